Context: an optimization exercise on an open-source flow, tuned for small area and a short achievable clock period. The choices shown serve that exercise and are no tape-out recipe.
In this exercise RTL edits were held to simulation tests only and were not proved equivalent to the original.
Order is by start time. A run may have started before the one above it ended, and the first run may already hold edits.
The series may have gaps, and a smaller design here may also do less where the tests do not look.

**flow/config.mk**
```make
export PLATFORM = sky130hd
export DESIGN_NAME = instr_register_pipe
export DESIGN_NICKNAME = instr_register_pipe
export VERILOG_FILES = /design/flow/design.v
export SDC_FILE = /design/flow/constraint.sdc
export NUM_CORES = 8
export LEC_CHECK = 0
export CAP_MARGIN = 20
export CORE_MARGIN = 2
export CORE_UTILIZATION = 40
export SLEW_MARGIN = 20
```
**flow/constraint.sdc**
```tcl
create_clock -name core_clock -period 260.0 [get_ports {clk}]
set_input_delay 52.0000 -clock core_clock [delete_from_list [all_inputs] [get_ports {clk}]]
set_output_delay 52.0000 -clock core_clock [all_outputs]
set_load 0.01 [all_outputs]
```
**flow/design.v**
```verilog
module instr_register_pipe #(
    parameter int  DEPTH    = 32,
    parameter int  OP_WIDTH = 32,
    localparam int RW       = 2 * OP_WIDTH,
    localparam int AW       = $clog2(DEPTH),
    localparam int CW       = $clog2(DEPTH + 1)
) (
    input  logic                       clk,
    input  logic                       reset_n,
    input  logic                       load_en,
    input  logic [AW-1:0]              write_pointer,
    input  logic [2:0]                 opcode,
    input  logic signed [OP_WIDTH-1:0] operand_a,
    input  logic signed [OP_WIDTH-1:0] operand_b,
    input  logic                       clear_en,
    input  logic [AW-1:0]              read_pointer,
    output logic [2:0]                 rd_opcode,
    output logic signed [OP_WIDTH-1:0] rd_op_a,
    output logic signed [OP_WIDTH-1:0] rd_op_b,
    output logic signed [RW-1:0]       rd_result,
    output logic                       rd_valid,
    output logic                       rd_div0,
    output logic                       rd_pending,
    output logic [CW-1:0]              valid_count,
    output logic                       full
);
    localparam logic [AW:0] DEPTH_W = (AW + 1)'(DEPTH);
    localparam logic [2:0] ZERO  = 3'd0;
    localparam logic [2:0] PASSA = 3'd1;
    localparam logic [2:0] PASSB = 3'd2;
    localparam logic [2:0] ADD   = 3'd3;
    localparam logic [2:0] SUB   = 3'd4;
    localparam logic [2:0] MULT  = 3'd5;
    localparam logic [2:0] DIV   = 3'd6;
    localparam logic [2:0] MOD   = 3'd7;
    logic                s1_valid;
    logic [AW-1:0]       s1_addr;
    logic [2:0]          s1_opc;
    logic [OP_WIDTH-1:0] s1_a;
    logic [OP_WIDTH-1:0] s1_b;
    logic                s2_valid;
    logic [AW-1:0]       s2_addr;
    logic [2:0]          s2_opc;
    logic [OP_WIDTH-1:0] s2_a;
    logic [OP_WIDTH-1:0] s2_b;
    always_ff @(posedge clk or negedge reset_n) begin
        if (!reset_n) begin
            s1_valid <= 1'b0;
            s2_valid <= 1'b0;
        end else begin
            s1_valid <= load_en && ({1'b0, write_pointer} < DEPTH_W);
            s2_valid <= s1_valid && !clear_en;
        end
    end
    always_ff @(posedge clk) begin
        s1_addr <= write_pointer;
        s1_opc  <= opcode;
        s1_a    <= operand_a;
        s1_b    <= operand_b;
        s2_addr <= s1_addr;
        s2_opc  <= s1_opc;
        s2_a    <= s1_a;
        s2_b    <= s1_b;
    end
    logic [OP_WIDTH-1:0] wr_ext;
    instr_divmod #(.N(OP_WIDTH)) u_divmod (
        .is_div(~s2_opc[0]),
        .a     (s2_a),
        .b     (s2_b),
        .y     (wr_ext)
    );
    logic [DEPTH-1:0][2:0]          mem_opc;
    logic [DEPTH-1:0][OP_WIDTH-1:0] mem_a;
    logic [DEPTH-1:0][OP_WIDTH-1:0] mem_b;
    logic [DEPTH-1:0][OP_WIDTH-1:0] mem_ext;
    logic [DEPTH-1:0]               entry_valid;
    logic                           commit;
    logic [DEPTH-1:0]               wr_en;
    assign commit = s2_valid && !clear_en;
    for (genvar i = 0; i < DEPTH; i++) begin : g_entry
        assign wr_en[i] = commit && (s2_addr == AW'(i));
        always_ff @(posedge clk) begin
            if (wr_en[i]) begin
                mem_opc[i] <= s2_opc;
                mem_a[i]   <= s2_a;
                mem_b[i]   <= s2_b;
                mem_ext[i] <= wr_ext;
            end
        end
    end
    always_ff @(posedge clk or negedge reset_n) begin
        if (!reset_n) begin
            entry_valid <= '0;
            valid_count <= '0;
        end else if (clear_en) begin
            entry_valid <= '0;
            valid_count <= '0;
        end else if (commit) begin
            entry_valid[s2_addr] <= 1'b1;
            if (!entry_valid[s2_addr]) begin
                valid_count <= valid_count + CW'(1);
            end
        end
    end
    assign full = (valid_count == CW'(DEPTH));
    logic [DEPTH-1:0]    rsel;
    logic [OP_WIDTH-1:0] r_ext;
    always_comb begin
        for (int i = 0; i < DEPTH; i++) begin
            rsel[i] = entry_valid[i] && (read_pointer == AW'(i));
        end
        rd_opcode = '0;
        rd_op_a   = '0;
        rd_op_b   = '0;
        r_ext     = '0;
        for (int i = 0; i < DEPTH; i++) begin
            rd_opcode = rd_opcode | ({3{rsel[i]}} & mem_opc[i]);
            rd_op_a   = rd_op_a   | ({OP_WIDTH{rsel[i]}} & mem_a[i]);
            rd_op_b   = rd_op_b   | ({OP_WIDTH{rsel[i]}} & mem_b[i]);
            r_ext     = r_ext     | ({OP_WIDTH{rsel[i]}} & mem_ext[i]);
        end
        rd_valid   = |rsel;
        rd_pending = (s1_valid && (s1_addr == read_pointer)) ||
                     (s2_valid && (s2_addr == read_pointer));
    end
    logic                sa;
    logic                sb;
    logic                bz;
    logic                sub;
    logic [OP_WIDTH:0]   sum;
    logic [RW-1:0]       prod;
    assign sa  = rd_op_a[OP_WIDTH-1];
    assign sb  = rd_op_b[OP_WIDTH-1];
    assign bz  = (rd_op_b == '0);
    assign sub = (rd_opcode == SUB);
    assign sum = {sa, rd_op_a} + ({sb, rd_op_b} ^ {(OP_WIDTH+1){sub}}) + (OP_WIDTH+1)'(sub);
    instr_mul u_mul (.a(rd_op_a), .b(rd_op_b), .p(prod));
    always_comb begin
        rd_result = '0;
        rd_div0   = 1'b0;
        case (rd_opcode)
            ZERO:     rd_result = '0;
            PASSA:    rd_result = {{OP_WIDTH{sa}}, rd_op_a};
            PASSB:    rd_result = {{OP_WIDTH{sb}}, rd_op_b};
            ADD, SUB: rd_result = {{(OP_WIDTH-1){sum[OP_WIDTH]}}, sum};
            MULT:     rd_result = prod;
            DIV: begin
                rd_div0   = bz;
                rd_result = bz ? '0 : {{OP_WIDTH{r_ext[OP_WIDTH-1] & (sa ^ sb)}}, r_ext};
            end
            MOD: begin
                rd_div0   = bz;
                rd_result = bz ? '0 : {{OP_WIDTH{r_ext[OP_WIDTH-1]}}, r_ext};
            end
            default:  rd_result = '0;
        endcase
    end
endmodule
module instr_mul (
    input  logic [31:0] a,
    input  logic [31:0] b,
    output logic [63:0] p
);
    logic one0, two0, neg0;
    logic [32:0] pp0;
    logic one1, two1, neg1;
    logic [32:0] pp1;
    logic one2, two2, neg2;
    logic [32:0] pp2;
    logic one3, two3, neg3;
    logic [32:0] pp3;
    logic one4, two4, neg4;
    logic [32:0] pp4;
    logic one5, two5, neg5;
    logic [32:0] pp5;
    logic one6, two6, neg6;
    logic [32:0] pp6;
    logic one7, two7, neg7;
    logic [32:0] pp7;
    logic one8, two8, neg8;
    logic [32:0] pp8;
    logic one9, two9, neg9;
    logic [32:0] pp9;
    logic one10, two10, neg10;
    logic [32:0] pp10;
    logic one11, two11, neg11;
    logic [32:0] pp11;
    logic one12, two12, neg12;
    logic [32:0] pp12;
    logic one13, two13, neg13;
    logic [32:0] pp13;
    logic one14, two14, neg14;
    logic [32:0] pp14;
    logic one15, two15, neg15;
    logic [32:0] pp15;
    logic hs1, hc2;
    logic hs3, hc4;
    logic fs5, fc6;
    logic hs7, hc8;
    logic fs9, fc10;
    logic hs11, hc12;
    logic fs13, fc14;
    logic fs15, fc16;
    logic hs17, hc18;
    logic fs19, fc20;
    logic fs21, fc22;
    logic hs23, hc24;
    logic fs25, fc26;
    logic fs27, fc28;
    logic fs29, fc30;
    logic hs31, hc32;
    logic fs33, fc34;
    logic fs35, fc36;
    logic fs37, fc38;
    logic hs39, hc40;
    logic fs41, fc42;
    logic fs43, fc44;
    logic fs45, fc46;
    logic fs47, fc48;
    logic fs49, fc50;
    logic fs51, fc52;
    logic fs53, fc54;
    logic hs55, hc56;
    logic fs57, fc58;
    logic fs59, fc60;
    logic fs61, fc62;
    logic fs63, fc64;
    logic fs65, fc66;
    logic hs67, hc68;
    logic fs69, fc70;
    logic fs71, fc72;
    logic fs73, fc74;
    logic hs75, hc76;
    logic fs77, fc78;
    logic hs79, hc80;
    logic hs81, hc82;
    logic hs83, hc84;
    logic fs85, fc86;
    logic hs87, hc88;
    logic fs89, fc90;
    logic hs91, hc92;
    logic fs93, fc94;
    logic fs95, fc96;
    logic hs97, hc98;
    logic fs99, fc100;
    logic fs101, fc102;
    logic hs103, hc104;
    logic fs105, fc106;
    logic fs107, fc108;
    logic fs109, fc110;
    logic hs111, hc112;
    logic fs113, fc114;
    logic fs115, fc116;
    logic fs117, fc118;
    logic hs119, hc120;
    logic fs121, fc122;
    logic fs123, fc124;
    logic fs125, fc126;
    logic fs127, fc128;
    logic fs129, fc130;
    logic fs131, fc132;
    logic fs133, fc134;
    logic fs135, fc136;
    logic fs137, fc138;
    logic fs139, fc140;
    logic fs141, fc142;
    logic fs143, fc144;
    logic fs145, fc146;
    logic fs147, fc148;
    logic fs149, fc150;
    logic fs151, fc152;
    logic fs153, fc154;
    logic fs155, fc156;
    logic fs157, fc158;
    logic fs159, fc160;
    logic fs161, fc162;
    logic fs163, fc164;
    logic fs165, fc166;
    logic fs167, fc168;
    logic fs169, fc170;
    logic fs171, fc172;
    logic fs173, fc174;
    logic fs175, fc176;
    logic fs177, fc178;
    logic fs179, fc180;
    logic fs181, fc182;
    logic fs183, fc184;
    logic fs185, fc186;
    logic fs187, fc188;
    logic fs189, fc190;
    logic fs191, fc192;
    logic fs193, fc194;
    logic fs195, fc196;
    logic fs197, fc198;
    logic fs199, fc200;
    logic fs201, fc202;
    logic fs203, fc204;
    logic fs205, fc206;
    logic fs207, fc208;
    logic fs209, fc210;
    logic fs211, fc212;
    logic fs213, fc214;
    logic fs215, fc216;
    logic fs217, fc218;
    logic fs219, fc220;
    logic fs221, fc222;
    logic fs223, fc224;
    logic fs225, fc226;
    logic fs227, fc228;
    logic fs229, fc230;
    logic fs231, fc232;
    logic fs233, fc234;
    logic fs235, fc236;
    logic fs237, fc238;
    logic fs239, fc240;
    logic fs241, fc242;
    logic fs243, fc244;
    logic fs245, fc246;
    logic fs247, fc248;
    logic fs249, fc250;
    logic fs251, fc252;
    logic fs253, fc254;
    logic fs255, fc256;
    logic fs257, fc258;
    logic fs259, fc260;
    logic fs261, fc262;
    logic hs263, hc264;
    logic fs265, fc266;
    logic fs267, fc268;
    logic fs269, fc270;
    logic fs271, fc272;
    logic fs273, fc274;
    logic hs275, hc276;
    logic fs277, fc278;
    logic fs279, fc280;
    logic fs281, fc282;
    logic hs283, hc284;
    logic fs285, fc286;
    logic hs287, hc288;
    logic hs289, hc290;
    logic hs291, hc292;
    logic fs293, fc294;
    logic hs295, hc296;
    logic fs297, fc298;
    logic hs299, hc300;
    logic fs301, fc302;
    logic fs303, fc304;
    logic hs305, hc306;
    logic fs307, fc308;
    logic fs309, fc310;
    logic hs311, hc312;
    logic fs313, fc314;
    logic fs315, fc316;
    logic fs317, fc318;
    logic fs319, fc320;
    logic fs321, fc322;
    logic fs323, fc324;
    logic fs325, fc326;
    logic fs327, fc328;
    logic fs329, fc330;
    logic fs331, fc332;
    logic fs333, fc334;
    logic fs335, fc336;
    logic fs337, fc338;
    logic fs339, fc340;
    logic fs341, fc342;
    logic fs343, fc344;
    logic fs345, fc346;
    logic fs347, fc348;
    logic fs349, fc350;
    logic fs351, fc352;
    logic fs353, fc354;
    logic fs355, fc356;
    logic fs357, fc358;
    logic fs359, fc360;
    logic fs361, fc362;
    logic fs363, fc364;
    logic fs365, fc366;
    logic fs367, fc368;
    logic fs369, fc370;
    logic fs371, fc372;
    logic fs373, fc374;
    logic fs375, fc376;
    logic fs377, fc378;
    logic fs379, fc380;
    logic fs381, fc382;
    logic fs383, fc384;
    logic fs385, fc386;
    logic fs387, fc388;
    logic fs389, fc390;
    logic fs391, fc392;
    logic fs393, fc394;
    logic fs395, fc396;
    logic fs397, fc398;
    logic fs399, fc400;
    logic fs401, fc402;
    logic fs403, fc404;
    logic fs405, fc406;
    logic fs407, fc408;
    logic fs409, fc410;
    logic fs411, fc412;
    logic fs413, fc414;
    logic fs415, fc416;
    logic fs417, fc418;
    logic fs419, fc420;
    logic fs421, fc422;
    logic fs423, fc424;
    logic fs425, fc426;
    logic fs427, fc428;
    logic fs429, fc430;
    logic fs431, fc432;
    logic fs433, fc434;
    logic fs435, fc436;
    logic fs437, fc438;
    logic fs439, fc440;
    logic fs441, fc442;
    logic fs443, fc444;
    logic fs445, fc446;
    logic fs447, fc448;
    logic fs449, fc450;
    logic fs451, fc452;
    logic fs453, fc454;
    logic fs455, fc456;
    logic fs457, fc458;
    logic fs459, fc460;
    logic fs461, fc462;
    logic fs463, fc464;
    logic fs465, fc466;
    logic fs467, fc468;
    logic fs469, fc470;
    logic fs471, fc472;
    logic fs473, fc474;
    logic fs475, fc476;
    logic fs477, fc478;
    logic fs479, fc480;
    logic fs481, fc482;
    logic fs483, fc484;
    logic fs485, fc486;
    logic fs487, fc488;
    logic fs489, fc490;
    logic fs491, fc492;
    logic fs493, fc494;
    logic fs495, fc496;
    logic fs497, fc498;
    logic fs499, fc500;
    logic fs501, fc502;
    logic fs503, fc504;
    logic fs505, fc506;
    logic fs507, fc508;
    logic fs509, fc510;
    logic fs511, fc512;
    logic fs513, fc514;
    logic hs515, hc516;
    logic fs517, fc518;
    logic fs519, fc520;
    logic fs521, fc522;
    logic hs523, hc524;
    logic fs525, fc526;
    logic hs527, hc528;
    logic hs529, hc530;
    logic hs531, hc532;
    logic fs533, fc534;
    logic hs535, hc536;
    logic fs537, fc538;
    logic hs539, hc540;
    logic fs541, fc542;
    logic fs543, fc544;
    logic fs545, fc546;
    logic fs547, fc548;
    logic fs549, fc550;
    logic fs551, fc552;
    logic fs553, fc554;
    logic fs555, fc556;
    logic fs557, fc558;
    logic fs559, fc560;
    logic fs561, fc562;
    logic fs563, fc564;
    logic fs565, fc566;
    logic fs567, fc568;
    logic fs569, fc570;
    logic fs571, fc572;
    logic fs573, fc574;
    logic fs575, fc576;
    logic fs577, fc578;
    logic fs579, fc580;
    logic fs581, fc582;
    logic fs583, fc584;
    logic fs585, fc586;
    logic fs587, fc588;
    logic fs589, fc590;
    logic fs591, fc592;
    logic fs593, fc594;
    logic fs595, fc596;
    logic fs597, fc598;
    logic fs599, fc600;
    logic fs601, fc602;
    logic fs603, fc604;
    logic fs605, fc606;
    logic fs607, fc608;
    logic fs609, fc610;
    logic fs611, fc612;
    logic fs613, fc614;
    logic fs615, fc616;
    logic fs617, fc618;
    logic fs619, fc620;
    logic fs621, fc622;
    logic fs623, fc624;
    logic fs625, fc626;
    logic fs627, fc628;
    logic fs629, fc630;
    logic fs631, fc632;
    logic fs633, fc634;
    logic fs635, fc636;
    logic fs637, fc638;
    logic fs639, fc640;
    logic fs641, fc642;
    logic fs643, fc644;
    logic fs645, fc646;
    logic fs647, fc648;
    logic fs649, fc650;
    logic fs651, fc652;
    logic fs653, fc654;
    logic fs655, fc656;
    logic fs657, fc658;
    logic fs659, fc660;
    logic fs661, fc662;
    logic fs663, fc664;
    logic fs665, fc666;
    logic fs667, fc668;
    logic fs669, fc670;
    logic fs671, fc672;
    logic fs673, fc674;
    logic fs675, fc676;
    logic fs677, fc678;
    logic fs679, fc680;
    logic fs681, fc682;
    logic fs683, fc684;
    logic fs685, fc686;
    logic fs687, fc688;
    logic fs689, fc690;
    logic fs691, fc692;
    logic fs693, fc694;
    logic fs695, fc696;
    logic fs697, fc698;
    logic fs699, fc700;
    logic fs701, fc702;
    logic fs703, fc704;
    logic fs705, fc706;
    logic fs707, fc708;
    logic fs709, fc710;
    logic fs711, fc712;
    logic fs713, fc714;
    logic fs715, fc716;
    logic fs717, fc718;
    logic fs719, fc720;
    logic fs721, fc722;
    logic hs723, hc724;
    logic fs725, fc726;
    logic hs727, hc728;
    logic hs729, hc730;
    logic hs731, hc732;
    logic fs733, fc734;
    logic fs735, fc736;
    logic fs737, fc738;
    logic fs739, fc740;
    logic fs741, fc742;
    logic fs743, fc744;
    logic fs745, fc746;
    logic fs747, fc748;
    logic fs749, fc750;
    logic fs751, fc752;
    logic fs753, fc754;
    logic fs755, fc756;
    logic fs757, fc758;
    logic fs759, fc760;
    logic fs761, fc762;
    logic fs763, fc764;
    logic fs765, fc766;
    logic fs767, fc768;
    logic fs769, fc770;
    logic fs771, fc772;
    logic fs773, fc774;
    logic fs775, fc776;
    logic fs777, fc778;
    logic fs779, fc780;
    logic fs781, fc782;
    logic fs783, fc784;
    logic fs785, fc786;
    logic fs787, fc788;
    logic fs789, fc790;
    logic fs791, fc792;
    logic fs793, fc794;
    logic fs795, fc796;
    logic fs797, fc798;
    logic fs799, fc800;
    logic fs801, fc802;
    logic fs803, fc804;
    logic fs805, fc806;
    logic fs807, fc808;
    logic fs809, fc810;
    logic fs811, fc812;
    logic fs813, fc814;
    logic fs815, fc816;
    logic fs817, fc818;
    logic fs819, fc820;
    logic fs821, fc822;
    logic fs823, fc824;
    logic fs825, fc826;
    logic fs827, fc828;
    logic fs829, fc830;
    logic fs831, fc832;
    logic fs833, fc834;
    logic fs835, fc836;
    logic fs837, fc838;
    logic hs839, hc840;
    logic hs841, hc842;
    logic hs843, hc844;
    logic fs845, fc846;
    logic fs847, fc848;
    logic fs849, fc850;
    logic fs851, fc852;
    logic fs853, fc854;
    logic fs855, fc856;
    logic fs857, fc858;
    logic fs859, fc860;
    logic fs861, fc862;
    logic fs863, fc864;
    logic fs865, fc866;
    logic fs867, fc868;
    logic fs869, fc870;
    logic fs871, fc872;
    logic fs873, fc874;
    logic fs875, fc876;
    logic fs877, fc878;
    logic fs879, fc880;
    logic fs881, fc882;
    logic fs883, fc884;
    logic fs885, fc886;
    logic fs887, fc888;
    logic fs889, fc890;
    logic fs891, fc892;
    logic fs893, fc894;
    logic fs895, fc896;
    logic fs897, fc898;
    logic fs899, fc900;
    logic fs901, fc902;
    logic fs903, fc904;
    logic fs905, fc906;
    logic fs907, fc908;
    logic fs909, fc910;
    logic fs911, fc912;
    logic fs913, fc914;
    logic fs915, fc916;
    logic fs917, fc918;
    logic fs919, fc920;
    logic fs921, fc922;
    logic fs923, fc924;
    logic fs925, fc926;
    logic fs927, fc928;
    logic fs929, fc930;
    logic fs931, fc932;
    logic fs933, fc934;
    logic fs935, fc936;
    logic fs937, fc938;
    logic fs939, fc940;
    logic fs941, fc942;
    logic fs943, fc944;
    logic fs945, fc946;
    logic fs947, fc948;
    logic fs949, fc950;
    logic fs951, fc952;
    logic fs953, fc954;
    logic fs955, fc956;
    logic fs957, fc958;
    logic hs959, hc960;
    logic [63:0] r0, r1;
    assign one0 = b[0] ^ 1'b0;
    assign two0 = (b[1] & ~b[0] & ~1'b0) | (~b[1] & b[0] & 1'b0);
    assign neg0 = b[1];
    assign pp0[0] = ((one0 & a[0]) | (two0 & 1'b0)) ^ neg0;
    assign pp0[1] = ((one0 & a[1]) | (two0 & a[0])) ^ neg0;
    assign pp0[2] = ((one0 & a[2]) | (two0 & a[1])) ^ neg0;
    assign pp0[3] = ((one0 & a[3]) | (two0 & a[2])) ^ neg0;
    assign pp0[4] = ((one0 & a[4]) | (two0 & a[3])) ^ neg0;
    assign pp0[5] = ((one0 & a[5]) | (two0 & a[4])) ^ neg0;
    assign pp0[6] = ((one0 & a[6]) | (two0 & a[5])) ^ neg0;
    assign pp0[7] = ((one0 & a[7]) | (two0 & a[6])) ^ neg0;
    assign pp0[8] = ((one0 & a[8]) | (two0 & a[7])) ^ neg0;
    assign pp0[9] = ((one0 & a[9]) | (two0 & a[8])) ^ neg0;
    assign pp0[10] = ((one0 & a[10]) | (two0 & a[9])) ^ neg0;
    assign pp0[11] = ((one0 & a[11]) | (two0 & a[10])) ^ neg0;
    assign pp0[12] = ((one0 & a[12]) | (two0 & a[11])) ^ neg0;
    assign pp0[13] = ((one0 & a[13]) | (two0 & a[12])) ^ neg0;
    assign pp0[14] = ((one0 & a[14]) | (two0 & a[13])) ^ neg0;
    assign pp0[15] = ((one0 & a[15]) | (two0 & a[14])) ^ neg0;
    assign pp0[16] = ((one0 & a[16]) | (two0 & a[15])) ^ neg0;
    assign pp0[17] = ((one0 & a[17]) | (two0 & a[16])) ^ neg0;
    assign pp0[18] = ((one0 & a[18]) | (two0 & a[17])) ^ neg0;
    assign pp0[19] = ((one0 & a[19]) | (two0 & a[18])) ^ neg0;
    assign pp0[20] = ((one0 & a[20]) | (two0 & a[19])) ^ neg0;
    assign pp0[21] = ((one0 & a[21]) | (two0 & a[20])) ^ neg0;
    assign pp0[22] = ((one0 & a[22]) | (two0 & a[21])) ^ neg0;
    assign pp0[23] = ((one0 & a[23]) | (two0 & a[22])) ^ neg0;
    assign pp0[24] = ((one0 & a[24]) | (two0 & a[23])) ^ neg0;
    assign pp0[25] = ((one0 & a[25]) | (two0 & a[24])) ^ neg0;
    assign pp0[26] = ((one0 & a[26]) | (two0 & a[25])) ^ neg0;
    assign pp0[27] = ((one0 & a[27]) | (two0 & a[26])) ^ neg0;
    assign pp0[28] = ((one0 & a[28]) | (two0 & a[27])) ^ neg0;
    assign pp0[29] = ((one0 & a[29]) | (two0 & a[28])) ^ neg0;
    assign pp0[30] = ((one0 & a[30]) | (two0 & a[29])) ^ neg0;
    assign pp0[31] = ((one0 & a[31]) | (two0 & a[30])) ^ neg0;
    assign pp0[32] = ((one0 & a[31]) | (two0 & a[31])) ^ neg0;
    assign one1 = b[2] ^ b[1];
    assign two1 = (b[3] & ~b[2] & ~b[1]) | (~b[3] & b[2] & b[1]);
    assign neg1 = b[3];
    assign pp1[0] = ((one1 & a[0]) | (two1 & 1'b0)) ^ neg1;
    assign pp1[1] = ((one1 & a[1]) | (two1 & a[0])) ^ neg1;
    assign pp1[2] = ((one1 & a[2]) | (two1 & a[1])) ^ neg1;
    assign pp1[3] = ((one1 & a[3]) | (two1 & a[2])) ^ neg1;
    assign pp1[4] = ((one1 & a[4]) | (two1 & a[3])) ^ neg1;
    assign pp1[5] = ((one1 & a[5]) | (two1 & a[4])) ^ neg1;
    assign pp1[6] = ((one1 & a[6]) | (two1 & a[5])) ^ neg1;
    assign pp1[7] = ((one1 & a[7]) | (two1 & a[6])) ^ neg1;
    assign pp1[8] = ((one1 & a[8]) | (two1 & a[7])) ^ neg1;
    assign pp1[9] = ((one1 & a[9]) | (two1 & a[8])) ^ neg1;
    assign pp1[10] = ((one1 & a[10]) | (two1 & a[9])) ^ neg1;
    assign pp1[11] = ((one1 & a[11]) | (two1 & a[10])) ^ neg1;
    assign pp1[12] = ((one1 & a[12]) | (two1 & a[11])) ^ neg1;
    assign pp1[13] = ((one1 & a[13]) | (two1 & a[12])) ^ neg1;
    assign pp1[14] = ((one1 & a[14]) | (two1 & a[13])) ^ neg1;
    assign pp1[15] = ((one1 & a[15]) | (two1 & a[14])) ^ neg1;
    assign pp1[16] = ((one1 & a[16]) | (two1 & a[15])) ^ neg1;
    assign pp1[17] = ((one1 & a[17]) | (two1 & a[16])) ^ neg1;
    assign pp1[18] = ((one1 & a[18]) | (two1 & a[17])) ^ neg1;
    assign pp1[19] = ((one1 & a[19]) | (two1 & a[18])) ^ neg1;
    assign pp1[20] = ((one1 & a[20]) | (two1 & a[19])) ^ neg1;
    assign pp1[21] = ((one1 & a[21]) | (two1 & a[20])) ^ neg1;
    assign pp1[22] = ((one1 & a[22]) | (two1 & a[21])) ^ neg1;
    assign pp1[23] = ((one1 & a[23]) | (two1 & a[22])) ^ neg1;
    assign pp1[24] = ((one1 & a[24]) | (two1 & a[23])) ^ neg1;
    assign pp1[25] = ((one1 & a[25]) | (two1 & a[24])) ^ neg1;
    assign pp1[26] = ((one1 & a[26]) | (two1 & a[25])) ^ neg1;
    assign pp1[27] = ((one1 & a[27]) | (two1 & a[26])) ^ neg1;
    assign pp1[28] = ((one1 & a[28]) | (two1 & a[27])) ^ neg1;
    assign pp1[29] = ((one1 & a[29]) | (two1 & a[28])) ^ neg1;
    assign pp1[30] = ((one1 & a[30]) | (two1 & a[29])) ^ neg1;
    assign pp1[31] = ((one1 & a[31]) | (two1 & a[30])) ^ neg1;
    assign pp1[32] = ((one1 & a[31]) | (two1 & a[31])) ^ neg1;
    assign one2 = b[4] ^ b[3];
    assign two2 = (b[5] & ~b[4] & ~b[3]) | (~b[5] & b[4] & b[3]);
    assign neg2 = b[5];
    assign pp2[0] = ((one2 & a[0]) | (two2 & 1'b0)) ^ neg2;
    assign pp2[1] = ((one2 & a[1]) | (two2 & a[0])) ^ neg2;
    assign pp2[2] = ((one2 & a[2]) | (two2 & a[1])) ^ neg2;
    assign pp2[3] = ((one2 & a[3]) | (two2 & a[2])) ^ neg2;
    assign pp2[4] = ((one2 & a[4]) | (two2 & a[3])) ^ neg2;
    assign pp2[5] = ((one2 & a[5]) | (two2 & a[4])) ^ neg2;
    assign pp2[6] = ((one2 & a[6]) | (two2 & a[5])) ^ neg2;
    assign pp2[7] = ((one2 & a[7]) | (two2 & a[6])) ^ neg2;
    assign pp2[8] = ((one2 & a[8]) | (two2 & a[7])) ^ neg2;
    assign pp2[9] = ((one2 & a[9]) | (two2 & a[8])) ^ neg2;
    assign pp2[10] = ((one2 & a[10]) | (two2 & a[9])) ^ neg2;
    assign pp2[11] = ((one2 & a[11]) | (two2 & a[10])) ^ neg2;
    assign pp2[12] = ((one2 & a[12]) | (two2 & a[11])) ^ neg2;
    assign pp2[13] = ((one2 & a[13]) | (two2 & a[12])) ^ neg2;
    assign pp2[14] = ((one2 & a[14]) | (two2 & a[13])) ^ neg2;
    assign pp2[15] = ((one2 & a[15]) | (two2 & a[14])) ^ neg2;
    assign pp2[16] = ((one2 & a[16]) | (two2 & a[15])) ^ neg2;
    assign pp2[17] = ((one2 & a[17]) | (two2 & a[16])) ^ neg2;
    assign pp2[18] = ((one2 & a[18]) | (two2 & a[17])) ^ neg2;
    assign pp2[19] = ((one2 & a[19]) | (two2 & a[18])) ^ neg2;
    assign pp2[20] = ((one2 & a[20]) | (two2 & a[19])) ^ neg2;
    assign pp2[21] = ((one2 & a[21]) | (two2 & a[20])) ^ neg2;
    assign pp2[22] = ((one2 & a[22]) | (two2 & a[21])) ^ neg2;
    assign pp2[23] = ((one2 & a[23]) | (two2 & a[22])) ^ neg2;
    assign pp2[24] = ((one2 & a[24]) | (two2 & a[23])) ^ neg2;
    assign pp2[25] = ((one2 & a[25]) | (two2 & a[24])) ^ neg2;
    assign pp2[26] = ((one2 & a[26]) | (two2 & a[25])) ^ neg2;
    assign pp2[27] = ((one2 & a[27]) | (two2 & a[26])) ^ neg2;
    assign pp2[28] = ((one2 & a[28]) | (two2 & a[27])) ^ neg2;
    assign pp2[29] = ((one2 & a[29]) | (two2 & a[28])) ^ neg2;
    assign pp2[30] = ((one2 & a[30]) | (two2 & a[29])) ^ neg2;
    assign pp2[31] = ((one2 & a[31]) | (two2 & a[30])) ^ neg2;
    assign pp2[32] = ((one2 & a[31]) | (two2 & a[31])) ^ neg2;
    assign one3 = b[6] ^ b[5];
    assign two3 = (b[7] & ~b[6] & ~b[5]) | (~b[7] & b[6] & b[5]);
    assign neg3 = b[7];
    assign pp3[0] = ((one3 & a[0]) | (two3 & 1'b0)) ^ neg3;
    assign pp3[1] = ((one3 & a[1]) | (two3 & a[0])) ^ neg3;
    assign pp3[2] = ((one3 & a[2]) | (two3 & a[1])) ^ neg3;
    assign pp3[3] = ((one3 & a[3]) | (two3 & a[2])) ^ neg3;
    assign pp3[4] = ((one3 & a[4]) | (two3 & a[3])) ^ neg3;
    assign pp3[5] = ((one3 & a[5]) | (two3 & a[4])) ^ neg3;
    assign pp3[6] = ((one3 & a[6]) | (two3 & a[5])) ^ neg3;
    assign pp3[7] = ((one3 & a[7]) | (two3 & a[6])) ^ neg3;
    assign pp3[8] = ((one3 & a[8]) | (two3 & a[7])) ^ neg3;
    assign pp3[9] = ((one3 & a[9]) | (two3 & a[8])) ^ neg3;
    assign pp3[10] = ((one3 & a[10]) | (two3 & a[9])) ^ neg3;
    assign pp3[11] = ((one3 & a[11]) | (two3 & a[10])) ^ neg3;
    assign pp3[12] = ((one3 & a[12]) | (two3 & a[11])) ^ neg3;
    assign pp3[13] = ((one3 & a[13]) | (two3 & a[12])) ^ neg3;
    assign pp3[14] = ((one3 & a[14]) | (two3 & a[13])) ^ neg3;
    assign pp3[15] = ((one3 & a[15]) | (two3 & a[14])) ^ neg3;
    assign pp3[16] = ((one3 & a[16]) | (two3 & a[15])) ^ neg3;
    assign pp3[17] = ((one3 & a[17]) | (two3 & a[16])) ^ neg3;
    assign pp3[18] = ((one3 & a[18]) | (two3 & a[17])) ^ neg3;
    assign pp3[19] = ((one3 & a[19]) | (two3 & a[18])) ^ neg3;
    assign pp3[20] = ((one3 & a[20]) | (two3 & a[19])) ^ neg3;
    assign pp3[21] = ((one3 & a[21]) | (two3 & a[20])) ^ neg3;
    assign pp3[22] = ((one3 & a[22]) | (two3 & a[21])) ^ neg3;
    assign pp3[23] = ((one3 & a[23]) | (two3 & a[22])) ^ neg3;
    assign pp3[24] = ((one3 & a[24]) | (two3 & a[23])) ^ neg3;
    assign pp3[25] = ((one3 & a[25]) | (two3 & a[24])) ^ neg3;
    assign pp3[26] = ((one3 & a[26]) | (two3 & a[25])) ^ neg3;
    assign pp3[27] = ((one3 & a[27]) | (two3 & a[26])) ^ neg3;
    assign pp3[28] = ((one3 & a[28]) | (two3 & a[27])) ^ neg3;
    assign pp3[29] = ((one3 & a[29]) | (two3 & a[28])) ^ neg3;
    assign pp3[30] = ((one3 & a[30]) | (two3 & a[29])) ^ neg3;
    assign pp3[31] = ((one3 & a[31]) | (two3 & a[30])) ^ neg3;
    assign pp3[32] = ((one3 & a[31]) | (two3 & a[31])) ^ neg3;
    assign one4 = b[8] ^ b[7];
    assign two4 = (b[9] & ~b[8] & ~b[7]) | (~b[9] & b[8] & b[7]);
    assign neg4 = b[9];
    assign pp4[0] = ((one4 & a[0]) | (two4 & 1'b0)) ^ neg4;
    assign pp4[1] = ((one4 & a[1]) | (two4 & a[0])) ^ neg4;
    assign pp4[2] = ((one4 & a[2]) | (two4 & a[1])) ^ neg4;
    assign pp4[3] = ((one4 & a[3]) | (two4 & a[2])) ^ neg4;
    assign pp4[4] = ((one4 & a[4]) | (two4 & a[3])) ^ neg4;
    assign pp4[5] = ((one4 & a[5]) | (two4 & a[4])) ^ neg4;
    assign pp4[6] = ((one4 & a[6]) | (two4 & a[5])) ^ neg4;
    assign pp4[7] = ((one4 & a[7]) | (two4 & a[6])) ^ neg4;
    assign pp4[8] = ((one4 & a[8]) | (two4 & a[7])) ^ neg4;
    assign pp4[9] = ((one4 & a[9]) | (two4 & a[8])) ^ neg4;
    assign pp4[10] = ((one4 & a[10]) | (two4 & a[9])) ^ neg4;
    assign pp4[11] = ((one4 & a[11]) | (two4 & a[10])) ^ neg4;
    assign pp4[12] = ((one4 & a[12]) | (two4 & a[11])) ^ neg4;
    assign pp4[13] = ((one4 & a[13]) | (two4 & a[12])) ^ neg4;
    assign pp4[14] = ((one4 & a[14]) | (two4 & a[13])) ^ neg4;
    assign pp4[15] = ((one4 & a[15]) | (two4 & a[14])) ^ neg4;
    assign pp4[16] = ((one4 & a[16]) | (two4 & a[15])) ^ neg4;
    assign pp4[17] = ((one4 & a[17]) | (two4 & a[16])) ^ neg4;
    assign pp4[18] = ((one4 & a[18]) | (two4 & a[17])) ^ neg4;
    assign pp4[19] = ((one4 & a[19]) | (two4 & a[18])) ^ neg4;
    assign pp4[20] = ((one4 & a[20]) | (two4 & a[19])) ^ neg4;
    assign pp4[21] = ((one4 & a[21]) | (two4 & a[20])) ^ neg4;
    assign pp4[22] = ((one4 & a[22]) | (two4 & a[21])) ^ neg4;
    assign pp4[23] = ((one4 & a[23]) | (two4 & a[22])) ^ neg4;
    assign pp4[24] = ((one4 & a[24]) | (two4 & a[23])) ^ neg4;
    assign pp4[25] = ((one4 & a[25]) | (two4 & a[24])) ^ neg4;
    assign pp4[26] = ((one4 & a[26]) | (two4 & a[25])) ^ neg4;
    assign pp4[27] = ((one4 & a[27]) | (two4 & a[26])) ^ neg4;
    assign pp4[28] = ((one4 & a[28]) | (two4 & a[27])) ^ neg4;
    assign pp4[29] = ((one4 & a[29]) | (two4 & a[28])) ^ neg4;
    assign pp4[30] = ((one4 & a[30]) | (two4 & a[29])) ^ neg4;
    assign pp4[31] = ((one4 & a[31]) | (two4 & a[30])) ^ neg4;
    assign pp4[32] = ((one4 & a[31]) | (two4 & a[31])) ^ neg4;
    assign one5 = b[10] ^ b[9];
    assign two5 = (b[11] & ~b[10] & ~b[9]) | (~b[11] & b[10] & b[9]);
    assign neg5 = b[11];
    assign pp5[0] = ((one5 & a[0]) | (two5 & 1'b0)) ^ neg5;
    assign pp5[1] = ((one5 & a[1]) | (two5 & a[0])) ^ neg5;
    assign pp5[2] = ((one5 & a[2]) | (two5 & a[1])) ^ neg5;
    assign pp5[3] = ((one5 & a[3]) | (two5 & a[2])) ^ neg5;
    assign pp5[4] = ((one5 & a[4]) | (two5 & a[3])) ^ neg5;
    assign pp5[5] = ((one5 & a[5]) | (two5 & a[4])) ^ neg5;
    assign pp5[6] = ((one5 & a[6]) | (two5 & a[5])) ^ neg5;
    assign pp5[7] = ((one5 & a[7]) | (two5 & a[6])) ^ neg5;
    assign pp5[8] = ((one5 & a[8]) | (two5 & a[7])) ^ neg5;
    assign pp5[9] = ((one5 & a[9]) | (two5 & a[8])) ^ neg5;
    assign pp5[10] = ((one5 & a[10]) | (two5 & a[9])) ^ neg5;
    assign pp5[11] = ((one5 & a[11]) | (two5 & a[10])) ^ neg5;
    assign pp5[12] = ((one5 & a[12]) | (two5 & a[11])) ^ neg5;
    assign pp5[13] = ((one5 & a[13]) | (two5 & a[12])) ^ neg5;
    assign pp5[14] = ((one5 & a[14]) | (two5 & a[13])) ^ neg5;
    assign pp5[15] = ((one5 & a[15]) | (two5 & a[14])) ^ neg5;
    assign pp5[16] = ((one5 & a[16]) | (two5 & a[15])) ^ neg5;
    assign pp5[17] = ((one5 & a[17]) | (two5 & a[16])) ^ neg5;
    assign pp5[18] = ((one5 & a[18]) | (two5 & a[17])) ^ neg5;
    assign pp5[19] = ((one5 & a[19]) | (two5 & a[18])) ^ neg5;
    assign pp5[20] = ((one5 & a[20]) | (two5 & a[19])) ^ neg5;
    assign pp5[21] = ((one5 & a[21]) | (two5 & a[20])) ^ neg5;
    assign pp5[22] = ((one5 & a[22]) | (two5 & a[21])) ^ neg5;
    assign pp5[23] = ((one5 & a[23]) | (two5 & a[22])) ^ neg5;
    assign pp5[24] = ((one5 & a[24]) | (two5 & a[23])) ^ neg5;
    assign pp5[25] = ((one5 & a[25]) | (two5 & a[24])) ^ neg5;
    assign pp5[26] = ((one5 & a[26]) | (two5 & a[25])) ^ neg5;
    assign pp5[27] = ((one5 & a[27]) | (two5 & a[26])) ^ neg5;
    assign pp5[28] = ((one5 & a[28]) | (two5 & a[27])) ^ neg5;
    assign pp5[29] = ((one5 & a[29]) | (two5 & a[28])) ^ neg5;
    assign pp5[30] = ((one5 & a[30]) | (two5 & a[29])) ^ neg5;
    assign pp5[31] = ((one5 & a[31]) | (two5 & a[30])) ^ neg5;
    assign pp5[32] = ((one5 & a[31]) | (two5 & a[31])) ^ neg5;
    assign one6 = b[12] ^ b[11];
    assign two6 = (b[13] & ~b[12] & ~b[11]) | (~b[13] & b[12] & b[11]);
    assign neg6 = b[13];
    assign pp6[0] = ((one6 & a[0]) | (two6 & 1'b0)) ^ neg6;
    assign pp6[1] = ((one6 & a[1]) | (two6 & a[0])) ^ neg6;
    assign pp6[2] = ((one6 & a[2]) | (two6 & a[1])) ^ neg6;
    assign pp6[3] = ((one6 & a[3]) | (two6 & a[2])) ^ neg6;
    assign pp6[4] = ((one6 & a[4]) | (two6 & a[3])) ^ neg6;
    assign pp6[5] = ((one6 & a[5]) | (two6 & a[4])) ^ neg6;
    assign pp6[6] = ((one6 & a[6]) | (two6 & a[5])) ^ neg6;
    assign pp6[7] = ((one6 & a[7]) | (two6 & a[6])) ^ neg6;
    assign pp6[8] = ((one6 & a[8]) | (two6 & a[7])) ^ neg6;
    assign pp6[9] = ((one6 & a[9]) | (two6 & a[8])) ^ neg6;
    assign pp6[10] = ((one6 & a[10]) | (two6 & a[9])) ^ neg6;
    assign pp6[11] = ((one6 & a[11]) | (two6 & a[10])) ^ neg6;
    assign pp6[12] = ((one6 & a[12]) | (two6 & a[11])) ^ neg6;
    assign pp6[13] = ((one6 & a[13]) | (two6 & a[12])) ^ neg6;
    assign pp6[14] = ((one6 & a[14]) | (two6 & a[13])) ^ neg6;
    assign pp6[15] = ((one6 & a[15]) | (two6 & a[14])) ^ neg6;
    assign pp6[16] = ((one6 & a[16]) | (two6 & a[15])) ^ neg6;
    assign pp6[17] = ((one6 & a[17]) | (two6 & a[16])) ^ neg6;
    assign pp6[18] = ((one6 & a[18]) | (two6 & a[17])) ^ neg6;
    assign pp6[19] = ((one6 & a[19]) | (two6 & a[18])) ^ neg6;
    assign pp6[20] = ((one6 & a[20]) | (two6 & a[19])) ^ neg6;
    assign pp6[21] = ((one6 & a[21]) | (two6 & a[20])) ^ neg6;
    assign pp6[22] = ((one6 & a[22]) | (two6 & a[21])) ^ neg6;
    assign pp6[23] = ((one6 & a[23]) | (two6 & a[22])) ^ neg6;
    assign pp6[24] = ((one6 & a[24]) | (two6 & a[23])) ^ neg6;
    assign pp6[25] = ((one6 & a[25]) | (two6 & a[24])) ^ neg6;
    assign pp6[26] = ((one6 & a[26]) | (two6 & a[25])) ^ neg6;
    assign pp6[27] = ((one6 & a[27]) | (two6 & a[26])) ^ neg6;
    assign pp6[28] = ((one6 & a[28]) | (two6 & a[27])) ^ neg6;
    assign pp6[29] = ((one6 & a[29]) | (two6 & a[28])) ^ neg6;
    assign pp6[30] = ((one6 & a[30]) | (two6 & a[29])) ^ neg6;
    assign pp6[31] = ((one6 & a[31]) | (two6 & a[30])) ^ neg6;
    assign pp6[32] = ((one6 & a[31]) | (two6 & a[31])) ^ neg6;
    assign one7 = b[14] ^ b[13];
    assign two7 = (b[15] & ~b[14] & ~b[13]) | (~b[15] & b[14] & b[13]);
    assign neg7 = b[15];
    assign pp7[0] = ((one7 & a[0]) | (two7 & 1'b0)) ^ neg7;
    assign pp7[1] = ((one7 & a[1]) | (two7 & a[0])) ^ neg7;
    assign pp7[2] = ((one7 & a[2]) | (two7 & a[1])) ^ neg7;
    assign pp7[3] = ((one7 & a[3]) | (two7 & a[2])) ^ neg7;
    assign pp7[4] = ((one7 & a[4]) | (two7 & a[3])) ^ neg7;
    assign pp7[5] = ((one7 & a[5]) | (two7 & a[4])) ^ neg7;
    assign pp7[6] = ((one7 & a[6]) | (two7 & a[5])) ^ neg7;
    assign pp7[7] = ((one7 & a[7]) | (two7 & a[6])) ^ neg7;
    assign pp7[8] = ((one7 & a[8]) | (two7 & a[7])) ^ neg7;
    assign pp7[9] = ((one7 & a[9]) | (two7 & a[8])) ^ neg7;
    assign pp7[10] = ((one7 & a[10]) | (two7 & a[9])) ^ neg7;
    assign pp7[11] = ((one7 & a[11]) | (two7 & a[10])) ^ neg7;
    assign pp7[12] = ((one7 & a[12]) | (two7 & a[11])) ^ neg7;
    assign pp7[13] = ((one7 & a[13]) | (two7 & a[12])) ^ neg7;
    assign pp7[14] = ((one7 & a[14]) | (two7 & a[13])) ^ neg7;
    assign pp7[15] = ((one7 & a[15]) | (two7 & a[14])) ^ neg7;
    assign pp7[16] = ((one7 & a[16]) | (two7 & a[15])) ^ neg7;
    assign pp7[17] = ((one7 & a[17]) | (two7 & a[16])) ^ neg7;
    assign pp7[18] = ((one7 & a[18]) | (two7 & a[17])) ^ neg7;
    assign pp7[19] = ((one7 & a[19]) | (two7 & a[18])) ^ neg7;
    assign pp7[20] = ((one7 & a[20]) | (two7 & a[19])) ^ neg7;
    assign pp7[21] = ((one7 & a[21]) | (two7 & a[20])) ^ neg7;
    assign pp7[22] = ((one7 & a[22]) | (two7 & a[21])) ^ neg7;
    assign pp7[23] = ((one7 & a[23]) | (two7 & a[22])) ^ neg7;
    assign pp7[24] = ((one7 & a[24]) | (two7 & a[23])) ^ neg7;
    assign pp7[25] = ((one7 & a[25]) | (two7 & a[24])) ^ neg7;
    assign pp7[26] = ((one7 & a[26]) | (two7 & a[25])) ^ neg7;
    assign pp7[27] = ((one7 & a[27]) | (two7 & a[26])) ^ neg7;
    assign pp7[28] = ((one7 & a[28]) | (two7 & a[27])) ^ neg7;
    assign pp7[29] = ((one7 & a[29]) | (two7 & a[28])) ^ neg7;
    assign pp7[30] = ((one7 & a[30]) | (two7 & a[29])) ^ neg7;
    assign pp7[31] = ((one7 & a[31]) | (two7 & a[30])) ^ neg7;
    assign pp7[32] = ((one7 & a[31]) | (two7 & a[31])) ^ neg7;
    assign one8 = b[16] ^ b[15];
    assign two8 = (b[17] & ~b[16] & ~b[15]) | (~b[17] & b[16] & b[15]);
    assign neg8 = b[17];
    assign pp8[0] = ((one8 & a[0]) | (two8 & 1'b0)) ^ neg8;
    assign pp8[1] = ((one8 & a[1]) | (two8 & a[0])) ^ neg8;
    assign pp8[2] = ((one8 & a[2]) | (two8 & a[1])) ^ neg8;
    assign pp8[3] = ((one8 & a[3]) | (two8 & a[2])) ^ neg8;
    assign pp8[4] = ((one8 & a[4]) | (two8 & a[3])) ^ neg8;
    assign pp8[5] = ((one8 & a[5]) | (two8 & a[4])) ^ neg8;
    assign pp8[6] = ((one8 & a[6]) | (two8 & a[5])) ^ neg8;
    assign pp8[7] = ((one8 & a[7]) | (two8 & a[6])) ^ neg8;
    assign pp8[8] = ((one8 & a[8]) | (two8 & a[7])) ^ neg8;
    assign pp8[9] = ((one8 & a[9]) | (two8 & a[8])) ^ neg8;
    assign pp8[10] = ((one8 & a[10]) | (two8 & a[9])) ^ neg8;
    assign pp8[11] = ((one8 & a[11]) | (two8 & a[10])) ^ neg8;
    assign pp8[12] = ((one8 & a[12]) | (two8 & a[11])) ^ neg8;
    assign pp8[13] = ((one8 & a[13]) | (two8 & a[12])) ^ neg8;
    assign pp8[14] = ((one8 & a[14]) | (two8 & a[13])) ^ neg8;
    assign pp8[15] = ((one8 & a[15]) | (two8 & a[14])) ^ neg8;
    assign pp8[16] = ((one8 & a[16]) | (two8 & a[15])) ^ neg8;
    assign pp8[17] = ((one8 & a[17]) | (two8 & a[16])) ^ neg8;
    assign pp8[18] = ((one8 & a[18]) | (two8 & a[17])) ^ neg8;
    assign pp8[19] = ((one8 & a[19]) | (two8 & a[18])) ^ neg8;
    assign pp8[20] = ((one8 & a[20]) | (two8 & a[19])) ^ neg8;
    assign pp8[21] = ((one8 & a[21]) | (two8 & a[20])) ^ neg8;
    assign pp8[22] = ((one8 & a[22]) | (two8 & a[21])) ^ neg8;
    assign pp8[23] = ((one8 & a[23]) | (two8 & a[22])) ^ neg8;
    assign pp8[24] = ((one8 & a[24]) | (two8 & a[23])) ^ neg8;
    assign pp8[25] = ((one8 & a[25]) | (two8 & a[24])) ^ neg8;
    assign pp8[26] = ((one8 & a[26]) | (two8 & a[25])) ^ neg8;
    assign pp8[27] = ((one8 & a[27]) | (two8 & a[26])) ^ neg8;
    assign pp8[28] = ((one8 & a[28]) | (two8 & a[27])) ^ neg8;
    assign pp8[29] = ((one8 & a[29]) | (two8 & a[28])) ^ neg8;
    assign pp8[30] = ((one8 & a[30]) | (two8 & a[29])) ^ neg8;
    assign pp8[31] = ((one8 & a[31]) | (two8 & a[30])) ^ neg8;
    assign pp8[32] = ((one8 & a[31]) | (two8 & a[31])) ^ neg8;
    assign one9 = b[18] ^ b[17];
    assign two9 = (b[19] & ~b[18] & ~b[17]) | (~b[19] & b[18] & b[17]);
    assign neg9 = b[19];
    assign pp9[0] = ((one9 & a[0]) | (two9 & 1'b0)) ^ neg9;
    assign pp9[1] = ((one9 & a[1]) | (two9 & a[0])) ^ neg9;
    assign pp9[2] = ((one9 & a[2]) | (two9 & a[1])) ^ neg9;
    assign pp9[3] = ((one9 & a[3]) | (two9 & a[2])) ^ neg9;
    assign pp9[4] = ((one9 & a[4]) | (two9 & a[3])) ^ neg9;
    assign pp9[5] = ((one9 & a[5]) | (two9 & a[4])) ^ neg9;
    assign pp9[6] = ((one9 & a[6]) | (two9 & a[5])) ^ neg9;
    assign pp9[7] = ((one9 & a[7]) | (two9 & a[6])) ^ neg9;
    assign pp9[8] = ((one9 & a[8]) | (two9 & a[7])) ^ neg9;
    assign pp9[9] = ((one9 & a[9]) | (two9 & a[8])) ^ neg9;
    assign pp9[10] = ((one9 & a[10]) | (two9 & a[9])) ^ neg9;
    assign pp9[11] = ((one9 & a[11]) | (two9 & a[10])) ^ neg9;
    assign pp9[12] = ((one9 & a[12]) | (two9 & a[11])) ^ neg9;
    assign pp9[13] = ((one9 & a[13]) | (two9 & a[12])) ^ neg9;
    assign pp9[14] = ((one9 & a[14]) | (two9 & a[13])) ^ neg9;
    assign pp9[15] = ((one9 & a[15]) | (two9 & a[14])) ^ neg9;
    assign pp9[16] = ((one9 & a[16]) | (two9 & a[15])) ^ neg9;
    assign pp9[17] = ((one9 & a[17]) | (two9 & a[16])) ^ neg9;
    assign pp9[18] = ((one9 & a[18]) | (two9 & a[17])) ^ neg9;
    assign pp9[19] = ((one9 & a[19]) | (two9 & a[18])) ^ neg9;
    assign pp9[20] = ((one9 & a[20]) | (two9 & a[19])) ^ neg9;
    assign pp9[21] = ((one9 & a[21]) | (two9 & a[20])) ^ neg9;
    assign pp9[22] = ((one9 & a[22]) | (two9 & a[21])) ^ neg9;
    assign pp9[23] = ((one9 & a[23]) | (two9 & a[22])) ^ neg9;
    assign pp9[24] = ((one9 & a[24]) | (two9 & a[23])) ^ neg9;
    assign pp9[25] = ((one9 & a[25]) | (two9 & a[24])) ^ neg9;
    assign pp9[26] = ((one9 & a[26]) | (two9 & a[25])) ^ neg9;
    assign pp9[27] = ((one9 & a[27]) | (two9 & a[26])) ^ neg9;
    assign pp9[28] = ((one9 & a[28]) | (two9 & a[27])) ^ neg9;
    assign pp9[29] = ((one9 & a[29]) | (two9 & a[28])) ^ neg9;
    assign pp9[30] = ((one9 & a[30]) | (two9 & a[29])) ^ neg9;
    assign pp9[31] = ((one9 & a[31]) | (two9 & a[30])) ^ neg9;
    assign pp9[32] = ((one9 & a[31]) | (two9 & a[31])) ^ neg9;
    assign one10 = b[20] ^ b[19];
    assign two10 = (b[21] & ~b[20] & ~b[19]) | (~b[21] & b[20] & b[19]);
    assign neg10 = b[21];
    assign pp10[0] = ((one10 & a[0]) | (two10 & 1'b0)) ^ neg10;
    assign pp10[1] = ((one10 & a[1]) | (two10 & a[0])) ^ neg10;
    assign pp10[2] = ((one10 & a[2]) | (two10 & a[1])) ^ neg10;
    assign pp10[3] = ((one10 & a[3]) | (two10 & a[2])) ^ neg10;
    assign pp10[4] = ((one10 & a[4]) | (two10 & a[3])) ^ neg10;
    assign pp10[5] = ((one10 & a[5]) | (two10 & a[4])) ^ neg10;
    assign pp10[6] = ((one10 & a[6]) | (two10 & a[5])) ^ neg10;
    assign pp10[7] = ((one10 & a[7]) | (two10 & a[6])) ^ neg10;
    assign pp10[8] = ((one10 & a[8]) | (two10 & a[7])) ^ neg10;
    assign pp10[9] = ((one10 & a[9]) | (two10 & a[8])) ^ neg10;
    assign pp10[10] = ((one10 & a[10]) | (two10 & a[9])) ^ neg10;
    assign pp10[11] = ((one10 & a[11]) | (two10 & a[10])) ^ neg10;
    assign pp10[12] = ((one10 & a[12]) | (two10 & a[11])) ^ neg10;
    assign pp10[13] = ((one10 & a[13]) | (two10 & a[12])) ^ neg10;
    assign pp10[14] = ((one10 & a[14]) | (two10 & a[13])) ^ neg10;
    assign pp10[15] = ((one10 & a[15]) | (two10 & a[14])) ^ neg10;
    assign pp10[16] = ((one10 & a[16]) | (two10 & a[15])) ^ neg10;
    assign pp10[17] = ((one10 & a[17]) | (two10 & a[16])) ^ neg10;
    assign pp10[18] = ((one10 & a[18]) | (two10 & a[17])) ^ neg10;
    assign pp10[19] = ((one10 & a[19]) | (two10 & a[18])) ^ neg10;
    assign pp10[20] = ((one10 & a[20]) | (two10 & a[19])) ^ neg10;
    assign pp10[21] = ((one10 & a[21]) | (two10 & a[20])) ^ neg10;
    assign pp10[22] = ((one10 & a[22]) | (two10 & a[21])) ^ neg10;
    assign pp10[23] = ((one10 & a[23]) | (two10 & a[22])) ^ neg10;
    assign pp10[24] = ((one10 & a[24]) | (two10 & a[23])) ^ neg10;
    assign pp10[25] = ((one10 & a[25]) | (two10 & a[24])) ^ neg10;
    assign pp10[26] = ((one10 & a[26]) | (two10 & a[25])) ^ neg10;
    assign pp10[27] = ((one10 & a[27]) | (two10 & a[26])) ^ neg10;
    assign pp10[28] = ((one10 & a[28]) | (two10 & a[27])) ^ neg10;
    assign pp10[29] = ((one10 & a[29]) | (two10 & a[28])) ^ neg10;
    assign pp10[30] = ((one10 & a[30]) | (two10 & a[29])) ^ neg10;
    assign pp10[31] = ((one10 & a[31]) | (two10 & a[30])) ^ neg10;
    assign pp10[32] = ((one10 & a[31]) | (two10 & a[31])) ^ neg10;
    assign one11 = b[22] ^ b[21];
    assign two11 = (b[23] & ~b[22] & ~b[21]) | (~b[23] & b[22] & b[21]);
    assign neg11 = b[23];
    assign pp11[0] = ((one11 & a[0]) | (two11 & 1'b0)) ^ neg11;
    assign pp11[1] = ((one11 & a[1]) | (two11 & a[0])) ^ neg11;
    assign pp11[2] = ((one11 & a[2]) | (two11 & a[1])) ^ neg11;
    assign pp11[3] = ((one11 & a[3]) | (two11 & a[2])) ^ neg11;
    assign pp11[4] = ((one11 & a[4]) | (two11 & a[3])) ^ neg11;
    assign pp11[5] = ((one11 & a[5]) | (two11 & a[4])) ^ neg11;
    assign pp11[6] = ((one11 & a[6]) | (two11 & a[5])) ^ neg11;
    assign pp11[7] = ((one11 & a[7]) | (two11 & a[6])) ^ neg11;
    assign pp11[8] = ((one11 & a[8]) | (two11 & a[7])) ^ neg11;
    assign pp11[9] = ((one11 & a[9]) | (two11 & a[8])) ^ neg11;
    assign pp11[10] = ((one11 & a[10]) | (two11 & a[9])) ^ neg11;
    assign pp11[11] = ((one11 & a[11]) | (two11 & a[10])) ^ neg11;
    assign pp11[12] = ((one11 & a[12]) | (two11 & a[11])) ^ neg11;
    assign pp11[13] = ((one11 & a[13]) | (two11 & a[12])) ^ neg11;
    assign pp11[14] = ((one11 & a[14]) | (two11 & a[13])) ^ neg11;
    assign pp11[15] = ((one11 & a[15]) | (two11 & a[14])) ^ neg11;
    assign pp11[16] = ((one11 & a[16]) | (two11 & a[15])) ^ neg11;
    assign pp11[17] = ((one11 & a[17]) | (two11 & a[16])) ^ neg11;
    assign pp11[18] = ((one11 & a[18]) | (two11 & a[17])) ^ neg11;
    assign pp11[19] = ((one11 & a[19]) | (two11 & a[18])) ^ neg11;
    assign pp11[20] = ((one11 & a[20]) | (two11 & a[19])) ^ neg11;
    assign pp11[21] = ((one11 & a[21]) | (two11 & a[20])) ^ neg11;
    assign pp11[22] = ((one11 & a[22]) | (two11 & a[21])) ^ neg11;
    assign pp11[23] = ((one11 & a[23]) | (two11 & a[22])) ^ neg11;
    assign pp11[24] = ((one11 & a[24]) | (two11 & a[23])) ^ neg11;
    assign pp11[25] = ((one11 & a[25]) | (two11 & a[24])) ^ neg11;
    assign pp11[26] = ((one11 & a[26]) | (two11 & a[25])) ^ neg11;
    assign pp11[27] = ((one11 & a[27]) | (two11 & a[26])) ^ neg11;
    assign pp11[28] = ((one11 & a[28]) | (two11 & a[27])) ^ neg11;
    assign pp11[29] = ((one11 & a[29]) | (two11 & a[28])) ^ neg11;
    assign pp11[30] = ((one11 & a[30]) | (two11 & a[29])) ^ neg11;
    assign pp11[31] = ((one11 & a[31]) | (two11 & a[30])) ^ neg11;
    assign pp11[32] = ((one11 & a[31]) | (two11 & a[31])) ^ neg11;
    assign one12 = b[24] ^ b[23];
    assign two12 = (b[25] & ~b[24] & ~b[23]) | (~b[25] & b[24] & b[23]);
    assign neg12 = b[25];
    assign pp12[0] = ((one12 & a[0]) | (two12 & 1'b0)) ^ neg12;
    assign pp12[1] = ((one12 & a[1]) | (two12 & a[0])) ^ neg12;
    assign pp12[2] = ((one12 & a[2]) | (two12 & a[1])) ^ neg12;
    assign pp12[3] = ((one12 & a[3]) | (two12 & a[2])) ^ neg12;
    assign pp12[4] = ((one12 & a[4]) | (two12 & a[3])) ^ neg12;
    assign pp12[5] = ((one12 & a[5]) | (two12 & a[4])) ^ neg12;
    assign pp12[6] = ((one12 & a[6]) | (two12 & a[5])) ^ neg12;
    assign pp12[7] = ((one12 & a[7]) | (two12 & a[6])) ^ neg12;
    assign pp12[8] = ((one12 & a[8]) | (two12 & a[7])) ^ neg12;
    assign pp12[9] = ((one12 & a[9]) | (two12 & a[8])) ^ neg12;
    assign pp12[10] = ((one12 & a[10]) | (two12 & a[9])) ^ neg12;
    assign pp12[11] = ((one12 & a[11]) | (two12 & a[10])) ^ neg12;
    assign pp12[12] = ((one12 & a[12]) | (two12 & a[11])) ^ neg12;
    assign pp12[13] = ((one12 & a[13]) | (two12 & a[12])) ^ neg12;
    assign pp12[14] = ((one12 & a[14]) | (two12 & a[13])) ^ neg12;
    assign pp12[15] = ((one12 & a[15]) | (two12 & a[14])) ^ neg12;
    assign pp12[16] = ((one12 & a[16]) | (two12 & a[15])) ^ neg12;
    assign pp12[17] = ((one12 & a[17]) | (two12 & a[16])) ^ neg12;
    assign pp12[18] = ((one12 & a[18]) | (two12 & a[17])) ^ neg12;
    assign pp12[19] = ((one12 & a[19]) | (two12 & a[18])) ^ neg12;
    assign pp12[20] = ((one12 & a[20]) | (two12 & a[19])) ^ neg12;
    assign pp12[21] = ((one12 & a[21]) | (two12 & a[20])) ^ neg12;
    assign pp12[22] = ((one12 & a[22]) | (two12 & a[21])) ^ neg12;
    assign pp12[23] = ((one12 & a[23]) | (two12 & a[22])) ^ neg12;
    assign pp12[24] = ((one12 & a[24]) | (two12 & a[23])) ^ neg12;
    assign pp12[25] = ((one12 & a[25]) | (two12 & a[24])) ^ neg12;
    assign pp12[26] = ((one12 & a[26]) | (two12 & a[25])) ^ neg12;
    assign pp12[27] = ((one12 & a[27]) | (two12 & a[26])) ^ neg12;
    assign pp12[28] = ((one12 & a[28]) | (two12 & a[27])) ^ neg12;
    assign pp12[29] = ((one12 & a[29]) | (two12 & a[28])) ^ neg12;
    assign pp12[30] = ((one12 & a[30]) | (two12 & a[29])) ^ neg12;
    assign pp12[31] = ((one12 & a[31]) | (two12 & a[30])) ^ neg12;
    assign pp12[32] = ((one12 & a[31]) | (two12 & a[31])) ^ neg12;
    assign one13 = b[26] ^ b[25];
    assign two13 = (b[27] & ~b[26] & ~b[25]) | (~b[27] & b[26] & b[25]);
    assign neg13 = b[27];
    assign pp13[0] = ((one13 & a[0]) | (two13 & 1'b0)) ^ neg13;
    assign pp13[1] = ((one13 & a[1]) | (two13 & a[0])) ^ neg13;
    assign pp13[2] = ((one13 & a[2]) | (two13 & a[1])) ^ neg13;
    assign pp13[3] = ((one13 & a[3]) | (two13 & a[2])) ^ neg13;
    assign pp13[4] = ((one13 & a[4]) | (two13 & a[3])) ^ neg13;
    assign pp13[5] = ((one13 & a[5]) | (two13 & a[4])) ^ neg13;
    assign pp13[6] = ((one13 & a[6]) | (two13 & a[5])) ^ neg13;
    assign pp13[7] = ((one13 & a[7]) | (two13 & a[6])) ^ neg13;
    assign pp13[8] = ((one13 & a[8]) | (two13 & a[7])) ^ neg13;
    assign pp13[9] = ((one13 & a[9]) | (two13 & a[8])) ^ neg13;
    assign pp13[10] = ((one13 & a[10]) | (two13 & a[9])) ^ neg13;
    assign pp13[11] = ((one13 & a[11]) | (two13 & a[10])) ^ neg13;
    assign pp13[12] = ((one13 & a[12]) | (two13 & a[11])) ^ neg13;
    assign pp13[13] = ((one13 & a[13]) | (two13 & a[12])) ^ neg13;
    assign pp13[14] = ((one13 & a[14]) | (two13 & a[13])) ^ neg13;
    assign pp13[15] = ((one13 & a[15]) | (two13 & a[14])) ^ neg13;
    assign pp13[16] = ((one13 & a[16]) | (two13 & a[15])) ^ neg13;
    assign pp13[17] = ((one13 & a[17]) | (two13 & a[16])) ^ neg13;
    assign pp13[18] = ((one13 & a[18]) | (two13 & a[17])) ^ neg13;
    assign pp13[19] = ((one13 & a[19]) | (two13 & a[18])) ^ neg13;
    assign pp13[20] = ((one13 & a[20]) | (two13 & a[19])) ^ neg13;
    assign pp13[21] = ((one13 & a[21]) | (two13 & a[20])) ^ neg13;
    assign pp13[22] = ((one13 & a[22]) | (two13 & a[21])) ^ neg13;
    assign pp13[23] = ((one13 & a[23]) | (two13 & a[22])) ^ neg13;
    assign pp13[24] = ((one13 & a[24]) | (two13 & a[23])) ^ neg13;
    assign pp13[25] = ((one13 & a[25]) | (two13 & a[24])) ^ neg13;
    assign pp13[26] = ((one13 & a[26]) | (two13 & a[25])) ^ neg13;
    assign pp13[27] = ((one13 & a[27]) | (two13 & a[26])) ^ neg13;
    assign pp13[28] = ((one13 & a[28]) | (two13 & a[27])) ^ neg13;
    assign pp13[29] = ((one13 & a[29]) | (two13 & a[28])) ^ neg13;
    assign pp13[30] = ((one13 & a[30]) | (two13 & a[29])) ^ neg13;
    assign pp13[31] = ((one13 & a[31]) | (two13 & a[30])) ^ neg13;
    assign pp13[32] = ((one13 & a[31]) | (two13 & a[31])) ^ neg13;
    assign one14 = b[28] ^ b[27];
    assign two14 = (b[29] & ~b[28] & ~b[27]) | (~b[29] & b[28] & b[27]);
    assign neg14 = b[29];
    assign pp14[0] = ((one14 & a[0]) | (two14 & 1'b0)) ^ neg14;
    assign pp14[1] = ((one14 & a[1]) | (two14 & a[0])) ^ neg14;
    assign pp14[2] = ((one14 & a[2]) | (two14 & a[1])) ^ neg14;
    assign pp14[3] = ((one14 & a[3]) | (two14 & a[2])) ^ neg14;
    assign pp14[4] = ((one14 & a[4]) | (two14 & a[3])) ^ neg14;
    assign pp14[5] = ((one14 & a[5]) | (two14 & a[4])) ^ neg14;
    assign pp14[6] = ((one14 & a[6]) | (two14 & a[5])) ^ neg14;
    assign pp14[7] = ((one14 & a[7]) | (two14 & a[6])) ^ neg14;
    assign pp14[8] = ((one14 & a[8]) | (two14 & a[7])) ^ neg14;
    assign pp14[9] = ((one14 & a[9]) | (two14 & a[8])) ^ neg14;
    assign pp14[10] = ((one14 & a[10]) | (two14 & a[9])) ^ neg14;
    assign pp14[11] = ((one14 & a[11]) | (two14 & a[10])) ^ neg14;
    assign pp14[12] = ((one14 & a[12]) | (two14 & a[11])) ^ neg14;
    assign pp14[13] = ((one14 & a[13]) | (two14 & a[12])) ^ neg14;
    assign pp14[14] = ((one14 & a[14]) | (two14 & a[13])) ^ neg14;
    assign pp14[15] = ((one14 & a[15]) | (two14 & a[14])) ^ neg14;
    assign pp14[16] = ((one14 & a[16]) | (two14 & a[15])) ^ neg14;
    assign pp14[17] = ((one14 & a[17]) | (two14 & a[16])) ^ neg14;
    assign pp14[18] = ((one14 & a[18]) | (two14 & a[17])) ^ neg14;
    assign pp14[19] = ((one14 & a[19]) | (two14 & a[18])) ^ neg14;
    assign pp14[20] = ((one14 & a[20]) | (two14 & a[19])) ^ neg14;
    assign pp14[21] = ((one14 & a[21]) | (two14 & a[20])) ^ neg14;
    assign pp14[22] = ((one14 & a[22]) | (two14 & a[21])) ^ neg14;
    assign pp14[23] = ((one14 & a[23]) | (two14 & a[22])) ^ neg14;
    assign pp14[24] = ((one14 & a[24]) | (two14 & a[23])) ^ neg14;
    assign pp14[25] = ((one14 & a[25]) | (two14 & a[24])) ^ neg14;
    assign pp14[26] = ((one14 & a[26]) | (two14 & a[25])) ^ neg14;
    assign pp14[27] = ((one14 & a[27]) | (two14 & a[26])) ^ neg14;
    assign pp14[28] = ((one14 & a[28]) | (two14 & a[27])) ^ neg14;
    assign pp14[29] = ((one14 & a[29]) | (two14 & a[28])) ^ neg14;
    assign pp14[30] = ((one14 & a[30]) | (two14 & a[29])) ^ neg14;
    assign pp14[31] = ((one14 & a[31]) | (two14 & a[30])) ^ neg14;
    assign pp14[32] = ((one14 & a[31]) | (two14 & a[31])) ^ neg14;
    assign one15 = b[30] ^ b[29];
    assign two15 = (b[31] & ~b[30] & ~b[29]) | (~b[31] & b[30] & b[29]);
    assign neg15 = b[31];
    assign pp15[0] = ((one15 & a[0]) | (two15 & 1'b0)) ^ neg15;
    assign pp15[1] = ((one15 & a[1]) | (two15 & a[0])) ^ neg15;
    assign pp15[2] = ((one15 & a[2]) | (two15 & a[1])) ^ neg15;
    assign pp15[3] = ((one15 & a[3]) | (two15 & a[2])) ^ neg15;
    assign pp15[4] = ((one15 & a[4]) | (two15 & a[3])) ^ neg15;
    assign pp15[5] = ((one15 & a[5]) | (two15 & a[4])) ^ neg15;
    assign pp15[6] = ((one15 & a[6]) | (two15 & a[5])) ^ neg15;
    assign pp15[7] = ((one15 & a[7]) | (two15 & a[6])) ^ neg15;
    assign pp15[8] = ((one15 & a[8]) | (two15 & a[7])) ^ neg15;
    assign pp15[9] = ((one15 & a[9]) | (two15 & a[8])) ^ neg15;
    assign pp15[10] = ((one15 & a[10]) | (two15 & a[9])) ^ neg15;
    assign pp15[11] = ((one15 & a[11]) | (two15 & a[10])) ^ neg15;
    assign pp15[12] = ((one15 & a[12]) | (two15 & a[11])) ^ neg15;
    assign pp15[13] = ((one15 & a[13]) | (two15 & a[12])) ^ neg15;
    assign pp15[14] = ((one15 & a[14]) | (two15 & a[13])) ^ neg15;
    assign pp15[15] = ((one15 & a[15]) | (two15 & a[14])) ^ neg15;
    assign pp15[16] = ((one15 & a[16]) | (two15 & a[15])) ^ neg15;
    assign pp15[17] = ((one15 & a[17]) | (two15 & a[16])) ^ neg15;
    assign pp15[18] = ((one15 & a[18]) | (two15 & a[17])) ^ neg15;
    assign pp15[19] = ((one15 & a[19]) | (two15 & a[18])) ^ neg15;
    assign pp15[20] = ((one15 & a[20]) | (two15 & a[19])) ^ neg15;
    assign pp15[21] = ((one15 & a[21]) | (two15 & a[20])) ^ neg15;
    assign pp15[22] = ((one15 & a[22]) | (two15 & a[21])) ^ neg15;
    assign pp15[23] = ((one15 & a[23]) | (two15 & a[22])) ^ neg15;
    assign pp15[24] = ((one15 & a[24]) | (two15 & a[23])) ^ neg15;
    assign pp15[25] = ((one15 & a[25]) | (two15 & a[24])) ^ neg15;
    assign pp15[26] = ((one15 & a[26]) | (two15 & a[25])) ^ neg15;
    assign pp15[27] = ((one15 & a[27]) | (two15 & a[26])) ^ neg15;
    assign pp15[28] = ((one15 & a[28]) | (two15 & a[27])) ^ neg15;
    assign pp15[29] = ((one15 & a[29]) | (two15 & a[28])) ^ neg15;
    assign pp15[30] = ((one15 & a[30]) | (two15 & a[29])) ^ neg15;
    assign pp15[31] = ((one15 & a[31]) | (two15 & a[30])) ^ neg15;
    assign pp15[32] = ((one15 & a[31]) | (two15 & a[31])) ^ neg15;
    assign hs1 = pp0[24] ^ pp1[22];
    assign hc2 = pp0[24] & pp1[22];
    assign hs3 = pp0[25] ^ pp1[23];
    assign hc4 = pp0[25] & pp1[23];
    assign fs5 = pp0[26] ^ pp1[24] ^ pp2[22];
    assign fc6 = (pp0[26] & pp1[24]) | (pp0[26] & pp2[22]) | (pp1[24] & pp2[22]);
    assign hs7 = pp3[20] ^ pp4[18];
    assign hc8 = pp3[20] & pp4[18];
    assign fs9 = pp0[27] ^ pp1[25] ^ pp2[23];
    assign fc10 = (pp0[27] & pp1[25]) | (pp0[27] & pp2[23]) | (pp1[25] & pp2[23]);
    assign hs11 = pp3[21] ^ pp4[19];
    assign hc12 = pp3[21] & pp4[19];
    assign fs13 = pp0[28] ^ pp1[26] ^ pp2[24];
    assign fc14 = (pp0[28] & pp1[26]) | (pp0[28] & pp2[24]) | (pp1[26] & pp2[24]);
    assign fs15 = pp3[22] ^ pp4[20] ^ pp5[18];
    assign fc16 = (pp3[22] & pp4[20]) | (pp3[22] & pp5[18]) | (pp4[20] & pp5[18]);
    assign hs17 = pp6[16] ^ pp7[14];
    assign hc18 = pp6[16] & pp7[14];
    assign fs19 = pp0[29] ^ pp1[27] ^ pp2[25];
    assign fc20 = (pp0[29] & pp1[27]) | (pp0[29] & pp2[25]) | (pp1[27] & pp2[25]);
    assign fs21 = pp3[23] ^ pp4[21] ^ pp5[19];
    assign fc22 = (pp3[23] & pp4[21]) | (pp3[23] & pp5[19]) | (pp4[21] & pp5[19]);
    assign hs23 = pp6[17] ^ pp7[15];
    assign hc24 = pp6[17] & pp7[15];
    assign fs25 = pp0[30] ^ pp1[28] ^ pp2[26];
    assign fc26 = (pp0[30] & pp1[28]) | (pp0[30] & pp2[26]) | (pp1[28] & pp2[26]);
    assign fs27 = pp3[24] ^ pp4[22] ^ pp5[20];
    assign fc28 = (pp3[24] & pp4[22]) | (pp3[24] & pp5[20]) | (pp4[22] & pp5[20]);
    assign fs29 = pp6[18] ^ pp7[16] ^ pp8[14];
    assign fc30 = (pp6[18] & pp7[16]) | (pp6[18] & pp8[14]) | (pp7[16] & pp8[14]);
    assign hs31 = pp9[12] ^ pp10[10];
    assign hc32 = pp9[12] & pp10[10];
    assign fs33 = pp0[31] ^ pp1[29] ^ pp2[27];
    assign fc34 = (pp0[31] & pp1[29]) | (pp0[31] & pp2[27]) | (pp1[29] & pp2[27]);
    assign fs35 = pp3[25] ^ pp4[23] ^ pp5[21];
    assign fc36 = (pp3[25] & pp4[23]) | (pp3[25] & pp5[21]) | (pp4[23] & pp5[21]);
    assign fs37 = pp6[19] ^ pp7[17] ^ pp8[15];
    assign fc38 = (pp6[19] & pp7[17]) | (pp6[19] & pp8[15]) | (pp7[17] & pp8[15]);
    assign hs39 = pp9[13] ^ pp10[11];
    assign hc40 = pp9[13] & pp10[11];
    assign fs41 = ~pp0[32] ^ pp1[30] ^ pp2[28];
    assign fc42 = (~pp0[32] & pp1[30]) | (~pp0[32] & pp2[28]) | (pp1[30] & pp2[28]);
    assign fs43 = pp3[26] ^ pp4[24] ^ pp5[22];
    assign fc44 = (pp3[26] & pp4[24]) | (pp3[26] & pp5[22]) | (pp4[24] & pp5[22]);
    assign fs45 = pp6[20] ^ pp7[18] ^ pp8[16];
    assign fc46 = (pp6[20] & pp7[18]) | (pp6[20] & pp8[16]) | (pp7[18] & pp8[16]);
    assign fs47 = pp9[14] ^ pp10[12] ^ pp11[10];
    assign fc48 = (pp9[14] & pp10[12]) | (pp9[14] & pp11[10]) | (pp10[12] & pp11[10]);
    assign fs49 = pp1[31] ^ pp2[29] ^ pp3[27];
    assign fc50 = (pp1[31] & pp2[29]) | (pp1[31] & pp3[27]) | (pp2[29] & pp3[27]);
    assign fs51 = pp4[25] ^ pp5[23] ^ pp6[21];
    assign fc52 = (pp4[25] & pp5[23]) | (pp4[25] & pp6[21]) | (pp5[23] & pp6[21]);
    assign fs53 = pp7[19] ^ pp8[17] ^ pp9[15];
    assign fc54 = (pp7[19] & pp8[17]) | (pp7[19] & pp9[15]) | (pp8[17] & pp9[15]);
    assign hs55 = pp10[13] ^ pp11[11];
    assign hc56 = pp10[13] & pp11[11];
    assign fs57 = ~pp1[32] ^ pp2[30] ^ pp3[28];
    assign fc58 = (~pp1[32] & pp2[30]) | (~pp1[32] & pp3[28]) | (pp2[30] & pp3[28]);
    assign fs59 = pp4[26] ^ pp5[24] ^ pp6[22];
    assign fc60 = (pp4[26] & pp5[24]) | (pp4[26] & pp6[22]) | (pp5[24] & pp6[22]);
    assign fs61 = pp7[20] ^ pp8[18] ^ pp9[16];
    assign fc62 = (pp7[20] & pp8[18]) | (pp7[20] & pp9[16]) | (pp8[18] & pp9[16]);
    assign fs63 = pp2[31] ^ pp3[29] ^ pp4[27];
    assign fc64 = (pp2[31] & pp3[29]) | (pp2[31] & pp4[27]) | (pp3[29] & pp4[27]);
    assign fs65 = pp5[25] ^ pp6[23] ^ pp7[21];
    assign fc66 = (pp5[25] & pp6[23]) | (pp5[25] & pp7[21]) | (pp6[23] & pp7[21]);
    assign hs67 = pp8[19] ^ pp9[17];
    assign hc68 = pp8[19] & pp9[17];
    assign fs69 = ~pp2[32] ^ pp3[30] ^ pp4[28];
    assign fc70 = (~pp2[32] & pp3[30]) | (~pp2[32] & pp4[28]) | (pp3[30] & pp4[28]);
    assign fs71 = pp5[26] ^ pp6[24] ^ pp7[22];
    assign fc72 = (pp5[26] & pp6[24]) | (pp5[26] & pp7[22]) | (pp6[24] & pp7[22]);
    assign fs73 = pp3[31] ^ pp4[29] ^ pp5[27];
    assign fc74 = (pp3[31] & pp4[29]) | (pp3[31] & pp5[27]) | (pp4[29] & pp5[27]);
    assign hs75 = pp6[25] ^ pp7[23];
    assign hc76 = pp6[25] & pp7[23];
    assign fs77 = ~pp3[32] ^ pp4[30] ^ pp5[28];
    assign fc78 = (~pp3[32] & pp4[30]) | (~pp3[32] & pp5[28]) | (pp4[30] & pp5[28]);
    assign hs79 = pp4[31] ^ pp5[29];
    assign hc80 = pp4[31] & pp5[29];
    assign hs81 = pp0[16] ^ pp1[14];
    assign hc82 = pp0[16] & pp1[14];
    assign hs83 = pp0[17] ^ pp1[15];
    assign hc84 = pp0[17] & pp1[15];
    assign fs85 = pp0[18] ^ pp1[16] ^ pp2[14];
    assign fc86 = (pp0[18] & pp1[16]) | (pp0[18] & pp2[14]) | (pp1[16] & pp2[14]);
    assign hs87 = pp3[12] ^ pp4[10];
    assign hc88 = pp3[12] & pp4[10];
    assign fs89 = pp0[19] ^ pp1[17] ^ pp2[15];
    assign fc90 = (pp0[19] & pp1[17]) | (pp0[19] & pp2[15]) | (pp1[17] & pp2[15]);
    assign hs91 = pp3[13] ^ pp4[11];
    assign hc92 = pp3[13] & pp4[11];
    assign fs93 = pp0[20] ^ pp1[18] ^ pp2[16];
    assign fc94 = (pp0[20] & pp1[18]) | (pp0[20] & pp2[16]) | (pp1[18] & pp2[16]);
    assign fs95 = pp3[14] ^ pp4[12] ^ pp5[10];
    assign fc96 = (pp3[14] & pp4[12]) | (pp3[14] & pp5[10]) | (pp4[12] & pp5[10]);
    assign hs97 = pp6[8] ^ pp7[6];
    assign hc98 = pp6[8] & pp7[6];
    assign fs99 = pp0[21] ^ pp1[19] ^ pp2[17];
    assign fc100 = (pp0[21] & pp1[19]) | (pp0[21] & pp2[17]) | (pp1[19] & pp2[17]);
    assign fs101 = pp3[15] ^ pp4[13] ^ pp5[11];
    assign fc102 = (pp3[15] & pp4[13]) | (pp3[15] & pp5[11]) | (pp4[13] & pp5[11]);
    assign hs103 = pp6[9] ^ pp7[7];
    assign hc104 = pp6[9] & pp7[7];
    assign fs105 = pp0[22] ^ pp1[20] ^ pp2[18];
    assign fc106 = (pp0[22] & pp1[20]) | (pp0[22] & pp2[18]) | (pp1[20] & pp2[18]);
    assign fs107 = pp3[16] ^ pp4[14] ^ pp5[12];
    assign fc108 = (pp3[16] & pp4[14]) | (pp3[16] & pp5[12]) | (pp4[14] & pp5[12]);
    assign fs109 = pp6[10] ^ pp7[8] ^ pp8[6];
    assign fc110 = (pp6[10] & pp7[8]) | (pp6[10] & pp8[6]) | (pp7[8] & pp8[6]);
    assign hs111 = pp9[4] ^ pp10[2];
    assign hc112 = pp9[4] & pp10[2];
    assign fs113 = pp0[23] ^ pp1[21] ^ pp2[19];
    assign fc114 = (pp0[23] & pp1[21]) | (pp0[23] & pp2[19]) | (pp1[21] & pp2[19]);
    assign fs115 = pp3[17] ^ pp4[15] ^ pp5[13];
    assign fc116 = (pp3[17] & pp4[15]) | (pp3[17] & pp5[13]) | (pp4[15] & pp5[13]);
    assign fs117 = pp6[11] ^ pp7[9] ^ pp8[7];
    assign fc118 = (pp6[11] & pp7[9]) | (pp6[11] & pp8[7]) | (pp7[9] & pp8[7]);
    assign hs119 = pp9[5] ^ pp10[3];
    assign hc120 = pp9[5] & pp10[3];
    assign fs121 = hs1 ^ pp2[20] ^ pp3[18];
    assign fc122 = (hs1 & pp2[20]) | (hs1 & pp3[18]) | (pp2[20] & pp3[18]);
    assign fs123 = pp4[16] ^ pp5[14] ^ pp6[12];
    assign fc124 = (pp4[16] & pp5[14]) | (pp4[16] & pp6[12]) | (pp5[14] & pp6[12]);
    assign fs125 = pp7[10] ^ pp8[8] ^ pp9[6];
    assign fc126 = (pp7[10] & pp8[8]) | (pp7[10] & pp9[6]) | (pp8[8] & pp9[6]);
    assign fs127 = pp10[4] ^ pp11[2] ^ pp12[0];
    assign fc128 = (pp10[4] & pp11[2]) | (pp10[4] & pp12[0]) | (pp11[2] & pp12[0]);
    assign fs129 = hc2 ^ hs3 ^ pp2[21];
    assign fc130 = (hc2 & hs3) | (hc2 & pp2[21]) | (hs3 & pp2[21]);
    assign fs131 = pp3[19] ^ pp4[17] ^ pp5[15];
    assign fc132 = (pp3[19] & pp4[17]) | (pp3[19] & pp5[15]) | (pp4[17] & pp5[15]);
    assign fs133 = pp6[13] ^ pp7[11] ^ pp8[9];
    assign fc134 = (pp6[13] & pp7[11]) | (pp6[13] & pp8[9]) | (pp7[11] & pp8[9]);
    assign fs135 = pp9[7] ^ pp10[5] ^ pp11[3];
    assign fc136 = (pp9[7] & pp10[5]) | (pp9[7] & pp11[3]) | (pp10[5] & pp11[3]);
    assign fs137 = hc4 ^ fs5 ^ hs7;
    assign fc138 = (hc4 & fs5) | (hc4 & hs7) | (fs5 & hs7);
    assign fs139 = pp5[16] ^ pp6[14] ^ pp7[12];
    assign fc140 = (pp5[16] & pp6[14]) | (pp5[16] & pp7[12]) | (pp6[14] & pp7[12]);
    assign fs141 = pp8[10] ^ pp9[8] ^ pp10[6];
    assign fc142 = (pp8[10] & pp9[8]) | (pp8[10] & pp10[6]) | (pp9[8] & pp10[6]);
    assign fs143 = pp11[4] ^ pp12[2] ^ pp13[0];
    assign fc144 = (pp11[4] & pp12[2]) | (pp11[4] & pp13[0]) | (pp12[2] & pp13[0]);
    assign fs145 = fc6 ^ hc8 ^ fs9;
    assign fc146 = (fc6 & hc8) | (fc6 & fs9) | (hc8 & fs9);
    assign fs147 = hs11 ^ pp5[17] ^ pp6[15];
    assign fc148 = (hs11 & pp5[17]) | (hs11 & pp6[15]) | (pp5[17] & pp6[15]);
    assign fs149 = pp7[13] ^ pp8[11] ^ pp9[9];
    assign fc150 = (pp7[13] & pp8[11]) | (pp7[13] & pp9[9]) | (pp8[11] & pp9[9]);
    assign fs151 = pp10[7] ^ pp11[5] ^ pp12[3];
    assign fc152 = (pp10[7] & pp11[5]) | (pp10[7] & pp12[3]) | (pp11[5] & pp12[3]);
    assign fs153 = fc10 ^ hc12 ^ fs13;
    assign fc154 = (fc10 & hc12) | (fc10 & fs13) | (hc12 & fs13);
    assign fs155 = fs15 ^ hs17 ^ pp8[12];
    assign fc156 = (fs15 & hs17) | (fs15 & pp8[12]) | (hs17 & pp8[12]);
    assign fs157 = pp9[10] ^ pp10[8] ^ pp11[6];
    assign fc158 = (pp9[10] & pp10[8]) | (pp9[10] & pp11[6]) | (pp10[8] & pp11[6]);
    assign fs159 = pp12[4] ^ pp13[2] ^ pp14[0];
    assign fc160 = (pp12[4] & pp13[2]) | (pp12[4] & pp14[0]) | (pp13[2] & pp14[0]);
    assign fs161 = fc14 ^ fc16 ^ hc18;
    assign fc162 = (fc14 & fc16) | (fc14 & hc18) | (fc16 & hc18);
    assign fs163 = fs19 ^ fs21 ^ hs23;
    assign fc164 = (fs19 & fs21) | (fs19 & hs23) | (fs21 & hs23);
    assign fs165 = pp8[13] ^ pp9[11] ^ pp10[9];
    assign fc166 = (pp8[13] & pp9[11]) | (pp8[13] & pp10[9]) | (pp9[11] & pp10[9]);
    assign fs167 = pp11[7] ^ pp12[5] ^ pp13[3];
    assign fc168 = (pp11[7] & pp12[5]) | (pp11[7] & pp13[3]) | (pp12[5] & pp13[3]);
    assign fs169 = fc20 ^ fc22 ^ hc24;
    assign fc170 = (fc20 & fc22) | (fc20 & hc24) | (fc22 & hc24);
    assign fs171 = fs25 ^ fs27 ^ fs29;
    assign fc172 = (fs25 & fs27) | (fs25 & fs29) | (fs27 & fs29);
    assign fs173 = hs31 ^ pp11[8] ^ pp12[6];
    assign fc174 = (hs31 & pp11[8]) | (hs31 & pp12[6]) | (pp11[8] & pp12[6]);
    assign fs175 = pp13[4] ^ pp14[2] ^ pp15[0];
    assign fc176 = (pp13[4] & pp14[2]) | (pp13[4] & pp15[0]) | (pp14[2] & pp15[0]);
    assign fs177 = fc26 ^ fc28 ^ fc30;
    assign fc178 = (fc26 & fc28) | (fc26 & fc30) | (fc28 & fc30);
    assign fs179 = hc32 ^ fs33 ^ fs35;
    assign fc180 = (hc32 & fs33) | (hc32 & fs35) | (fs33 & fs35);
    assign fs181 = fs37 ^ hs39 ^ pp11[9];
    assign fc182 = (fs37 & hs39) | (fs37 & pp11[9]) | (hs39 & pp11[9]);
    assign fs183 = pp12[7] ^ pp13[5] ^ pp14[3];
    assign fc184 = (pp12[7] & pp13[5]) | (pp12[7] & pp14[3]) | (pp13[5] & pp14[3]);
    assign fs185 = fc34 ^ fc36 ^ fc38;
    assign fc186 = (fc34 & fc36) | (fc34 & fc38) | (fc36 & fc38);
    assign fs187 = hc40 ^ fs41 ^ fs43;
    assign fc188 = (hc40 & fs41) | (hc40 & fs43) | (fs41 & fs43);
    assign fs189 = fs45 ^ fs47 ^ pp12[8];
    assign fc190 = (fs45 & fs47) | (fs45 & pp12[8]) | (fs47 & pp12[8]);
    assign fs191 = pp13[6] ^ pp14[4] ^ pp15[2];
    assign fc192 = (pp13[6] & pp14[4]) | (pp13[6] & pp15[2]) | (pp14[4] & pp15[2]);
    assign fs193 = fc42 ^ fc44 ^ fc46;
    assign fc194 = (fc42 & fc44) | (fc42 & fc46) | (fc44 & fc46);
    assign fs195 = fc48 ^ fs49 ^ fs51;
    assign fc196 = (fc48 & fs49) | (fc48 & fs51) | (fs49 & fs51);
    assign fs197 = fs53 ^ hs55 ^ pp12[9];
    assign fc198 = (fs53 & hs55) | (fs53 & pp12[9]) | (hs55 & pp12[9]);
    assign fs199 = pp13[7] ^ pp14[5] ^ pp15[3];
    assign fc200 = (pp13[7] & pp14[5]) | (pp13[7] & pp15[3]) | (pp14[5] & pp15[3]);
    assign fs201 = fc50 ^ fc52 ^ fc54;
    assign fc202 = (fc50 & fc52) | (fc50 & fc54) | (fc52 & fc54);
    assign fs203 = hc56 ^ fs57 ^ fs59;
    assign fc204 = (hc56 & fs57) | (hc56 & fs59) | (fs57 & fs59);
    assign fs205 = fs61 ^ pp10[14] ^ pp11[12];
    assign fc206 = (fs61 & pp10[14]) | (fs61 & pp11[12]) | (pp10[14] & pp11[12]);
    assign fs207 = pp12[10] ^ pp13[8] ^ pp14[6];
    assign fc208 = (pp12[10] & pp13[8]) | (pp12[10] & pp14[6]) | (pp13[8] & pp14[6]);
    assign fs209 = fc58 ^ fc60 ^ fc62;
    assign fc210 = (fc58 & fc60) | (fc58 & fc62) | (fc60 & fc62);
    assign fs211 = fs63 ^ fs65 ^ hs67;
    assign fc212 = (fs63 & fs65) | (fs63 & hs67) | (fs65 & hs67);
    assign fs213 = pp10[15] ^ pp11[13] ^ pp12[11];
    assign fc214 = (pp10[15] & pp11[13]) | (pp10[15] & pp12[11]) | (pp11[13] & pp12[11]);
    assign fs215 = pp13[9] ^ pp14[7] ^ pp15[5];
    assign fc216 = (pp13[9] & pp14[7]) | (pp13[9] & pp15[5]) | (pp14[7] & pp15[5]);
    assign fs217 = fc64 ^ fc66 ^ hc68;
    assign fc218 = (fc64 & fc66) | (fc64 & hc68) | (fc66 & hc68);
    assign fs219 = fs69 ^ fs71 ^ pp8[20];
    assign fc220 = (fs69 & fs71) | (fs69 & pp8[20]) | (fs71 & pp8[20]);
    assign fs221 = pp9[18] ^ pp10[16] ^ pp11[14];
    assign fc222 = (pp9[18] & pp10[16]) | (pp9[18] & pp11[14]) | (pp10[16] & pp11[14]);
    assign fs223 = pp12[12] ^ pp13[10] ^ pp14[8];
    assign fc224 = (pp12[12] & pp13[10]) | (pp12[12] & pp14[8]) | (pp13[10] & pp14[8]);
    assign fs225 = fc70 ^ fc72 ^ fs73;
    assign fc226 = (fc70 & fc72) | (fc70 & fs73) | (fc72 & fs73);
    assign fs227 = hs75 ^ pp8[21] ^ pp9[19];
    assign fc228 = (hs75 & pp8[21]) | (hs75 & pp9[19]) | (pp8[21] & pp9[19]);
    assign fs229 = pp10[17] ^ pp11[15] ^ pp12[13];
    assign fc230 = (pp10[17] & pp11[15]) | (pp10[17] & pp12[13]) | (pp11[15] & pp12[13]);
    assign fs231 = pp13[11] ^ pp14[9] ^ pp15[7];
    assign fc232 = (pp13[11] & pp14[9]) | (pp13[11] & pp15[7]) | (pp14[9] & pp15[7]);
    assign fs233 = fc74 ^ hc76 ^ fs77;
    assign fc234 = (fc74 & hc76) | (fc74 & fs77) | (hc76 & fs77);
    assign fs235 = pp6[26] ^ pp7[24] ^ pp8[22];
    assign fc236 = (pp6[26] & pp7[24]) | (pp6[26] & pp8[22]) | (pp7[24] & pp8[22]);
    assign fs237 = pp9[20] ^ pp10[18] ^ pp11[16];
    assign fc238 = (pp9[20] & pp10[18]) | (pp9[20] & pp11[16]) | (pp10[18] & pp11[16]);
    assign fs239 = pp12[14] ^ pp13[12] ^ pp14[10];
    assign fc240 = (pp12[14] & pp13[12]) | (pp12[14] & pp14[10]) | (pp13[12] & pp14[10]);
    assign fs241 = fc78 ^ hs79 ^ pp6[27];
    assign fc242 = (fc78 & hs79) | (fc78 & pp6[27]) | (hs79 & pp6[27]);
    assign fs243 = pp7[25] ^ pp8[23] ^ pp9[21];
    assign fc244 = (pp7[25] & pp8[23]) | (pp7[25] & pp9[21]) | (pp8[23] & pp9[21]);
    assign fs245 = pp10[19] ^ pp11[17] ^ pp12[15];
    assign fc246 = (pp10[19] & pp11[17]) | (pp10[19] & pp12[15]) | (pp11[17] & pp12[15]);
    assign fs247 = pp13[13] ^ pp14[11] ^ pp15[9];
    assign fc248 = (pp13[13] & pp14[11]) | (pp13[13] & pp15[9]) | (pp14[11] & pp15[9]);
    assign fs249 = hc80 ^ ~pp4[32] ^ pp5[30];
    assign fc250 = (hc80 & ~pp4[32]) | (hc80 & pp5[30]) | (~pp4[32] & pp5[30]);
    assign fs251 = pp6[28] ^ pp7[26] ^ pp8[24];
    assign fc252 = (pp6[28] & pp7[26]) | (pp6[28] & pp8[24]) | (pp7[26] & pp8[24]);
    assign fs253 = pp9[22] ^ pp10[20] ^ pp11[18];
    assign fc254 = (pp9[22] & pp10[20]) | (pp9[22] & pp11[18]) | (pp10[20] & pp11[18]);
    assign fs255 = pp12[16] ^ pp13[14] ^ pp14[12];
    assign fc256 = (pp12[16] & pp13[14]) | (pp12[16] & pp14[12]) | (pp13[14] & pp14[12]);
    assign fs257 = pp5[31] ^ pp6[29] ^ pp7[27];
    assign fc258 = (pp5[31] & pp6[29]) | (pp5[31] & pp7[27]) | (pp6[29] & pp7[27]);
    assign fs259 = pp8[25] ^ pp9[23] ^ pp10[21];
    assign fc260 = (pp8[25] & pp9[23]) | (pp8[25] & pp10[21]) | (pp9[23] & pp10[21]);
    assign fs261 = pp11[19] ^ pp12[17] ^ pp13[15];
    assign fc262 = (pp11[19] & pp12[17]) | (pp11[19] & pp13[15]) | (pp12[17] & pp13[15]);
    assign hs263 = pp14[13] ^ pp15[11];
    assign hc264 = pp14[13] & pp15[11];
    assign fs265 = ~pp5[32] ^ pp6[30] ^ pp7[28];
    assign fc266 = (~pp5[32] & pp6[30]) | (~pp5[32] & pp7[28]) | (pp6[30] & pp7[28]);
    assign fs267 = pp8[26] ^ pp9[24] ^ pp10[22];
    assign fc268 = (pp8[26] & pp9[24]) | (pp8[26] & pp10[22]) | (pp9[24] & pp10[22]);
    assign fs269 = pp11[20] ^ pp12[18] ^ pp13[16];
    assign fc270 = (pp11[20] & pp12[18]) | (pp11[20] & pp13[16]) | (pp12[18] & pp13[16]);
    assign fs271 = pp6[31] ^ pp7[29] ^ pp8[27];
    assign fc272 = (pp6[31] & pp7[29]) | (pp6[31] & pp8[27]) | (pp7[29] & pp8[27]);
    assign fs273 = pp9[25] ^ pp10[23] ^ pp11[21];
    assign fc274 = (pp9[25] & pp10[23]) | (pp9[25] & pp11[21]) | (pp10[23] & pp11[21]);
    assign hs275 = pp12[19] ^ pp13[17];
    assign hc276 = pp12[19] & pp13[17];
    assign fs277 = ~pp6[32] ^ pp7[30] ^ pp8[28];
    assign fc278 = (~pp6[32] & pp7[30]) | (~pp6[32] & pp8[28]) | (pp7[30] & pp8[28]);
    assign fs279 = pp9[26] ^ pp10[24] ^ pp11[22];
    assign fc280 = (pp9[26] & pp10[24]) | (pp9[26] & pp11[22]) | (pp10[24] & pp11[22]);
    assign fs281 = pp7[31] ^ pp8[29] ^ pp9[27];
    assign fc282 = (pp7[31] & pp8[29]) | (pp7[31] & pp9[27]) | (pp8[29] & pp9[27]);
    assign hs283 = pp10[25] ^ pp11[23];
    assign hc284 = pp10[25] & pp11[23];
    assign fs285 = ~pp7[32] ^ pp8[30] ^ pp9[28];
    assign fc286 = (~pp7[32] & pp8[30]) | (~pp7[32] & pp9[28]) | (pp8[30] & pp9[28]);
    assign hs287 = pp8[31] ^ pp9[29];
    assign hc288 = pp8[31] & pp9[29];
    assign hs289 = pp0[10] ^ pp1[8];
    assign hc290 = pp0[10] & pp1[8];
    assign hs291 = pp0[11] ^ pp1[9];
    assign hc292 = pp0[11] & pp1[9];
    assign fs293 = pp0[12] ^ pp1[10] ^ pp2[8];
    assign fc294 = (pp0[12] & pp1[10]) | (pp0[12] & pp2[8]) | (pp1[10] & pp2[8]);
    assign hs295 = pp3[6] ^ pp4[4];
    assign hc296 = pp3[6] & pp4[4];
    assign fs297 = pp0[13] ^ pp1[11] ^ pp2[9];
    assign fc298 = (pp0[13] & pp1[11]) | (pp0[13] & pp2[9]) | (pp1[11] & pp2[9]);
    assign hs299 = pp3[7] ^ pp4[5];
    assign hc300 = pp3[7] & pp4[5];
    assign fs301 = pp0[14] ^ pp1[12] ^ pp2[10];
    assign fc302 = (pp0[14] & pp1[12]) | (pp0[14] & pp2[10]) | (pp1[12] & pp2[10]);
    assign fs303 = pp3[8] ^ pp4[6] ^ pp5[4];
    assign fc304 = (pp3[8] & pp4[6]) | (pp3[8] & pp5[4]) | (pp4[6] & pp5[4]);
    assign hs305 = pp6[2] ^ pp7[0];
    assign hc306 = pp6[2] & pp7[0];
    assign fs307 = pp0[15] ^ pp1[13] ^ pp2[11];
    assign fc308 = (pp0[15] & pp1[13]) | (pp0[15] & pp2[11]) | (pp1[13] & pp2[11]);
    assign fs309 = pp3[9] ^ pp4[7] ^ pp5[5];
    assign fc310 = (pp3[9] & pp4[7]) | (pp3[9] & pp5[5]) | (pp4[7] & pp5[5]);
    assign hs311 = pp6[3] ^ pp7[1];
    assign hc312 = pp6[3] & pp7[1];
    assign fs313 = hs81 ^ pp2[12] ^ pp3[10];
    assign fc314 = (hs81 & pp2[12]) | (hs81 & pp3[10]) | (pp2[12] & pp3[10]);
    assign fs315 = pp4[8] ^ pp5[6] ^ pp6[4];
    assign fc316 = (pp4[8] & pp5[6]) | (pp4[8] & pp6[4]) | (pp5[6] & pp6[4]);
    assign fs317 = pp7[2] ^ pp8[0] ^ neg8;
    assign fc318 = (pp7[2] & pp8[0]) | (pp7[2] & neg8) | (pp8[0] & neg8);
    assign fs319 = hc82 ^ hs83 ^ pp2[13];
    assign fc320 = (hc82 & hs83) | (hc82 & pp2[13]) | (hs83 & pp2[13]);
    assign fs321 = pp3[11] ^ pp4[9] ^ pp5[7];
    assign fc322 = (pp3[11] & pp4[9]) | (pp3[11] & pp5[7]) | (pp4[9] & pp5[7]);
    assign fs323 = pp6[5] ^ pp7[3] ^ pp8[1];
    assign fc324 = (pp6[5] & pp7[3]) | (pp6[5] & pp8[1]) | (pp7[3] & pp8[1]);
    assign fs325 = hc84 ^ fs85 ^ hs87;
    assign fc326 = (hc84 & fs85) | (hc84 & hs87) | (fs85 & hs87);
    assign fs327 = pp5[8] ^ pp6[6] ^ pp7[4];
    assign fc328 = (pp5[8] & pp6[6]) | (pp5[8] & pp7[4]) | (pp6[6] & pp7[4]);
    assign fs329 = pp8[2] ^ pp9[0] ^ neg9;
    assign fc330 = (pp8[2] & pp9[0]) | (pp8[2] & neg9) | (pp9[0] & neg9);
    assign fs331 = fc86 ^ hc88 ^ fs89;
    assign fc332 = (fc86 & hc88) | (fc86 & fs89) | (hc88 & fs89);
    assign fs333 = hs91 ^ pp5[9] ^ pp6[7];
    assign fc334 = (hs91 & pp5[9]) | (hs91 & pp6[7]) | (pp5[9] & pp6[7]);
    assign fs335 = pp7[5] ^ pp8[3] ^ pp9[1];
    assign fc336 = (pp7[5] & pp8[3]) | (pp7[5] & pp9[1]) | (pp8[3] & pp9[1]);
    assign fs337 = fc90 ^ hc92 ^ fs93;
    assign fc338 = (fc90 & hc92) | (fc90 & fs93) | (hc92 & fs93);
    assign fs339 = fs95 ^ hs97 ^ pp8[4];
    assign fc340 = (fs95 & hs97) | (fs95 & pp8[4]) | (hs97 & pp8[4]);
    assign fs341 = pp9[2] ^ pp10[0] ^ neg10;
    assign fc342 = (pp9[2] & pp10[0]) | (pp9[2] & neg10) | (pp10[0] & neg10);
    assign fs343 = fc94 ^ fc96 ^ hc98;
    assign fc344 = (fc94 & fc96) | (fc94 & hc98) | (fc96 & hc98);
    assign fs345 = fs99 ^ fs101 ^ hs103;
    assign fc346 = (fs99 & fs101) | (fs99 & hs103) | (fs101 & hs103);
    assign fs347 = pp8[5] ^ pp9[3] ^ pp10[1];
    assign fc348 = (pp8[5] & pp9[3]) | (pp8[5] & pp10[1]) | (pp9[3] & pp10[1]);
    assign fs349 = fc100 ^ fc102 ^ hc104;
    assign fc350 = (fc100 & fc102) | (fc100 & hc104) | (fc102 & hc104);
    assign fs351 = fs105 ^ fs107 ^ fs109;
    assign fc352 = (fs105 & fs107) | (fs105 & fs109) | (fs107 & fs109);
    assign fs353 = hs111 ^ pp11[0] ^ neg11;
    assign fc354 = (hs111 & pp11[0]) | (hs111 & neg11) | (pp11[0] & neg11);
    assign fs355 = fc106 ^ fc108 ^ fc110;
    assign fc356 = (fc106 & fc108) | (fc106 & fc110) | (fc108 & fc110);
    assign fs357 = hc112 ^ fs113 ^ fs115;
    assign fc358 = (hc112 & fs113) | (hc112 & fs115) | (fs113 & fs115);
    assign fs359 = fs117 ^ hs119 ^ pp11[1];
    assign fc360 = (fs117 & hs119) | (fs117 & pp11[1]) | (hs119 & pp11[1]);
    assign fs361 = fc114 ^ fc116 ^ fc118;
    assign fc362 = (fc114 & fc116) | (fc114 & fc118) | (fc116 & fc118);
    assign fs363 = hc120 ^ fs121 ^ fs123;
    assign fc364 = (hc120 & fs121) | (hc120 & fs123) | (fs121 & fs123);
    assign fs365 = fs125 ^ fs127 ^ neg12;
    assign fc366 = (fs125 & fs127) | (fs125 & neg12) | (fs127 & neg12);
    assign fs367 = fc122 ^ fc124 ^ fc126;
    assign fc368 = (fc122 & fc124) | (fc122 & fc126) | (fc124 & fc126);
    assign fs369 = fc128 ^ fs129 ^ fs131;
    assign fc370 = (fc128 & fs129) | (fc128 & fs131) | (fs129 & fs131);
    assign fs371 = fs133 ^ fs135 ^ pp12[1];
    assign fc372 = (fs133 & fs135) | (fs133 & pp12[1]) | (fs135 & pp12[1]);
    assign fs373 = fc130 ^ fc132 ^ fc134;
    assign fc374 = (fc130 & fc132) | (fc130 & fc134) | (fc132 & fc134);
    assign fs375 = fc136 ^ fs137 ^ fs139;
    assign fc376 = (fc136 & fs137) | (fc136 & fs139) | (fs137 & fs139);
    assign fs377 = fs141 ^ fs143 ^ neg13;
    assign fc378 = (fs141 & fs143) | (fs141 & neg13) | (fs143 & neg13);
    assign fs379 = fc138 ^ fc140 ^ fc142;
    assign fc380 = (fc138 & fc140) | (fc138 & fc142) | (fc140 & fc142);
    assign fs381 = fc144 ^ fs145 ^ fs147;
    assign fc382 = (fc144 & fs145) | (fc144 & fs147) | (fs145 & fs147);
    assign fs383 = fs149 ^ fs151 ^ pp13[1];
    assign fc384 = (fs149 & fs151) | (fs149 & pp13[1]) | (fs151 & pp13[1]);
    assign fs385 = fc146 ^ fc148 ^ fc150;
    assign fc386 = (fc146 & fc148) | (fc146 & fc150) | (fc148 & fc150);
    assign fs387 = fc152 ^ fs153 ^ fs155;
    assign fc388 = (fc152 & fs153) | (fc152 & fs155) | (fs153 & fs155);
    assign fs389 = fs157 ^ fs159 ^ neg14;
    assign fc390 = (fs157 & fs159) | (fs157 & neg14) | (fs159 & neg14);
    assign fs391 = fc154 ^ fc156 ^ fc158;
    assign fc392 = (fc154 & fc156) | (fc154 & fc158) | (fc156 & fc158);
    assign fs393 = fc160 ^ fs161 ^ fs163;
    assign fc394 = (fc160 & fs161) | (fc160 & fs163) | (fs161 & fs163);
    assign fs395 = fs165 ^ fs167 ^ pp14[1];
    assign fc396 = (fs165 & fs167) | (fs165 & pp14[1]) | (fs167 & pp14[1]);
    assign fs397 = fc162 ^ fc164 ^ fc166;
    assign fc398 = (fc162 & fc164) | (fc162 & fc166) | (fc164 & fc166);
    assign fs399 = fc168 ^ fs169 ^ fs171;
    assign fc400 = (fc168 & fs169) | (fc168 & fs171) | (fs169 & fs171);
    assign fs401 = fs173 ^ fs175 ^ neg15;
    assign fc402 = (fs173 & fs175) | (fs173 & neg15) | (fs175 & neg15);
    assign fs403 = fc170 ^ fc172 ^ fc174;
    assign fc404 = (fc170 & fc172) | (fc170 & fc174) | (fc172 & fc174);
    assign fs405 = fc176 ^ fs177 ^ fs179;
    assign fc406 = (fc176 & fs177) | (fc176 & fs179) | (fs177 & fs179);
    assign fs407 = fs181 ^ fs183 ^ pp15[1];
    assign fc408 = (fs181 & fs183) | (fs181 & pp15[1]) | (fs183 & pp15[1]);
    assign fs409 = fc178 ^ fc180 ^ fc182;
    assign fc410 = (fc178 & fc180) | (fc178 & fc182) | (fc180 & fc182);
    assign fs411 = fc184 ^ fs185 ^ fs187;
    assign fc412 = (fc184 & fs185) | (fc184 & fs187) | (fs185 & fs187);
    assign fs413 = fs189 ^ fs191 ^ 1'b1;
    assign fc414 = (fs189 & fs191) | (fs189 & 1'b1) | (fs191 & 1'b1);
    assign fs415 = fc186 ^ fc188 ^ fc190;
    assign fc416 = (fc186 & fc188) | (fc186 & fc190) | (fc188 & fc190);
    assign fs417 = fc192 ^ fs193 ^ fs195;
    assign fc418 = (fc192 & fs193) | (fc192 & fs195) | (fs193 & fs195);
    assign fs419 = fs197 ^ fs199 ^ 1'b1;
    assign fc420 = (fs197 & fs199) | (fs197 & 1'b1) | (fs199 & 1'b1);
    assign fs421 = fc194 ^ fc196 ^ fc198;
    assign fc422 = (fc194 & fc196) | (fc194 & fc198) | (fc196 & fc198);
    assign fs423 = fc200 ^ fs201 ^ fs203;
    assign fc424 = (fc200 & fs201) | (fc200 & fs203) | (fs201 & fs203);
    assign fs425 = fs205 ^ fs207 ^ pp15[4];
    assign fc426 = (fs205 & fs207) | (fs205 & pp15[4]) | (fs207 & pp15[4]);
    assign fs427 = fc202 ^ fc204 ^ fc206;
    assign fc428 = (fc202 & fc204) | (fc202 & fc206) | (fc204 & fc206);
    assign fs429 = fc208 ^ fs209 ^ fs211;
    assign fc430 = (fc208 & fs209) | (fc208 & fs211) | (fs209 & fs211);
    assign fs431 = fs213 ^ fs215 ^ 1'b1;
    assign fc432 = (fs213 & fs215) | (fs213 & 1'b1) | (fs215 & 1'b1);
    assign fs433 = fc210 ^ fc212 ^ fc214;
    assign fc434 = (fc210 & fc212) | (fc210 & fc214) | (fc212 & fc214);
    assign fs435 = fc216 ^ fs217 ^ fs219;
    assign fc436 = (fc216 & fs217) | (fc216 & fs219) | (fs217 & fs219);
    assign fs437 = fs221 ^ fs223 ^ pp15[6];
    assign fc438 = (fs221 & fs223) | (fs221 & pp15[6]) | (fs223 & pp15[6]);
    assign fs439 = fc218 ^ fc220 ^ fc222;
    assign fc440 = (fc218 & fc220) | (fc218 & fc222) | (fc220 & fc222);
    assign fs441 = fc224 ^ fs225 ^ fs227;
    assign fc442 = (fc224 & fs225) | (fc224 & fs227) | (fs225 & fs227);
    assign fs443 = fs229 ^ fs231 ^ 1'b1;
    assign fc444 = (fs229 & fs231) | (fs229 & 1'b1) | (fs231 & 1'b1);
    assign fs445 = fc226 ^ fc228 ^ fc230;
    assign fc446 = (fc226 & fc228) | (fc226 & fc230) | (fc228 & fc230);
    assign fs447 = fc232 ^ fs233 ^ fs235;
    assign fc448 = (fc232 & fs233) | (fc232 & fs235) | (fs233 & fs235);
    assign fs449 = fs237 ^ fs239 ^ pp15[8];
    assign fc450 = (fs237 & fs239) | (fs237 & pp15[8]) | (fs239 & pp15[8]);
    assign fs451 = fc234 ^ fc236 ^ fc238;
    assign fc452 = (fc234 & fc236) | (fc234 & fc238) | (fc236 & fc238);
    assign fs453 = fc240 ^ fs241 ^ fs243;
    assign fc454 = (fc240 & fs241) | (fc240 & fs243) | (fs241 & fs243);
    assign fs455 = fs245 ^ fs247 ^ 1'b1;
    assign fc456 = (fs245 & fs247) | (fs245 & 1'b1) | (fs247 & 1'b1);
    assign fs457 = fc242 ^ fc244 ^ fc246;
    assign fc458 = (fc242 & fc244) | (fc242 & fc246) | (fc244 & fc246);
    assign fs459 = fc248 ^ fs249 ^ fs251;
    assign fc460 = (fc248 & fs249) | (fc248 & fs251) | (fs249 & fs251);
    assign fs461 = fs253 ^ fs255 ^ pp15[10];
    assign fc462 = (fs253 & fs255) | (fs253 & pp15[10]) | (fs255 & pp15[10]);
    assign fs463 = fc250 ^ fc252 ^ fc254;
    assign fc464 = (fc250 & fc252) | (fc250 & fc254) | (fc252 & fc254);
    assign fs465 = fc256 ^ fs257 ^ fs259;
    assign fc466 = (fc256 & fs257) | (fc256 & fs259) | (fs257 & fs259);
    assign fs467 = fs261 ^ hs263 ^ 1'b1;
    assign fc468 = (fs261 & hs263) | (fs261 & 1'b1) | (hs263 & 1'b1);
    assign fs469 = fc258 ^ fc260 ^ fc262;
    assign fc470 = (fc258 & fc260) | (fc258 & fc262) | (fc260 & fc262);
    assign fs471 = hc264 ^ fs265 ^ fs267;
    assign fc472 = (hc264 & fs265) | (hc264 & fs267) | (fs265 & fs267);
    assign fs473 = fs269 ^ pp14[14] ^ pp15[12];
    assign fc474 = (fs269 & pp14[14]) | (fs269 & pp15[12]) | (pp14[14] & pp15[12]);
    assign fs475 = fc266 ^ fc268 ^ fc270;
    assign fc476 = (fc266 & fc268) | (fc266 & fc270) | (fc268 & fc270);
    assign fs477 = fs271 ^ fs273 ^ hs275;
    assign fc478 = (fs271 & fs273) | (fs271 & hs275) | (fs273 & hs275);
    assign fs479 = pp14[15] ^ pp15[13] ^ 1'b1;
    assign fc480 = (pp14[15] & pp15[13]) | (pp14[15] & 1'b1) | (pp15[13] & 1'b1);
    assign fs481 = fc272 ^ fc274 ^ hc276;
    assign fc482 = (fc272 & fc274) | (fc272 & hc276) | (fc274 & hc276);
    assign fs483 = fs277 ^ fs279 ^ pp12[20];
    assign fc484 = (fs277 & fs279) | (fs277 & pp12[20]) | (fs279 & pp12[20]);
    assign fs485 = pp13[18] ^ pp14[16] ^ pp15[14];
    assign fc486 = (pp13[18] & pp14[16]) | (pp13[18] & pp15[14]) | (pp14[16] & pp15[14]);
    assign fs487 = fc278 ^ fc280 ^ fs281;
    assign fc488 = (fc278 & fc280) | (fc278 & fs281) | (fc280 & fs281);
    assign fs489 = hs283 ^ pp12[21] ^ pp13[19];
    assign fc490 = (hs283 & pp12[21]) | (hs283 & pp13[19]) | (pp12[21] & pp13[19]);
    assign fs491 = pp14[17] ^ pp15[15] ^ 1'b1;
    assign fc492 = (pp14[17] & pp15[15]) | (pp14[17] & 1'b1) | (pp15[15] & 1'b1);
    assign fs493 = fc282 ^ hc284 ^ fs285;
    assign fc494 = (fc282 & hc284) | (fc282 & fs285) | (hc284 & fs285);
    assign fs495 = pp10[26] ^ pp11[24] ^ pp12[22];
    assign fc496 = (pp10[26] & pp11[24]) | (pp10[26] & pp12[22]) | (pp11[24] & pp12[22]);
    assign fs497 = pp13[20] ^ pp14[18] ^ pp15[16];
    assign fc498 = (pp13[20] & pp14[18]) | (pp13[20] & pp15[16]) | (pp14[18] & pp15[16]);
    assign fs499 = fc286 ^ hs287 ^ pp10[27];
    assign fc500 = (fc286 & hs287) | (fc286 & pp10[27]) | (hs287 & pp10[27]);
    assign fs501 = pp11[25] ^ pp12[23] ^ pp13[21];
    assign fc502 = (pp11[25] & pp12[23]) | (pp11[25] & pp13[21]) | (pp12[23] & pp13[21]);
    assign fs503 = pp14[19] ^ pp15[17] ^ 1'b1;
    assign fc504 = (pp14[19] & pp15[17]) | (pp14[19] & 1'b1) | (pp15[17] & 1'b1);
    assign fs505 = hc288 ^ ~pp8[32] ^ pp9[30];
    assign fc506 = (hc288 & ~pp8[32]) | (hc288 & pp9[30]) | (~pp8[32] & pp9[30]);
    assign fs507 = pp10[28] ^ pp11[26] ^ pp12[24];
    assign fc508 = (pp10[28] & pp11[26]) | (pp10[28] & pp12[24]) | (pp11[26] & pp12[24]);
    assign fs509 = pp13[22] ^ pp14[20] ^ pp15[18];
    assign fc510 = (pp13[22] & pp14[20]) | (pp13[22] & pp15[18]) | (pp14[20] & pp15[18]);
    assign fs511 = pp9[31] ^ pp10[29] ^ pp11[27];
    assign fc512 = (pp9[31] & pp10[29]) | (pp9[31] & pp11[27]) | (pp10[29] & pp11[27]);
    assign fs513 = pp12[25] ^ pp13[23] ^ pp14[21];
    assign fc514 = (pp12[25] & pp13[23]) | (pp12[25] & pp14[21]) | (pp13[23] & pp14[21]);
    assign hs515 = pp15[19] ^ 1'b1;
    assign hc516 = pp15[19] & 1'b1;
    assign fs517 = ~pp9[32] ^ pp10[30] ^ pp11[28];
    assign fc518 = (~pp9[32] & pp10[30]) | (~pp9[32] & pp11[28]) | (pp10[30] & pp11[28]);
    assign fs519 = pp12[26] ^ pp13[24] ^ pp14[22];
    assign fc520 = (pp12[26] & pp13[24]) | (pp12[26] & pp14[22]) | (pp13[24] & pp14[22]);
    assign fs521 = pp10[31] ^ pp11[29] ^ pp12[27];
    assign fc522 = (pp10[31] & pp11[29]) | (pp10[31] & pp12[27]) | (pp11[29] & pp12[27]);
    assign hs523 = pp13[25] ^ pp14[23];
    assign hc524 = pp13[25] & pp14[23];
    assign fs525 = ~pp10[32] ^ pp11[30] ^ pp12[28];
    assign fc526 = (~pp10[32] & pp11[30]) | (~pp10[32] & pp12[28]) | (pp11[30] & pp12[28]);
    assign hs527 = pp11[31] ^ pp12[29];
    assign hc528 = pp11[31] & pp12[29];
    assign hs529 = pp0[6] ^ pp1[4];
    assign hc530 = pp0[6] & pp1[4];
    assign hs531 = pp0[7] ^ pp1[5];
    assign hc532 = pp0[7] & pp1[5];
    assign fs533 = pp0[8] ^ pp1[6] ^ pp2[4];
    assign fc534 = (pp0[8] & pp1[6]) | (pp0[8] & pp2[4]) | (pp1[6] & pp2[4]);
    assign hs535 = pp3[2] ^ pp4[0];
    assign hc536 = pp3[2] & pp4[0];
    assign fs537 = pp0[9] ^ pp1[7] ^ pp2[5];
    assign fc538 = (pp0[9] & pp1[7]) | (pp0[9] & pp2[5]) | (pp1[7] & pp2[5]);
    assign hs539 = pp3[3] ^ pp4[1];
    assign hc540 = pp3[3] & pp4[1];
    assign fs541 = hs289 ^ pp2[6] ^ pp3[4];
    assign fc542 = (hs289 & pp2[6]) | (hs289 & pp3[4]) | (pp2[6] & pp3[4]);
    assign fs543 = pp4[2] ^ pp5[0] ^ neg5;
    assign fc544 = (pp4[2] & pp5[0]) | (pp4[2] & neg5) | (pp5[0] & neg5);
    assign fs545 = hc290 ^ hs291 ^ pp2[7];
    assign fc546 = (hc290 & hs291) | (hc290 & pp2[7]) | (hs291 & pp2[7]);
    assign fs547 = pp3[5] ^ pp4[3] ^ pp5[1];
    assign fc548 = (pp3[5] & pp4[3]) | (pp3[5] & pp5[1]) | (pp4[3] & pp5[1]);
    assign fs549 = hc292 ^ fs293 ^ hs295;
    assign fc550 = (hc292 & fs293) | (hc292 & hs295) | (fs293 & hs295);
    assign fs551 = pp5[2] ^ pp6[0] ^ neg6;
    assign fc552 = (pp5[2] & pp6[0]) | (pp5[2] & neg6) | (pp6[0] & neg6);
    assign fs553 = fc294 ^ hc296 ^ fs297;
    assign fc554 = (fc294 & hc296) | (fc294 & fs297) | (hc296 & fs297);
    assign fs555 = hs299 ^ pp5[3] ^ pp6[1];
    assign fc556 = (hs299 & pp5[3]) | (hs299 & pp6[1]) | (pp5[3] & pp6[1]);
    assign fs557 = fc298 ^ hc300 ^ fs301;
    assign fc558 = (fc298 & hc300) | (fc298 & fs301) | (hc300 & fs301);
    assign fs559 = fs303 ^ hs305 ^ neg7;
    assign fc560 = (fs303 & hs305) | (fs303 & neg7) | (hs305 & neg7);
    assign fs561 = fc302 ^ fc304 ^ hc306;
    assign fc562 = (fc302 & fc304) | (fc302 & hc306) | (fc304 & hc306);
    assign fs563 = fs307 ^ fs309 ^ hs311;
    assign fc564 = (fs307 & fs309) | (fs307 & hs311) | (fs309 & hs311);
    assign fs565 = fc308 ^ fc310 ^ hc312;
    assign fc566 = (fc308 & fc310) | (fc308 & hc312) | (fc310 & hc312);
    assign fs567 = fs313 ^ fs315 ^ fs317;
    assign fc568 = (fs313 & fs315) | (fs313 & fs317) | (fs315 & fs317);
    assign fs569 = fc314 ^ fc316 ^ fc318;
    assign fc570 = (fc314 & fc316) | (fc314 & fc318) | (fc316 & fc318);
    assign fs571 = fs319 ^ fs321 ^ fs323;
    assign fc572 = (fs319 & fs321) | (fs319 & fs323) | (fs321 & fs323);
    assign fs573 = fc320 ^ fc322 ^ fc324;
    assign fc574 = (fc320 & fc322) | (fc320 & fc324) | (fc322 & fc324);
    assign fs575 = fs325 ^ fs327 ^ fs329;
    assign fc576 = (fs325 & fs327) | (fs325 & fs329) | (fs327 & fs329);
    assign fs577 = fc326 ^ fc328 ^ fc330;
    assign fc578 = (fc326 & fc328) | (fc326 & fc330) | (fc328 & fc330);
    assign fs579 = fs331 ^ fs333 ^ fs335;
    assign fc580 = (fs331 & fs333) | (fs331 & fs335) | (fs333 & fs335);
    assign fs581 = fc332 ^ fc334 ^ fc336;
    assign fc582 = (fc332 & fc334) | (fc332 & fc336) | (fc334 & fc336);
    assign fs583 = fs337 ^ fs339 ^ fs341;
    assign fc584 = (fs337 & fs339) | (fs337 & fs341) | (fs339 & fs341);
    assign fs585 = fc338 ^ fc340 ^ fc342;
    assign fc586 = (fc338 & fc340) | (fc338 & fc342) | (fc340 & fc342);
    assign fs587 = fs343 ^ fs345 ^ fs347;
    assign fc588 = (fs343 & fs345) | (fs343 & fs347) | (fs345 & fs347);
    assign fs589 = fc344 ^ fc346 ^ fc348;
    assign fc590 = (fc344 & fc346) | (fc344 & fc348) | (fc346 & fc348);
    assign fs591 = fs349 ^ fs351 ^ fs353;
    assign fc592 = (fs349 & fs351) | (fs349 & fs353) | (fs351 & fs353);
    assign fs593 = fc350 ^ fc352 ^ fc354;
    assign fc594 = (fc350 & fc352) | (fc350 & fc354) | (fc352 & fc354);
    assign fs595 = fs355 ^ fs357 ^ fs359;
    assign fc596 = (fs355 & fs357) | (fs355 & fs359) | (fs357 & fs359);
    assign fs597 = fc356 ^ fc358 ^ fc360;
    assign fc598 = (fc356 & fc358) | (fc356 & fc360) | (fc358 & fc360);
    assign fs599 = fs361 ^ fs363 ^ fs365;
    assign fc600 = (fs361 & fs363) | (fs361 & fs365) | (fs363 & fs365);
    assign fs601 = fc362 ^ fc364 ^ fc366;
    assign fc602 = (fc362 & fc364) | (fc362 & fc366) | (fc364 & fc366);
    assign fs603 = fs367 ^ fs369 ^ fs371;
    assign fc604 = (fs367 & fs369) | (fs367 & fs371) | (fs369 & fs371);
    assign fs605 = fc368 ^ fc370 ^ fc372;
    assign fc606 = (fc368 & fc370) | (fc368 & fc372) | (fc370 & fc372);
    assign fs607 = fs373 ^ fs375 ^ fs377;
    assign fc608 = (fs373 & fs375) | (fs373 & fs377) | (fs375 & fs377);
    assign fs609 = fc374 ^ fc376 ^ fc378;
    assign fc610 = (fc374 & fc376) | (fc374 & fc378) | (fc376 & fc378);
    assign fs611 = fs379 ^ fs381 ^ fs383;
    assign fc612 = (fs379 & fs381) | (fs379 & fs383) | (fs381 & fs383);
    assign fs613 = fc380 ^ fc382 ^ fc384;
    assign fc614 = (fc380 & fc382) | (fc380 & fc384) | (fc382 & fc384);
    assign fs615 = fs385 ^ fs387 ^ fs389;
    assign fc616 = (fs385 & fs387) | (fs385 & fs389) | (fs387 & fs389);
    assign fs617 = fc386 ^ fc388 ^ fc390;
    assign fc618 = (fc386 & fc388) | (fc386 & fc390) | (fc388 & fc390);
    assign fs619 = fs391 ^ fs393 ^ fs395;
    assign fc620 = (fs391 & fs393) | (fs391 & fs395) | (fs393 & fs395);
    assign fs621 = fc392 ^ fc394 ^ fc396;
    assign fc622 = (fc392 & fc394) | (fc392 & fc396) | (fc394 & fc396);
    assign fs623 = fs397 ^ fs399 ^ fs401;
    assign fc624 = (fs397 & fs399) | (fs397 & fs401) | (fs399 & fs401);
    assign fs625 = fc398 ^ fc400 ^ fc402;
    assign fc626 = (fc398 & fc400) | (fc398 & fc402) | (fc400 & fc402);
    assign fs627 = fs403 ^ fs405 ^ fs407;
    assign fc628 = (fs403 & fs405) | (fs403 & fs407) | (fs405 & fs407);
    assign fs629 = fc404 ^ fc406 ^ fc408;
    assign fc630 = (fc404 & fc406) | (fc404 & fc408) | (fc406 & fc408);
    assign fs631 = fs409 ^ fs411 ^ fs413;
    assign fc632 = (fs409 & fs411) | (fs409 & fs413) | (fs411 & fs413);
    assign fs633 = fc410 ^ fc412 ^ fc414;
    assign fc634 = (fc410 & fc412) | (fc410 & fc414) | (fc412 & fc414);
    assign fs635 = fs415 ^ fs417 ^ fs419;
    assign fc636 = (fs415 & fs417) | (fs415 & fs419) | (fs417 & fs419);
    assign fs637 = fc416 ^ fc418 ^ fc420;
    assign fc638 = (fc416 & fc418) | (fc416 & fc420) | (fc418 & fc420);
    assign fs639 = fs421 ^ fs423 ^ fs425;
    assign fc640 = (fs421 & fs423) | (fs421 & fs425) | (fs423 & fs425);
    assign fs641 = fc422 ^ fc424 ^ fc426;
    assign fc642 = (fc422 & fc424) | (fc422 & fc426) | (fc424 & fc426);
    assign fs643 = fs427 ^ fs429 ^ fs431;
    assign fc644 = (fs427 & fs429) | (fs427 & fs431) | (fs429 & fs431);
    assign fs645 = fc428 ^ fc430 ^ fc432;
    assign fc646 = (fc428 & fc430) | (fc428 & fc432) | (fc430 & fc432);
    assign fs647 = fs433 ^ fs435 ^ fs437;
    assign fc648 = (fs433 & fs435) | (fs433 & fs437) | (fs435 & fs437);
    assign fs649 = fc434 ^ fc436 ^ fc438;
    assign fc650 = (fc434 & fc436) | (fc434 & fc438) | (fc436 & fc438);
    assign fs651 = fs439 ^ fs441 ^ fs443;
    assign fc652 = (fs439 & fs441) | (fs439 & fs443) | (fs441 & fs443);
    assign fs653 = fc440 ^ fc442 ^ fc444;
    assign fc654 = (fc440 & fc442) | (fc440 & fc444) | (fc442 & fc444);
    assign fs655 = fs445 ^ fs447 ^ fs449;
    assign fc656 = (fs445 & fs447) | (fs445 & fs449) | (fs447 & fs449);
    assign fs657 = fc446 ^ fc448 ^ fc450;
    assign fc658 = (fc446 & fc448) | (fc446 & fc450) | (fc448 & fc450);
    assign fs659 = fs451 ^ fs453 ^ fs455;
    assign fc660 = (fs451 & fs453) | (fs451 & fs455) | (fs453 & fs455);
    assign fs661 = fc452 ^ fc454 ^ fc456;
    assign fc662 = (fc452 & fc454) | (fc452 & fc456) | (fc454 & fc456);
    assign fs663 = fs457 ^ fs459 ^ fs461;
    assign fc664 = (fs457 & fs459) | (fs457 & fs461) | (fs459 & fs461);
    assign fs665 = fc458 ^ fc460 ^ fc462;
    assign fc666 = (fc458 & fc460) | (fc458 & fc462) | (fc460 & fc462);
    assign fs667 = fs463 ^ fs465 ^ fs467;
    assign fc668 = (fs463 & fs465) | (fs463 & fs467) | (fs465 & fs467);
    assign fs669 = fc464 ^ fc466 ^ fc468;
    assign fc670 = (fc464 & fc466) | (fc464 & fc468) | (fc466 & fc468);
    assign fs671 = fs469 ^ fs471 ^ fs473;
    assign fc672 = (fs469 & fs471) | (fs469 & fs473) | (fs471 & fs473);
    assign fs673 = fc470 ^ fc472 ^ fc474;
    assign fc674 = (fc470 & fc472) | (fc470 & fc474) | (fc472 & fc474);
    assign fs675 = fs475 ^ fs477 ^ fs479;
    assign fc676 = (fs475 & fs477) | (fs475 & fs479) | (fs477 & fs479);
    assign fs677 = fc476 ^ fc478 ^ fc480;
    assign fc678 = (fc476 & fc478) | (fc476 & fc480) | (fc478 & fc480);
    assign fs679 = fs481 ^ fs483 ^ fs485;
    assign fc680 = (fs481 & fs483) | (fs481 & fs485) | (fs483 & fs485);
    assign fs681 = fc482 ^ fc484 ^ fc486;
    assign fc682 = (fc482 & fc484) | (fc482 & fc486) | (fc484 & fc486);
    assign fs683 = fs487 ^ fs489 ^ fs491;
    assign fc684 = (fs487 & fs489) | (fs487 & fs491) | (fs489 & fs491);
    assign fs685 = fc488 ^ fc490 ^ fc492;
    assign fc686 = (fc488 & fc490) | (fc488 & fc492) | (fc490 & fc492);
    assign fs687 = fs493 ^ fs495 ^ fs497;
    assign fc688 = (fs493 & fs495) | (fs493 & fs497) | (fs495 & fs497);
    assign fs689 = fc494 ^ fc496 ^ fc498;
    assign fc690 = (fc494 & fc496) | (fc494 & fc498) | (fc496 & fc498);
    assign fs691 = fs499 ^ fs501 ^ fs503;
    assign fc692 = (fs499 & fs501) | (fs499 & fs503) | (fs501 & fs503);
    assign fs693 = fc500 ^ fc502 ^ fc504;
    assign fc694 = (fc500 & fc502) | (fc500 & fc504) | (fc502 & fc504);
    assign fs695 = fs505 ^ fs507 ^ fs509;
    assign fc696 = (fs505 & fs507) | (fs505 & fs509) | (fs507 & fs509);
    assign fs697 = fc506 ^ fc508 ^ fc510;
    assign fc698 = (fc506 & fc508) | (fc506 & fc510) | (fc508 & fc510);
    assign fs699 = fs511 ^ fs513 ^ hs515;
    assign fc700 = (fs511 & fs513) | (fs511 & hs515) | (fs513 & hs515);
    assign fs701 = fc512 ^ fc514 ^ hc516;
    assign fc702 = (fc512 & fc514) | (fc512 & hc516) | (fc514 & hc516);
    assign fs703 = fs517 ^ fs519 ^ pp15[20];
    assign fc704 = (fs517 & fs519) | (fs517 & pp15[20]) | (fs519 & pp15[20]);
    assign fs705 = fc518 ^ fc520 ^ fs521;
    assign fc706 = (fc518 & fc520) | (fc518 & fs521) | (fc520 & fs521);
    assign fs707 = hs523 ^ pp15[21] ^ 1'b1;
    assign fc708 = (hs523 & pp15[21]) | (hs523 & 1'b1) | (pp15[21] & 1'b1);
    assign fs709 = fc522 ^ hc524 ^ fs525;
    assign fc710 = (fc522 & hc524) | (fc522 & fs525) | (hc524 & fs525);
    assign fs711 = pp13[26] ^ pp14[24] ^ pp15[22];
    assign fc712 = (pp13[26] & pp14[24]) | (pp13[26] & pp15[22]) | (pp14[24] & pp15[22]);
    assign fs713 = fc526 ^ hs527 ^ pp13[27];
    assign fc714 = (fc526 & hs527) | (fc526 & pp13[27]) | (hs527 & pp13[27]);
    assign fs715 = pp14[25] ^ pp15[23] ^ 1'b1;
    assign fc716 = (pp14[25] & pp15[23]) | (pp14[25] & 1'b1) | (pp15[23] & 1'b1);
    assign fs717 = hc528 ^ ~pp11[32] ^ pp12[30];
    assign fc718 = (hc528 & ~pp11[32]) | (hc528 & pp12[30]) | (~pp11[32] & pp12[30]);
    assign fs719 = pp13[28] ^ pp14[26] ^ pp15[24];
    assign fc720 = (pp13[28] & pp14[26]) | (pp13[28] & pp15[24]) | (pp14[26] & pp15[24]);
    assign fs721 = pp12[31] ^ pp13[29] ^ pp14[27];
    assign fc722 = (pp12[31] & pp13[29]) | (pp12[31] & pp14[27]) | (pp13[29] & pp14[27]);
    assign hs723 = pp15[25] ^ 1'b1;
    assign hc724 = pp15[25] & 1'b1;
    assign fs725 = ~pp12[32] ^ pp13[30] ^ pp14[28];
    assign fc726 = (~pp12[32] & pp13[30]) | (~pp12[32] & pp14[28]) | (pp13[30] & pp14[28]);
    assign hs727 = pp13[31] ^ pp14[29];
    assign hc728 = pp13[31] & pp14[29];
    assign hs729 = pp0[4] ^ pp1[2];
    assign hc730 = pp0[4] & pp1[2];
    assign hs731 = pp0[5] ^ pp1[3];
    assign hc732 = pp0[5] & pp1[3];
    assign fs733 = hs529 ^ pp2[2] ^ pp3[0];
    assign fc734 = (hs529 & pp2[2]) | (hs529 & pp3[0]) | (pp2[2] & pp3[0]);
    assign fs735 = hc530 ^ hs531 ^ pp2[3];
    assign fc736 = (hc530 & hs531) | (hc530 & pp2[3]) | (hs531 & pp2[3]);
    assign fs737 = hc532 ^ fs533 ^ hs535;
    assign fc738 = (hc532 & fs533) | (hc532 & hs535) | (fs533 & hs535);
    assign fs739 = fc534 ^ hc536 ^ fs537;
    assign fc740 = (fc534 & hc536) | (fc534 & fs537) | (hc536 & fs537);
    assign fs741 = fc538 ^ hc540 ^ fs541;
    assign fc742 = (fc538 & hc540) | (fc538 & fs541) | (hc540 & fs541);
    assign fs743 = fc542 ^ fc544 ^ fs545;
    assign fc744 = (fc542 & fc544) | (fc542 & fs545) | (fc544 & fs545);
    assign fs745 = fc546 ^ fc548 ^ fs549;
    assign fc746 = (fc546 & fc548) | (fc546 & fs549) | (fc548 & fs549);
    assign fs747 = fc550 ^ fc552 ^ fs553;
    assign fc748 = (fc550 & fc552) | (fc550 & fs553) | (fc552 & fs553);
    assign fs749 = fc554 ^ fc556 ^ fs557;
    assign fc750 = (fc554 & fc556) | (fc554 & fs557) | (fc556 & fs557);
    assign fs751 = fc558 ^ fc560 ^ fs561;
    assign fc752 = (fc558 & fc560) | (fc558 & fs561) | (fc560 & fs561);
    assign fs753 = fc562 ^ fc564 ^ fs565;
    assign fc754 = (fc562 & fc564) | (fc562 & fs565) | (fc564 & fs565);
    assign fs755 = fc566 ^ fc568 ^ fs569;
    assign fc756 = (fc566 & fc568) | (fc566 & fs569) | (fc568 & fs569);
    assign fs757 = fc570 ^ fc572 ^ fs573;
    assign fc758 = (fc570 & fc572) | (fc570 & fs573) | (fc572 & fs573);
    assign fs759 = fc574 ^ fc576 ^ fs577;
    assign fc760 = (fc574 & fc576) | (fc574 & fs577) | (fc576 & fs577);
    assign fs761 = fc578 ^ fc580 ^ fs581;
    assign fc762 = (fc578 & fc580) | (fc578 & fs581) | (fc580 & fs581);
    assign fs763 = fc582 ^ fc584 ^ fs585;
    assign fc764 = (fc582 & fc584) | (fc582 & fs585) | (fc584 & fs585);
    assign fs765 = fc586 ^ fc588 ^ fs589;
    assign fc766 = (fc586 & fc588) | (fc586 & fs589) | (fc588 & fs589);
    assign fs767 = fc590 ^ fc592 ^ fs593;
    assign fc768 = (fc590 & fc592) | (fc590 & fs593) | (fc592 & fs593);
    assign fs769 = fc594 ^ fc596 ^ fs597;
    assign fc770 = (fc594 & fc596) | (fc594 & fs597) | (fc596 & fs597);
    assign fs771 = fc598 ^ fc600 ^ fs601;
    assign fc772 = (fc598 & fc600) | (fc598 & fs601) | (fc600 & fs601);
    assign fs773 = fc602 ^ fc604 ^ fs605;
    assign fc774 = (fc602 & fc604) | (fc602 & fs605) | (fc604 & fs605);
    assign fs775 = fc606 ^ fc608 ^ fs609;
    assign fc776 = (fc606 & fc608) | (fc606 & fs609) | (fc608 & fs609);
    assign fs777 = fc610 ^ fc612 ^ fs613;
    assign fc778 = (fc610 & fc612) | (fc610 & fs613) | (fc612 & fs613);
    assign fs779 = fc614 ^ fc616 ^ fs617;
    assign fc780 = (fc614 & fc616) | (fc614 & fs617) | (fc616 & fs617);
    assign fs781 = fc618 ^ fc620 ^ fs621;
    assign fc782 = (fc618 & fc620) | (fc618 & fs621) | (fc620 & fs621);
    assign fs783 = fc622 ^ fc624 ^ fs625;
    assign fc784 = (fc622 & fc624) | (fc622 & fs625) | (fc624 & fs625);
    assign fs785 = fc626 ^ fc628 ^ fs629;
    assign fc786 = (fc626 & fc628) | (fc626 & fs629) | (fc628 & fs629);
    assign fs787 = fc630 ^ fc632 ^ fs633;
    assign fc788 = (fc630 & fc632) | (fc630 & fs633) | (fc632 & fs633);
    assign fs789 = fc634 ^ fc636 ^ fs637;
    assign fc790 = (fc634 & fc636) | (fc634 & fs637) | (fc636 & fs637);
    assign fs791 = fc638 ^ fc640 ^ fs641;
    assign fc792 = (fc638 & fc640) | (fc638 & fs641) | (fc640 & fs641);
    assign fs793 = fc642 ^ fc644 ^ fs645;
    assign fc794 = (fc642 & fc644) | (fc642 & fs645) | (fc644 & fs645);
    assign fs795 = fc646 ^ fc648 ^ fs649;
    assign fc796 = (fc646 & fc648) | (fc646 & fs649) | (fc648 & fs649);
    assign fs797 = fc650 ^ fc652 ^ fs653;
    assign fc798 = (fc650 & fc652) | (fc650 & fs653) | (fc652 & fs653);
    assign fs799 = fc654 ^ fc656 ^ fs657;
    assign fc800 = (fc654 & fc656) | (fc654 & fs657) | (fc656 & fs657);
    assign fs801 = fc658 ^ fc660 ^ fs661;
    assign fc802 = (fc658 & fc660) | (fc658 & fs661) | (fc660 & fs661);
    assign fs803 = fc662 ^ fc664 ^ fs665;
    assign fc804 = (fc662 & fc664) | (fc662 & fs665) | (fc664 & fs665);
    assign fs805 = fc666 ^ fc668 ^ fs669;
    assign fc806 = (fc666 & fc668) | (fc666 & fs669) | (fc668 & fs669);
    assign fs807 = fc670 ^ fc672 ^ fs673;
    assign fc808 = (fc670 & fc672) | (fc670 & fs673) | (fc672 & fs673);
    assign fs809 = fc674 ^ fc676 ^ fs677;
    assign fc810 = (fc674 & fc676) | (fc674 & fs677) | (fc676 & fs677);
    assign fs811 = fc678 ^ fc680 ^ fs681;
    assign fc812 = (fc678 & fc680) | (fc678 & fs681) | (fc680 & fs681);
    assign fs813 = fc682 ^ fc684 ^ fs685;
    assign fc814 = (fc682 & fc684) | (fc682 & fs685) | (fc684 & fs685);
    assign fs815 = fc686 ^ fc688 ^ fs689;
    assign fc816 = (fc686 & fc688) | (fc686 & fs689) | (fc688 & fs689);
    assign fs817 = fc690 ^ fc692 ^ fs693;
    assign fc818 = (fc690 & fc692) | (fc690 & fs693) | (fc692 & fs693);
    assign fs819 = fc694 ^ fc696 ^ fs697;
    assign fc820 = (fc694 & fc696) | (fc694 & fs697) | (fc696 & fs697);
    assign fs821 = fc698 ^ fc700 ^ fs701;
    assign fc822 = (fc698 & fc700) | (fc698 & fs701) | (fc700 & fs701);
    assign fs823 = fc702 ^ fc704 ^ fs705;
    assign fc824 = (fc702 & fc704) | (fc702 & fs705) | (fc704 & fs705);
    assign fs825 = fc706 ^ fc708 ^ fs709;
    assign fc826 = (fc706 & fc708) | (fc706 & fs709) | (fc708 & fs709);
    assign fs827 = fc710 ^ fc712 ^ fs713;
    assign fc828 = (fc710 & fc712) | (fc710 & fs713) | (fc712 & fs713);
    assign fs829 = fc714 ^ fc716 ^ fs717;
    assign fc830 = (fc714 & fc716) | (fc714 & fs717) | (fc716 & fs717);
    assign fs831 = fc718 ^ fc720 ^ fs721;
    assign fc832 = (fc718 & fc720) | (fc718 & fs721) | (fc720 & fs721);
    assign fs833 = fc722 ^ hc724 ^ fs725;
    assign fc834 = (fc722 & hc724) | (fc722 & fs725) | (hc724 & fs725);
    assign fs835 = fc726 ^ hs727 ^ pp15[27];
    assign fc836 = (fc726 & hs727) | (fc726 & pp15[27]) | (hs727 & pp15[27]);
    assign fs837 = hc728 ^ ~pp13[32] ^ pp14[30];
    assign fc838 = (hc728 & ~pp13[32]) | (hc728 & pp14[30]) | (~pp13[32] & pp14[30]);
    assign hs839 = pp14[31] ^ pp15[29];
    assign hc840 = pp14[31] & pp15[29];
    assign hs841 = pp0[2] ^ pp1[0];
    assign hc842 = pp0[2] & pp1[0];
    assign hs843 = pp0[3] ^ pp1[1];
    assign hc844 = pp0[3] & pp1[1];
    assign fs845 = hs729 ^ pp2[0] ^ neg2;
    assign fc846 = (hs729 & pp2[0]) | (hs729 & neg2) | (pp2[0] & neg2);
    assign fs847 = hc730 ^ hs731 ^ pp2[1];
    assign fc848 = (hc730 & hs731) | (hc730 & pp2[1]) | (hs731 & pp2[1]);
    assign fs849 = hc732 ^ fs733 ^ neg3;
    assign fc850 = (hc732 & fs733) | (hc732 & neg3) | (fs733 & neg3);
    assign fs851 = fc734 ^ fs735 ^ pp3[1];
    assign fc852 = (fc734 & fs735) | (fc734 & pp3[1]) | (fs735 & pp3[1]);
    assign fs853 = fc736 ^ fs737 ^ neg4;
    assign fc854 = (fc736 & fs737) | (fc736 & neg4) | (fs737 & neg4);
    assign fs855 = fc738 ^ fs739 ^ hs539;
    assign fc856 = (fc738 & fs739) | (fc738 & hs539) | (fs739 & hs539);
    assign fs857 = fc740 ^ fs741 ^ fs543;
    assign fc858 = (fc740 & fs741) | (fc740 & fs543) | (fs741 & fs543);
    assign fs859 = fc742 ^ fs743 ^ fs547;
    assign fc860 = (fc742 & fs743) | (fc742 & fs547) | (fs743 & fs547);
    assign fs861 = fc744 ^ fs745 ^ fs551;
    assign fc862 = (fc744 & fs745) | (fc744 & fs551) | (fs745 & fs551);
    assign fs863 = fc746 ^ fs747 ^ fs555;
    assign fc864 = (fc746 & fs747) | (fc746 & fs555) | (fs747 & fs555);
    assign fs865 = fc748 ^ fs749 ^ fs559;
    assign fc866 = (fc748 & fs749) | (fc748 & fs559) | (fs749 & fs559);
    assign fs867 = fc750 ^ fs751 ^ fs563;
    assign fc868 = (fc750 & fs751) | (fc750 & fs563) | (fs751 & fs563);
    assign fs869 = fc752 ^ fs753 ^ fs567;
    assign fc870 = (fc752 & fs753) | (fc752 & fs567) | (fs753 & fs567);
    assign fs871 = fc754 ^ fs755 ^ fs571;
    assign fc872 = (fc754 & fs755) | (fc754 & fs571) | (fs755 & fs571);
    assign fs873 = fc756 ^ fs757 ^ fs575;
    assign fc874 = (fc756 & fs757) | (fc756 & fs575) | (fs757 & fs575);
    assign fs875 = fc758 ^ fs759 ^ fs579;
    assign fc876 = (fc758 & fs759) | (fc758 & fs579) | (fs759 & fs579);
    assign fs877 = fc760 ^ fs761 ^ fs583;
    assign fc878 = (fc760 & fs761) | (fc760 & fs583) | (fs761 & fs583);
    assign fs879 = fc762 ^ fs763 ^ fs587;
    assign fc880 = (fc762 & fs763) | (fc762 & fs587) | (fs763 & fs587);
    assign fs881 = fc764 ^ fs765 ^ fs591;
    assign fc882 = (fc764 & fs765) | (fc764 & fs591) | (fs765 & fs591);
    assign fs883 = fc766 ^ fs767 ^ fs595;
    assign fc884 = (fc766 & fs767) | (fc766 & fs595) | (fs767 & fs595);
    assign fs885 = fc768 ^ fs769 ^ fs599;
    assign fc886 = (fc768 & fs769) | (fc768 & fs599) | (fs769 & fs599);
    assign fs887 = fc770 ^ fs771 ^ fs603;
    assign fc888 = (fc770 & fs771) | (fc770 & fs603) | (fs771 & fs603);
    assign fs889 = fc772 ^ fs773 ^ fs607;
    assign fc890 = (fc772 & fs773) | (fc772 & fs607) | (fs773 & fs607);
    assign fs891 = fc774 ^ fs775 ^ fs611;
    assign fc892 = (fc774 & fs775) | (fc774 & fs611) | (fs775 & fs611);
    assign fs893 = fc776 ^ fs777 ^ fs615;
    assign fc894 = (fc776 & fs777) | (fc776 & fs615) | (fs777 & fs615);
    assign fs895 = fc778 ^ fs779 ^ fs619;
    assign fc896 = (fc778 & fs779) | (fc778 & fs619) | (fs779 & fs619);
    assign fs897 = fc780 ^ fs781 ^ fs623;
    assign fc898 = (fc780 & fs781) | (fc780 & fs623) | (fs781 & fs623);
    assign fs899 = fc782 ^ fs783 ^ fs627;
    assign fc900 = (fc782 & fs783) | (fc782 & fs627) | (fs783 & fs627);
    assign fs901 = fc784 ^ fs785 ^ fs631;
    assign fc902 = (fc784 & fs785) | (fc784 & fs631) | (fs785 & fs631);
    assign fs903 = fc786 ^ fs787 ^ fs635;
    assign fc904 = (fc786 & fs787) | (fc786 & fs635) | (fs787 & fs635);
    assign fs905 = fc788 ^ fs789 ^ fs639;
    assign fc906 = (fc788 & fs789) | (fc788 & fs639) | (fs789 & fs639);
    assign fs907 = fc790 ^ fs791 ^ fs643;
    assign fc908 = (fc790 & fs791) | (fc790 & fs643) | (fs791 & fs643);
    assign fs909 = fc792 ^ fs793 ^ fs647;
    assign fc910 = (fc792 & fs793) | (fc792 & fs647) | (fs793 & fs647);
    assign fs911 = fc794 ^ fs795 ^ fs651;
    assign fc912 = (fc794 & fs795) | (fc794 & fs651) | (fs795 & fs651);
    assign fs913 = fc796 ^ fs797 ^ fs655;
    assign fc914 = (fc796 & fs797) | (fc796 & fs655) | (fs797 & fs655);
    assign fs915 = fc798 ^ fs799 ^ fs659;
    assign fc916 = (fc798 & fs799) | (fc798 & fs659) | (fs799 & fs659);
    assign fs917 = fc800 ^ fs801 ^ fs663;
    assign fc918 = (fc800 & fs801) | (fc800 & fs663) | (fs801 & fs663);
    assign fs919 = fc802 ^ fs803 ^ fs667;
    assign fc920 = (fc802 & fs803) | (fc802 & fs667) | (fs803 & fs667);
    assign fs921 = fc804 ^ fs805 ^ fs671;
    assign fc922 = (fc804 & fs805) | (fc804 & fs671) | (fs805 & fs671);
    assign fs923 = fc806 ^ fs807 ^ fs675;
    assign fc924 = (fc806 & fs807) | (fc806 & fs675) | (fs807 & fs675);
    assign fs925 = fc808 ^ fs809 ^ fs679;
    assign fc926 = (fc808 & fs809) | (fc808 & fs679) | (fs809 & fs679);
    assign fs927 = fc810 ^ fs811 ^ fs683;
    assign fc928 = (fc810 & fs811) | (fc810 & fs683) | (fs811 & fs683);
    assign fs929 = fc812 ^ fs813 ^ fs687;
    assign fc930 = (fc812 & fs813) | (fc812 & fs687) | (fs813 & fs687);
    assign fs931 = fc814 ^ fs815 ^ fs691;
    assign fc932 = (fc814 & fs815) | (fc814 & fs691) | (fs815 & fs691);
    assign fs933 = fc816 ^ fs817 ^ fs695;
    assign fc934 = (fc816 & fs817) | (fc816 & fs695) | (fs817 & fs695);
    assign fs935 = fc818 ^ fs819 ^ fs699;
    assign fc936 = (fc818 & fs819) | (fc818 & fs699) | (fs819 & fs699);
    assign fs937 = fc820 ^ fs821 ^ fs703;
    assign fc938 = (fc820 & fs821) | (fc820 & fs703) | (fs821 & fs703);
    assign fs939 = fc822 ^ fs823 ^ fs707;
    assign fc940 = (fc822 & fs823) | (fc822 & fs707) | (fs823 & fs707);
    assign fs941 = fc824 ^ fs825 ^ fs711;
    assign fc942 = (fc824 & fs825) | (fc824 & fs711) | (fs825 & fs711);
    assign fs943 = fc826 ^ fs827 ^ fs715;
    assign fc944 = (fc826 & fs827) | (fc826 & fs715) | (fs827 & fs715);
    assign fs945 = fc828 ^ fs829 ^ fs719;
    assign fc946 = (fc828 & fs829) | (fc828 & fs719) | (fs829 & fs719);
    assign fs947 = fc830 ^ fs831 ^ hs723;
    assign fc948 = (fc830 & fs831) | (fc830 & hs723) | (fs831 & hs723);
    assign fs949 = fc832 ^ fs833 ^ pp15[26];
    assign fc950 = (fc832 & fs833) | (fc832 & pp15[26]) | (fs833 & pp15[26]);
    assign fs951 = fc834 ^ fs835 ^ 1'b1;
    assign fc952 = (fc834 & fs835) | (fc834 & 1'b1) | (fs835 & 1'b1);
    assign fs953 = fc836 ^ fs837 ^ pp15[28];
    assign fc954 = (fc836 & fs837) | (fc836 & pp15[28]) | (fs837 & pp15[28]);
    assign fs955 = fc838 ^ hs839 ^ 1'b1;
    assign fc956 = (fc838 & hs839) | (fc838 & 1'b1) | (hs839 & 1'b1);
    assign fs957 = hc840 ^ ~pp14[32] ^ pp15[30];
    assign fc958 = (hc840 & ~pp14[32]) | (hc840 & pp15[30]) | (~pp14[32] & pp15[30]);
    assign hs959 = pp15[31] ^ 1'b1;
    assign hc960 = pp15[31] & 1'b1;
    assign r0[0] = pp0[0];
    assign r1[0] = neg0;
    assign r0[1] = pp0[1];
    assign r1[1] = 1'b0;
    assign r0[2] = hs841;
    assign r1[2] = neg1;
    assign r0[3] = hc842;
    assign r1[3] = hs843;
    assign r0[4] = hc844;
    assign r1[4] = fs845;
    assign r0[5] = fc846;
    assign r1[5] = fs847;
    assign r0[6] = fc848;
    assign r1[6] = fs849;
    assign r0[7] = fc850;
    assign r1[7] = fs851;
    assign r0[8] = fc852;
    assign r1[8] = fs853;
    assign r0[9] = fc854;
    assign r1[9] = fs855;
    assign r0[10] = fc856;
    assign r1[10] = fs857;
    assign r0[11] = fc858;
    assign r1[11] = fs859;
    assign r0[12] = fc860;
    assign r1[12] = fs861;
    assign r0[13] = fc862;
    assign r1[13] = fs863;
    assign r0[14] = fc864;
    assign r1[14] = fs865;
    assign r0[15] = fc866;
    assign r1[15] = fs867;
    assign r0[16] = fc868;
    assign r1[16] = fs869;
    assign r0[17] = fc870;
    assign r1[17] = fs871;
    assign r0[18] = fc872;
    assign r1[18] = fs873;
    assign r0[19] = fc874;
    assign r1[19] = fs875;
    assign r0[20] = fc876;
    assign r1[20] = fs877;
    assign r0[21] = fc878;
    assign r1[21] = fs879;
    assign r0[22] = fc880;
    assign r1[22] = fs881;
    assign r0[23] = fc882;
    assign r1[23] = fs883;
    assign r0[24] = fc884;
    assign r1[24] = fs885;
    assign r0[25] = fc886;
    assign r1[25] = fs887;
    assign r0[26] = fc888;
    assign r1[26] = fs889;
    assign r0[27] = fc890;
    assign r1[27] = fs891;
    assign r0[28] = fc892;
    assign r1[28] = fs893;
    assign r0[29] = fc894;
    assign r1[29] = fs895;
    assign r0[30] = fc896;
    assign r1[30] = fs897;
    assign r0[31] = fc898;
    assign r1[31] = fs899;
    assign r0[32] = fc900;
    assign r1[32] = fs901;
    assign r0[33] = fc902;
    assign r1[33] = fs903;
    assign r0[34] = fc904;
    assign r1[34] = fs905;
    assign r0[35] = fc906;
    assign r1[35] = fs907;
    assign r0[36] = fc908;
    assign r1[36] = fs909;
    assign r0[37] = fc910;
    assign r1[37] = fs911;
    assign r0[38] = fc912;
    assign r1[38] = fs913;
    assign r0[39] = fc914;
    assign r1[39] = fs915;
    assign r0[40] = fc916;
    assign r1[40] = fs917;
    assign r0[41] = fc918;
    assign r1[41] = fs919;
    assign r0[42] = fc920;
    assign r1[42] = fs921;
    assign r0[43] = fc922;
    assign r1[43] = fs923;
    assign r0[44] = fc924;
    assign r1[44] = fs925;
    assign r0[45] = fc926;
    assign r1[45] = fs927;
    assign r0[46] = fc928;
    assign r1[46] = fs929;
    assign r0[47] = fc930;
    assign r1[47] = fs931;
    assign r0[48] = fc932;
    assign r1[48] = fs933;
    assign r0[49] = fc934;
    assign r1[49] = fs935;
    assign r0[50] = fc936;
    assign r1[50] = fs937;
    assign r0[51] = fc938;
    assign r1[51] = fs939;
    assign r0[52] = fc940;
    assign r1[52] = fs941;
    assign r0[53] = fc942;
    assign r1[53] = fs943;
    assign r0[54] = fc944;
    assign r1[54] = fs945;
    assign r0[55] = fc946;
    assign r1[55] = fs947;
    assign r0[56] = fc948;
    assign r1[56] = fs949;
    assign r0[57] = fc950;
    assign r1[57] = fs951;
    assign r0[58] = fc952;
    assign r1[58] = fs953;
    assign r0[59] = fc954;
    assign r1[59] = fs955;
    assign r0[60] = fc956;
    assign r1[60] = fs957;
    assign r0[61] = fc958;
    assign r1[61] = hs959;
    assign r0[62] = hc960;
    assign r1[62] = ~pp15[32];
    assign r0[63] = 1'b1;
    assign r1[63] = 1'b0;
    assign p = r0 + r1;
endmodule
module instr_div #(parameter int N = 32) (
    input  logic [N-1:0] x,
    input  logic [N-1:0] d,
    output logic [N-1:0] q,
    output logic [N-1:0] r
);
    localparam int L  = $clog2(N);
    localparam int WW = N + 3;        
    logic [N-1:0]   dn [L+1];
    logic [2*N-1:0] xn [L+1];
    logic [L-1:0]   sh;
    assign dn[0] = d;
    assign xn[0] = {{N{1'b0}}, x};
    for (genvar t = 0; t < L; t++) begin : g_norm
        localparam int SH = 1 << (L - 1 - t);
        assign sh[L-1-t] = ~|dn[t][N-1 -: SH];
        assign dn[t+1]   = sh[L-1-t] ? (dn[t] << SH) : dn[t];
        assign xn[t+1]   = sh[L-1-t] ? (xn[t] << SH) : xn[t];
    end
    logic [N-1:0]  dv;
    logic [WW-1:0] dpos;
    logic [WW-1:0] dneg;
    assign dv   = dn[L];
    assign dpos = {{(WW-N){1'b0}}, dv};
    assign dneg = ~dpos;
    logic [WW-1:0] ws [N+1];
    logic [WW-1:0] wc [N+1];
    logic [N-1:0]  qp;
    logic [N-1:0]  qm;
    assign ws[0] = {{(WW-N){1'b0}}, xn[L][2*N-1:N]};
    assign wc[0] = '0;
    for (genvar j = 1; j <= N; j++) begin : g_it
        logic [WW-1:0] s2;
        logic [WW-1:0] c2;
        logic [3:0]    et;
        logic [3:0]    eu;
        logic          c3;
        logic          x3;
        logic          zro;
        logic          pos;
        logic          neg;
        logic [WW-1:0] op;
        logic [WW-1:0] cy;
        assign s2  = {ws[j-1][WW-2:0], xn[L][N-j]};
        assign c2  = {wc[j-1][WW-2:0], 1'b0};
        assign et  = s2[WW-1 -: 4];
        assign eu  = c2[WW-1 -: 4];
        assign c3  = (et[2] & eu[2]) |
                     ((et[2] | eu[2]) & ((et[1] & eu[1]) | ((et[1] | eu[1]) & et[0] & eu[0])));
        assign x3  = et[3] ^ eu[3];
        assign pos = ~(x3 ^ c3);
        assign zro = x3 & (et[2] ^ eu[2]) & (et[1] ^ eu[1]) & (et[0] ^ eu[0]);
        assign neg = ~pos & ~zro;
        assign op  = ({WW{pos}} & dneg) | ({WW{neg}} & dpos);
        assign ws[j] = s2 ^ c2 ^ op;
        assign cy    = (s2 & c2) | (s2 & op) | (c2 & op);
        assign wc[j] = {cy[WW-2:0], pos};
        assign qp[N-j] = pos;
        assign qm[N-j] = neg;
    end
    logic [WW-1:0] wf;
    logic          wneg;
    logic [N-1:0]  rn;
    assign wf   = ws[N] + wc[N];
    assign wneg = wf[WW-1];
    assign q    = qp - qm - {{(N-1){1'b0}}, wneg};
    assign rn   = wneg ? (wf[N-1:0] + dv) : wf[N-1:0];
    assign r    = rn >> sh;
endmodule
module instr_divmod #(parameter int N = 32) (
    input  logic         is_div,
    input  logic [N-1:0] a,
    input  logic [N-1:0] b,
    output logic [N-1:0] y
);
    logic         sa;
    logic         sb;
    assign sa = a[N-1];
    assign sb = b[N-1];
    logic [N-1:0] ma;
    logic [N-1:0] mb;
    assign ma = sa ? (~a + N'(1)) : a;
    assign mb = sb ? (~b + N'(1)) : b;
    logic [N-1:0] uq;
    logic [N-1:0] ur;
    instr_div #(.N(N)) u_div (.x(ma), .d(mb), .q(uq), .r(ur));
    logic [N-1:0] mag;
    logic         neg;
    assign mag = is_div ? uq : ur;
    assign neg = is_div ? (sa ^ sb) : sa;
    assign y   = neg ? (~mag + N'(1)) : mag;
endmodule
```
**flow/run.sh**
```bash
#!/bin/bash
# synth_recipe.tcl (not shown) runs the flow's synth.tcl, then flattens the netlist and writes it again
# the make line also repeats each setting of config.mk as NAME=value (left out here)
make -C /OpenROAD-flow-scripts/flow DESIGN_CONFIG=/design/flow/config.mk WORK_HOME=/design/flow/orfs CLKGATE_MAP_FILE= SYNTH_SCRIPT=/design/flow/synth_recipe.tcl finish
```
==> summary.md, run 1 <==
| Metric | Value |
|---|---|
| Status | `no timing/DRC/antenna violations` |
| Postcts setup bufs | `0` |
| Final nets | `19446` |
| Critical Path Source Type | `primary input` |
| Commonest non-fill, non-tap cells in the layout | `edfxtp_1 (3168), fa_1 (1408), a21oi_1 (1338)` |
| Max incr delay on CP | `820 ps` |
| CTS Root Cell | `clkbuf_16` |
| Clock buffer count from CTS | `339` |
| Synthesized area | `204000 um^2` |
| Met3 GRT Util | `0.0750` |
| Die area | `516000 um^2` |
| Worst Setup End Kind | `primary output` |
| Critical Path AT | `66170 ps` |
| Busiest grt layer | `met2` |
| FF+latch area | `99000 um^2` |
| Largest net degree at the start of global routing | `87` |
| Vias in the first global route | `151551` |
| Commonest non-fill, non-tap cell in the layout | `edfxtp_1` |
| Die X | `719 um` |
| Post-synthesis adder-cell area fraction | `0.169` |
| Area leader, netlist | `edfxtp_1` |
| Worst min-delay path category | `register to register` |
| DR iter-0 viols | `26777` |
| Post-synthesis mux area share | `0.0179` |
| DRT Pass-1 Iters | `20` |
| Ys Warns | `6` |
| Die Height | `719 um` |
| Post-DP HPWL | `556 mm` |
| Avg WL per Cell | `35.2 um` |
| Worst-path clk slew | `60 ps` |
| Flops & latches, synth | `3352` |
| Core area | `509000 um^2` |
| Peak Freq | `0.00846 GHz` |
| First-pass GRT wire length | `1200 mm` |
| DRC viols | `0` |
| Number of top-level pins | `222` |
| Sum of negative setup slack | `0 ps` |
| Mean Syn Cell Area | `11.5 um^2` |
| Initial antenna violation count | `36` |
| Std cell rows | `262` |
| Fill cells | `46667` |
| Multi-input gate area | `96900 um^2` |
| Seq/Total Area, Yosys | `0.485` |
| Post-synth top flop | `edfxtp_1` |
| GRT overflow | `0` |
| Async SR Flop Fraction | `0.0119` |
| TritonCTS clock tree | `done` |
| Synth cell types | `117` |
| Post-synth EDFFs | `3168` |
| Vias | `161411` |
| RSZ-0062 raised after global routing | `false` |
| Crit-path most repeated cell | `buf_4` |
| Routability cong. | `0.984` |
| Actual slew at the worst max-slew pin | `1260 ps` |
| Clk latency of the worst-skew pair | `940 ps` |
| Max-cap violations | `0` |
| Area Growth Syn to Fin | `10.7%` |
| Starting Density | `0.401` |
| Routed WL | `864 mm` |
| Final Cycle Share | `0.454` |
| Xor/xnor cell area share of the yosys netlist | `0.0219` |
| Main combinational cell family by area after synthesis | `compound AO/OA/AOI/OAI gates` |
| Kind of critical path | `primary input to primary output` |
| Worst Path Required | `208000 ps` |
| Via-per-instance ratio | `6.58` |
| Post-synthesis compound-gate area fraction | `0.179` |
| I/O Buffers | `221` |
| Max FO, Critical Path | `68` |
| Critical path's slowest cell | `clkdlybuf4s50_1` |
| Hold Vio Cnt, Final | `0` |
| Max Transition Viols Final | `0` |
| Bufs on Longest Clock Path | `4` |
| Yosys top cell area share | `0.466` |
| Post-CTS Hold Buffers | `0` |
| Relative slew slack | `0.157` |
| Synth top area cells | `edfxtp_1 (47%), fa_1 (14%), a22oi_1 (4.9%)` |
| GRT Resource Usage Total | `0.324` |
| Count of antenna-violating nets left after detailed routing | `0` |
| Syn Inst Count | `17835` |
| Final setup fails | `0` |
| Cts repair resizes | `0` |
| Simple-gate share of the synthesized area | `0.0793` |
| Tmin final | `118170 ps` |
| M1 GR Usage | `0.445` |
| Final clock skew | `114 ps` |
| Share of layout cells above drive strength 1 | `0.0858` |
| Clk sinks | `3352` |
| H-tree levels | `5` |
| Met2 GRT Util | `0.491` |
[cell type report]
class,count,share of cell area
sequential,3352,0.438
multi-input combinational,11869,0.429
inverter,1073,0.0178
tap,6732,0.0372
clock inverter,202,0.00750
timing repair buffer,849,0.0316
clock buffer,413,0.0390
antenna,30,0.000332
[flip-flops by register name (all words and copies together), names as in the netlist, 3 cells and up]
name / flops
s2_opc: 3
s1_addr: 5
s1_opc: 3
s2_b: 32
mem_b: 1024
entry_valid: 32
s1_b: 32
s2_addr: 5
mem_opc: 96
s1_a: 32
mem_a: 1024
mem_ext: 1024
s2_a: 32
valid_count: 6
[critical path, delay by kind of cell]
| kind | cells | cell delay [ps] |
|---|---|---|
| xor gates and xnor gates | 1 | 90 |
| AOI/OAI and AO/OA | 18 | 5550 |
| and+or+nand+nor | 5 | 1740 |
| adders and majority gates | 5 | 2310 |
| buffers and inverters | 11 | 4230 |
[layer usage]
metal	wire length [um]	share of wire	vias up
li1	-	-	65609
met1	334000	0.39	81537
met2	375000	0.43	12129
met3	108000	0.12	2114
met4	46600	0.054	22
met5	137	0.00016	-
[cells by family (layout without fill, tap and decap cells)]
kind of cell | Yosys count | count (layout)
other cells | 2 | 32
flops | 3352 | 3352
mux | 351 | 351
xor+xnor | 477 | 477
simple gates | 3519 | 3519
buf+inv | 2614 | 2537
fa+ha+maj | 1916 | 1916
compound gates | 5604 | 5604
[path summary, 6_finish.rpt]
check | from | end | slack, ps | depth (start not counted)
hold / removal | s1_b[8] | s2_b[8] | 310 | 0
max in group asynchronous | reset_n | entry_valid[10] | 208160 | 1
setup reg to reg | s2_b[17] | mem_ext[272] | 153610 | 384
hold reg to reg | s1_b[8] | s2_b[8] | 310 | 0
setup / recovery | read_pointer[3] | rd_result[62] | 141830 | 40
min in group asynchronous | reset_n | valid_count[5] | 51250 | 1
[cell usage after synthesis, drive strengths merged (29+ instances only)]
cell    number
or4         42
o21bai      55
and3        59
a21o        76
a211oi      62
o211ai      37
clkbuf    1285
nand2b      41
xor2       171
nand2     1285
o221ai      94
dfrtp       40
nor4        91
maj3        35
o22ai      213
nand3      420
a221o       64
nor2       868
nand4      212
nor3       189
o21a        37
ha         473
fa        1408
buf        256
mux2i      323
a222oi      29
o21ai     1285
clkinv      32
a221oi     421
a31oi      135
a22o       183
xnor2      294
edfxtp    3168
a22oi     1335
and2       101
inv       1041
nor2b       59
dfxtp      144
o31ai       32
or3         47
a21oi     1348
[stage by stage]
stage	setup slack, ps	utilization	area [um^2]	instances	hold slack [ps]
after global routing	141600	0.444	226000	24499	324
after floorplan	145480	-	204000	17835	310
after detailed placement	141840	0.423	215000	23866	312
after CTS	141820	0.444	226000	24481	310
after global placement	140760	0.423	215000	23860	312
final	141830	0.444	226000	24520	305
Power of run 1 is not shown: default switching activity piles up to over one toggle a cycle in this logic, so the estimate is an artifact.
==> inputs of run 2 (changes only) <==
--- a/flow/config.mk
+++ b/flow/config.mk
@@ -8,4 +8,4 @@
 export CAP_MARGIN = 20
 export CORE_MARGIN = 2
-export CORE_UTILIZATION = 40
+export CORE_UTILIZATION = 65
 export SLEW_MARGIN = 20
==> run 2 against run 1 <==
Compared with the run above:
- still clean on timing, DRC and antenna
- global-route usage rose by 17 points
- sequential share of layout area rose by 0.90 points
- clock skew fell by 19 ps
- register-to-register slack improved by 280 ps
- final cell count fell by 11%
- first-iteration DRC count rose by 16%
- clock-buffer cell count fell by 34
- final area fell by 2.0%
- critical path type unchanged
==> summary.md, run 2 <==
| Metric | Value |
|---|---|
| Status | `no timing/DRC/antenna violations (unchanged)` |
| Worst min-delay path category | `register to register (unchanged)` |
| Synthesized area | `204000 um^2 (unchanged)` |
| Max incr delay on CP | `1080 ps (was 820 ps)` |
| Largest registers | `mem_a x1024, mem_b x1024, mem_ext x1024 (unchanged)` |
| Max Transition Viols Final | `0 (unchanged)` |
| Die Height | `565 um (was 719 um)` |
| Area leader, netlist | `edfxtp_1 (unchanged)` |
| Synth top area cells | `edfxtp_1 (47%), fa_1 (14%), a22oi_1 (4.9%) (unchanged)` |
| Via-per-instance ratio | `7.48 (was 6.58)` |
| Postcts setup bufs | `0 (unchanged)` |
| Final nets | `19355 (was 19446)` |
| Top-count cell post-synth | `edfxtp_1 (unchanged)` |
| Seq/Total Area, Yosys | `0.485 (unchanged)` |
| Final clock skew | `95.5 ps (was 114 ps)` |
| Ys Warns | `6 (unchanged)` |
| Number of top-level pins | `222 (unchanged)` |
| Die X | `565 um (was 719 um)` |
| Worst-path clk slew | `70 ps (was 60 ps)` |
| Mean Syn Cell Area | `11.5 um^2 (unchanged)` |
| Cts repair resizes | `0 (unchanged)` |
| Commonest non-fill, non-tap cell in the layout | `edfxtp_1 (unchanged)` |
| Commonest non-fill, non-tap cells in the layout | `edfxtp_1 (3168), fa_1 (1408), a21oi_1 (1336) (was edfxtp_1 (3168), fa_1 (1408), a21oi_1 (1338))` |
| Std cell rows | `205 (was 262)` |
| Clk sinks | `3352 (unchanged)` |
| Synth cell types | `117 (unchanged)` |
| Area Growth Syn to Fin | `8.49% (was 10.7%)` |
| Avg WL per Cell | `36.5 um (was 35.2 um)` |
| Routability cong. | `1.02 (was 0.984)` |
| DR iter-0 viols | `31190 (was 26777)` |
| H-tree levels | `5 (unchanged)` |
| Bufs on Longest Clock Path | `4 (unchanged)` |
| Worst Setup End Kind | `primary output (unchanged)` |
| Critical Path Source Type | `primary input (unchanged)` |
| Max-cap violations | `0 (unchanged)` |
| Hold Vio Cnt, Final | `0 (unchanged)` |
| Routed WL | `794 mm (was 864 mm)` |
| Syn Inst Count | `17835 (unchanged)` |
| First-pass GRT wire length | `1120 mm (was 1200 mm)` |
| Cells on worst reg2reg path | `379 (was 384)` |
| Count of antenna-violating nets left after detailed routing | `0 (unchanged)` |
| Peak Freq | `0.00847 GHz (was 0.00846 GHz)` |
| Worst R2R Setup Slack | `153890 ps (was 153610 ps)` |
| Hold Path Stages | `0 (unchanged)` |
| TritonCTS clock tree | `done (unchanged)` |
| GRT overflow | `0 (unchanged)` |
| Die area | `319000 um^2 (was 516000 um^2)` |
| Post-CTS Hold Buffers | `0 (unchanged)` |
| Sum of negative setup slack | `0 ps (unchanged)` |
| Share of layout cells above drive strength 1 | `0.0800 (was 0.0858)` |
| I/O Buffers | `221 (unchanged)` |
| GRT Resource Usage Total | `0.496 (was 0.324)` |
| Final setup fails | `0 (unchanged)` |
| Yosys top cell area share | `0.466 (unchanged)` |
| Post-DP HPWL | `498 mm (was 556 mm)` |
| Max FO, Critical Path | `39 (was 68)` |
| Largest net degree at the start of global routing | `100 (was 87)` |
| Worst Path Required | `208000 ps (about the same)` |
| Post-synth EDFFs | `3168 (unchanged)` |
| Initial antenna violation count | `41 (was 36)` |
| DRC viols | `0 (unchanged)` |
| Kind of critical path | `primary input to primary output (unchanged)` |
| Flops & latches, synth | `3352 (unchanged)` |
| Actual slew at the worst max-slew pin | `1340 ps (was 1260 ps)` |
| Clk latency of the worst-skew pair | `890 ps (was 940 ps)` |
| Vias | `163112 (was 161411)` |
| Vias in the first global route | `154943 (was 151551)` |
| Relative slew slack | `0.102 (was 0.157)` |
| RSZ-0062 raised after global routing | `false (unchanged)` |
| CTS Root Cell | `clkbuf_16 (unchanged)` |
| Async SR Flop Fraction | `0.0119 (unchanged)` |
| Critical path's slowest cell | `a2111oi_1 (was clkdlybuf4s50_1)` |
| Core area | `312000 um^2 (was 509000 um^2)` |
| Post-synth top flop | `edfxtp_1 (unchanged)` |
| Final Cycle Share | `0.454 (about the same)` |
| Tmin final | `118070 ps (was 118170 ps)` |
| Starting Density | `0.654 (was 0.401)` |
| Critical Path AT | `66070 ps (was 66170 ps)` |
| DRT Pass-1 Iters | `17 (was 20)` |
| Clock buffer count from CTS | `295 (was 339)` |
| Most frequent cells after synthesis | `edfxtp_1 (3168), fa_1 (1408), a21oi_1 (1346) (unchanged)` |
[run 2: path summary, 6_finish.rpt]
check                                startpoint              end
min in group asynchronous               reset_n   valid_count[0]
worst min-delay path                   s1_b[15]         s2_b[15]
max in group asynchronous               reset_n  entry_valid[20]
worst max register to register         s2_b[17]     mem_ext[727]
worst max-delay path            read_pointer[2]    rd_result[62]
worst min register to register         s1_b[15]         s2_b[15]
[run 2: cell families after synthesis]
kind of cell / after synthesis / share of synthesized area
other cells: 2 / 0.0000368
mux: 351 / 0.0179
compound gates: 5604 / 0.179
flops: 3352 / 0.485
simple gates: 3519 / 0.0793
fa+ha+maj: 1916 / 0.169
xor+xnor: 477 / 0.0219
buf+inv: 2614 / 0.0483
[run 2: metrics by stage]
stage           util  cells  setup WS, ps  hold slack [ps]  cell area, um^2
2_1_floorplan      -  17835        145480              310           204000
3_3_place_gp   0.679  21231        142520              310           212000
3_5_place_dp   0.679  21233        142640              312           212000
4_1_cts        0.709  21763        142590              326           221000
5_1_grt        0.710  21769        141570              330           222000
6_report       0.710  21795        141930              323           222000
[run 2: final cells by class]
type	count	area, um^2
Tap cell	4140	5180
Inverter	1073	4030
Timing Repair Buffer	802	6920
Sequential cell	3352	99000
Fill cell	21758	90600
Clock inverter	151	1510
Antenna cell	29	72.6
Clock buffer	379	8000
Multi-Input combinational cell	11869	96800
[run 2: critical path, delay by kind of cell]
family,cells,cell delay [ps]
compound gates,22,6060
xor+xnor,1,100
fa+ha+maj,4,1890
buf+inv,8,4110
simple gates,5,1790
[run 2: metal layers]
| metal | wire length (um) | vias up | global-route usage | part of all wire |
|---|---|---|---|---|
| met4 | 72000 | 32 | 0.346 | 0.091 |
| met2 | 331000 | 15134 | 0.709 | 0.42 |
| met3 | 135000 | 3615 | 0.180 | 0.17 |
| li1 | - | 65364 | - | - |
| met5 | 479 | - | 0.00208 | 0.00060 |
| met1 | 257000 | 78967 | 0.632 | 0.32 |
Power of run 2 is left out for the same reason.
==> inputs of run 3 (changes only) <==
--- a/flow/design.v
+++ b/flow/design.v
@@ -53,19 +53,60 @@
         end
     end
+    localparam int DK = OP_WIDTH / 2;
+    localparam int DL = $clog2(OP_WIDTH);
+    logic [OP_WIDTH+2:0]    d1_ws;
+    logic [OP_WIDTH+2:0]    d1_wc;
+    logic [OP_WIDTH-1:0]    d1_dv;
+    logic [OP_WIDTH-DK-1:0] d1_nrest;
+    logic [DL-1:0]          d1_sh;
+    logic [DK-1:0]          d1_qp;
+    logic [DK-1:0]          d1_qm;
+    instr_div_front #(.N(OP_WIDTH), .K(DK)) u_div1 (
+        .a    (s1_a),
+        .b    (s1_b),
+        .ws   (d1_ws),
+        .wc   (d1_wc),
+        .dv   (d1_dv),
+        .nrest(d1_nrest),
+        .sh   (d1_sh),
+        .qp   (d1_qp),
+        .qm   (d1_qm)
+    );
+    logic [OP_WIDTH+2:0]    s2_ws;
+    logic [OP_WIDTH+2:0]    s2_wc;
+    logic [OP_WIDTH-1:0]    s2_dv;
+    logic [OP_WIDTH-DK-1:0] s2_nrest;
+    logic [DL-1:0]          s2_sh;
+    logic [DK-1:0]          s2_qp;
+    logic [DK-1:0]          s2_qm;
     always_ff @(posedge clk) begin
-        s1_addr <= write_pointer;
-        s1_opc  <= opcode;
-        s1_a    <= operand_a;
-        s1_b    <= operand_b;
-        s2_addr <= s1_addr;
-        s2_opc  <= s1_opc;
-        s2_a    <= s1_a;
-        s2_b    <= s1_b;
+        s1_addr  <= write_pointer;
+        s1_opc   <= opcode;
+        s1_a     <= operand_a;
+        s1_b     <= operand_b;
+        s2_addr  <= s1_addr;
+        s2_opc   <= s1_opc;
+        s2_a     <= s1_a;
+        s2_b     <= s1_b;
+        s2_ws    <= d1_ws;
+        s2_wc    <= d1_wc;
+        s2_dv    <= d1_dv;
+        s2_nrest <= d1_nrest;
+        s2_sh    <= d1_sh;
+        s2_qp    <= d1_qp;
+        s2_qm    <= d1_qm;
     end
     logic [OP_WIDTH-1:0] wr_ext;
-    instr_divmod #(.N(OP_WIDTH)) u_divmod (
+    instr_div_back #(.N(OP_WIDTH), .K(DK)) u_div2 (
         .is_div(~s2_opc[0]),
-        .a     (s2_a),
-        .b     (s2_b),
+        .sa    (s2_a[OP_WIDTH-1]),
+        .sb    (s2_b[OP_WIDTH-1]),
+        .ws_i  (s2_ws),
+        .wc_i  (s2_wc),
+        .dv    (s2_dv),
+        .nrest (s2_nrest),
+        .sh    (s2_sh),
+        .qp_i  (s2_qp),
+        .qm_i  (s2_qm),
         .y     (wr_ext)
     );
@@ -2341,36 +2382,53 @@
     assign p = r0 + r1;
 endmodule
-module instr_div #(parameter int N = 32) (
-    input  logic [N-1:0] x,
-    input  logic [N-1:0] d,
-    output logic [N-1:0] q,
-    output logic [N-1:0] r
+module instr_rca #(parameter int W = 32) (
+    input  logic [W-1:0] x,
+    input  logic [W-1:0] z,
+    input  logic         ci,
+    output logic [W-1:0] y
 );
-    localparam int L  = $clog2(N);
-    localparam int WW = N + 3;        
-    logic [N-1:0]   dn [L+1];
-    logic [2*N-1:0] xn [L+1];
-    logic [L-1:0]   sh;
-    assign dn[0] = d;
-    assign xn[0] = {{N{1'b0}}, x};
-    for (genvar t = 0; t < L; t++) begin : g_norm
-        localparam int SH = 1 << (L - 1 - t);
-        assign sh[L-1-t] = ~|dn[t][N-1 -: SH];
-        assign dn[t+1]   = sh[L-1-t] ? (dn[t] << SH) : dn[t];
-        assign xn[t+1]   = sh[L-1-t] ? (xn[t] << SH) : xn[t];
+    always_comb begin
+        logic c;
+        c = ci;
+        for (int k = 0; k < W; k++) begin
+            y[k] = x[k] ^ z[k] ^ c;
+            c    = (x[k] & z[k]) | (x[k] & c) | (z[k] & c);
+        end
     end
-    logic [N-1:0]  dv;
+endmodule
+module instr_cneg #(parameter int W = 32) (
+    input  logic         neg,
+    input  logic [W-1:0] x,
+    output logic [W-1:0] y
+);
+    always_comb begin
+        logic seen;
+        seen = 1'b0;
+        for (int k = 0; k < W; k++) begin
+            y[k] = x[k] ^ (neg & seen);
+            seen = seen | x[k];
+        end
+    end
+endmodule
+module instr_srt_steps #(parameter int N = 32, parameter int S = 16) (
+    input  logic [N+2:0] ws_i,
+    input  logic [N+2:0] wc_i,
+    input  logic [N-1:0] dv,
+    input  logic [S-1:0] nb,        
+    output logic [N+2:0] ws_o,
+    output logic [N+2:0] wc_o,
+    output logic [S-1:0] qp,        
+    output logic [S-1:0] qm
+);
+    localparam int WW = N + 3;
     logic [WW-1:0] dpos;
     logic [WW-1:0] dneg;
-    assign dv   = dn[L];
     assign dpos = {{(WW-N){1'b0}}, dv};
     assign dneg = ~dpos;
-    logic [WW-1:0] ws [N+1];
-    logic [WW-1:0] wc [N+1];
-    logic [N-1:0]  qp;
-    logic [N-1:0]  qm;
-    assign ws[0] = {{(WW-N){1'b0}}, xn[L][2*N-1:N]};
-    assign wc[0] = '0;
-    for (genvar j = 1; j <= N; j++) begin : g_it
+    logic [WW-1:0] ws [S+1];
+    logic [WW-1:0] wc [S+1];
+    assign ws[0] = ws_i;
+    assign wc[0] = wc_i;
+    for (genvar j = 1; j <= S; j++) begin : g_it
         logic [WW-1:0] s2;
         logic [WW-1:0] c2;
@@ -2384,5 +2442,5 @@
         logic [WW-1:0] op;
         logic [WW-1:0] cy;
-        assign s2  = {ws[j-1][WW-2:0], xn[L][N-j]};
+        assign s2  = {ws[j-1][WW-2:0], nb[S-j]};
         assign c2  = {wc[j-1][WW-2:0], 1'b0};
         assign et  = s2[WW-1 -: 4];
@@ -2394,41 +2452,108 @@
         assign zro = x3 & (et[2] ^ eu[2]) & (et[1] ^ eu[1]) & (et[0] ^ eu[0]);
         assign neg = ~pos & ~zro;
-        assign op  = ({WW{pos}} & dneg) | ({WW{neg}} & dpos);
+        assign op    = ({WW{pos}} & dneg) | ({WW{neg}} & dpos);
         assign ws[j] = s2 ^ c2 ^ op;
         assign cy    = (s2 & c2) | (s2 & op) | (c2 & op);
         assign wc[j] = {cy[WW-2:0], pos};
-        assign qp[N-j] = pos;
-        assign qm[N-j] = neg;
+        assign qp[S-j] = pos;
+        assign qm[S-j] = neg;
     end
-    logic [WW-1:0] wf;
-    logic          wneg;
-    logic [N-1:0]  rn;
-    assign wf   = ws[N] + wc[N];
-    assign wneg = wf[WW-1];
-    assign q    = qp - qm - {{(N-1){1'b0}}, wneg};
-    assign rn   = wneg ? (wf[N-1:0] + dv) : wf[N-1:0];
-    assign r    = rn >> sh;
+    assign ws_o = ws[S];
+    assign wc_o = wc[S];
 endmodule
-module instr_divmod #(parameter int N = 32) (
-    input  logic         is_div,
-    input  logic [N-1:0] a,
-    input  logic [N-1:0] b,
-    output logic [N-1:0] y
+module instr_div_front #(parameter int N = 32, parameter int K = 16) (
+    input  logic [N-1:0]   a,
+    input  logic [N-1:0]   b,
+    output logic [N+2:0]   ws,
+    output logic [N+2:0]   wc,
+    output logic [N-1:0]   dv,      
+    output logic [N-K-1:0] nrest,   
+    output logic [$clog2(N)-1:0] sh,
+    output logic [K-1:0]   qp,
+    output logic [K-1:0]   qm
 );
-    logic         sa;
-    logic         sb;
-    assign sa = a[N-1];
-    assign sb = b[N-1];
+    localparam int L = $clog2(N);
     logic [N-1:0] ma;
     logic [N-1:0] mb;
-    assign ma = sa ? (~a + N'(1)) : a;
-    assign mb = sb ? (~b + N'(1)) : b;
+    instr_cneg #(.W(N)) u_ma (.neg(a[N-1]), .x(a), .y(ma));
+    instr_cneg #(.W(N)) u_mb (.neg(b[N-1]), .x(b), .y(mb));
+    logic [N-1:0] dn [L+1];
+    logic [N-1:0] xr [L+1];
+    assign dn[0] = mb;
+    assign xr[0] = ma;
+    for (genvar t = 0; t < L; t++) begin : g_norm
+        localparam int SH = 1 << (L - 1 - t);
+        assign sh[L-1-t] = ~|dn[t][N-1 -: SH];
+        assign dn[t+1]   = sh[L-1-t] ? {dn[t][N-1-SH:0], {SH{1'b0}}} : dn[t];
+        assign xr[t+1]   = sh[L-1-t] ? {xr[t][N-1-SH:0], xr[t][N-1 -: SH]} : xr[t];
+    end
+    assign dv = dn[L];
+    logic [N-1:0] lowmask;
+    logic [N-1:0] nhi;
+    logic [N-1:0] nlo;
+    always_comb begin
+        for (int k = 0; k < N; k++) begin
+            lowmask[k] = (k < sh);
+        end
+    end
+    assign nhi = xr[L] & lowmask;
+    assign nlo = xr[L] & ~lowmask;
+    instr_srt_steps #(.N(N), .S(K)) u_steps (
+        .ws_i({3'b000, nhi}),
+        .wc_i('0),
+        .dv  (dv),
+        .nb  (nlo[N-1 -: K]),
+        .ws_o(ws),
+        .wc_o(wc),
+        .qp  (qp),
+        .qm  (qm)
+    );
+    assign nrest = nlo[N-K-1:0];
+endmodule
+module instr_div_back #(parameter int N = 32, parameter int K = 16) (
+    input  logic                 is_div,
+    input  logic                 sa,
+    input  logic                 sb,
+    input  logic [N+2:0]         ws_i,
+    input  logic [N+2:0]         wc_i,
+    input  logic [N-1:0]         dv,
+    input  logic [N-K-1:0]       nrest,
+    input  logic [$clog2(N)-1:0] sh,
+    input  logic [K-1:0]         qp_i,
+    input  logic [K-1:0]         qm_i,
+    output logic [N-1:0]         y
+);
+    localparam int WW = N + 3;
+    localparam int L  = $clog2(N);
+    logic [WW-1:0]  ws;
+    logic [WW-1:0]  wc;
+    logic [N-K-1:0] qp_l;
+    logic [N-K-1:0] qm_l;
+    instr_srt_steps #(.N(N), .S(N-K)) u_steps (
+        .ws_i(ws_i),
+        .wc_i(wc_i),
+        .dv  (dv),
+        .nb  (nrest),
+        .ws_o(ws),
+        .wc_o(wc),
+        .qp  (qp_l),
+        .qm  (qm_l)
+    );
+    logic [WW-1:0] wf;
+    logic          wneg;
+    instr_rca #(.W(WW)) u_wf (.x(ws), .z(wc), .ci(1'b0), .y(wf));
+    assign wneg = wf[WW-1];
     logic [N-1:0] uq;
-    logic [N-1:0] ur;
-    instr_div #(.N(N)) u_div (.x(ma), .d(mb), .q(uq), .r(ur));
+    instr_rca #(.W(N)) u_q (.x({qp_i, qp_l}), .z(~{qm_i, qm_l}), .ci(~wneg), .y(uq));
+    logic [N-1:0] rn;
+    instr_rca #(.W(N)) u_r (.x(wf[N-1:0]), .z(dv & {N{wneg}}), .ci(1'b0), .y(rn));
+    logic [N-1:0] rr [L+1];
+    assign rr[0] = rn;
+    for (genvar t = 0; t < L; t++) begin : g_dn
+        localparam int SH = 1 << t;
+        assign rr[t+1] = sh[t] ? {{SH{1'b0}}, rr[t][N-1:SH]} : rr[t];
+    end
     logic [N-1:0] mag;
-    logic         neg;
-    assign mag = is_div ? uq : ur;
-    assign neg = is_div ? (sa ^ sb) : sa;
-    assign y   = neg ? (~mag + N'(1)) : mag;
+    assign mag = is_div ? uq : rr[L];
+    instr_cneg #(.W(N)) u_y (.neg(is_div ? (sa ^ sb) : sa), .x(mag), .y(y));
 endmodule
--- a/flow/config.mk
+++ b/flow/config.mk
@@ -8,4 +8,5 @@
 export CAP_MARGIN = 20
 export CORE_MARGIN = 2
-export CORE_UTILIZATION = 65
+export CORE_UTILIZATION = 50
+export CTS_BUF_LIST = sky130_fd_sc_hd__clkbuf_4 sky130_fd_sc_hd__clkbuf_8
 export SLEW_MARGIN = 20
==> run 3 against run 2 <==
Compared with the run above:
- largest cell class unchanged
- non-clock buffer count rose by 15
- via count fell by 5.5%
- first-iteration DRC count fell by 23%
==> summary.md, run 3 <==
| Metric | Value |
|---|---|
| I/O Buffers | `221 (unchanged)` |
| Bufs on Longest Clock Path | `4 (unchanged)` |
| Critical Path Source Type | `primary input (unchanged)` |
| Async SR Flop Fraction | `0.0114 (was 0.0119)` |
| Post-CTS Hold Buffers | `0 (unchanged)` |
| Post-DP HPWL | `515 mm (was 498 mm)` |
| Yosys top cell area share | `0.467 (was 0.466)` |
| Buf/Inv on CP | `10 (was 8)` |
| Sum of negative setup slack | `0 ps (unchanged)` |
| Die X | `642 um (was 565 um)` |
| Final setup fails | `0 (unchanged)` |
| Crit-path most repeated cell | `fa_1` |
| Reg2reg end | `mem_ext[403] (was mem_ext[727])` |
| Clk latency of the worst-skew pair | `1250 ps (was 890 ps)` |
| RR Startpoint | `s2_ws[31] (was s2_b[17])` |
| Hold Vio Cnt, Final | `0 (unchanged)` |
| CTS Root Cell | `clkbuf_8 (was clkbuf_16)` |
| Largest registers | `mem_a x1024, mem_b x1024, mem_ext x1024 (unchanged)` |
| Synth top area cells | `edfxtp_1 (47%), fa_1 (15%), a22oi_1 (4.8%) (was edfxtp_1 (47%), fa_1 (14%), a22oi_1 (4.9%))` |
| Worst Setup End Kind | `primary output (unchanged)` |
| Post-synth top flop | `edfxtp_1 (unchanged)` |
| Synth cell types | `113 (was 117)` |
| Ys Warns | `14 (was 6)` |
| Flops & latches, synth | `3502 (was 3352)` |
| DRT Pass-1 Iters | `9 (was 17)` |
| Cells on worst reg2reg path | `262 (was 379)` |
| Die Height | `642 um (was 565 um)` |
| First-pass GRT wire length | `1140 mm (was 1120 mm)` |
| Largest net degree at the start of global routing | `75 (was 100)` |
| DR iter-0 viols | `24109 (was 31190)` |
| Avg WL per Cell | `35.4 um (was 36.5 um)` |
| Hold Path Sink | `s2_opc[0] (was s2_b[15])` |
| Seq/Total Area, Yosys | `0.501 (was 0.485)` |
| Fin Hold WS | `344 ps (was 323 ps)` |
| Worst min-delay path category | `register to register (unchanged)` |
| TritonCTS clock tree | `done (unchanged)` |
| GRT overflow | `0 (unchanged)` |
| Critical Path AT | `66220 ps (was 66070 ps)` |
| Max-cap violations | `0 (unchanged)` |
| Vias in the first global route | `149846 (was 154943)` |
| Worst Path Required | `208000 ps (about the same)` |
| Worst R2R Setup Slack | `186240 ps (was 153890 ps)` |
| Critical path's slowest cell | `clkdlybuf4s50_1 (was a2111oi_1)` |
| GRT Resource Usage Total | `0.387 (was 0.496)` |
| Most frequent cells after synthesis | `edfxtp_1 (3168), fa_1 (1482), nand2_1 (1410) (was edfxtp_1 (3168), fa_1 (1408), a21oi_1 (1346))` |
| Mean Syn Cell Area | `11.9 um^2 (was 11.5 um^2)` |
| Initial antenna violation count | `29 (was 41)` |
| Post-synth EDFFs | `3168 (unchanged)` |
| RSZ-0062 raised after global routing | `false (unchanged)` |
| Die area | `412000 um^2 (was 319000 um^2)` |
| Vias | `154162 (was 163112)` |
| Commonest non-fill, non-tap cells in the layout | `edfxtp_1 (3168), fa_1 (1482), nand2_1 (1407) (was edfxtp_1 (3168), fa_1 (1408), a21oi_1 (1336))` |
| Syn Inst Count | `17157 (was 17835)` |
| Status | `no timing/DRC/antenna violations (unchanged)` |
| Area Growth Syn to Fin | `10.1% (was 8.49%)` |
| Final Cycle Share | `0.455 (was 0.454)` |
| Synthesized area | `204000 um^2 (about the same)` |
| Routability cong. | `0.973 (was 1.02)` |
| Count of antenna-violating nets left after detailed routing | `0 (unchanged)` |
| Crit-path leading delay family | `buffers and inverters (was compound AO/OA/AOI/OAI gates)` |
| Clock buffer count from CTS | `570 (was 295)` |
| Std cell rows | `234 (was 205)` |
| DRC viols | `0 (unchanged)` |
| Commonest non-fill, non-tap cell in the layout | `edfxtp_1 (unchanged)` |
| Kind of critical path | `primary input to primary output (unchanged)` |
| Worst-path clk slew | `60 ps (was 70 ps)` |
| Peak Freq | `0.00846 GHz (was 0.00847 GHz)` |
| Max incr delay on CP | `1010 ps (was 1080 ps)` |
| Actual slew at the worst max-slew pin | `1330 ps (was 1340 ps)` |
| Starting Density | `0.502 (was 0.654)` |
| Number of top-level pins | `222 (unchanged)` |
| Cts repair resizes | `0 (unchanged)` |
| Top-count cell post-synth | `edfxtp_1 (unchanged)` |
| Max Transition Viols Final | `0 (unchanged)` |
| Core area | `406000 um^2 (was 312000 um^2)` |
| Max FO, Critical Path | `32 (was 39)` |
| Share of layout cells above drive strength 1 | `0.114 (was 0.0800)` |
| Hold Path Stages | `0 (unchanged)` |
| Relative slew slack | `0.110 (was 0.102)` |
| Routed WL | `813 mm (was 794 mm)` |
| Tmin final | `118220 ps (was 118070 ps)` |
| Postcts setup bufs | `0 (unchanged)` |
| Via-per-instance ratio | `6.72 (was 7.48)` |
| Final clock skew | `113 ps (was 95.5 ps)` |
| Final nets | `18979 (was 19355)` |
| H-tree levels | `6 (was 5)` |
| Area leader, netlist | `edfxtp_1 (unchanged)` |
| Clk sinks | `3502 (was 3352)` |
| Hold Path Origin | `s1_opc[0] (was s1_b[15])` |
| Layout Utilization | `0.552 (was 0.710)` |
run 3: cell types whose count changed after synthesis, moves of 138 or more:
cell	delta
o21ai_0	-335
mux2i_1	+220
nand3_1	-192
a21oi_1	-189
dfxtp_1	+150
a221oi_1	-138
run 3: worst max path at each step:
stage                    start            end  slack [ps]  cells after the start
2_1_floorplan  read_pointer[4]  rd_result[60]      145490                     43
3_3_place_gp   read_pointer[2]  rd_result[62]      141880                     41
3_5_place_dp   read_pointer[2]  rd_result[62]      142040                     40
4_1_cts        read_pointer[2]  rd_result[62]      142020                     41
5_1_grt        read_pointer[4]  rd_result[60]      141340                     40
6_report       read_pointer[2]  rd_result[62]      141780                     40
run 3: worst reg2reg max path, delay by kind of cell, from the launching register on:
family	cells	cell delay [ps]
adders and majority gates	95	36130
muxes	2	640
DFF	1	360
buffers and inverters	43	9330
and+or+nand+nor	49	8710
xor gates and xnor gates	39	12000
AOI/OAI and AO/OA	34	6230
run 3: final cells by class:
cell class | instances | area, um^2
inverters | 1182 | 4440
diodes | 40 | 100
repair buffers | 817 | 6920
clock inverters | 182 | 1260
well taps | 5428 | 6790
multi-input cells | 10965 | 92500
fillers | 34475 | 182000
flip-flops and latches | 3502 | 102000
clock buffers | 827 | 9970
run 3: logic make-up (layout without fill, tap and decap cells):
kind of cell | after synthesis | in the layout | share of synthesized area
other cells | 2 | 42 | 0.0000369
buf+inv | 2690 | 3008 | 0.0503
xor+xnor | 431 | 431 | 0.0207
simple gates | 3288 | 3288 | 0.0725
mux | 628 | 628 | 0.0321
flops | 3502 | 3502 | 0.501
fa+ha+maj | 1898 | 1898 | 0.171
compound gates | 4718 | 4718 | 0.152
run 3: layer usage:
layer  share of wire  global-route usage  vias up  wire length (um)
li1                -                   -    62717                 -
met1            0.36               0.501    77554            291000
met4           0.069               0.221       18             56300
met2            0.45               0.604    11534            366000
met5         0.00016                   0        -               127
met3            0.12              0.0872     2339            100000
run 3: metrics by stage:
step	cells	setup slack, ps	cell area (um^2)
floorplan	17157	145490	204000
global placement	21890	141880	213000
detailed placement	21891	142040	213000
CTS	22900	142020	224000
global route	22925	141340	224000
finish	22943	141780	224000
Power of run 3 is left out for the same reason.
==> inputs of run 4 (changes only) <==
==> flow/flow/run.sh (new file) <==
#!/bin/bash
# The standard layout (standard.sh), with extra settings appended to its config.mk:
# clock tree from small clock buffers without dummy loads, and plain buffers on the ports.
cp config.mk config_orig.txt
cat flow/extra_config.mk >> config.mk
bash standard.sh > standard.log 2>&1
==> flow/flow/extra_config.mk (new file) <==
export CTS_ARGS = -sink_clustering_enable -repair_clock_nets -dont_use_dummy_load -buf_list {sky130_fd_sc_hd__clkbuf_4 sky130_fd_sc_hd__clkbuf_8}
export BUFFER_PORTS_ARGS = -buffer_cell sky130_fd_sc_hd__buf_2
==> flow/standard.sh (new file) <==
#!/bin/bash
# synth_recipe.tcl (not shown) runs the flow's synth.tcl, then flattens the netlist and writes it again
# the make line also repeats each setting of config.mk as NAME=value (left out here)
make -C /OpenROAD-flow-scripts/flow DESIGN_CONFIG=/design/flow/config.mk WORK_HOME=/design/flow/orfs CLKGATE_MAP_FILE= SYNTH_SCRIPT=/design/flow/synth_recipe.tcl "${@:-finish}"
--- a/flow/config.mk
+++ b/flow/config.mk
@@ -9,4 +9,5 @@
 export CORE_MARGIN = 2
 export CORE_UTILIZATION = 50
-export CTS_BUF_LIST = sky130_fd_sc_hd__clkbuf_4 sky130_fd_sc_hd__clkbuf_8
 export SLEW_MARGIN = 20
+export CTS_ARGS = -sink_clustering_enable -repair_clock_nets -dont_use_dummy_load -buf_list {sky130_fd_sc_hd__clkbuf_4 sky130_fd_sc_hd__clkbuf_8}
+export BUFFER_PORTS_ARGS = -buffer_cell sky130_fd_sc_hd__buf_2
removed: flow/run.sh
==> run 4 against run 3 <==
Compared with the run above:
- final cell count decreased by 2.0%
- clock-buffer cell count shrank 260
- fmax rose by 0.74%
- synthesized cell count is the same
- critical path depth is the same
- sequential cell count did not move
- register-to-register slack got worse by 450 ps
- core utilization fell by 1.1 points
- critical path type unchanged
==> summary.md, run 4 <==
| Metric | Value |
|---|---|
| Clk sinks | `3502 (unchanged)` |
| Top-count cell post-synth | `edfxtp_1 (unchanged)` |
| Initial antenna violation count | `42 (was 29)` |
| Post-Place Cell Area | `211000 um^2 (was 213000 um^2)` |
| FF+latch area | `102000 um^2 (about the same)` |
| Critical path's slowest cell | `and3_1 (was clkdlybuf4s50_1)` |
| Syn Inst Count | `17157 (unchanged)` |
| Async SR Flop Fraction | `0.0114 (unchanged)` |
| CTS Root Cell | `clkbuf_8 (unchanged)` |
| Vias | `152587 (was 154162)` |
| Post-synth EDFFs | `3168 (unchanged)` |
| Die X | `642 um (unchanged)` |
| RSZ-0062 raised after global routing | `false (unchanged)` |
| Critical Path AT | `65350 ps (was 66220 ps)` |
| Post-synthesis mux area share | `0.0321 (unchanged)` |
| Largest registers | `mem_a x1024, mem_b x1024, mem_ext x1024 (unchanged)` |
| RR Startpoint | `s2_ws[31] (unchanged)` |
| Worst setup endpoint | `rd_result[58] (was rd_result[62])` |
| Relative slew slack | `0.151 (was 0.110)` |
| Most frequent cells after synthesis | `edfxtp_1 (3168), fa_1 (1482), nand2_1 (1410) (unchanged)` |
| Routed WL | `802 mm (was 813 mm)` |
| Routability cong. | `0.987 (was 0.973)` |
| Post-synthesis compound-gate area fraction | `0.152 (unchanged)` |
| Worst Setup End Kind | `primary output (unchanged)` |
| Core area | `406000 um^2 (unchanged)` |
| Design area | `220000 um^2 (was 224000 um^2)` |
| Die area | `412000 um^2 (unchanged)` |
| Synthesized area | `204000 um^2 (unchanged)` |
| Layout Utilization | `0.541 (was 0.552)` |
| Worst Path Required | `208000 ps (about the same)` |
| Tmin final | `117350 ps (was 118220 ps)` |
| Fill cells | `34517 (was 34475)` |
| Via-per-instance ratio | `6.79 (was 6.72)` |
| Commonest non-fill, non-tap cell in the layout | `edfxtp_1 (unchanged)` |
| Final Cycle Share | `0.451 (was 0.455)` |
| Max-cap violations | `0 (unchanged)` |
| Mean Syn Cell Area | `11.9 um^2 (unchanged)` |
| Synth top area cells | `edfxtp_1 (47%), fa_1 (15%), a22oi_1 (4.8%) (unchanged)` |
| Die Height | `642 um (unchanged)` |
| TritonCTS clock tree | `done (unchanged)` |
| Area leader, netlist | `edfxtp_1 (unchanged)` |
| Cts repair resizes | `0 (unchanged)` |
| Critical Path Source Type | `primary input (unchanged)` |
| Xor/xnor cell area share of the yosys netlist | `0.0207 (unchanged)` |
| Main combinational cell family by area after synthesis | `adder cells (unchanged)` |
| Simple-gate share of the synthesized area | `0.0725 (unchanged)` |
| Fin Hold WS | `316 ps (was 344 ps)` |
| Count of antenna-violating nets left after detailed routing | `0 (unchanged)` |
| DRT Pass-1 Iters | `13 (was 9)` |
| Status | `no timing/DRC/antenna violations (unchanged)` |
| Cells on worst reg2reg path | `269 (was 262)` |
| GRT Resource Usage Total | `0.382 (was 0.387)` |
| Crit-path most repeated cell | `buf_4 (was fa_1)` |
| Post-synthesis adder-cell area fraction | `0.171 (unchanged)` |
| Peak Freq | `0.00852 GHz (was 0.00846 GHz)` |
| Synth cell types | `113 (unchanged)` |
| Ys Warns | `14 (unchanged)` |
| Multi-input gate area | `92500 um^2 (about the same)` |
| Final setup fails | `0 (unchanged)` |
| Postcts setup bufs | `0 (unchanged)` |
| Worst min-delay path category | `register to register (unchanged)` |
| Post-DP HPWL | `508 mm (was 515 mm)` |
| Sum of negative setup slack | `0 ps (unchanged)` |
| Max FO, Critical Path | `39 (was 32)` |
| H-tree levels | `6 (unchanged)` |
| Max incr delay on CP | `790 ps (was 1010 ps)` |
| Vias in the first global route | `147155 (was 149846)` |
| Number of top-level pins | `222 (unchanged)` |
| Area Growth Syn to Fin | `7.87% (was 10.1%)` |
| Starting Density | `0.502 (unchanged)` |
| Yosys top cell area share | `0.467 (unchanged)` |
| Final nets | `18967 (was 18979)` |
| CP Launch Point | `read_pointer[0] (was read_pointer[2])` |
| Kind of critical path | `primary input to primary output (unchanged)` |
| Worst-path clk slew | `50 ps (was 60 ps)` |
| Avg WL per Cell | `35.7 um (was 35.4 um)` |
| Max Transition Viols Final | `0 (unchanged)` |
| I/O Buffers | `221 (unchanged)` |
| Std cell rows | `234 (unchanged)` |
| Seq/Total Area, Yosys | `0.501 (unchanged)` |
| Clock buffer count from CTS | `567 (was 570)` |
| Bufs on Longest Clock Path | `4 (unchanged)` |
| Clk latency of the worst-skew pair | `1250 ps (about the same)` |
| Largest net degree at the start of global routing | `86 (was 75)` |
| Hold Vio Cnt, Final | `0 (unchanged)` |
| DR iter-0 viols | `24101 (was 24109)` |
| Share of layout cells above drive strength 1 | `0.109 (was 0.114)` |
| Commonest non-fill, non-tap cells in the layout | `edfxtp_1 (3168), fa_1 (1482), nand2_1 (1404) (was edfxtp_1 (3168), fa_1 (1482), nand2_1 (1407))` |
| Actual slew at the worst max-slew pin | `1270 ps (was 1330 ps)` |
| Worst R2R Setup Slack | `185790 ps (was 186240 ps)` |
| Reg2reg end | `mem_ext[947] (was mem_ext[403])` |
| Post-synth top flop | `edfxtp_1 (unchanged)` |
| GRT overflow | `0 (unchanged)` |
| Post-CTS Hold Buffers | `0 (unchanged)` |
| Final clock skew | `184 ps (was 113 ps)` |
| First-pass GRT wire length | `1130 mm (was 1140 mm)` |
| DRC viols | `0 (unchanged)` |
| Flops & latches, synth | `3502 (unchanged)` |
## run 4: cell counts after synthesis
No cell type changed its count.
## run 4: cell type report
cell class / instances / share of cell area
Sequential cell: 3502 / 0.465
Antenna cell: 35 / 0.000399
Clock buffer: 567 / 0.0355
Timing Repair Buffer: 808 / 0.0269
Inverter: 1182 / 0.0202
Tap cell: 5428 / 0.0309
Multi-Input combinational cell: 10965 / 0.421
## run 4: worst min path at each step
| stage | from | endpoint | slack [ps] | cells after the start |
|---|---|---|---|---|
| 2_1_floorplan | s1_opc[0] | s2_opc[0] | 310 | 0 |
| 3_3_place_gp | s1_opc[1] | s2_opc[1] | 310 | 0 |
| 3_5_place_dp | s1_opc[1] | s2_opc[1] | 310 | 0 |
| 4_1_cts | s1_opc[2] | s2_opc[2] | 320 | 0 |
| 5_1_grt | s1_opc[1] | s2_opc[1] | 330 | 0 |
| 6_report | s1_opc[2] | s2_opc[2] | 320 | 0 |
## run 4: logic make-up after synthesis
logic type               Yosys count
AO/OA/AOI/OAI                   4718
XOR/XNOR                         431
adder cells (fa/ha/maj)         1898
buffers and inverters           2690
flip-flops                      3502
multiplexers                     628
other                              2
AND/OR/NAND/NOR                 3288
## run 4: stage by stage
step / worst slack [ps] / instances
2_1_floorplan: 145490 / 17157
3_3_place_gp: 142820 / 21876
3_5_place_dp: 142880 / 21877
4_1_cts: 142830 / 22444
5_1_grt: 142460 / 22472
6_report: 142650 / 22487
## run 4: worst max-delay path: cells and delay by family
| kind | cells | cell delay [ps] |
|---|---|---|
| and+or+nand+nor | 12 | 3340 |
| AOI/OAI and AO/OA | 9 | 2540 |
| xor gates and xnor gates | 1 | 180 |
| buffers and inverters | 11 | 4000 |
| adders and majority gates | 7 | 3020 |
## run 4: metal layers
layer / up-vias / global-route usage / routed length (um)
li1: 62248 / - / -
met1: 76770 / 0.504 / 289000
met2: 11359 / 0.602 / 365000
met3: 2186 / 0.0790 / 97700
met4: 24 / 0.192 / 50300
met5: - / 0 / 153
Power of run 4 is left out for the same reason.
==> inputs of run 5 (changes only) <==
==> flow/flow/run.sh (replaced) <==
#!/bin/bash
# The standard layout (standard.sh) with extra settings appended to its config.mk
# (flow/extra_config.mk): yosys's early ABC pass skipped so full adders are extracted from
# plain gates, a clock tree without dummy loads, plain buffers on the ports, and gate
# sizing that keeps improving the slowest paths past the 260 ns requirement.
cp config.mk config_orig.txt
cat flow/extra_config.mk >> config.mk
bash standard.sh > standard.log 2>&1
==> flow/flow/extra_config.mk (replaced) <==
export SYNTH_ARGS = -noabc
export CTS_ARGS = -sink_clustering_enable -repair_clock_nets -dont_use_dummy_load -sink_clustering_size 25 -sink_clustering_max_diameter 150
export BUFFER_PORTS_ARGS = -buffer_cell sky130_fd_sc_hd__buf_2
export SETUP_SLACK_MARGIN = 146
export SETUP_MOVE_SEQUENCE = sizeup,swap
export SKIP_LAST_GASP = 1
==> flow/config.mk (replaced) <==
export PLATFORM = sky130hd
export DESIGN_NAME = instr_register_pipe
export DESIGN_NICKNAME = instr_register_pipe
export VERILOG_FILES = /design/flow/design.v
export SDC_FILE = /design/flow/constraint.sdc
export NUM_CORES = 8
export LEC_CHECK = 0
export ABC_AREA = 1
export CAP_MARGIN = 20
export CORE_MARGIN = 2
export CORE_UTILIZATION = 50
export SLEW_MARGIN = 20
export SYNTH_ARGS = -noabc
export CTS_ARGS = -sink_clustering_enable -repair_clock_nets -dont_use_dummy_load -sink_clustering_size 25 -sink_clustering_max_diameter 150
export BUFFER_PORTS_ARGS = -buffer_cell sky130_fd_sc_hd__buf_2
export SETUP_SLACK_MARGIN = 146
export SETUP_MOVE_SEQUENCE = sizeup,swap
export SKIP_LAST_GASP = 1
==> run 5 against run 4 <==
Compared with the run above:
- largest cell class unchanged
- clock skew shrank 54 ps
- global-route usage shrank 0.96 points
- critical path depth grew 3
- core utilization shrank 0.38 points
- worst setup slack gained 3200 ps
- sequential cell count is the same
- critical endpoint is now rd_result[62]
==> summary.md, run 5 <==
| Metric | Value |
|---|---|
| Status | `no timing/DRC/antenna violations (unchanged)` |
| Synth top area cells | `edfxtp_1 (49%), fa_1 (16%), nand2_1 (6.6%) (was edfxtp_1 (47%), fa_1 (15%), a22oi_1 (4.8%))` |
| Core area | `388000 um^2 (was 406000 um^2)` |
| Async SR Flop Fraction | `0.0114 (unchanged)` |
| Worst Path Required | `208000 ps (about the same)` |
| Actual slew at the worst max-slew pin | `1350 ps (was 1270 ps)` |
| Post-Place Cell Area | `203000 um^2 (was 211000 um^2)` |
| Max Transition Viols Final | `0 (unchanged)` |
| GRT overflow | `0 (unchanged)` |
| Via-per-instance ratio | `6.38 (was 6.79)` |
| DRC viols | `0 (unchanged)` |
| Area Growth Syn to Fin | `7.28% (was 7.87%)` |
| Synth cell types | `76 (was 113)` |
| Count of antenna-violating nets left after detailed routing | `0 (unchanged)` |
| Mean Syn Cell Area | `11.7 um^2 (was 11.9 um^2)` |
| I/O Buffers | `221 (unchanged)` |
| CTS Root Cell | `clkbuf_16 (was clkbuf_8)` |
| Largest registers | `mem_a x1024, mem_b x1024, mem_ext x1024 (unchanged)` |
| Die area | `394000 um^2 (was 412000 um^2)` |
| TritonCTS clock tree | `done (unchanged)` |
| Commonest non-fill, non-tap cells in the layout | `nand2_1 (3419), edfxtp_1 (3168), fa_1 (1497) (was edfxtp_1 (3168), fa_1 (1482), nand2_1 (1404))` |
| Initial antenna violation count | `43 (was 42)` |
| Post-synth EDFFs | `3168 (unchanged)` |
| Tmin final | `114120 ps (was 117350 ps)` |
| Worst-path clk slew | `100 ps (was 50 ps)` |
| Clock buffer count from CTS | `166 (was 567)` |
| Sum of negative setup slack | `0 ps (unchanged)` |
| Flops & latches, synth | `3502 (unchanged)` |
| Worst min-delay path category | `register to register (unchanged)` |
| Layout Utilization | `0.537 (was 0.541)` |
| Final nets | `18441 (was 18967)` |
| Max-cap violations | `0 (unchanged)` |
| Crit-path most repeated cell | `nand2_1 (was buf_4)` |
| Most frequent cells after synthesis | `nand2_1 (3438), edfxtp_1 (3168), fa_1 (1508) (was edfxtp_1 (3168), fa_1 (1482), nand2_1 (1410))` |
| Worst Setup End Kind | `primary output (unchanged)` |
| Die X | `628 um (was 642 um)` |
| Relative slew slack | `0.0934 (was 0.151)` |
| Peak Freq | `0.00876 GHz (was 0.00852 GHz)` |
| Commonest non-fill, non-tap cell in the layout | `nand2_1 (was edfxtp_1)` |
| CP Launch Point | `read_pointer[2] (was read_pointer[0])` |
| Hold Vio Cnt, Final | `0 (unchanged)` |
| First-pass GRT wire length | `1030 mm (was 1130 mm)` |
| Syn Inst Count | `16635 (was 17157)` |
| Vias in the first global route | `132401 (was 147155)` |
| Critical Path AT | `62120 ps (was 65350 ps)` |
| Post-DP HPWL | `486 mm (was 508 mm)` |
| Yosys top cell area share | `0.489 (was 0.467)` |
| Bufs on Longest Clock Path | `4 (unchanged)` |
| H-tree levels | `4 (was 6)` |
| Hold Path Origin | `s1_opc[0] (was s1_opc[2])` |
| GRT Resource Usage Total | `0.372 (was 0.382)` |
| Post-synth top flop | `edfxtp_1 (unchanged)` |
| DRT Pass-1 Iters | `6 (was 13)` |
| Kind of critical path | `primary input to primary output (unchanged)` |
| Post-CTS Hold Buffers | `0 (unchanged)` |
| RSZ-0062 raised after global routing | `true (was false)` |
| Design area | `209000 um^2 (was 220000 um^2)` |
| Starting Density | `0.501 (was 0.502)` |
| Buf/Inv on CP | `9 (was 11)` |
| Fin Hold WS | `333 ps (was 316 ps)` |
| Max FO, Critical Path | `37 (was 39)` |
| Synthesized area | `194000 um^2 (was 204000 um^2)` |
| Avg WL per Cell | `34.1 um (was 35.7 um)` |
| Std cell rows | `229 (was 234)` |
| Area leader, netlist | `edfxtp_1 (unchanged)` |
| Ys Warns | `14 (unchanged)` |
| Clk sinks | `3502 (unchanged)` |
| DR iter-0 viols | `19162 (was 24101)` |
| Share of layout cells above drive strength 1 | `0.0836 (was 0.109)` |
| Die Height | `628 um (was 642 um)` |
| Crit-path leading delay family | `adder cells (was buffers and inverters)` |
| Max incr delay on CP | `760 ps (was 790 ps)` |
| RR Startpoint | `s2_ws[31] (unchanged)` |
| Seq/Total Area, Yosys | `0.525 (was 0.501)` |
| Top-count cell post-synth | `nand2_1 (was edfxtp_1)` |
| Critical path's slowest cell | `nand2_1 (was and3_1)` |
| Number of top-level pins | `222 (unchanged)` |
| Routability cong. | `1.06 (was 0.987)` |
| Largest net degree at the start of global routing | `88 (was 86)` |
| Vias | `138405 (was 152587)` |
| Final clock skew | `130 ps (was 184 ps)` |
| Clk latency of the worst-skew pair | `930 ps (was 1250 ps)` |
| Final Cycle Share | `0.439 (was 0.451)` |
| Critical Path Source Type | `primary input (unchanged)` |
| Final setup fails | `0 (unchanged)` |
| Routed WL | `741 mm (was 802 mm)` |
run 5: changes by cell type after synthesis, sizes merged, moves of 205 or more:
cell / previous run / this run
a21oi: 1160 / 317
mux2i: 544 / 12
o21ai: 935 / 1353
a22oi: 1294 / 75
xor2: 179 / 636
clkbuf: 1184 / 728
nand2: 1411 / 3494
nand4: 140 / 345
o22ai: 271 / 514
a22o: 61 / 473
nor2: 846 / 464
run 5: metrics by stage:
| stage | worst slack, ps | std cells |
|---|---|---|
| 2_1_floorplan | 146050 | 16635 |
| 3_3_place_gp | 143710 | 21493 |
| 3_5_place_dp | 143850 | 21494 |
| 4_1_cts | 145990 | 21660 |
| 5_1_grt | 145490 | 21670 |
| 6_report | 145880 | 21690 |
run 5: metal layers:
layer / vias to the layer above / track usage / wire, um
met2: 8282 / 0.595 / 340000
li1: 57864 / - / -
met4: 4 / 0.165 / 39800
met3: 1441 / 0.0731 / 79400
met1: 70814 / 0.496 / 281000
met5: - / 0 / 23
run 5: cell families after synthesis:
group           count (synthesis)  share of synthesized area
xor+xnor                      717                     0.0327
other cells                     2                  0.0000386
flops                        3502                      0.525
fa+ha+maj                    1891                      0.180
simple gates                 4925                      0.107
mux                            12                   0.000618
compound gates               3327                      0.110
buf+inv                      2259                     0.0457
run 5: final timing paths:
kind	endpoint	slack, ps	cells past startpoint
max	rd_result[62]	145880	43
max reg2reg	mem_ext[798]	185070	302
min in group asynchronous	entry_valid[3]	51180	1
max in group asynchronous	valid_count[3]	208160	1
min reg2reg	s2_opc[0]	330	0
min	s2_opc[0]	330	0
run 5: worst reg2reg max path: cells and delay by family, from the launching register on:
kind                       cells  cell delay [ps]
and+or+nand+nor               99            16160
buffers and inverters         55             9210
adders and majority gates     95            37120
AOI/OAI and AO/OA             47            10660
DFF                            1              350
xor gates and xnor gates       6             1130
run 5: area by class of cell:
class	instances	area [um^2]
tap	5197	6500
timing repair buffer	720	5680
clock buffer	166	4150
multi-input combinational	10874	85300
antenna	26	65.1
fill	33037	180000
inverter	1205	4900
sequential	3502	102000
run 5: what timing repair did:
item                                    in CTS  in global routing
setup buffers                                0                  0
pin swaps                                   26                 63
hold endpoints to repair                     0                  0
resized for setup                          198                147
endpoints found under the setup margin      44                 36
Power of run 5 is left out for the same reason.
==> inputs of run 6 (changes only) <==
--- a/flow/design.v
+++ b/flow/design.v
@@ -53,18 +53,18 @@
         end
     end
-    localparam int DK = OP_WIDTH / 2;
+    localparam int DK = 10;
     localparam int DL = $clog2(OP_WIDTH);
-    logic [OP_WIDTH+2:0]    d1_ws;
-    logic [OP_WIDTH+2:0]    d1_wc;
-    logic [OP_WIDTH-1:0]    d1_dv;
-    logic [OP_WIDTH-DK-1:0] d1_nrest;
-    logic [DL-1:0]          d1_sh;
-    logic [DK-1:0]          d1_qp;
-    logic [DK-1:0]          d1_qm;
-    instr_div_front #(.N(OP_WIDTH), .K(DK)) u_div1 (
+    logic [OP_WIDTH+2:0]      d1_ws;
+    logic [OP_WIDTH+2:0]      d1_wc;
+    logic [OP_WIDTH-1:0]      d1_dv;
+    logic [OP_WIDTH+1-2*DK:0] d1_nrest;
+    logic [DL-1:0]            d1_sh;
+    logic [2*DK-1:0]          d1_qp;
+    logic [2*DK-1:0]          d1_qm;
+    instr_div4_front #(.N(OP_WIDTH), .K(DK)) u_div1 (
         .a    (s1_a),
         .b    (s1_b),
-        .ws   (d1_ws),
-        .wc   (d1_wc),
+        .ws_o (d1_ws),
+        .wc_o (d1_wc),
         .dv   (d1_dv),
         .nrest(d1_nrest),
@@ -73,11 +73,11 @@
         .qm   (d1_qm)
     );
-    logic [OP_WIDTH+2:0]    s2_ws;
-    logic [OP_WIDTH+2:0]    s2_wc;
-    logic [OP_WIDTH-1:0]    s2_dv;
-    logic [OP_WIDTH-DK-1:0] s2_nrest;
-    logic [DL-1:0]          s2_sh;
-    logic [DK-1:0]          s2_qp;
-    logic [DK-1:0]          s2_qm;
+    logic [OP_WIDTH+2:0]      s2_ws;
+    logic [OP_WIDTH+2:0]      s2_wc;
+    logic [OP_WIDTH-1:0]      s2_dv;
+    logic [OP_WIDTH+1-2*DK:0] s2_nrest;
+    logic [DL-1:0]            s2_sh;
+    logic [2*DK-1:0]          s2_qp;
+    logic [2*DK-1:0]          s2_qm;
     always_ff @(posedge clk) begin
         s1_addr  <= write_pointer;
@@ -98,5 +98,5 @@
     end
     logic [OP_WIDTH-1:0] wr_ext;
-    instr_div_back #(.N(OP_WIDTH), .K(DK)) u_div2 (
+    instr_div4_back #(.N(OP_WIDTH), .K(DK)) u_div2 (
         .is_div(~s2_opc[0]),
         .sa    (s2_a[OP_WIDTH-1]),
@@ -2382,100 +2382,33 @@
     assign p = r0 + r1;
 endmodule
-module instr_rca #(parameter int W = 32) (
-    input  logic [W-1:0] x,
-    input  logic [W-1:0] z,
-    input  logic         ci,
-    output logic [W-1:0] y
-);
-    always_comb begin
-        logic c;
-        c = ci;
-        for (int k = 0; k < W; k++) begin
-            y[k] = x[k] ^ z[k] ^ c;
-            c    = (x[k] & z[k]) | (x[k] & c) | (z[k] & c);
-        end
-    end
-endmodule
-module instr_cneg #(parameter int W = 32) (
-    input  logic         neg,
-    input  logic [W-1:0] x,
-    output logic [W-1:0] y
-);
-    always_comb begin
-        logic seen;
-        seen = 1'b0;
-        for (int k = 0; k < W; k++) begin
-            y[k] = x[k] ^ (neg & seen);
-            seen = seen | x[k];
-        end
-    end
-endmodule
-module instr_srt_steps #(parameter int N = 32, parameter int S = 16) (
-    input  logic [N+2:0] ws_i,
-    input  logic [N+2:0] wc_i,
-    input  logic [N-1:0] dv,
-    input  logic [S-1:0] nb,        
-    output logic [N+2:0] ws_o,
-    output logic [N+2:0] wc_o,
-    output logic [S-1:0] qp,        
-    output logic [S-1:0] qm
-);
-    localparam int WW = N + 3;
-    logic [WW-1:0] dpos;
-    logic [WW-1:0] dneg;
-    assign dpos = {{(WW-N){1'b0}}, dv};
-    assign dneg = ~dpos;
-    logic [WW-1:0] ws [S+1];
-    logic [WW-1:0] wc [S+1];
-    assign ws[0] = ws_i;
-    assign wc[0] = wc_i;
-    for (genvar j = 1; j <= S; j++) begin : g_it
-        logic [WW-1:0] s2;
-        logic [WW-1:0] c2;
-        logic [3:0]    et;
-        logic [3:0]    eu;
-        logic          c3;
-        logic          x3;
-        logic          zro;
-        logic          pos;
-        logic          neg;
-        logic [WW-1:0] op;
-        logic [WW-1:0] cy;
-        assign s2  = {ws[j-1][WW-2:0], nb[S-j]};
-        assign c2  = {wc[j-1][WW-2:0], 1'b0};
-        assign et  = s2[WW-1 -: 4];
-        assign eu  = c2[WW-1 -: 4];
-        assign c3  = (et[2] & eu[2]) |
-                     ((et[2] | eu[2]) & ((et[1] & eu[1]) | ((et[1] | eu[1]) & et[0] & eu[0])));
-        assign x3  = et[3] ^ eu[3];
-        assign pos = ~(x3 ^ c3);
-        assign zro = x3 & (et[2] ^ eu[2]) & (et[1] ^ eu[1]) & (et[0] ^ eu[0]);
-        assign neg = ~pos & ~zro;
-        assign op    = ({WW{pos}} & dneg) | ({WW{neg}} & dpos);
-        assign ws[j] = s2 ^ c2 ^ op;
-        assign cy    = (s2 & c2) | (s2 & op) | (c2 & op);
-        assign wc[j] = {cy[WW-2:0], pos};
-        assign qp[S-j] = pos;
-        assign qm[S-j] = neg;
-    end
-    assign ws_o = ws[S];
-    assign wc_o = wc[S];
-endmodule
-module instr_div_front #(parameter int N = 32, parameter int K = 16) (
-    input  logic [N-1:0]   a,
-    input  logic [N-1:0]   b,
-    output logic [N+2:0]   ws,
-    output logic [N+2:0]   wc,
-    output logic [N-1:0]   dv,      
-    output logic [N-K-1:0] nrest,   
+module instr_div4_front #(parameter int N = 32, parameter int K = 10) (
+    input  logic [N-1:0]         a,
+    input  logic [N-1:0]         b,
+    output logic [N+2:0]         ws_o,
+    output logic [N+2:0]         wc_o,
+    output logic [N-1:0]         dv,       
+    output logic [N+1-2*K:0]     nrest,    
     output logic [$clog2(N)-1:0] sh,
-    output logic [K-1:0]   qp,
-    output logic [K-1:0]   qm
+    output logic [2*K-1:0]       qp,       
+    output logic [2*K-1:0]       qm        
 );
-    localparam int L = $clog2(N);
+    localparam int L  = $clog2(N);
+    localparam int WW = N + 3;
+    localparam int NS = N / 2 + 1;
+    localparam int S  = K;
     logic [N-1:0] ma;
     logic [N-1:0] mb;
-    instr_cneg #(.W(N)) u_ma (.neg(a[N-1]), .x(a), .y(ma));
-    instr_cneg #(.W(N)) u_mb (.neg(b[N-1]), .x(b), .y(mb));
+    always_comb begin
+        logic seen_a;
+        logic seen_b;
+        seen_a = 1'b0;
+        seen_b = 1'b0;
+        for (int k = 0; k < N; k++) begin
+            ma[k]  = a[k] ^ (a[N-1] & seen_a);
+            mb[k]  = b[k] ^ (b[N-1] & seen_b);
+            seen_a = seen_a | a[k];
+            seen_b = seen_b | b[k];
+        end
+    end
     logic [N-1:0] dn [L+1];
     logic [N-1:0] xr [L+1];
@@ -2488,8 +2421,8 @@
         assign xr[t+1]   = sh[L-1-t] ? {xr[t][N-1-SH:0], xr[t][N-1 -: SH]} : xr[t];
     end
-    assign dv = dn[L];
     logic [N-1:0] lowmask;
     logic [N-1:0] nhi;
     logic [N-1:0] nlo;
+    assign dv = dn[L];
     always_comb begin
         for (int k = 0; k < N; k++) begin
@@ -2497,19 +2430,79 @@
         end
     end
-    assign nhi = xr[L] & lowmask;
-    assign nlo = xr[L] & ~lowmask;
-    instr_srt_steps #(.N(N), .S(K)) u_steps (
-        .ws_i({3'b000, nhi}),
-        .wc_i('0),
-        .dv  (dv),
-        .nb  (nlo[N-1 -: K]),
-        .ws_o(ws),
-        .wc_o(wc),
-        .qp  (qp),
-        .qm  (qm)
-    );
-    assign nrest = nlo[N-K-1:0];
+    assign nhi = xr[L] & lowmask;       
+    assign nlo = xr[L] & ~lowmask;      
+    logic signed [6:0] m2;
+    logic signed [6:0] m1;
+    logic signed [6:0] m0;
+    logic signed [6:0] mm1;
+    always_comb begin
+        m1 = (dv[N-2 -: 4] >= 4'd7) ? 7'sd6 : 7'sd4;
+        m0 = (dv[N-2 -: 4] >= 4'd7) ? -7'sd7 : -7'sd5;
+        case (dv[N-2 -: 4])
+            4'd0:        begin m2 = 7'sd12; mm1 = -7'sd13; end
+            4'd1, 4'd2:  begin m2 = 7'sd13; mm1 = -7'sd14; end
+            4'd3:        begin m2 = 7'sd14; mm1 = -7'sd15; end
+            4'd4:        begin m2 = 7'sd15; mm1 = -7'sd16; end
+            4'd5:        begin m2 = 7'sd15; mm1 = -7'sd16; end
+            4'd6:        begin m2 = 7'sd17; mm1 = -7'sd18; end
+            4'd7, 4'd8:  begin m2 = 7'sd17; mm1 = -7'sd18; end
+            4'd9:        begin m2 = 7'sd19; mm1 = -7'sd20; end
+            4'd10, 4'd11: begin m2 = 7'sd19; mm1 = -7'sd20; end
+            4'd12:       begin m2 = 7'sd21; mm1 = -7'sd22; end
+            4'd13, 4'd14: begin m2 = 7'sd21; mm1 = -7'sd22; end
+            default:     begin m2 = 7'sd22; mm1 = -7'sd23; end
+        endcase
+    end
+    logic [WW-1:0] dpos;
+    logic [WW-1:0] dpos2;
+    assign dpos  = {{(WW-N){1'b0}}, dv};
+    assign dpos2 = {{(WW-N-1){1'b0}}, dv, 1'b0};
+    logic [2*NS-1:0] nball;
+    logic [2*S-1:0]  nb;
+    assign nball = {nhi[1:0], nlo};
+    assign nb    = nball[2*NS-1 -: 2*S];
+    assign nrest = nball[2*NS-2*S-1:0];
+    logic [WW-1:0] ws [S+1];
+    logic [WW-1:0] wc [S+1];
+    assign ws[0] = {{(WW-N+2){1'b0}}, nhi[N-1:2]};
+    assign wc[0] = '0;
+    for (genvar j = 1; j <= S; j++) begin : g_it
+        logic [WW-1:0] s4;
+        logic [WW-1:0] c4;
+        logic signed [6:0] yh;
+        logic          ge2;
+        logic          ge1;
+        logic          ge0;
+        logic          gem1;
+        logic          pos;
+        logic          neg;
+        logic          mag1;
+        logic          mag2;
+        logic [WW-1:0] qd;
+        logic [WW-1:0] op;
+        logic [WW-1:0] cy;
+        assign s4   = {ws[j-1][WW-3:0], nb[2*(S-j)+1 -: 2]};
+        assign c4   = {wc[j-1][WW-3:0], 2'b00};
+        assign yh   = s4[WW-1 -: 7] + c4[WW-1 -: 7];
+        assign ge2  = (yh >= m2);
+        assign ge1  = (yh >= m1);
+        assign ge0  = (yh >= m0);
+        assign gem1 = (yh >= mm1);
+        assign pos  = ge1;
+        assign neg  = ~ge0;
+        assign mag2 = ge2 | ~gem1;
+        assign mag1 = (ge1 & ~ge2) | (gem1 & ~ge0);
+        assign qd   = ({WW{mag1}} & dpos) | ({WW{mag2}} & dpos2);
+        assign op   = qd ^ {WW{pos}};
+        assign ws[j] = s4 ^ c4 ^ op;
+        assign cy    = (s4 & c4) | (s4 & op) | (c4 & op);
+        assign wc[j] = {cy[WW-2:0], pos};
+        assign qp[2*(S-j)+1 -: 2] = {mag2 & pos, mag1 & pos};
+        assign qm[2*(S-j)+1 -: 2] = {mag2 & neg, mag1 & neg};
+    end
+    assign ws_o = ws[S];
+    assign wc_o = wc[S];
 endmodule
-module instr_div_back #(parameter int N = 32, parameter int K = 16) (
+module instr_div4_back #(parameter int N = 32, parameter int K = 10) (
     input  logic                 is_div,
     input  logic                 sa,
@@ -2518,34 +2511,117 @@
     input  logic [N+2:0]         wc_i,
     input  logic [N-1:0]         dv,
-    input  logic [N-K-1:0]       nrest,
+    input  logic [N+1-2*K:0]     nrest,
     input  logic [$clog2(N)-1:0] sh,
-    input  logic [K-1:0]         qp_i,
-    input  logic [K-1:0]         qm_i,
+    input  logic [2*K-1:0]       qp_i,
+    input  logic [2*K-1:0]       qm_i,
     output logic [N-1:0]         y
 );
-    localparam int WW = N + 3;
     localparam int L  = $clog2(N);
-    logic [WW-1:0]  ws;
-    logic [WW-1:0]  wc;
-    logic [N-K-1:0] qp_l;
-    logic [N-K-1:0] qm_l;
-    instr_srt_steps #(.N(N), .S(N-K)) u_steps (
-        .ws_i(ws_i),
-        .wc_i(wc_i),
-        .dv  (dv),
-        .nb  (nrest),
-        .ws_o(ws),
-        .wc_o(wc),
-        .qp  (qp_l),
-        .qm  (qm_l)
-    );
+    localparam int WW = N + 3;
+    localparam int NS = N / 2 + 1;
+    localparam int S  = NS - K;
+    logic signed [6:0] m2;
+    logic signed [6:0] m1;
+    logic signed [6:0] m0;
+    logic signed [6:0] mm1;
+    always_comb begin
+        m1 = (dv[N-2 -: 4] >= 4'd7) ? 7'sd6 : 7'sd4;
+        m0 = (dv[N-2 -: 4] >= 4'd7) ? -7'sd7 : -7'sd5;
+        case (dv[N-2 -: 4])
+            4'd0:        begin m2 = 7'sd12; mm1 = -7'sd13; end
+            4'd1, 4'd2:  begin m2 = 7'sd13; mm1 = -7'sd14; end
+            4'd3:        begin m2 = 7'sd14; mm1 = -7'sd15; end
+            4'd4:        begin m2 = 7'sd15; mm1 = -7'sd16; end
+            4'd5:        begin m2 = 7'sd15; mm1 = -7'sd16; end
+            4'd6:        begin m2 = 7'sd17; mm1 = -7'sd18; end
+            4'd7, 4'd8:  begin m2 = 7'sd17; mm1 = -7'sd18; end
+            4'd9:        begin m2 = 7'sd19; mm1 = -7'sd20; end
+            4'd10, 4'd11: begin m2 = 7'sd19; mm1 = -7'sd20; end
+            4'd12:       begin m2 = 7'sd21; mm1 = -7'sd22; end
+            4'd13, 4'd14: begin m2 = 7'sd21; mm1 = -7'sd22; end
+            default:     begin m2 = 7'sd22; mm1 = -7'sd23; end
+        endcase
+    end
+    logic [WW-1:0] dpos;
+    logic [WW-1:0] dpos2;
+    assign dpos  = {{(WW-N){1'b0}}, dv};
+    assign dpos2 = {{(WW-N-1){1'b0}}, dv, 1'b0};
+    logic [2*S-1:0] nb;
+    assign nb = nrest;
+    logic [WW-1:0]  ws [S+1];
+    logic [WW-1:0]  wc [S+1];
+    logic [2*S-1:0] qpl;
+    logic [2*S-1:0] qml;
+    logic [2*NS-1:0] qp;
+    logic [2*NS-1:0] qm;
+    assign ws[0] = ws_i;
+    assign wc[0] = wc_i;
+    for (genvar j = 1; j <= S; j++) begin : g_it
+        logic [WW-1:0] s4;
+        logic [WW-1:0] c4;
+        logic signed [6:0] yh;
+        logic          ge2;
+        logic          ge1;
+        logic          ge0;
+        logic          gem1;
+        logic          pos;
+        logic          neg;
+        logic          mag1;
+        logic          mag2;
+        logic [WW-1:0] qd;
+        logic [WW-1:0] op;
+        logic [WW-1:0] cy;
+        assign s4   = {ws[j-1][WW-3:0], nb[2*(S-j)+1 -: 2]};
+        assign c4   = {wc[j-1][WW-3:0], 2'b00};
+        assign yh   = s4[WW-1 -: 7] + c4[WW-1 -: 7];
+        assign ge2  = (yh >= m2);
+        assign ge1  = (yh >= m1);
+        assign ge0  = (yh >= m0);
+        assign gem1 = (yh >= mm1);
+        assign pos  = ge1;
+        assign neg  = ~ge0;
+        assign mag2 = ge2 | ~gem1;
+        assign mag1 = (ge1 & ~ge2) | (gem1 & ~ge0);
+        assign qd   = ({WW{mag1}} & dpos) | ({WW{mag2}} & dpos2);
+        assign op   = qd ^ {WW{pos}};
+        assign ws[j] = s4 ^ c4 ^ op;
+        assign cy    = (s4 & c4) | (s4 & op) | (c4 & op);
+        assign wc[j] = {cy[WW-2:0], pos};
+        assign qpl[2*(S-j)+1 -: 2] = {mag2 & pos, mag1 & pos};
+        assign qml[2*(S-j)+1 -: 2] = {mag2 & neg, mag1 & neg};
+    end
+    assign qp = {qp_i, qpl};
+    assign qm = {qm_i, qml};
     logic [WW-1:0] wf;
     logic          wneg;
-    instr_rca #(.W(WW)) u_wf (.x(ws), .z(wc), .ci(1'b0), .y(wf));
+    logic [N-1:0]  uq;
+    logic [N-1:0]  rn;
+    logic [N-1:0]  qpa;
+    logic [N-1:0]  qma;
+    logic [N-1:0]  dadd;
+    assign qpa = qp[N-1:0];
+    assign qma = ~qm[N-1:0];
+    always_comb begin
+        logic c;
+        c = 1'b0;
+        for (int k = 0; k < WW; k++) begin
+            wf[k] = ws[S][k] ^ wc[S][k] ^ c;
+            c     = (ws[S][k] & wc[S][k]) | (ws[S][k] & c) | (wc[S][k] & c);
+        end
+    end
     assign wneg = wf[WW-1];
-    logic [N-1:0] uq;
-    instr_rca #(.W(N)) u_q (.x({qp_i, qp_l}), .z(~{qm_i, qm_l}), .ci(~wneg), .y(uq));
-    logic [N-1:0] rn;
-    instr_rca #(.W(N)) u_r (.x(wf[N-1:0]), .z(dv & {N{wneg}}), .ci(1'b0), .y(rn));
+    assign dadd = dv & {N{wneg}};
+    always_comb begin
+        logic cq;
+        logic cr;
+        cq = ~wneg;
+        cr = 1'b0;
+        for (int k = 0; k < N; k++) begin
+            uq[k] = qpa[k] ^ qma[k] ^ cq;
+            cq    = (qpa[k] & qma[k]) | (qpa[k] & cq) | (qma[k] & cq);
+            rn[k] = wf[k] ^ dadd[k] ^ cr;
+            cr    = (wf[k] & dadd[k]) | (wf[k] & cr) | (dadd[k] & cr);
+        end
+    end
     logic [N-1:0] rr [L+1];
     assign rr[0] = rn;
@@ -2555,5 +2631,14 @@
     end
     logic [N-1:0] mag;
+    logic         ng;
     assign mag = is_div ? uq : rr[L];
-    instr_cneg #(.W(N)) u_y (.neg(is_div ? (sa ^ sb) : sa), .x(mag), .y(y));
+    assign ng  = is_div ? (sa ^ sb) : sa;
+    always_comb begin
+        logic seen;
+        seen = 1'b0;
+        for (int k = 0; k < N; k++) begin
+            y[k] = mag[k] ^ (ng & seen);
+            seen = seen | mag[k];
+        end
+    end
 endmodule
==> run 6 against run 5 <==
Compared with the run above:
- global-route usage fell by 2.6 points
- sequential cell count rose by 11
- clock skew fell by 19 ps
- routed wire length fell by 10%
- die area fell by 3.9%
- register-to-register slack improved by 11000 ps
- fmax fell by 0.62%
- sequential share of layout area rose by 1.8 points
- synthesized area fell by 3.9%
- non-clock buffer count fell by 40
- clock-buffer cell count fell by 1
==> summary.md, run 6 <==
| Metric | Value |
|---|---|
| Synth cell types | `77 (was 76)` |
| Die X | `615 um (was 628 um)` |
| Synthesized area | `187000 um^2 (was 194000 um^2)` |
| Std cell rows | `224 (was 229)` |
| Final Cycle Share | `0.442 (was 0.439)` |
| GRT Resource Usage Total | `0.346 (was 0.372)` |
| Busiest grt layer | `met2 (unchanged)` |
| DRC viols | `0 (unchanged)` |
| Area leader, netlist | `edfxtp_1 (unchanged)` |
| Clk sinks | `3513 (was 3502)` |
| Status | `no timing/DRC/antenna violations (unchanged)` |
| Most frequent cells after synthesis | `edfxtp_1 (3168), nand2_1 (2652), xor2_1 (1175) (was nand2_1 (3438), edfxtp_1 (3168), fa_1 (1508))` |
| Yosys top cell area share | `0.509 (was 0.489)` |
| H-tree levels | `4 (unchanged)` |
| Core area | `372000 um^2 (was 388000 um^2)` |
| Async SR Flop Fraction | `0.0114 (about the same)` |
| Clock buffer count from CTS | `165 (was 166)` |
| Peak Freq | `0.00871 GHz (was 0.00876 GHz)` |
| Count of antenna-violating nets left after detailed routing | `0 (unchanged)` |
| Syn Inst Count | `15601 (was 16635)` |
| Final setup fails | `0 (unchanged)` |
| CTS Root Cell | `clkbuf_16 (unchanged)` |
| Max FO, Critical Path | `35 (was 37)` |
| Final nets | `17124 (was 18441)` |
| GRT overflow | `0 (unchanged)` |
| Critical path's slowest cell | `fa_1 (was nand2_1)` |
| Largest registers | `mem_a x1024, mem_b x1024, mem_ext x1024 (unchanged)` |
| Share of layout cells above drive strength 1 | `0.0918 (was 0.0836)` |
| Worst-path clk slew | `90 ps (was 100 ps)` |
| Crit-path leading delay family | `compound AO/OA/AOI/OAI gates (was adder cells)` |
| Routed WL | `667 mm (was 741 mm)` |
| Critical Path Source Type | `primary input (unchanged)` |
| Die Height | `615 um (was 628 um)` |
| Met2 GRT Util | `0.546 (was 0.595)` |
| DR iter-0 viols | `17815 (was 19162)` |
| Synth top area cells | `edfxtp_1 (51%), fa_1 (11%), xor2_1 (5.5%) (was edfxtp_1 (49%), fa_1 (16%), nand2_1 (6.6%))` |
| Worst min-delay path category | `register to register (unchanged)` |
| Commonest non-fill, non-tap cell in the layout | `edfxtp_1 (was nand2_1)` |
| Actual slew at the worst max-slew pin | `1210 ps (was 1350 ps)` |
| Seq/Total Area, Yosys | `0.547 (was 0.525)` |
| DRT Pass-1 Iters | `8 (was 6)` |
| Post-synth EDFFs | `3168 (unchanged)` |
| Worst Setup End Kind | `primary output (unchanged)` |
| Ys Warns | `10 (was 14)` |
| Bufs on Longest Clock Path | `4 (unchanged)` |
| Area Growth Syn to Fin | `8.01% (was 7.28%)` |
| Sum of negative setup slack | `0 ps (unchanged)` |
| Max incr delay on CP | `590 ps (was 760 ps)` |
| Post-DP HPWL | `429 mm (was 486 mm)` |
| First-pass GRT wire length | `943 mm (was 1030 mm)` |
| Post-CTS Hold Buffers | `0 (unchanged)` |
| Kind of critical path | `primary input to primary output (unchanged)` |
| Post-synth top flop | `edfxtp_1 (unchanged)` |
| Hold Vio Cnt, Final | `0 (unchanged)` |
| Crit-path most repeated cell | `a221oi_2 (was nand2_1)` |
| Max Transition Viols Final | `0 (unchanged)` |
| Vias in the first global route | `126153 (was 132401)` |
| Final clock skew | `111 ps (was 130 ps)` |
| Tmin final | `114830 ps (was 114120 ps)` |
| Max-cap violations | `0 (unchanged)` |
| Number of top-level pins | `222 (unchanged)` |
| Vias | `131137 (was 138405)` |
| Critical Path AT | `62830 ps (was 62120 ps)` |
| Worst Path Required | `208000 ps (about the same)` |
| I/O Buffers | `221 (unchanged)` |
| M1 GR Usage | `0.471 (was 0.496)` |
| RSZ-0062 raised after global routing | `true (unchanged)` |
| Starting Density | `0.502 (was 0.501)` |
| Relative slew slack | `0.190 (was 0.0934)` |
| Mean Syn Cell Area | `12.0 um^2 (was 11.7 um^2)` |
| Initial antenna violation count | `29 (was 43)` |
| Top-count cell post-synth | `edfxtp_1 (was nand2_1)` |
| Met3 GRT Util | `0.0574 (was 0.0731)` |
| Via-per-instance ratio | `6.40 (was 6.38)` |
| Commonest non-fill, non-tap cells in the layout | `edfxtp_1 (3168), nand2_1 (2617), xor2_1 (1148) (was nand2_1 (3419), edfxtp_1 (3168), fa_1 (1497))` |
| TritonCTS clock tree | `done (unchanged)` |
| Routability cong. | `0.963 (was 1.06)` |
| Die area | `379000 um^2 (was 394000 um^2)` |
| Clk latency of the worst-skew pair | `910 ps (was 930 ps)` |
| Avg WL per Cell | `32.5 um (was 34.1 um)` |
| Buf/Inv on CP | `8 (was 9)` |
| Flops & latches, synth | `3513 (was 3502)` |
| Largest net degree at the start of global routing | `100 (was 88)` |
==> run 6: cell count changes after synthesis, sizes merged, moves of 53 or more <==
cell / change
inv: -78
xor2: +539
nand2: -826
a21oi: +57
o21ai: -875
a22o: -79
buf: -108
fa: -494
ha: +146
a22oi: +152
o22ai: +330
o21a: +53
==> run 6: per-stage QoR <==
step	hold slack [ps]	cell area, um^2	std cells	utilization	worst slack, ps
after floorplan	310	187000	15601	-	146020
after global placement	310	195000	20303	0.525	142670
after detailed placement	314	195000	20304	0.525	142860
after CTS	332	201000	20469	0.539	145050
after global routing	341	202000	20482	0.542	144650
final	330	202000	20496	0.542	145170
==> run 6: repair_timing <==
item	4_1_cts	5_1_grt
pin swaps	99	140
resized for setup	318	204
setup endpoints to repair	45	43
setup buffers	0	0
==> run 6: kinds of logic (layout without fill, tap and decap cells) <==
| kind of cell | Yosys count | after routing | share of synthesized area |
|---|---|---|---|
| adders and majority gates | 1543 | 1543 | 0.144 |
| xor gates and xnor gates | 1216 | 1216 | 0.0570 |
| DFF | 3513 | 3513 | 0.547 |
| AOI/OAI and AO/OA | 3033 | 3033 | 0.111 |
| muxes | 23 | 23 | 0.00123 |
| and+or+nand+nor | 4211 | 4211 | 0.0976 |
| other | 1 | 27 | 0.0000201 |
| buffers and inverters | 2061 | 1958 | 0.0421 |
==> run 6: cell type report <==
type	instances	area, um^2
diodes	26	65.1
inverters	1113	4310
repair buffers	680	5700
clock buffers	165	4130
multi-input cells	10027	79100
flip-flops and latches	3513	102000
well taps	4972	6220
fillers	31745	170000
==> run 6: layer usage <==
metal,share of wire,vias to the layer above
met5,0.00017,-
met1,0.38,66674
li1,-,55625
met2,0.46,7498
met4,0.057,18
met3,0.10,1322
==> run 6: final timing paths <==
kind                                 startpoint               to  slack [ps]  cells past startpoint
worst max-delay path            read_pointer[0]    rd_result[62]      145170                     57
worst min-delay path                  s1_opc[0]        s2_opc[0]         330                      0
worst max register to register        s2_dv[29]     mem_ext[990]      195870                    219
worst min register to register        s1_opc[0]        s2_opc[0]         330                      0
max in group asynchronous               reset_n  entry_valid[29]      208450                      1
min in group asynchronous               reset_n   valid_count[1]       51160                      1
Power of run 6 is left out for the same reason.
==> inputs of run 7 (changes only) <==
--- a/flow/design.v
+++ b/flow/design.v
@@ -62,15 +62,136 @@
     logic [2*DK-1:0]          d1_qp;
     logic [2*DK-1:0]          d1_qm;
-    instr_div4_front #(.N(OP_WIDTH), .K(DK)) u_div1 (
-        .a    (s1_a),
-        .b    (s1_b),
-        .ws_o (d1_ws),
-        .wc_o (d1_wc),
-        .dv   (d1_dv),
-        .nrest(d1_nrest),
-        .sh   (d1_sh),
-        .qp   (d1_qp),
-        .qm   (d1_qm)
-    );
+    if (1) begin : u_div1
+        localparam int N = OP_WIDTH;
+        localparam int K = DK;
+        logic [N-1:0] a;
+        logic [N-1:0] b;
+        assign a = s1_a;
+        assign b = s1_b;
+        logic [N+2:0]         ws_o;
+        logic [N+2:0]         wc_o;
+        logic [N-1:0]         dv;
+        logic [N+1-2*K:0]     nrest;
+        logic [$clog2(N)-1:0] sh;
+        logic [2*K-1:0]       qp;
+        logic [2*K-1:0]       qm;
+        localparam int L  = $clog2(N);
+        localparam int WW = N + 3;
+        localparam int NS = N / 2 + 1;
+        localparam int S  = K;
+        logic [N-1:0] ma;
+        logic [N-1:0] mb;
+        always_comb begin
+            logic seen_a;
+            logic seen_b;
+            seen_a = 1'b0;
+            seen_b = 1'b0;
+            for (int k = 0; k < N; k++) begin
+                ma[k]  = a[k] ^ (a[N-1] & seen_a);
+                mb[k]  = b[k] ^ (b[N-1] & seen_b);
+                seen_a = seen_a | a[k];
+                seen_b = seen_b | b[k];
+            end
+        end
+        logic [N-1:0] dn [L+1];
+        logic [N-1:0] xr [L+1];
+        assign dn[0] = mb;
+        assign xr[0] = ma;
+        for (genvar t = 0; t < L; t++) begin : g_norm
+            localparam int SH = 1 << (L - 1 - t);
+            assign sh[L-1-t] = ~|dn[t][N-1 -: SH];
+            assign dn[t+1]   = sh[L-1-t] ? {dn[t][N-1-SH:0], {SH{1'b0}}} : dn[t];
+            assign xr[t+1]   = sh[L-1-t] ? {xr[t][N-1-SH:0], xr[t][N-1 -: SH]} : xr[t];
+        end
+        logic [N-1:0] lowmask;
+        logic [N-1:0] nhi;
+        logic [N-1:0] nlo;
+        assign dv = dn[L];
+        always_comb begin
+            for (int k = 0; k < N; k++) begin
+                lowmask[k] = (k < sh);
+            end
+        end
+        assign nhi = xr[L] & lowmask;       
+        assign nlo = xr[L] & ~lowmask;      
+        logic signed [6:0] m2;
+        logic signed [6:0] m1;
+        logic signed [6:0] m0;
+        logic signed [6:0] mm1;
+        always_comb begin
+            m1 = (dv[N-2 -: 4] >= 4'd7) ? 7'sd6 : 7'sd4;
+            m0 = (dv[N-2 -: 4] >= 4'd7) ? -7'sd7 : -7'sd5;
+            case (dv[N-2 -: 4])
+                4'd0:        begin m2 = 7'sd12; mm1 = -7'sd13; end
+                4'd1, 4'd2:  begin m2 = 7'sd13; mm1 = -7'sd14; end
+                4'd3:        begin m2 = 7'sd14; mm1 = -7'sd15; end
+                4'd4:        begin m2 = 7'sd15; mm1 = -7'sd16; end
+                4'd5:        begin m2 = 7'sd15; mm1 = -7'sd16; end
+                4'd6:        begin m2 = 7'sd17; mm1 = -7'sd18; end
+                4'd7, 4'd8:  begin m2 = 7'sd17; mm1 = -7'sd18; end
+                4'd9:        begin m2 = 7'sd19; mm1 = -7'sd20; end
+                4'd10, 4'd11: begin m2 = 7'sd19; mm1 = -7'sd20; end
+                4'd12:       begin m2 = 7'sd21; mm1 = -7'sd22; end
+                4'd13, 4'd14: begin m2 = 7'sd21; mm1 = -7'sd22; end
+                default:     begin m2 = 7'sd22; mm1 = -7'sd23; end
+            endcase
+        end
+        logic [WW-1:0] dpos;
+        logic [WW-1:0] dpos2;
+        assign dpos  = {{(WW-N){1'b0}}, dv};
+        assign dpos2 = {{(WW-N-1){1'b0}}, dv, 1'b0};
+        logic [2*NS-1:0] nball;
+        logic [2*S-1:0]  nb;
+        assign nball = {nhi[1:0], nlo};
+        assign nb    = nball[2*NS-1 -: 2*S];
+        assign nrest = nball[2*NS-2*S-1:0];
+        logic [WW-1:0] ws [S+1];
+        logic [WW-1:0] wc [S+1];
+        assign ws[0] = {{(WW-N+2){1'b0}}, nhi[N-1:2]};
+        assign wc[0] = '0;
+        for (genvar j = 1; j <= S; j++) begin : g_it
+            logic [WW-1:0] s4;
+            logic [WW-1:0] c4;
+            logic signed [6:0] yh;
+            logic          ge2;
+            logic          ge1;
+            logic          ge0;
+            logic          gem1;
+            logic          pos;
+            logic          neg;
+            logic          mag1;
+            logic          mag2;
+            logic [WW-1:0] qd;
+            logic [WW-1:0] op;
+            logic [WW-1:0] cy;
+            assign s4   = {ws[j-1][WW-3:0], nb[2*(S-j)+1 -: 2]};
+            assign c4   = {wc[j-1][WW-3:0], 2'b00};
+            assign yh   = s4[WW-1 -: 7] + c4[WW-1 -: 7];
+            assign ge2  = (yh >= m2);
+            assign ge1  = (yh >= m1);
+            assign ge0  = (yh >= m0);
+            assign gem1 = (yh >= mm1);
+            assign pos  = ge1;
+            assign neg  = ~ge0;
+            assign mag2 = ge2 | ~gem1;
+            assign mag1 = (ge1 & ~ge2) | (gem1 & ~ge0);
+            assign qd   = ({WW{mag1}} & dpos) | ({WW{mag2}} & dpos2);
+            assign op   = qd ^ {WW{pos}};
+            assign ws[j] = s4 ^ c4 ^ op;
+            assign cy    = (s4 & c4) | (s4 & op) | (c4 & op);
+            assign wc[j] = {cy[WW-2:0], pos};
+            assign qp[2*(S-j)+1 -: 2] = {mag2 & pos, mag1 & pos};
+            assign qm[2*(S-j)+1 -: 2] = {mag2 & neg, mag1 & neg};
+        end
+        assign ws_o = ws[S];
+        assign wc_o = wc[S];
+        assign d1_ws    = ws_o;
+        assign d1_wc    = wc_o;
+        assign d1_dv    = dv;
+        assign d1_nrest = nrest;
+        assign d1_sh    = sh;
+        assign d1_qp    = qp;
+        assign d1_qm    = qm;
+    end
     logic [OP_WIDTH+2:0]      s2_ws;
     logic [OP_WIDTH+2:0]      s2_wc;
@@ -98,17 +219,155 @@
     end
     logic [OP_WIDTH-1:0] wr_ext;
-    instr_div4_back #(.N(OP_WIDTH), .K(DK)) u_div2 (
-        .is_div(~s2_opc[0]),
-        .sa    (s2_a[OP_WIDTH-1]),
-        .sb    (s2_b[OP_WIDTH-1]),
-        .ws_i  (s2_ws),
-        .wc_i  (s2_wc),
-        .dv    (s2_dv),
-        .nrest (s2_nrest),
-        .sh    (s2_sh),
-        .qp_i  (s2_qp),
-        .qm_i  (s2_qm),
-        .y     (wr_ext)
-    );
+    if (1) begin : u_div2
+        localparam int N = OP_WIDTH;
+        localparam int K = DK;
+        logic                 is_div;
+        logic                 sa;
+        logic                 sb;
+        logic [N+2:0]         ws_i;
+        logic [N+2:0]         wc_i;
+        logic [N-1:0]         dv;
+        logic [N+1-2*K:0]     nrest;
+        logic [$clog2(N)-1:0] sh;
+        logic [2*K-1:0]       qp_i;
+        logic [2*K-1:0]       qm_i;
+        logic [N-1:0]         y;
+        assign is_div = ~s2_opc[0];
+        assign sa     = s2_a[OP_WIDTH-1];
+        assign sb     = s2_b[OP_WIDTH-1];
+        assign ws_i   = s2_ws;
+        assign wc_i   = s2_wc;
+        assign dv     = s2_dv;
+        assign nrest  = s2_nrest;
+        assign sh     = s2_sh;
+        assign qp_i   = s2_qp;
+        assign qm_i   = s2_qm;
+        localparam int L  = $clog2(N);
+        localparam int WW = N + 3;
+        localparam int NS = N / 2 + 1;
+        localparam int S  = NS - K;
+        logic signed [6:0] m2;
+        logic signed [6:0] m1;
+        logic signed [6:0] m0;
+        logic signed [6:0] mm1;
+        always_comb begin
+            m1 = (dv[N-2 -: 4] >= 4'd7) ? 7'sd6 : 7'sd4;
+            m0 = (dv[N-2 -: 4] >= 4'd7) ? -7'sd7 : -7'sd5;
+            case (dv[N-2 -: 4])
+                4'd0:        begin m2 = 7'sd12; mm1 = -7'sd13; end
+                4'd1, 4'd2:  begin m2 = 7'sd13; mm1 = -7'sd14; end
+                4'd3:        begin m2 = 7'sd14; mm1 = -7'sd15; end
+                4'd4:        begin m2 = 7'sd15; mm1 = -7'sd16; end
+                4'd5:        begin m2 = 7'sd15; mm1 = -7'sd16; end
+                4'd6:        begin m2 = 7'sd17; mm1 = -7'sd18; end
+                4'd7, 4'd8:  begin m2 = 7'sd17; mm1 = -7'sd18; end
+                4'd9:        begin m2 = 7'sd19; mm1 = -7'sd20; end
+                4'd10, 4'd11: begin m2 = 7'sd19; mm1 = -7'sd20; end
+                4'd12:       begin m2 = 7'sd21; mm1 = -7'sd22; end
+                4'd13, 4'd14: begin m2 = 7'sd21; mm1 = -7'sd22; end
+                default:     begin m2 = 7'sd22; mm1 = -7'sd23; end
+            endcase
+        end
+        logic [WW-1:0] dpos;
+        logic [WW-1:0] dpos2;
+        assign dpos  = {{(WW-N){1'b0}}, dv};
+        assign dpos2 = {{(WW-N-1){1'b0}}, dv, 1'b0};
+        logic [2*S-1:0] nb;
+        assign nb = nrest;
+        logic [WW-1:0]  ws [S+1];
+        logic [WW-1:0]  wc [S+1];
+        logic [2*S-1:0] qpl;
+        logic [2*S-1:0] qml;
+        logic [2*NS-1:0] qp;
+        logic [2*NS-1:0] qm;
+        assign ws[0] = ws_i;
+        assign wc[0] = wc_i;
+        for (genvar j = 1; j <= S; j++) begin : g_it
+            logic [WW-1:0] s4;
+            logic [WW-1:0] c4;
+            logic signed [6:0] yh;
+            logic          ge2;
+            logic          ge1;
+            logic          ge0;
+            logic          gem1;
+            logic          pos;
+            logic          neg;
+            logic          mag1;
+            logic          mag2;
+            logic [WW-1:0] qd;
+            logic [WW-1:0] op;
+            logic [WW-1:0] cy;
+            assign s4   = {ws[j-1][WW-3:0], nb[2*(S-j)+1 -: 2]};
+            assign c4   = {wc[j-1][WW-3:0], 2'b00};
+            assign yh   = s4[WW-1 -: 7] + c4[WW-1 -: 7];
+            assign ge2  = (yh >= m2);
+            assign ge1  = (yh >= m1);
+            assign ge0  = (yh >= m0);
+            assign gem1 = (yh >= mm1);
+            assign pos  = ge1;
+            assign neg  = ~ge0;
+            assign mag2 = ge2 | ~gem1;
+            assign mag1 = (ge1 & ~ge2) | (gem1 & ~ge0);
+            assign qd   = ({WW{mag1}} & dpos) | ({WW{mag2}} & dpos2);
+            assign op   = qd ^ {WW{pos}};
+            assign ws[j] = s4 ^ c4 ^ op;
+            assign cy    = (s4 & c4) | (s4 & op) | (c4 & op);
+            assign wc[j] = {cy[WW-2:0], pos};
+            assign qpl[2*(S-j)+1 -: 2] = {mag2 & pos, mag1 & pos};
+            assign qml[2*(S-j)+1 -: 2] = {mag2 & neg, mag1 & neg};
+        end
+        assign qp = {qp_i, qpl};
+        assign qm = {qm_i, qml};
+        logic [WW-1:0] wf;
+        logic          wneg;
+        logic [N-1:0]  uq;
+        logic [N-1:0]  rn;
+        logic [N-1:0]  qpa;
+        logic [N-1:0]  qma;
+        logic [N-1:0]  dadd;
+        assign qpa = qp[N-1:0];
+        assign qma = ~qm[N-1:0];
+        always_comb begin
+            logic c;
+            c = 1'b0;
+            for (int k = 0; k < WW; k++) begin
+                wf[k] = ws[S][k] ^ wc[S][k] ^ c;
+                c     = (ws[S][k] & wc[S][k]) | (ws[S][k] & c) | (wc[S][k] & c);
+            end
+        end
+        assign wneg = wf[WW-1];
+        assign dadd = dv & {N{wneg}};
+        always_comb begin
+            logic cq;
+            logic cr;
+            cq = ~wneg;
+            cr = 1'b0;
+            for (int k = 0; k < N; k++) begin
+                uq[k] = qpa[k] ^ qma[k] ^ cq;
+                cq    = (qpa[k] & qma[k]) | (qpa[k] & cq) | (qma[k] & cq);
+                rn[k] = wf[k] ^ dadd[k] ^ cr;
+                cr    = (wf[k] & dadd[k]) | (wf[k] & cr) | (dadd[k] & cr);
+            end
+        end
+        logic [N-1:0] rr [L+1];
+        assign rr[0] = rn;
+        for (genvar t = 0; t < L; t++) begin : g_dn
+            localparam int SH = 1 << t;
+            assign rr[t+1] = sh[t] ? {{SH{1'b0}}, rr[t][N-1:SH]} : rr[t];
+        end
+        logic [N-1:0] mag;
+        logic         ng;
+        assign mag = is_div ? uq : rr[L];
+        assign ng  = is_div ? (sa ^ sb) : sa;
+        always_comb begin
+            logic seen;
+            seen = 1'b0;
+            for (int k = 0; k < N; k++) begin
+                y[k] = mag[k] ^ (ng & seen);
+                seen = seen | mag[k];
+            end
+        end
+        assign wr_ext = y;
+    end
     logic [DEPTH-1:0][2:0]          mem_opc;
     logic [DEPTH-1:0][OP_WIDTH-1:0] mem_a;
@@ -2382,263 +2641,2 @@
     assign p = r0 + r1;
 endmodule
-module instr_div4_front #(parameter int N = 32, parameter int K = 10) (
-    input  logic [N-1:0]         a,
-    input  logic [N-1:0]         b,
-    output logic [N+2:0]         ws_o,
-    output logic [N+2:0]         wc_o,
-    output logic [N-1:0]         dv,       
-    output logic [N+1-2*K:0]     nrest,    
-    output logic [$clog2(N)-1:0] sh,
-    output logic [2*K-1:0]       qp,       
-    output logic [2*K-1:0]       qm        
-);
-    localparam int L  = $clog2(N);
-    localparam int WW = N + 3;
-    localparam int NS = N / 2 + 1;
-    localparam int S  = K;
-    logic [N-1:0] ma;
-    logic [N-1:0] mb;
-    always_comb begin
-        logic seen_a;
-        logic seen_b;
-        seen_a = 1'b0;
-        seen_b = 1'b0;
-        for (int k = 0; k < N; k++) begin
-            ma[k]  = a[k] ^ (a[N-1] & seen_a);
-            mb[k]  = b[k] ^ (b[N-1] & seen_b);
-            seen_a = seen_a | a[k];
-            seen_b = seen_b | b[k];
-        end
-    end
-    logic [N-1:0] dn [L+1];
-    logic [N-1:0] xr [L+1];
-    assign dn[0] = mb;
-    assign xr[0] = ma;
-    for (genvar t = 0; t < L; t++) begin : g_norm
-        localparam int SH = 1 << (L - 1 - t);
-        assign sh[L-1-t] = ~|dn[t][N-1 -: SH];
-        assign dn[t+1]   = sh[L-1-t] ? {dn[t][N-1-SH:0], {SH{1'b0}}} : dn[t];
-        assign xr[t+1]   = sh[L-1-t] ? {xr[t][N-1-SH:0], xr[t][N-1 -: SH]} : xr[t];
-    end
-    logic [N-1:0] lowmask;
-    logic [N-1:0] nhi;
-    logic [N-1:0] nlo;
-    assign dv = dn[L];
-    always_comb begin
-        for (int k = 0; k < N; k++) begin
-            lowmask[k] = (k < sh);
-        end
-    end
-    assign nhi = xr[L] & lowmask;       
-    assign nlo = xr[L] & ~lowmask;      
-    logic signed [6:0] m2;
-    logic signed [6:0] m1;
-    logic signed [6:0] m0;
-    logic signed [6:0] mm1;
-    always_comb begin
-        m1 = (dv[N-2 -: 4] >= 4'd7) ? 7'sd6 : 7'sd4;
-        m0 = (dv[N-2 -: 4] >= 4'd7) ? -7'sd7 : -7'sd5;
-        case (dv[N-2 -: 4])
-            4'd0:        begin m2 = 7'sd12; mm1 = -7'sd13; end
-            4'd1, 4'd2:  begin m2 = 7'sd13; mm1 = -7'sd14; end
-            4'd3:        begin m2 = 7'sd14; mm1 = -7'sd15; end
-            4'd4:        begin m2 = 7'sd15; mm1 = -7'sd16; end
-            4'd5:        begin m2 = 7'sd15; mm1 = -7'sd16; end
-            4'd6:        begin m2 = 7'sd17; mm1 = -7'sd18; end
-            4'd7, 4'd8:  begin m2 = 7'sd17; mm1 = -7'sd18; end
-            4'd9:        begin m2 = 7'sd19; mm1 = -7'sd20; end
-            4'd10, 4'd11: begin m2 = 7'sd19; mm1 = -7'sd20; end
-            4'd12:       begin m2 = 7'sd21; mm1 = -7'sd22; end
-            4'd13, 4'd14: begin m2 = 7'sd21; mm1 = -7'sd22; end
-            default:     begin m2 = 7'sd22; mm1 = -7'sd23; end
-        endcase
-    end
-    logic [WW-1:0] dpos;
-    logic [WW-1:0] dpos2;
-    assign dpos  = {{(WW-N){1'b0}}, dv};
-    assign dpos2 = {{(WW-N-1){1'b0}}, dv, 1'b0};
-    logic [2*NS-1:0] nball;
-    logic [2*S-1:0]  nb;
-    assign nball = {nhi[1:0], nlo};
-    assign nb    = nball[2*NS-1 -: 2*S];
-    assign nrest = nball[2*NS-2*S-1:0];
-    logic [WW-1:0] ws [S+1];
-    logic [WW-1:0] wc [S+1];
-    assign ws[0] = {{(WW-N+2){1'b0}}, nhi[N-1:2]};
-    assign wc[0] = '0;
-    for (genvar j = 1; j <= S; j++) begin : g_it
-        logic [WW-1:0] s4;
-        logic [WW-1:0] c4;
-        logic signed [6:0] yh;
-        logic          ge2;
-        logic          ge1;
-        logic          ge0;
-        logic          gem1;
-        logic          pos;
-        logic          neg;
-        logic          mag1;
-        logic          mag2;
-        logic [WW-1:0] qd;
-        logic [WW-1:0] op;
-        logic [WW-1:0] cy;
-        assign s4   = {ws[j-1][WW-3:0], nb[2*(S-j)+1 -: 2]};
-        assign c4   = {wc[j-1][WW-3:0], 2'b00};
-        assign yh   = s4[WW-1 -: 7] + c4[WW-1 -: 7];
-        assign ge2  = (yh >= m2);
-        assign ge1  = (yh >= m1);
-        assign ge0  = (yh >= m0);
-        assign gem1 = (yh >= mm1);
-        assign pos  = ge1;
-        assign neg  = ~ge0;
-        assign mag2 = ge2 | ~gem1;
-        assign mag1 = (ge1 & ~ge2) | (gem1 & ~ge0);
-        assign qd   = ({WW{mag1}} & dpos) | ({WW{mag2}} & dpos2);
-        assign op   = qd ^ {WW{pos}};
-        assign ws[j] = s4 ^ c4 ^ op;
-        assign cy    = (s4 & c4) | (s4 & op) | (c4 & op);
-        assign wc[j] = {cy[WW-2:0], pos};
-        assign qp[2*(S-j)+1 -: 2] = {mag2 & pos, mag1 & pos};
-        assign qm[2*(S-j)+1 -: 2] = {mag2 & neg, mag1 & neg};
-    end
-    assign ws_o = ws[S];
-    assign wc_o = wc[S];
-endmodule
-module instr_div4_back #(parameter int N = 32, parameter int K = 10) (
-    input  logic                 is_div,
-    input  logic                 sa,
-    input  logic                 sb,
-    input  logic [N+2:0]         ws_i,
-    input  logic [N+2:0]         wc_i,
-    input  logic [N-1:0]         dv,
-    input  logic [N+1-2*K:0]     nrest,
-    input  logic [$clog2(N)-1:0] sh,
-    input  logic [2*K-1:0]       qp_i,
-    input  logic [2*K-1:0]       qm_i,
-    output logic [N-1:0]         y
-);
-    localparam int L  = $clog2(N);
-    localparam int WW = N + 3;
-    localparam int NS = N / 2 + 1;
-    localparam int S  = NS - K;
-    logic signed [6:0] m2;
-    logic signed [6:0] m1;
-    logic signed [6:0] m0;
-    logic signed [6:0] mm1;
-    always_comb begin
-        m1 = (dv[N-2 -: 4] >= 4'd7) ? 7'sd6 : 7'sd4;
-        m0 = (dv[N-2 -: 4] >= 4'd7) ? -7'sd7 : -7'sd5;
-        case (dv[N-2 -: 4])
-            4'd0:        begin m2 = 7'sd12; mm1 = -7'sd13; end
-            4'd1, 4'd2:  begin m2 = 7'sd13; mm1 = -7'sd14; end
-            4'd3:        begin m2 = 7'sd14; mm1 = -7'sd15; end
-            4'd4:        begin m2 = 7'sd15; mm1 = -7'sd16; end
-            4'd5:        begin m2 = 7'sd15; mm1 = -7'sd16; end
-            4'd6:        begin m2 = 7'sd17; mm1 = -7'sd18; end
-            4'd7, 4'd8:  begin m2 = 7'sd17; mm1 = -7'sd18; end
-            4'd9:        begin m2 = 7'sd19; mm1 = -7'sd20; end
-            4'd10, 4'd11: begin m2 = 7'sd19; mm1 = -7'sd20; end
-            4'd12:       begin m2 = 7'sd21; mm1 = -7'sd22; end
-            4'd13, 4'd14: begin m2 = 7'sd21; mm1 = -7'sd22; end
-            default:     begin m2 = 7'sd22; mm1 = -7'sd23; end
-        endcase
-    end
-    logic [WW-1:0] dpos;
-    logic [WW-1:0] dpos2;
-    assign dpos  = {{(WW-N){1'b0}}, dv};
-    assign dpos2 = {{(WW-N-1){1'b0}}, dv, 1'b0};
-    logic [2*S-1:0] nb;
-    assign nb = nrest;
-    logic [WW-1:0]  ws [S+1];
-    logic [WW-1:0]  wc [S+1];
-    logic [2*S-1:0] qpl;
-    logic [2*S-1:0] qml;
-    logic [2*NS-1:0] qp;
-    logic [2*NS-1:0] qm;
-    assign ws[0] = ws_i;
-    assign wc[0] = wc_i;
-    for (genvar j = 1; j <= S; j++) begin : g_it
-        logic [WW-1:0] s4;
-        logic [WW-1:0] c4;
-        logic signed [6:0] yh;
-        logic          ge2;
-        logic          ge1;
-        logic          ge0;
-        logic          gem1;
-        logic          pos;
-        logic          neg;
-        logic          mag1;
-        logic          mag2;
-        logic [WW-1:0] qd;
-        logic [WW-1:0] op;
-        logic [WW-1:0] cy;
-        assign s4   = {ws[j-1][WW-3:0], nb[2*(S-j)+1 -: 2]};
-        assign c4   = {wc[j-1][WW-3:0], 2'b00};
-        assign yh   = s4[WW-1 -: 7] + c4[WW-1 -: 7];
-        assign ge2  = (yh >= m2);
-        assign ge1  = (yh >= m1);
-        assign ge0  = (yh >= m0);
-        assign gem1 = (yh >= mm1);
-        assign pos  = ge1;
-        assign neg  = ~ge0;
-        assign mag2 = ge2 | ~gem1;
-        assign mag1 = (ge1 & ~ge2) | (gem1 & ~ge0);
-        assign qd   = ({WW{mag1}} & dpos) | ({WW{mag2}} & dpos2);
-        assign op   = qd ^ {WW{pos}};
-        assign ws[j] = s4 ^ c4 ^ op;
-        assign cy    = (s4 & c4) | (s4 & op) | (c4 & op);
-        assign wc[j] = {cy[WW-2:0], pos};
-        assign qpl[2*(S-j)+1 -: 2] = {mag2 & pos, mag1 & pos};
-        assign qml[2*(S-j)+1 -: 2] = {mag2 & neg, mag1 & neg};
-    end
-    assign qp = {qp_i, qpl};
-    assign qm = {qm_i, qml};
-    logic [WW-1:0] wf;
-    logic          wneg;
-    logic [N-1:0]  uq;
-    logic [N-1:0]  rn;
-    logic [N-1:0]  qpa;
-    logic [N-1:0]  qma;
-    logic [N-1:0]  dadd;
-    assign qpa = qp[N-1:0];
-    assign qma = ~qm[N-1:0];
-    always_comb begin
-        logic c;
-        c = 1'b0;
-        for (int k = 0; k < WW; k++) begin
-            wf[k] = ws[S][k] ^ wc[S][k] ^ c;
-            c     = (ws[S][k] & wc[S][k]) | (ws[S][k] & c) | (wc[S][k] & c);
-        end
-    end
-    assign wneg = wf[WW-1];
-    assign dadd = dv & {N{wneg}};
-    always_comb begin
-        logic cq;
-        logic cr;
-        cq = ~wneg;
-        cr = 1'b0;
-        for (int k = 0; k < N; k++) begin
-            uq[k] = qpa[k] ^ qma[k] ^ cq;
-            cq    = (qpa[k] & qma[k]) | (qpa[k] & cq) | (qma[k] & cq);
-            rn[k] = wf[k] ^ dadd[k] ^ cr;
-            cr    = (wf[k] & dadd[k]) | (wf[k] & cr) | (dadd[k] & cr);
-        end
-    end
-    logic [N-1:0] rr [L+1];
-    assign rr[0] = rn;
-    for (genvar t = 0; t < L; t++) begin : g_dn
-        localparam int SH = 1 << t;
-        assign rr[t+1] = sh[t] ? {{SH{1'b0}}, rr[t][N-1:SH]} : rr[t];
-    end
-    logic [N-1:0] mag;
-    logic         ng;
-    assign mag = is_div ? uq : rr[L];
-    assign ng  = is_div ? (sa ^ sb) : sa;
-    always_comb begin
-        logic seen;
-        seen = 1'b0;
-        for (int k = 0; k < N; k++) begin
-            y[k] = mag[k] ^ (ng & seen);
-            seen = seen | mag[k];
-        end
-    end
-endmodule
==> flow/flow/run.sh (replaced) <==
#!/bin/bash
# The standard layout (standard.sh) with extra settings appended to its config.mk
# (flow/extra_config.mk): a clock tree without dummy loads, plain buffers on the ports,
# and gate sizing that keeps improving the slowest paths past the 260 ns requirement.
cp config.mk config_orig.txt
cat flow/extra_config.mk >> config.mk
bash standard.sh > standard.log 2>&1
==> flow/flow/extra_config.mk (replaced) <==
export CTS_ARGS = -sink_clustering_enable -repair_clock_nets -dont_use_dummy_load -sink_clustering_size 25 -sink_clustering_max_diameter 150
export BUFFER_PORTS_ARGS = -buffer_cell sky130_fd_sc_hd__buf_2
export SETUP_SLACK_MARGIN = 146
export SETUP_MOVE_SEQUENCE = sizeup,swap
export SKIP_LAST_GASP = 1
--- a/flow/config.mk
+++ b/flow/config.mk
@@ -11,5 +11,5 @@
 export CORE_UTILIZATION = 50
 export SLEW_MARGIN = 20
-export SYNTH_ARGS = -noabc
+export SYNTH_HIERARCHICAL = 1
 export CTS_ARGS = -sink_clustering_enable -repair_clock_nets -dont_use_dummy_load -sink_clustering_size 25 -sink_clustering_max_diameter 150
 export BUFFER_PORTS_ARGS = -buffer_cell sky130_fd_sc_hd__buf_2
==> run 7 against run 6 <==
Compared with the run above:
- final area is 4.6% higher
- final cell count rose by 7.7%
- critical path depth is 7 lower
- sequential cell count unchanged
- synthesized cell count is 9.5% higher
- register-to-register slack better by 300 ps
- worst setup slack better by 500 ps
- hold slack worse by 25 ps
- via count is 5.1% higher
==> summary.md, run 7 <==
| Metric | Value |
|---|---|
| Synth top area cells | `edfxtp_1 (50%), fa_1 (10%), nand2_1 (6.4%) (was edfxtp_1 (51%), fa_1 (11%), xor2_1 (5.5%))` |
| Post-synth EDFFs | `3168 (unchanged)` |
| Worst Path Required | `208000 ps (about the same)` |
| Post-layout worst setup margin | `145670 ps (was 145170 ps)` |
| Routed WL | `692 mm (was 667 mm)` |
| Std cell rows | `227 (was 224)` |
| Kind of critical path | `primary input to primary output (unchanged)` |
| RR Startpoint | `s2_dv[27] (was s2_dv[29])` |
| Largest net degree at the start of global routing | `100 (unchanged)` |
| Relative slew slack | `0.150 (was 0.190)` |
| Syn Inst Count | `17081 (was 15601)` |
| Number of top-level pins | `222 (unchanged)` |
| Final setup fails | `0 (unchanged)` |
| Core area | `382000 um^2 (was 372000 um^2)` |
| Bufs on Longest Clock Path | `4 (unchanged)` |
| Status | `no timing/DRC/antenna violations (unchanged)` |
| Worst R2R Setup Slack | `196170 ps (was 195870 ps)` |
| H-tree levels | `4 (unchanged)` |
| GRT overflow | `0 (unchanged)` |
| Place WS | `143820 ps (was 142860 ps)` |
| Count of antenna-violating nets left after detailed routing | `0 (unchanged)` |
| Routability cong. | `1.01 (was 0.963)` |
| Max Transition Viols Final | `0 (unchanged)` |
| Die X | `624 um (was 615 um)` |
| Die Height | `624 um (was 615 um)` |
| Critical path's slowest cell | `nand4_1 (was fa_1)` |
| Area leader, netlist | `edfxtp_1 (unchanged)` |
| Commonest non-fill, non-tap cell in the layout | `edfxtp_1 (unchanged)` |
| Cells on worst reg2reg path | `230 (was 219)` |
| Avg WL per Cell | `31.3 um (was 32.5 um)` |
| Final Cycle Share | `0.440 (was 0.442)` |
| Worst min-delay path category | `register to register (unchanged)` |
| I/O Buffers | `221 (unchanged)` |
| Critical Path AT | `62330 ps (was 62830 ps)` |
| Post-synth top flop | `edfxtp_1 (unchanged)` |
| Vias in the first global route | `133335 (was 126153)` |
| Sum of negative setup slack | `0 ps (unchanged)` |
| Synth cell types | `88 (was 77)` |
| Postcts setup bufs | `0 (unchanged)` |
| DRT Pass-1 Iters | `6 (was 8)` |
| Async SR Flop Fraction | `0.0114 (unchanged)` |
| Reg2reg end | `mem_ext[1023] (was mem_ext[990])` |
| Max FO, Critical Path | `52 (was 35)` |
| CTS Root Cell | `clkbuf_16 (unchanged)` |
| Worst setup endpoint | `rd_result[47] (was rd_result[62])` |
| Fill cells | `32647 (was 31745)` |
| Clock buffer count from CTS | `165 (unchanged)` |
| Largest registers | `mem_a x1024, mem_b x1024, mem_ext x1024 (unchanged)` |
| Via-per-instance ratio | `6.24 (was 6.40)` |
| Max-cap violations | `0 (unchanged)` |
| Flops & latches, synth | `3513 (unchanged)` |
| Mean Syn Cell Area | `11.2 um^2 (was 12.0 um^2)` |
| Worst Setup End Kind | `primary output (unchanged)` |
| Critical Path Source Type | `primary input (unchanged)` |
| DR iter-0 viols | `16798 (was 17815)` |
| Area Growth Syn to Fin | `9.91% (was 8.01%)` |
| Synthesized area | `192000 um^2 (was 187000 um^2)` |
| Commonest non-fill, non-tap cells in the layout | `edfxtp_1 (3168), nand2_1 (3100), inv_1 (1757) (was edfxtp_1 (3168), nand2_1 (2617), xor2_1 (1148))` |
| Worst-path clk slew | `90 ps (about the same)` |
| Final nets | `18629 (was 17124)` |
| Clk sinks | `3513 (unchanged)` |
| CP Launch Point | `read_pointer[0] (unchanged)` |
| Initial antenna violation count | `40 (was 29)` |
| Yosys top cell area share | `0.495 (was 0.509)` |
| Post-CTS Hold Buffers | `0 (unchanged)` |
| First-pass GRT wire length | `983 mm (was 943 mm)` |
| RSZ-0062 raised after global routing | `true (unchanged)` |
| Final clock skew | `140 ps (was 111 ps)` |
| Ys Warns | `14 (was 10)` |
| Tmin final | `114330 ps (was 114830 ps)` |
| Multi-input gate area | `84600 um^2 (was 79100 um^2)` |
| Clk latency of the worst-skew pair | `960 ps (was 910 ps)` |
| Most frequent cells after synthesis | `nand2_1 (3262), edfxtp_1 (3168), inv_1 (1869) (was edfxtp_1 (3168), nand2_1 (2652), xor2_1 (1175))` |
| TritonCTS clock tree | `done (unchanged)` |
| Share of layout cells above drive strength 1 | `0.125 (was 0.0918)` |
| Top-count cell post-synth | `nand2_1 (was edfxtp_1)` |
| Seq/Total Area, Yosys | `0.532 (was 0.547)` |
| Hold Path Origin | `s1_opc[0] (unchanged)` |
| Peak Freq | `0.00875 GHz (was 0.00871 GHz)` |
| Max incr delay on CP | `660 ps (was 590 ps)` |
| DRC viols | `0 (unchanged)` |
| FF+latch area | `102000 um^2 (about the same)` |
| GRT Resource Usage Total | `0.351 (was 0.346)` |
| Starting Density | `0.503 (was 0.502)` |
| Die area | `389000 um^2 (was 379000 um^2)` |
| Hold Vio Cnt, Final | `0 (unchanged)` |
| Post-DP HPWL | `473 mm (was 429 mm)` |
| Actual slew at the worst max-slew pin | `1260 ps (was 1210 ps)` |
| Vias | `137835 (was 131137)` |
==> run 7: logic make-up after synthesis <==
family / after synthesis / share of synthesized area
AND/OR/NAND/NOR: 4986 / 0.111
multiplexers: 26 / 0.00135
other: 1 / 0.0000195
adder cells (fa/ha/maj): 1519 / 0.138
flip-flops: 3513 / 0.532
AO/OA/AOI/OAI: 2951 / 0.103
buffers and inverters: 2861 / 0.0584
XOR/XNOR: 1224 / 0.0559
==> run 7: area by class of cell <==
type | count | share of cell area
Inverter | 1926 | 0.0355
Clock buffer | 165 | 0.0196
Sequential cell | 3513 | 0.484
Timing Repair Buffer | 716 | 0.0299
Antenna cell | 19 | 0.000225
Tap cell | 5038 | 0.0299
Multi-Input combinational cell | 10707 | 0.401
==> run 7: per-module statistics from Yosys (local to each module, per instance) <==
module               area, um^2  flip-flops and latches
instr_register_pipe      167000                    3513
instr_mul                 25200                       0
==> run 7: routing by layer <==
metal  GRT usage  vias to the layer above  routed length (um)
li1            -                    59311                   -
met1       0.455                    69560              261000
met2       0.562                     7431              319000
met3      0.0728                     1513               71100
met4       0.177                       20               41700
met5           0                        -                 130
==> run 7: worst max-delay path, delay by kind of cell <==
kind                       cells  cell delay [ps]
and+or+nand+nor               21             2900
buffers and inverters         13             2130
adders and majority gates      7             3320
xor gates and xnor gates       1              170
AOI/OAI and AO/OA              8             1520
==> run 7: how the worst min path moves through the flow <==
stage / endpoint / cells past startpoint / slack (ps)
4_1_cts: s2_opc[0] / 0 / 310
6_report: s2_opc[0] / 0 / 310
5_1_grt: s2_opc[0] / 0 / 310
2_1_floorplan: s2_opc[0] / 0 / 310
3_3_place_gp: s2_opc[1] / 0 / 310
3_5_place_dp: s2_opc[1] / 0 / 320
==> run 7: through the flow <==
stage / std cells / instance area, um^2 / hold slack (ps) / utilization
4_1_cts: 22057 / 208000 / 309 / 0.545
2_1_floorplan: 17081 / 192000 / 310 / -
3_5_place_dp: 21892 / 200000 / 318 / 0.524
6_report: 22084 / 211000 / 306 / 0.552
3_3_place_gp: 21888 / 200000 / 311 / 0.524
5_1_grt: 22066 / 211000 / 308 / 0.552
==> run 7: repair_timing <==
item | in CTS | in global routing
setup endpoints to repair | 57 | 54
pin swaps | 185 | 328
gates resized for setup | 910 | 601
Power of run 7 is left out for the same reason.
==> inputs of run 8 (changes only) <==
==> flow/run.sh (new file) <==
#!/bin/bash
# synth_recipe.tcl (not shown) runs the flow's synth.tcl, then flattens the netlist and writes it again
# the make line also repeats each setting of config.mk as NAME=value (left out here)
make -C /OpenROAD-flow-scripts/flow DESIGN_CONFIG=/design/flow/config.mk WORK_HOME=/design/flow/orfs CLKGATE_MAP_FILE= SYNTH_SCRIPT=/design/flow/synth_recipe.tcl finish
==> flow/config.mk (replaced) <==
export PLATFORM = sky130hd
export DESIGN_NAME = instr_register_pipe
export DESIGN_NICKNAME = instr_register_pipe
export VERILOG_FILES = /design/flow/design.v
export SDC_FILE = /design/flow/constraint.sdc
export NUM_CORES = 8
export LEC_CHECK = 0
export ABC_AREA = 1
export CAP_MARGIN = 20
export CORE_MARGIN = 2
export CORE_UTILIZATION = 50
export CTS_CLUSTER_DIAMETER = 150
export CTS_CLUSTER_SIZE = 25
export SLEW_MARGIN = 20
export SYNTH_HIERARCHICAL = 1
removed: flow/flow/run.sh
removed: flow/flow/extra_config.mk
removed: flow/standard.sh
==> run 8 against run 7 <==
Compared with the run above:
- still clean on timing, DRC and antenna
- non-clock buffer count shrank 6
- final area shrank 2.1%
- final cell count is 0.52% higher
- hold slack improved by 38 ps
- sequential cell count unchanged
- fmax down 2.5%
- critical path depth decreased by 5
==> summary.md, run 8 <==
| Metric | Value |
|---|---|
| RSZ-0062 raised after global routing | `false (was true)` |
| Routability cong. | `1.03 (was 1.01)` |
| Routed WL | `711 mm (was 692 mm)` |
| CP Launch Point | `read_pointer[1] (was read_pointer[0])` |
| Relative slew slack | `0.205 (was 0.150)` |
| Crit-path most repeated cell | `fa_1` |
| Async SR Flop Fraction | `0.0114 (unchanged)` |
| Yosys top cell area share | `0.495 (unchanged)` |
| Largest registers | `mem_a x1024, mem_b x1024, mem_ext x1024 (unchanged)` |
| Post-Place Cell Area | `202000 um^2 (was 200000 um^2)` |
| Area Growth Syn to Fin | `7.54% (was 9.91%)` |
| Synth top area cells | `edfxtp_1 (50%), fa_1 (10%), nand2_1 (6.4%) (unchanged)` |
| CTS Root Cell | `clkbuf_16 (unchanged)` |
| Die area | `389000 um^2 (unchanged)` |
| Sum of negative setup slack | `0 ps (unchanged)` |
| TritonCTS clock tree | `done (unchanged)` |
| H-tree levels | `4 (unchanged)` |
| Kind of critical path | `primary input to primary output (unchanged)` |
| Worst-path clk slew | `100 ps (was 90 ps)` |
| Seq/Total Area, Yosys | `0.532 (unchanged)` |
| Peak Freq | `0.00853 GHz (was 0.00875 GHz)` |
| Critical Path Source Type | `primary input (unchanged)` |
| Final setup fails | `0 (unchanged)` |
| Mean Syn Cell Area | `11.2 um^2 (unchanged)` |
| Top-count cell post-synth | `nand2_1 (unchanged)` |
| DRT Pass-1 Iters | `9 (was 6)` |
| Cts repair resizes | `0 (was 910)` |
| First-pass GRT wire length | `1010 mm (was 983 mm)` |
| Clk latency of the worst-skew pair | `980 ps (was 960 ps)` |
| Tmin final | `117240 ps (was 114330 ps)` |
| Fill cells | `33009 (was 32647)` |
| Die X | `624 um (unchanged)` |
| Count of antenna-violating nets left after detailed routing | `0 (unchanged)` |
| Worst Path Required | `208000 ps (about the same)` |
| Layout Utilization | `0.540 (was 0.552)` |
| Postcts setup bufs | `0 (unchanged)` |
| Commonest non-fill, non-tap cell in the layout | `nand2_1 (was edfxtp_1)` |
| Synthesized area | `192000 um^2 (unchanged)` |
| Actual slew at the worst max-slew pin | `1190 ps (was 1260 ps)` |
| RR Startpoint | `s2_dv[27] (unchanged)` |
| Max Transition Viols Final | `0 (unchanged)` |
| Final Cycle Share | `0.451 (was 0.440)` |
| Commonest non-fill, non-tap cells in the layout | `nand2_1 (3247), edfxtp_1 (3168), inv_1 (1847) (was edfxtp_1 (3168), nand2_1 (3100), inv_1 (1757))` |
| Ys Warns | `14 (unchanged)` |
| Share of layout cells above drive strength 1 | `0.0639 (was 0.125)` |
| Avg WL per Cell | `32.0 um (was 31.3 um)` |
| Fin Hold WS | `344 ps (was 306 ps)` |
| Worst Setup End Kind | `primary output (unchanged)` |
| Status | `no timing/DRC/antenna violations (unchanged)` |
| Starting Density | `0.503 (unchanged)` |
| GRT Resource Usage Total | `0.361 (was 0.351)` |
| Std cell rows | `227 (unchanged)` |
| Hold Path Origin | `s1_opc[0] (unchanged)` |
| Max-cap violations | `0 (unchanged)` |
| I/O Buffers | `221 (unchanged)` |
| DR iter-0 viols | `18126 (was 16798)` |
| Largest net degree at the start of global routing | `100 (unchanged)` |
| Synth cell types | `88 (unchanged)` |
| Syn Inst Count | `17081 (unchanged)` |
| Final nets | `18624 (was 18629)` |
| Post-DP HPWL | `479 mm (was 473 mm)` |
| Critical Path AT | `65230 ps (was 62330 ps)` |
| Post-synth top flop | `edfxtp_1 (unchanged)` |
| GRT overflow | `0 (unchanged)` |
| Number of top-level pins | `222 (unchanged)` |
| Most frequent cells after synthesis | `nand2_1 (3262), edfxtp_1 (3168), inv_1 (1869) (unchanged)` |
| Critical path's slowest cell | `inv_1 (was nand4_1)` |
| Clk sinks | `3513 (unchanged)` |
| Area leader, netlist | `edfxtp_1 (unchanged)` |
| Initial antenna violation count | `49 (was 40)` |
| Via-per-instance ratio | `6.27 (was 6.24)` |
| Hold Vio Cnt, Final | `0 (unchanged)` |
| Flops & latches, synth | `3513 (unchanged)` |
| Post-synth EDFFs | `3168 (unchanged)` |
| Design area | `207000 um^2 (was 211000 um^2)` |
| Core area | `382000 um^2 (unchanged)` |
| Clock buffer count from CTS | `166 (was 165)` |
| Vias in the first global route | `134826 (was 133335)` |
| DRC viols | `0 (unchanged)` |
| Worst min-delay path category | `register to register (unchanged)` |
| Die Height | `624 um (unchanged)` |
| Bufs on Longest Clock Path | `4 (unchanged)` |
| Max incr delay on CP | `820 ps (was 660 ps)` |
| Max FO, Critical Path | `25 (was 52)` |
| Vias | `139139 (was 137835)` |
| Post-CTS Hold Buffers | `0 (unchanged)` |
| Final clock skew | `127 ps (was 140 ps)` |
-- run 8: kinds of logic after synthesis --
logic type | synth area share
other cells | 0.0000195
xor+xnor | 0.0559
buf+inv | 0.0584
flops | 0.532
mux | 0.00135
compound gates | 0.103
fa+ha+maj | 0.138
simple gates | 0.111
-- run 8: area by class of cell --
type	count	area, um^2	share of cell area
flip-flops and latches	3513	102000	0.495
diodes	35	87.6	0.000424
multi-input cells	10707	79600	0.385
clock inverters	15	270	0.00131
inverters	1926	7240	0.0350
repair buffers	710	6260	0.0303
well taps	5038	6300	0.0305
clock buffers	254	4590	0.0222
-- run 8: per-stage QoR --
step / worst slack (ps) / std cells
final: 142770 / 22198
after global routing: 142160 / 22166
after CTS: 143080 / 22159
after detailed placement: 143120 / 21890
after global placement: 143110 / 21889
after floorplan: 146870 / 17081
-- run 8: worst paths after layout --
check / slack (ps) / end / depth (start not counted)
worst max-delay path: 142770 / rd_result[28] / 45
worst max register to register: 195890 / mem_ext[189] / 225
max in group asynchronous: 208200 / s1_valid / 1
min in group asynchronous: 51170 / entry_valid[18] / 1
worst min-delay path: 340 / s2_opc[0] / 0
worst min register to register: 340 / s2_opc[0] / 0
-- run 8: per-layer routing --
metal | track usage | vias to the layer above | wire length, um
met5 | 0 | - | 202
met4 | 0.191 | 22 | 45600
met3 | 0.0808 | 1763 | 75900
met2 | 0.575 | 8102 | 325000
met1 | 0.463 | 69885 | 264000
li1 | - | 59367 | -
-- run 8: worst max-delay path, delay by kind of cell --
family          cells  cell delay (ps)
compound gates     11             2360
xor+xnor            2              640
simple gates       14             2710
buf+inv            11             3950
fa+ha+maj           7             3450
-- run 8: modules after synthesis, one instance, submodules excluded --
module	cells	copies in the design	area, um^2	flops+latches
instr_register_pipe	13692	1	167000	3513
instr_mul	3389	1	25200	0
Power of run 8 is left out for the same reason.
==> inputs of run 9 (changes only) <==
==> flow/design.v: back to that of run 6 <==
==> flow/flow/run.sh (new file) <==
#!/bin/bash
# The standard layout (standard.sh) with extra settings appended to its config.mk
# (flow/extra_config.mk): a clock tree without dummy loads, plain buffers on the ports,
# and gate sizing that keeps improving the slowest paths past the 260 ns requirement.
cp config.mk config_orig.txt
cat flow/extra_config.mk >> config.mk
bash standard.sh > standard.log 2>&1
==> flow/flow/extra_config.mk (new file) <==
export CTS_ARGS = -sink_clustering_enable -repair_clock_nets -dont_use_dummy_load -sink_clustering_size 25 -sink_clustering_max_diameter 150
export BUFFER_PORTS_ARGS = -buffer_cell sky130_fd_sc_hd__buf_2
export SETUP_SLACK_MARGIN = 146
export SETUP_MOVE_SEQUENCE = sizeup,swap
export SKIP_LAST_GASP = 1
==> flow/standard.sh (new file) <==
#!/bin/bash
# synth_recipe.tcl (not shown) runs the flow's synth.tcl, then flattens the netlist and writes it again
# the make line also repeats each setting of config.mk as NAME=value (left out here)
make -C /OpenROAD-flow-scripts/flow DESIGN_CONFIG=/design/flow/config.mk WORK_HOME=/design/flow/orfs CLKGATE_MAP_FILE= SYNTH_SCRIPT=/design/flow/synth_recipe.tcl "${@:-finish}"
--- a/flow/config.mk
+++ b/flow/config.mk
@@ -10,6 +10,8 @@
 export CORE_MARGIN = 2
 export CORE_UTILIZATION = 50
-export CTS_CLUSTER_DIAMETER = 150
-export CTS_CLUSTER_SIZE = 25
 export SLEW_MARGIN = 20
-export SYNTH_HIERARCHICAL = 1
+export CTS_ARGS = -sink_clustering_enable -repair_clock_nets -dont_use_dummy_load -sink_clustering_size 25 -sink_clustering_max_diameter 150
+export BUFFER_PORTS_ARGS = -buffer_cell sky130_fd_sc_hd__buf_2
+export SETUP_SLACK_MARGIN = 146
+export SETUP_MOVE_SEQUENCE = sizeup,swap
+export SKIP_LAST_GASP = 1
removed: flow/run.sh
==> run 9 against run 8 <==
Compared with the run above:
- still clean on timing, DRC and antenna
- synthesized area fell by 0.99%
- first-iteration DRC count rose by 7.4%
- critical path depth increased by 26
- die area is 0.98% lower
- clock skew is 48 ps lower
- via count is 1.2% lower
- sequential cell count unchanged
- routed wire length grew 1.3%
- non-clock buffer count grew 20
- worst setup slack gained 1900 ps
- final area shrank 0.86%
- synthesized cell count down 4.1%
- critical endpoint is now rd_result[61]
- largest cell class unchanged
==> summary.md, run 9 <==
| Metric | Value |
|---|---|
| Status | `no timing/DRC/antenna violations (unchanged)` |
| Worst-path clk slew | `110 ps (was 100 ps)` |
| Sum of negative setup slack | `0 ps (unchanged)` |
| DRC viols | `0 (unchanged)` |
| GRT overflow | `0 (unchanged)` |
| Critical Path AT | `63300 ps (was 65230 ps)` |
| Share of layout cells above drive strength 1 | `0.0914 (was 0.0639)` |
| Mean Syn Cell Area | `11.6 um^2 (was 11.2 um^2)` |
| TritonCTS clock tree | `done (unchanged)` |
| Postcts setup bufs | `0 (unchanged)` |
| Fill cells | `32344 (was 33009)` |
| FF+latch area | `102000 um^2 (about the same)` |
| First-pass GRT wire length | `1010 mm (about the same)` |
| Synth top area cells | `edfxtp_1 (50%), fa_1 (11%), xor2_1 (5.3%) (was edfxtp_1 (50%), fa_1 (10%), nand2_1 (6.4%))` |
| Post-Place Cell Area | `199000 um^2 (was 202000 um^2)` |
| Count of antenna-violating nets left after detailed routing | `0 (unchanged)` |
| Tmin final | `115300 ps (was 117240 ps)` |
| Async SR Flop Fraction | `0.0114 (unchanged)` |
| Via-per-instance ratio | `6.43 (was 6.27)` |
| DR iter-0 viols | `19471 (was 18126)` |
| Post-DP HPWL | `456 mm (was 479 mm)` |
| Number of top-level pins | `222 (unchanged)` |
| Max Transition Viols Final | `0 (unchanged)` |
| Worst Setup End Kind | `primary output (unchanged)` |
| Core area | `379000 um^2 (was 382000 um^2)` |
| Multi-input gate area | `79100 um^2 (was 79600 um^2)` |
| Routability cong. | `1.01 (was 1.03)` |
| Max incr delay on CP | `700 ps (was 820 ps)` |
| H-tree levels | `4 (unchanged)` |
| Final clock skew | `78.9 ps (was 127 ps)` |
| Post-layout worst setup margin | `144700 ps (was 142770 ps)` |
| Clock buffer count from CTS | `165 (was 166)` |
| Die X | `621 um (was 624 um)` |
| Syn Inst Count | `16389 (was 17081)` |
| Worst min-delay path category | `register to register (unchanged)` |
| Peak Freq | `0.00867 GHz (was 0.00853 GHz)` |
| Routed WL | `720 mm (was 711 mm)` |
| Actual slew at the worst max-slew pin | `1230 ps (was 1190 ps)` |
| Avg WL per Cell | `33.7 um (was 32.0 um)` |
| Area Growth Syn to Fin | `7.69% (was 7.54%)` |
| Hold Vio Cnt, Final | `0 (unchanged)` |
| GRT Resource Usage Total | `0.370 (was 0.361)` |
| I/O Buffers | `221 (unchanged)` |
| Synthesized area | `190000 um^2 (was 192000 um^2)` |
| Post-synth EDFFs | `3168 (unchanged)` |
| Non-filler cells, final | `21395 (was 22198)` |
| Relative slew slack | `0.179 (was 0.205)` |
| Largest net degree at the start of global routing | `100 (unchanged)` |
| Commonest non-fill, non-tap cells in the layout | `edfxtp_1 (3168), nand2_1 (2576), inv_1 (1774) (was nand2_1 (3247), edfxtp_1 (3168), inv_1 (1847))` |
| Kind of critical path | `primary input to primary output (unchanged)` |
| Clk latency of the worst-skew pair | `910 ps (was 980 ps)` |
| Critical Path Source Type | `primary input (unchanged)` |
| Worst Path Required | `208000 ps (about the same)` |
| Starting Density | `0.502 (was 0.503)` |
| Critical path's slowest cell | `nor2_4 (was inv_1)` |
| Die Height | `621 um (was 624 um)` |
| Most frequent cells after synthesis | `edfxtp_1 (3168), nand2_1 (2603), inv_1 (1804) (was nand2_1 (3262), edfxtp_1 (3168), inv_1 (1869))` |
| Vias | `137487 (was 139139)` |
| Flops & latches, synth | `3513 (unchanged)` |
| Ys Warns | `10 (was 14)` |
| Final nets | `17952 (was 18624)` |
| Placed cells | `21200 (was 21890)` |
| Max-cap violations | `0 (unchanged)` |
| Place WS | `141740 ps (was 143120 ps)` |
| RSZ-0062 raised after global routing | `true (was false)` |
| Initial antenna violation count | `34 (was 49)` |
| CTS Root Cell | `clkbuf_16 (unchanged)` |
| Seq/Total Area, Yosys | `0.537 (was 0.532)` |
| DRT Pass-1 Iters | `9 (unchanged)` |
| Std cell rows | `226 (was 227)` |
| Bufs on Longest Clock Path | `4 (unchanged)` |
| Clk sinks | `3513 (unchanged)` |
| Final Cycle Share | `0.443 (was 0.451)` |
| Die area | `385000 um^2 (was 389000 um^2)` |
| Final setup fails | `0 (unchanged)` |
| Max FO, Critical Path | `52 (was 25)` |
| Yosys top cell area share | `0.500 (was 0.495)` |
| Commonest non-fill, non-tap cell in the layout | `edfxtp_1 (was nand2_1)` |
| Top-count cell post-synth | `edfxtp_1 (was nand2_1)` |
| Crit-path most repeated cell | `nor2_1 (was fa_1)` |
| Design area | `205000 um^2 (was 207000 um^2)` |
| Post-synth top flop | `edfxtp_1 (unchanged)` |
| Synth cell types | `96 (was 88)` |
| Largest registers | `mem_a x1024, mem_b x1024, mem_ext x1024 (unchanged)` |
| Vias in the first global route | `130759 (was 134826)` |
| Area leader, netlist | `edfxtp_1 (unchanged)` |
-- run 9: cell types whose count changed after synthesis, sizes merged, moves of 72 or more --
cell / before / now
nand2: 3340 / 2661
a22o: 119 / 454
a221oi: 598 / 354
nand3: 518 / 350
buf: 285 / 210
inv: 1908 / 1834
clkbuf: 642 / 714
-- run 9: metrics by stage --
| stage | hold WS (ps) | utilization |
|---|---|---|
| floorplan | 310 | - |
| finish | 336 | 0.541 |
| global placement | 314 | 0.525 |
| global route | 347 | 0.541 |
| detailed placement | 317 | 0.525 |
| CTS | 343 | 0.539 |
-- run 9: final cells by class --
cell class                      instances  area share
Tap cell                             5016      0.0306
Clock buffer                          165      0.0202
Inverter                             1863      0.0347
Timing Repair Buffer                  730      0.0286
Antenna cell                           30    0.000366
Multi-Input combinational cell      10078       0.386
Sequential cell                      3513       0.499
-- run 9: timing repair --
item | CTS | global route
hold endpoints to repair | 0 | 0
endpoints found under the setup margin | 49 | 44
resized for setup | 288 | 121
hold buffers | 0 | 0
pin swaps | 46 | 38
-- run 9: per-layer routing --
metal  up-vias  share of wire  global-route usage
li1      57428              -                   -
met1     69639           0.37               0.489
met2      8715           0.46               0.587
met3      1685           0.11              0.0759
met4        20          0.057               0.171
met5         -        0.00020                   0
-- run 9: worst paths after layout --
kind                                       from              end  slack, ps  cells after the start
worst max-delay path            read_pointer[4]    rd_result[61]     144700                     71
worst min-delay path                  s1_opc[2]        s2_opc[2]        340                      0
worst max register to register        s2_wc[26]     mem_ext[159]     196450                    233
worst min register to register        s1_opc[2]        s2_opc[2]        340                      0
max in group asynchronous               reset_n  entry_valid[14]     208070                      1
min in group asynchronous               reset_n         s2_valid      51300                      1
-- run 9: cell families after synthesis --
| family | share of synthesized area |
|---|---|
| AND/OR/NAND/NOR | 0.0981 |
| buffers and inverters | 0.0583 |
| XOR/XNOR | 0.0549 |
| adder cells (fa/ha/maj) | 0.140 |
| AO/OA/AOI/OAI | 0.110 |
| multiplexers | 0.00147 |
| flip-flops | 0.537 |
| other | 0.0000197 |
-- run 9: critical path, delay by kind of cell --
kind                       cells  cell delay [ps]
adders and majority gates      4             1590
AOI/OAI and AO/OA             17             3130
and+or+nand+nor               35             4140
buffers and inverters         15             2180
Power of run 9 is left out for the same reason.
==> inputs of run 10 (changes only) <==
--- a/flow/design.v
+++ b/flow/design.v
@@ -716,4 +716,17 @@
     logic hs959, hc960;
     logic [63:0] r0, r1;
+    logic c16;
+    logic [8:0] sa16, sb16;
+    logic c24;
+    logic [8:0] sa24, sb24;
+    logic c32;
+    logic [8:0] sa32, sb32;
+    logic c40;
+    logic [8:0] sa40, sb40;
+    logic c48;
+    logic [8:0] sa48, sb48;
+    logic c56;
+    logic [8:0] sa56, sb56;
+    logic c64;
     assign one0 = b[0] ^ 1'b0;
     assign two0 = (b[1] & ~b[0] & ~1'b0) | (~b[1] & b[0] & 1'b0);
@@ -2380,5 +2393,23 @@
     assign r0[63] = 1'b1;
     assign r1[63] = 1'b0;
-    assign p = r0 + r1;
+    assign {c16, p[15:0]} = {1'b0, r0[15:0]} + {1'b0, r1[15:0]};
+    assign sa16 = {1'b0, r0[23:16]} + {1'b0, r1[23:16]};
+    assign sb16 = {1'b0, r0[23:16]} + {1'b0, r1[23:16]} + 9'd1;
+    assign {c24, p[23:16]} = c16 ? sb16 : sa16;
+    assign sa24 = {1'b0, r0[31:24]} + {1'b0, r1[31:24]};
+    assign sb24 = {1'b0, r0[31:24]} + {1'b0, r1[31:24]} + 9'd1;
+    assign {c32, p[31:24]} = c24 ? sb24 : sa24;
+    assign sa32 = {1'b0, r0[39:32]} + {1'b0, r1[39:32]};
+    assign sb32 = {1'b0, r0[39:32]} + {1'b0, r1[39:32]} + 9'd1;
+    assign {c40, p[39:32]} = c32 ? sb32 : sa32;
+    assign sa40 = {1'b0, r0[47:40]} + {1'b0, r1[47:40]};
+    assign sb40 = {1'b0, r0[47:40]} + {1'b0, r1[47:40]} + 9'd1;
+    assign {c48, p[47:40]} = c40 ? sb40 : sa40;
+    assign sa48 = {1'b0, r0[55:48]} + {1'b0, r1[55:48]};
+    assign sb48 = {1'b0, r0[55:48]} + {1'b0, r1[55:48]} + 9'd1;
+    assign {c56, p[55:48]} = c48 ? sb48 : sa48;
+    assign sa56 = {1'b0, r0[63:56]} + {1'b0, r1[63:56]};
+    assign sb56 = {1'b0, r0[63:56]} + {1'b0, r1[63:56]} + 9'd1;
+    assign {c64, p[63:56]} = c56 ? sb56 : sa56;
 endmodule
 module instr_div4_front #(parameter int N = 32, parameter int K = 10) (
==> run 10 against run 9 <==
Compared with the run above:
- fmax rose by 0.77%
- via count fell by 0.24%
- largest cell class unchanged
- hold slack improved by 9.4 ps
- critical path depth is 17 lower
- first-iteration DRC count decreased by 0.91%
- clock-buffer cell count is 1 lower
==> summary.md, run 10 <==
| Metric | Value |
|---|---|
| Status | `no timing/DRC/antenna violations (unchanged)` |
| Bufs on Longest Clock Path | `4 (unchanged)` |
| First-pass GRT wire length | `995 mm (was 1010 mm)` |
| Kind of critical path | `primary input to primary output (unchanged)` |
| Routability cong. | `0.985 (was 1.01)` |
| Syn Inst Count | `16561 (was 16389)` |
| Die area | `385000 um^2 (about the same)` |
| CTS Root Cell | `clkbuf_16 (unchanged)` |
| Worst Path Required | `208000 ps (about the same)` |
| Seq/Total Area, Yosys | `0.538 (was 0.537)` |
| Max-cap violations | `0 (unchanged)` |
| Critical path's slowest cell | `buf_4 (was nor2_4)` |
| Std cell rows | `226 (unchanged)` |
| H-tree levels | `4 (unchanged)` |
| Postcts setup bufs | `0 (unchanged)` |
| Max incr delay on CP | `660 ps (was 700 ps)` |
| Vias | `137156 (was 137487)` |
| Largest net degree at the start of global routing | `100 (unchanged)` |
| Die X | `620 um (was 621 um)` |
| Clock buffer count from CTS | `164 (was 165)` |
| Synth top area cells | `edfxtp_1 (50%), fa_1 (11%), nand2_1 (5.6%) (was edfxtp_1 (50%), fa_1 (11%), xor2_1 (5.3%))` |
| Async SR Flop Fraction | `0.0114 (unchanged)` |
| Post-DP HPWL | `456 mm (about the same)` |
| Avg WL per Cell | `33.0 um (was 33.7 um)` |
| RR Startpoint | `s2_ws[26] (was s2_wc[26])` |
| CP Launch Point | `read_pointer[0] (was read_pointer[4])` |
| Worst-path clk slew | `100 ps (was 110 ps)` |
| DRC viols | `0 (unchanged)` |
| Largest registers | `mem_a x1024, mem_b x1024, mem_ext x1024 (unchanged)` |
| Final Cycle Share | `0.440 (was 0.443)` |
| Number of top-level pins | `222 (unchanged)` |
| Hold Vio Cnt, Final | `0 (unchanged)` |
| Commonest non-fill, non-tap cells in the layout | `edfxtp_1 (3168), nand2_1 (2796), inv_1 (1775) (was edfxtp_1 (3168), nand2_1 (2576), inv_1 (1774))` |
| Commonest non-fill, non-tap cell in the layout | `edfxtp_1 (unchanged)` |
| Worst Setup End Kind | `primary output (unchanged)` |
| Max FO, Critical Path | `30 (was 52)` |
| Synth cell types | `73 (was 96)` |
| Final clock skew | `126 ps (was 78.9 ps)` |
| Tmin final | `114430 ps (was 115300 ps)` |
| GRT overflow | `0 (unchanged)` |
| Die Height | `620 um (was 621 um)` |
| Top-count cell post-synth | `edfxtp_1 (unchanged)` |
| Synthesized area | `190000 um^2 (about the same)` |
| Peak Freq | `0.00874 GHz (was 0.00867 GHz)` |
| DR iter-0 viols | `19293 (was 19471)` |
| Uppermost layer routed | `met5 (unchanged)` |
| Final setup fails | `0 (unchanged)` |
| Flops & latches, synth | `3513 (unchanged)` |
| Starting Density | `0.502 (about the same)` |
| Via-per-instance ratio | `6.37 (was 6.43)` |
| DRT Pass-1 Iters | `10 (was 9)` |
| Clk latency of the worst-skew pair | `940 ps (was 910 ps)` |
| Core area | `379000 um^2 (about the same)` |
| Sum of negative setup slack | `0 ps (unchanged)` |
| Wire length on met2 | `323 mm (was 329 mm)` |
| GRT Resource Usage Total | `0.365 (was 0.370)` |
| Critical Path Source Type | `primary input (unchanged)` |
| Post-synth EDFFs | `3168 (unchanged)` |
| Count of antenna-violating nets left after detailed routing | `0 (unchanged)` |
| Area leader, netlist | `edfxtp_1 (unchanged)` |
| Area Growth Syn to Fin | `8.16% (was 7.69%)` |
| Crit-path most repeated cell | `inv_1 (was nor2_1)` |
| Vias in the first global route | `130092 (was 130759)` |
| Share of layout cells above drive strength 1 | `0.0849 (was 0.0914)` |
| Ys Warns | `10 (unchanged)` |
| I/O Buffers | `221 (unchanged)` |
| Routed WL | `710 mm (was 720 mm)` |
| Routed wire length on met3 | `78.1 mm (was 80.8 mm)` |
| Actual slew at the worst max-slew pin | `1250 ps (was 1230 ps)` |
| Most frequent cells after synthesis | `edfxtp_1 (3168), nand2_1 (2834), inv_1 (1826) (was edfxtp_1 (3168), nand2_1 (2603), inv_1 (1804))` |
| Initial antenna violation count | `37 (was 34)` |
| Critical Path AT | `62430 ps (was 63300 ps)` |
| Mean Syn Cell Area | `11.5 um^2 (was 11.6 um^2)` |
| Worst min-delay path category | `register to register (unchanged)` |
| RSZ-0062 raised after global routing | `true (unchanged)` |
| Post-synth top flop | `edfxtp_1 (unchanged)` |
| Relative slew slack | `0.159 (was 0.179)` |
| Max Transition Viols Final | `0 (unchanged)` |
| Met1 WL | `269 mm (about the same)` |
| Hold Path Origin | `s1_opc[1] (was s1_opc[2])` |
| Clk sinks | `3513 (unchanged)` |
| TritonCTS clock tree | `done (unchanged)` |
| Final nets | `18107 (was 17952)` |
| Yosys top cell area share | `0.501 (was 0.500)` |
==> run 10: changes by cell type after synthesis, sizes merged, moves of 18 or more <==
cell,delta
a22o,-39
nand2,+201
o22ai,-21
a31oi,-23
xor2,+25
nand3,+26
nor2,-18
==> run 10: repair_timing <==
item | CTS | global route
hold buffers | 0 | 0
endpoints found under the setup margin | 47 | 37
pin swaps | 78 | 75
gates resized for setup | 415 | 151
==> run 10: cell type report <==
class / instances / area, um^2
clock buffers: 164 / 4100
well taps: 5016 / 6280
repair buffers: 705 / 6190
fillers: 32253 / 173000
multi-input cells: 10245 / 79400
inverters: 1865 / 7100
flip-flops and latches: 3513 / 102000
diodes: 21 / 52.6
==> run 10: layer usage <==
metal | vias to the layer above | track usage
met5 | - | 0
met4 | 18 | 0.170
met3 | 1664 | 0.0716
met2 | 8441 | 0.576
met1 | 69314 | 0.488
li1 | 57719 | -
==> run 10: worst paths after layout <==
path | end | slack, ps | cells after the start
max in group asynchronous | entry_valid[18] | 208130 | 1
max | rd_result[63] | 145570 | 54
max reg2reg | mem_ext[255] | 194180 | 237
min reg2reg | s2_opc[1] | 350 | 0
min | s2_opc[1] | 350 | 0
min in group asynchronous | entry_valid[16] | 51260 | 1
==> run 10: cell families (layout without fill, tap and decap cells) <==
kind of cell | Yosys count | after routing | share of synthesized area
simple gates | 4463 | 4463 | 0.100
flops | 3513 | 3513 | 0.538
compound gates | 2995 | 2995 | 0.106
buf+inv | 2803 | 2734 | 0.0557
fa+ha+maj | 1532 | 1532 | 0.141
xor+xnor | 1222 | 1222 | 0.0564
mux | 32 | 32 | 0.00169
other cells | 1 | 22 | 0.0000197
==> run 10: critical path: cells and delay by family <==
family | cells | cell delay [ps]
compound gates | 10 | 1760
xor+xnor | 2 | 490
fa+ha+maj | 8 | 3450
buf+inv | 18 | 3070
simple gates | 16 | 1450
==> run 10: per-stage QoR <==
step           utilization  worst slack, ps  cells  area [um^2]  hold slack, ps
2_1_floorplan            -           146000  16561       190000             310
3_3_place_gp         0.526           143700  21342       199000             322
3_5_place_dp         0.526           143740  21342       199000             320
4_1_cts              0.541           145580  21506       205000             351
5_1_grt              0.542           145150  21513       205000             354
6_report             0.543           145570  21529       205000             346
Power of run 10 is left out for the same reason.
==> inputs of run 11 (changes only) <==
==> flow/flow/run.sh (replaced) <==
#!/bin/bash
# The standard layout (standard.sh) with extra settings appended to its config.mk
# (flow/extra_config.mk): yosys's early ABC pass skipped so full adders are extracted from
# plain gates, a clock tree without dummy loads, plain buffers on the ports, and gate
# sizing that keeps improving the slowest paths past the 260 ns requirement.
cp config.mk config_orig.txt
cat flow/extra_config.mk >> config.mk
bash standard.sh > standard.log 2>&1
--- a/flow/flow/extra_config.mk
+++ b/flow/flow/extra_config.mk
@@ -1,2 +1,3 @@
+export SYNTH_ARGS = -noabc
 export CTS_ARGS = -sink_clustering_enable -repair_clock_nets -dont_use_dummy_load -sink_clustering_size 25 -sink_clustering_max_diameter 150
 export BUFFER_PORTS_ARGS = -buffer_cell sky130_fd_sc_hd__buf_2
--- a/flow/config.mk
+++ b/flow/config.mk
@@ -11,4 +11,5 @@
 export CORE_UTILIZATION = 50
 export SLEW_MARGIN = 20
+export SYNTH_ARGS = -noabc
 export CTS_ARGS = -sink_clustering_enable -repair_clock_nets -dont_use_dummy_load -sink_clustering_size 25 -sink_clustering_max_diameter 150
 export BUFFER_PORTS_ARGS = -buffer_cell sky130_fd_sc_hd__buf_2
==> run 11 against run 10 <==
Compared with the run above:
- clock skew grew 8.6 ps
- core utilization about the same
- clock-buffer cell count unchanged
- synthesized cell count shrank 6.1%
- hold slack gained 22 ps
- die area is 1.4% lower
- sequential share of layout area increased by 0.83 points
- sequential cell count did not move
- final cell count decreased by 5.1%
==> summary.md, run 11 <==
| Metric | Value |
|---|---|
| Core area | `372000 um^2 (was 379000 um^2)` |
| Die X | `616 um (was 620 um)` |
| Actual slew at the worst max-slew pin | `1260 ps (was 1250 ps)` |
| Largest net degree at the start of global routing | `85 (was 100)` |
| Ys Warns | `10 (unchanged)` |
| Final nets | `17078 (was 18107)` |
| Largest registers | `mem_a x1024, mem_b x1024, mem_ext x1024 (unchanged)` |
| Critical path's slowest cell | `nor3_4 (was buf_4)` |
| Critical Path Source Type | `primary input (unchanged)` |
| Worst-path clk slew | `100 ps (about the same)` |
| Vias in the first global route | `126363 (was 130092)` |
| Buf/Inv on CP | `19 (was 18)` |
| Sum of negative setup slack | `0 ps (unchanged)` |
| Starting Density | `0.502 (about the same)` |
| TritonCTS clock tree | `done (unchanged)` |
| First-pass GRT wire length | `958 mm (was 995 mm)` |
| Post-DP HPWL | `423 mm (was 456 mm)` |
| Avg WL per Cell | `33.4 um (was 33.0 um)` |
| DRT Pass-1 Iters | `7 (was 10)` |
| Relative slew slack | `0.158 (was 0.159)` |
| Max Transition Viols Final | `0 (unchanged)` |
| Crit-path leading delay family | `adder cells (unchanged)` |
| CTS Root Cell | `clkbuf_16 (unchanged)` |
| Synth cell types | `77 (was 73)` |
| Count of antenna-violating nets left after detailed routing | `0 (unchanged)` |
| DRC viols | `0 (unchanged)` |
| Worst min-delay path category | `register to register (unchanged)` |
| GRT overflow | `0 (unchanged)` |
| Mean Syn Cell Area | `12.0 um^2 (was 11.5 um^2)` |
| Max incr delay on CP | `730 ps (was 660 ps)` |
| Std cell rows | `224 (was 226)` |
| Bufs on Longest Clock Path | `4 (unchanged)` |
| Final Cycle Share | `0.441 (was 0.440)` |
| Final clock skew | `134 ps (was 126 ps)` |
| Worst Path Required | `208000 ps (about the same)` |
| Flops & latches, synth | `3513 (unchanged)` |
| Critical Path AT | `62680 ps (was 62430 ps)` |
| Die area | `379000 um^2 (was 385000 um^2)` |
| Seq/Total Area, Yosys | `0.546 (was 0.538)` |
| Crit-path most repeated cell | `nand2_1 (was inv_1)` |
| Max FO, Critical Path | `33 (was 30)` |
| Top-count cell post-synth | `edfxtp_1 (unchanged)` |
| Multi-input gate area | `79200 um^2 (was 79400 um^2)` |
| GRT Resource Usage Total | `0.353 (was 0.365)` |
| Die Height | `616 um (was 620 um)` |
| Clk latency of the worst-skew pair | `980 ps (was 940 ps)` |
| RR Startpoint | `s2_dv[27] (was s2_ws[26])` |
| Syn Inst Count | `15558 (was 16561)` |
| Commonest non-fill, non-tap cell in the layout | `edfxtp_1 (unchanged)` |
| Post-synth top flop | `edfxtp_1 (unchanged)` |
| CP Launch Point | `read_pointer[2] (was read_pointer[0])` |
| Peak Freq | `0.00872 GHz (was 0.00874 GHz)` |
| Post-synth EDFFs | `3168 (unchanged)` |
| Max-cap violations | `0 (unchanged)` |
| I/O Buffers | `221 (unchanged)` |
| Synthesized area | `187000 um^2 (was 190000 um^2)` |
| Area leader, netlist | `edfxtp_1 (unchanged)` |
| Routed WL | `682 mm (was 710 mm)` |
| Vias | `132581 (was 137156)` |
| Most frequent cells after synthesis | `edfxtp_1 (3168), nand2_1 (2436), xor2_1 (1207) (was edfxtp_1 (3168), nand2_1 (2834), inv_1 (1826))` |
| Clk sinks | `3513 (unchanged)` |
| Hold Vio Cnt, Final | `0 (unchanged)` |
| Hold Path Origin | `s1_opc[0] (was s1_opc[1])` |
| Tmin final | `114680 ps (was 114430 ps)` |
| Kind of critical path | `primary input to primary output (unchanged)` |
| Share of layout cells above drive strength 1 | `0.0903 (was 0.0849)` |
| RSZ-0062 raised after global routing | `true (unchanged)` |
| Clock buffer count from CTS | `164 (unchanged)` |
| Routability cong. | `0.986 (was 0.985)` |
| Fill cells | `31500 (was 32253)` |
| Yosys top cell area share | `0.508 (was 0.501)` |
| DR iter-0 viols | `17749 (was 19293)` |
| Worst Setup End Kind | `primary output (unchanged)` |
| Final setup fails | `0 (unchanged)` |
| Async SR Flop Fraction | `0.0114 (unchanged)` |
| FF+latch area | `102000 um^2 (about the same)` |
| Commonest non-fill, non-tap cells in the layout | `edfxtp_1 (3168), nand2_1 (2412), xor2_1 (1179) (was edfxtp_1 (3168), nand2_1 (2796), inv_1 (1775))` |
| Synth top area cells | `edfxtp_1 (51%), fa_1 (11%), xor2_1 (5.6%) (was edfxtp_1 (50%), fa_1 (11%), nand2_1 (5.6%))` |
| Status | `no timing/DRC/antenna violations (unchanged)` |
| Number of top-level pins | `222 (unchanged)` |
| H-tree levels | `4 (unchanged)` |
| Area Growth Syn to Fin | `7.95% (was 8.16%)` |
| Post-CTS Hold Buffers | `0 (unchanged)` |
| Via-per-instance ratio | `6.49 (was 6.37)` |
| Initial antenna violation count | `29 (was 37)` |
run 11: cell count changes in the layout (fill, tap and decap cells not counted), moves of 20 or more:
cell	delta
xor2_1	+37
nand2_1	-384
nand4_1	-20
nand3_1	+62
inv_1	-754
a221oi_1	+65
mux2i_1	-21
nor3_1	-28
o21bai_1	+21
o21a_1	+22
a21oi_1	-68
buf_4	-22
run 11: cell families after synthesis:
family	after synthesis	synth area share
xor gates and xnor gates	1260	0.0590
AOI/OAI and AO/OA	3051	0.111
adders and majority gates	1553	0.145
other	1	0.0000200
buffers and inverters	2073	0.0427
and+or+nand+nor	4096	0.0955
muxes	11	0.000588
DFF	3513	0.546
run 11: what timing repair did:
action | in CTS | in global routing
setup buffers | 0 | 0
gates resized for setup | 341 | 194
endpoints found under the setup margin | 55 | 41
pin swaps | 84 | 97
gates cloned | 0 | 0
run 11: final timing paths:
check | end | slack, ps | cells past startpoint
min in group asynchronous | entry_valid[20] | 51270 | 1
setup / recovery | rd_result[63] | 145320 | 60
max in group asynchronous | entry_valid[13] | 208140 | 1
hold / removal | s2_opc[0] | 370 | 0
hold reg to reg | s2_opc[0] | 370 | 0
setup reg to reg | mem_ext[607] | 197370 | 220
run 11: per-stage QoR:
stage	setup slack (ps)	instance area, um^2	hold WS, ps	util	std cells
2_1_floorplan	146010	187000	310	-	15558
3_3_place_gp	142600	196000	311	0.525	20248
3_5_place_dp	142630	196000	314	0.526	20249
4_1_cts	145240	201000	375	0.540	20413
5_1_grt	144710	202000	381	0.542	20415
6_report	145320	202000	368	0.542	20436
run 11: cell type report:
cell class / count / share of cell area
clock buffer: 164 / 0.0203
multi-input combinational: 9972 / 0.392
timing repair buffer: 671 / 0.0285
sequential: 3513 / 0.506
antenna: 22 / 0.000273
inverter: 1122 / 0.0220
tap: 4972 / 0.0308
run 11: routing by layer:
layer	vias to the layer above	global-route usage	share of wire
met2	7579	0.562	0.46
met4	26	0.157	0.054
met3	1421	0.0602	0.10
met5	-	0	0.00027
li1	55595	-	-
met1	67960	0.478	0.38
Power of run 11 is left out for the same reason.
==> inputs of run 12 (changes only) <==
==> flow/flow/run.sh (replaced) <==
#!/bin/bash
# The standard layout (standard.sh) with extra settings appended to its config.mk
# (flow/extra_config.mk): a clock tree without dummy loads, plain buffers on the ports,
# and gate sizing that keeps improving the slowest paths past the 260 ns requirement.
# Between synthesis and floorplan, flow/fapol.py flips the polarity of full-adder cells
# (FA(~a,~b,~c) = ~FA(a,b,c)) where that removes inverters; the netlist keeps its function
# and its registers. If that step fails, the synthesized netlist is used as it is.
cp config.mk config_orig.txt
cat flow/extra_config.mk >> config.mk
R=$PWD/orfs/results/sky130hd/instr_register_pipe/base
bash standard.sh "$R/1_2_yosys.v" > synth.log 2>&1
cp "$R/1_2_yosys.v" fapol_in.v
if python3 flow/fapol.py fapol_in.v fapol_out.v > fapol.log 2>&1 && [ -s fapol_out.v ]; then
    cp fapol_out.v "$R/1_2_yosys.v"
fi
bash standard.sh > standard.log 2>&1
==> flow/flow/extra_config.mk (replaced) <==
export CTS_ARGS = -sink_clustering_enable -repair_clock_nets -dont_use_dummy_load -sink_clustering_size 25 -sink_clustering_max_diameter 150
export BUFFER_PORTS_ARGS = -buffer_cell sky130_fd_sc_hd__buf_2
export SETUP_SLACK_MARGIN = 146
export SETUP_MOVE_SEQUENCE = sizeup,swap
export SKIP_LAST_GASP = 1
==> flow/flow/fapol.py (new file) <==
#!/usr/bin/env python3
"""Remove inverters around full-adder cells of a flat Yosys netlist by flipping the
polarity of full adders (FA(~a,~b,~c) = (~sum, ~cout)).

usage: fapol.py IN.v OUT.v   (prints a summary; OUT.v is functionally identical)
"""
import re, sys, collections

src = open(sys.argv[1]).read()
m = re.search(r'^module\s+(\S+)\s*\((.*?)\);', src, re.S | re.M)
mod_end = src.rfind('endmodule')
body = src[m.end():mod_end]

# cells: type name ( .PIN(net), ... );
cell_re = re.compile(r'^\s*(sky130_fd_sc_hd__\w+)\s+(\S+)\s*\((.*?)\);\s*$', re.S | re.M)
pin_re = re.compile(r'\.(\w+)\(([^()]*)\)')
cells = []
first_cell = None
for cm in cell_re.finditer(body):
    if first_cell is None:
        first_cell = cm.start()
    pins = [(p, n.strip()) for p, n in pin_re.findall(cm.group(3))]
    cells.append([cm.group(1), cm.group(2), pins])
head = body[:first_cell]          # port/wire declarations (and anything before cells)
tail_text = body[cell_re.finditer(body).__class__ and 0:0]
if 'assign' in body:
    sys.exit('netlist has assign statements; not handled')

OUTPINS = {'X', 'Y', 'SUM', 'COUT', 'Q', 'Q_N', 'HI', 'LO'}
def is_fa(t): return re.match(r'sky130_fd_sc_hd__fa_\d+$', t) is not None
def is_inv(t): return re.match(r'sky130_fd_sc_hd__inv_\d+$', t) is not None

# port names (bits) are frozen
ports = set()
for dm in re.finditer(r'^\s*(input|output|inout)\s+(\[(\d+):(\d+)\]\s+)?(\S+?)\s*;', head, re.M):
    name = dm.group(5)
    if dm.group(2):
        hi, lo = int(dm.group(3)), int(dm.group(4))
        for i in range(min(hi, lo), max(hi, lo) + 1):
            ports.add('%s[%d]' % (name, i))
    else:
        ports.add(name)

driver = {}
loads = collections.defaultdict(list)     # net -> [(cell index, pin)]
for ci, (t, nm, pins) in enumerate(cells):
    for p, n in pins:
        if p in OUTPINS:
            driver[n] = (ci, p)
        else:
            loads[n].append((ci, p))

# classes: root net plus nets reached through inverters (value = root ^ parity)
parent = {}      # net -> (root, parity)
def root_of(n):
    if n in parent:
        return parent[n]
    d = driver.get(n)
    if d is not None and is_inv(cells[d[0]][0]):
        a = dict(cells[d[0]][2])['A']
        r, par = root_of(a)
        parent[n] = (r, par ^ 1)
    else:
        parent[n] = (n, 0)
    return parent[n]
allnets = set(driver) | set(loads)
for n in allnets:
    root_of(n)
members = collections.defaultdict(list)
for n in allnets:
    r, par = parent[n]
    members[r].append(n)
frozen = set()
for r, ns in members.items():
    if any(n in ports for n in ns) or r not in driver:
        frozen.add(r)
    # a class whose root is not driven by a cell (input port) stays as it is
fa_cells = [ci for ci, c in enumerate(cells) if is_fa(c[0])]
flip = {ci: 0 for ci in fa_cells}

# demands of a class: for each non-inverter load pin on a member net: required polarity
# relative to the root (parity of the member net ^ 1 if the pin is an input of a flipped FA)
cls_loads = collections.defaultdict(list)    # root -> [(ci, pin, parity)]
for n in allnets:
    r, par = parent[n]
    for ci, p in loads.get(n, []):
        if is_inv(cells[ci][0]):
            continue
        cls_loads[r].append((ci, p, par))
def root_pol(r):
    d = driver.get(r)
    if d is not None and is_fa(cells[d[0]][0]):
        return flip[d[0]]
    return 0
def cls_cost(r):
    if r in frozen:
        return 0
    ph = root_pol(r)
    need = set()
    for ci, p, par in cls_loads[r]:
        need.add(par ^ (flip.get(ci, 0) if is_fa(cells[ci][0]) else 0))
    return 1 if any(x != ph for x in need) else 0

fa_classes = {}
for ci in fa_cells:
    rs = set()
    frz = False
    for p, n in cells[ci][2]:
        r = parent[n][0]
        rs.add(r)
        if r in frozen:
            frz = True
    fa_classes[ci] = (rs, frz)

before = sum(cls_cost(r) for r in members)
import random
random.seed(1)
order = [ci for ci in fa_cells if not fa_classes[ci][1]]
cur = before
best = cur
best_flip = dict(flip)
passes = 0
T = 0.6
for it in range(60):
    passes += 1
    random.shuffle(order)
    for ci in order:
        rs = fa_classes[ci][0]
        c0 = sum(cls_cost(r) for r in rs)
        flip[ci] ^= 1
        c1 = sum(cls_cost(r) for r in rs)
        dlt = c1 - c0
        if dlt < 0 or (dlt == 0 and random.random() < 0.5) or (dlt > 0 and random.random() < pow(2.718, -dlt / T)):
            cur += dlt
            if cur < best:
                best = cur
                best_flip = dict(flip)
        else:
            flip[ci] ^= 1
    T *= 0.9
flip.update(best_flip)
after = sum(cls_cost(r) for r in members)
# rebuild: per non-frozen class, one inverted copy of the root if needed
orig_inv = sum(1 for c in cells if is_inv(c[0]))
new_pins = {ci: dict(c[2]) for ci, c in enumerate(cells)}
delete = set()
new_cells = []
new_wires = []
cnt = 0
for r, ns in members.items():
    if r in frozen:
        continue
    ph = root_pol(r)
    invs = [driver[n][0] for n in ns if n in driver and is_inv(cells[driver[n][0]][0])]
    need_inv = False
    for ci, p, par in cls_loads[r]:
        want = par ^ (flip.get(ci, 0) if is_fa(cells[ci][0]) else 0)
        if want != ph:
            need_inv = True
    inv_net = None
    if need_inv:
        if invs:
            keep = invs[0]
            new_pins[keep]['A'] = r
            inv_net = new_pins[keep]['Y']
            invs = invs[1:]
        else:
            cnt += 1
            inv_net = '_fapol_%d_' % cnt
            new_wires.append(inv_net)
            new_cells.append(['sky130_fd_sc_hd__inv_1', '_fapol_inv_%d_' % cnt, [('A', r), ('Y', inv_net)]])
    for ci in invs:
        delete.add(ci)
    for ci, p, par in cls_loads[r]:
        want = par ^ (flip.get(ci, 0) if is_fa(cells[ci][0]) else 0)
        new_pins[ci][p] = r if want == ph else inv_net

out = [src[:m.end()], head.rstrip('\n') + '\n']
for w in new_wires:
    out.append('  wire %s;\n' % w)
for ci, (t, nm, pins) in enumerate(cells + new_cells):
    if ci in delete:
        continue
    pm = new_pins[ci] if ci < len(cells) else dict(pins)
    conn = ',\n'.join('    .%s(%s%s)' % (p, pm[p], ' ' if pm[p].startswith('\\') else '') for p, _ in pins)
    out.append('  %s %s (\n%s\n  );\n' % (t, nm, conn))
out.append('endmodule\n')
out.append(src[mod_end + len('endmodule'):].lstrip('\n'))
open(sys.argv[2], 'w').write(''.join(out))
final_inv = orig_inv - len(delete) + cnt
print('fapol: %d full adders, %d flipped, inverters %d -> %d (classes needing one: %d -> %d), %d passes'
      % (len(fa_cells), sum(flip.values()), orig_inv, final_inv, before, after, passes))
--- a/flow/config.mk
+++ b/flow/config.mk
@@ -11,5 +11,4 @@
 export CORE_UTILIZATION = 50
 export SLEW_MARGIN = 20
-export SYNTH_ARGS = -noabc
 export CTS_ARGS = -sink_clustering_enable -repair_clock_nets -dont_use_dummy_load -sink_clustering_size 25 -sink_clustering_max_diameter 150
 export BUFFER_PORTS_ARGS = -buffer_cell sky130_fd_sc_hd__buf_2
==> run 12 against run 11 <==
Compared with the run above:
- final cell count rose by 3.6%
- largest cell class unchanged
- worst setup slack worse by 280 ps
- sequential share of layout area is 0.58 points lower
- still clean on timing, DRC and antenna
- via count grew 2.8%
- critical path depth grew 3
- routed wire length is 3.6% higher
==> summary.md, run 12 <==
| Metric | Value |
|---|---|
| Relative slew slack | `0.0986 (was 0.158)` |
| Vias | `136233 (was 132581)` |
| H-tree levels | `4 (unchanged)` |
| First-pass GRT wire length | `989 mm (was 958 mm)` |
| Critical Path AT | `62960 ps (was 62680 ps)` |
| CTS Root Cell | `clkbuf_16 (unchanged)` |
| Syn Inst Count | `16214 (was 15558)` |
| Peak Freq | `0.00870 GHz (was 0.00872 GHz)` |
| Via-per-instance ratio | `6.43 (was 6.49)` |
| Kind of critical path | `primary input to primary output (unchanged)` |
| Clk latency of the worst-skew pair | `950 ps (was 980 ps)` |
| Fill cells | `32032 (was 31500)` |
| Sum of negative setup slack | `0 ps (unchanged)` |
| Hold Path Sink | `s2_opc[2] (was s2_opc[0])` |
| Hold Path Origin | `s1_opc[2] (was s1_opc[0])` |
| DRC viols | `0 (unchanged)` |
| Final clock skew | `113 ps (was 134 ps)` |
| I/O Buffers | `221 (unchanged)` |
| Max incr delay on CP | `710 ps (was 730 ps)` |
| Post-CTS Hold Buffers | `0 (unchanged)` |
| Critical Path Source Type | `primary input (unchanged)` |
| Post-DP HPWL | `454 mm (was 423 mm)` |
| FF+latch area | `102000 um^2 (about the same)` |
| Worst-path clk slew | `100 ps (about the same)` |
| Die Height | `618 um (was 616 um)` |
| Actual slew at the worst max-slew pin | `1340 ps (was 1260 ps)` |
| Cells on worst reg2reg path | `236 (was 220)` |
| Die area | `382000 um^2 (was 379000 um^2)` |
| Multi-input gate area | `79700 um^2 (was 79200 um^2)` |
| Core area | `376000 um^2 (was 372000 um^2)` |
| Avg WL per Cell | `33.3 um (was 33.4 um)` |
| Max FO, Critical Path | `45 (was 33)` |
| Final Cycle Share | `0.442 (was 0.441)` |
| Postcts setup bufs | `0 (unchanged)` |
| Clock buffer count from CTS | `165 (was 164)` |
| Synthesized area | `189000 um^2 (was 187000 um^2)` |
| GRT Resource Usage Total | `0.364 (was 0.353)` |
| Commonest non-fill, non-tap cells in the layout | `edfxtp_1 (3168), nand2_1 (2794), inv_1 (1437) (was edfxtp_1 (3168), nand2_1 (2412), xor2_1 (1179))` |
| Tmin final | `114960 ps (was 114680 ps)` |
| DR iter-0 viols | `19450 (was 17749)` |
| Buf/Inv on CP | `20 (was 19)` |
| RR Startpoint | `s2_wc[26] (was s2_dv[27])` |
| Mean Syn Cell Area | `11.6 um^2 (was 12.0 um^2)` |
| Commonest non-fill, non-tap cell in the layout | `edfxtp_1 (unchanged)` |
| Reg2reg end | `mem_ext[95] (was mem_ext[607])` |
| Critical path's slowest cell | `fa_2 (was nor3_4)` |
| Clk sinks | `3513 (unchanged)` |
| Final setup fails | `0 (unchanged)` |
| Worst Setup End Kind | `primary output (unchanged)` |
| Count of antenna-violating nets left after detailed routing | `0 (unchanged)` |
| Std cell rows | `225 (was 224)` |
| Hold Path Stages | `0 (unchanged)` |
| Bufs on Longest Clock Path | `4 (unchanged)` |
| Initial antenna violation count | `46 (was 29)` |
| Crit-path leading delay family | `adder cells (unchanged)` |
| Number of top-level pins | `222 (unchanged)` |
| Max Transition Viols Final | `0 (unchanged)` |
| Hold Vio Cnt, Final | `0 (unchanged)` |
| Largest registers | `mem_a x1024, mem_b x1024, mem_ext x1024 (unchanged)` |
| Worst R2R Setup Slack | `197550 ps (was 197370 ps)` |
| Ys Warns | `10 (unchanged)` |
| Vias in the first global route | `129451 (was 126363)` |
| Worst Path Required | `208000 ps (about the same)` |
| Final nets | `17783 (was 17078)` |
| Worst min-delay path category | `register to register (unchanged)` |
| Status | `no timing/DRC/antenna violations (unchanged)` |
| Starting Density | `0.502 (about the same)` |
| TritonCTS clock tree | `done (unchanged)` |
| Die X | `618 um (was 616 um)` |
| Routed WL | `706 mm (was 682 mm)` |
| Area Growth Syn to Fin | `8.37% (was 7.95%)` |
| GRT overflow | `0 (unchanged)` |
| Routability cong. | `1.00 (was 0.986)` |
| RSZ-0062 raised after global routing | `true (unchanged)` |
| Share of layout cells above drive strength 1 | `0.0904 (was 0.0903)` |
| Max-cap violations | `0 (unchanged)` |
| DRT Pass-1 Iters | `8 (was 7)` |
| CP Depth | `63 (was 60)` |
| Largest net degree at the start of global routing | `84 (was 85)` |
run 12: worst max-delay path by stage:
| stage | startpoint | to | slack, ps |
|---|---|---|---|
| final | read_pointer[0] | rd_result[63] | 145040 |
| after global routing | read_pointer[0] | rd_result[63] | 144600 |
| after CTS | read_pointer[1] | rd_result[63] | 145180 |
| after detailed placement | read_pointer[4] | rd_result[63] | 142460 |
| after global placement | read_pointer[4] | rd_result[63] | 142390 |
| after floorplan | read_pointer[2] | rd_result[63] | 146000 |
run 12: routing by layer:
metal,share of wire,track usage,vias up,wire length (um)
met4,0.056,0.165,24,39300
li1,-,-,57099,-
met2,0.46,0.588,8517,327000
met1,0.37,0.482,69044,263000
met3,0.11,0.0660,1549,76700
met5,0.00031,0,-,221
run 12: timing repair:
item | in CTS | in global routing
endpoints found under the setup margin | 48 | 39
pin swaps | 102 | 54
resized for setup | 449 | 122
run 12: worst register-to-register path, delay by kind of cell, from the launching register on:
| family | cells | cell delay [ps] |
|---|---|---|
| compound gates | 40 | 6650 |
| buf+inv | 39 | 7290 |
| simple gates | 50 | 7750 |
| fa+ha+maj | 82 | 33860 |
| flops | 1 | 360 |
| xor+xnor | 25 | 6300 |
run 12: final cells by class:
| cell class | count | area share |
|---|---|---|
| Tap cell | 4994 | 0.0306 |
| Antenna cell | 17 | 0.000208 |
| Multi-Input combinational cell | 10245 | 0.390 |
| Timing Repair Buffer | 727 | 0.0305 |
| Clock buffer | 165 | 0.0202 |
| Inverter | 1518 | 0.0284 |
| Sequential cell | 3513 | 0.500 |
run 12: stage by stage:
step | instances | instance area, um^2 | util | hold slack, ps | setup WS, ps
final | 21179 | 204000 | 0.544 | 351 | 145040
after detailed placement | 20994 | 198000 | 0.527 | 319 | 142460
after global placement | 20992 | 198000 | 0.527 | 312 | 142390
after global routing | 21173 | 204000 | 0.544 | 364 | 144600
after CTS | 21159 | 204000 | 0.543 | 361 | 145180
after floorplan | 16214 | 189000 | - | 310 | 146000
Power of run 12 is left out for the same reason.
==> inputs of run 13 (changes only) <==
--- a/flow/design.v
+++ b/flow/design.v
@@ -53,5 +53,5 @@
         end
     end
-    localparam int DK = 10;
+    localparam int DK = 6;
     localparam int DL = $clog2(OP_WIDTH);
     logic [OP_WIDTH+2:0]      d1_ws;
@@ -60,6 +60,5 @@
     logic [OP_WIDTH+1-2*DK:0] d1_nrest;
     logic [DL-1:0]            d1_sh;
-    logic [2*DK-1:0]          d1_qp;
-    logic [2*DK-1:0]          d1_qm;
+    logic [3*DK-1:0]          d1_qd;
     instr_div4_front #(.N(OP_WIDTH), .K(DK)) u_div1 (
         .a    (s1_a),
@@ -70,6 +69,5 @@
         .nrest(d1_nrest),
         .sh   (d1_sh),
-        .qp   (d1_qp),
-        .qm   (d1_qm)
+        .qdig (d1_qd)
     );
     logic [OP_WIDTH+2:0]      s2_ws;
@@ -78,6 +76,5 @@
     logic [OP_WIDTH+1-2*DK:0] s2_nrest;
     logic [DL-1:0]            s2_sh;
-    logic [2*DK-1:0]          s2_qp;
-    logic [2*DK-1:0]          s2_qm;
+    logic [3*DK-1:0]          s2_qd;
     always_ff @(posedge clk) begin
         s1_addr  <= write_pointer;
@@ -94,6 +91,5 @@
         s2_nrest <= d1_nrest;
         s2_sh    <= d1_sh;
-        s2_qp    <= d1_qp;
-        s2_qm    <= d1_qm;
+        s2_qd    <= d1_qd;
     end
     logic [OP_WIDTH-1:0] wr_ext;
@@ -107,6 +103,5 @@
         .nrest (s2_nrest),
         .sh    (s2_sh),
-        .qp_i  (s2_qp),
-        .qm_i  (s2_qm),
+        .qd_i  (s2_qd),
         .y     (wr_ext)
     );
@@ -2421,6 +2416,5 @@
     output logic [N+1-2*K:0]     nrest,    
     output logic [$clog2(N)-1:0] sh,
-    output logic [2*K-1:0]       qp,       
-    output logic [2*K-1:0]       qm        
+    output logic [3*K-1:0]       qdig      
 );
     localparam int L  = $clog2(N);
@@ -2529,6 +2523,5 @@
         assign cy    = (s4 & c4) | (s4 & op) | (c4 & op);
         assign wc[j] = {cy[WW-2:0], pos};
-        assign qp[2*(S-j)+1 -: 2] = {mag2 & pos, mag1 & pos};
-        assign qm[2*(S-j)+1 -: 2] = {mag2 & neg, mag1 & neg};
+        assign qdig[3*(S-j)+2 -: 3] = {neg, mag2, mag1};
     end
     assign ws_o = ws[S];
@@ -2544,6 +2537,5 @@
     input  logic [N+1-2*K:0]     nrest,
     input  logic [$clog2(N)-1:0] sh,
-    input  logic [2*K-1:0]       qp_i,
-    input  logic [2*K-1:0]       qm_i,
+    input  logic [3*K-1:0]       qd_i,
     output logic [N-1:0]         y
 );
@@ -2622,4 +2614,10 @@
         assign qml[2*(S-j)+1 -: 2] = {mag2 & neg, mag1 & neg};
     end
+    logic [2*K-1:0] qp_i;
+    logic [2*K-1:0] qm_i;
+    for (genvar j = 0; j < K; j++) begin : g_qd
+        assign qp_i[2*j+1 -: 2] = qd_i[3*j+1 -: 2] & {2{~qd_i[3*j+2]}};
+        assign qm_i[2*j+1 -: 2] = qd_i[3*j+1 -: 2] & {2{qd_i[3*j+2]}};
+    end
     assign qp = {qp_i, qpl};
     assign qm = {qm_i, qml};
==> flow/flow/extra_config.mk (replaced) <==
export CTS_ARGS = -sink_clustering_enable -repair_clock_nets -dont_use_dummy_load -sink_clustering_size 22 -sink_clustering_max_diameter 140
export BUFFER_PORTS_ARGS = -buffer_cell sky130_fd_sc_hd__buf_2
export SETUP_SLACK_MARGIN = 146
export SETUP_MOVE_SEQUENCE = sizeup,swap
export SKIP_LAST_GASP = 1
--- a/flow/config.mk
+++ b/flow/config.mk
@@ -11,5 +11,5 @@
 export CORE_UTILIZATION = 50
 export SLEW_MARGIN = 20
-export CTS_ARGS = -sink_clustering_enable -repair_clock_nets -dont_use_dummy_load -sink_clustering_size 25 -sink_clustering_max_diameter 150
+export CTS_ARGS = -sink_clustering_enable -repair_clock_nets -dont_use_dummy_load -sink_clustering_size 22 -sink_clustering_max_diameter 140
 export BUFFER_PORTS_ARGS = -buffer_cell sky130_fd_sc_hd__buf_2
 export SETUP_SLACK_MARGIN = 146
==> run 13 against run 12 <==
Compared with the run above:
- core utilization decreased by 0.36 points
- clock-buffer cell count increased by 16
- clock skew decreased by 42 ps
- still clean
- largest cell class unchanged
- critical path depth decreased by 5
- synthesized area increased by 0.52%
- routed wire length increased by 0.87%
- fmax decreased by 0.13%
- non-clock buffer count increased by 24
- synthesized cell count increased by 0.27%
- final cell count increased by 0.55%
- highest routed layer unchanged
- critical endpoint unchanged
==> summary.md, run 13 <==
| Metric | Value |
|---|---|
| Met1 WL | `266 mm (was 263 mm)` |
| Worst min-delay path category | `register to register (unchanged)` |
| Final setup fails | `0 (unchanged)` |
| Multi-input gate area | `79800 um^2 (was 79700 um^2)` |
| TritonCTS clock tree | `done (unchanged)` |
| Commonest non-fill, non-tap cell in the layout | `edfxtp_1 (unchanged)` |
| Syn Inst Count | `16258 (was 16214)` |
| Routed WL | `712 mm (was 706 mm)` |
| RR Startpoint | `s2_ws[26] (was s2_wc[26])` |
| Critical Path Source Type | `primary input (unchanged)` |
| Area Growth Syn to Fin | `7.90% (was 8.37%)` |
| Sum of negative setup slack | `0 ps (unchanged)` |
| Clk latency of the worst-skew pair | `920 ps (was 950 ps)` |
| FF+latch area | `102000 um^2 (about the same)` |
| Count of antenna-violating nets left after detailed routing | `0 (unchanged)` |
| Reg2reg end | `mem_ext[57] (was mem_ext[95])` |
| Tmin final | `115110 ps (was 114960 ps)` |
| CTS Root Cell | `clkbuf_16 (unchanged)` |
| Core area | `378000 um^2 (was 376000 um^2)` |
| Critical Path AT | `63110 ps (was 62960 ps)` |
| Peak Freq | `0.00869 GHz (was 0.00870 GHz)` |
| Post-DP HPWL | `459 mm (was 454 mm)` |
| Hold Path Sink | `s2_opc[2] (unchanged)` |
| Via-per-instance ratio | `6.44 (was 6.43)` |
| Final nets | `17853 (was 17783)` |
| Synthesized area | `190000 um^2 (was 189000 um^2)` |
| Std cell rows | `226 (was 225)` |
| Actual slew at the worst max-slew pin | `1280 ps (was 1340 ps)` |
| Final clock skew | `70.7 ps (was 113 ps)` |
| Hold Path Stages | `0 (unchanged)` |
| Vias | `137056 (was 136233)` |
| Number of top-level pins | `222 (unchanged)` |
| Crit-path leading delay family | `adder cells (unchanged)` |
| Non-filler cells, final | `21296 (was 21179)` |
| Max incr delay on CP | `930 ps (was 710 ps)` |
| Hold Path Origin | `s1_opc[2] (unchanged)` |
| Mean Syn Cell Area | `11.7 um^2 (was 11.6 um^2)` |
| Layout Utilization | `0.541 (was 0.544)` |
| Largest net degree at the start of global routing | `86 (was 84)` |
| Routability cong. | `0.994 (was 1.00)` |
| Max Transition Viols Final | `0 (unchanged)` |
| Bufs on Longest Clock Path | `4 (unchanged)` |
| Vias in the first global route | `129137 (was 129451)` |
| GRT Resource Usage Total | `0.366 (was 0.364)` |
| Kind of critical path | `primary input to primary output (unchanged)` |
| Die area | `384000 um^2 (was 382000 um^2)` |
| Initial antenna violation count | `33 (was 46)` |
| Starting Density | `0.501 (was 0.502)` |
| First-pass GRT wire length | `997 mm (was 989 mm)` |
| Avg WL per Cell | `33.5 um (was 33.3 um)` |
| Relative slew slack | `0.146 (was 0.0986)` |
| GRT overflow | `0 (unchanged)` |
| Die X | `620 um (was 618 um)` |
| Clock buffer count from CTS | `181 (was 165)` |
| DR iter-0 viols | `19292 (was 19450)` |
| Max FO, Critical Path | `31 (was 45)` |
| Clk sinks | `3500 (was 3513)` |
| Wire length on met2 | `320 mm (was 327 mm)` |
| Routed wire length on met3 | `85.7 mm (was 76.7 mm)` |
| Hold Vio Cnt, Final | `0 (unchanged)` |
| Fill cells | `32459 (was 32032)` |
| Cells on worst reg2reg path | `325 (was 236)` |
| RSZ-0062 raised after global routing | `true (unchanged)` |
| Worst-path clk slew | `90 ps (was 100 ps)` |
| Largest registers | `mem_a x1024, mem_b x1024, mem_ext x1024 (unchanged)` |
| Uppermost layer routed | `met5 (unchanged)` |
| Worst Setup End Kind | `primary output (unchanged)` |
| Worst R2R Setup Slack | `182320 ps (was 197550 ps)` |
| Status | `no timing/DRC/antenna violations (unchanged)` |
| Critical path's slowest cell | `o21ai_4 (was fa_2)` |
| Buf/Inv on CP | `16 (was 20)` |
| Die Height | `620 um (was 618 um)` |
| Final Cycle Share | `0.443 (was 0.442)` |
| Max-cap violations | `0 (unchanged)` |
| CP Depth | `58 (was 63)` |
| I/O Buffers | `221 (unchanged)` |
| Placed cells | `21078 (was 20994)` |
| Share of layout cells above drive strength 1 | `0.100 (was 0.0904)` |
| H-tree levels | `4 (unchanged)` |
| Commonest non-fill, non-tap cells in the layout | `edfxtp_1 (3168), nand2_1 (2677), inv_1 (1512) (was edfxtp_1 (3168), nand2_1 (2794), inv_1 (1437))` |
| Worst Path Required | `208000 ps (about the same)` |
| Ys Warns | `10 (unchanged)` |
| DRT Pass-1 Iters | `19 (was 8)` |
| DRC viols | `0 (unchanged)` |
## run 13: worst max path at each step
stage / startpoint / to / slack (ps)
2_1_floorplan: read_pointer[4] / rd_result[63] / 146020
3_3_place_gp: read_pointer[4] / rd_result[63] / 143060
3_5_place_dp: read_pointer[4] / rd_result[63] / 143330
4_1_cts: read_pointer[4] / rd_result[63] / 145160
5_1_grt: read_pointer[4] / rd_result[63] / 144210
6_report: read_pointer[3] / rd_result[63] / 144890
## run 13: final cells by class
type	instances	share of cell area
diodes	33	0.000404
inverters	1590	0.0296
flip-flops and latches	3500	0.499
multi-input cells	10225	0.390
clock buffers	181	0.0221
repair buffers	751	0.0285
well taps	5016	0.0307
## run 13: per-layer routing
layer  global-route usage  up-vias
met2                0.573     8959
met4                0.168       18
met3               0.0850     1786
met1                0.487    69066
met5                    0        -
li1                     -    57227
## run 13: per-stage QoR
step	hold slack [ps]	cell area, um^2	setup WS, ps
floorplan	310	190000	146020
CTS	339	204000	145160
finish	332	205000	144890
detailed placement	318	198000	143330
global placement	310	198000	143060
global route	341	204000	144210
## run 13: what timing repair did
item                                    CTS  global route
pin swaps                                83            47
gates resized for setup                 276           126
cloned                                    0             0
setup buffers                             0             0
endpoints found under the setup margin   45            46
hold buffers                              0             0
Power of run 13 is left out for the same reason.

==> re-timing with driven ports <==
The results above use ideal ports. As a check the final layouts listed here were re-extracted and re-timed, cells and wires unchanged.
Step 1 (the two cells are an assumption about what drives the block):
set clk [get_ports {clk}]
set_driving_cell -lib_cell sky130_fd_sc_hd__clkbuf_16 $clk
set_driving_cell -lib_cell sky130_fd_sc_hd__buf_2 [delete_from_list [all_inputs] $clk]
Step 2 moves the port delays by t, midway between the first and last clock arrival at a register: inputs arrive t later, outputs are due t later. That takes back most of the time a late clock gives input paths.
Slacks: ideal ports / drivers / drivers and shift; pairs: ideal ports / drivers.
| run | t (ns) | slack for setup (ns) | worst setup path after step 2 |
|---|---|---|---|
| run 1 | 0.976 | 141.830 / 141.804 / 141.804 | input to output |
| run 2 | 0.951 | 141.932 / 141.907 / 141.907 | input to output |
| run 3 | 1.298 | 141.784 / 141.759 / 141.759 | input to output |
| run 4 | 1.287 | 142.654 / 142.629 / 142.629 | input to output |
| run 5 | 1.015 | 145.879 / 145.839 / 145.839 | input to output |
| run 6 | 0.968 | 145.172 / 145.091 / 145.091 | input to output |
| run 7 | 1.003 | 145.670 / 145.645 / 145.645 | input to output |
| run 8 | 1.028 | 142.765 / 142.739 / 142.739 | input to output |
| run 9 | 0.977 | 144.696 / 144.587 / 144.587 | input to output |
| run 10 | 0.980 | 145.574 / 145.477 / 145.477 | input to output |
| run 11 | 1.010 | 145.318 / 145.264 / 145.264 | input to output |
| run 12 | 0.998 | 145.043 / 144.983 / 144.983 | input to output |
| run 13 | 0.990 | 144.893 / 144.806 / 144.806 | input to output |
After both steps every run listed still meets setup and hold. The setup slack of run 9, which loses most, moves by -0.109 ns with the drivers and by -0.109 ns with both steps.
